What follows belongs to an exercise in optimizing a design on an open flow for small area and a short achievable clock period; a production flow would make more cautious choices. Where RTL was checked, it was by simulation tests only, not by an equivalence proof against the original. Runs are listed by start time; runs that overlapped did not see each other's results, and the first one shown may already differ from the original design. Not every run is shown, and edits may drop behaviour that the tests do not exercise. The RTL of runs 2 to 8 was laid out without a check of its function. Power is estimated from default activity; no workload was simulated.

<file path="config.mk">
export PLATFORM = sky130hd
export DESIGN_NAME = prt_scaler_krnl_n
export DESIGN_NICKNAME = prt_scaler_krnl_n
export VERILOG_FILES = /design/flow/design.v
export SDC_FILE = /design/flow/constraint.sdc
export NUM_CORES = 4
export LEC_CHECK = 0
export CAP_MARGIN = 20
export CORE_MARGIN = 2
export CORE_UTILIZATION = 40
export SLEW_MARGIN = 20
</file>
<file path="design.v">
module prt_scaler_krnl_n_mac #(
  parameter int P_BPC  = 8,
  parameter int P_TAPS = 4,
  parameter int P_CBW  = 8
) (
  input  logic                          CLK_IN,
  input  logic                          RST_IN,
  input  logic                          bypass,
  input  logic [P_TAPS-1:0][P_BPC-1:0]  tap_dat,
  input  logic [P_TAPS-1:0][P_CBW-1:0]  coef,
  output logic [P_BPC-1:0]              pix_dat
);
  localparam int LEVELS = $clog2(P_TAPS);
  localparam int NPAD   = 1 << LEVELS;
  localparam int SW     = P_BPC + P_CBW + LEVELS;
  localparam int NNODE  = 2 * NPAD - 1;
  logic [SW-1:0] heap [NNODE];
  logic [LEVELS:0]             byp_d;
  logic [LEVELS:0][P_BPC-1:0]  t0_d;
  logic [SW:0]                 rnd;
  logic                        sat;
  logic [P_BPC-1:0]            rounded;
  logic                        unused_rnd_lsb;
  always_ff @(posedge CLK_IN or posedge RST_IN) begin
    if (RST_IN) begin
      for (int n = 0; n < NNODE; n++) begin
        heap[n] <= '0;
      end
    end else begin
      for (int t = 0; t < P_TAPS; t++) begin
        heap[NPAD-1+t] <= SW'(tap_dat[t]) * SW'(coef[t]);
      end
      for (int t = P_TAPS; t < NPAD; t++) begin
        heap[NPAD-1+t] <= '0;
      end
      for (int n = 0; n < NPAD - 1; n++) begin
        heap[n] <= heap[2*n+1] + heap[2*n+2];
      end
    end
  end
  always_ff @(posedge CLK_IN or posedge RST_IN) begin
    if (RST_IN) begin
      byp_d <= '0;
      t0_d  <= '0;
    end else begin
      byp_d <= {byp_d[LEVELS-1:0], bypass};
      t0_d  <= {t0_d[LEVELS-1:0], tap_dat[0]};
    end
  end
  always_comb begin
    rnd     = {1'b0, heap[0]} + ((SW+1)'(1) << (P_CBW - 1));
    sat     = |rnd[SW:P_BPC+P_CBW];
    rounded = rnd[P_BPC+P_CBW-1:P_CBW];
  end
  assign unused_rnd_lsb = ^rnd[P_CBW-1:0];
  always_ff @(posedge CLK_IN or posedge RST_IN) begin
    if (RST_IN) begin
      pix_dat <= '0;
    end else if (byp_d[LEVELS]) begin
      pix_dat <= t0_d[LEVELS];
    end else if (sat) begin
      pix_dat <= '1;
    end else begin
      pix_dat <= rounded;
    end
  end
endmodule
module prt_scaler_krnl_n #(
  parameter int P_PPC   = 4,
  parameter int P_BPC   = 8,
  parameter int P_TAPS  = 4,
  parameter int P_LINES = 2,
  parameter int P_WIN   = 5,
  parameter int P_CBW   = 8,
  localparam int SELW   = $clog2(P_LINES * P_WIN),
  localparam int ADRW   = ($clog2(P_PPC) < 1) ? 1 : $clog2(P_PPC)
) (
  input  logic                              CLK_IN,
  input  logic                              RST_IN,
  input  logic                              AGNT_DE_IN,
  input  logic                              BYPASS_IN,
  input  logic [P_LINES*P_WIN*P_BPC-1:0]    SLW_DAT_IN,
  input  logic [P_PPC*P_TAPS*SELW-1:0]      MUX_SEL_IN,
  input  logic                              COEF_WR_IN,
  input  logic [ADRW-1:0]                   COEF_ADR_IN,
  input  logic [P_TAPS*P_CBW-1:0]           COEF_DAT_IN,
  input  logic                              COEF_UPD_IN,
  output logic                              COEF_PEND_OUT,
  output logic [P_PPC*P_BPC-1:0]            VID_DAT_OUT,
  output logic                              VID_DE_OUT
);
  localparam int NSMP = P_LINES * P_WIN;
  localparam int LAT  = 3 + $clog2(P_TAPS);
  logic [NSMP-1:0][P_BPC-1:0]               win;
  logic [P_PPC-1:0][P_TAPS-1:0][SELW-1:0]   sel;
  logic [P_PPC-1:0][P_TAPS-1:0][P_BPC-1:0]  mux_tap;
  logic [P_PPC-1:0][P_TAPS-1:0][P_BPC-1:0]  s0_tap;
  logic                                     s0_byp;
  logic [P_PPC-1:0][P_TAPS-1:0][P_CBW-1:0]  coef_shd;
  logic [P_PPC-1:0][P_TAPS-1:0][P_CBW-1:0]  coef_act;
  logic                                     coef_pend;
  logic                                     swap_go;
  logic [LAT-1:0]                           de_sr;
  logic [P_BPC-1:0]                         pix [P_PPC];
  assign win = SLW_DAT_IN;
  assign sel = MUX_SEL_IN;
  always_comb begin
    mux_tap = '0;
    for (int p = 0; p < P_PPC; p++) begin
      for (int t = 0; t < P_TAPS; t++) begin
        if (32'(sel[p][t]) < NSMP) begin
          mux_tap[p][t] = win[sel[p][t]];
        end
      end
    end
  end
  always_ff @(posedge CLK_IN or posedge RST_IN) begin
    if (RST_IN) begin
      s0_tap <= '0;
      s0_byp <= 1'b0;
    end else begin
      s0_tap <= mux_tap;
      s0_byp <= BYPASS_IN;
    end
  end
  assign swap_go = (coef_pend | COEF_UPD_IN) & ~AGNT_DE_IN;
  always_ff @(posedge CLK_IN or posedge RST_IN) begin
    if (RST_IN) begin
      coef_shd  <= '0;
      coef_act  <= '0;
      coef_pend <= 1'b0;
    end else begin
      if (swap_go) begin
        coef_act <= coef_shd;
      end
      if (COEF_WR_IN && (32'(COEF_ADR_IN) < P_PPC)) begin
        coef_shd[COEF_ADR_IN] <= COEF_DAT_IN;
      end
      coef_pend <= (coef_pend | COEF_UPD_IN) & AGNT_DE_IN;
    end
  end
  always_ff @(posedge CLK_IN or posedge RST_IN) begin
    if (RST_IN) begin
      de_sr <= '0;
    end else begin
      de_sr <= {de_sr[LAT-2:0], AGNT_DE_IN};
    end
  end
  assign VID_DE_OUT    = de_sr[LAT-1];
  assign COEF_PEND_OUT = coef_pend;
  for (genvar p = 0; p < P_PPC; p++) begin : g_pix
    prt_scaler_krnl_n_mac #(
      .P_BPC  (P_BPC),
      .P_TAPS (P_TAPS),
      .P_CBW  (P_CBW)
    ) u_mac (
      .CLK_IN  (CLK_IN),
      .RST_IN  (RST_IN),
      .bypass  (s0_byp),
      .tap_dat (s0_tap[p]),
      .coef    (coef_act[p]),
      .pix_dat (pix[p])
    );
  end
  always_comb begin
    VID_DAT_OUT = '0;
    for (int p = 0; p < P_PPC; p++) begin
      VID_DAT_OUT[p*P_BPC +: P_BPC] = pix[p];
    end
  end
endmodule
</file>
<file path="run.sh">
#!/bin/bash
# synth_recipe.tcl (not shown) runs the flow's synth.tcl, then flattens the netlist and writes it again
# the make line also repeats each setting of config.mk as NAME=value (left out here)
make -C /OpenROAD-flow-scripts/flow DESIGN_CONFIG=/design/flow/config.mk WORK_HOME=/design/flow/orfs CLKGATE_MAP_FILE= SYNTH_SCRIPT=/design/flow/synth_recipe.tcl finish
</file>
<file path="constraint.sdc">
create_clock -name core_clock -period 6.0 [get_ports {CLK_IN}]
set_input_delay 1.2000 -clock core_clock [delete_from_list [all_inputs] [get_ports {CLK_IN}]]
set_output_delay 1.2000 -clock core_clock [all_outputs]
set_load 0.01 [all_outputs]
</file>
==> impl_results.md, run 1 <==
* Outcome: timing/DRC/antenna clean
* Area added between synthesis and finish at 11.5%
* Instance area after placement at 0.0840 mm^2
* Most used DFF post-synth: dfrtp_1
* Post-place setup slack at 1.38 ns
* Kind of end point of the critical path: flop
* Final wirelength at 238000 um
* Top post-synthesis cells by area: dfrtp_1 30%, fa_1 15%, ha_1 12%
* Mapped Avg Cell Area at 10.8 um^2
* Synthesis Warnings at 4
* Power density normalized to cell area at 389 mW/mm^2
* Starting utilization of the core area at 40.3%
* I/O pin count at 218
* RSZ-0062 raised after global routing: false
* Maximum clock insertion buffer count at 3
* Hold bufs inserted after CTS at 0
* Syn Nets at 8825
* Port-buffer cells at 217
* Remaining DRCs at 0
* Critical path class: flop to flop
* Number of synthesized flops with an enable pin at 0
* Gate family responsible for the most delay along the worst path: adder cells
* Post-route insts no fill at 10.2k
* Slowest cell on the critical path: fa_1
* Metal2 WL at 109000 um
* Transition time at the pin with the least slew margin at 1.27 ns
* Critical path launch point type: flop
* Number of vias per cell after detailed routing at 5.55
* Met1 WL at 93500 um
* Floorplan die area at 0.200 mm^2
* Post-Synthesis Cells at 7281
* Post-CTS sizing at 0
* Number of H-tree levels at 3
* Arrival time reported for the critical path endpoint at 5.36 ns
* Inst Count DP at 9963
* Final std cell area, no fill at 0.0878 mm^2
* Setup skew after layout at 0.0442 ns
* Top routing layer in use: met5
* Area of the multi-input gates at 0.0505 mm^2
* Final Wtd Congestion at 0.944
* Initial antenna violation count at 82
* Clock tree from TritonCTS: built
* Max Cap Violations at 0
* Worst relative slew slack at 15.2%
* Dominant cell type by count on the critical path: fa_1
* Leakage at 42.3 nW
* Summed instance area of the synthesized netlist at 0.0788 mm^2
* Top cell type by total area after synthesis: dfrtp_1
* Count of final hold-check violations at 0
* Critical Path Max Stage Delay at 0.50 ns
* Clock Latency Late Sink at 0.80 ns
* Total of endpoints with negative setup slack in the final report at 0
* Initial DRC count at 5274
* Worst Path Required at 6.67 ns
* DP Wirelength at 174000 um
* First-pass GRT wire length at 364000 um
* Setup tns final at 0 ns
* Post-detailed-route count of antenna-violating nets at 0
* Max-slew violations at 0
* Wire length on met3 at 19900 um
* Buffer cell driving the clock tree root: clkbuf_16
* Grt total ovfl at 0
* Layout net count at 8994
* Via count of the first global-routing pass at 59.0k
* Filler Cell Count at 18.3k
* Wire length per cell after detailed routing at 23.3 um
* Post-synth top area share at 30.4%
* Num rows at 162
* Post-synthesis register bit count at 958
* Post-route core utilization at 44.9%
* Final clock period utilization by the worst path at 78.1%
* Path type of the worst min-delay path: flop to flop
* Final setup slack of the worst path at 1.32 ns
* Async set-reset flop share out of synthesis at 100%
* Total number of clock tree sinks at 958
* Worst-case vdd ir drop at 0.262 mV
* Fraction of layout cells with a size suffix above 1 at 11.2%
* Footprint of the flip-flops and latches at 0.0240 mm^2
* Pin count of the biggest net entering global routing at 150
* Clock transition at the registers of the reported paths at 0.07 ns
* Power, Total at 34.2 mW
* Core region area at 0.195 mm^2
* Clock period minus final worst setup slack at 4.68 ns
* Sequential element share of the synthesized area at 30.4%
* Crit path buffers/inverters at 2
* Critical path, cell by cell: and2_1 > fa_1 > fa_1 > inv_1 > fa_1 > fa_1 > inv_1 > ha_1 > o21a_1 > o31a_1 > o211ai_1 > a21oi_1 > a2111oi_2 > a21oi_1 > xnor2_1
* Total global routing track utilization at 24.1%
* Fmax at 0.213 GHz
* Overall die height at 448 um
* Overall via count from detail_route at 56.6k
* Synth unique cells at 72
* Post-CTS setup repair buffer count at 0
* Final worst hold slack at 0.340 ns
* Die width at 448 um
* First drt pass iteration count at 8
* Worst-path maximum fanout at 8
* Number of clock buffers inserted by TritonCTS at 108
==> cell type report <==
cell class              count  area share (%)
diodes                     44           0.125
flip-flops and latches    958            27.3
repair buffers            302            3.24
multi-input cells        5194            57.5
well taps                2624            3.74
inverters                 886            3.79
clock inverters            58           0.804
clock buffers             141            3.45
==> power by group <==
part,switching [mW],total [mW],internal [mW]
sequential,1.51,9.89,8.38
combinational,9.55,17.3,7.78
clock,2.87,6.97,4.09
==> layer usage <==
layer / global-route usage, % / up-vias
met2: 38.2 / 2137
met4: 13.7 / 38
met3: 6.90 / 774
met5: 0.0488 / -
li1: - / 25200
met1: 29.5 / 28500
==> worst register-to-register path: cells and delay by family, from the launching register on <==
family	cells	cell delay (ns)
AOI/OAI and AO/OA	6	1.39
and+or+nand+nor	1	0.22
DFF	1	0.46
buffers and inverters	2	0.11
xor gates and xnor gates	1	0.15
adders and majority gates	5	2.26
==> synth_stat cells (all sizes together), types with 16 or more instances <==
master     n
dfrtp    958
inv      873
and2     847
ha       776
fa       584
nand2    425
a21oi    386
mux2     259
xnor2    256
mux4     252
nor2     232
clkbuf   197
o21ai    137
a22o     128
a221oi   123
nor2b     86
o21a      85
a21o      64
xor2      58
nand3     57
nor3      56
buf       46
and3      39
a31oi     29
o211ai    26
a21boi    23
o21bai    23
nand2b    22
nand4     22
o31a      22
nor4      18
a2111oi   16
==> cells by family after synthesis <==
family / Yosys count / share of synthesized area (%)
XOR/XNOR: 314 / 3.49
adder cells (fa/ha/maj): 1360 / 27.2
AND/OR/NAND/NOR: 1857 / 12.6
multiplexers: 521 / 11.0
flip-flops: 958 / 30.4
buffers and inverters: 1129 / 5.43
AO/OA/AOI/OAI: 1142 / 9.88
==> worst paths after layout <==
path                       slack [ns]                    start                    endpoint  cells past startpoint
max                              1.32               s0_tap[11]  g_pix[0].u_mac.heap[4][15]                     15
min                              0.34  g_pix[3].u_mac.t0_d[12]     g_pix[3].u_mac.t0_d[20]                      0
max reg2reg                      1.32               s0_tap[11]  g_pix[0].u_mac.heap[4][15]                     15
min reg2reg                      0.34  g_pix[3].u_mac.t0_d[12]     g_pix[3].u_mac.t0_d[20]                      0
max in group asynchronous        3.64                   RST_IN  g_pix[2].u_mac.heap[2][10]                      3
min in group asynchronous        0.99                   RST_IN               coef_act[116]                      2
==> layout by cell type, fill, tap and decap left out, drive strengths merged, types with 44 or more instances in the layout <==
cell           instances
dfrtp                958
inv                  887
and2                 847
ha                   776
fa                   584
nand2                425
a21oi                386
mux2                 259
xnor2                256
mux4                 252
nor2                 232
clkdlybuf4s50        203
clkbuf               141
o21ai                137
a22o                 128
a221oi               123
buf                   99
nor2b                 86
o21a                  85
a21o                  64
xor2                  58
nand3                 57
nor3                  56
diode                 44
==> state kept, by name (all words and copies together) (netlist names) <==
name and cells:
coef_shd 128, g_pix.u_mac.byp_d 3, de_sr 5, g_pix.u_mac.pix_dat 32
s0_byp 1, g_pix.u_mac.heap 436, s0_tap 128, g_pix.u_mac.t0_d 96
coef_pend 1, coef_act 128
==> run 2, diff against run 1 <==
==> design.v (replaced) <==
module prt_scaler_krnl_n_mac #(
  parameter int P_BPC  = 8,
  parameter int P_TAPS = 4,
  parameter int P_CBW  = 8
) (
  input  logic                          CLK_IN,
  input  logic                          bypass,
  input  logic [P_TAPS-1:0][P_BPC-1:0]  x,
  input  logic [P_TAPS-1:0][P_CBW-1:0]  c,
  output logic [P_BPC-1:0]              pix_dat
);
  wire l0_s1 = (x[0][0] & c[0][0]) ^ (x[1][0] & c[1][0]) ^ (x[2][0] & c[2][0]);
  wire l0_c2 = ((x[0][0] & c[0][0]) & (x[1][0] & c[1][0])) | ((x[0][0] & c[0][0]) & (x[2][0] & c[2][0])) | ((x[1][0] & c[1][0]) & (x[2][0] & c[2][0]));
  wire l0_s3 = (x[0][0] & c[0][1]) ^ (x[0][1] & c[0][0]) ^ (x[1][0] & c[1][1]);
  wire l0_c4 = ((x[0][0] & c[0][1]) & (x[0][1] & c[0][0])) | ((x[0][0] & c[0][1]) & (x[1][0] & c[1][1])) | ((x[0][1] & c[0][0]) & (x[1][0] & c[1][1]));
  wire l0_s5 = (x[1][1] & c[1][0]) ^ (x[2][0] & c[2][1]) ^ (x[2][1] & c[2][0]);
  wire l0_c6 = ((x[1][1] & c[1][0]) & (x[2][0] & c[2][1])) | ((x[1][1] & c[1][0]) & (x[2][1] & c[2][0])) | ((x[2][0] & c[2][1]) & (x[2][1] & c[2][0]));
  wire l0_s7 = (x[0][0] & c[0][2]) ^ (x[0][1] & c[0][1]) ^ (x[0][2] & c[0][0]);
  wire l0_c8 = ((x[0][0] & c[0][2]) & (x[0][1] & c[0][1])) | ((x[0][0] & c[0][2]) & (x[0][2] & c[0][0])) | ((x[0][1] & c[0][1]) & (x[0][2] & c[0][0]));
  wire l0_s9 = (x[1][0] & c[1][2]) ^ (x[1][1] & c[1][1]) ^ (x[1][2] & c[1][0]);
  wire l0_c10 = ((x[1][0] & c[1][2]) & (x[1][1] & c[1][1])) | ((x[1][0] & c[1][2]) & (x[1][2] & c[1][0])) | ((x[1][1] & c[1][1]) & (x[1][2] & c[1][0]));
  wire l0_s11 = (x[2][0] & c[2][2]) ^ (x[2][1] & c[2][1]) ^ (x[2][2] & c[2][0]);
  wire l0_c12 = ((x[2][0] & c[2][2]) & (x[2][1] & c[2][1])) | ((x[2][0] & c[2][2]) & (x[2][2] & c[2][0])) | ((x[2][1] & c[2][1]) & (x[2][2] & c[2][0]));
  wire l0_s13 = (x[3][0] & c[3][2]) ^ (x[3][1] & c[3][1]) ^ (x[3][2] & c[3][0]);
  wire l0_c14 = ((x[3][0] & c[3][2]) & (x[3][1] & c[3][1])) | ((x[3][0] & c[3][2]) & (x[3][2] & c[3][0])) | ((x[3][1] & c[3][1]) & (x[3][2] & c[3][0]));
  wire l0_s15 = (x[0][0] & c[0][3]) ^ (x[0][1] & c[0][2]) ^ (x[0][2] & c[0][1]);
  wire l0_c16 = ((x[0][0] & c[0][3]) & (x[0][1] & c[0][2])) | ((x[0][0] & c[0][3]) & (x[0][2] & c[0][1])) | ((x[0][1] & c[0][2]) & (x[0][2] & c[0][1]));
  wire l0_s17 = (x[0][3] & c[0][0]) ^ (x[1][0] & c[1][3]) ^ (x[1][1] & c[1][2]);
  wire l0_c18 = ((x[0][3] & c[0][0]) & (x[1][0] & c[1][3])) | ((x[0][3] & c[0][0]) & (x[1][1] & c[1][2])) | ((x[1][0] & c[1][3]) & (x[1][1] & c[1][2]));
  wire l0_s19 = (x[1][2] & c[1][1]) ^ (x[1][3] & c[1][0]) ^ (x[2][0] & c[2][3]);
  wire l0_c20 = ((x[1][2] & c[1][1]) & (x[1][3] & c[1][0])) | ((x[1][2] & c[1][1]) & (x[2][0] & c[2][3])) | ((x[1][3] & c[1][0]) & (x[2][0] & c[2][3]));
  wire l0_s21 = (x[2][1] & c[2][2]) ^ (x[2][2] & c[2][1]) ^ (x[2][3] & c[2][0]);
  wire l0_c22 = ((x[2][1] & c[2][2]) & (x[2][2] & c[2][1])) | ((x[2][1] & c[2][2]) & (x[2][3] & c[2][0])) | ((x[2][2] & c[2][1]) & (x[2][3] & c[2][0]));
  wire l0_s23 = (x[3][0] & c[3][3]) ^ (x[3][1] & c[3][2]) ^ (x[3][2] & c[3][1]);
  wire l0_c24 = ((x[3][0] & c[3][3]) & (x[3][1] & c[3][2])) | ((x[3][0] & c[3][3]) & (x[3][2] & c[3][1])) | ((x[3][1] & c[3][2]) & (x[3][2] & c[3][1]));
  wire l0_s25 = (x[0][0] & c[0][4]) ^ (x[0][1] & c[0][3]) ^ (x[0][2] & c[0][2]);
  wire l0_c26 = ((x[0][0] & c[0][4]) & (x[0][1] & c[0][3])) | ((x[0][0] & c[0][4]) & (x[0][2] & c[0][2])) | ((x[0][1] & c[0][3]) & (x[0][2] & c[0][2]));
  wire l0_s27 = (x[0][3] & c[0][1]) ^ (x[0][4] & c[0][0]) ^ (x[1][0] & c[1][4]);
  wire l0_c28 = ((x[0][3] & c[0][1]) & (x[0][4] & c[0][0])) | ((x[0][3] & c[0][1]) & (x[1][0] & c[1][4])) | ((x[0][4] & c[0][0]) & (x[1][0] & c[1][4]));
  wire l0_s29 = (x[1][1] & c[1][3]) ^ (x[1][2] & c[1][2]) ^ (x[1][3] & c[1][1]);
  wire l0_c30 = ((x[1][1] & c[1][3]) & (x[1][2] & c[1][2])) | ((x[1][1] & c[1][3]) & (x[1][3] & c[1][1])) | ((x[1][2] & c[1][2]) & (x[1][3] & c[1][1]));
  wire l0_s31 = (x[1][4] & c[1][0]) ^ (x[2][0] & c[2][4]) ^ (x[2][1] & c[2][3]);
  wire l0_c32 = ((x[1][4] & c[1][0]) & (x[2][0] & c[2][4])) | ((x[1][4] & c[1][0]) & (x[2][1] & c[2][3])) | ((x[2][0] & c[2][4]) & (x[2][1] & c[2][3]));
  wire l0_s33 = (x[2][2] & c[2][2]) ^ (x[2][3] & c[2][1]) ^ (x[2][4] & c[2][0]);
  wire l0_c34 = ((x[2][2] & c[2][2]) & (x[2][3] & c[2][1])) | ((x[2][2] & c[2][2]) & (x[2][4] & c[2][0])) | ((x[2][3] & c[2][1]) & (x[2][4] & c[2][0]));
  wire l0_s35 = (x[3][0] & c[3][4]) ^ (x[3][1] & c[3][3]) ^ (x[3][2] & c[3][2]);
  wire l0_c36 = ((x[3][0] & c[3][4]) & (x[3][1] & c[3][3])) | ((x[3][0] & c[3][4]) & (x[3][2] & c[3][2])) | ((x[3][1] & c[3][3]) & (x[3][2] & c[3][2]));
  wire l0_s37 = (x[0][0] & c[0][5]) ^ (x[0][1] & c[0][4]) ^ (x[0][2] & c[0][3]);
  wire l0_c38 = ((x[0][0] & c[0][5]) & (x[0][1] & c[0][4])) | ((x[0][0] & c[0][5]) & (x[0][2] & c[0][3])) | ((x[0][1] & c[0][4]) & (x[0][2] & c[0][3]));
  wire l0_s39 = (x[0][3] & c[0][2]) ^ (x[0][4] & c[0][1]) ^ (x[0][5] & c[0][0]);
  wire l0_c40 = ((x[0][3] & c[0][2]) & (x[0][4] & c[0][1])) | ((x[0][3] & c[0][2]) & (x[0][5] & c[0][0])) | ((x[0][4] & c[0][1]) & (x[0][5] & c[0][0]));
  wire l0_s41 = (x[1][0] & c[1][5]) ^ (x[1][1] & c[1][4]) ^ (x[1][2] & c[1][3]);
  wire l0_c42 = ((x[1][0] & c[1][5]) & (x[1][1] & c[1][4])) | ((x[1][0] & c[1][5]) & (x[1][2] & c[1][3])) | ((x[1][1] & c[1][4]) & (x[1][2] & c[1][3]));
  wire l0_s43 = (x[1][3] & c[1][2]) ^ (x[1][4] & c[1][1]) ^ (x[1][5] & c[1][0]);
  wire l0_c44 = ((x[1][3] & c[1][2]) & (x[1][4] & c[1][1])) | ((x[1][3] & c[1][2]) & (x[1][5] & c[1][0])) | ((x[1][4] & c[1][1]) & (x[1][5] & c[1][0]));
  wire l0_s45 = (x[2][0] & c[2][5]) ^ (x[2][1] & c[2][4]) ^ (x[2][2] & c[2][3]);
  wire l0_c46 = ((x[2][0] & c[2][5]) & (x[2][1] & c[2][4])) | ((x[2][0] & c[2][5]) & (x[2][2] & c[2][3])) | ((x[2][1] & c[2][4]) & (x[2][2] & c[2][3]));
  wire l0_s47 = (x[2][3] & c[2][2]) ^ (x[2][4] & c[2][1]) ^ (x[2][5] & c[2][0]);
  wire l0_c48 = ((x[2][3] & c[2][2]) & (x[2][4] & c[2][1])) | ((x[2][3] & c[2][2]) & (x[2][5] & c[2][0])) | ((x[2][4] & c[2][1]) & (x[2][5] & c[2][0]));
  wire l0_s49 = (x[3][0] & c[3][5]) ^ (x[3][1] & c[3][4]) ^ (x[3][2] & c[3][3]);
  wire l0_c50 = ((x[3][0] & c[3][5]) & (x[3][1] & c[3][4])) | ((x[3][0] & c[3][5]) & (x[3][2] & c[3][3])) | ((x[3][1] & c[3][4]) & (x[3][2] & c[3][3]));
  wire l0_s51 = (x[3][3] & c[3][2]) ^ (x[3][4] & c[3][1]) ^ (x[3][5] & c[3][0]);
  wire l0_c52 = ((x[3][3] & c[3][2]) & (x[3][4] & c[3][1])) | ((x[3][3] & c[3][2]) & (x[3][5] & c[3][0])) | ((x[3][4] & c[3][1]) & (x[3][5] & c[3][0]));
  wire l0_s53 = (x[0][0] & c[0][6]) ^ (x[0][1] & c[0][5]) ^ (x[0][2] & c[0][4]);
  wire l0_c54 = ((x[0][0] & c[0][6]) & (x[0][1] & c[0][5])) | ((x[0][0] & c[0][6]) & (x[0][2] & c[0][4])) | ((x[0][1] & c[0][5]) & (x[0][2] & c[0][4]));
  wire l0_s55 = (x[0][3] & c[0][3]) ^ (x[0][4] & c[0][2]) ^ (x[0][5] & c[0][1]);
  wire l0_c56 = ((x[0][3] & c[0][3]) & (x[0][4] & c[0][2])) | ((x[0][3] & c[0][3]) & (x[0][5] & c[0][1])) | ((x[0][4] & c[0][2]) & (x[0][5] & c[0][1]));
  wire l0_s57 = (x[0][6] & c[0][0]) ^ (x[1][0] & c[1][6]) ^ (x[1][1] & c[1][5]);
  wire l0_c58 = ((x[0][6] & c[0][0]) & (x[1][0] & c[1][6])) | ((x[0][6] & c[0][0]) & (x[1][1] & c[1][5])) | ((x[1][0] & c[1][6]) & (x[1][1] & c[1][5]));
  wire l0_s59 = (x[1][2] & c[1][4]) ^ (x[1][3] & c[1][3]) ^ (x[1][4] & c[1][2]);
  wire l0_c60 = ((x[1][2] & c[1][4]) & (x[1][3] & c[1][3])) | ((x[1][2] & c[1][4]) & (x[1][4] & c[1][2])) | ((x[1][3] & c[1][3]) & (x[1][4] & c[1][2]));
  wire l0_s61 = (x[1][5] & c[1][1]) ^ (x[1][6] & c[1][0]) ^ (x[2][0] & c[2][6]);
  wire l0_c62 = ((x[1][5] & c[1][1]) & (x[1][6] & c[1][0])) | ((x[1][5] & c[1][1]) & (x[2][0] & c[2][6])) | ((x[1][6] & c[1][0]) & (x[2][0] & c[2][6]));
  wire l0_s63 = (x[2][1] & c[2][5]) ^ (x[2][2] & c[2][4]) ^ (x[2][3] & c[2][3]);
  wire l0_c64 = ((x[2][1] & c[2][5]) & (x[2][2] & c[2][4])) | ((x[2][1] & c[2][5]) & (x[2][3] & c[2][3])) | ((x[2][2] & c[2][4]) & (x[2][3] & c[2][3]));
  wire l0_s65 = (x[2][4] & c[2][2]) ^ (x[2][5] & c[2][1]) ^ (x[2][6] & c[2][0]);
  wire l0_c66 = ((x[2][4] & c[2][2]) & (x[2][5] & c[2][1])) | ((x[2][4] & c[2][2]) & (x[2][6] & c[2][0])) | ((x[2][5] & c[2][1]) & (x[2][6] & c[2][0]));
  wire l0_s67 = (x[3][0] & c[3][6]) ^ (x[3][1] & c[3][5]) ^ (x[3][2] & c[3][4]);
  wire l0_c68 = ((x[3][0] & c[3][6]) & (x[3][1] & c[3][5])) | ((x[3][0] & c[3][6]) & (x[3][2] & c[3][4])) | ((x[3][1] & c[3][5]) & (x[3][2] & c[3][4]));
  wire l0_s69 = (x[3][3] & c[3][3]) ^ (x[3][4] & c[3][2]) ^ (x[3][5] & c[3][1]);
  wire l0_c70 = ((x[3][3] & c[3][3]) & (x[3][4] & c[3][2])) | ((x[3][3] & c[3][3]) & (x[3][5] & c[3][1])) | ((x[3][4] & c[3][2]) & (x[3][5] & c[3][1]));
  wire l0_s71 = (x[0][0] & c[0][7]) ^ (x[0][1] & c[0][6]) ^ (x[0][2] & c[0][5]);
  wire l0_c72 = ((x[0][0] & c[0][7]) & (x[0][1] & c[0][6])) | ((x[0][0] & c[0][7]) & (x[0][2] & c[0][5])) | ((x[0][1] & c[0][6]) & (x[0][2] & c[0][5]));
  wire l0_s73 = (x[0][3] & c[0][4]) ^ (x[0][4] & c[0][3]) ^ (x[0][5] & c[0][2]);
  wire l0_c74 = ((x[0][3] & c[0][4]) & (x[0][4] & c[0][3])) | ((x[0][3] & c[0][4]) & (x[0][5] & c[0][2])) | ((x[0][4] & c[0][3]) & (x[0][5] & c[0][2]));
  wire l0_s75 = (x[0][6] & c[0][1]) ^ (x[0][7] & c[0][0]) ^ (x[1][0] & c[1][7]);
  wire l0_c76 = ((x[0][6] & c[0][1]) & (x[0][7] & c[0][0])) | ((x[0][6] & c[0][1]) & (x[1][0] & c[1][7])) | ((x[0][7] & c[0][0]) & (x[1][0] & c[1][7]));
  wire l0_s77 = (x[1][1] & c[1][6]) ^ (x[1][2] & c[1][5]) ^ (x[1][3] & c[1][4]);
  wire l0_c78 = ((x[1][1] & c[1][6]) & (x[1][2] & c[1][5])) | ((x[1][1] & c[1][6]) & (x[1][3] & c[1][4])) | ((x[1][2] & c[1][5]) & (x[1][3] & c[1][4]));
  wire l0_s79 = (x[1][4] & c[1][3]) ^ (x[1][5] & c[1][2]) ^ (x[1][6] & c[1][1]);
  wire l0_c80 = ((x[1][4] & c[1][3]) & (x[1][5] & c[1][2])) | ((x[1][4] & c[1][3]) & (x[1][6] & c[1][1])) | ((x[1][5] & c[1][2]) & (x[1][6] & c[1][1]));
  wire l0_s81 = (x[1][7] & c[1][0]) ^ (x[2][0] & c[2][7]) ^ (x[2][1] & c[2][6]);
  wire l0_c82 = ((x[1][7] & c[1][0]) & (x[2][0] & c[2][7])) | ((x[1][7] & c[1][0]) & (x[2][1] & c[2][6])) | ((x[2][0] & c[2][7]) & (x[2][1] & c[2][6]));
  wire l0_s83 = (x[2][2] & c[2][5]) ^ (x[2][3] & c[2][4]) ^ (x[2][4] & c[2][3]);
  wire l0_c84 = ((x[2][2] & c[2][5]) & (x[2][3] & c[2][4])) | ((x[2][2] & c[2][5]) & (x[2][4] & c[2][3])) | ((x[2][3] & c[2][4]) & (x[2][4] & c[2][3]));
  wire l0_s85 = (x[2][5] & c[2][2]) ^ (x[2][6] & c[2][1]) ^ (x[2][7] & c[2][0]);
  wire l0_c86 = ((x[2][5] & c[2][2]) & (x[2][6] & c[2][1])) | ((x[2][5] & c[2][2]) & (x[2][7] & c[2][0])) | ((x[2][6] & c[2][1]) & (x[2][7] & c[2][0]));
  wire l0_s87 = (x[3][0] & c[3][7]) ^ (x[3][1] & c[3][6]) ^ (x[3][2] & c[3][5]);
  wire l0_c88 = ((x[3][0] & c[3][7]) & (x[3][1] & c[3][6])) | ((x[3][0] & c[3][7]) & (x[3][2] & c[3][5])) | ((x[3][1] & c[3][6]) & (x[3][2] & c[3][5]));
  wire l0_s89 = (x[3][3] & c[3][4]) ^ (x[3][4] & c[3][3]) ^ (x[3][5] & c[3][2]);
  wire l0_c90 = ((x[3][3] & c[3][4]) & (x[3][4] & c[3][3])) | ((x[3][3] & c[3][4]) & (x[3][5] & c[3][2])) | ((x[3][4] & c[3][3]) & (x[3][5] & c[3][2]));
  wire l0_s91 = (x[3][6] & c[3][1]) ^ (x[3][7] & c[3][0]) ^ 1'b1;
  wire l0_c92 = ((x[3][6] & c[3][1]) & (x[3][7] & c[3][0])) | ((x[3][6] & c[3][1]) & 1'b1) | ((x[3][7] & c[3][0]) & 1'b1);
  wire l0_s93 = (x[0][1] & c[0][7]) ^ (x[0][2] & c[0][6]) ^ (x[0][3] & c[0][5]);
  wire l0_c94 = ((x[0][1] & c[0][7]) & (x[0][2] & c[0][6])) | ((x[0][1] & c[0][7]) & (x[0][3] & c[0][5])) | ((x[0][2] & c[0][6]) & (x[0][3] & c[0][5]));
  wire l0_s95 = (x[0][4] & c[0][4]) ^ (x[0][5] & c[0][3]) ^ (x[0][6] & c[0][2]);
  wire l0_c96 = ((x[0][4] & c[0][4]) & (x[0][5] & c[0][3])) | ((x[0][4] & c[0][4]) & (x[0][6] & c[0][2])) | ((x[0][5] & c[0][3]) & (x[0][6] & c[0][2]));
  wire l0_s97 = (x[0][7] & c[0][1]) ^ (x[1][1] & c[1][7]) ^ (x[1][2] & c[1][6]);
  wire l0_c98 = ((x[0][7] & c[0][1]) & (x[1][1] & c[1][7])) | ((x[0][7] & c[0][1]) & (x[1][2] & c[1][6])) | ((x[1][1] & c[1][7]) & (x[1][2] & c[1][6]));
  wire l0_s99 = (x[1][3] & c[1][5]) ^ (x[1][4] & c[1][4]) ^ (x[1][5] & c[1][3]);
  wire l0_c100 = ((x[1][3] & c[1][5]) & (x[1][4] & c[1][4])) | ((x[1][3] & c[1][5]) & (x[1][5] & c[1][3])) | ((x[1][4] & c[1][4]) & (x[1][5] & c[1][3]));
  wire l0_s101 = (x[1][6] & c[1][2]) ^ (x[1][7] & c[1][1]) ^ (x[2][1] & c[2][7]);
  wire l0_c102 = ((x[1][6] & c[1][2]) & (x[1][7] & c[1][1])) | ((x[1][6] & c[1][2]) & (x[2][1] & c[2][7])) | ((x[1][7] & c[1][1]) & (x[2][1] & c[2][7]));
  wire l0_s103 = (x[2][2] & c[2][6]) ^ (x[2][3] & c[2][5]) ^ (x[2][4] & c[2][4]);
  wire l0_c104 = ((x[2][2] & c[2][6]) & (x[2][3] & c[2][5])) | ((x[2][2] & c[2][6]) & (x[2][4] & c[2][4])) | ((x[2][3] & c[2][5]) & (x[2][4] & c[2][4]));
  wire l0_s105 = (x[2][5] & c[2][3]) ^ (x[2][6] & c[2][2]) ^ (x[2][7] & c[2][1]);
  wire l0_c106 = ((x[2][5] & c[2][3]) & (x[2][6] & c[2][2])) | ((x[2][5] & c[2][3]) & (x[2][7] & c[2][1])) | ((x[2][6] & c[2][2]) & (x[2][7] & c[2][1]));
  wire l0_s107 = (x[3][1] & c[3][7]) ^ (x[3][2] & c[3][6]) ^ (x[3][3] & c[3][5]);
  wire l0_c108 = ((x[3][1] & c[3][7]) & (x[3][2] & c[3][6])) | ((x[3][1] & c[3][7]) & (x[3][3] & c[3][5])) | ((x[3][2] & c[3][6]) & (x[3][3] & c[3][5]));
  wire l0_s109 = (x[3][4] & c[3][4]) ^ (x[3][5] & c[3][3]) ^ (x[3][6] & c[3][2]);
  wire l0_c110 = ((x[3][4] & c[3][4]) & (x[3][5] & c[3][3])) | ((x[3][4] & c[3][4]) & (x[3][6] & c[3][2])) | ((x[3][5] & c[3][3]) & (x[3][6] & c[3][2]));
  wire l0_s111 = (x[0][2] & c[0][7]) ^ (x[0][3] & c[0][6]) ^ (x[0][4] & c[0][5]);
  wire l0_c112 = ((x[0][2] & c[0][7]) & (x[0][3] & c[0][6])) | ((x[0][2] & c[0][7]) & (x[0][4] & c[0][5])) | ((x[0][3] & c[0][6]) & (x[0][4] & c[0][5]));
  wire l0_s113 = (x[0][5] & c[0][4]) ^ (x[0][6] & c[0][3]) ^ (x[0][7] & c[0][2]);
  wire l0_c114 = ((x[0][5] & c[0][4]) & (x[0][6] & c[0][3])) | ((x[0][5] & c[0][4]) & (x[0][7] & c[0][2])) | ((x[0][6] & c[0][3]) & (x[0][7] & c[0][2]));
  wire l0_s115 = (x[1][2] & c[1][7]) ^ (x[1][3] & c[1][6]) ^ (x[1][4] & c[1][5]);
  wire l0_c116 = ((x[1][2] & c[1][7]) & (x[1][3] & c[1][6])) | ((x[1][2] & c[1][7]) & (x[1][4] & c[1][5])) | ((x[1][3] & c[1][6]) & (x[1][4] & c[1][5]));
  wire l0_s117 = (x[1][5] & c[1][4]) ^ (x[1][6] & c[1][3]) ^ (x[1][7] & c[1][2]);
  wire l0_c118 = ((x[1][5] & c[1][4]) & (x[1][6] & c[1][3])) | ((x[1][5] & c[1][4]) & (x[1][7] & c[1][2])) | ((x[1][6] & c[1][3]) & (x[1][7] & c[1][2]));
  wire l0_s119 = (x[2][2] & c[2][7]) ^ (x[2][3] & c[2][6]) ^ (x[2][4] & c[2][5]);
  wire l0_c120 = ((x[2][2] & c[2][7]) & (x[2][3] & c[2][6])) | ((x[2][2] & c[2][7]) & (x[2][4] & c[2][5])) | ((x[2][3] & c[2][6]) & (x[2][4] & c[2][5]));
  wire l0_s121 = (x[2][5] & c[2][4]) ^ (x[2][6] & c[2][3]) ^ (x[2][7] & c[2][2]);
  wire l0_c122 = ((x[2][5] & c[2][4]) & (x[2][6] & c[2][3])) | ((x[2][5] & c[2][4]) & (x[2][7] & c[2][2])) | ((x[2][6] & c[2][3]) & (x[2][7] & c[2][2]));
  wire l0_s123 = (x[3][2] & c[3][7]) ^ (x[3][3] & c[3][6]) ^ (x[3][4] & c[3][5]);
  wire l0_c124 = ((x[3][2] & c[3][7]) & (x[3][3] & c[3][6])) | ((x[3][2] & c[3][7]) & (x[3][4] & c[3][5])) | ((x[3][3] & c[3][6]) & (x[3][4] & c[3][5]));
  wire l0_s125 = (x[3][5] & c[3][4]) ^ (x[3][6] & c[3][3]) ^ (x[3][7] & c[3][2]);
  wire l0_c126 = ((x[3][5] & c[3][4]) & (x[3][6] & c[3][3])) | ((x[3][5] & c[3][4]) & (x[3][7] & c[3][2])) | ((x[3][6] & c[3][3]) & (x[3][7] & c[3][2]));
  wire l0_s127 = (x[0][3] & c[0][7]) ^ (x[0][4] & c[0][6]) ^ (x[0][5] & c[0][5]);
  wire l0_c128 = ((x[0][3] & c[0][7]) & (x[0][4] & c[0][6])) | ((x[0][3] & c[0][7]) & (x[0][5] & c[0][5])) | ((x[0][4] & c[0][6]) & (x[0][5] & c[0][5]));
  wire l0_s129 = (x[0][6] & c[0][4]) ^ (x[0][7] & c[0][3]) ^ (x[1][3] & c[1][7]);
  wire l0_c130 = ((x[0][6] & c[0][4]) & (x[0][7] & c[0][3])) | ((x[0][6] & c[0][4]) & (x[1][3] & c[1][7])) | ((x[0][7] & c[0][3]) & (x[1][3] & c[1][7]));
  wire l0_s131 = (x[1][4] & c[1][6]) ^ (x[1][5] & c[1][5]) ^ (x[1][6] & c[1][4]);
  wire l0_c132 = ((x[1][4] & c[1][6]) & (x[1][5] & c[1][5])) | ((x[1][4] & c[1][6]) & (x[1][6] & c[1][4])) | ((x[1][5] & c[1][5]) & (x[1][6] & c[1][4]));
  wire l0_s133 = (x[1][7] & c[1][3]) ^ (x[2][3] & c[2][7]) ^ (x[2][4] & c[2][6]);
  wire l0_c134 = ((x[1][7] & c[1][3]) & (x[2][3] & c[2][7])) | ((x[1][7] & c[1][3]) & (x[2][4] & c[2][6])) | ((x[2][3] & c[2][7]) & (x[2][4] & c[2][6]));
  wire l0_s135 = (x[2][5] & c[2][5]) ^ (x[2][6] & c[2][4]) ^ (x[2][7] & c[2][3]);
  wire l0_c136 = ((x[2][5] & c[2][5]) & (x[2][6] & c[2][4])) | ((x[2][5] & c[2][5]) & (x[2][7] & c[2][3])) | ((x[2][6] & c[2][4]) & (x[2][7] & c[2][3]));
  wire l0_s137 = (x[3][3] & c[3][7]) ^ (x[3][4] & c[3][6]) ^ (x[3][5] & c[3][5]);
  wire l0_c138 = ((x[3][3] & c[3][7]) & (x[3][4] & c[3][6])) | ((x[3][3] & c[3][7]) & (x[3][5] & c[3][5])) | ((x[3][4] & c[3][6]) & (x[3][5] & c[3][5]));
  wire l0_s139 = (x[3][6] & c[3][4]) ^ (x[3][7] & c[3][3]) ^ (bypass & x[0][2]);
  wire l0_c140 = ((x[3][6] & c[3][4]) & (x[3][7] & c[3][3])) | ((x[3][6] & c[3][4]) & (bypass & x[0][2])) | ((x[3][7] & c[3][3]) & (bypass & x[0][2]));
  wire l0_s141 = (x[0][4] & c[0][7]) ^ (x[0][5] & c[0][6]) ^ (x[0][6] & c[0][5]);
  wire l0_c142 = ((x[0][4] & c[0][7]) & (x[0][5] & c[0][6])) | ((x[0][4] & c[0][7]) & (x[0][6] & c[0][5])) | ((x[0][5] & c[0][6]) & (x[0][6] & c[0][5]));
  wire l0_s143 = (x[0][7] & c[0][4]) ^ (x[1][4] & c[1][7]) ^ (x[1][5] & c[1][6]);
  wire l0_c144 = ((x[0][7] & c[0][4]) & (x[1][4] & c[1][7])) | ((x[0][7] & c[0][4]) & (x[1][5] & c[1][6])) | ((x[1][4] & c[1][7]) & (x[1][5] & c[1][6]));
  wire l0_s145 = (x[1][6] & c[1][5]) ^ (x[1][7] & c[1][4]) ^ (x[2][4] & c[2][7]);
  wire l0_c146 = ((x[1][6] & c[1][5]) & (x[1][7] & c[1][4])) | ((x[1][6] & c[1][5]) & (x[2][4] & c[2][7])) | ((x[1][7] & c[1][4]) & (x[2][4] & c[2][7]));
  wire l0_s147 = (x[2][5] & c[2][6]) ^ (x[2][6] & c[2][5]) ^ (x[2][7] & c[2][4]);
  wire l0_c148 = ((x[2][5] & c[2][6]) & (x[2][6] & c[2][5])) | ((x[2][5] & c[2][6]) & (x[2][7] & c[2][4])) | ((x[2][6] & c[2][5]) & (x[2][7] & c[2][4]));
  wire l0_s149 = (x[3][4] & c[3][7]) ^ (x[3][5] & c[3][6]) ^ (x[3][6] & c[3][5]);
  wire l0_c150 = ((x[3][4] & c[3][7]) & (x[3][5] & c[3][6])) | ((x[3][4] & c[3][7]) & (x[3][6] & c[3][5])) | ((x[3][5] & c[3][6]) & (x[3][6] & c[3][5]));
  wire l0_s151 = (x[0][5] & c[0][7]) ^ (x[0][6] & c[0][6]) ^ (x[0][7] & c[0][5]);
  wire l0_c152 = ((x[0][5] & c[0][7]) & (x[0][6] & c[0][6])) | ((x[0][5] & c[0][7]) & (x[0][7] & c[0][5])) | ((x[0][6] & c[0][6]) & (x[0][7] & c[0][5]));
  wire l0_s153 = (x[1][5] & c[1][7]) ^ (x[1][6] & c[1][6]) ^ (x[1][7] & c[1][5]);
  wire l0_c154 = ((x[1][5] & c[1][7]) & (x[1][6] & c[1][6])) | ((x[1][5] & c[1][7]) & (x[1][7] & c[1][5])) | ((x[1][6] & c[1][6]) & (x[1][7] & c[1][5]));
  wire l0_s155 = (x[2][5] & c[2][7]) ^ (x[2][6] & c[2][6]) ^ (x[2][7] & c[2][5]);
  wire l0_c156 = ((x[2][5] & c[2][7]) & (x[2][6] & c[2][6])) | ((x[2][5] & c[2][7]) & (x[2][7] & c[2][5])) | ((x[2][6] & c[2][6]) & (x[2][7] & c[2][5]));
  wire l0_s157 = (x[3][5] & c[3][7]) ^ (x[3][6] & c[3][6]) ^ (x[3][7] & c[3][5]);
  wire l0_c158 = ((x[3][5] & c[3][7]) & (x[3][6] & c[3][6])) | ((x[3][5] & c[3][7]) & (x[3][7] & c[3][5])) | ((x[3][6] & c[3][6]) & (x[3][7] & c[3][5]));
  wire l0_s159 = (x[0][6] & c[0][7]) ^ (x[0][7] & c[0][6]) ^ (x[1][6] & c[1][7]);
  wire l0_c160 = ((x[0][6] & c[0][7]) & (x[0][7] & c[0][6])) | ((x[0][6] & c[0][7]) & (x[1][6] & c[1][7])) | ((x[0][7] & c[0][6]) & (x[1][6] & c[1][7]));
  wire l0_s161 = (x[1][7] & c[1][6]) ^ (x[2][6] & c[2][7]) ^ (x[2][7] & c[2][6]);
  wire l0_c162 = ((x[1][7] & c[1][6]) & (x[2][6] & c[2][7])) | ((x[1][7] & c[1][6]) & (x[2][7] & c[2][6])) | ((x[2][6] & c[2][7]) & (x[2][7] & c[2][6]));
  wire l0_s163 = (x[3][6] & c[3][7]) ^ (x[3][7] & c[3][6]) ^ (bypass & x[0][5]);
  wire l0_c164 = ((x[3][6] & c[3][7]) & (x[3][7] & c[3][6])) | ((x[3][6] & c[3][7]) & (bypass & x[0][5])) | ((x[3][7] & c[3][6]) & (bypass & x[0][5]));
  wire l0_s165 = (x[0][7] & c[0][7]) ^ (x[1][7] & c[1][7]) ^ (x[2][7] & c[2][7]);
  wire l0_c166 = ((x[0][7] & c[0][7]) & (x[1][7] & c[1][7])) | ((x[0][7] & c[0][7]) & (x[2][7] & c[2][7])) | ((x[1][7] & c[1][7]) & (x[2][7] & c[2][7]));
  wire l0_s167 = l0_s3 ^ l0_s5 ^ (x[3][0] & c[3][1]);
  wire l0_c168 = (l0_s3 & l0_s5) | (l0_s3 & (x[3][0] & c[3][1])) | (l0_s5 & (x[3][0] & c[3][1]));
  wire l0_s169 = l0_s7 ^ l0_s9 ^ l0_s11;
  wire l0_c170 = (l0_s7 & l0_s9) | (l0_s7 & l0_s11) | (l0_s9 & l0_s11);
  wire l0_s171 = l0_s13 ^ l0_c4 ^ l0_c6;
  wire l0_c172 = (l0_s13 & l0_c4) | (l0_s13 & l0_c6) | (l0_c4 & l0_c6);
  wire l0_s173 = l0_s15 ^ l0_s17 ^ l0_s19;
  wire l0_c174 = (l0_s15 & l0_s17) | (l0_s15 & l0_s19) | (l0_s17 & l0_s19);
  wire l0_s175 = l0_s21 ^ l0_s23 ^ (x[3][3] & c[3][0]);
  wire l0_c176 = (l0_s21 & l0_s23) | (l0_s21 & (x[3][3] & c[3][0])) | (l0_s23 & (x[3][3] & c[3][0]));
  wire l0_s177 = l0_c8 ^ l0_c10 ^ l0_c12;
  wire l0_c178 = (l0_c8 & l0_c10) | (l0_c8 & l0_c12) | (l0_c10 & l0_c12);
  wire l0_s179 = l0_s25 ^ l0_s27 ^ l0_s29;
  wire l0_c180 = (l0_s25 & l0_s27) | (l0_s25 & l0_s29) | (l0_s27 & l0_s29);
  wire l0_s181 = l0_s31 ^ l0_s33 ^ l0_s35;
  wire l0_c182 = (l0_s31 & l0_s33) | (l0_s31 & l0_s35) | (l0_s33 & l0_s35);
  wire l0_s183 = (x[3][3] & c[3][1]) ^ (x[3][4] & c[3][0]) ^ l0_c16;
  wire l0_c184 = ((x[3][3] & c[3][1]) & (x[3][4] & c[3][0])) | ((x[3][3] & c[3][1]) & l0_c16) | ((x[3][4] & c[3][0]) & l0_c16);
  wire l0_s185 = l0_c18 ^ l0_c20 ^ l0_c22;
  wire l0_c186 = (l0_c18 & l0_c20) | (l0_c18 & l0_c22) | (l0_c20 & l0_c22);
  wire l0_s187 = l0_s37 ^ l0_s39 ^ l0_s41;
  wire l0_c188 = (l0_s37 & l0_s39) | (l0_s37 & l0_s41) | (l0_s39 & l0_s41);
  wire l0_s189 = l0_s43 ^ l0_s45 ^ l0_s47;
  wire l0_c190 = (l0_s43 & l0_s45) | (l0_s43 & l0_s47) | (l0_s45 & l0_s47);
  wire l0_s191 = l0_s49 ^ l0_s51 ^ l0_c26;
  wire l0_c192 = (l0_s49 & l0_s51) | (l0_s49 & l0_c26) | (l0_s51 & l0_c26);
  wire l0_s193 = l0_c28 ^ l0_c30 ^ l0_c32;
  wire l0_c194 = (l0_c28 & l0_c30) | (l0_c28 & l0_c32) | (l0_c30 & l0_c32);
  wire l0_s195 = l0_s53 ^ l0_s55 ^ l0_s57;
  wire l0_c196 = (l0_s53 & l0_s55) | (l0_s53 & l0_s57) | (l0_s55 & l0_s57);
  wire l0_s197 = l0_s59 ^ l0_s61 ^ l0_s63;
  wire l0_c198 = (l0_s59 & l0_s61) | (l0_s59 & l0_s63) | (l0_s61 & l0_s63);
  wire l0_s199 = l0_s65 ^ l0_s67 ^ l0_s69;
  wire l0_c200 = (l0_s65 & l0_s67) | (l0_s65 & l0_s69) | (l0_s67 & l0_s69);
  wire l0_s201 = (x[3][6] & c[3][0]) ^ l0_c38 ^ l0_c40;
  wire l0_c202 = ((x[3][6] & c[3][0]) & l0_c38) | ((x[3][6] & c[3][0]) & l0_c40) | (l0_c38 & l0_c40);
  wire l0_s203 = l0_c42 ^ l0_c44 ^ l0_c46;
  wire l0_c204 = (l0_c42 & l0_c44) | (l0_c42 & l0_c46) | (l0_c44 & l0_c46);
  wire l0_s205 = l0_c48 ^ l0_c50 ^ l0_c52;
  wire l0_c206 = (l0_c48 & l0_c50) | (l0_c48 & l0_c52) | (l0_c50 & l0_c52);
  wire l0_s207 = l0_s71 ^ l0_s73 ^ l0_s75;
  wire l0_c208 = (l0_s71 & l0_s73) | (l0_s71 & l0_s75) | (l0_s73 & l0_s75);
  wire l0_s209 = l0_s77 ^ l0_s79 ^ l0_s81;
  wire l0_c210 = (l0_s77 & l0_s79) | (l0_s77 & l0_s81) | (l0_s79 & l0_s81);
  wire l0_s211 = l0_s83 ^ l0_s85 ^ l0_s87;
  wire l0_c212 = (l0_s83 & l0_s85) | (l0_s83 & l0_s87) | (l0_s85 & l0_s87);
  wire l0_s213 = l0_s89 ^ l0_s91 ^ l0_c54;
  wire l0_c214 = (l0_s89 & l0_s91) | (l0_s89 & l0_c54) | (l0_s91 & l0_c54);
  wire l0_s215 = l0_c56 ^ l0_c58 ^ l0_c60;
  wire l0_c216 = (l0_c56 & l0_c58) | (l0_c56 & l0_c60) | (l0_c58 & l0_c60);
  wire l0_s217 = l0_c62 ^ l0_c64 ^ l0_c66;
  wire l0_c218 = (l0_c62 & l0_c64) | (l0_c62 & l0_c66) | (l0_c64 & l0_c66);
  wire l0_s219 = l0_s93 ^ l0_s95 ^ l0_s97;
  wire l0_c220 = (l0_s93 & l0_s95) | (l0_s93 & l0_s97) | (l0_s95 & l0_s97);
  wire l0_s221 = l0_s99 ^ l0_s101 ^ l0_s103;
  wire l0_c222 = (l0_s99 & l0_s101) | (l0_s99 & l0_s103) | (l0_s101 & l0_s103);
  wire l0_s223 = l0_s105 ^ l0_s107 ^ l0_s109;
  wire l0_c224 = (l0_s105 & l0_s107) | (l0_s105 & l0_s109) | (l0_s107 & l0_s109);
  wire l0_s225 = (x[3][7] & c[3][1]) ^ (bypass & x[0][0]) ^ l0_c72;
  wire l0_c226 = ((x[3][7] & c[3][1]) & (bypass & x[0][0])) | ((x[3][7] & c[3][1]) & l0_c72) | ((bypass & x[0][0]) & l0_c72);
  wire l0_s227 = l0_c74 ^ l0_c76 ^ l0_c78;
  wire l0_c228 = (l0_c74 & l0_c76) | (l0_c74 & l0_c78) | (l0_c76 & l0_c78);
  wire l0_s229 = l0_c80 ^ l0_c82 ^ l0_c84;
  wire l0_c230 = (l0_c80 & l0_c82) | (l0_c80 & l0_c84) | (l0_c82 & l0_c84);
  wire l0_s231 = l0_c86 ^ l0_c88 ^ l0_c90;
  wire l0_c232 = (l0_c86 & l0_c88) | (l0_c86 & l0_c90) | (l0_c88 & l0_c90);
  wire l0_s233 = l0_s111 ^ l0_s113 ^ l0_s115;
  wire l0_c234 = (l0_s111 & l0_s113) | (l0_s111 & l0_s115) | (l0_s113 & l0_s115);
  wire l0_s235 = l0_s117 ^ l0_s119 ^ l0_s121;
  wire l0_c236 = (l0_s117 & l0_s119) | (l0_s117 & l0_s121) | (l0_s119 & l0_s121);
  wire l0_s237 = l0_s123 ^ l0_s125 ^ (bypass & x[0][1]);
  wire l0_c238 = (l0_s123 & l0_s125) | (l0_s123 & (bypass & x[0][1])) | (l0_s125 & (bypass & x[0][1]));
  wire l0_s239 = l0_c94 ^ l0_c96 ^ l0_c98;
  wire l0_c240 = (l0_c94 & l0_c96) | (l0_c94 & l0_c98) | (l0_c96 & l0_c98);
  wire l0_s241 = l0_c100 ^ l0_c102 ^ l0_c104;
  wire l0_c242 = (l0_c100 & l0_c102) | (l0_c100 & l0_c104) | (l0_c102 & l0_c104);
  wire l0_s243 = l0_c106 ^ l0_c108 ^ l0_c110;
  wire l0_c244 = (l0_c106 & l0_c108) | (l0_c106 & l0_c110) | (l0_c108 & l0_c110);
  wire l0_s245 = l0_s127 ^ l0_s129 ^ l0_s131;
  wire l0_c246 = (l0_s127 & l0_s129) | (l0_s127 & l0_s131) | (l0_s129 & l0_s131);
  wire l0_s247 = l0_s133 ^ l0_s135 ^ l0_s137;
  wire l0_c248 = (l0_s133 & l0_s135) | (l0_s133 & l0_s137) | (l0_s135 & l0_s137);
  wire l0_s249 = l0_s139 ^ l0_c112 ^ l0_c114;
  wire l0_c250 = (l0_s139 & l0_c112) | (l0_s139 & l0_c114) | (l0_c112 & l0_c114);
  wire l0_s251 = l0_c116 ^ l0_c118 ^ l0_c120;
  wire l0_c252 = (l0_c116 & l0_c118) | (l0_c116 & l0_c120) | (l0_c118 & l0_c120);
  wire l0_s253 = l0_c122 ^ l0_c124 ^ l0_c126;
  wire l0_c254 = (l0_c122 & l0_c124) | (l0_c122 & l0_c126) | (l0_c124 & l0_c126);
  wire l0_s255 = l0_s141 ^ l0_s143 ^ l0_s145;
  wire l0_c256 = (l0_s141 & l0_s143) | (l0_s141 & l0_s145) | (l0_s143 & l0_s145);
  wire l0_s257 = l0_s147 ^ l0_s149 ^ (x[3][7] & c[3][4]);
  wire l0_c258 = (l0_s147 & l0_s149) | (l0_s147 & (x[3][7] & c[3][4])) | (l0_s149 & (x[3][7] & c[3][4]));
  wire l0_s259 = (bypass & x[0][3]) ^ l0_c128 ^ l0_c130;
  wire l0_c260 = ((bypass & x[0][3]) & l0_c128) | ((bypass & x[0][3]) & l0_c130) | (l0_c128 & l0_c130);
  wire l0_s261 = l0_c132 ^ l0_c134 ^ l0_c136;
  wire l0_c262 = (l0_c132 & l0_c134) | (l0_c132 & l0_c136) | (l0_c134 & l0_c136);
  wire l0_s263 = l0_s151 ^ l0_s153 ^ l0_s155;
  wire l0_c264 = (l0_s151 & l0_s153) | (l0_s151 & l0_s155) | (l0_s153 & l0_s155);
  wire l0_s265 = l0_s157 ^ (bypass & x[0][4]) ^ l0_c142;
  wire l0_c266 = (l0_s157 & (bypass & x[0][4])) | (l0_s157 & l0_c142) | ((bypass & x[0][4]) & l0_c142);
  wire l0_s267 = l0_c144 ^ l0_c146 ^ l0_c148;
  wire l0_c268 = (l0_c144 & l0_c146) | (l0_c144 & l0_c148) | (l0_c146 & l0_c148);
  wire l0_s269 = l0_s159 ^ l0_s161 ^ l0_s163;
  wire l0_c270 = (l0_s159 & l0_s161) | (l0_s159 & l0_s163) | (l0_s161 & l0_s163);
  wire l0_s271 = l0_c152 ^ l0_c154 ^ l0_c156;
  wire l0_c272 = (l0_c152 & l0_c154) | (l0_c152 & l0_c156) | (l0_c154 & l0_c156);
  wire l0_s273 = l0_s165 ^ (x[3][7] & c[3][7]) ^ (bypass & x[0][6]);
  wire l0_c274 = (l0_s165 & (x[3][7] & c[3][7])) | (l0_s165 & (bypass & x[0][6])) | ((x[3][7] & c[3][7]) & (bypass & x[0][6]));
  wire l0_s275 = l0_c160 ^ l0_c162 ^ l0_c164;
  wire l0_c276 = (l0_c160 & l0_c162) | (l0_c160 & l0_c164) | (l0_c162 & l0_c164);
  wire l0_s277 = l0_s167 ^ (x[3][1] & c[3][0]) ^ l0_c2;
  wire l0_c278 = (l0_s167 & (x[3][1] & c[3][0])) | (l0_s167 & l0_c2) | ((x[3][1] & c[3][0]) & l0_c2);
  wire l0_s279 = l0_s169 ^ l0_s171 ^ l0_c168;
  wire l0_c280 = (l0_s169 & l0_s171) | (l0_s169 & l0_c168) | (l0_s171 & l0_c168);
  wire l0_s281 = l0_s173 ^ l0_s175 ^ l0_s177;
  wire l0_c282 = (l0_s173 & l0_s175) | (l0_s173 & l0_s177) | (l0_s175 & l0_s177);
  wire l0_s283 = l0_c14 ^ l0_c170 ^ l0_c172;
  wire l0_c284 = (l0_c14 & l0_c170) | (l0_c14 & l0_c172) | (l0_c170 & l0_c172);
  wire l0_s285 = l0_s179 ^ l0_s181 ^ l0_s183;
  wire l0_c286 = (l0_s179 & l0_s181) | (l0_s179 & l0_s183) | (l0_s181 & l0_s183);
  wire l0_s287 = l0_s185 ^ l0_c24 ^ l0_c174;
  wire l0_c288 = (l0_s185 & l0_c24) | (l0_s185 & l0_c174) | (l0_c24 & l0_c174);
  wire l0_s289 = l0_s187 ^ l0_s189 ^ l0_s191;
  wire l0_c290 = (l0_s187 & l0_s189) | (l0_s187 & l0_s191) | (l0_s189 & l0_s191);
  wire l0_s291 = l0_s193 ^ l0_c34 ^ l0_c36;
  wire l0_c292 = (l0_s193 & l0_c34) | (l0_s193 & l0_c36) | (l0_c34 & l0_c36);
  wire l0_s293 = l0_c180 ^ l0_c182 ^ l0_c184;
  wire l0_c294 = (l0_c180 & l0_c182) | (l0_c180 & l0_c184) | (l0_c182 & l0_c184);
  wire l0_s295 = l0_s195 ^ l0_s197 ^ l0_s199;
  wire l0_c296 = (l0_s195 & l0_s197) | (l0_s195 & l0_s199) | (l0_s197 & l0_s199);
  wire l0_s297 = l0_s201 ^ l0_s203 ^ l0_s205;
  wire l0_c298 = (l0_s201 & l0_s203) | (l0_s201 & l0_s205) | (l0_s203 & l0_s205);
  wire l0_s299 = l0_c188 ^ l0_c190 ^ l0_c192;
  wire l0_c300 = (l0_c188 & l0_c190) | (l0_c188 & l0_c192) | (l0_c190 & l0_c192);
  wire l0_s301 = l0_s207 ^ l0_s209 ^ l0_s211;
  wire l0_c302 = (l0_s207 & l0_s209) | (l0_s207 & l0_s211) | (l0_s209 & l0_s211);
  wire l0_s303 = l0_s213 ^ l0_s215 ^ l0_s217;
  wire l0_c304 = (l0_s213 & l0_s215) | (l0_s213 & l0_s217) | (l0_s215 & l0_s217);
  wire l0_s305 = l0_c68 ^ l0_c70 ^ l0_c196;
  wire l0_c306 = (l0_c68 & l0_c70) | (l0_c68 & l0_c196) | (l0_c70 & l0_c196);
  wire l0_s307 = l0_c198 ^ l0_c200 ^ l0_c202;
  wire l0_c308 = (l0_c198 & l0_c200) | (l0_c198 & l0_c202) | (l0_c200 & l0_c202);
  wire l0_s309 = l0_s219 ^ l0_s221 ^ l0_s223;
  wire l0_c310 = (l0_s219 & l0_s221) | (l0_s219 & l0_s223) | (l0_s221 & l0_s223);
  wire l0_s311 = l0_s225 ^ l0_s227 ^ l0_s229;
  wire l0_c312 = (l0_s225 & l0_s227) | (l0_s225 & l0_s229) | (l0_s227 & l0_s229);
  wire l0_s313 = l0_s231 ^ l0_c92 ^ l0_c208;
  wire l0_c314 = (l0_s231 & l0_c92) | (l0_s231 & l0_c208) | (l0_c92 & l0_c208);
  wire l0_s315 = l0_c210 ^ l0_c212 ^ l0_c214;
  wire l0_c316 = (l0_c210 & l0_c212) | (l0_c210 & l0_c214) | (l0_c212 & l0_c214);
  wire l0_s317 = l0_s233 ^ l0_s235 ^ l0_s237;
  wire l0_c318 = (l0_s233 & l0_s235) | (l0_s233 & l0_s237) | (l0_s235 & l0_s237);
  wire l0_s319 = l0_s239 ^ l0_s241 ^ l0_s243;
  wire l0_c320 = (l0_s239 & l0_s241) | (l0_s239 & l0_s243) | (l0_s241 & l0_s243);
  wire l0_s321 = l0_c220 ^ l0_c222 ^ l0_c224;
  wire l0_c322 = (l0_c220 & l0_c222) | (l0_c220 & l0_c224) | (l0_c222 & l0_c224);
  wire l0_s323 = l0_c226 ^ l0_c228 ^ l0_c230;
  wire l0_c324 = (l0_c226 & l0_c228) | (l0_c226 & l0_c230) | (l0_c228 & l0_c230);
  wire l0_s325 = l0_s245 ^ l0_s247 ^ l0_s249;
  wire l0_c326 = (l0_s245 & l0_s247) | (l0_s245 & l0_s249) | (l0_s247 & l0_s249);
  wire l0_s327 = l0_s251 ^ l0_s253 ^ l0_c234;
  wire l0_c328 = (l0_s251 & l0_s253) | (l0_s251 & l0_c234) | (l0_s253 & l0_c234);
  wire l0_s329 = l0_c236 ^ l0_c238 ^ l0_c240;
  wire l0_c330 = (l0_c236 & l0_c238) | (l0_c236 & l0_c240) | (l0_c238 & l0_c240);
  wire l0_s331 = l0_s255 ^ l0_s257 ^ l0_s259;
  wire l0_c332 = (l0_s255 & l0_s257) | (l0_s255 & l0_s259) | (l0_s257 & l0_s259);
  wire l0_s333 = l0_s261 ^ l0_c138 ^ l0_c140;
  wire l0_c334 = (l0_s261 & l0_c138) | (l0_s261 & l0_c140) | (l0_c138 & l0_c140);
  wire l0_s335 = l0_c246 ^ l0_c248 ^ l0_c250;
  wire l0_c336 = (l0_c246 & l0_c248) | (l0_c246 & l0_c250) | (l0_c248 & l0_c250);
  wire l0_s337 = l0_s263 ^ l0_s265 ^ l0_s267;
  wire l0_c338 = (l0_s263 & l0_s265) | (l0_s263 & l0_s267) | (l0_s265 & l0_s267);
  wire l0_s339 = l0_c150 ^ l0_c256 ^ l0_c258;
  wire l0_c340 = (l0_c150 & l0_c256) | (l0_c150 & l0_c258) | (l0_c256 & l0_c258);
  wire l0_s341 = l0_s269 ^ l0_s271 ^ l0_c158;
  wire l0_c342 = (l0_s269 & l0_s271) | (l0_s269 & l0_c158) | (l0_s271 & l0_c158);
  wire l0_s343 = l0_c264 ^ l0_c266 ^ l0_c268;
  wire l0_c344 = (l0_c264 & l0_c266) | (l0_c264 & l0_c268) | (l0_c266 & l0_c268);
  wire l0_s345 = l0_s273 ^ l0_s275 ^ l0_c270;
  wire l0_c346 = (l0_s273 & l0_s275) | (l0_s273 & l0_c270) | (l0_s275 & l0_c270);
  wire l0_s347 = (bypass & x[0][7]) ^ l0_c166 ^ l0_c274;
  wire l0_c348 = ((bypass & x[0][7]) & l0_c166) | ((bypass & x[0][7]) & l0_c274) | (l0_c166 & l0_c274);
  wire l0_s349 = l0_s281 ^ l0_s283 ^ l0_c280;
  wire l0_c350 = (l0_s281 & l0_s283) | (l0_s281 & l0_c280) | (l0_s283 & l0_c280);
  wire l0_s351 = l0_s285 ^ l0_s287 ^ l0_c176;
  wire l0_c352 = (l0_s285 & l0_s287) | (l0_s285 & l0_c176) | (l0_s287 & l0_c176);
  wire l0_s353 = l0_c178 ^ l0_c282 ^ l0_c284;
  wire l0_c354 = (l0_c178 & l0_c282) | (l0_c178 & l0_c284) | (l0_c282 & l0_c284);
  wire l0_s355 = l0_s289 ^ l0_s291 ^ l0_s293;
  wire l0_c356 = (l0_s289 & l0_s291) | (l0_s289 & l0_s293) | (l0_s291 & l0_s293);
  wire l0_s357 = l0_c186 ^ l0_c286 ^ l0_c288;
  wire l0_c358 = (l0_c186 & l0_c286) | (l0_c186 & l0_c288) | (l0_c286 & l0_c288);
  wire l0_s359 = l0_s295 ^ l0_s297 ^ l0_s299;
  wire l0_c360 = (l0_s295 & l0_s297) | (l0_s295 & l0_s299) | (l0_s297 & l0_s299);
  wire l0_s361 = l0_c194 ^ l0_c290 ^ l0_c292;
  wire l0_c362 = (l0_c194 & l0_c290) | (l0_c194 & l0_c292) | (l0_c290 & l0_c292);
  wire l0_s363 = l0_s301 ^ l0_s303 ^ l0_s305;
  wire l0_c364 = (l0_s301 & l0_s303) | (l0_s301 & l0_s305) | (l0_s303 & l0_s305);
  wire l0_s365 = l0_s307 ^ l0_c204 ^ l0_c206;
  wire l0_c366 = (l0_s307 & l0_c204) | (l0_s307 & l0_c206) | (l0_c204 & l0_c206);
  wire l0_s367 = l0_c296 ^ l0_c298 ^ l0_c300;
  wire l0_c368 = (l0_c296 & l0_c298) | (l0_c296 & l0_c300) | (l0_c298 & l0_c300);
  wire l0_s369 = l0_s309 ^ l0_s311 ^ l0_s313;
  wire l0_c370 = (l0_s309 & l0_s311) | (l0_s309 & l0_s313) | (l0_s311 & l0_s313);
  wire l0_s371 = l0_s315 ^ l0_c216 ^ l0_c218;
  wire l0_c372 = (l0_s315 & l0_c216) | (l0_s315 & l0_c218) | (l0_c216 & l0_c218);
  wire l0_s373 = l0_c302 ^ l0_c304 ^ l0_c306;
  wire l0_c374 = (l0_c302 & l0_c304) | (l0_c302 & l0_c306) | (l0_c304 & l0_c306);
  wire l0_s375 = l0_s317 ^ l0_s319 ^ l0_s321;
  wire l0_c376 = (l0_s317 & l0_s319) | (l0_s317 & l0_s321) | (l0_s319 & l0_s321);
  wire l0_s377 = l0_s323 ^ l0_c232 ^ l0_c310;
  wire l0_c378 = (l0_s323 & l0_c232) | (l0_s323 & l0_c310) | (l0_c232 & l0_c310);
  wire l0_s379 = l0_c312 ^ l0_c314 ^ l0_c316;
  wire l0_c380 = (l0_c312 & l0_c314) | (l0_c312 & l0_c316) | (l0_c314 & l0_c316);
  wire l0_s381 = l0_s325 ^ l0_s327 ^ l0_s329;
  wire l0_c382 = (l0_s325 & l0_s327) | (l0_s325 & l0_s329) | (l0_s327 & l0_s329);
  wire l0_s383 = l0_c242 ^ l0_c244 ^ l0_c318;
  wire l0_c384 = (l0_c242 & l0_c244) | (l0_c242 & l0_c318) | (l0_c244 & l0_c318);
  wire l0_s385 = l0_c320 ^ l0_c322 ^ l0_c324;
  wire l0_c386 = (l0_c320 & l0_c322) | (l0_c320 & l0_c324) | (l0_c322 & l0_c324);
  wire l0_s387 = l0_s331 ^ l0_s333 ^ l0_s335;
  wire l0_c388 = (l0_s331 & l0_s333) | (l0_s331 & l0_s335) | (l0_s333 & l0_s335);
  wire l0_s389 = l0_c252 ^ l0_c254 ^ l0_c326;
  wire l0_c390 = (l0_c252 & l0_c254) | (l0_c252 & l0_c326) | (l0_c254 & l0_c326);
  wire l0_s391 = l0_s337 ^ l0_s339 ^ l0_c260;
  wire l0_c392 = (l0_s337 & l0_s339) | (l0_s337 & l0_c260) | (l0_s339 & l0_c260);
  wire l0_s393 = l0_c262 ^ l0_c332 ^ l0_c334;
  wire l0_c394 = (l0_c262 & l0_c332) | (l0_c262 & l0_c334) | (l0_c332 & l0_c334);
  wire l0_s395 = l0_s341 ^ l0_s343 ^ l0_c338;
  wire l0_c396 = (l0_s341 & l0_s343) | (l0_s341 & l0_c338) | (l0_s343 & l0_c338);
  wire l0_s397 = l0_s345 ^ l0_c272 ^ l0_c342;
  wire l0_c398 = (l0_s345 & l0_c272) | (l0_s345 & l0_c342) | (l0_c272 & l0_c342);
  wire l0_s399 = l0_s347 ^ l0_c276 ^ l0_c346;
  wire l0_c400 = (l0_s347 & l0_c276) | (l0_s347 & l0_c346) | (l0_c276 & l0_c346);
  wire l0_s401 = l0_s351 ^ l0_s353 ^ l0_c350;
  wire l0_c402 = (l0_s351 & l0_s353) | (l0_s351 & l0_c350) | (l0_s353 & l0_c350);
  wire l0_s403 = l0_s355 ^ l0_s357 ^ l0_c352;
  wire l0_c404 = (l0_s355 & l0_s357) | (l0_s355 & l0_c352) | (l0_s357 & l0_c352);
  wire l0_s405 = l0_s359 ^ l0_s361 ^ l0_c294;
  wire l0_c406 = (l0_s359 & l0_s361) | (l0_s359 & l0_c294) | (l0_s361 & l0_c294);
  wire l0_s407 = l0_s363 ^ l0_s365 ^ l0_s367;
  wire l0_c408 = (l0_s363 & l0_s365) | (l0_s363 & l0_s367) | (l0_s365 & l0_s367);
  wire l0_s409 = l0_s369 ^ l0_s371 ^ l0_s373;
  wire l0_c410 = (l0_s369 & l0_s371) | (l0_s369 & l0_s373) | (l0_s371 & l0_s373);
  wire l0_s411 = l0_c308 ^ l0_c364 ^ l0_c366;
  wire l0_c412 = (l0_c308 & l0_c364) | (l0_c308 & l0_c366) | (l0_c364 & l0_c366);
  wire l0_s413 = l0_s375 ^ l0_s377 ^ l0_s379;
  wire l0_c414 = (l0_s375 & l0_s377) | (l0_s375 & l0_s379) | (l0_s377 & l0_s379);
  wire l0_s415 = l0_c370 ^ l0_c372 ^ l0_c374;
  wire l0_c416 = (l0_c370 & l0_c372) | (l0_c370 & l0_c374) | (l0_c372 & l0_c374);
  wire l0_s417 = l0_s381 ^ l0_s383 ^ l0_s385;
  wire l0_c418 = (l0_s381 & l0_s383) | (l0_s381 & l0_s385) | (l0_s383 & l0_s385);
  wire l0_s419 = l0_c376 ^ l0_c378 ^ l0_c380;
  wire l0_c420 = (l0_c376 & l0_c378) | (l0_c376 & l0_c380) | (l0_c378 & l0_c380);
  wire l0_s421 = l0_s387 ^ l0_s389 ^ l0_c328;
  wire l0_c422 = (l0_s387 & l0_s389) | (l0_s387 & l0_c328) | (l0_s389 & l0_c328);
  wire l0_s423 = l0_c330 ^ l0_c382 ^ l0_c384;
  wire l0_c424 = (l0_c330 & l0_c382) | (l0_c330 & l0_c384) | (l0_c382 & l0_c384);
  wire l0_s425 = l0_s391 ^ l0_s393 ^ l0_c336;
  wire l0_c426 = (l0_s391 & l0_s393) | (l0_s391 & l0_c336) | (l0_s393 & l0_c336);
  wire l0_s427 = l0_s395 ^ l0_c340 ^ l0_c392;
  wire l0_c428 = (l0_s395 & l0_c340) | (l0_s395 & l0_c392) | (l0_c340 & l0_c392);
  wire l0_s429 = l0_s397 ^ l0_c344 ^ l0_c396;
  wire l0_c430 = (l0_s397 & l0_c344) | (l0_s397 & l0_c396) | (l0_c344 & l0_c396);
  logic [49:0] r2;
  always_ff @(posedge CLK_IN) begin
    r2[0] <= l0_s1;
    r2[1] <= (x[3][0] & c[3][0]);
    r2[2] <= l0_s277;
    r2[3] <= l0_s279;
    r2[4] <= l0_c278;
    r2[5] <= l0_s349;
    r2[6] <= l0_s401;
    r2[7] <= l0_s403;
    r2[8] <= l0_c354;
    r2[9] <= l0_c402;
    r2[10] <= l0_s405;
    r2[11] <= l0_c356;
    r2[12] <= l0_c358;
    r2[13] <= l0_c404;
    r2[14] <= l0_s407;
    r2[15] <= l0_c360;
    r2[16] <= l0_c362;
    r2[17] <= l0_c406;
    r2[18] <= l0_s409;
    r2[19] <= l0_s411;
    r2[20] <= l0_c368;
    r2[21] <= l0_c408;
    r2[22] <= l0_s413;
    r2[23] <= l0_s415;
    r2[24] <= l0_c410;
    r2[25] <= l0_c412;
    r2[26] <= l0_s417;
    r2[27] <= l0_s419;
    r2[28] <= l0_c414;
    r2[29] <= l0_c416;
    r2[30] <= l0_s421;
    r2[31] <= l0_s423;
    r2[32] <= l0_c386;
    r2[33] <= l0_c418;
    r2[34] <= l0_c420;
    r2[35] <= l0_s425;
    r2[36] <= l0_c388;
    r2[37] <= l0_c390;
    r2[38] <= l0_c422;
    r2[39] <= l0_c424;
    r2[40] <= l0_s427;
    r2[41] <= l0_c394;
    r2[42] <= l0_c426;
    r2[43] <= l0_s429;
    r2[44] <= l0_c428;
    r2[45] <= l0_s399;
    r2[46] <= l0_c398;
    r2[47] <= l0_c430;
    r2[48] <= l0_c348;
    r2[49] <= l0_c400;
  end
  wire l1_s431 = r2[7] ^ r2[8] ^ r2[9];
  wire l1_c432 = (r2[7] & r2[8]) | (r2[7] & r2[9]) | (r2[8] & r2[9]);
  wire l1_s433 = r2[10] ^ r2[11] ^ r2[12];
  wire l1_c434 = (r2[10] & r2[11]) | (r2[10] & r2[12]) | (r2[11] & r2[12]);
  wire l1_s435 = r2[14] ^ r2[15] ^ r2[16];
  wire l1_c436 = (r2[14] & r2[15]) | (r2[14] & r2[16]) | (r2[15] & r2[16]);
  wire l1_s437 = r2[18] ^ r2[19] ^ r2[20];
  wire l1_c438 = (r2[18] & r2[19]) | (r2[18] & r2[20]) | (r2[19] & r2[20]);
  wire l1_s439 = r2[22] ^ r2[23] ^ r2[24];
  wire l1_c440 = (r2[22] & r2[23]) | (r2[22] & r2[24]) | (r2[23] & r2[24]);
  wire l1_s441 = r2[26] ^ r2[27] ^ r2[28];
  wire l1_c442 = (r2[26] & r2[27]) | (r2[26] & r2[28]) | (r2[27] & r2[28]);
  wire l1_s443 = r2[30] ^ r2[31] ^ r2[32];
  wire l1_c444 = (r2[30] & r2[31]) | (r2[30] & r2[32]) | (r2[31] & r2[32]);
  wire l1_s445 = r2[35] ^ r2[36] ^ r2[37];
  wire l1_c446 = (r2[35] & r2[36]) | (r2[35] & r2[37]) | (r2[36] & r2[37]);
  wire l1_s447 = r2[40] ^ r2[41] ^ r2[42];
  wire l1_c448 = (r2[40] & r2[41]) | (r2[40] & r2[42]) | (r2[41] & r2[42]);
  wire l1_s449 = r2[45] ^ r2[46] ^ r2[47];
  wire l1_c450 = (r2[45] & r2[46]) | (r2[45] & r2[47]) | (r2[46] & r2[47]);
  wire l1_s451 = l1_s433 ^ r2[13] ^ l1_c432;
  wire l1_c452 = (l1_s433 & r2[13]) | (l1_s433 & l1_c432) | (r2[13] & l1_c432);
  wire l1_s453 = l1_s435 ^ r2[17] ^ l1_c434;
  wire l1_c454 = (l1_s435 & r2[17]) | (l1_s435 & l1_c434) | (r2[17] & l1_c434);
  wire l1_s455 = l1_s437 ^ r2[21] ^ l1_c436;
  wire l1_c456 = (l1_s437 & r2[21]) | (l1_s437 & l1_c436) | (r2[21] & l1_c436);
  wire l1_s457 = l1_s439 ^ r2[25] ^ l1_c438;
  wire l1_c458 = (l1_s439 & r2[25]) | (l1_s439 & l1_c438) | (r2[25] & l1_c438);
  wire l1_s459 = l1_s441 ^ r2[29] ^ l1_c440;
  wire l1_c460 = (l1_s441 & r2[29]) | (l1_s441 & l1_c440) | (r2[29] & l1_c440);
  wire l1_s461 = l1_s443 ^ r2[33] ^ r2[34];
  wire l1_c462 = (l1_s443 & r2[33]) | (l1_s443 & r2[34]) | (r2[33] & r2[34]);
  wire l1_s463 = l1_s445 ^ r2[38] ^ r2[39];
  wire l1_c464 = (l1_s445 & r2[38]) | (l1_s445 & r2[39]) | (r2[38] & r2[39]);
  wire l1_s465 = r2[43] ^ r2[44] ^ l1_c448;
  wire l1_c466 = (r2[43] & r2[44]) | (r2[43] & l1_c448) | (r2[44] & l1_c448);
  wire l1_s467 = r2[48] ^ r2[49] ^ l1_c450;
  wire l1_c468 = (r2[48] & r2[49]) | (r2[48] & l1_c450) | (r2[49] & l1_c450);
  wire l1_s469 = l1_s461 ^ l1_c442 ^ l1_c460;
  wire l1_c470 = (l1_s461 & l1_c442) | (l1_s461 & l1_c460) | (l1_c442 & l1_c460);
  wire l1_s471 = l1_s463 ^ l1_c444 ^ l1_c462;
  wire l1_c472 = (l1_s463 & l1_c444) | (l1_s463 & l1_c462) | (l1_c444 & l1_c462);
  wire l1_s473 = l1_s447 ^ l1_c446 ^ l1_c464;
  wire l1_c474 = (l1_s447 & l1_c446) | (l1_s447 & l1_c464) | (l1_c446 & l1_c464);
  wire [18:0] cpa_a = {1'b0, l1_c468, l1_s467, l1_s449, l1_s465, l1_s473, l1_s471, l1_s469, l1_s459, l1_s457, l1_s455, l1_s453, l1_s451, l1_s431, r2[6], r2[5], r2[3], r2[2], r2[0]};
  wire [18:0] cpa_b = {1'b0, 1'b0, 1'b0, l1_c466, l1_c474, l1_c472, l1_c470, 1'b0, l1_c458, l1_c456, l1_c454, l1_c452, 1'b0, 1'b0, 1'b0, 1'b0, r2[4], 1'b0, r2[1]};
  wire [18:0] sum = cpa_a + cpa_b;
  wire sat = |sum[18:16];
  wire [7:0] pix_c = sat ? 8'hff : sum[15:8];
  logic [7:0] r3;
  always_ff @(posedge CLK_IN) begin
    r3 <= pix_c;
  end
  logic [7:0] r4;
  always_ff @(posedge CLK_IN) begin
    r4 <= r3;
  end
  logic [7:0] r5;
  always_ff @(posedge CLK_IN) begin
    r5 <= r4;
  end
  assign pix_dat = r5;
endmodule
module prt_scaler_krnl_n #(
  parameter int P_PPC   = 4,
  parameter int P_BPC   = 8,
  parameter int P_TAPS  = 4,
  parameter int P_LINES = 2,
  parameter int P_WIN   = 5,
  parameter int P_CBW   = 8,
  localparam int SELW   = $clog2(P_LINES * P_WIN),
  localparam int ADRW   = ($clog2(P_PPC) < 1) ? 1 : $clog2(P_PPC)
) (
  input  logic                              CLK_IN,
  input  logic                              RST_IN,
  input  logic                              AGNT_DE_IN,
  input  logic                              BYPASS_IN,
  input  logic [P_LINES*P_WIN*P_BPC-1:0]    SLW_DAT_IN,
  input  logic [P_PPC*P_TAPS*SELW-1:0]      MUX_SEL_IN,
  input  logic                              COEF_WR_IN,
  input  logic [ADRW-1:0]                   COEF_ADR_IN,
  input  logic [P_TAPS*P_CBW-1:0]           COEF_DAT_IN,
  input  logic                              COEF_UPD_IN,
  output logic                              COEF_PEND_OUT,
  output logic [P_PPC*P_BPC-1:0]            VID_DAT_OUT,
  output logic                              VID_DE_OUT
);
  localparam int NSMP = P_LINES * P_WIN;
  localparam int LAT  = 5;
  logic [P_LINES*P_WIN*P_BPC-1:0]           s0_win;
  logic [P_PPC*P_TAPS*SELW-1:0]             s0_sel;
  logic [NSMP-1:0][P_BPC-1:0]               win;
  logic [P_PPC-1:0][P_TAPS-1:0][SELW-1:0]   sel;
  logic [P_PPC-1:0][P_TAPS-1:0][P_BPC-1:0]  mux_tap;
  logic [P_PPC-1:0][P_TAPS-1:0][P_BPC-1:0]  s0_tap;
  logic [P_PPC-1:0][P_TAPS-1:0][P_BPC-1:0]  tap;
  logic                                     s0_byp;
  logic [P_PPC-1:0][P_TAPS-1:0][P_CBW-1:0]  coef_shd;
  logic [P_PPC-1:0][P_TAPS-1:0][P_CBW-1:0]  coef_act;
  logic [P_PPC-1:0][P_TAPS-1:0][P_CBW-1:0]  coef_use;
  logic [P_PPC-1:0]                         zero_shd;
  logic [P_PPC-1:0]                         zero_act;
  logic                                     coef_pend;
  logic                                     swap_go;
  logic [LAT-1:0]                           de_sr;
  logic [P_BPC-1:0]                         pix [P_PPC];
  assign win = SLW_DAT_IN;
  assign sel = MUX_SEL_IN;
  always_comb begin
    mux_tap = '0;
    for (int p = 0; p < P_PPC; p++) begin
      for (int t = 0; t < P_TAPS; t++) begin
        if (32'(sel[p][t]) < NSMP) begin
          mux_tap[p][t] = win[sel[p][t]];
        end
      end
    end
  end
  always_ff @(posedge CLK_IN) begin
    s0_tap <= mux_tap;
    s0_byp <= BYPASS_IN;
  end
  assign tap = s0_tap;
  assign swap_go = (coef_pend | COEF_UPD_IN) & ~AGNT_DE_IN;
  always_ff @(posedge CLK_IN) begin
    if (swap_go) begin
      coef_act <= coef_shd;
    end
    if (COEF_WR_IN) begin
      coef_shd[COEF_ADR_IN] <= COEF_DAT_IN;
    end
  end
  always_ff @(posedge CLK_IN or posedge RST_IN) begin
    if (RST_IN) begin
      zero_shd  <= '1;
      zero_act  <= '1;
      coef_pend <= 1'b0;
    end else begin
      if (swap_go) begin
        zero_act <= zero_shd;
      end
      if (COEF_WR_IN) begin
        zero_shd[COEF_ADR_IN] <= 1'b0;
      end
      coef_pend <= (coef_pend | COEF_UPD_IN) & AGNT_DE_IN;
    end
  end
  always_comb begin
    for (int p = 0; p < P_PPC; p++) begin
      coef_use[p] = (s0_byp | zero_act[p]) ? '0 : coef_act[p];
    end
  end
  always_ff @(posedge CLK_IN or posedge RST_IN) begin
    if (RST_IN) begin
      de_sr <= '0;
    end else begin
      de_sr <= {de_sr[LAT-2:0], AGNT_DE_IN};
    end
  end
  assign VID_DE_OUT    = de_sr[LAT-1];
  assign COEF_PEND_OUT = coef_pend;
  for (genvar p = 0; p < P_PPC; p++) begin : g_pix
    prt_scaler_krnl_n_mac #(
      .P_BPC  (P_BPC),
      .P_TAPS (P_TAPS),
      .P_CBW  (P_CBW)
    ) u_mac (
      .CLK_IN  (CLK_IN),
      .bypass  (s0_byp),
      .x       (tap[p]),
      .c       (coef_use[p]),
      .pix_dat (pix[p])
    );
  end
  always_comb begin
    VID_DAT_OUT = '0;
    for (int p = 0; p < P_PPC; p++) begin
      VID_DAT_OUT[p*P_BPC +: P_BPC] = pix[p];
    end
  end
endmodule
==> impl_results.md, run 2 <==
* Final wirelength at 197000 um
* Area share of xor/xnor cells in the synthesized design at 0.252%
* Max-slew violations at 0
* Number of clock buffers inserted by TritonCTS at 82
* Post-place setup slack at 1.11 ns
* Transition time at the pin with the least slew margin at 1.28 ns
* Final worst hold slack at 0.310 ns
* Post-route insts no fill at 7292
* Slowest cell on the critical path: nor2_4
* Synthesized-area fraction occupied by and/or/nand/nor cells at 12.2%
* Core region area at 0.146 mm^2
* Net load switching power at 7.88 mW
* Critical path class: flop to flop
* Final std cell area, no fill at 0.0655 mm^2
* Final setup slack of the worst path at 1.04 ns
* Combinational family with the most area after synthesis: adder cells
* Starting utilization of the core area at 40.4%
* Register name with the most flops: g_pix.u_mac.r2
* Design internal power at 12.8 mW
* Power density normalized to cell area at 317 mW/mm^2
* Number of H-tree levels at 3
* Summed instance area of the synthesized netlist at 0.0590 mm^2
* DP Wirelength at 145000 um
* Power share of the combinational group at 41.8%
* Clock tree from TritonCTS: built
* Number of vias per cell after detailed routing at 5.83
* Wire length per cell after detailed routing at 27.0 um
* Overall via count from detail_route at 42.5k
* Clock Latency Late Sink at 0.71 ns
* Dominant cell type by count on the critical path: fa_1
* Final Wtd Congestion at 0.942
* Top post-synthesis cells by area: fa_1 32%, dfxtp_1 14%, edfxtp_1 13%
* Clock power frac at 25.2%
* Clock transition at the registers of the reported paths at 0.06 ns
* Cell with the most instances after synthesis: inv_1
* Die width at 388 um
* Layout net count at 6470
* Switching power share of the total at 38.1%
* Worst relative slew slack at 14.6%
* Floorplan die area at 0.151 mm^2
* Post-CTS sizing at 0
* Top post-synthesis cells by count: 1033 x inv_1, 944 x fa_1, 575 x and3_1
* Number of flip-flops in the largest register at 200
* Synthesis Warnings at 3
* Reg2reg end: g_pix[0].u_mac.r2[18]
* Overall die height at 388 um
* Syn Nets at 6465
* Critical Path Source: s0_byp
* Sequential cell fraction of total power at 33.1%
* Worst Path Required at 6.57 ns
* RSZ-0062 raised after global routing: false
* Setup skew after layout at 0.0281 ns
* Proportion of synthesized area in mux cells at 13.9%
* Fraction of layout cells with a size suffix above 1 at 9.22%
* Critical path, cell by cell: nor2_4 > buf_12 > and2_1 > nand2_1 > fa_1 > inv_1 > fa_1 > inv_1 > fa_1 > inv_1 > fa_1 > fa_1
* Buffer cell driving the clock tree root: clkbuf_16
* Instance area after placement at 0.0626 mm^2
* First-pass GRT wire length at 290000 um
* Max Cap Violations at 0
* Num rows at 140
* Path type of the worst min-delay path: flop to flop
* Post-detailed-route count of antenna-violating nets at 0
* Count of final hold-check violations at 0
* Most used DFF post-synth: dfxtp_1
* Reg2reg path depth at 12
* Crit path buffers/inverters at 4
* Leakage at 29.8 nW
* Post-synthesis register bit count at 695
* Endpoint of the most critical setup path: g_pix[0].u_mac.r2[18]
* Port-buffer cells at 217
* Area share of fa/ha/maj cells after synthesis at 33.0%
* Initial antenna violation count at 24
* Mapped Avg Cell Area at 11.1 um^2
* Final clock period utilization by the worst path at 82.7%
* Worst-case vdd ir drop at 0.270 mV
* Maximum clock insertion buffer count at 3
* Critical path launch point type: flop
* Outcome: timing/DRC/antenna clean
* Most used cells in the layout excluding fill and tap cells: 1032 x inv_1, 944 x fa_1, 575 x and3_1
* Setup slack of the worst register-to-register path at 1.04 ns
* Pin count of the biggest net entering global routing at 131
* Beginning of the worst register-to-register path: s0_byp
* Async set-reset flop share out of synthesis at 2.01%
* Most common cell after layout, fill and taps aside: inv_1
* Worst-path maximum fanout at 130
* Total number of clock tree sinks at 695
* Inst Count DP at 7131
* Filler Cell Count at 13.7k
* Number of synthesized flops with an enable pin at 256
* Arrival time reported for the critical path endpoint at 5.53 ns
* Initial DRC count at 5511
* Critical Path Max Stage Delay at 0.85 ns
* Total of endpoints with negative setup slack in the final report at 0
* Clock period minus final worst setup slack at 4.96 ns
* Remaining DRCs at 0
* Fmax at 0.202 GHz
* Grt total ovfl at 0
* Area added between synthesis and finish at 10.9%
* Hold bufs inserted after CTS at 0
* Synth unique cells at 65
* Setup tns final at 0 ns
* I/O pin count at 218
* Post-Synthesis Cells at 5293
* Via count of the first global-routing pass at 43.4k
* Post-CTS setup repair buffer count at 0
* Sequential element share of the synthesized area at 28.1%
* Compound-gate portion of the synthesized area at 3.76%
* Post-synth top area share at 32.0%
* Top cell type by total area after synthesis: fa_1
* Gate family responsible for the most delay along the worst path: adder cells
* Kind of end point of the critical path: flop
* Number of cells on the critical path at 12
* First drt pass iteration count at 6
* Total global routing track utilization at 26.1%
## run 2: cell types whose count changed in the layout (fill, tap and decap cells not counted), sizes merged, moves of 214 or more
cell	previous run	this run
edfxtp	0	256
mux2	259	16
dfxtp	0	425
ha	776	44
fa	584	944
mux2i	10	224
and3	39	575
nand3	57	353
xnor2	256	14
and2	847	41
dfrtp	958	6
a21oi	386	30
## run 2: worst reg2reg max path, delay by kind of cell, from the launching register on
kind          cells  cell delay [ns]
fa+ha+maj         5             2.49
buf+inv           4             0.63
flops             1             0.42
simple gates      3             1.29
## run 2: cell type report
cell class,count,area [um^2],share of cell area [%]
multi-input cells,3222,37300,57.0
flip-flops and latches,695,16600,25.3
inverters,1035,3890,5.94
repair buffers,262,2490,3.81
well taps,1917,2400,3.66
clock buffers,115,2390,3.65
clock inverters,39,425,0.650
diodes,7,17.5,0.0268
## run 2: power groups by stage
stage                     sequential (mW)  combinational (mW)  clock [mW]
after detailed placement             6.93                8.77           0
final                                6.85                8.65        5.21
after CTS                            6.83                8.83        5.34
after global routing                 6.94                9.99        5.52
after global placement               6.92                8.55           0
after floorplan                      6.54                6.21           0
## run 2: how the worst min path moves through the flow
| stage | start | end | slack, ns | cells past startpoint |
|---|---|---|---|---|
| 2_1_floorplan | g_pix[0].u_mac.r3[0] | g_pix[0].u_mac.r4[0] | 0.31 | 0 |
| 3_3_place_gp | g_pix[2].u_mac.r3[0] | g_pix[2].u_mac.r4[0] | 0.31 | 0 |
| 3_5_place_dp | g_pix[2].u_mac.r4[1] | g_pix[2].u_mac.r5[1] | 0.31 | 0 |
| 4_1_cts | g_pix[2].u_mac.r3[2] | g_pix[2].u_mac.r4[2] | 0.31 | 0 |
| 5_1_grt | g_pix[2].u_mac.r3[2] | g_pix[2].u_mac.r4[2] | 0.31 | 0 |
| 6_report | g_pix[2].u_mac.r3[2] | g_pix[2].u_mac.r4[2] | 0.31 | 0 |
## run 2: kinds of logic after synthesis
group                      Yosys count
AOI/OAI and AO/OA                  358
buffers and inverters             1376
muxes                              496
xor gates and xnor gates            17
adders and majority gates          988
and+or+nand+nor                   1363
DFF                                695
## run 2: metal layers
metal | track usage [%] | share of wire (%) | vias up | wire, um
li1 | - | - | 17500 | -
met1 | 35.6 | 39 | 21700 | 76800
met2 | 39.6 | 45 | 2824 | 87500
met3 | 7.36 | 12 | 549 | 23500
met4 | 9.90 | 4.4 | 20 | 8610
met5 | 0 | 0.065 | - | 128
## run 2: per-stage QoR
step,util [%],power [mW]
2_1_floorplan,-,12.7
3_5_place_dp,42.9,15.7
6_report,44.8,20.7
4_1_cts,44.8,21.0
5_1_grt,44.8,22.4
3_3_place_gp,42.9,15.5
==> run 3, diff against run 2 <==
--- a/design.v
+++ b/design.v
@@ -4,7 +4,7 @@
   parameter int P_CBW  = 8
 ) (
   input  logic                          CLK_IN,
-  input  logic                          bypass,
+  input  logic [P_BPC-1:0]              inj,
   input  logic [P_TAPS-1:0][P_BPC-1:0]  x,
   input  logic [P_TAPS-1:0][P_CBW-1:0]  c,
   output logic [P_BPC-1:0]              pix_dat
@@ -147,8 +147,8 @@
   wire l0_c136 = ((x[2][5] & c[2][5]) & (x[2][6] & c[2][4])) | ((x[2][5] & c[2][5]) & (x[2][7] & c[2][3])) | ((x[2][6] & c[2][4]) & (x[2][7] & c[2][3]));
   wire l0_s137 = (x[3][3] & c[3][7]) ^ (x[3][4] & c[3][6]) ^ (x[3][5] & c[3][5]);
   wire l0_c138 = ((x[3][3] & c[3][7]) & (x[3][4] & c[3][6])) | ((x[3][3] & c[3][7]) & (x[3][5] & c[3][5])) | ((x[3][4] & c[3][6]) & (x[3][5] & c[3][5]));
-  wire l0_s139 = (x[3][6] & c[3][4]) ^ (x[3][7] & c[3][3]) ^ (bypass & x[0][2]);
-  wire l0_c140 = ((x[3][6] & c[3][4]) & (x[3][7] & c[3][3])) | ((x[3][6] & c[3][4]) & (bypass & x[0][2])) | ((x[3][7] & c[3][3]) & (bypass & x[0][2]));
+  wire l0_s139 = (x[3][6] & c[3][4]) ^ (x[3][7] & c[3][3]) ^ inj[2];
+  wire l0_c140 = ((x[3][6] & c[3][4]) & (x[3][7] & c[3][3])) | ((x[3][6] & c[3][4]) & inj[2]) | ((x[3][7] & c[3][3]) & inj[2]);
   wire l0_s141 = (x[0][4] & c[0][7]) ^ (x[0][5] & c[0][6]) ^ (x[0][6] & c[0][5]);
   wire l0_c142 = ((x[0][4] & c[0][7]) & (x[0][5] & c[0][6])) | ((x[0][4] & c[0][7]) & (x[0][6] & c[0][5])) | ((x[0][5] & c[0][6]) & (x[0][6] & c[0][5]));
   wire l0_s143 = (x[0][7] & c[0][4]) ^ (x[1][4] & c[1][7]) ^ (x[1][5] & c[1][6]);
@@ -171,8 +171,8 @@
   wire l0_c160 = ((x[0][6] & c[0][7]) & (x[0][7] & c[0][6])) | ((x[0][6] & c[0][7]) & (x[1][6] & c[1][7])) | ((x[0][7] & c[0][6]) & (x[1][6] & c[1][7]));
   wire l0_s161 = (x[1][7] & c[1][6]) ^ (x[2][6] & c[2][7]) ^ (x[2][7] & c[2][6]);
   wire l0_c162 = ((x[1][7] & c[1][6]) & (x[2][6] & c[2][7])) | ((x[1][7] & c[1][6]) & (x[2][7] & c[2][6])) | ((x[2][6] & c[2][7]) & (x[2][7] & c[2][6]));
-  wire l0_s163 = (x[3][6] & c[3][7]) ^ (x[3][7] & c[3][6]) ^ (bypass & x[0][5]);
-  wire l0_c164 = ((x[3][6] & c[3][7]) & (x[3][7] & c[3][6])) | ((x[3][6] & c[3][7]) & (bypass & x[0][5])) | ((x[3][7] & c[3][6]) & (bypass & x[0][5]));
+  wire l0_s163 = (x[3][6] & c[3][7]) ^ (x[3][7] & c[3][6]) ^ inj[5];
+  wire l0_c164 = ((x[3][6] & c[3][7]) & (x[3][7] & c[3][6])) | ((x[3][6] & c[3][7]) & inj[5]) | ((x[3][7] & c[3][6]) & inj[5]);
   wire l0_s165 = (x[0][7] & c[0][7]) ^ (x[1][7] & c[1][7]) ^ (x[2][7] & c[2][7]);
   wire l0_c166 = ((x[0][7] & c[0][7]) & (x[1][7] & c[1][7])) | ((x[0][7] & c[0][7]) & (x[2][7] & c[2][7])) | ((x[1][7] & c[1][7]) & (x[2][7] & c[2][7]));
   wire l0_s167 = l0_s3 ^ l0_s5 ^ (x[3][0] & c[3][1]);
@@ -233,8 +233,8 @@
   wire l0_c222 = (l0_s99 & l0_s101) | (l0_s99 & l0_s103) | (l0_s101 & l0_s103);
   wire l0_s223 = l0_s105 ^ l0_s107 ^ l0_s109;
   wire l0_c224 = (l0_s105 & l0_s107) | (l0_s105 & l0_s109) | (l0_s107 & l0_s109);
-  wire l0_s225 = (x[3][7] & c[3][1]) ^ (bypass & x[0][0]) ^ l0_c72;
-  wire l0_c226 = ((x[3][7] & c[3][1]) & (bypass & x[0][0])) | ((x[3][7] & c[3][1]) & l0_c72) | ((bypass & x[0][0]) & l0_c72);
+  wire l0_s225 = (x[3][7] & c[3][1]) ^ inj[0] ^ l0_c72;
+  wire l0_c226 = ((x[3][7] & c[3][1]) & inj[0]) | ((x[3][7] & c[3][1]) & l0_c72) | (inj[0] & l0_c72);
   wire l0_s227 = l0_c74 ^ l0_c76 ^ l0_c78;
   wire l0_c228 = (l0_c74 & l0_c76) | (l0_c74 & l0_c78) | (l0_c76 & l0_c78);
   wire l0_s229 = l0_c80 ^ l0_c82 ^ l0_c84;
@@ -245,8 +245,8 @@
   wire l0_c234 = (l0_s111 & l0_s113) | (l0_s111 & l0_s115) | (l0_s113 & l0_s115);
   wire l0_s235 = l0_s117 ^ l0_s119 ^ l0_s121;
   wire l0_c236 = (l0_s117 & l0_s119) | (l0_s117 & l0_s121) | (l0_s119 & l0_s121);
-  wire l0_s237 = l0_s123 ^ l0_s125 ^ (bypass & x[0][1]);
-  wire l0_c238 = (l0_s123 & l0_s125) | (l0_s123 & (bypass & x[0][1])) | (l0_s125 & (bypass & x[0][1]));
+  wire l0_s237 = l0_s123 ^ l0_s125 ^ inj[1];
+  wire l0_c238 = (l0_s123 & l0_s125) | (l0_s123 & inj[1]) | (l0_s125 & inj[1]);
   wire l0_s239 = l0_c94 ^ l0_c96 ^ l0_c98;
   wire l0_c240 = (l0_c94 & l0_c96) | (l0_c94 & l0_c98) | (l0_c96 & l0_c98);
   wire l0_s241 = l0_c100 ^ l0_c102 ^ l0_c104;
@@ -267,22 +267,22 @@
   wire l0_c256 = (l0_s141 & l0_s143) | (l0_s141 & l0_s145) | (l0_s143 & l0_s145);
   wire l0_s257 = l0_s147 ^ l0_s149 ^ (x[3][7] & c[3][4]);
   wire l0_c258 = (l0_s147 & l0_s149) | (l0_s147 & (x[3][7] & c[3][4])) | (l0_s149 & (x[3][7] & c[3][4]));
-  wire l0_s259 = (bypass & x[0][3]) ^ l0_c128 ^ l0_c130;
-  wire l0_c260 = ((bypass & x[0][3]) & l0_c128) | ((bypass & x[0][3]) & l0_c130) | (l0_c128 & l0_c130);
+  wire l0_s259 = inj[3] ^ l0_c128 ^ l0_c130;
+  wire l0_c260 = (inj[3] & l0_c128) | (inj[3] & l0_c130) | (l0_c128 & l0_c130);
   wire l0_s261 = l0_c132 ^ l0_c134 ^ l0_c136;
   wire l0_c262 = (l0_c132 & l0_c134) | (l0_c132 & l0_c136) | (l0_c134 & l0_c136);
   wire l0_s263 = l0_s151 ^ l0_s153 ^ l0_s155;
   wire l0_c264 = (l0_s151 & l0_s153) | (l0_s151 & l0_s155) | (l0_s153 & l0_s155);
-  wire l0_s265 = l0_s157 ^ (bypass & x[0][4]) ^ l0_c142;
-  wire l0_c266 = (l0_s157 & (bypass & x[0][4])) | (l0_s157 & l0_c142) | ((bypass & x[0][4]) & l0_c142);
+  wire l0_s265 = l0_s157 ^ inj[4] ^ l0_c142;
+  wire l0_c266 = (l0_s157 & inj[4]) | (l0_s157 & l0_c142) | (inj[4] & l0_c142);
   wire l0_s267 = l0_c144 ^ l0_c146 ^ l0_c148;
   wire l0_c268 = (l0_c144 & l0_c146) | (l0_c144 & l0_c148) | (l0_c146 & l0_c148);
   wire l0_s269 = l0_s159 ^ l0_s161 ^ l0_s163;
   wire l0_c270 = (l0_s159 & l0_s161) | (l0_s159 & l0_s163) | (l0_s161 & l0_s163);
   wire l0_s271 = l0_c152 ^ l0_c154 ^ l0_c156;
   wire l0_c272 = (l0_c152 & l0_c154) | (l0_c152 & l0_c156) | (l0_c154 & l0_c156);
-  wire l0_s273 = l0_s165 ^ (x[3][7] & c[3][7]) ^ (bypass & x[0][6]);
-  wire l0_c274 = (l0_s165 & (x[3][7] & c[3][7])) | (l0_s165 & (bypass & x[0][6])) | ((x[3][7] & c[3][7]) & (bypass & x[0][6]));
+  wire l0_s273 = l0_s165 ^ (x[3][7] & c[3][7]) ^ inj[6];
+  wire l0_c274 = (l0_s165 & (x[3][7] & c[3][7])) | (l0_s165 & inj[6]) | ((x[3][7] & c[3][7]) & inj[6]);
   wire l0_s275 = l0_c160 ^ l0_c162 ^ l0_c164;
   wire l0_c276 = (l0_c160 & l0_c162) | (l0_c160 & l0_c164) | (l0_c162 & l0_c164);
   wire l0_s277 = l0_s167 ^ (x[3][1] & c[3][0]) ^ l0_c2;
@@ -355,8 +355,8 @@
   wire l0_c344 = (l0_c264 & l0_c266) | (l0_c264 & l0_c268) | (l0_c266 & l0_c268);
   wire l0_s345 = l0_s273 ^ l0_s275 ^ l0_c270;
   wire l0_c346 = (l0_s273 & l0_s275) | (l0_s273 & l0_c270) | (l0_s275 & l0_c270);
-  wire l0_s347 = (bypass & x[0][7]) ^ l0_c166 ^ l0_c274;
-  wire l0_c348 = ((bypass & x[0][7]) & l0_c166) | ((bypass & x[0][7]) & l0_c274) | (l0_c166 & l0_c274);
+  wire l0_s347 = inj[7] ^ l0_c166 ^ l0_c274;
+  wire l0_c348 = (inj[7] & l0_c166) | (inj[7] & l0_c274) | (l0_c166 & l0_c274);
   wire l0_s349 = l0_s281 ^ l0_s283 ^ l0_c280;
   wire l0_c350 = (l0_s281 & l0_s283) | (l0_s281 & l0_c280) | (l0_s283 & l0_c280);
   wire l0_s351 = l0_s285 ^ l0_s287 ^ l0_c176;
@@ -581,17 +581,14 @@
 );
   localparam int NSMP = P_LINES * P_WIN;
   localparam int LAT  = 5;
-  logic [P_LINES*P_WIN*P_BPC-1:0]           s0_win;
-  logic [P_PPC*P_TAPS*SELW-1:0]             s0_sel;
   logic [NSMP-1:0][P_BPC-1:0]               win;
   logic [P_PPC-1:0][P_TAPS-1:0][SELW-1:0]   sel;
   logic [P_PPC-1:0][P_TAPS-1:0][P_BPC-1:0]  mux_tap;
   logic [P_PPC-1:0][P_TAPS-1:0][P_BPC-1:0]  s0_tap;
-  logic [P_PPC-1:0][P_TAPS-1:0][P_BPC-1:0]  tap;
-  logic                                     s0_byp;
+  logic [P_PPC-1:0][P_BPC-1:0]              s0_inj;
+  logic [P_PPC-1:0]                         zero_nxt;
   logic [P_PPC-1:0][P_TAPS-1:0][P_CBW-1:0]  coef_shd;
   logic [P_PPC-1:0][P_TAPS-1:0][P_CBW-1:0]  coef_act;
-  logic [P_PPC-1:0][P_TAPS-1:0][P_CBW-1:0]  coef_use;
   logic [P_PPC-1:0]                         zero_shd;
   logic [P_PPC-1:0]                         zero_act;
   logic                                     coef_pend;
@@ -600,6 +597,7 @@
   logic [P_BPC-1:0]                         pix [P_PPC];
   assign win = SLW_DAT_IN;
   assign sel = MUX_SEL_IN;
+  assign zero_nxt = swap_go ? zero_shd : zero_act;
   always_comb begin
     mux_tap = '0;
     for (int p = 0; p < P_PPC; p++) begin
@@ -611,10 +609,11 @@
     end
   end
   always_ff @(posedge CLK_IN) begin
-    s0_tap <= mux_tap;
-    s0_byp <= BYPASS_IN;
+    for (int p = 0; p < P_PPC; p++) begin
+      s0_tap[p] <= (BYPASS_IN | zero_nxt[p]) ? '0 : mux_tap[p];
+      s0_inj[p] <= BYPASS_IN ? mux_tap[p][0] : '0;
+    end
   end
-  assign tap = s0_tap;
   assign swap_go = (coef_pend | COEF_UPD_IN) & ~AGNT_DE_IN;
   always_ff @(posedge CLK_IN) begin
     if (swap_go) begin
@@ -639,11 +638,6 @@
       coef_pend <= (coef_pend | COEF_UPD_IN) & AGNT_DE_IN;
     end
   end
-  always_comb begin
-    for (int p = 0; p < P_PPC; p++) begin
-      coef_use[p] = (s0_byp | zero_act[p]) ? '0 : coef_act[p];
-    end
-  end
   always_ff @(posedge CLK_IN or posedge RST_IN) begin
     if (RST_IN) begin
       de_sr <= '0;
@@ -660,9 +654,9 @@
       .P_CBW  (P_CBW)
     ) u_mac (
       .CLK_IN  (CLK_IN),
-      .bypass  (s0_byp),
-      .x       (tap[p]),
-      .c       (coef_use[p]),
+      .inj     (s0_inj[p]),
+      .x       (s0_tap[p]),
+      .c       (coef_act[p]),
       .pix_dat (pix[p])
     );
   end
==> flow/run.sh (new file) <==
#!/bin/bash
# Layout flow: the standard synthesis, then fixinv.py, a netlist pass that
# removes the inverters Yosys's full-adder extraction leaves around the fa
# cells (a full adder is self-dual, so each one may work on complemented
# signals instead), then the standard layout from floorplan to finish.
# Each tool's output goes to a log file of its own in this folder.
set -euo pipefail
R=orfs/results/${FLOW_PLATFORM}/prt_scaler_krnl_n/base
LIB=${FLOW_HOME}/platforms/${FLOW_PLATFORM}/lib/sky130_fd_sc_hd__tt_025C_1v80.lib
bash standard.sh synth > synth.log 2>&1
cp "$R/1_2_yosys.v" yosys_standard.v
python3 flow/fixinv.py "$LIB" yosys_standard.v "$R/1_2_yosys.v" > fixinv.log 2>&1
rm -f "$R/1_synth.odb" "$R/1_synth.sdc"
bash standard.sh > layout.log 2>&1
==> flow/fixinv.py (new file) <==
#!/usr/bin/env python3
"""Remove inverters around full-adder cells in a Yosys netlist.

A full adder is self-dual: FA(~a, ~b, ~c) = (~cout, ~sum).  Yosys's extract_fa
leaves many inverters between full adders and at their inputs.  This script
chooses, for every fa cell, whether it works on true or complemented signals,
and for simple gates whether to use the cell of the complemented function
(and2 <-> nand2, ...), so that as few inverters as possible are needed, then
rewrites the netlist.  The function of the netlist is unchanged; registers
and ports are untouched.

usage: fixinv.py LIBERTY IN.v OUT.v
"""
import re
import sys
import collections

CELL_RE = re.compile(r"^\s*(sky130_fd_sc_hd__\w+)\s+(\S+)\s*\((.*?)\);", re.S | re.M)
PIN_RE = re.compile(r"\.(\w+)\(\s*([^()]*?)\s*\)")
P = "sky130_fd_sc_hd__"
INV_AREA = 3.7536
PAIRS = """and2 nand2 and3 nand3 and4 nand4 or2 nor2 or3 nor3 or4 nor4 a21o a21oi o21a o21ai
a22o a22oi o22a o22ai a31o a31oi o31a o31ai a211o a211oi o211a o211ai a221o a221oi
o221a o221ai xor2 xnor2 and2b nand2b or2b nor2b and3b nand3b or3b nor3b a32o a32oi
o32a o32ai a2bb2o a2bb2oi o2bb2a o2bb2ai a41o a41oi o41a o41ai a311o a311oi o311a o311ai
a2111o a2111oi o2111a o2111ai and4b nand4b or4b nor4b a21bo a21boi o21ba o21bai""".split()


def esc(n):
    return n + " " if n.startswith("\\") else n


def read_lib(path):
    """cell -> (area, input pins, output pins)"""
    cells = {}
    cur = None
    pin = None
    for line in open(path):
        m = re.match(r"\s*cell\s*\(\s*\"?(\w+)\"?\s*\)", line)
        if m:
            cur = m.group(1)
            cells[cur] = [0.0, set(), set()]
            continue
        if cur is None:
            continue
        m = re.match(r"\s*area\s*:\s*([\d.]+)", line)
        if m and cells[cur][0] == 0.0:
            cells[cur][0] = float(m.group(1))
        m = re.match(r"\s*pin\s*\(\s*\"?(\w+)\"?\s*\)", line)
        if m:
            pin = m.group(1)
        m = re.match(r"\s*direction\s*:\s*\"?(\w+)\"?", line)
        if m and pin:
            (cells[cur][1] if m.group(1) == "input" else cells[cur][2]).add(pin)
            pin = None
    return cells


def main():
    lib, src, dst = sys.argv[1], sys.argv[2], sys.argv[3]
    libc = read_lib(lib)
    comp = {}
    for i in range(0, len(PAIRS), 2):
        a, b = PAIRS[i], PAIRS[i + 1]
        for s in ("_0", "_1", "_2", "_4"):
            ca, cb = P + a + s, P + b + s
            # use drive _1 of the complement when the same drive does not exist
            for cbx in (cb, P + b + "_1", P + b + "_0"):
                if ca in libc and cbx in libc and libc[ca][1] == libc[cbx][1] \
                        and len(libc[ca][2]) == 1 and len(libc[cbx][2]) == 1:
                    comp[ca] = cbx
                    break
            for cax in (ca, P + a + "_1", P + a + "_0"):
                if cb in libc and cax in libc and libc[cb][1] == libc[cax][1] \
                        and len(libc[cb][2]) == 1 and len(libc[cax][2]) == 1:
                    comp[cb] = cax
                    break
    outpin = {c: next(iter(v[2])) for c, v in libc.items() if len(v[2]) == 1}

    text = open(src).read()
    mod_start = text.index("module ")
    header_end = text.index(");", mod_start) + 2
    header = text[mod_start:header_end]
    ports = set(x.strip() for x in header[header.index("(") + 1:-2].split(","))

    def is_port(net):
        return net.split("[")[0].strip() in ports or net in ports

    cells = []
    for m in CELL_RE.finditer(text):
        typ, name, body = m.group(1), m.group(2), m.group(3)
        pins = [(p, n.strip()) for p, n in PIN_RE.findall(body)]
        cells.append([typ, name, pins, m.start(), m.end()])

    def outs(ci):
        typ = cells[ci][0]
        return libc[typ][2] if typ in libc else set()

    driver = {}
    for ci, c in enumerate(cells):
        for p, n in c[2]:
            if p in outs(ci):
                driver[n] = ci

    INV = {t for t in libc if re.match(P + r"(clk)?inv_\d+$", t)}
    inv_in = {}
    for ci, (typ, name, pins, _, _) in enumerate(cells):
        if typ in INV:
            d = dict(pins)
            if not is_port(d["Y"]) and not d["A"].startswith("1'b") and d["A"]:
                inv_in[d["Y"]] = d["A"]

    def root(net):
        pol = 0
        n = 0
        while net in inv_in and n < 64:
            net = inv_in[net]
            pol ^= 1
            n += 1
        return net, pol

    FA = {t for t in libc if re.match(P + r"fa_\d+$", t)}
    kind = {}     # ci -> 'fa' | 'gate'
    for ci, c in enumerate(cells):
        if c[0] in FA:
            kind[ci] = "fa"
        elif c[0] in comp:
            # a gate whose output is a port stays as it is
            o = dict(c[2]).get(outpin[c[0]])
            if o is not None and not is_port(o):
                kind[ci] = "gate"
    flip = collections.defaultdict(int)

    demands = collections.defaultdict(list)   # root -> [(ci, pol)]
    cell_roots = collections.defaultdict(set)
    for ci, (typ, name, pins, _, _) in enumerate(cells):
        if typ in INV and dict(pins)["Y"] in inv_in:
            continue
        for p, n in pins:
            if p in outs(ci):
                cell_roots[ci].add(n)
                continue
            if n.startswith("1'b") or n == "":
                continue
            r, pol = root(n)
            demands[r].append((ci, pol))
            cell_roots[ci].add(r)

    def prov(r):
        d = driver.get(r)
        if d is not None and d in kind:
            return flip[d]
        return 0

    def root_cost(r):
        pv = prov(r)
        for ci, pol in demands[r]:
            w = pol ^ (flip[ci] if kind.get(ci) == "fa" else 0)
            if w != pv:
                return INV_AREA
        return 0.0

    def gate_cost(ci):
        if kind.get(ci) == "gate" and flip[ci]:
            return libc[comp[cells[ci][0]]][0] - libc[cells[ci][0]][0]
        return 0.0

    def cost_of(cis):
        rs = set()
        for ci in cis:
            rs |= cell_roots[ci]
        return sum(root_cost(r) for r in rs) + sum(gate_cost(ci) for ci in cis)

    # FA components joined by FA-to-FA connections
    fa_list = [ci for ci in kind if kind[ci] == "fa"]
    parent = {ci: ci for ci in fa_list}

    def find(x):
        while parent[x] != x:
            parent[x] = parent[parent[x]]
            x = parent[x]
        return x

    for ci in fa_list:
        for p, n in cells[ci][2]:
            if p in outs(ci):
                continue
            r, _ = root(n)
            d = driver.get(r)
            if d is not None and kind.get(d) == "fa":
                parent[find(ci)] = find(d)
    comps = collections.defaultdict(list)
    for ci in fa_list:
        comps[find(ci)].append(ci)

    # colour each group so that every FA-to-FA connection needs no inverter
    fa_adj = collections.defaultdict(list)
    for ci in fa_list:
        for p, n in cells[ci][2]:
            if p in outs(ci):
                continue
            r, pol = root(n)
            d = driver.get(r)
            if d is not None and kind.get(d) == "fa":
                fa_adj[ci].append((d, pol))
                fa_adj[d].append((ci, pol))
    seen = set()
    for members in comps.values():
        s0 = members[0]
        flip[s0] = 0
        seen.add(s0)
        stack = [s0]
        while stack:
            u = stack.pop()
            for v, pol in fa_adj[u]:
                if v not in seen:
                    seen.add(v)
                    flip[v] = flip[u] ^ pol
                    stack.append(v)

    all_roots = list(demands)
    total0 = sum(root_cost(r) for r in all_roots)

    def try_move(cis):
        before = cost_of(cis)
        for ci in cis:
            flip[ci] ^= 1
        after = cost_of(cis)
        if after < before - 1e-9:
            return True
        for ci in cis:
            flip[ci] ^= 1
        return False

    gates = [ci for ci in kind if kind[ci] == "gate"]
    for singles in (False, True):
        for rnd in range(30):
            changed = False
            for members in comps.values():
                if try_move(members):
                    changed = True
            for ci in gates:
                if try_move([ci]):
                    changed = True
            if singles:
                for ci in fa_list:
                    if try_move([ci]):
                        changed = True
            if not changed:
                break
    total1 = sum(root_cost(r) for r in all_roots) + sum(gate_cost(ci) for ci in gates)

    invnet = {}
    new_cells = []
    new_wires = []
    k = 0

    def net_for(r, want):
        nonlocal k
        if want == prov(r):
            return r
        if r not in invnet:
            k += 1
            nn = f"_finv_n{k}_"
            invnet[r] = nn
            new_wires.append(nn)
            new_cells.append(f"  {P}inv_1 _finv_c{k}_ (\n    .A({esc(r)}),\n    .Y({nn})\n  );\n")
        return invnet[r]

    out = []
    pos = 0
    nflip_g = 0
    for ci, (typ, name, pins, s, e) in enumerate(cells):
        out.append(text[pos:s])
        pos = e
        if typ in INV and dict(pins)["Y"] in inv_in:
            continue
        ntyp = typ
        if kind.get(ci) == "gate" and flip[ci]:
            ntyp = comp[typ]
            nflip_g += 1
        newpins = []
        for p, n in pins:
            if p in outs(ci):
                if ntyp != typ:
                    p = outpin[ntyp]
                newpins.append((p, n))
            elif n.startswith("1'b") or n == "":
                newpins.append((p, n))
            else:
                r, pol = root(n)
                want = pol ^ (flip[ci] if kind.get(ci) == "fa" else 0)
                newpins.append((p, net_for(r, want)))
        body = ",\n".join(f"    .{p}({esc(n)})" for p, n in newpins)
        out.append(f"{ntyp} {name} (\n{body}\n  );")
    rest = text[pos:]
    endm = rest.rindex("endmodule")
    out.append(rest[:endm])
    out.append("".join(new_cells))
    out.append(rest[endm:])
    res = "".join(out)
    decl = "".join(f"  wire {w};\n" for w in new_wires)
    hi = res.index(");", res.index("module ")) + 2
    res = res[:hi] + "\n" + decl + res[hi:]
    open(dst, "w").write(res)
    ninv_old = sum(1 for c in cells if c[0] in INV)
    print(f"fa cells {len(fa_list)} in {len(comps)} groups, fa flipped "
          f"{sum(flip[c] for c in fa_list)}, gates swapped {nflip_g}, "
          f"inverters {ninv_old} -> {ninv_old - len(inv_in) + len(new_cells)}, "
          f"area cost {total0:.1f} -> {total1:.1f}")


if __name__ == "__main__":
    main()
==> standard.sh (new file) <==
#!/bin/bash
# synth_recipe.tcl (not shown) runs the flow's synth.tcl, then flattens the netlist and writes it again
# the make line also repeats each setting of config.mk as NAME=value (left out here)
make -C /OpenROAD-flow-scripts/flow DESIGN_CONFIG=/design/flow/config.mk WORK_HOME=/design/flow/orfs CLKGATE_MAP_FILE= SYNTH_SCRIPT=/design/flow/synth_recipe.tcl "${@:-finish}"
removed: run.sh
==> impl_results.md, run 3 <==
* Kind of end point of the critical path: flop
* Worst-case vdd ir drop at 0.220 mV
* Grt total ovfl at 0
* Hold bufs inserted after CTS at 0
* Slowest cell on the critical path: dfxtp_1
* Initial DRC count at 4421
* Remaining DRCs at 0
* Clock tree from TritonCTS: built
* Pin count of the biggest net entering global routing at 80
* GR met3 Demand/Resource at 6.12%
* Layout net count at 5725
* Number of vias per cell after detailed routing at 5.75
* Worst relative slew slack at 15.5%
* Critical path, cell by cell: and2_1 > fa_1 > fa_1 > fa_1 > fa_1 > fa_1
* Initial antenna violation count at 38
* Overall via count from detail_route at 37.7k
* Worst-path maximum fanout at 8
* Count of final hold-check violations at 0
* Buffer cell driving the clock tree root: clkbuf_16
* Path type of the worst min-delay path: flop to flop
* Post-CTS sizing at 0
* Post-detailed-route count of antenna-violating nets at 0
* First drt pass iteration count at 6
* Total global routing track utilization at 24.9%
* Final Wtd Congestion at 0.908
* Power density normalized to cell area at 287 mW/mm^2
* Clock period minus final worst setup slack at 3.70 ns
* Post-route core utilization at 44.5%
* First-pass GRT wire length at 273000 um
* Floorplan die area at 0.150 mm^2
* Total number of clock tree sinks at 726
* Number of flip-flops in the largest register at 200
* Filler Cell Count at 13.2k
* Leakage at 28.7 nW
* Worst Path Required at 6.58 ns
* Post-CTS setup repair buffer count at 0
* Summed instance area of the synthesized netlist at 0.0587 mm^2
* Max Cap Violations at 0
* Final clock period utilization by the worst path at 61.7%
* Via count of the first global-routing pass at 40.1k
* Clock transition at the registers of the reported paths at 0.07 ns
* Critical path class: flop to flop
* Number of H-tree levels at 3
* Number of clock buffers inserted by TritonCTS at 81
* Setup tns final at 0 ns
* Most common cell after layout, fill and taps aside: and2_1
* Most used cells in the layout excluding fill and tap cells: 1112 x and2_1, 944 x fa_1, 456 x dfxtp_1
* Num rows at 140
* Fraction of layout cells with a size suffix above 1 at 7.51%
* Area added between synthesis and finish at 10.5%
* GRT met1 Usage at 34.5%
* Max-slew violations at 0
* Arrival time reported for the critical path endpoint at 4.28 ns
* Outcome: timing/DRC/antenna clean
* Reg2reg path depth at 6
* RSZ-0062 raised after global routing: false
* Starting utilization of the core area at 40.3%
* Mapped Avg Cell Area at 13.2 um^2
* Fmax at 0.270 GHz
* I/O pin count at 218
* Maximum clock insertion buffer count at 3
* DP Wirelength at 141000 um
* Met2 track demand over resource at 38.1%
* Total of endpoints with negative setup slack in the final report at 0
* Port-buffer cells at 217
* Die width at 387 um
* Worst hold path stage count at 0
* Post-Synthesis Cells at 4435
* Synthesis Warnings at 3
* Critical Path Max Stage Delay at 0.81 ns
* Setup skew after layout at 0.0500 ns
* Most congested layer reported by global routing: met2
* Clock Latency Late Sink at 0.73 ns
* Overall die height at 387 um
* Wire length per cell after detailed routing at 28.2 um
* Critical path launch point type: flop
* Transition time at the pin with the least slew margin at 1.26 ns
* Register name with the most flops: g_pix.u_mac.r2
* Syn Nets at 5607
* Dominant cell type by count on the critical path: fa_1
* Core region area at 0.146 mm^2
* Final wirelength at 185000 um
## run 3: metal layers
metal  routed length (um)  vias up
li1                     -    15400
met3                20800      348
met1                74000    19700
met2                83800     2182
met4                 6570       18
met5                  116        -
## run 3: path summary, 6_finish.rpt
check                                      from                    end  slack [ns]
max reg2reg                          s0_tap[59]  g_pix[1].u_mac.r2[22]        2.30
max                                  s0_tap[59]  g_pix[1].u_mac.r2[22]        2.30
min reg2reg                g_pix[2].u_mac.r4[2]   g_pix[2].u_mac.r5[2]        0.32
max in group asynchronous                RST_IN               de_sr[3]        4.53
min in group asynchronous                RST_IN              coef_pend        0.98
min                        g_pix[2].u_mac.r4[2]   g_pix[2].u_mac.r5[2]        0.32
## run 3: worst max-delay path: cells and delay by family (launching register included)
family,cells,cell delay (ns)
adder cells (fa/ha/maj),5,2.50
flip-flops,1,0.81
AND/OR/NAND/NOR,1,0.25
## run 3: area by class of cell
| cell class | instances | area (um^2) | share of cell area (%) |
|---|---|---|---|
| Sequential cell | 726 | 17200 | 26.5 |
| Tap cell | 1917 | 2400 | 3.69 |
| Timing Repair Buffer | 260 | 2460 | 3.79 |
| Clock inverter | 47 | 561 | 0.863 |
| Multi-Input combinational cell | 3316 | 39400 | 60.7 |
| Clock buffer | 103 | 2220 | 3.43 |
| Antenna cell | 22 | 55.1 | 0.0848 |
| Inverter | 168 | 631 | 0.971 |
## run 3: where the power goes
group          internal [mW]  switching (mW)  leakage (nW)
logic                   3.12            3.55          20.9
registers               6.10           0.661          6.43
clock network           2.98            2.22          1.35
## run 3: metrics by stage
stage                     worst slack, ns  cell area [um^2]  instances  total power [mW]  hold slack, ns
after floorplan                      2.21             58700       4435              11.4           0.310
after global placement               2.09             62100       6387              13.5           0.310
after detailed placement             2.07             62100       6387              13.6           0.312
after CTS                            2.38             64900       6537              18.9           0.319
after global routing                 2.28             64900       6547              20.0           0.328
final                                2.30             64900       6559              18.6           0.322
==> run 4, diff against run 3 <==
--- a/design.v
+++ b/design.v
@@ -357,201 +357,308 @@
   wire l0_c346 = (l0_s273 & l0_s275) | (l0_s273 & l0_c270) | (l0_s275 & l0_c270);
   wire l0_s347 = inj[7] ^ l0_c166 ^ l0_c274;
   wire l0_c348 = (inj[7] & l0_c166) | (inj[7] & l0_c274) | (l0_c166 & l0_c274);
-  wire l0_s349 = l0_s281 ^ l0_s283 ^ l0_c280;
-  wire l0_c350 = (l0_s281 & l0_s283) | (l0_s281 & l0_c280) | (l0_s283 & l0_c280);
-  wire l0_s351 = l0_s285 ^ l0_s287 ^ l0_c176;
-  wire l0_c352 = (l0_s285 & l0_s287) | (l0_s285 & l0_c176) | (l0_s287 & l0_c176);
-  wire l0_s353 = l0_c178 ^ l0_c282 ^ l0_c284;
-  wire l0_c354 = (l0_c178 & l0_c282) | (l0_c178 & l0_c284) | (l0_c282 & l0_c284);
-  wire l0_s355 = l0_s289 ^ l0_s291 ^ l0_s293;
-  wire l0_c356 = (l0_s289 & l0_s291) | (l0_s289 & l0_s293) | (l0_s291 & l0_s293);
-  wire l0_s357 = l0_c186 ^ l0_c286 ^ l0_c288;
-  wire l0_c358 = (l0_c186 & l0_c286) | (l0_c186 & l0_c288) | (l0_c286 & l0_c288);
-  wire l0_s359 = l0_s295 ^ l0_s297 ^ l0_s299;
-  wire l0_c360 = (l0_s295 & l0_s297) | (l0_s295 & l0_s299) | (l0_s297 & l0_s299);
-  wire l0_s361 = l0_c194 ^ l0_c290 ^ l0_c292;
-  wire l0_c362 = (l0_c194 & l0_c290) | (l0_c194 & l0_c292) | (l0_c290 & l0_c292);
-  wire l0_s363 = l0_s301 ^ l0_s303 ^ l0_s305;
-  wire l0_c364 = (l0_s301 & l0_s303) | (l0_s301 & l0_s305) | (l0_s303 & l0_s305);
-  wire l0_s365 = l0_s307 ^ l0_c204 ^ l0_c206;
-  wire l0_c366 = (l0_s307 & l0_c204) | (l0_s307 & l0_c206) | (l0_c204 & l0_c206);
-  wire l0_s367 = l0_c296 ^ l0_c298 ^ l0_c300;
-  wire l0_c368 = (l0_c296 & l0_c298) | (l0_c296 & l0_c300) | (l0_c298 & l0_c300);
-  wire l0_s369 = l0_s309 ^ l0_s311 ^ l0_s313;
-  wire l0_c370 = (l0_s309 & l0_s311) | (l0_s309 & l0_s313) | (l0_s311 & l0_s313);
-  wire l0_s371 = l0_s315 ^ l0_c216 ^ l0_c218;
-  wire l0_c372 = (l0_s315 & l0_c216) | (l0_s315 & l0_c218) | (l0_c216 & l0_c218);
-  wire l0_s373 = l0_c302 ^ l0_c304 ^ l0_c306;
-  wire l0_c374 = (l0_c302 & l0_c304) | (l0_c302 & l0_c306) | (l0_c304 & l0_c306);
-  wire l0_s375 = l0_s317 ^ l0_s319 ^ l0_s321;
-  wire l0_c376 = (l0_s317 & l0_s319) | (l0_s317 & l0_s321) | (l0_s319 & l0_s321);
-  wire l0_s377 = l0_s323 ^ l0_c232 ^ l0_c310;
-  wire l0_c378 = (l0_s323 & l0_c232) | (l0_s323 & l0_c310) | (l0_c232 & l0_c310);
-  wire l0_s379 = l0_c312 ^ l0_c314 ^ l0_c316;
-  wire l0_c380 = (l0_c312 & l0_c314) | (l0_c312 & l0_c316) | (l0_c314 & l0_c316);
-  wire l0_s381 = l0_s325 ^ l0_s327 ^ l0_s329;
-  wire l0_c382 = (l0_s325 & l0_s327) | (l0_s325 & l0_s329) | (l0_s327 & l0_s329);
-  wire l0_s383 = l0_c242 ^ l0_c244 ^ l0_c318;
-  wire l0_c384 = (l0_c242 & l0_c244) | (l0_c242 & l0_c318) | (l0_c244 & l0_c318);
-  wire l0_s385 = l0_c320 ^ l0_c322 ^ l0_c324;
-  wire l0_c386 = (l0_c320 & l0_c322) | (l0_c320 & l0_c324) | (l0_c322 & l0_c324);
-  wire l0_s387 = l0_s331 ^ l0_s333 ^ l0_s335;
-  wire l0_c388 = (l0_s331 & l0_s333) | (l0_s331 & l0_s335) | (l0_s333 & l0_s335);
-  wire l0_s389 = l0_c252 ^ l0_c254 ^ l0_c326;
-  wire l0_c390 = (l0_c252 & l0_c254) | (l0_c252 & l0_c326) | (l0_c254 & l0_c326);
-  wire l0_s391 = l0_s337 ^ l0_s339 ^ l0_c260;
-  wire l0_c392 = (l0_s337 & l0_s339) | (l0_s337 & l0_c260) | (l0_s339 & l0_c260);
-  wire l0_s393 = l0_c262 ^ l0_c332 ^ l0_c334;
-  wire l0_c394 = (l0_c262 & l0_c332) | (l0_c262 & l0_c334) | (l0_c332 & l0_c334);
-  wire l0_s395 = l0_s341 ^ l0_s343 ^ l0_c338;
-  wire l0_c396 = (l0_s341 & l0_s343) | (l0_s341 & l0_c338) | (l0_s343 & l0_c338);
-  wire l0_s397 = l0_s345 ^ l0_c272 ^ l0_c342;
-  wire l0_c398 = (l0_s345 & l0_c272) | (l0_s345 & l0_c342) | (l0_c272 & l0_c342);
-  wire l0_s399 = l0_s347 ^ l0_c276 ^ l0_c346;
-  wire l0_c400 = (l0_s347 & l0_c276) | (l0_s347 & l0_c346) | (l0_c276 & l0_c346);
-  wire l0_s401 = l0_s351 ^ l0_s353 ^ l0_c350;
-  wire l0_c402 = (l0_s351 & l0_s353) | (l0_s351 & l0_c350) | (l0_s353 & l0_c350);
-  wire l0_s403 = l0_s355 ^ l0_s357 ^ l0_c352;
-  wire l0_c404 = (l0_s355 & l0_s357) | (l0_s355 & l0_c352) | (l0_s357 & l0_c352);
-  wire l0_s405 = l0_s359 ^ l0_s361 ^ l0_c294;
-  wire l0_c406 = (l0_s359 & l0_s361) | (l0_s359 & l0_c294) | (l0_s361 & l0_c294);
-  wire l0_s407 = l0_s363 ^ l0_s365 ^ l0_s367;
-  wire l0_c408 = (l0_s363 & l0_s365) | (l0_s363 & l0_s367) | (l0_s365 & l0_s367);
-  wire l0_s409 = l0_s369 ^ l0_s371 ^ l0_s373;
-  wire l0_c410 = (l0_s369 & l0_s371) | (l0_s369 & l0_s373) | (l0_s371 & l0_s373);
-  wire l0_s411 = l0_c308 ^ l0_c364 ^ l0_c366;
-  wire l0_c412 = (l0_c308 & l0_c364) | (l0_c308 & l0_c366) | (l0_c364 & l0_c366);
-  wire l0_s413 = l0_s375 ^ l0_s377 ^ l0_s379;
-  wire l0_c414 = (l0_s375 & l0_s377) | (l0_s375 & l0_s379) | (l0_s377 & l0_s379);
-  wire l0_s415 = l0_c370 ^ l0_c372 ^ l0_c374;
-  wire l0_c416 = (l0_c370 & l0_c372) | (l0_c370 & l0_c374) | (l0_c372 & l0_c374);
-  wire l0_s417 = l0_s381 ^ l0_s383 ^ l0_s385;
-  wire l0_c418 = (l0_s381 & l0_s383) | (l0_s381 & l0_s385) | (l0_s383 & l0_s385);
-  wire l0_s419 = l0_c376 ^ l0_c378 ^ l0_c380;
-  wire l0_c420 = (l0_c376 & l0_c378) | (l0_c376 & l0_c380) | (l0_c378 & l0_c380);
-  wire l0_s421 = l0_s387 ^ l0_s389 ^ l0_c328;
-  wire l0_c422 = (l0_s387 & l0_s389) | (l0_s387 & l0_c328) | (l0_s389 & l0_c328);
-  wire l0_s423 = l0_c330 ^ l0_c382 ^ l0_c384;
-  wire l0_c424 = (l0_c330 & l0_c382) | (l0_c330 & l0_c384) | (l0_c382 & l0_c384);
-  wire l0_s425 = l0_s391 ^ l0_s393 ^ l0_c336;
-  wire l0_c426 = (l0_s391 & l0_s393) | (l0_s391 & l0_c336) | (l0_s393 & l0_c336);
-  wire l0_s427 = l0_s395 ^ l0_c340 ^ l0_c392;
-  wire l0_c428 = (l0_s395 & l0_c340) | (l0_s395 & l0_c392) | (l0_c340 & l0_c392);
-  wire l0_s429 = l0_s397 ^ l0_c344 ^ l0_c396;
-  wire l0_c430 = (l0_s397 & l0_c344) | (l0_s397 & l0_c396) | (l0_c344 & l0_c396);
-  logic [49:0] r2;
+  logic [90:0] r2;
   always_ff @(posedge CLK_IN) begin
     r2[0] <= l0_s1;
     r2[1] <= (x[3][0] & c[3][0]);
     r2[2] <= l0_s277;
     r2[3] <= l0_s279;
     r2[4] <= l0_c278;
-    r2[5] <= l0_s349;
-    r2[6] <= l0_s401;
-    r2[7] <= l0_s403;
-    r2[8] <= l0_c354;
-    r2[9] <= l0_c402;
-    r2[10] <= l0_s405;
-    r2[11] <= l0_c356;
-    r2[12] <= l0_c358;
-    r2[13] <= l0_c404;
-    r2[14] <= l0_s407;
-    r2[15] <= l0_c360;
-    r2[16] <= l0_c362;
-    r2[17] <= l0_c406;
-    r2[18] <= l0_s409;
-    r2[19] <= l0_s411;
-    r2[20] <= l0_c368;
-    r2[21] <= l0_c408;
-    r2[22] <= l0_s413;
-    r2[23] <= l0_s415;
-    r2[24] <= l0_c410;
-    r2[25] <= l0_c412;
-    r2[26] <= l0_s417;
-    r2[27] <= l0_s419;
-    r2[28] <= l0_c414;
-    r2[29] <= l0_c416;
-    r2[30] <= l0_s421;
-    r2[31] <= l0_s423;
-    r2[32] <= l0_c386;
-    r2[33] <= l0_c418;
-    r2[34] <= l0_c420;
-    r2[35] <= l0_s425;
-    r2[36] <= l0_c388;
-    r2[37] <= l0_c390;
-    r2[38] <= l0_c422;
-    r2[39] <= l0_c424;
-    r2[40] <= l0_s427;
-    r2[41] <= l0_c394;
-    r2[42] <= l0_c426;
-    r2[43] <= l0_s429;
-    r2[44] <= l0_c428;
-    r2[45] <= l0_s399;
-    r2[46] <= l0_c398;
-    r2[47] <= l0_c430;
-    r2[48] <= l0_c348;
-    r2[49] <= l0_c400;
+    r2[5] <= l0_s281;
+    r2[6] <= l0_s283;
+    r2[7] <= l0_c280;
+    r2[8] <= l0_s285;
+    r2[9] <= l0_s287;
+    r2[10] <= l0_c176;
+    r2[11] <= l0_c178;
+    r2[12] <= l0_c282;
+    r2[13] <= l0_c284;
+    r2[14] <= l0_s289;
+    r2[15] <= l0_s291;
+    r2[16] <= l0_s293;
+    r2[17] <= l0_c186;
+    r2[18] <= l0_c286;
+    r2[19] <= l0_c288;
+    r2[20] <= l0_s295;
+    r2[21] <= l0_s297;
+    r2[22] <= l0_s299;
+    r2[23] <= l0_c194;
+    r2[24] <= l0_c290;
+    r2[25] <= l0_c292;
+    r2[26] <= l0_c294;
+    r2[27] <= l0_s301;
+    r2[28] <= l0_s303;
+    r2[29] <= l0_s305;
+    r2[30] <= l0_s307;
+    r2[31] <= l0_c204;
+    r2[32] <= l0_c206;
+    r2[33] <= l0_c296;
+    r2[34] <= l0_c298;
+    r2[35] <= l0_c300;
+    r2[36] <= l0_s309;
+    r2[37] <= l0_s311;
+    r2[38] <= l0_s313;
+    r2[39] <= l0_s315;
+    r2[40] <= l0_c216;
+    r2[41] <= l0_c218;
+    r2[42] <= l0_c302;
+    r2[43] <= l0_c304;
+    r2[44] <= l0_c306;
+    r2[45] <= l0_c308;
+    r2[46] <= l0_s317;
+    r2[47] <= l0_s319;
+    r2[48] <= l0_s321;
+    r2[49] <= l0_s323;
+    r2[50] <= l0_c232;
+    r2[51] <= l0_c310;
+    r2[52] <= l0_c312;
+    r2[53] <= l0_c314;
+    r2[54] <= l0_c316;
+    r2[55] <= l0_s325;
+    r2[56] <= l0_s327;
+    r2[57] <= l0_s329;
+    r2[58] <= l0_c242;
+    r2[59] <= l0_c244;
+    r2[60] <= l0_c318;
+    r2[61] <= l0_c320;
+    r2[62] <= l0_c322;
+    r2[63] <= l0_c324;
+    r2[64] <= l0_s331;
+    r2[65] <= l0_s333;
+    r2[66] <= l0_s335;
+    r2[67] <= l0_c252;
+    r2[68] <= l0_c254;
+    r2[69] <= l0_c326;
+    r2[70] <= l0_c328;
+    r2[71] <= l0_c330;
+    r2[72] <= l0_s337;
+    r2[73] <= l0_s339;
+    r2[74] <= l0_c260;
+    r2[75] <= l0_c262;
+    r2[76] <= l0_c332;
+    r2[77] <= l0_c334;
+    r2[78] <= l0_c336;
+    r2[79] <= l0_s341;
+    r2[80] <= l0_s343;
+    r2[81] <= l0_c338;
+    r2[82] <= l0_c340;
+    r2[83] <= l0_s345;
+    r2[84] <= l0_c272;
+    r2[85] <= l0_c342;
+    r2[86] <= l0_c344;
+    r2[87] <= l0_s347;
+    r2[88] <= l0_c276;
+    r2[89] <= l0_c346;
+    r2[90] <= l0_c348;
   end
-  wire l1_s431 = r2[7] ^ r2[8] ^ r2[9];
-  wire l1_c432 = (r2[7] & r2[8]) | (r2[7] & r2[9]) | (r2[8] & r2[9]);
-  wire l1_s433 = r2[10] ^ r2[11] ^ r2[12];
-  wire l1_c434 = (r2[10] & r2[11]) | (r2[10] & r2[12]) | (r2[11] & r2[12]);
-  wire l1_s435 = r2[14] ^ r2[15] ^ r2[16];
-  wire l1_c436 = (r2[14] & r2[15]) | (r2[14] & r2[16]) | (r2[15] & r2[16]);
-  wire l1_s437 = r2[18] ^ r2[19] ^ r2[20];
-  wire l1_c438 = (r2[18] & r2[19]) | (r2[18] & r2[20]) | (r2[19] & r2[20]);
-  wire l1_s439 = r2[22] ^ r2[23] ^ r2[24];
-  wire l1_c440 = (r2[22] & r2[23]) | (r2[22] & r2[24]) | (r2[23] & r2[24]);
-  wire l1_s441 = r2[26] ^ r2[27] ^ r2[28];
-  wire l1_c442 = (r2[26] & r2[27]) | (r2[26] & r2[28]) | (r2[27] & r2[28]);
-  wire l1_s443 = r2[30] ^ r2[31] ^ r2[32];
-  wire l1_c444 = (r2[30] & r2[31]) | (r2[30] & r2[32]) | (r2[31] & r2[32]);
-  wire l1_s445 = r2[35] ^ r2[36] ^ r2[37];
-  wire l1_c446 = (r2[35] & r2[36]) | (r2[35] & r2[37]) | (r2[36] & r2[37]);
-  wire l1_s447 = r2[40] ^ r2[41] ^ r2[42];
-  wire l1_c448 = (r2[40] & r2[41]) | (r2[40] & r2[42]) | (r2[41] & r2[42]);
-  wire l1_s449 = r2[45] ^ r2[46] ^ r2[47];
-  wire l1_c450 = (r2[45] & r2[46]) | (r2[45] & r2[47]) | (r2[46] & r2[47]);
-  wire l1_s451 = l1_s433 ^ r2[13] ^ l1_c432;
-  wire l1_c452 = (l1_s433 & r2[13]) | (l1_s433 & l1_c432) | (r2[13] & l1_c432);
-  wire l1_s453 = l1_s435 ^ r2[17] ^ l1_c434;
-  wire l1_c454 = (l1_s435 & r2[17]) | (l1_s435 & l1_c434) | (r2[17] & l1_c434);
-  wire l1_s455 = l1_s437 ^ r2[21] ^ l1_c436;
-  wire l1_c456 = (l1_s437 & r2[21]) | (l1_s437 & l1_c436) | (r2[21] & l1_c436);
-  wire l1_s457 = l1_s439 ^ r2[25] ^ l1_c438;
-  wire l1_c458 = (l1_s439 & r2[25]) | (l1_s439 & l1_c438) | (r2[25] & l1_c438);
-  wire l1_s459 = l1_s441 ^ r2[29] ^ l1_c440;
-  wire l1_c460 = (l1_s441 & r2[29]) | (l1_s441 & l1_c440) | (r2[29] & l1_c440);
-  wire l1_s461 = l1_s443 ^ r2[33] ^ r2[34];
-  wire l1_c462 = (l1_s443 & r2[33]) | (l1_s443 & r2[34]) | (r2[33] & r2[34]);
-  wire l1_s463 = l1_s445 ^ r2[38] ^ r2[39];
-  wire l1_c464 = (l1_s445 & r2[38]) | (l1_s445 & r2[39]) | (r2[38] & r2[39]);
-  wire l1_s465 = r2[43] ^ r2[44] ^ l1_c448;
-  wire l1_c466 = (r2[43] & r2[44]) | (r2[43] & l1_c448) | (r2[44] & l1_c448);
-  wire l1_s467 = r2[48] ^ r2[49] ^ l1_c450;
-  wire l1_c468 = (r2[48] & r2[49]) | (r2[48] & l1_c450) | (r2[49] & l1_c450);
-  wire l1_s469 = l1_s461 ^ l1_c442 ^ l1_c460;
-  wire l1_c470 = (l1_s461 & l1_c442) | (l1_s461 & l1_c460) | (l1_c442 & l1_c460);
-  wire l1_s471 = l1_s463 ^ l1_c444 ^ l1_c462;
-  wire l1_c472 = (l1_s463 & l1_c444) | (l1_s463 & l1_c462) | (l1_c444 & l1_c462);
-  wire l1_s473 = l1_s447 ^ l1_c446 ^ l1_c464;
-  wire l1_c474 = (l1_s447 & l1_c446) | (l1_s447 & l1_c464) | (l1_c446 & l1_c464);
-  wire [18:0] cpa_a = {1'b0, l1_c468, l1_s467, l1_s449, l1_s465, l1_s473, l1_s471, l1_s469, l1_s459, l1_s457, l1_s455, l1_s453, l1_s451, l1_s431, r2[6], r2[5], r2[3], r2[2], r2[0]};
-  wire [18:0] cpa_b = {1'b0, 1'b0, 1'b0, l1_c466, l1_c474, l1_c472, l1_c470, 1'b0, l1_c458, l1_c456, l1_c454, l1_c452, 1'b0, 1'b0, 1'b0, 1'b0, r2[4], 1'b0, r2[1]};
-  wire [18:0] sum = cpa_a + cpa_b;
-  wire sat = |sum[18:16];
-  wire [7:0] pix_c = sat ? 8'hff : sum[15:8];
-  logic [7:0] r3;
+  wire l1_s349 = r2[5] ^ r2[6] ^ r2[7];
+  wire l1_c350 = (r2[5] & r2[6]) | (r2[5] & r2[7]) | (r2[6] & r2[7]);
+  wire l1_s351 = r2[8] ^ r2[9] ^ r2[10];
+  wire l1_c352 = (r2[8] & r2[9]) | (r2[8] & r2[10]) | (r2[9] & r2[10]);
+  wire l1_s353 = r2[11] ^ r2[12] ^ r2[13];
+  wire l1_c354 = (r2[11] & r2[12]) | (r2[11] & r2[13]) | (r2[12] & r2[13]);
+  wire l1_s355 = r2[14] ^ r2[15] ^ r2[16];
+  wire l1_c356 = (r2[14] & r2[15]) | (r2[14] & r2[16]) | (r2[15] & r2[16]);
+  wire l1_s357 = r2[17] ^ r2[18] ^ r2[19];
+  wire l1_c358 = (r2[17] & r2[18]) | (r2[17] & r2[19]) | (r2[18] & r2[19]);
+  wire l1_s359 = r2[20] ^ r2[21] ^ r2[22];
+  wire l1_c360 = (r2[20] & r2[21]) | (r2[20] & r2[22]) | (r2[21] & r2[22]);
+  wire l1_s361 = r2[23] ^ r2[24] ^ r2[25];
+  wire l1_c362 = (r2[23] & r2[24]) | (r2[23] & r2[25]) | (r2[24] & r2[25]);
+  wire l1_s363 = r2[27] ^ r2[28] ^ r2[29];
+  wire l1_c364 = (r2[27] & r2[28]) | (r2[27] & r2[29]) | (r2[28] & r2[29]);
+  wire l1_s365 = r2[30] ^ r2[31] ^ r2[32];
+  wire l1_c366 = (r2[30] & r2[31]) | (r2[30] & r2[32]) | (r2[31] & r2[32]);
+  wire l1_s367 = r2[33] ^ r2[34] ^ r2[35];
+  wire l1_c368 = (r2[33] & r2[34]) | (r2[33] & r2[35]) | (r2[34] & r2[35]);
+  wire l1_s369 = r2[36] ^ r2[37] ^ r2[38];
+  wire l1_c370 = (r2[36] & r2[37]) | (r2[36] & r2[38]) | (r2[37] & r2[38]);
+  wire l1_s371 = r2[39] ^ r2[40] ^ r2[41];
+  wire l1_c372 = (r2[39] & r2[40]) | (r2[39] & r2[41]) | (r2[40] & r2[41]);
+  wire l1_s373 = r2[42] ^ r2[43] ^ r2[44];
+  wire l1_c374 = (r2[42] & r2[43]) | (r2[42] & r2[44]) | (r2[43] & r2[44]);
+  wire l1_s375 = r2[46] ^ r2[47] ^ r2[48];
+  wire l1_c376 = (r2[46] & r2[47]) | (r2[46] & r2[48]) | (r2[47] & r2[48]);
+  wire l1_s377 = r2[49] ^ r2[50] ^ r2[51];
+  wire l1_c378 = (r2[49] & r2[50]) | (r2[49] & r2[51]) | (r2[50] & r2[51]);
+  wire l1_s379 = r2[52] ^ r2[53] ^ r2[54];
+  wire l1_c380 = (r2[52] & r2[53]) | (r2[52] & r2[54]) | (r2[53] & r2[54]);
+  wire l1_s381 = r2[55] ^ r2[56] ^ r2[57];
+  wire l1_c382 = (r2[55] & r2[56]) | (r2[55] & r2[57]) | (r2[56] & r2[57]);
+  wire l1_s383 = r2[58] ^ r2[59] ^ r2[60];
+  wire l1_c384 = (r2[58] & r2[59]) | (r2[58] & r2[60]) | (r2[59] & r2[60]);
+  wire l1_s385 = r2[61] ^ r2[62] ^ r2[63];
+  wire l1_c386 = (r2[61] & r2[62]) | (r2[61] & r2[63]) | (r2[62] & r2[63]);
+  wire l1_s387 = r2[64] ^ r2[65] ^ r2[66];
+  wire l1_c388 = (r2[64] & r2[65]) | (r2[64] & r2[66]) | (r2[65] & r2[66]);
+  wire l1_s389 = r2[67] ^ r2[68] ^ r2[69];
+  wire l1_c390 = (r2[67] & r2[68]) | (r2[67] & r2[69]) | (r2[68] & r2[69]);
+  wire l1_s391 = r2[72] ^ r2[73] ^ r2[74];
+  wire l1_c392 = (r2[72] & r2[73]) | (r2[72] & r2[74]) | (r2[73] & r2[74]);
+  wire l1_s393 = r2[75] ^ r2[76] ^ r2[77];
+  wire l1_c394 = (r2[75] & r2[76]) | (r2[75] & r2[77]) | (r2[76] & r2[77]);
+  wire l1_s395 = r2[79] ^ r2[80] ^ r2[81];
+  wire l1_c396 = (r2[79] & r2[80]) | (r2[79] & r2[81]) | (r2[80] & r2[81]);
+  wire l1_s397 = r2[83] ^ r2[84] ^ r2[85];
+  wire l1_c398 = (r2[83] & r2[84]) | (r2[83] & r2[85]) | (r2[84] & r2[85]);
+  wire l1_s399 = r2[87] ^ r2[88] ^ r2[89];
+  wire l1_c400 = (r2[87] & r2[88]) | (r2[87] & r2[89]) | (r2[88] & r2[89]);
+  wire l1_s401 = l1_s351 ^ l1_s353 ^ l1_c350;
+  wire l1_c402 = (l1_s351 & l1_s353) | (l1_s351 & l1_c350) | (l1_s353 & l1_c350);
+  wire l1_s403 = l1_s355 ^ l1_s357 ^ l1_c352;
+  wire l1_c404 = (l1_s355 & l1_s357) | (l1_s355 & l1_c352) | (l1_s357 & l1_c352);
+  wire l1_s405 = l1_s359 ^ l1_s361 ^ r2[26];
+  wire l1_c406 = (l1_s359 & l1_s361) | (l1_s359 & r2[26]) | (l1_s361 & r2[26]);
+  wire l1_s407 = l1_s363 ^ l1_s365 ^ l1_s367;
+  wire l1_c408 = (l1_s363 & l1_s365) | (l1_s363 & l1_s367) | (l1_s365 & l1_s367);
+  wire l1_s409 = l1_s369 ^ l1_s371 ^ l1_s373;
+  wire l1_c410 = (l1_s369 & l1_s371) | (l1_s369 & l1_s373) | (l1_s371 & l1_s373);
+  wire l1_s411 = r2[45] ^ l1_c364 ^ l1_c366;
+  wire l1_c412 = (r2[45] & l1_c364) | (r2[45] & l1_c366) | (l1_c364 & l1_c366);
+  wire l1_s413 = l1_s375 ^ l1_s377 ^ l1_s379;
+  wire l1_c414 = (l1_s375 & l1_s377) | (l1_s375 & l1_s379) | (l1_s377 & l1_s379);
+  wire l1_s415 = l1_c370 ^ l1_c372 ^ l1_c374;
+  wire l1_c416 = (l1_c370 & l1_c372) | (l1_c370 & l1_c374) | (l1_c372 & l1_c374);
+  wire l1_s417 = l1_s381 ^ l1_s383 ^ l1_s385;
+  wire l1_c418 = (l1_s381 & l1_s383) | (l1_s381 & l1_s385) | (l1_s383 & l1_s385);
+  wire l1_s419 = l1_c376 ^ l1_c378 ^ l1_c380;
+  wire l1_c420 = (l1_c376 & l1_c378) | (l1_c376 & l1_c380) | (l1_c378 & l1_c380);
+  wire l1_s421 = l1_s387 ^ l1_s389 ^ r2[70];
+  wire l1_c422 = (l1_s387 & l1_s389) | (l1_s387 & r2[70]) | (l1_s389 & r2[70]);
+  wire l1_s423 = r2[71] ^ l1_c382 ^ l1_c384;
+  wire l1_c424 = (r2[71] & l1_c382) | (r2[71] & l1_c384) | (l1_c382 & l1_c384);
+  wire l1_s425 = l1_s391 ^ l1_s393 ^ r2[78];
+  wire l1_c426 = (l1_s391 & l1_s393) | (l1_s391 & r2[78]) | (l1_s393 & r2[78]);
+  wire l1_s427 = l1_s395 ^ r2[82] ^ l1_c392;
+  wire l1_c428 = (l1_s395 & r2[82]) | (l1_s395 & l1_c392) | (r2[82] & l1_c392);
+  wire l1_s429 = l1_s397 ^ r2[86] ^ l1_c396;
+  wire l1_c430 = (l1_s397 & r2[86]) | (l1_s397 & l1_c396) | (r2[86] & l1_c396);
+  wire l1_s431 = l1_s403 ^ l1_c354 ^ l1_c402;
+  wire l1_c432 = (l1_s403 & l1_c354) | (l1_s403 & l1_c402) | (l1_c354 & l1_c402);
+  wire l1_s433 = l1_s405 ^ l1_c356 ^ l1_c358;
+  wire l1_c434 = (l1_s405 & l1_c356) | (l1_s405 & l1_c358) | (l1_c356 & l1_c358);
+  wire l1_s435 = l1_s407 ^ l1_c360 ^ l1_c362;
+  wire l1_c436 = (l1_s407 & l1_c360) | (l1_s407 & l1_c362) | (l1_c360 & l1_c362);
+  wire l1_s437 = l1_s409 ^ l1_s411 ^ l1_c368;
+  wire l1_c438 = (l1_s409 & l1_s411) | (l1_s409 & l1_c368) | (l1_s411 & l1_c368);
+  wire l1_s439 = l1_s413 ^ l1_s415 ^ l1_c410;
+  wire l1_c440 = (l1_s413 & l1_s415) | (l1_s413 & l1_c410) | (l1_s415 & l1_c410);
+  wire l1_s441 = l1_s417 ^ l1_s419 ^ l1_c414;
+  wire l1_c442 = (l1_s417 & l1_s419) | (l1_s417 & l1_c414) | (l1_s419 & l1_c414);
+  wire l1_s443 = l1_s421 ^ l1_s423 ^ l1_c386;
+  wire l1_c444 = (l1_s421 & l1_s423) | (l1_s421 & l1_c386) | (l1_s423 & l1_c386);
+  wire l1_s445 = l1_s425 ^ l1_c388 ^ l1_c390;
+  wire l1_c446 = (l1_s425 & l1_c388) | (l1_s425 & l1_c390) | (l1_c388 & l1_c390);
+  wire l1_s447 = l1_s427 ^ l1_c394 ^ l1_c426;
+  wire l1_c448 = (l1_s427 & l1_c394) | (l1_s427 & l1_c426) | (l1_c394 & l1_c426);
+  wire l1_s449 = l1_s399 ^ l1_c398 ^ l1_c430;
+  wire l1_c450 = (l1_s399 & l1_c398) | (l1_s399 & l1_c430) | (l1_c398 & l1_c430);
+  logic [39:0] r3;
   always_ff @(posedge CLK_IN) begin
-    r3 <= pix_c;
+    r3[0] <= r2[0];
+    r3[1] <= r2[1];
+    r3[2] <= r2[2];
+    r3[3] <= r2[3];
+    r3[4] <= r2[4];
+    r3[5] <= l1_s349;
+    r3[6] <= l1_s401;
+    r3[7] <= l1_s431;
+    r3[8] <= l1_s433;
+    r3[9] <= l1_c404;
+    r3[10] <= l1_c432;
+    r3[11] <= l1_s435;
+    r3[12] <= l1_c406;
+    r3[13] <= l1_c434;
+    r3[14] <= l1_s437;
+    r3[15] <= l1_c408;
+    r3[16] <= l1_c436;
+    r3[17] <= l1_s439;
+    r3[18] <= l1_c412;
+    r3[19] <= l1_c438;
+    r3[20] <= l1_s441;
+    r3[21] <= l1_c416;
+    r3[22] <= l1_c440;
+    r3[23] <= l1_s443;
+    r3[24] <= l1_c418;
+    r3[25] <= l1_c420;
+    r3[26] <= l1_c442;
+    r3[27] <= l1_s445;
+    r3[28] <= l1_c422;
+    r3[29] <= l1_c424;
+    r3[30] <= l1_c444;
+    r3[31] <= l1_s447;
+    r3[32] <= l1_c446;
+    r3[33] <= l1_s429;
+    r3[34] <= l1_c428;
+    r3[35] <= l1_c448;
+    r3[36] <= l1_s449;
+    r3[37] <= r2[90];
+    r3[38] <= l1_c400;
+    r3[39] <= l1_c450;
   end
-  logic [7:0] r4;
+  wire l2_s451 = r3[8] ^ r3[9] ^ r3[10];
+  wire l2_c452 = (r3[8] & r3[9]) | (r3[8] & r3[10]) | (r3[9] & r3[10]);
+  wire l2_s453 = r3[11] ^ r3[12] ^ r3[13];
+  wire l2_c454 = (r3[11] & r3[12]) | (r3[11] & r3[13]) | (r3[12] & r3[13]);
+  wire l2_s455 = r3[14] ^ r3[15] ^ r3[16];
+  wire l2_c456 = (r3[14] & r3[15]) | (r3[14] & r3[16]) | (r3[15] & r3[16]);
+  wire l2_s457 = r3[17] ^ r3[18] ^ r3[19];
+  wire l2_c458 = (r3[17] & r3[18]) | (r3[17] & r3[19]) | (r3[18] & r3[19]);
+  wire l2_s459 = r3[20] ^ r3[21] ^ r3[22];
+  wire l2_c460 = (r3[20] & r3[21]) | (r3[20] & r3[22]) | (r3[21] & r3[22]);
+  wire l2_s461 = r3[23] ^ r3[24] ^ r3[25];
+  wire l2_c462 = (r3[23] & r3[24]) | (r3[23] & r3[25]) | (r3[24] & r3[25]);
+  wire l2_s463 = r3[27] ^ r3[28] ^ r3[29];
+  wire l2_c464 = (r3[27] & r3[28]) | (r3[27] & r3[29]) | (r3[28] & r3[29]);
+  wire l2_s465 = r3[33] ^ r3[34] ^ r3[35];
+  wire l2_c466 = (r3[33] & r3[34]) | (r3[33] & r3[35]) | (r3[34] & r3[35]);
+  wire l2_s467 = r3[37] ^ r3[38] ^ r3[39];
+  wire l2_c468 = (r3[37] & r3[38]) | (r3[37] & r3[39]) | (r3[38] & r3[39]);
+  wire l2_s469 = l2_s461 ^ r3[26] ^ l2_c460;
+  wire l2_c470 = (l2_s461 & r3[26]) | (l2_s461 & l2_c460) | (r3[26] & l2_c460);
+  wire l2_s471 = l2_s463 ^ r3[30] ^ l2_c462;
+  wire l2_c472 = (l2_s463 & r3[30]) | (l2_s463 & l2_c462) | (r3[30] & l2_c462);
+  wire l2_s473 = r3[31] ^ r3[32] ^ l2_c464;
+  wire l2_c474 = (r3[31] & r3[32]) | (r3[31] & l2_c464) | (r3[32] & l2_c464);
+  logic [27:0] r4;
   always_ff @(posedge CLK_IN) begin
-    r4 <= r3;
+    r4[0] <= r3[0];
+    r4[1] <= r3[1];
+    r4[2] <= r3[2];
+    r4[3] <= r3[3];
+    r4[4] <= r3[4];
+    r4[5] <= r3[5];
+    r4[6] <= r3[6];
+    r4[7] <= r3[7];
+    r4[8] <= l2_s451;
+    r4[9] <= l2_s453;
+    r4[10] <= l2_c452;
+    r4[11] <= l2_s455;
+    r4[12] <= l2_c454;
+    r4[13] <= l2_s457;
+    r4[14] <= l2_c456;
+    r4[15] <= l2_s459;
+    r4[16] <= l2_c458;
+    r4[17] <= l2_s469;
+    r4[18] <= l2_s471;
+    r4[19] <= l2_c470;
+    r4[20] <= l2_s473;
+    r4[21] <= l2_c472;
+    r4[22] <= l2_s465;
+    r4[23] <= l2_c474;
+    r4[24] <= r3[36];
+    r4[25] <= l2_c466;
+    r4[26] <= l2_s467;
+    r4[27] <= l2_c468;
   end
+  wire [18:0] cpa_a = {1'b0, r4[27], r4[26], r4[24], r4[22], r4[20], r4[18], r4[17], r4[15], r4[13], r4[11], r4[9], r4[8], r4[7], r4[6], r4[5], r4[3], r4[2], r4[0]};
+  wire [18:0] cpa_b = {1'b0, 1'b0, 1'b0, r4[25], r4[23], r4[21], r4[19], 1'b0, r4[16], r4[14], r4[12], r4[10], 1'b0, 1'b0, 1'b0, 1'b0, r4[4], 1'b0, r4[1]};
+  wire [18:0] sum = cpa_a + cpa_b;
+  wire sat = |sum[18:16];
+  wire [7:0] pix_c = sat ? 8'hff : sum[15:8];
   logic [7:0] r5;
   always_ff @(posedge CLK_IN) begin
-    r5 <= r4;
+    r5 <= pix_c;
   end
   assign pix_dat = r5;
 endmodule
==> impl_results.md, run 4 <==
* Area of the multi-input gates at 0.0387 mm^2
* Mapped Avg Cell Area at 13.5 um^2
* Post-CTS setup repair buffer count at 0
* Buffer cell driving the clock tree root: clkbuf_16
* Final clock period utilization by the worst path at 49.9%
* Power density normalized to cell area at 308 mW/mm^2
* Fmax at 0.334 GHz
* Leakage at 31.6 nW
* Met1 WL at 79100 um
* Num rows at 147
* Arrival time reported for the critical path endpoint at 3.61 ns
* Final std cell area, no fill at 0.0730 mm^2
* Number of flip-flops in the largest register at 364
* Starting utilization of the core area at 40.3%
* Kind of end point of the critical path: flop
* Critical path launch point type: input pin
* Number of vias per cell after detailed routing at 5.48
* Pin count of the biggest net entering global routing at 104
* Critical Path Source: SLW_DAT_IN[54]
* Floorplan die area at 0.166 mm^2
* Total number of clock tree sinks at 1098
* Metal2 WL at 85000 um
* Max-slew violations at 0
* Worst Path Required at 6.61 ns
* Worst relative slew slack at 16.4%
* Setup tns final at 0 ns
* Summed instance area of the synthesized netlist at 0.0649 mm^2
* First-pass GRT wire length at 282000 um
* Syn Nets at 5990
* Hold bufs inserted after CTS at 0
* Setup skew after layout at 0.0323 ns
* Final wirelength at 191000 um
* Net load switching power at 6.64 mW
* Largest registers in the final layout: g_pix.u_mac.r2 x364, g_pix.u_mac.r3 x160
* Critical path class: input pin to flop
* Worst-path maximum fanout at 16
* Post-CTS sizing at 0
* Total global routing track utilization at 23.6%
* Post-detailed-route count of antenna-violating nets at 0
* Synthesis Warnings at 3
* Initial antenna violation count at 80
* Die width at 407 um
* Final worst hold slack at 0.325 ns
* Clock power frac at 33.4%
* Design internal power at 15.8 mW
* Switching power share of the total at 29.6%
* Wire length per cell after detailed routing at 26.5 um
* Power share of the combinational group at 23.0%
* Clock period minus final worst setup slack at 3.00 ns
* Maximum clock insertion buffer count at 3
* Overall via count from detail_route at 39.4k
* Most used cells in the layout excluding fill and tap cells: 1117 x and2_1, 944 x fa_1, 828 x dfxtp_1
* DP Wirelength at 144000 um
* Number of H-tree levels at 3
* Top routing layer in use: met5
* Initial DRC count at 4326
* Filler Cell Count at 14.4k
* Setup slack of the worst register-to-register path at 3.37 ns
* Total of endpoints with negative setup slack in the final report at 0
* Grt total ovfl at 0
* Instance area after placement at 0.0688 mm^2
* Beginning of the worst register-to-register path: s0_tap[28]
* Number of clock buffers inserted by TritonCTS at 115
* Worst-case vdd ir drop at 0.272 mV
* Remaining DRCs at 0
* Post-Synthesis Cells at 4818
* Most common cell after layout, fill and taps aside: and2_1
* Layout net count at 6092
* Outcome: timing/DRC/antenna clean
* Reg2reg end: g_pix[0].u_mac.r2[28]
* Transition time at the pin with the least slew margin at 1.25 ns
* Register name with the most flops: g_pix.u_mac.r2
* Final Wtd Congestion at 0.911
* Footprint of the flip-flops and latches at 0.0246 mm^2
* Clock tree from TritonCTS: built
* Max Cap Violations at 0
* Endpoint of the most critical setup path: s0_inj[22]
* Path type of the worst min-delay path: flop to flop
* Core region area at 0.161 mm^2
* Wire length on met3 at 20800 um
* RSZ-0062 raised after global routing: false
* Reg2reg path depth at 4
* Via count of the first global-routing pass at 41.8k
* Port-buffer cells at 217
* Fraction of layout cells with a size suffix above 1 at 10.7%
* Sequential cell fraction of total power at 43.6%
* First drt pass iteration count at 6
* Count of final hold-check violations at 0
* Clock Latency Late Sink at 0.75 ns
* Clock transition at the registers of the reported paths at 0.06 ns
* Overall die height at 407 um
* Area added between synthesis and finish at 12.4%
* I/O pin count at 218
==> run 4: changes by cell type in the layout (fill, tap and decap cells not counted), moves of 8 or more <==
cell / change
clkdlybuf4s50_1: -11
mux4_1: -142
inv_1: -20
buf_2: +10
nand3_1: -11
nor2_8: -8
nor2_4: +8
nand2b_1: +9
clkbuf_8: +16
clkbuf_1: +8
dfxtp_1: +372
mux4_2: +143
buf_4: -26
clkbuf_16: +37
==> run 4: cell type report <==
cell class              instances  share of cell area [%]
multi-input cells            3321                    53.1
well taps                    2160                    3.70
diodes                         15                  0.0514
clock buffers                 169                    4.69
clock inverters                50                   0.924
inverters                     149                   0.773
flip-flops and latches       1098                    33.7
repair buffers                235                    3.06
==> run 4: per-stage QoR <==
| stage | worst slack (ns) | util, % | instances | power (mW) |
|---|---|---|---|---|
| finish | 3.00 | 45.4 | 7197 | 22.5 |
| global route | 2.97 | 45.3 | 7193 | 23.8 |
| CTS | 2.77 | 45.3 | 7182 | 22.8 |
| detailed placement | 1.99 | 42.8 | 6963 | 15.2 |
| global placement | 2.11 | 42.8 | 6963 | 15.1 |
| floorplan | 1.60 | - | 4818 | 13.2 |
==> run 4: metal layers <==
layer / global-route usage (%) / vias up
met2: 35.3 / 2027
met4: 7.61 / 56
met5: 0.149 / -
met3: 6.57 / 385
li1: - / 16400
met1: 33.1 / 20600
==> run 4: worst min path at each step <==
stage,startpoint,to,slack (ns),cells past startpoint
6_report,g_pix[0].u_mac.r3[3],g_pix[0].u_mac.r4[3],0.32,0
5_1_grt,g_pix[0].u_mac.r3[6],g_pix[0].u_mac.r4[6],0.33,0
4_1_cts,g_pix[0].u_mac.r3[3],g_pix[0].u_mac.r4[3],0.32,0
3_5_place_dp,g_pix[0].u_mac.r3[3],g_pix[0].u_mac.r4[3],0.31,0
3_3_place_gp,g_pix[2].u_mac.r3[3],g_pix[2].u_mac.r4[3],0.31,0
2_1_floorplan,g_pix[0].u_mac.r2[0],g_pix[0].u_mac.r3[0],0.31,0
==> run 4: power groups by stage <==
stage,sequential [mW],clock (mW),combinational (mW)
6_report,9.79,7.51,5.16
5_1_grt,9.94,8.00,5.89
4_1_cts,9.81,7.71,5.30
3_5_place_dp,9.95,0,5.28
3_3_place_gp,9.93,0,5.16
2_1_floorplan,9.64,0,3.54
==> run 4: worst max-delay path, cell delays in order <==
cell	delay, ns
clkdlybuf4s50_1	1.00
mux4_2	0.70
mux2i_1	0.17
o22a_1	0.45
nor2b_1	0.08
==> run 5, diff against run 4 <==
--- a/config.mk
+++ b/config.mk
@@ -8,4 +8,5 @@
 export CAP_MARGIN = 20
 export CORE_MARGIN = 2
 export CORE_UTILIZATION = 40
+export SETUP_SLACK_MARGIN = 3.5
 export SLEW_MARGIN = 20
==> impl_results.md, run 5 <==
* Final Wtd Congestion at 0.914
* Mapped Avg Cell Area at 13.5 um^2
* Largest registers in the final layout: g_pix.u_mac.r2 x364, g_pix.u_mac.r3 x160
* Clock Latency Late Sink at 0.74 ns
* First-pass GRT wire length at 290000 um
* Num rows at 147
* Total global routing track utilization at 24.3%
* Power density normalized to cell area at 304 mW/mm^2
* Layout net count at 6178
* Post-place setup slack at 2.28 ns
* Clock tree from TritonCTS: built
* I/O pin count at 218
* Worst-path maximum fanout at 16
* Grt total ovfl at 0
* RSZ-0062 raised after global routing: true
* Starting utilization of the core area at 40.3%
* Arrival time reported for the critical path endpoint at 3.25 ns
* Core region area at 0.161 mm^2
* Instance area after placement at 0.0689 mm^2
* Critical Path Max Stage Delay at 0.98 ns
* Path type of the worst min-delay path: flop to flop
* Transition time at the pin with the least slew margin at 1.33 ns
* Final wirelength at 198000 um
* Leakage at 32.3 nW
* Die width at 407 um
* Setup tns final at 0 ns
* Syn Nets at 5990
* Register name with the most flops: g_pix.u_mac.r2
* Slowest cell on the critical path: dlygate4sd2_1
* Floorplan die area at 0.166 mm^2
* Post-Synthesis Cells at 4818
* Number of flip-flops in the largest register at 364
* Initial antenna violation count at 63
* Worst Path Required at 6.66 ns
* Summed instance area of the synthesized netlist at 0.0649 mm^2
* Setup skew after layout at 0.0210 ns
* Worst relative slew slack at 11.2%
* Remaining DRCs at 0
* Number of vias per cell after detailed routing at 5.52
* Via count of the first global-routing pass at 42.7k
* Initial DRC count at 4512
* Total number of clock tree sinks at 1098
* Most common cell after layout, fill and taps aside: and2_1
* Overall via count from detail_route at 40.3k
* Post-detailed-route count of antenna-violating nets at 0
* Fraction of layout cells with a size suffix above 1 at 15.0%
* First drt pass iteration count at 5
* Buffer cell driving the clock tree root: clkbuf_16
* Area added between synthesis and finish at 13.4%
* DP Wirelength at 147000 um
* Synthesis Warnings at 3
* Number of H-tree levels at 3
* Fmax at 0.385 GHz
* Worst-case vdd ir drop at 0.264 mV
* Clock period minus final worst setup slack at 2.60 ns
* Post-route insts no fill at 7296
* Wire length per cell after detailed routing at 27.2 um
* Inst Count DP at 6963
* Final clock period utilization by the worst path at 43.3%
* Number of clock buffers inserted by TritonCTS at 118
* Critical path class: input pin to flop
* Critical path launch point type: input pin
* Final setup slack of the worst path at 3.40 ns
* Overall die height at 407 um
* Clock transition at the registers of the reported paths at 0.06 ns
* Kind of end point of the critical path: flop
* Total of endpoints with negative setup slack in the final report at 0
* Pin count of the biggest net entering global routing at 104
* Setup slack of the worst register-to-register path at 3.49 ns
* Max-slew violations at 0
* Outcome: timing/DRC/antenna clean
* Critical path, cell by cell: dlygate4sd2_1 > mux4_2 > mux2i_1 > o22a_1 > nor2b_1
* Count of final hold-check violations at 0
* Final std cell area, no fill at 0.0736 mm^2
* Maximum clock insertion buffer count at 3
* Most used cells in the layout excluding fill and tap cells: 1065 x and2_1, 940 x fa_1, 792 x dfxtp_1
* Port-buffer cells at 217
* Max Cap Violations at 0
run 5: stage by stage:
step           power (mW)  util [%]  hold slack, ns
6_report             22.4      45.8           0.323
5_1_grt              23.7      45.7           0.325
4_1_cts              22.7      45.5           0.322
3_5_place_dp         15.3      42.8           0.312
3_3_place_gp         15.1      42.8           0.310
2_1_floorplan        13.2         -           0.310
run 5: area by class of cell:
class                      count  area, um^2
multi-input combinational   3321       39000
fill                       14200       87300
tap                         2160        2700
inverter                     149         563
clock inverter                59         646
timing repair buffer         318        2620
antenna                       27        67.6
clock buffer                 164        3400
sequential                  1098       24700
run 5: path summary, 6_finish.rpt:
kind                                            from                     to  cells past startpoint
worst min-delay path            g_pix[1].u_mac.r3[3]   g_pix[1].u_mac.r4[3]                      0
max in group asynchronous                     RST_IN               de_sr[0]                      2
worst max-delay path                  SLW_DAT_IN[45]             s0_inj[21]                      5
worst max register to register            s0_tap[86]  g_pix[2].u_mac.r2[20]                      4
min in group asynchronous                     RST_IN              coef_pend                      2
worst min register to register  g_pix[1].u_mac.r3[3]   g_pix[1].u_mac.r4[3]                      0
run 5: where the power goes:
group / switching (mW) / leakage, nW / internal [mW] / total (mW)
Clock: 3.06 / 1.99 / 4.37 / 7.43
Sequential: 0.779 / 9.48 / 8.94 / 9.72
Combinational: 2.85 / 20.8 / 2.39 / 5.24
run 5: what timing repair did:
action,in CTS,in global routing
setup endpoints to repair,420,155
gates resized for setup,237,133
setup buffers,50,33
hold buffers,0,0
pin swaps,3,47
run 5: critical path: cells and delay by family:
| kind | cells | cell delay, ns |
|---|---|---|
| buffers and inverters | 1 | 0.98 |
| multiplexers | 2 | 0.52 |
| AO/OA/AOI/OAI | 1 | 0.38 |
| AND/OR/NAND/NOR | 1 | 0.16 |
run 5: routing by layer:
metal | vias up | wire [um] | GRT usage [%]
li1 | 16500 | - | -
met1 | 20900 | 79300 | 33.2
met2 | 2345 | 88800 | 36.5
met3 | 478 | 21600 | 6.66
met4 | 14 | 8630 | 10.3
met5 | - | 77 | 0
==> run 6, diff against run 5 <==
--- a/design.v
+++ b/design.v
@@ -553,7 +553,25 @@
   wire l1_c448 = (l1_s427 & l1_c394) | (l1_s427 & l1_c426) | (l1_c394 & l1_c426);
   wire l1_s449 = l1_s399 ^ l1_c398 ^ l1_c430;
   wire l1_c450 = (l1_s399 & l1_c398) | (l1_s399 & l1_c430) | (l1_c398 & l1_c430);
-  logic [39:0] r3;
+  wire l1_s451 = l1_s433 ^ l1_c404 ^ l1_c432;
+  wire l1_c452 = (l1_s433 & l1_c404) | (l1_s433 & l1_c432) | (l1_c404 & l1_c432);
+  wire l1_s453 = l1_s435 ^ l1_c406 ^ l1_c434;
+  wire l1_c454 = (l1_s435 & l1_c406) | (l1_s435 & l1_c434) | (l1_c406 & l1_c434);
+  wire l1_s455 = l1_s437 ^ l1_c408 ^ l1_c436;
+  wire l1_c456 = (l1_s437 & l1_c408) | (l1_s437 & l1_c436) | (l1_c408 & l1_c436);
+  wire l1_s457 = l1_s439 ^ l1_c412 ^ l1_c438;
+  wire l1_c458 = (l1_s439 & l1_c412) | (l1_s439 & l1_c438) | (l1_c412 & l1_c438);
+  wire l1_s459 = l1_s441 ^ l1_c416 ^ l1_c440;
+  wire l1_c460 = (l1_s441 & l1_c416) | (l1_s441 & l1_c440) | (l1_c416 & l1_c440);
+  wire l1_s461 = l1_s443 ^ l1_c418 ^ l1_c420;
+  wire l1_c462 = (l1_s443 & l1_c418) | (l1_s443 & l1_c420) | (l1_c418 & l1_c420);
+  wire l1_s463 = l1_s445 ^ l1_c422 ^ l1_c424;
+  wire l1_c464 = (l1_s445 & l1_c422) | (l1_s445 & l1_c424) | (l1_c422 & l1_c424);
+  wire l1_s465 = l1_s429 ^ l1_c428 ^ l1_c448;
+  wire l1_c466 = (l1_s429 & l1_c428) | (l1_s429 & l1_c448) | (l1_c428 & l1_c448);
+  wire l1_s467 = r2[90] ^ l1_c400 ^ l1_c450;
+  wire l1_c468 = (r2[90] & l1_c400) | (r2[90] & l1_c450) | (l1_c400 & l1_c450);
+  logic [30:0] r3;
   always_ff @(posedge CLK_IN) begin
     r3[0] <= r2[0];
     r3[1] <= r2[1];
@@ -563,102 +581,48 @@
     r3[5] <= l1_s349;
     r3[6] <= l1_s401;
     r3[7] <= l1_s431;
-    r3[8] <= l1_s433;
-    r3[9] <= l1_c404;
-    r3[10] <= l1_c432;
-    r3[11] <= l1_s435;
-    r3[12] <= l1_c406;
-    r3[13] <= l1_c434;
-    r3[14] <= l1_s437;
-    r3[15] <= l1_c408;
-    r3[16] <= l1_c436;
-    r3[17] <= l1_s439;
-    r3[18] <= l1_c412;
-    r3[19] <= l1_c438;
-    r3[20] <= l1_s441;
-    r3[21] <= l1_c416;
-    r3[22] <= l1_c440;
-    r3[23] <= l1_s443;
-    r3[24] <= l1_c418;
-    r3[25] <= l1_c420;
-    r3[26] <= l1_c442;
-    r3[27] <= l1_s445;
-    r3[28] <= l1_c422;
-    r3[29] <= l1_c424;
-    r3[30] <= l1_c444;
-    r3[31] <= l1_s447;
-    r3[32] <= l1_c446;
-    r3[33] <= l1_s429;
-    r3[34] <= l1_c428;
-    r3[35] <= l1_c448;
-    r3[36] <= l1_s449;
-    r3[37] <= r2[90];
-    r3[38] <= l1_c400;
-    r3[39] <= l1_c450;
+    r3[8] <= l1_s451;
+    r3[9] <= l1_s453;
+    r3[10] <= l1_c452;
+    r3[11] <= l1_s455;
+    r3[12] <= l1_c454;
+    r3[13] <= l1_s457;
+    r3[14] <= l1_c456;
+    r3[15] <= l1_s459;
+    r3[16] <= l1_c458;
+    r3[17] <= l1_s461;
+    r3[18] <= l1_c442;
+    r3[19] <= l1_c460;
+    r3[20] <= l1_s463;
+    r3[21] <= l1_c444;
+    r3[22] <= l1_c462;
+    r3[23] <= l1_s447;
+    r3[24] <= l1_c446;
+    r3[25] <= l1_c464;
+    r3[26] <= l1_s465;
+    r3[27] <= l1_s449;
+    r3[28] <= l1_c466;
+    r3[29] <= l1_s467;
+    r3[30] <= l1_c468;
   end
-  wire l2_s451 = r3[8] ^ r3[9] ^ r3[10];
-  wire l2_c452 = (r3[8] & r3[9]) | (r3[8] & r3[10]) | (r3[9] & r3[10]);
-  wire l2_s453 = r3[11] ^ r3[12] ^ r3[13];
-  wire l2_c454 = (r3[11] & r3[12]) | (r3[11] & r3[13]) | (r3[12] & r3[13]);
-  wire l2_s455 = r3[14] ^ r3[15] ^ r3[16];
-  wire l2_c456 = (r3[14] & r3[15]) | (r3[14] & r3[16]) | (r3[15] & r3[16]);
-  wire l2_s457 = r3[17] ^ r3[18] ^ r3[19];
-  wire l2_c458 = (r3[17] & r3[18]) | (r3[17] & r3[19]) | (r3[18] & r3[19]);
-  wire l2_s459 = r3[20] ^ r3[21] ^ r3[22];
-  wire l2_c460 = (r3[20] & r3[21]) | (r3[20] & r3[22]) | (r3[21] & r3[22]);
-  wire l2_s461 = r3[23] ^ r3[24] ^ r3[25];
-  wire l2_c462 = (r3[23] & r3[24]) | (r3[23] & r3[25]) | (r3[24] & r3[25]);
-  wire l2_s463 = r3[27] ^ r3[28] ^ r3[29];
-  wire l2_c464 = (r3[27] & r3[28]) | (r3[27] & r3[29]) | (r3[28] & r3[29]);
-  wire l2_s465 = r3[33] ^ r3[34] ^ r3[35];
-  wire l2_c466 = (r3[33] & r3[34]) | (r3[33] & r3[35]) | (r3[34] & r3[35]);
-  wire l2_s467 = r3[37] ^ r3[38] ^ r3[39];
-  wire l2_c468 = (r3[37] & r3[38]) | (r3[37] & r3[39]) | (r3[38] & r3[39]);
-  wire l2_s469 = l2_s461 ^ r3[26] ^ l2_c460;
-  wire l2_c470 = (l2_s461 & r3[26]) | (l2_s461 & l2_c460) | (r3[26] & l2_c460);
-  wire l2_s471 = l2_s463 ^ r3[30] ^ l2_c462;
-  wire l2_c472 = (l2_s463 & r3[30]) | (l2_s463 & l2_c462) | (r3[30] & l2_c462);
-  wire l2_s473 = r3[31] ^ r3[32] ^ l2_c464;
-  wire l2_c474 = (r3[31] & r3[32]) | (r3[31] & l2_c464) | (r3[32] & l2_c464);
-  logic [27:0] r4;
-  always_ff @(posedge CLK_IN) begin
-    r4[0] <= r3[0];
-    r4[1] <= r3[1];
-    r4[2] <= r3[2];
-    r4[3] <= r3[3];
-    r4[4] <= r3[4];
-    r4[5] <= r3[5];
-    r4[6] <= r3[6];
-    r4[7] <= r3[7];
-    r4[8] <= l2_s451;
-    r4[9] <= l2_s453;
-    r4[10] <= l2_c452;
-    r4[11] <= l2_s455;
-    r4[12] <= l2_c454;
-    r4[13] <= l2_s457;
-    r4[14] <= l2_c456;
-    r4[15] <= l2_s459;
-    r4[16] <= l2_c458;
-    r4[17] <= l2_s469;
-    r4[18] <= l2_s471;
-    r4[19] <= l2_c470;
-    r4[20] <= l2_s473;
-    r4[21] <= l2_c472;
-    r4[22] <= l2_s465;
-    r4[23] <= l2_c474;
-    r4[24] <= r3[36];
-    r4[25] <= l2_c466;
-    r4[26] <= l2_s467;
-    r4[27] <= l2_c468;
-  end
-  wire [18:0] cpa_a = {1'b0, r4[27], r4[26], r4[24], r4[22], r4[20], r4[18], r4[17], r4[15], r4[13], r4[11], r4[9], r4[8], r4[7], r4[6], r4[5], r4[3], r4[2], r4[0]};
-  wire [18:0] cpa_b = {1'b0, 1'b0, 1'b0, r4[25], r4[23], r4[21], r4[19], 1'b0, r4[16], r4[14], r4[12], r4[10], 1'b0, 1'b0, 1'b0, 1'b0, r4[4], 1'b0, r4[1]};
+  wire l2_s469 = r3[17] ^ r3[18] ^ r3[19];
+  wire l2_c470 = (r3[17] & r3[18]) | (r3[17] & r3[19]) | (r3[18] & r3[19]);
+  wire l2_s471 = r3[20] ^ r3[21] ^ r3[22];
+  wire l2_c472 = (r3[20] & r3[21]) | (r3[20] & r3[22]) | (r3[21] & r3[22]);
+  wire l2_s473 = r3[23] ^ r3[24] ^ r3[25];
+  wire l2_c474 = (r3[23] & r3[24]) | (r3[23] & r3[25]) | (r3[24] & r3[25]);
+  wire [18:0] cpa_a = {1'b0, r3[30], r3[29], r3[27], r3[26], l2_s473, l2_s471, l2_s469, r3[15], r3[13], r3[11], r3[9], r3[8], r3[7], r3[6], r3[5], r3[3], r3[2], r3[0]};
+  wire [18:0] cpa_b = {1'b0, 1'b0, 1'b0, r3[28], l2_c474, l2_c472, l2_c470, 1'b0, r3[16], r3[14], r3[12], r3[10], 1'b0, 1'b0, 1'b0, 1'b0, r3[4], 1'b0, r3[1]};
   wire [18:0] sum = cpa_a + cpa_b;
   wire sat = |sum[18:16];
   wire [7:0] pix_c = sat ? 8'hff : sum[15:8];
+  logic [7:0] r4;
+  always_ff @(posedge CLK_IN) begin
+    r4 <= pix_c;
+  end
   logic [7:0] r5;
   always_ff @(posedge CLK_IN) begin
-    r5 <= pix_c;
+    r5 <= r4;
   end
   assign pix_dat = r5;
 endmodule
--- a/config.mk
+++ b/config.mk
@@ -8,5 +8,5 @@
 export CAP_MARGIN = 20
 export CORE_MARGIN = 2
 export CORE_UTILIZATION = 40
-export SETUP_SLACK_MARGIN = 3.5
+export SETUP_SLACK_MARGIN = 3.4
 export SLEW_MARGIN = 20
==> impl_results.md, run 6 <==
* Register name with the most flops: g_pix.u_mac.r2
* Final std cell area, no fill at 0.0701 mm^2
* Post-detailed-route count of antenna-violating nets at 0
* Initial antenna violation count at 38
* Grt total ovfl at 0
* Num rows at 145
* Starting utilization of the core area at 40.2%
* Arrival time reported for the critical path endpoint at 3.25 ns
* Remaining DRCs at 0
* Layout net count at 5976
* Maximum clock insertion buffer count at 3
* Kind of end point of the critical path: flop
* Clock period minus final worst setup slack at 2.63 ns
* Max Cap Violations at 0
* Number of flip-flops in the largest register at 364
* Most common cell after layout, fill and taps aside: and2_1
* Max-slew violations at 0
* Power density normalized to cell area at 299 mW/mm^2
* First drt pass iteration count at 5
* Final Wtd Congestion at 0.896
* Summed instance area of the synthesized netlist at 0.0627 mm^2
* Number of H-tree levels at 3
* Final wirelength at 192000 um
* Total global routing track utilization at 24.4%
* DP Wirelength at 144000 um
* Wire length per cell after detailed routing at 27.6 um
* Filler Cell Count at 13.9k
* Via count of the first global-routing pass at 41.3k
* Mapped Avg Cell Area at 13.4 um^2
* Overall die height at 400 um
* Critical path launch point type: input pin
* Post-route core utilization at 45.0%
* Setup tns final at 0 ns
* Overall via count from detail_route at 38.8k
* Most used cells in the layout excluding fill and tap cells: 1113 x and2_1, 944 x fa_1, 710 x dfxtp_1
* Instance area after placement at 0.0664 mm^2
* Final worst hold slack at 0.319 ns
* Total of endpoints with negative setup slack in the final report at 0
* Number of vias per cell after detailed routing at 5.57
* Buffer cell driving the clock tree root: clkbuf_16
* Leakage at 30.7 nW
* I/O pin count at 218
* Transition time at the pin with the least slew margin at 1.24 ns
* Number of clock buffers inserted by TritonCTS at 103
* Setup skew after layout at 0.0467 ns
* First-pass GRT wire length at 281000 um
* Fraction of layout cells with a size suffix above 1 at 11.0%
* Worst Path Required at 6.61 ns
* Pin count of the biggest net entering global routing at 96
* Post-Synthesis Cells at 4674
* Die width at 400 um
* Fmax at 0.380 GHz
* Count of final hold-check violations at 0
* RSZ-0062 raised after global routing: true
* Power, Total at 20.9 mW
* Core region area at 0.156 mm^2
* Worst-case vdd ir drop at 0.236 mV
* Area added between synthesis and finish at 11.8%
* Clock transition at the registers of the reported paths at 0.07 ns
* Syn Nets at 5846
* Path type of the worst min-delay path: flop to flop
* Hold bufs inserted after CTS at 0
* Final clock period utilization by the worst path at 43.9%
* Port-buffer cells at 217
* Floorplan die area at 0.160 mm^2
* Critical path class: input pin to flop
* Outcome: timing/DRC/antenna clean
* Initial DRC count at 4081
* Clock tree from TritonCTS: built
* Total number of clock tree sinks at 982
* Clock Latency Late Sink at 0.74 ns
* Synthesis Warnings at 3
* Worst-path maximum fanout at 16
* Worst relative slew slack at 17.4%
run 6: changes by cell type in the layout (fill, tap and decap cells not counted), moves of 11 or more:
cell           change
dfxtp_1           -82
buf_4             -65
and2_4            -50
and2_1            +48
dfxtp_2           -34
buf_2             -32
dlygate4sd2_1     +32
clkbuf_16         -17
diode_2           -12
inv_1             +11
run 6: area by class of cell:
type | count | area (um^2) | area share, %
Antenna cell | 15 | 37.5 | 0.0536
Sequential cell | 982 | 22300 | 31.8
Multi-Input combinational cell | 3308 | 38700 | 55.3
Inverter | 160 | 603 | 0.861
Timing Repair Buffer | 249 | 2260 | 3.23
Tap cell | 2058 | 2570 | 3.67
Clock inverter | 56 | 674 | 0.962
Clock buffer | 138 | 2890 | 4.12
run 6: metrics by stage:
stage               cells  worst slack (ns)
finish               6966              3.37
global route         6960              3.39
CTS                  6945              3.40
detailed placement   6749              2.01
global placement     6749              2.04
floorplan            4674              2.51
run 6: repair_timing:
| action | 4_1_cts | 5_1_grt |
|---|---|---|
| setup buffers | 2 | 6 |
| setup endpoints to repair | 387 | 270 |
| endpoints found under the hold margin | 0 | 0 |
| pin swaps | 1 | 4 |
| gates resized for setup | 127 | 34 |
run 6: critical path, cell delays in order:
cell           delay, ns
dlygate4sd2_1       0.99
mux4_2              0.44
mux2i_1             0.07
o22a_1              0.24
nor2b_1             0.29
run 6: worst paths after layout:
path                                           start               endpoint  slack [ns]  cells past startpoint
worst max-delay path                  SLW_DAT_IN[15]             s0_inj[31]        3.37                      5
max in group asynchronous                     RST_IN              coef_pend        4.53                      2
worst min register to register  g_pix[3].u_mac.r2[0]   g_pix[3].u_mac.r3[0]        0.32                      0
worst min-delay path            g_pix[3].u_mac.r2[0]   g_pix[3].u_mac.r3[0]        0.32                      0
worst max register to register            s0_tap[19]  g_pix[0].u_mac.r2[46]        3.45                      4
min in group asynchronous                     RST_IN               de_sr[3]        0.93                      2
run 6: layer usage:
layer	vias to the layer above	global-route usage, %	part of all wire, %
li1	15900	-	-
met1	20400	33.6	41
met2	2023	38.0	46
met3	395	4.95	9.4
met4	28	9.56	3.7
met5	-	0	0.095
run 6: report_power, final:
group	switching [mW]	internal, mW	total [mW]
sequential	0.732	7.99	8.72
clock	2.79	3.81	6.60
combinational	3.03	2.60	5.62
==> run 7, diff against run 6 <==
--- a/design.v
+++ b/design.v
@@ -359,162 +359,162 @@
   wire l0_c348 = (inj[7] & l0_c166) | (inj[7] & l0_c274) | (l0_c166 & l0_c274);
   logic [90:0] r2;
   always_ff @(posedge CLK_IN) begin
-    r2[0] <= l0_s1;
-    r2[1] <= (x[3][0] & c[3][0]);
-    r2[2] <= l0_s277;
-    r2[3] <= l0_s279;
-    r2[4] <= l0_c278;
-    r2[5] <= l0_s281;
-    r2[6] <= l0_s283;
-    r2[7] <= l0_c280;
-    r2[8] <= l0_s285;
-    r2[9] <= l0_s287;
-    r2[10] <= l0_c176;
-    r2[11] <= l0_c178;
-    r2[12] <= l0_c282;
-    r2[13] <= l0_c284;
-    r2[14] <= l0_s289;
-    r2[15] <= l0_s291;
-    r2[16] <= l0_s293;
-    r2[17] <= l0_c186;
-    r2[18] <= l0_c286;
-    r2[19] <= l0_c288;
-    r2[20] <= l0_s295;
-    r2[21] <= l0_s297;
-    r2[22] <= l0_s299;
-    r2[23] <= l0_c194;
-    r2[24] <= l0_c290;
-    r2[25] <= l0_c292;
-    r2[26] <= l0_c294;
-    r2[27] <= l0_s301;
-    r2[28] <= l0_s303;
-    r2[29] <= l0_s305;
-    r2[30] <= l0_s307;
-    r2[31] <= l0_c204;
-    r2[32] <= l0_c206;
-    r2[33] <= l0_c296;
-    r2[34] <= l0_c298;
-    r2[35] <= l0_c300;
-    r2[36] <= l0_s309;
-    r2[37] <= l0_s311;
-    r2[38] <= l0_s313;
-    r2[39] <= l0_s315;
-    r2[40] <= l0_c216;
-    r2[41] <= l0_c218;
-    r2[42] <= l0_c302;
-    r2[43] <= l0_c304;
-    r2[44] <= l0_c306;
-    r2[45] <= l0_c308;
-    r2[46] <= l0_s317;
-    r2[47] <= l0_s319;
-    r2[48] <= l0_s321;
-    r2[49] <= l0_s323;
-    r2[50] <= l0_c232;
-    r2[51] <= l0_c310;
-    r2[52] <= l0_c312;
-    r2[53] <= l0_c314;
-    r2[54] <= l0_c316;
-    r2[55] <= l0_s325;
-    r2[56] <= l0_s327;
-    r2[57] <= l0_s329;
-    r2[58] <= l0_c242;
-    r2[59] <= l0_c244;
-    r2[60] <= l0_c318;
-    r2[61] <= l0_c320;
-    r2[62] <= l0_c322;
-    r2[63] <= l0_c324;
-    r2[64] <= l0_s331;
-    r2[65] <= l0_s333;
-    r2[66] <= l0_s335;
-    r2[67] <= l0_c252;
-    r2[68] <= l0_c254;
-    r2[69] <= l0_c326;
-    r2[70] <= l0_c328;
-    r2[71] <= l0_c330;
-    r2[72] <= l0_s337;
-    r2[73] <= l0_s339;
-    r2[74] <= l0_c260;
-    r2[75] <= l0_c262;
-    r2[76] <= l0_c332;
-    r2[77] <= l0_c334;
-    r2[78] <= l0_c336;
-    r2[79] <= l0_s341;
-    r2[80] <= l0_s343;
-    r2[81] <= l0_c338;
-    r2[82] <= l0_c340;
-    r2[83] <= l0_s345;
-    r2[84] <= l0_c272;
-    r2[85] <= l0_c342;
-    r2[86] <= l0_c344;
-    r2[87] <= l0_s347;
-    r2[88] <= l0_c276;
-    r2[89] <= l0_c346;
-    r2[90] <= l0_c348;
+    r2[0] <= ~l0_s1;
+    r2[1] <= ~(x[3][0] & c[3][0]);
+    r2[2] <= ~l0_s277;
+    r2[3] <= ~l0_s279;
+    r2[4] <= ~l0_c278;
+    r2[5] <= ~l0_s281;
+    r2[6] <= ~l0_s283;
+    r2[7] <= ~l0_c280;
+    r2[8] <= ~l0_s285;
+    r2[9] <= ~l0_s287;
+    r2[10] <= ~l0_c176;
+    r2[11] <= ~l0_c178;
+    r2[12] <= ~l0_c282;
+    r2[13] <= ~l0_c284;
+    r2[14] <= ~l0_s289;
+    r2[15] <= ~l0_s291;
+    r2[16] <= ~l0_s293;
+    r2[17] <= ~l0_c186;
+    r2[18] <= ~l0_c286;
+    r2[19] <= ~l0_c288;
+    r2[20] <= ~l0_s295;
+    r2[21] <= ~l0_s297;
+    r2[22] <= ~l0_s299;
+    r2[23] <= ~l0_c194;
+    r2[24] <= ~l0_c290;
+    r2[25] <= ~l0_c292;
+    r2[26] <= ~l0_c294;
+    r2[27] <= ~l0_s301;
+    r2[28] <= ~l0_s303;
+    r2[29] <= ~l0_s305;
+    r2[30] <= ~l0_s307;
+    r2[31] <= ~l0_c204;
+    r2[32] <= ~l0_c206;
+    r2[33] <= ~l0_c296;
+    r2[34] <= ~l0_c298;
+    r2[35] <= ~l0_c300;
+    r2[36] <= ~l0_s309;
+    r2[37] <= ~l0_s311;
+    r2[38] <= ~l0_s313;
+    r2[39] <= ~l0_s315;
+    r2[40] <= ~l0_c216;
+    r2[41] <= ~l0_c218;
+    r2[42] <= ~l0_c302;
+    r2[43] <= ~l0_c304;
+    r2[44] <= ~l0_c306;
+    r2[45] <= ~l0_c308;
+    r2[46] <= ~l0_s317;
+    r2[47] <= ~l0_s319;
+    r2[48] <= ~l0_s321;
+    r2[49] <= ~l0_s323;
+    r2[50] <= ~l0_c232;
+    r2[51] <= ~l0_c310;
+    r2[52] <= ~l0_c312;
+    r2[53] <= ~l0_c314;
+    r2[54] <= ~l0_c316;
+    r2[55] <= ~l0_s325;
+    r2[56] <= ~l0_s327;
+    r2[57] <= ~l0_s329;
+    r2[58] <= ~l0_c242;
+    r2[59] <= ~l0_c244;
+    r2[60] <= ~l0_c318;
+    r2[61] <= ~l0_c320;
+    r2[62] <= ~l0_c322;
+    r2[63] <= ~l0_c324;
+    r2[64] <= ~l0_s331;
+    r2[65] <= ~l0_s333;
+    r2[66] <= ~l0_s335;
+    r2[67] <= ~l0_c252;
+    r2[68] <= ~l0_c254;
+    r2[69] <= ~l0_c326;
+    r2[70] <= ~l0_c328;
+    r2[71] <= ~l0_c330;
+    r2[72] <= ~l0_s337;
+    r2[73] <= ~l0_s339;
+    r2[74] <= ~l0_c260;
+    r2[75] <= ~l0_c262;
+    r2[76] <= ~l0_c332;
+    r2[77] <= ~l0_c334;
+    r2[78] <= ~l0_c336;
+    r2[79] <= ~l0_s341;
+    r2[80] <= ~l0_s343;
+    r2[81] <= ~l0_c338;
+    r2[82] <= ~l0_c340;
+    r2[83] <= ~l0_s345;
+    r2[84] <= ~l0_c272;
+    r2[85] <= ~l0_c342;
+    r2[86] <= ~l0_c344;
+    r2[87] <= ~l0_s347;
+    r2[88] <= ~l0_c276;
+    r2[89] <= ~l0_c346;
+    r2[90] <= ~l0_c348;
   end
-  wire l1_s349 = r2[5] ^ r2[6] ^ r2[7];
-  wire l1_c350 = (r2[5] & r2[6]) | (r2[5] & r2[7]) | (r2[6] & r2[7]);
-  wire l1_s351 = r2[8] ^ r2[9] ^ r2[10];
-  wire l1_c352 = (r2[8] & r2[9]) | (r2[8] & r2[10]) | (r2[9] & r2[10]);
-  wire l1_s353 = r2[11] ^ r2[12] ^ r2[13];
-  wire l1_c354 = (r2[11] & r2[12]) | (r2[11] & r2[13]) | (r2[12] & r2[13]);
-  wire l1_s355 = r2[14] ^ r2[15] ^ r2[16];
-  wire l1_c356 = (r2[14] & r2[15]) | (r2[14] & r2[16]) | (r2[15] & r2[16]);
-  wire l1_s357 = r2[17] ^ r2[18] ^ r2[19];
-  wire l1_c358 = (r2[17] & r2[18]) | (r2[17] & r2[19]) | (r2[18] & r2[19]);
-  wire l1_s359 = r2[20] ^ r2[21] ^ r2[22];
-  wire l1_c360 = (r2[20] & r2[21]) | (r2[20] & r2[22]) | (r2[21] & r2[22]);
-  wire l1_s361 = r2[23] ^ r2[24] ^ r2[25];
-  wire l1_c362 = (r2[23] & r2[24]) | (r2[23] & r2[25]) | (r2[24] & r2[25]);
-  wire l1_s363 = r2[27] ^ r2[28] ^ r2[29];
-  wire l1_c364 = (r2[27] & r2[28]) | (r2[27] & r2[29]) | (r2[28] & r2[29]);
-  wire l1_s365 = r2[30] ^ r2[31] ^ r2[32];
-  wire l1_c366 = (r2[30] & r2[31]) | (r2[30] & r2[32]) | (r2[31] & r2[32]);
-  wire l1_s367 = r2[33] ^ r2[34] ^ r2[35];
-  wire l1_c368 = (r2[33] & r2[34]) | (r2[33] & r2[35]) | (r2[34] & r2[35]);
-  wire l1_s369 = r2[36] ^ r2[37] ^ r2[38];
-  wire l1_c370 = (r2[36] & r2[37]) | (r2[36] & r2[38]) | (r2[37] & r2[38]);
-  wire l1_s371 = r2[39] ^ r2[40] ^ r2[41];
-  wire l1_c372 = (r2[39] & r2[40]) | (r2[39] & r2[41]) | (r2[40] & r2[41]);
-  wire l1_s373 = r2[42] ^ r2[43] ^ r2[44];
-  wire l1_c374 = (r2[42] & r2[43]) | (r2[42] & r2[44]) | (r2[43] & r2[44]);
-  wire l1_s375 = r2[46] ^ r2[47] ^ r2[48];
-  wire l1_c376 = (r2[46] & r2[47]) | (r2[46] & r2[48]) | (r2[47] & r2[48]);
-  wire l1_s377 = r2[49] ^ r2[50] ^ r2[51];
-  wire l1_c378 = (r2[49] & r2[50]) | (r2[49] & r2[51]) | (r2[50] & r2[51]);
-  wire l1_s379 = r2[52] ^ r2[53] ^ r2[54];
-  wire l1_c380 = (r2[52] & r2[53]) | (r2[52] & r2[54]) | (r2[53] & r2[54]);
-  wire l1_s381 = r2[55] ^ r2[56] ^ r2[57];
-  wire l1_c382 = (r2[55] & r2[56]) | (r2[55] & r2[57]) | (r2[56] & r2[57]);
-  wire l1_s383 = r2[58] ^ r2[59] ^ r2[60];
-  wire l1_c384 = (r2[58] & r2[59]) | (r2[58] & r2[60]) | (r2[59] & r2[60]);
-  wire l1_s385 = r2[61] ^ r2[62] ^ r2[63];
-  wire l1_c386 = (r2[61] & r2[62]) | (r2[61] & r2[63]) | (r2[62] & r2[63]);
-  wire l1_s387 = r2[64] ^ r2[65] ^ r2[66];
-  wire l1_c388 = (r2[64] & r2[65]) | (r2[64] & r2[66]) | (r2[65] & r2[66]);
-  wire l1_s389 = r2[67] ^ r2[68] ^ r2[69];
-  wire l1_c390 = (r2[67] & r2[68]) | (r2[67] & r2[69]) | (r2[68] & r2[69]);
-  wire l1_s391 = r2[72] ^ r2[73] ^ r2[74];
-  wire l1_c392 = (r2[72] & r2[73]) | (r2[72] & r2[74]) | (r2[73] & r2[74]);
-  wire l1_s393 = r2[75] ^ r2[76] ^ r2[77];
-  wire l1_c394 = (r2[75] & r2[76]) | (r2[75] & r2[77]) | (r2[76] & r2[77]);
-  wire l1_s395 = r2[79] ^ r2[80] ^ r2[81];
-  wire l1_c396 = (r2[79] & r2[80]) | (r2[79] & r2[81]) | (r2[80] & r2[81]);
-  wire l1_s397 = r2[83] ^ r2[84] ^ r2[85];
-  wire l1_c398 = (r2[83] & r2[84]) | (r2[83] & r2[85]) | (r2[84] & r2[85]);
-  wire l1_s399 = r2[87] ^ r2[88] ^ r2[89];
-  wire l1_c400 = (r2[87] & r2[88]) | (r2[87] & r2[89]) | (r2[88] & r2[89]);
+  wire l1_s349 = ~r2[5] ^ ~r2[6] ^ ~r2[7];
+  wire l1_c350 = (~r2[5] & ~r2[6]) | (~r2[5] & ~r2[7]) | (~r2[6] & ~r2[7]);
+  wire l1_s351 = ~r2[8] ^ ~r2[9] ^ ~r2[10];
+  wire l1_c352 = (~r2[8] & ~r2[9]) | (~r2[8] & ~r2[10]) | (~r2[9] & ~r2[10]);
+  wire l1_s353 = ~r2[11] ^ ~r2[12] ^ ~r2[13];
+  wire l1_c354 = (~r2[11] & ~r2[12]) | (~r2[11] & ~r2[13]) | (~r2[12] & ~r2[13]);
+  wire l1_s355 = ~r2[14] ^ ~r2[15] ^ ~r2[16];
+  wire l1_c356 = (~r2[14] & ~r2[15]) | (~r2[14] & ~r2[16]) | (~r2[15] & ~r2[16]);
+  wire l1_s357 = ~r2[17] ^ ~r2[18] ^ ~r2[19];
+  wire l1_c358 = (~r2[17] & ~r2[18]) | (~r2[17] & ~r2[19]) | (~r2[18] & ~r2[19]);
+  wire l1_s359 = ~r2[20] ^ ~r2[21] ^ ~r2[22];
+  wire l1_c360 = (~r2[20] & ~r2[21]) | (~r2[20] & ~r2[22]) | (~r2[21] & ~r2[22]);
+  wire l1_s361 = ~r2[23] ^ ~r2[24] ^ ~r2[25];
+  wire l1_c362 = (~r2[23] & ~r2[24]) | (~r2[23] & ~r2[25]) | (~r2[24] & ~r2[25]);
+  wire l1_s363 = ~r2[27] ^ ~r2[28] ^ ~r2[29];
+  wire l1_c364 = (~r2[27] & ~r2[28]) | (~r2[27] & ~r2[29]) | (~r2[28] & ~r2[29]);
+  wire l1_s365 = ~r2[30] ^ ~r2[31] ^ ~r2[32];
+  wire l1_c366 = (~r2[30] & ~r2[31]) | (~r2[30] & ~r2[32]) | (~r2[31] & ~r2[32]);
+  wire l1_s367 = ~r2[33] ^ ~r2[34] ^ ~r2[35];
+  wire l1_c368 = (~r2[33] & ~r2[34]) | (~r2[33] & ~r2[35]) | (~r2[34] & ~r2[35]);
+  wire l1_s369 = ~r2[36] ^ ~r2[37] ^ ~r2[38];
+  wire l1_c370 = (~r2[36] & ~r2[37]) | (~r2[36] & ~r2[38]) | (~r2[37] & ~r2[38]);
+  wire l1_s371 = ~r2[39] ^ ~r2[40] ^ ~r2[41];
+  wire l1_c372 = (~r2[39] & ~r2[40]) | (~r2[39] & ~r2[41]) | (~r2[40] & ~r2[41]);
+  wire l1_s373 = ~r2[42] ^ ~r2[43] ^ ~r2[44];
+  wire l1_c374 = (~r2[42] & ~r2[43]) | (~r2[42] & ~r2[44]) | (~r2[43] & ~r2[44]);
+  wire l1_s375 = ~r2[46] ^ ~r2[47] ^ ~r2[48];
+  wire l1_c376 = (~r2[46] & ~r2[47]) | (~r2[46] & ~r2[48]) | (~r2[47] & ~r2[48]);
+  wire l1_s377 = ~r2[49] ^ ~r2[50] ^ ~r2[51];
+  wire l1_c378 = (~r2[49] & ~r2[50]) | (~r2[49] & ~r2[51]) | (~r2[50] & ~r2[51]);
+  wire l1_s379 = ~r2[52] ^ ~r2[53] ^ ~r2[54];
+  wire l1_c380 = (~r2[52] & ~r2[53]) | (~r2[52] & ~r2[54]) | (~r2[53] & ~r2[54]);
+  wire l1_s381 = ~r2[55] ^ ~r2[56] ^ ~r2[57];
+  wire l1_c382 = (~r2[55] & ~r2[56]) | (~r2[55] & ~r2[57]) | (~r2[56] & ~r2[57]);
+  wire l1_s383 = ~r2[58] ^ ~r2[59] ^ ~r2[60];
+  wire l1_c384 = (~r2[58] & ~r2[59]) | (~r2[58] & ~r2[60]) | (~r2[59] & ~r2[60]);
+  wire l1_s385 = ~r2[61] ^ ~r2[62] ^ ~r2[63];
+  wire l1_c386 = (~r2[61] & ~r2[62]) | (~r2[61] & ~r2[63]) | (~r2[62] & ~r2[63]);
+  wire l1_s387 = ~r2[64] ^ ~r2[65] ^ ~r2[66];
+  wire l1_c388 = (~r2[64] & ~r2[65]) | (~r2[64] & ~r2[66]) | (~r2[65] & ~r2[66]);
+  wire l1_s389 = ~r2[67] ^ ~r2[68] ^ ~r2[69];
+  wire l1_c390 = (~r2[67] & ~r2[68]) | (~r2[67] & ~r2[69]) | (~r2[68] & ~r2[69]);
+  wire l1_s391 = ~r2[72] ^ ~r2[73] ^ ~r2[74];
+  wire l1_c392 = (~r2[72] & ~r2[73]) | (~r2[72] & ~r2[74]) | (~r2[73] & ~r2[74]);
+  wire l1_s393 = ~r2[75] ^ ~r2[76] ^ ~r2[77];
+  wire l1_c394 = (~r2[75] & ~r2[76]) | (~r2[75] & ~r2[77]) | (~r2[76] & ~r2[77]);
+  wire l1_s395 = ~r2[79] ^ ~r2[80] ^ ~r2[81];
+  wire l1_c396 = (~r2[79] & ~r2[80]) | (~r2[79] & ~r2[81]) | (~r2[80] & ~r2[81]);
+  wire l1_s397 = ~r2[83] ^ ~r2[84] ^ ~r2[85];
+  wire l1_c398 = (~r2[83] & ~r2[84]) | (~r2[83] & ~r2[85]) | (~r2[84] & ~r2[85]);
+  wire l1_s399 = ~r2[87] ^ ~r2[88] ^ ~r2[89];
+  wire l1_c400 = (~r2[87] & ~r2[88]) | (~r2[87] & ~r2[89]) | (~r2[88] & ~r2[89]);
   wire l1_s401 = l1_s351 ^ l1_s353 ^ l1_c350;
   wire l1_c402 = (l1_s351 & l1_s353) | (l1_s351 & l1_c350) | (l1_s353 & l1_c350);
   wire l1_s403 = l1_s355 ^ l1_s357 ^ l1_c352;
   wire l1_c404 = (l1_s355 & l1_s357) | (l1_s355 & l1_c352) | (l1_s357 & l1_c352);
-  wire l1_s405 = l1_s359 ^ l1_s361 ^ r2[26];
-  wire l1_c406 = (l1_s359 & l1_s361) | (l1_s359 & r2[26]) | (l1_s361 & r2[26]);
+  wire l1_s405 = l1_s359 ^ l1_s361 ^ ~r2[26];
+  wire l1_c406 = (l1_s359 & l1_s361) | (l1_s359 & ~r2[26]) | (l1_s361 & ~r2[26]);
   wire l1_s407 = l1_s363 ^ l1_s365 ^ l1_s367;
   wire l1_c408 = (l1_s363 & l1_s365) | (l1_s363 & l1_s367) | (l1_s365 & l1_s367);
   wire l1_s409 = l1_s369 ^ l1_s371 ^ l1_s373;
   wire l1_c410 = (l1_s369 & l1_s371) | (l1_s369 & l1_s373) | (l1_s371 & l1_s373);
-  wire l1_s411 = r2[45] ^ l1_c364 ^ l1_c366;
-  wire l1_c412 = (r2[45] & l1_c364) | (r2[45] & l1_c366) | (l1_c364 & l1_c366);
+  wire l1_s411 = ~r2[45] ^ l1_c364 ^ l1_c366;
+  wire l1_c412 = (~r2[45] & l1_c364) | (~r2[45] & l1_c366) | (l1_c364 & l1_c366);
   wire l1_s413 = l1_s375 ^ l1_s377 ^ l1_s379;
   wire l1_c414 = (l1_s375 & l1_s377) | (l1_s375 & l1_s379) | (l1_s377 & l1_s379);
   wire l1_s415 = l1_c370 ^ l1_c372 ^ l1_c374;
@@ -523,16 +523,16 @@
   wire l1_c418 = (l1_s381 & l1_s383) | (l1_s381 & l1_s385) | (l1_s383 & l1_s385);
   wire l1_s419 = l1_c376 ^ l1_c378 ^ l1_c380;
   wire l1_c420 = (l1_c376 & l1_c378) | (l1_c376 & l1_c380) | (l1_c378 & l1_c380);
-  wire l1_s421 = l1_s387 ^ l1_s389 ^ r2[70];
-  wire l1_c422 = (l1_s387 & l1_s389) | (l1_s387 & r2[70]) | (l1_s389 & r2[70]);
-  wire l1_s423 = r2[71] ^ l1_c382 ^ l1_c384;
-  wire l1_c424 = (r2[71] & l1_c382) | (r2[71] & l1_c384) | (l1_c382 & l1_c384);
-  wire l1_s425 = l1_s391 ^ l1_s393 ^ r2[78];
-  wire l1_c426 = (l1_s391 & l1_s393) | (l1_s391 & r2[78]) | (l1_s393 & r2[78]);
-  wire l1_s427 = l1_s395 ^ r2[82] ^ l1_c392;
-  wire l1_c428 = (l1_s395 & r2[82]) | (l1_s395 & l1_c392) | (r2[82] & l1_c392);
-  wire l1_s429 = l1_s397 ^ r2[86] ^ l1_c396;
-  wire l1_c430 = (l1_s397 & r2[86]) | (l1_s397 & l1_c396) | (r2[86] & l1_c396);
+  wire l1_s421 = l1_s387 ^ l1_s389 ^ ~r2[70];
+  wire l1_c422 = (l1_s387 & l1_s389) | (l1_s387 & ~r2[70]) | (l1_s389 & ~r2[70]);
+  wire l1_s423 = ~r2[71] ^ l1_c382 ^ l1_c384;
+  wire l1_c424 = (~r2[71] & l1_c382) | (~r2[71] & l1_c384) | (l1_c382 & l1_c384);
+  wire l1_s425 = l1_s391 ^ l1_s393 ^ ~r2[78];
+  wire l1_c426 = (l1_s391 & l1_s393) | (l1_s391 & ~r2[78]) | (l1_s393 & ~r2[78]);
+  wire l1_s427 = l1_s395 ^ ~r2[82] ^ l1_c392;
+  wire l1_c428 = (l1_s395 & ~r2[82]) | (l1_s395 & l1_c392) | (~r2[82] & l1_c392);
+  wire l1_s429 = l1_s397 ^ ~r2[86] ^ l1_c396;
+  wire l1_c430 = (l1_s397 & ~r2[86]) | (l1_s397 & l1_c396) | (~r2[86] & l1_c396);
   wire l1_s431 = l1_s403 ^ l1_c354 ^ l1_c402;
   wire l1_c432 = (l1_s403 & l1_c354) | (l1_s403 & l1_c402) | (l1_c354 & l1_c402);
   wire l1_s433 = l1_s405 ^ l1_c356 ^ l1_c358;
@@ -569,51 +569,51 @@
   wire l1_c464 = (l1_s445 & l1_c422) | (l1_s445 & l1_c424) | (l1_c422 & l1_c424);
   wire l1_s465 = l1_s429 ^ l1_c428 ^ l1_c448;
   wire l1_c466 = (l1_s429 & l1_c428) | (l1_s429 & l1_c448) | (l1_c428 & l1_c448);
-  wire l1_s467 = r2[90] ^ l1_c400 ^ l1_c450;
-  wire l1_c468 = (r2[90] & l1_c400) | (r2[90] & l1_c450) | (l1_c400 & l1_c450);
+  wire l1_s467 = ~r2[90] ^ l1_c400 ^ l1_c450;
+  wire l1_c468 = (~r2[90] & l1_c400) | (~r2[90] & l1_c450) | (l1_c400 & l1_c450);
   logic [30:0] r3;
   always_ff @(posedge CLK_IN) begin
-    r3[0] <= r2[0];
-    r3[1] <= r2[1];
-    r3[2] <= r2[2];
-    r3[3] <= r2[3];
-    r3[4] <= r2[4];
-    r3[5] <= l1_s349;
-    r3[6] <= l1_s401;
-    r3[7] <= l1_s431;
-    r3[8] <= l1_s451;
-    r3[9] <= l1_s453;
-    r3[10] <= l1_c452;
-    r3[11] <= l1_s455;
-    r3[12] <= l1_c454;
-    r3[13] <= l1_s457;
-    r3[14] <= l1_c456;
-    r3[15] <= l1_s459;
-    r3[16] <= l1_c458;
-    r3[17] <= l1_s461;
-    r3[18] <= l1_c442;
-    r3[19] <= l1_c460;
-    r3[20] <= l1_s463;
-    r3[21] <= l1_c444;
-    r3[22] <= l1_c462;
-    r3[23] <= l1_s447;
-    r3[24] <= l1_c446;
-    r3[25] <= l1_c464;
-    r3[26] <= l1_s465;
-    r3[27] <= l1_s449;
-    r3[28] <= l1_c466;
-    r3[29] <= l1_s467;
-    r3[30] <= l1_c468;
+    r3[0] <= ~~r2[0];
+    r3[1] <= ~~r2[1];
+    r3[2] <= ~~r2[2];
+    r3[3] <= ~~r2[3];
+    r3[4] <= ~~r2[4];
+    r3[5] <= ~l1_s349;
+    r3[6] <= ~l1_s401;
+    r3[7] <= ~l1_s431;
+    r3[8] <= ~l1_s451;
+    r3[9] <= ~l1_s453;
+    r3[10] <= ~l1_c452;
+    r3[11] <= ~l1_s455;
+    r3[12] <= ~l1_c454;
+    r3[13] <= ~l1_s457;
+    r3[14] <= ~l1_c456;
+    r3[15] <= ~l1_s459;
+    r3[16] <= ~l1_c458;
+    r3[17] <= ~l1_s461;
+    r3[18] <= ~l1_c442;
+    r3[19] <= ~l1_c460;
+    r3[20] <= ~l1_s463;
+    r3[21] <= ~l1_c444;
+    r3[22] <= ~l1_c462;
+    r3[23] <= ~l1_s447;
+    r3[24] <= ~l1_c446;
+    r3[25] <= ~l1_c464;
+    r3[26] <= ~l1_s465;
+    r3[27] <= ~l1_s449;
+    r3[28] <= ~l1_c466;
+    r3[29] <= ~l1_s467;
+    r3[30] <= ~l1_c468;
   end
-  wire l2_s469 = r3[17] ^ r3[18] ^ r3[19];
-  wire l2_c470 = (r3[17] & r3[18]) | (r3[17] & r3[19]) | (r3[18] & r3[19]);
-  wire l2_s471 = r3[20] ^ r3[21] ^ r3[22];
-  wire l2_c472 = (r3[20] & r3[21]) | (r3[20] & r3[22]) | (r3[21] & r3[22]);
-  wire l2_s473 = r3[23] ^ r3[24] ^ r3[25];
-  wire l2_c474 = (r3[23] & r3[24]) | (r3[23] & r3[25]) | (r3[24] & r3[25]);
-  wire [18:0] cpa_a = {1'b0, r3[30], r3[29], r3[27], r3[26], l2_s473, l2_s471, l2_s469, r3[15], r3[13], r3[11], r3[9], r3[8], r3[7], r3[6], r3[5], r3[3], r3[2], r3[0]};
-  wire [18:0] cpa_b = {1'b0, 1'b0, 1'b0, r3[28], l2_c474, l2_c472, l2_c470, 1'b0, r3[16], r3[14], r3[12], r3[10], 1'b0, 1'b0, 1'b0, 1'b0, r3[4], 1'b0, r3[1]};
-  wire [18:0] sum = cpa_a + cpa_b;
+  wire l2_s469 = ~r3[17] ^ ~r3[18] ^ ~r3[19];
+  wire l2_c470 = (~r3[17] & ~r3[18]) | (~r3[17] & ~r3[19]) | (~r3[18] & ~r3[19]);
+  wire l2_s471 = ~r3[20] ^ ~r3[21] ^ ~r3[22];
+  wire l2_c472 = (~r3[20] & ~r3[21]) | (~r3[20] & ~r3[22]) | (~r3[21] & ~r3[22]);
+  wire l2_s473 = ~r3[23] ^ ~r3[24] ^ ~r3[25];
+  wire l2_c474 = (~r3[23] & ~r3[24]) | (~r3[23] & ~r3[25]) | (~r3[24] & ~r3[25]);
+  wire [18:0] cpa_a = {1'b0, ~r3[30], ~r3[29], ~r3[27], ~r3[26], l2_s473, l2_s471, l2_s469, ~r3[15], ~r3[13], ~r3[11], ~r3[9], ~r3[8], ~r3[7], ~r3[6], ~r3[5], ~r3[3], ~r3[2], ~r3[0]};
+  wire [18:0] cpa_b = {1'b0, 1'b0, 1'b0, ~r3[28], l2_c474, l2_c472, l2_c470, 1'b0, ~r3[16], ~r3[14], ~r3[12], ~r3[10], 1'b0, 1'b0, 1'b0, 1'b0, ~r3[4], 1'b0, ~r3[1]};
+  wire [18:0] sum = ~(~cpa_a + ~cpa_b + 19'd1);
   wire sat = |sum[18:16];
   wire [7:0] pix_c = sat ? 8'hff : sum[15:8];
   logic [7:0] r4;
@@ -682,7 +682,7 @@
   always_ff @(posedge CLK_IN) begin
     for (int p = 0; p < P_PPC; p++) begin
       s0_tap[p] <= (BYPASS_IN | zero_nxt[p]) ? '0 : mux_tap[p];
-      s0_inj[p] <= BYPASS_IN ? mux_tap[p][0] : '0;
+      s0_inj[p] <= ~(BYPASS_IN ? mux_tap[p][0] : '0);
     end
   end
   assign swap_go = (coef_pend | COEF_UPD_IN) & ~AGNT_DE_IN;
@@ -690,8 +690,10 @@
     if (swap_go) begin
       coef_act <= coef_shd;
     end
-    if (COEF_WR_IN) begin
-      coef_shd[COEF_ADR_IN] <= COEF_DAT_IN;
+    for (int p = 0; p < P_PPC; p++) begin
+      if (COEF_WR_IN && (COEF_ADR_IN == ADRW'(p))) begin
+        coef_shd[p] <= COEF_DAT_IN;
+      end
     end
   end
   always_ff @(posedge CLK_IN or posedge RST_IN) begin
@@ -703,8 +705,10 @@
       if (swap_go) begin
         zero_act <= zero_shd;
       end
-      if (COEF_WR_IN) begin
-        zero_shd[COEF_ADR_IN] <= 1'b0;
+      for (int p = 0; p < P_PPC; p++) begin
+        if (COEF_WR_IN && (COEF_ADR_IN == ADRW'(p))) begin
+          zero_shd[p] <= 1'b0;
+        end
       end
       coef_pend <= (coef_pend | COEF_UPD_IN) & AGNT_DE_IN;
     end
@@ -725,7 +729,7 @@
       .P_CBW  (P_CBW)
     ) u_mac (
       .CLK_IN  (CLK_IN),
-      .inj     (s0_inj[p]),
+      .inj     (~s0_inj[p]),
       .x       (s0_tap[p]),
       .c       (coef_act[p]),
       .pix_dat (pix[p])
--- a/flow/fixinv.py
+++ b/flow/fixinv.py
@@ -233,6 +233,43 @@
         return False
 
     gates = [ci for ci in kind if kind[ci] == "gate"]
+    # gates that drive an input of each group
+    comp_gates = collections.defaultdict(set)
+    for key, members in comps.items():
+        for ci in members:
+            for p, n in cells[ci][2]:
+                if p in outs(ci) or n.startswith("1'b") or n == "":
+                    continue
+                d = driver.get(root(n)[0])
+                if d is not None and kind.get(d) == "gate":
+                    comp_gates[key].add(d)
+
+    def group_move(key):
+        """Flip a whole group, then re-choose the gates that feed it."""
+        members = comps[key]
+        gs = list(comp_gates[key])
+        touched = list(members) + gs
+        rs = set()
+        for ci in touched:
+            rs |= cell_roots[ci]
+        saved = {ci: flip[ci] for ci in touched}
+
+        def total():
+            return sum(root_cost(r) for r in rs) + sum(gate_cost(ci) for ci in touched)
+        before = total()
+        for ci in members:
+            flip[ci] ^= 1
+        for _ in range(3):
+            for g in gs:
+                try_move([g])
+        if total() < before - 1e-9:
+            return True
+        for ci, v in saved.items():
+            flip[ci] = v
+        return False
+
+    for key in comps:
+        group_move(key)
     for singles in (False, True):
         for rnd in range(30):
             changed = False
==> impl_results.md, run 7 <==
* Max-slew violations at 0
* Post-place setup slack at 2.24 ns
* Num rows at 141
* Kind of end point of the critical path: flop
* Gate family responsible for the most delay along the worst path: adder cells
* Reg2reg path depth at 5
* Mapped Avg Cell Area at 13.4 um^2
* Leakage at 24.0 nW
* Final wirelength at 189000 um
* Fraction of layout cells with a size suffix above 1 at 13.5%
* Transition time at the pin with the least slew margin at 1.06 ns
* Final Wtd Congestion at 0.932
* Pin count of the biggest net entering global routing at 72
* Wire length per cell after detailed routing at 28.3 um
* Setup slack of the worst register-to-register path at 3.36 ns
* Max Cap Violations at 0
* Layout net count at 5821
* Area added between synthesis and finish at 13.8%
* Critical path launch point type: flop
* Summed instance area of the synthesized netlist at 0.0598 mm^2
* Slowest cell on the critical path: dfxtp_1
* Crit path buffers/inverters at 1
* Final setup slack of the worst path at 3.36 ns
* Total of endpoints with negative setup slack in the final report at 0
* Die width at 391 um
* Arrival time reported for the critical path endpoint at 3.28 ns
* Critical path, cell by cell: and2_1 > fa_1 > fa_1 > fa_1 > inv_1
* Worst-case vdd ir drop at 0.246 mV
* Clock Latency Late Sink at 0.77 ns
* Total global routing track utilization at 25.2%
* Port-buffer cells at 217
* Worst Path Required at 6.65 ns
* Floorplan die area at 0.153 mm^2
* Number of flip-flops in the largest register at 364
* Overall via count from detail_route at 38.0k
* Via count of the first global-routing pass at 40.2k
* Overall die height at 391 um
* Maximum clock insertion buffer count at 3
* Clock period minus final worst setup slack at 2.64 ns
* First drt pass iteration count at 5
* Buffer cell driving the clock tree root: clkbuf_16
* Dominant cell type by count on the critical path: fa_1
* Path type of the worst min-delay path: flop to flop
* Remaining DRCs at 0
* Worst hold path stage count at 0
* Core region area at 0.148 mm^2
* Initial antenna violation count at 37
* Post-detailed-route count of antenna-violating nets at 0
* Count of final hold-check violations at 0
* Final clock period utilization by the worst path at 43.9%
* Fmax at 0.379 GHz
* Number of clock buffers inserted by TritonCTS at 106
* First-pass GRT wire length at 276000 um
* Post-Synthesis Cells at 4449
* Critical path class: flop to flop
* Most used cells in the layout excluding fill and tap cells: 944 x fa_1, 672 x dfxtp_1, 660 x nand2_1
* Switching power share of the total at 32.2%
* Setup skew after layout at 0.0840 ns
* Starting utilization of the core area at 40.4%
* Worst relative slew slack at 29.2%
* Outcome: timing/DRC/antenna clean
* Instance area after placement at 0.0638 mm^2
* Design internal power at 14.8 mW
* DP Wirelength at 145000 um
* Clock power frac at 31.3%
* Final std cell area, no fill at 0.0681 mm^2
* Number of H-tree levels at 3
* Critical Path Max Stage Delay at 0.73 ns
* Initial DRC count at 4154
* Power density normalized to cell area at 322 mW/mm^2
* I/O pin count at 218
* Number of cells on the critical path at 5
* Setup tns final at 0 ns
* Grt total ovfl at 0
* Number of vias per cell after detailed routing at 5.68
* Power share of the combinational group at 29.3%
* Syn Nets at 5617
* Net load switching power at 7.05 mW
* Sequential cell fraction of total power at 39.5%
* Register name with the most flops: g_pix.u_mac.r2
* Clock transition at the registers of the reported paths at 0.06 ns
* Total number of clock tree sinks at 982
* RSZ-0062 raised after global routing: true
* Worst-path maximum fanout at 8
* Clock tree from TritonCTS: built
* Most common cell after layout, fill and taps aside: fa_1
* Synthesis Warnings at 3
[run 7: cell count changes in the layout (fill, tap and decap cells not counted), sizes merged, moves of 21 or more]
cell / change
o22ai: +31
o22a: -32
nor2: -27
o21ai: -122
inv: +34
and2: -573
dlygate4sd2: -21
nand2: +480
buf: +43
[run 7: worst register-to-register path, cell delays in order (launching register included)]
cell and delay [ns]:
dfxtp_1 0.73, and2_1 0.26, fa_1 0.45, fa_1 0.54, fa_1 0.56, inv_1 0.04
[run 7: worst paths after layout]
kind | startpoint | to
max | s0_tap[2] | g_pix[0].u_mac.r2[36]
min | g_pix[2].u_mac.r2[2] | g_pix[2].u_mac.r3[2]
max reg2reg | s0_tap[2] | g_pix[0].u_mac.r2[36]
min reg2reg | g_pix[2].u_mac.r2[2] | g_pix[2].u_mac.r3[2]
max in group asynchronous | RST_IN | zero_shd[1]
min in group asynchronous | RST_IN | coef_pend
[run 7: layout make-up]
type | instances | area, um^2
fill | 13100 | 79900
multi-input combinational | 3073 | 36200
sequential | 982 | 22400
clock buffer | 143 | 2960
timing repair buffer | 297 | 2650
tap | 1930 | 2410
clock inverter | 55 | 757
inverter | 193 | 728
antenna | 11 | 27.5
[run 7: what timing repair did]
action / in CTS / in global routing
setup endpoints to repair: 159 / 191
pin swaps: 3 / 14
setup buffers: 15 / 29
gates cloned: 0 / 0
hold buffers: 0 / 0
endpoints found under the hold margin: 0 / 0
gates resized for setup: 124 / 95
[run 7: through the flow]
stage | hold WS, ns | cells | total power, mW | util [%]
3_3_place_gp | 0.310 | 6431 | 15.2 | 43.1
3_5_place_dp | 0.312 | 6431 | 15.3 | 43.1
6_report | 0.308 | 6684 | 21.9 | 46.0
5_1_grt | 0.331 | 6678 | 23.3 | 46.0
4_1_cts | 0.313 | 6644 | 22.1 | 45.7
2_1_floorplan | 0.310 | 4449 | 12.9 | -
[run 7: routing by layer]
metal	global-route usage, %	routed length (um)	vias to the layer above
li1	-	-	15300
met1	34.3	75000	20100
met2	39.4	87600	2166
met3	5.86	19700	407
met4	9.34	6940	26
met5	0	182	-
[run 7: power groups by stage]
stage / Clock, mW / Sequential [mW] / Combinational, mW
after floorplan: 0 / 8.55 / 4.38
after global placement: 0 / 8.77 / 6.38
after detailed placement: 0 / 8.79 / 6.50
after CTS: 7.00 / 8.64 / 6.48
after global routing: 7.28 / 8.75 / 7.30
final: 6.84 / 8.64 / 6.41
==> run 8, diff against run 7 <==
==> flow/run.sh (replaced) <==
#!/bin/bash
# Layout flow: the standard synthesis, then fixinv.py, a netlist pass that
# removes the inverters Yosys's full-adder extraction leaves around the fa
# cells (a full adder is self-dual, so each one may work on complemented
# signals instead), then the standard layout from floorplan to finish,
# with plain buffers on the ports.
# Each tool's output goes to a log file of its own in this folder.
set -euo pipefail
R=orfs/results/${FLOW_PLATFORM}/prt_scaler_krnl_n/base
LIB=${FLOW_HOME}/platforms/${FLOW_PLATFORM}/lib/sky130_fd_sc_hd__tt_025C_1v80.lib
bash standard.sh synth > synth.log 2>&1
cp "$R/1_2_yosys.v" yosys_standard.v
python3 flow/fixinv.py "$LIB" yosys_standard.v "$R/1_2_yosys.v" > fixinv.log 2>&1
rm -f "$R/1_synth.odb" "$R/1_synth.sdc"
# Port buffers: a plain buffer (sized later by the resizer) instead of the
# delay cell buffer_ports picks by itself; every port still gets its buffer.
export BUFFER_PORTS_ARGS="-buffer_cell sky130_fd_sc_hd__buf_2"
bash standard.sh > layout.log 2>&1
--- a/config.mk
+++ b/config.mk
@@ -8,5 +8,5 @@
 export CAP_MARGIN = 20
 export CORE_MARGIN = 2
 export CORE_UTILIZATION = 40
-export SETUP_SLACK_MARGIN = 3.4
+export SETUP_SLACK_MARGIN = 3.6
 export SLEW_MARGIN = 20
==> impl_results.md, run 8 <==
* Port-buffer cells at 217
* Final setup slack of the worst path at 3.49 ns
* Mapped Avg Cell Area at 13.4 um^2
* Total number of clock tree sinks at 982
* First drt pass iteration count at 6
* Transition time at the pin with the least slew margin at 0.944 ns
* Floorplan die area at 0.153 mm^2
* Die width at 391 um
* Path type of the worst min-delay path: flop to flop
* Clock Latency Late Sink at 0.73 ns
* Setup tns final at 0 ns
* Number of H-tree levels at 3
* RSZ-0062 raised after global routing: true
* Most common cell after layout, fill and taps aside: fa_1
* First-pass GRT wire length at 283000 um
* Fmax at 0.398 GHz
* Synthesis Warnings at 3
* Overall die height at 391 um
* Via count of the first global-routing pass at 41.6k
* Worst Path Required at 6.66 ns
* Initial antenna violation count at 60
* Most used cells in the layout excluding fill and tap cells: 804 x fa_1, 624 x nand2_1, 560 x dfxtp_1
* Post-Synthesis Cells at 4449
* Post-place setup slack at 2.82 ns
* Total of endpoints with negative setup slack in the final report at 0
* DP Wirelength at 143000 um
* I/O pin count at 218
* Final clock period utilization by the worst path at 41.9%
* Number of clock buffers inserted by TritonCTS at 104
* Clock period minus final worst setup slack at 2.51 ns
* Num rows at 141
* Clock transition at the registers of the reported paths at 0.06 ns
* Register name with the most flops: g_pix.u_mac.r2
* Footprint of the flip-flops and latches at 0.0225 mm^2
* Worst-case vdd ir drop at 0.223 mV
* Maximum clock insertion buffer count at 3
* Hold bufs inserted after CTS at 0
* Area added between synthesis and finish at 16.3%
* Layout net count at 5953
* Critical path launch point type: flop
* Starting utilization of the core area at 40.4%
* Core region area at 0.148 mm^2
* Fraction of layout cells with a size suffix above 1 at 28.9%
* Max Cap Violations at 0
* Worst relative slew slack at 37.0%
* Critical path class: flop to flop
* Count of final hold-check violations at 0
* Power, Total at 22.0 mW
* Post-detailed-route count of antenna-violating nets at 0
* Final wirelength at 195000 um
* Overall via count from detail_route at 38.7k
* Final worst hold slack at 0.323 ns
* Buffer cell driving the clock tree root: clkbuf_16
* Syn Nets at 5617
* Number of flip-flops in the largest register at 364
* Area of the multi-input gates at 0.0371 mm^2
* Number of vias per cell after detailed routing at 5.68
* Final Wtd Congestion at 0.919
* Worst-path maximum fanout at 8
* Filler Cell Count at 13.0k
* Initial DRC count at 4319
* Clock tree from TritonCTS: built
* Leakage at 24.7 nW
* Kind of end point of the critical path: flop
* Power density normalized to cell area at 316 mW/mm^2
* Remaining DRCs at 0
* Pin count of the biggest net entering global routing at 129
* Summed instance area of the synthesized netlist at 0.0598 mm^2
* Setup skew after layout at 0.0293 ns
* Outcome: timing/DRC/antenna clean
* Max-slew violations at 0
* Total global routing track utilization at 25.9%
* Arrival time reported for the critical path endpoint at 3.18 ns
* Grt total ovfl at 0
* Wire length per cell after detailed routing at 28.6 um
[run 8: worst paths after layout]
path | start | endpoint | slack, ns | cells after the start
min in group asynchronous | RST_IN | de_sr[4] | 0.52 | 2
worst max register to register | coef_act[78] | g_pix[2].u_mac.r2[27] | 3.49 | 5
max in group asynchronous | RST_IN | zero_act[0] | 5.09 | 2
worst max-delay path | coef_act[78] | g_pix[2].u_mac.r2[27] | 3.49 | 5
worst min-delay path | g_pix[0].u_mac.r4[7] | g_pix[0].u_mac.r5[7] | 0.32 | 0
worst min register to register | g_pix[0].u_mac.r4[7] | g_pix[0].u_mac.r5[7] | 0.32 | 0
[run 8: routing by layer]
layer / GRT usage, % / vias to the layer above / part of all wire (%)
met3: 8.10 / 564 / 12
met4: 10.2 / 46 / 4.5
li1: - / 15600 / -
met5: 0 / - / 0.15
met2: 40.6 / 2292 / 46
met1: 33.5 / 20300 / 38
[run 8: power breakdown]
group          total (mW)  switching, mW  internal [mW]
Clock                6.62           2.80           3.82
Combinational        6.74           3.60           3.14
Sequential           8.61          0.657           7.95
Total                22.0           7.05           14.9
[run 8: cell type report]
type                            count  area share, %
Clock inverter                     56          0.864
Timing Repair Buffer              431           4.58
Multi-Input combinational cell   3073           53.4
Inverter                          193           1.05
Clock buffer                      139           4.24
Sequential cell                   982           32.4
Antenna cell                       17         0.0612
Tap cell                         1930           3.47
[run 8: what timing repair did]
item	CTS	global route
endpoints found under the setup margin	263	264
setup buffers	161	49
pin swaps	302	341
gates resized for setup	310	295
endpoints found under the hold margin	0	0
cloned	0	0
[run 8: per-stage QoR]
stage,std cells,util [%],instance area (um^2)
2_1_floorplan,4449,-,60700
3_3_place_gp,6399,42.3,62600
3_5_place_dp,6399,42.3,62600
4_1_cts,6755,46.1,68300
5_1_grt,6810,47.0,69500
6_report,6821,47.0,69500
[run 8: critical path: stages (launching register included)]
cell	delay, ns
edfxtp_1	0.59
buf_4	0.19
nand2_1	0.09
fa_2	0.60
fa_2	0.45
fa_2	0.55
==> run 9, diff against run 8 <==
==> design.v (replaced) <==
module prt_scaler_krnl_n_mac #(
  parameter int P_BPC  = 8,
  parameter int P_TAPS = 4,
  parameter int P_CBW  = 8
) (
  input  logic                          CLK_IN,
  input  logic [P_BPC-1:0]              inj,
  input  logic [P_TAPS/2-1:0][P_BPC-1:0][2:0] d,
  input  logic [P_TAPS-1:0][P_CBW-1:0]  c,
  input  logic [P_TAPS/2-1:0][P_CBW:0]  s,
  output logic [P_BPC-1:0]              pix_dat
);
  wire sl0_0a = d[0][0][0];
  wire sl0_0b = d[0][0][1];
  wire sl0_0c = d[0][0][2];
  wire sl0_1a = d[0][1][0];
  wire sl0_1b = d[0][1][1];
  wire sl0_1c = d[0][1][2];
  wire sl0_2a = d[0][2][0];
  wire sl0_2b = d[0][2][1];
  wire sl0_2c = d[0][2][2];
  wire sl0_3a = d[0][3][0];
  wire sl0_3b = d[0][3][1];
  wire sl0_3c = d[0][3][2];
  wire sl0_4a = d[0][4][0];
  wire sl0_4b = d[0][4][1];
  wire sl0_4c = d[0][4][2];
  wire sl0_5a = d[0][5][0];
  wire sl0_5b = d[0][5][1];
  wire sl0_5c = d[0][5][2];
  wire sl0_6a = d[0][6][0];
  wire sl0_6b = d[0][6][1];
  wire sl0_6c = d[0][6][2];
  wire sl0_7a = d[0][7][0];
  wire sl0_7b = d[0][7][1];
  wire sl0_7c = d[0][7][2];
  wire sl1_0a = d[1][0][0];
  wire sl1_0b = d[1][0][1];
  wire sl1_0c = d[1][0][2];
  wire sl1_1a = d[1][1][0];
  wire sl1_1b = d[1][1][1];
  wire sl1_1c = d[1][1][2];
  wire sl1_2a = d[1][2][0];
  wire sl1_2b = d[1][2][1];
  wire sl1_2c = d[1][2][2];
  wire sl1_3a = d[1][3][0];
  wire sl1_3b = d[1][3][1];
  wire sl1_3c = d[1][3][2];
  wire sl1_4a = d[1][4][0];
  wire sl1_4b = d[1][4][1];
  wire sl1_4c = d[1][4][2];
  wire sl1_5a = d[1][5][0];
  wire sl1_5b = d[1][5][1];
  wire sl1_5c = d[1][5][2];
  wire sl1_6a = d[1][6][0];
  wire sl1_6b = d[1][6][1];
  wire sl1_6c = d[1][6][2];
  wire sl1_7a = d[1][7][0];
  wire sl1_7b = d[1][7][1];
  wire sl1_7c = d[1][7][2];
  wire l0_s1 = ((sl0_0a & c[0][1]) | (sl0_0b & c[1][1]) | (sl0_0c & s[0][1])) ^ ((sl0_1a & c[0][0]) | (sl0_1b & c[1][0]) | (sl0_1c & s[0][0])) ^ ((sl1_0a & c[2][1]) | (sl1_0b & c[3][1]) | (sl1_0c & s[1][1]));
  wire l0_c2 = (((sl0_0a & c[0][1]) | (sl0_0b & c[1][1]) | (sl0_0c & s[0][1])) & ((sl0_1a & c[0][0]) | (sl0_1b & c[1][0]) | (sl0_1c & s[0][0]))) | (((sl0_0a & c[0][1]) | (sl0_0b & c[1][1]) | (sl0_0c & s[0][1])) & ((sl1_0a & c[2][1]) | (sl1_0b & c[3][1]) | (sl1_0c & s[1][1]))) | (((sl0_1a & c[0][0]) | (sl0_1b & c[1][0]) | (sl0_1c & s[0][0])) & ((sl1_0a & c[2][1]) | (sl1_0b & c[3][1]) | (sl1_0c & s[1][1])));
  wire l0_s3 = ((sl0_0a & c[0][2]) | (sl0_0b & c[1][2]) | (sl0_0c & s[0][2])) ^ ((sl0_1a & c[0][1]) | (sl0_1b & c[1][1]) | (sl0_1c & s[0][1])) ^ ((sl0_2a & c[0][0]) | (sl0_2b & c[1][0]) | (sl0_2c & s[0][0]));
  wire l0_c4 = (((sl0_0a & c[0][2]) | (sl0_0b & c[1][2]) | (sl0_0c & s[0][2])) & ((sl0_1a & c[0][1]) | (sl0_1b & c[1][1]) | (sl0_1c & s[0][1]))) | (((sl0_0a & c[0][2]) | (sl0_0b & c[1][2]) | (sl0_0c & s[0][2])) & ((sl0_2a & c[0][0]) | (sl0_2b & c[1][0]) | (sl0_2c & s[0][0]))) | (((sl0_1a & c[0][1]) | (sl0_1b & c[1][1]) | (sl0_1c & s[0][1])) & ((sl0_2a & c[0][0]) | (sl0_2b & c[1][0]) | (sl0_2c & s[0][0])));
  wire l0_s5 = ((sl1_0a & c[2][2]) | (sl1_0b & c[3][2]) | (sl1_0c & s[1][2])) ^ ((sl1_1a & c[2][1]) | (sl1_1b & c[3][1]) | (sl1_1c & s[1][1])) ^ ((sl1_2a & c[2][0]) | (sl1_2b & c[3][0]) | (sl1_2c & s[1][0]));
  wire l0_c6 = (((sl1_0a & c[2][2]) | (sl1_0b & c[3][2]) | (sl1_0c & s[1][2])) & ((sl1_1a & c[2][1]) | (sl1_1b & c[3][1]) | (sl1_1c & s[1][1]))) | (((sl1_0a & c[2][2]) | (sl1_0b & c[3][2]) | (sl1_0c & s[1][2])) & ((sl1_2a & c[2][0]) | (sl1_2b & c[3][0]) | (sl1_2c & s[1][0]))) | (((sl1_1a & c[2][1]) | (sl1_1b & c[3][1]) | (sl1_1c & s[1][1])) & ((sl1_2a & c[2][0]) | (sl1_2b & c[3][0]) | (sl1_2c & s[1][0])));
  wire l0_s7 = ((sl0_0a & c[0][3]) | (sl0_0b & c[1][3]) | (sl0_0c & s[0][3])) ^ ((sl0_1a & c[0][2]) | (sl0_1b & c[1][2]) | (sl0_1c & s[0][2])) ^ ((sl0_2a & c[0][1]) | (sl0_2b & c[1][1]) | (sl0_2c & s[0][1]));
  wire l0_c8 = (((sl0_0a & c[0][3]) | (sl0_0b & c[1][3]) | (sl0_0c & s[0][3])) & ((sl0_1a & c[0][2]) | (sl0_1b & c[1][2]) | (sl0_1c & s[0][2]))) | (((sl0_0a & c[0][3]) | (sl0_0b & c[1][3]) | (sl0_0c & s[0][3])) & ((sl0_2a & c[0][1]) | (sl0_2b & c[1][1]) | (sl0_2c & s[0][1]))) | (((sl0_1a & c[0][2]) | (sl0_1b & c[1][2]) | (sl0_1c & s[0][2])) & ((sl0_2a & c[0][1]) | (sl0_2b & c[1][1]) | (sl0_2c & s[0][1])));
  wire l0_s9 = ((sl0_3a & c[0][0]) | (sl0_3b & c[1][0]) | (sl0_3c & s[0][0])) ^ ((sl1_0a & c[2][3]) | (sl1_0b & c[3][3]) | (sl1_0c & s[1][3])) ^ ((sl1_1a & c[2][2]) | (sl1_1b & c[3][2]) | (sl1_1c & s[1][2]));
  wire l0_c10 = (((sl0_3a & c[0][0]) | (sl0_3b & c[1][0]) | (sl0_3c & s[0][0])) & ((sl1_0a & c[2][3]) | (sl1_0b & c[3][3]) | (sl1_0c & s[1][3]))) | (((sl0_3a & c[0][0]) | (sl0_3b & c[1][0]) | (sl0_3c & s[0][0])) & ((sl1_1a & c[2][2]) | (sl1_1b & c[3][2]) | (sl1_1c & s[1][2]))) | (((sl1_0a & c[2][3]) | (sl1_0b & c[3][3]) | (sl1_0c & s[1][3])) & ((sl1_1a & c[2][2]) | (sl1_1b & c[3][2]) | (sl1_1c & s[1][2])));
  wire l0_s11 = ((sl0_0a & c[0][4]) | (sl0_0b & c[1][4]) | (sl0_0c & s[0][4])) ^ ((sl0_1a & c[0][3]) | (sl0_1b & c[1][3]) | (sl0_1c & s[0][3])) ^ ((sl0_2a & c[0][2]) | (sl0_2b & c[1][2]) | (sl0_2c & s[0][2]));
  wire l0_c12 = (((sl0_0a & c[0][4]) | (sl0_0b & c[1][4]) | (sl0_0c & s[0][4])) & ((sl0_1a & c[0][3]) | (sl0_1b & c[1][3]) | (sl0_1c & s[0][3]))) | (((sl0_0a & c[0][4]) | (sl0_0b & c[1][4]) | (sl0_0c & s[0][4])) & ((sl0_2a & c[0][2]) | (sl0_2b & c[1][2]) | (sl0_2c & s[0][2]))) | (((sl0_1a & c[0][3]) | (sl0_1b & c[1][3]) | (sl0_1c & s[0][3])) & ((sl0_2a & c[0][2]) | (sl0_2b & c[1][2]) | (sl0_2c & s[0][2])));
  wire l0_s13 = ((sl0_3a & c[0][1]) | (sl0_3b & c[1][1]) | (sl0_3c & s[0][1])) ^ ((sl0_4a & c[0][0]) | (sl0_4b & c[1][0]) | (sl0_4c & s[0][0])) ^ ((sl1_0a & c[2][4]) | (sl1_0b & c[3][4]) | (sl1_0c & s[1][4]));
  wire l0_c14 = (((sl0_3a & c[0][1]) | (sl0_3b & c[1][1]) | (sl0_3c & s[0][1])) & ((sl0_4a & c[0][0]) | (sl0_4b & c[1][0]) | (sl0_4c & s[0][0]))) | (((sl0_3a & c[0][1]) | (sl0_3b & c[1][1]) | (sl0_3c & s[0][1])) & ((sl1_0a & c[2][4]) | (sl1_0b & c[3][4]) | (sl1_0c & s[1][4]))) | (((sl0_4a & c[0][0]) | (sl0_4b & c[1][0]) | (sl0_4c & s[0][0])) & ((sl1_0a & c[2][4]) | (sl1_0b & c[3][4]) | (sl1_0c & s[1][4])));
  wire l0_s15 = ((sl1_1a & c[2][3]) | (sl1_1b & c[3][3]) | (sl1_1c & s[1][3])) ^ ((sl1_2a & c[2][2]) | (sl1_2b & c[3][2]) | (sl1_2c & s[1][2])) ^ ((sl1_3a & c[2][1]) | (sl1_3b & c[3][1]) | (sl1_3c & s[1][1]));
  wire l0_c16 = (((sl1_1a & c[2][3]) | (sl1_1b & c[3][3]) | (sl1_1c & s[1][3])) & ((sl1_2a & c[2][2]) | (sl1_2b & c[3][2]) | (sl1_2c & s[1][2]))) | (((sl1_1a & c[2][3]) | (sl1_1b & c[3][3]) | (sl1_1c & s[1][3])) & ((sl1_3a & c[2][1]) | (sl1_3b & c[3][1]) | (sl1_3c & s[1][1]))) | (((sl1_2a & c[2][2]) | (sl1_2b & c[3][2]) | (sl1_2c & s[1][2])) & ((sl1_3a & c[2][1]) | (sl1_3b & c[3][1]) | (sl1_3c & s[1][1])));
  wire l0_s17 = ((sl0_0a & c[0][5]) | (sl0_0b & c[1][5]) | (sl0_0c & s[0][5])) ^ ((sl0_1a & c[0][4]) | (sl0_1b & c[1][4]) | (sl0_1c & s[0][4])) ^ ((sl0_2a & c[0][3]) | (sl0_2b & c[1][3]) | (sl0_2c & s[0][3]));
  wire l0_c18 = (((sl0_0a & c[0][5]) | (sl0_0b & c[1][5]) | (sl0_0c & s[0][5])) & ((sl0_1a & c[0][4]) | (sl0_1b & c[1][4]) | (sl0_1c & s[0][4]))) | (((sl0_0a & c[0][5]) | (sl0_0b & c[1][5]) | (sl0_0c & s[0][5])) & ((sl0_2a & c[0][3]) | (sl0_2b & c[1][3]) | (sl0_2c & s[0][3]))) | (((sl0_1a & c[0][4]) | (sl0_1b & c[1][4]) | (sl0_1c & s[0][4])) & ((sl0_2a & c[0][3]) | (sl0_2b & c[1][3]) | (sl0_2c & s[0][3])));
  wire l0_s19 = ((sl0_3a & c[0][2]) | (sl0_3b & c[1][2]) | (sl0_3c & s[0][2])) ^ ((sl0_4a & c[0][1]) | (sl0_4b & c[1][1]) | (sl0_4c & s[0][1])) ^ ((sl0_5a & c[0][0]) | (sl0_5b & c[1][0]) | (sl0_5c & s[0][0]));
  wire l0_c20 = (((sl0_3a & c[0][2]) | (sl0_3b & c[1][2]) | (sl0_3c & s[0][2])) & ((sl0_4a & c[0][1]) | (sl0_4b & c[1][1]) | (sl0_4c & s[0][1]))) | (((sl0_3a & c[0][2]) | (sl0_3b & c[1][2]) | (sl0_3c & s[0][2])) & ((sl0_5a & c[0][0]) | (sl0_5b & c[1][0]) | (sl0_5c & s[0][0]))) | (((sl0_4a & c[0][1]) | (sl0_4b & c[1][1]) | (sl0_4c & s[0][1])) & ((sl0_5a & c[0][0]) | (sl0_5b & c[1][0]) | (sl0_5c & s[0][0])));
  wire l0_s21 = ((sl1_0a & c[2][5]) | (sl1_0b & c[3][5]) | (sl1_0c & s[1][5])) ^ ((sl1_1a & c[2][4]) | (sl1_1b & c[3][4]) | (sl1_1c & s[1][4])) ^ ((sl1_2a & c[2][3]) | (sl1_2b & c[3][3]) | (sl1_2c & s[1][3]));
  wire l0_c22 = (((sl1_0a & c[2][5]) | (sl1_0b & c[3][5]) | (sl1_0c & s[1][5])) & ((sl1_1a & c[2][4]) | (sl1_1b & c[3][4]) | (sl1_1c & s[1][4]))) | (((sl1_0a & c[2][5]) | (sl1_0b & c[3][5]) | (sl1_0c & s[1][5])) & ((sl1_2a & c[2][3]) | (sl1_2b & c[3][3]) | (sl1_2c & s[1][3]))) | (((sl1_1a & c[2][4]) | (sl1_1b & c[3][4]) | (sl1_1c & s[1][4])) & ((sl1_2a & c[2][3]) | (sl1_2b & c[3][3]) | (sl1_2c & s[1][3])));
  wire l0_s23 = ((sl1_3a & c[2][2]) | (sl1_3b & c[3][2]) | (sl1_3c & s[1][2])) ^ ((sl1_4a & c[2][1]) | (sl1_4b & c[3][1]) | (sl1_4c & s[1][1])) ^ ((sl1_5a & c[2][0]) | (sl1_5b & c[3][0]) | (sl1_5c & s[1][0]));
  wire l0_c24 = (((sl1_3a & c[2][2]) | (sl1_3b & c[3][2]) | (sl1_3c & s[1][2])) & ((sl1_4a & c[2][1]) | (sl1_4b & c[3][1]) | (sl1_4c & s[1][1]))) | (((sl1_3a & c[2][2]) | (sl1_3b & c[3][2]) | (sl1_3c & s[1][2])) & ((sl1_5a & c[2][0]) | (sl1_5b & c[3][0]) | (sl1_5c & s[1][0]))) | (((sl1_4a & c[2][1]) | (sl1_4b & c[3][1]) | (sl1_4c & s[1][1])) & ((sl1_5a & c[2][0]) | (sl1_5b & c[3][0]) | (sl1_5c & s[1][0])));
  wire l0_s25 = ((sl0_0a & c[0][6]) | (sl0_0b & c[1][6]) | (sl0_0c & s[0][6])) ^ ((sl0_1a & c[0][5]) | (sl0_1b & c[1][5]) | (sl0_1c & s[0][5])) ^ ((sl0_2a & c[0][4]) | (sl0_2b & c[1][4]) | (sl0_2c & s[0][4]));
  wire l0_c26 = (((sl0_0a & c[0][6]) | (sl0_0b & c[1][6]) | (sl0_0c & s[0][6])) & ((sl0_1a & c[0][5]) | (sl0_1b & c[1][5]) | (sl0_1c & s[0][5]))) | (((sl0_0a & c[0][6]) | (sl0_0b & c[1][6]) | (sl0_0c & s[0][6])) & ((sl0_2a & c[0][4]) | (sl0_2b & c[1][4]) | (sl0_2c & s[0][4]))) | (((sl0_1a & c[0][5]) | (sl0_1b & c[1][5]) | (sl0_1c & s[0][5])) & ((sl0_2a & c[0][4]) | (sl0_2b & c[1][4]) | (sl0_2c & s[0][4])));
  wire l0_s27 = ((sl0_3a & c[0][3]) | (sl0_3b & c[1][3]) | (sl0_3c & s[0][3])) ^ ((sl0_4a & c[0][2]) | (sl0_4b & c[1][2]) | (sl0_4c & s[0][2])) ^ ((sl0_5a & c[0][1]) | (sl0_5b & c[1][1]) | (sl0_5c & s[0][1]));
  wire l0_c28 = (((sl0_3a & c[0][3]) | (sl0_3b & c[1][3]) | (sl0_3c & s[0][3])) & ((sl0_4a & c[0][2]) | (sl0_4b & c[1][2]) | (sl0_4c & s[0][2]))) | (((sl0_3a & c[0][3]) | (sl0_3b & c[1][3]) | (sl0_3c & s[0][3])) & ((sl0_5a & c[0][1]) | (sl0_5b & c[1][1]) | (sl0_5c & s[0][1]))) | (((sl0_4a & c[0][2]) | (sl0_4b & c[1][2]) | (sl0_4c & s[0][2])) & ((sl0_5a & c[0][1]) | (sl0_5b & c[1][1]) | (sl0_5c & s[0][1])));
  wire l0_s29 = ((sl0_6a & c[0][0]) | (sl0_6b & c[1][0]) | (sl0_6c & s[0][0])) ^ ((sl1_0a & c[2][6]) | (sl1_0b & c[3][6]) | (sl1_0c & s[1][6])) ^ ((sl1_1a & c[2][5]) | (sl1_1b & c[3][5]) | (sl1_1c & s[1][5]));
  wire l0_c30 = (((sl0_6a & c[0][0]) | (sl0_6b & c[1][0]) | (sl0_6c & s[0][0])) & ((sl1_0a & c[2][6]) | (sl1_0b & c[3][6]) | (sl1_0c & s[1][6]))) | (((sl0_6a & c[0][0]) | (sl0_6b & c[1][0]) | (sl0_6c & s[0][0])) & ((sl1_1a & c[2][5]) | (sl1_1b & c[3][5]) | (sl1_1c & s[1][5]))) | (((sl1_0a & c[2][6]) | (sl1_0b & c[3][6]) | (sl1_0c & s[1][6])) & ((sl1_1a & c[2][5]) | (sl1_1b & c[3][5]) | (sl1_1c & s[1][5])));
  wire l0_s31 = ((sl1_2a & c[2][4]) | (sl1_2b & c[3][4]) | (sl1_2c & s[1][4])) ^ ((sl1_3a & c[2][3]) | (sl1_3b & c[3][3]) | (sl1_3c & s[1][3])) ^ ((sl1_4a & c[2][2]) | (sl1_4b & c[3][2]) | (sl1_4c & s[1][2]));
  wire l0_c32 = (((sl1_2a & c[2][4]) | (sl1_2b & c[3][4]) | (sl1_2c & s[1][4])) & ((sl1_3a & c[2][3]) | (sl1_3b & c[3][3]) | (sl1_3c & s[1][3]))) | (((sl1_2a & c[2][4]) | (sl1_2b & c[3][4]) | (sl1_2c & s[1][4])) & ((sl1_4a & c[2][2]) | (sl1_4b & c[3][2]) | (sl1_4c & s[1][2]))) | (((sl1_3a & c[2][3]) | (sl1_3b & c[3][3]) | (sl1_3c & s[1][3])) & ((sl1_4a & c[2][2]) | (sl1_4b & c[3][2]) | (sl1_4c & s[1][2])));
  wire l0_s33 = ((sl0_0a & c[0][7]) | (sl0_0b & c[1][7]) | (sl0_0c & s[0][7])) ^ ((sl0_1a & c[0][6]) | (sl0_1b & c[1][6]) | (sl0_1c & s[0][6])) ^ ((sl0_2a & c[0][5]) | (sl0_2b & c[1][5]) | (sl0_2c & s[0][5]));
  wire l0_c34 = (((sl0_0a & c[0][7]) | (sl0_0b & c[1][7]) | (sl0_0c & s[0][7])) & ((sl0_1a & c[0][6]) | (sl0_1b & c[1][6]) | (sl0_1c & s[0][6]))) | (((sl0_0a & c[0][7]) | (sl0_0b & c[1][7]) | (sl0_0c & s[0][7])) & ((sl0_2a & c[0][5]) | (sl0_2b & c[1][5]) | (sl0_2c & s[0][5]))) | (((sl0_1a & c[0][6]) | (sl0_1b & c[1][6]) | (sl0_1c & s[0][6])) & ((sl0_2a & c[0][5]) | (sl0_2b & c[1][5]) | (sl0_2c & s[0][5])));
  wire l0_s35 = ((sl0_3a & c[0][4]) | (sl0_3b & c[1][4]) | (sl0_3c & s[0][4])) ^ ((sl0_4a & c[0][3]) | (sl0_4b & c[1][3]) | (sl0_4c & s[0][3])) ^ ((sl0_5a & c[0][2]) | (sl0_5b & c[1][2]) | (sl0_5c & s[0][2]));
  wire l0_c36 = (((sl0_3a & c[0][4]) | (sl0_3b & c[1][4]) | (sl0_3c & s[0][4])) & ((sl0_4a & c[0][3]) | (sl0_4b & c[1][3]) | (sl0_4c & s[0][3]))) | (((sl0_3a & c[0][4]) | (sl0_3b & c[1][4]) | (sl0_3c & s[0][4])) & ((sl0_5a & c[0][2]) | (sl0_5b & c[1][2]) | (sl0_5c & s[0][2]))) | (((sl0_4a & c[0][3]) | (sl0_4b & c[1][3]) | (sl0_4c & s[0][3])) & ((sl0_5a & c[0][2]) | (sl0_5b & c[1][2]) | (sl0_5c & s[0][2])));
  wire l0_s37 = ((sl0_6a & c[0][1]) | (sl0_6b & c[1][1]) | (sl0_6c & s[0][1])) ^ ((sl0_7a & c[0][0]) | (sl0_7b & c[1][0]) | (sl0_7c & s[0][0])) ^ ((sl1_0a & c[2][7]) | (sl1_0b & c[3][7]) | (sl1_0c & s[1][7]));
  wire l0_c38 = (((sl0_6a & c[0][1]) | (sl0_6b & c[1][1]) | (sl0_6c & s[0][1])) & ((sl0_7a & c[0][0]) | (sl0_7b & c[1][0]) | (sl0_7c & s[0][0]))) | (((sl0_6a & c[0][1]) | (sl0_6b & c[1][1]) | (sl0_6c & s[0][1])) & ((sl1_0a & c[2][7]) | (sl1_0b & c[3][7]) | (sl1_0c & s[1][7]))) | (((sl0_7a & c[0][0]) | (sl0_7b & c[1][0]) | (sl0_7c & s[0][0])) & ((sl1_0a & c[2][7]) | (sl1_0b & c[3][7]) | (sl1_0c & s[1][7])));
  wire l0_s39 = ((sl1_1a & c[2][6]) | (sl1_1b & c[3][6]) | (sl1_1c & s[1][6])) ^ ((sl1_2a & c[2][5]) | (sl1_2b & c[3][5]) | (sl1_2c & s[1][5])) ^ ((sl1_3a & c[2][4]) | (sl1_3b & c[3][4]) | (sl1_3c & s[1][4]));
  wire l0_c40 = (((sl1_1a & c[2][6]) | (sl1_1b & c[3][6]) | (sl1_1c & s[1][6])) & ((sl1_2a & c[2][5]) | (sl1_2b & c[3][5]) | (sl1_2c & s[1][5]))) | (((sl1_1a & c[2][6]) | (sl1_1b & c[3][6]) | (sl1_1c & s[1][6])) & ((sl1_3a & c[2][4]) | (sl1_3b & c[3][4]) | (sl1_3c & s[1][4]))) | (((sl1_2a & c[2][5]) | (sl1_2b & c[3][5]) | (sl1_2c & s[1][5])) & ((sl1_3a & c[2][4]) | (sl1_3b & c[3][4]) | (sl1_3c & s[1][4])));
  wire l0_s41 = ((sl1_4a & c[2][3]) | (sl1_4b & c[3][3]) | (sl1_4c & s[1][3])) ^ ((sl1_5a & c[2][2]) | (sl1_5b & c[3][2]) | (sl1_5c & s[1][2])) ^ ((sl1_6a & c[2][1]) | (sl1_6b & c[3][1]) | (sl1_6c & s[1][1]));
  wire l0_c42 = (((sl1_4a & c[2][3]) | (sl1_4b & c[3][3]) | (sl1_4c & s[1][3])) & ((sl1_5a & c[2][2]) | (sl1_5b & c[3][2]) | (sl1_5c & s[1][2]))) | (((sl1_4a & c[2][3]) | (sl1_4b & c[3][3]) | (sl1_4c & s[1][3])) & ((sl1_6a & c[2][1]) | (sl1_6b & c[3][1]) | (sl1_6c & s[1][1]))) | (((sl1_5a & c[2][2]) | (sl1_5b & c[3][2]) | (sl1_5c & s[1][2])) & ((sl1_6a & c[2][1]) | (sl1_6b & c[3][1]) | (sl1_6c & s[1][1])));
  wire l0_s43 = ((sl0_0c & s[0][8])) ^ ((sl0_1a & c[0][7]) | (sl0_1b & c[1][7]) | (sl0_1c & s[0][7])) ^ ((sl0_2a & c[0][6]) | (sl0_2b & c[1][6]) | (sl0_2c & s[0][6]));
  wire l0_c44 = (((sl0_0c & s[0][8])) & ((sl0_1a & c[0][7]) | (sl0_1b & c[1][7]) | (sl0_1c & s[0][7]))) | (((sl0_0c & s[0][8])) & ((sl0_2a & c[0][6]) | (sl0_2b & c[1][6]) | (sl0_2c & s[0][6]))) | (((sl0_1a & c[0][7]) | (sl0_1b & c[1][7]) | (sl0_1c & s[0][7])) & ((sl0_2a & c[0][6]) | (sl0_2b & c[1][6]) | (sl0_2c & s[0][6])));
  wire l0_s45 = ((sl0_3a & c[0][5]) | (sl0_3b & c[1][5]) | (sl0_3c & s[0][5])) ^ ((sl0_4a & c[0][4]) | (sl0_4b & c[1][4]) | (sl0_4c & s[0][4])) ^ ((sl0_5a & c[0][3]) | (sl0_5b & c[1][3]) | (sl0_5c & s[0][3]));
  wire l0_c46 = (((sl0_3a & c[0][5]) | (sl0_3b & c[1][5]) | (sl0_3c & s[0][5])) & ((sl0_4a & c[0][4]) | (sl0_4b & c[1][4]) | (sl0_4c & s[0][4]))) | (((sl0_3a & c[0][5]) | (sl0_3b & c[1][5]) | (sl0_3c & s[0][5])) & ((sl0_5a & c[0][3]) | (sl0_5b & c[1][3]) | (sl0_5c & s[0][3]))) | (((sl0_4a & c[0][4]) | (sl0_4b & c[1][4]) | (sl0_4c & s[0][4])) & ((sl0_5a & c[0][3]) | (sl0_5b & c[1][3]) | (sl0_5c & s[0][3])));
  wire l0_s47 = ((sl0_6a & c[0][2]) | (sl0_6b & c[1][2]) | (sl0_6c & s[0][2])) ^ ((sl0_7a & c[0][1]) | (sl0_7b & c[1][1]) | (sl0_7c & s[0][1])) ^ ((sl1_0c & s[1][8]));
  wire l0_c48 = (((sl0_6a & c[0][2]) | (sl0_6b & c[1][2]) | (sl0_6c & s[0][2])) & ((sl0_7a & c[0][1]) | (sl0_7b & c[1][1]) | (sl0_7c & s[0][1]))) | (((sl0_6a & c[0][2]) | (sl0_6b & c[1][2]) | (sl0_6c & s[0][2])) & ((sl1_0c & s[1][8]))) | (((sl0_7a & c[0][1]) | (sl0_7b & c[1][1]) | (sl0_7c & s[0][1])) & ((sl1_0c & s[1][8])));
  wire l0_s49 = ((sl1_1a & c[2][7]) | (sl1_1b & c[3][7]) | (sl1_1c & s[1][7])) ^ ((sl1_2a & c[2][6]) | (sl1_2b & c[3][6]) | (sl1_2c & s[1][6])) ^ ((sl1_3a & c[2][5]) | (sl1_3b & c[3][5]) | (sl1_3c & s[1][5]));
  wire l0_c50 = (((sl1_1a & c[2][7]) | (sl1_1b & c[3][7]) | (sl1_1c & s[1][7])) & ((sl1_2a & c[2][6]) | (sl1_2b & c[3][6]) | (sl1_2c & s[1][6]))) | (((sl1_1a & c[2][7]) | (sl1_1b & c[3][7]) | (sl1_1c & s[1][7])) & ((sl1_3a & c[2][5]) | (sl1_3b & c[3][5]) | (sl1_3c & s[1][5]))) | (((sl1_2a & c[2][6]) | (sl1_2b & c[3][6]) | (sl1_2c & s[1][6])) & ((sl1_3a & c[2][5]) | (sl1_3b & c[3][5]) | (sl1_3c & s[1][5])));
  wire l0_s51 = ((sl1_4a & c[2][4]) | (sl1_4b & c[3][4]) | (sl1_4c & s[1][4])) ^ ((sl1_5a & c[2][3]) | (sl1_5b & c[3][3]) | (sl1_5c & s[1][3])) ^ ((sl1_6a & c[2][2]) | (sl1_6b & c[3][2]) | (sl1_6c & s[1][2]));
  wire l0_c52 = (((sl1_4a & c[2][4]) | (sl1_4b & c[3][4]) | (sl1_4c & s[1][4])) & ((sl1_5a & c[2][3]) | (sl1_5b & c[3][3]) | (sl1_5c & s[1][3]))) | (((sl1_4a & c[2][4]) | (sl1_4b & c[3][4]) | (sl1_4c & s[1][4])) & ((sl1_6a & c[2][2]) | (sl1_6b & c[3][2]) | (sl1_6c & s[1][2]))) | (((sl1_5a & c[2][3]) | (sl1_5b & c[3][3]) | (sl1_5c & s[1][3])) & ((sl1_6a & c[2][2]) | (sl1_6b & c[3][2]) | (sl1_6c & s[1][2])));
  wire l0_s53 = ((sl0_1c & s[0][8])) ^ ((sl0_2a & c[0][7]) | (sl0_2b & c[1][7]) | (sl0_2c & s[0][7])) ^ ((sl0_3a & c[0][6]) | (sl0_3b & c[1][6]) | (sl0_3c & s[0][6]));
  wire l0_c54 = (((sl0_1c & s[0][8])) & ((sl0_2a & c[0][7]) | (sl0_2b & c[1][7]) | (sl0_2c & s[0][7]))) | (((sl0_1c & s[0][8])) & ((sl0_3a & c[0][6]) | (sl0_3b & c[1][6]) | (sl0_3c & s[0][6]))) | (((sl0_2a & c[0][7]) | (sl0_2b & c[1][7]) | (sl0_2c & s[0][7])) & ((sl0_3a & c[0][6]) | (sl0_3b & c[1][6]) | (sl0_3c & s[0][6])));
  wire l0_s55 = ((sl0_4a & c[0][5]) | (sl0_4b & c[1][5]) | (sl0_4c & s[0][5])) ^ ((sl0_5a & c[0][4]) | (sl0_5b & c[1][4]) | (sl0_5c & s[0][4])) ^ ((sl0_6a & c[0][3]) | (sl0_6b & c[1][3]) | (sl0_6c & s[0][3]));
  wire l0_c56 = (((sl0_4a & c[0][5]) | (sl0_4b & c[1][5]) | (sl0_4c & s[0][5])) & ((sl0_5a & c[0][4]) | (sl0_5b & c[1][4]) | (sl0_5c & s[0][4]))) | (((sl0_4a & c[0][5]) | (sl0_4b & c[1][5]) | (sl0_4c & s[0][5])) & ((sl0_6a & c[0][3]) | (sl0_6b & c[1][3]) | (sl0_6c & s[0][3]))) | (((sl0_5a & c[0][4]) | (sl0_5b & c[1][4]) | (sl0_5c & s[0][4])) & ((sl0_6a & c[0][3]) | (sl0_6b & c[1][3]) | (sl0_6c & s[0][3])));
  wire l0_s57 = ((sl0_7a & c[0][2]) | (sl0_7b & c[1][2]) | (sl0_7c & s[0][2])) ^ ((sl1_1c & s[1][8])) ^ ((sl1_2a & c[2][7]) | (sl1_2b & c[3][7]) | (sl1_2c & s[1][7]));
  wire l0_c58 = (((sl0_7a & c[0][2]) | (sl0_7b & c[1][2]) | (sl0_7c & s[0][2])) & ((sl1_1c & s[1][8]))) | (((sl0_7a & c[0][2]) | (sl0_7b & c[1][2]) | (sl0_7c & s[0][2])) & ((sl1_2a & c[2][7]) | (sl1_2b & c[3][7]) | (sl1_2c & s[1][7]))) | (((sl1_1c & s[1][8])) & ((sl1_2a & c[2][7]) | (sl1_2b & c[3][7]) | (sl1_2c & s[1][7])));
  wire l0_s59 = ((sl1_3a & c[2][6]) | (sl1_3b & c[3][6]) | (sl1_3c & s[1][6])) ^ ((sl1_4a & c[2][5]) | (sl1_4b & c[3][5]) | (sl1_4c & s[1][5])) ^ ((sl1_5a & c[2][4]) | (sl1_5b & c[3][4]) | (sl1_5c & s[1][4]));
  wire l0_c60 = (((sl1_3a & c[2][6]) | (sl1_3b & c[3][6]) | (sl1_3c & s[1][6])) & ((sl1_4a & c[2][5]) | (sl1_4b & c[3][5]) | (sl1_4c & s[1][5]))) | (((sl1_3a & c[2][6]) | (sl1_3b & c[3][6]) | (sl1_3c & s[1][6])) & ((sl1_5a & c[2][4]) | (sl1_5b & c[3][4]) | (sl1_5c & s[1][4]))) | (((sl1_4a & c[2][5]) | (sl1_4b & c[3][5]) | (sl1_4c & s[1][5])) & ((sl1_5a & c[2][4]) | (sl1_5b & c[3][4]) | (sl1_5c & s[1][4])));
  wire l0_s61 = ((sl1_6a & c[2][3]) | (sl1_6b & c[3][3]) | (sl1_6c & s[1][3])) ^ ((sl1_7a & c[2][2]) | (sl1_7b & c[3][2]) | (sl1_7c & s[1][2])) ^ inj[1];
  wire l0_c62 = (((sl1_6a & c[2][3]) | (sl1_6b & c[3][3]) | (sl1_6c & s[1][3])) & ((sl1_7a & c[2][2]) | (sl1_7b & c[3][2]) | (sl1_7c & s[1][2]))) | (((sl1_6a & c[2][3]) | (sl1_6b & c[3][3]) | (sl1_6c & s[1][3])) & inj[1]) | (((sl1_7a & c[2][2]) | (sl1_7b & c[3][2]) | (sl1_7c & s[1][2])) & inj[1]);
  wire l0_s63 = ((sl0_2c & s[0][8])) ^ ((sl0_3a & c[0][7]) | (sl0_3b & c[1][7]) | (sl0_3c & s[0][7])) ^ ((sl0_4a & c[0][6]) | (sl0_4b & c[1][6]) | (sl0_4c & s[0][6]));
  wire l0_c64 = (((sl0_2c & s[0][8])) & ((sl0_3a & c[0][7]) | (sl0_3b & c[1][7]) | (sl0_3c & s[0][7]))) | (((sl0_2c & s[0][8])) & ((sl0_4a & c[0][6]) | (sl0_4b & c[1][6]) | (sl0_4c & s[0][6]))) | (((sl0_3a & c[0][7]) | (sl0_3b & c[1][7]) | (sl0_3c & s[0][7])) & ((sl0_4a & c[0][6]) | (sl0_4b & c[1][6]) | (sl0_4c & s[0][6])));
  wire l0_s65 = ((sl0_5a & c[0][5]) | (sl0_5b & c[1][5]) | (sl0_5c & s[0][5])) ^ ((sl0_6a & c[0][4]) | (sl0_6b & c[1][4]) | (sl0_6c & s[0][4])) ^ ((sl0_7a & c[0][3]) | (sl0_7b & c[1][3]) | (sl0_7c & s[0][3]));
  wire l0_c66 = (((sl0_5a & c[0][5]) | (sl0_5b & c[1][5]) | (sl0_5c & s[0][5])) & ((sl0_6a & c[0][4]) | (sl0_6b & c[1][4]) | (sl0_6c & s[0][4]))) | (((sl0_5a & c[0][5]) | (sl0_5b & c[1][5]) | (sl0_5c & s[0][5])) & ((sl0_7a & c[0][3]) | (sl0_7b & c[1][3]) | (sl0_7c & s[0][3]))) | (((sl0_6a & c[0][4]) | (sl0_6b & c[1][4]) | (sl0_6c & s[0][4])) & ((sl0_7a & c[0][3]) | (sl0_7b & c[1][3]) | (sl0_7c & s[0][3])));
  wire l0_s67 = ((sl1_2c & s[1][8])) ^ ((sl1_3a & c[2][7]) | (sl1_3b & c[3][7]) | (sl1_3c & s[1][7])) ^ ((sl1_4a & c[2][6]) | (sl1_4b & c[3][6]) | (sl1_4c & s[1][6]));
  wire l0_c68 = (((sl1_2c & s[1][8])) & ((sl1_3a & c[2][7]) | (sl1_3b & c[3][7]) | (sl1_3c & s[1][7]))) | (((sl1_2c & s[1][8])) & ((sl1_4a & c[2][6]) | (sl1_4b & c[3][6]) | (sl1_4c & s[1][6]))) | (((sl1_3a & c[2][7]) | (sl1_3b & c[3][7]) | (sl1_3c & s[1][7])) & ((sl1_4a & c[2][6]) | (sl1_4b & c[3][6]) | (sl1_4c & s[1][6])));
  wire l0_s69 = ((sl1_5a & c[2][5]) | (sl1_5b & c[3][5]) | (sl1_5c & s[1][5])) ^ ((sl1_6a & c[2][4]) | (sl1_6b & c[3][4]) | (sl1_6c & s[1][4])) ^ ((sl1_7a & c[2][3]) | (sl1_7b & c[3][3]) | (sl1_7c & s[1][3]));
  wire l0_c70 = (((sl1_5a & c[2][5]) | (sl1_5b & c[3][5]) | (sl1_5c & s[1][5])) & ((sl1_6a & c[2][4]) | (sl1_6b & c[3][4]) | (sl1_6c & s[1][4]))) | (((sl1_5a & c[2][5]) | (sl1_5b & c[3][5]) | (sl1_5c & s[1][5])) & ((sl1_7a & c[2][3]) | (sl1_7b & c[3][3]) | (sl1_7c & s[1][3]))) | (((sl1_6a & c[2][4]) | (sl1_6b & c[3][4]) | (sl1_6c & s[1][4])) & ((sl1_7a & c[2][3]) | (sl1_7b & c[3][3]) | (sl1_7c & s[1][3])));
  wire l0_s71 = ((sl0_3c & s[0][8])) ^ ((sl0_4a & c[0][7]) | (sl0_4b & c[1][7]) | (sl0_4c & s[0][7])) ^ ((sl0_5a & c[0][6]) | (sl0_5b & c[1][6]) | (sl0_5c & s[0][6]));
  wire l0_c72 = (((sl0_3c & s[0][8])) & ((sl0_4a & c[0][7]) | (sl0_4b & c[1][7]) | (sl0_4c & s[0][7]))) | (((sl0_3c & s[0][8])) & ((sl0_5a & c[0][6]) | (sl0_5b & c[1][6]) | (sl0_5c & s[0][6]))) | (((sl0_4a & c[0][7]) | (sl0_4b & c[1][7]) | (sl0_4c & s[0][7])) & ((sl0_5a & c[0][6]) | (sl0_5b & c[1][6]) | (sl0_5c & s[0][6])));
  wire l0_s73 = ((sl0_6a & c[0][5]) | (sl0_6b & c[1][5]) | (sl0_6c & s[0][5])) ^ ((sl0_7a & c[0][4]) | (sl0_7b & c[1][4]) | (sl0_7c & s[0][4])) ^ ((sl1_3c & s[1][8]));
  wire l0_c74 = (((sl0_6a & c[0][5]) | (sl0_6b & c[1][5]) | (sl0_6c & s[0][5])) & ((sl0_7a & c[0][4]) | (sl0_7b & c[1][4]) | (sl0_7c & s[0][4]))) | (((sl0_6a & c[0][5]) | (sl0_6b & c[1][5]) | (sl0_6c & s[0][5])) & ((sl1_3c & s[1][8]))) | (((sl0_7a & c[0][4]) | (sl0_7b & c[1][4]) | (sl0_7c & s[0][4])) & ((sl1_3c & s[1][8])));
  wire l0_s75 = ((sl1_4a & c[2][7]) | (sl1_4b & c[3][7]) | (sl1_4c & s[1][7])) ^ ((sl1_5a & c[2][6]) | (sl1_5b & c[3][6]) | (sl1_5c & s[1][6])) ^ ((sl1_6a & c[2][5]) | (sl1_6b & c[3][5]) | (sl1_6c & s[1][5]));
  wire l0_c76 = (((sl1_4a & c[2][7]) | (sl1_4b & c[3][7]) | (sl1_4c & s[1][7])) & ((sl1_5a & c[2][6]) | (sl1_5b & c[3][6]) | (sl1_5c & s[1][6]))) | (((sl1_4a & c[2][7]) | (sl1_4b & c[3][7]) | (sl1_4c & s[1][7])) & ((sl1_6a & c[2][5]) | (sl1_6b & c[3][5]) | (sl1_6c & s[1][5]))) | (((sl1_5a & c[2][6]) | (sl1_5b & c[3][6]) | (sl1_5c & s[1][6])) & ((sl1_6a & c[2][5]) | (sl1_6b & c[3][5]) | (sl1_6c & s[1][5])));
  wire l0_s77 = ((sl0_4c & s[0][8])) ^ ((sl0_5a & c[0][7]) | (sl0_5b & c[1][7]) | (sl0_5c & s[0][7])) ^ ((sl0_6a & c[0][6]) | (sl0_6b & c[1][6]) | (sl0_6c & s[0][6]));
  wire l0_c78 = (((sl0_4c & s[0][8])) & ((sl0_5a & c[0][7]) | (sl0_5b & c[1][7]) | (sl0_5c & s[0][7]))) | (((sl0_4c & s[0][8])) & ((sl0_6a & c[0][6]) | (sl0_6b & c[1][6]) | (sl0_6c & s[0][6]))) | (((sl0_5a & c[0][7]) | (sl0_5b & c[1][7]) | (sl0_5c & s[0][7])) & ((sl0_6a & c[0][6]) | (sl0_6b & c[1][6]) | (sl0_6c & s[0][6])));
  wire l0_s79 = ((sl0_7a & c[0][5]) | (sl0_7b & c[1][5]) | (sl0_7c & s[0][5])) ^ ((sl1_4c & s[1][8])) ^ ((sl1_5a & c[2][7]) | (sl1_5b & c[3][7]) | (sl1_5c & s[1][7]));
  wire l0_c80 = (((sl0_7a & c[0][5]) | (sl0_7b & c[1][5]) | (sl0_7c & s[0][5])) & ((sl1_4c & s[1][8]))) | (((sl0_7a & c[0][5]) | (sl0_7b & c[1][5]) | (sl0_7c & s[0][5])) & ((sl1_5a & c[2][7]) | (sl1_5b & c[3][7]) | (sl1_5c & s[1][7]))) | (((sl1_4c & s[1][8])) & ((sl1_5a & c[2][7]) | (sl1_5b & c[3][7]) | (sl1_5c & s[1][7])));
  wire l0_s81 = ((sl1_6a & c[2][6]) | (sl1_6b & c[3][6]) | (sl1_6c & s[1][6])) ^ ((sl1_7a & c[2][5]) | (sl1_7b & c[3][5]) | (sl1_7c & s[1][5])) ^ inj[4];
  wire l0_c82 = (((sl1_6a & c[2][6]) | (sl1_6b & c[3][6]) | (sl1_6c & s[1][6])) & ((sl1_7a & c[2][5]) | (sl1_7b & c[3][5]) | (sl1_7c & s[1][5]))) | (((sl1_6a & c[2][6]) | (sl1_6b & c[3][6]) | (sl1_6c & s[1][6])) & inj[4]) | (((sl1_7a & c[2][5]) | (sl1_7b & c[3][5]) | (sl1_7c & s[1][5])) & inj[4]);
  wire l0_s83 = ((sl0_5c & s[0][8])) ^ ((sl0_6a & c[0][7]) | (sl0_6b & c[1][7]) | (sl0_6c & s[0][7])) ^ ((sl0_7a & c[0][6]) | (sl0_7b & c[1][6]) | (sl0_7c & s[0][6]));
  wire l0_c84 = (((sl0_5c & s[0][8])) & ((sl0_6a & c[0][7]) | (sl0_6b & c[1][7]) | (sl0_6c & s[0][7]))) | (((sl0_5c & s[0][8])) & ((sl0_7a & c[0][6]) | (sl0_7b & c[1][6]) | (sl0_7c & s[0][6]))) | (((sl0_6a & c[0][7]) | (sl0_6b & c[1][7]) | (sl0_6c & s[0][7])) & ((sl0_7a & c[0][6]) | (sl0_7b & c[1][6]) | (sl0_7c & s[0][6])));
  wire l0_s85 = ((sl1_5c & s[1][8])) ^ ((sl1_6a & c[2][7]) | (sl1_6b & c[3][7]) | (sl1_6c & s[1][7])) ^ ((sl1_7a & c[2][6]) | (sl1_7b & c[3][6]) | (sl1_7c & s[1][6]));
  wire l0_c86 = (((sl1_5c & s[1][8])) & ((sl1_6a & c[2][7]) | (sl1_6b & c[3][7]) | (sl1_6c & s[1][7]))) | (((sl1_5c & s[1][8])) & ((sl1_7a & c[2][6]) | (sl1_7b & c[3][6]) | (sl1_7c & s[1][6]))) | (((sl1_6a & c[2][7]) | (sl1_6b & c[3][7]) | (sl1_6c & s[1][7])) & ((sl1_7a & c[2][6]) | (sl1_7b & c[3][6]) | (sl1_7c & s[1][6])));
  wire l0_s87 = ((sl0_6c & s[0][8])) ^ ((sl0_7a & c[0][7]) | (sl0_7b & c[1][7]) | (sl0_7c & s[0][7])) ^ ((sl1_6c & s[1][8]));
  wire l0_c88 = (((sl0_6c & s[0][8])) & ((sl0_7a & c[0][7]) | (sl0_7b & c[1][7]) | (sl0_7c & s[0][7]))) | (((sl0_6c & s[0][8])) & ((sl1_6c & s[1][8]))) | (((sl0_7a & c[0][7]) | (sl0_7b & c[1][7]) | (sl0_7c & s[0][7])) & ((sl1_6c & s[1][8])));
  wire l0_s89 = ((sl0_7c & s[0][8])) ^ ((sl1_7c & s[1][8])) ^ inj[7];
  wire l0_c90 = (((sl0_7c & s[0][8])) & ((sl1_7c & s[1][8]))) | (((sl0_7c & s[0][8])) & inj[7]) | (((sl1_7c & s[1][8])) & inj[7]);
  wire l0_s91 = l0_s3 ^ l0_s5 ^ l0_c2;
  wire l0_c92 = (l0_s3 & l0_s5) | (l0_s3 & l0_c2) | (l0_s5 & l0_c2);
  wire l0_s93 = l0_s7 ^ l0_s9 ^ ((sl1_2a & c[2][1]) | (sl1_2b & c[3][1]) | (sl1_2c & s[1][1]));
  wire l0_c94 = (l0_s7 & l0_s9) | (l0_s7 & ((sl1_2a & c[2][1]) | (sl1_2b & c[3][1]) | (sl1_2c & s[1][1]))) | (l0_s9 & ((sl1_2a & c[2][1]) | (sl1_2b & c[3][1]) | (sl1_2c & s[1][1])));
  wire l0_s95 = ((sl1_3a & c[2][0]) | (sl1_3b & c[3][0]) | (sl1_3c & s[1][0])) ^ l0_c4 ^ l0_c6;
  wire l0_c96 = (((sl1_3a & c[2][0]) | (sl1_3b & c[3][0]) | (sl1_3c & s[1][0])) & l0_c4) | (((sl1_3a & c[2][0]) | (sl1_3b & c[3][0]) | (sl1_3c & s[1][0])) & l0_c6) | (l0_c4 & l0_c6);
  wire l0_s97 = l0_s11 ^ l0_s13 ^ l0_s15;
  wire l0_c98 = (l0_s11 & l0_s13) | (l0_s11 & l0_s15) | (l0_s13 & l0_s15);
  wire l0_s99 = ((sl1_4a & c[2][0]) | (sl1_4b & c[3][0]) | (sl1_4c & s[1][0])) ^ l0_c8 ^ l0_c10;
  wire l0_c100 = (((sl1_4a & c[2][0]) | (sl1_4b & c[3][0]) | (sl1_4c & s[1][0])) & l0_c8) | (((sl1_4a & c[2][0]) | (sl1_4b & c[3][0]) | (sl1_4c & s[1][0])) & l0_c10) | (l0_c8 & l0_c10);
  wire l0_s101 = l0_s17 ^ l0_s19 ^ l0_s21;
  wire l0_c102 = (l0_s17 & l0_s19) | (l0_s17 & l0_s21) | (l0_s19 & l0_s21);
  wire l0_s103 = l0_s23 ^ l0_c12 ^ l0_c14;
  wire l0_c104 = (l0_s23 & l0_c12) | (l0_s23 & l0_c14) | (l0_c12 & l0_c14);
  wire l0_s105 = l0_s25 ^ l0_s27 ^ l0_s29;
  wire l0_c106 = (l0_s25 & l0_s27) | (l0_s25 & l0_s29) | (l0_s27 & l0_s29);
  wire l0_s107 = l0_s31 ^ ((sl1_5a & c[2][1]) | (sl1_5b & c[3][1]) | (sl1_5c & s[1][1])) ^ ((sl1_6a & c[2][0]) | (sl1_6b & c[3][0]) | (sl1_6c & s[1][0]));
  wire l0_c108 = (l0_s31 & ((sl1_5a & c[2][1]) | (sl1_5b & c[3][1]) | (sl1_5c & s[1][1]))) | (l0_s31 & ((sl1_6a & c[2][0]) | (sl1_6b & c[3][0]) | (sl1_6c & s[1][0]))) | (((sl1_5a & c[2][1]) | (sl1_5b & c[3][1]) | (sl1_5c & s[1][1])) & ((sl1_6a & c[2][0]) | (sl1_6b & c[3][0]) | (sl1_6c & s[1][0])));
  wire l0_s109 = l0_c18 ^ l0_c20 ^ l0_c22;
  wire l0_c110 = (l0_c18 & l0_c20) | (l0_c18 & l0_c22) | (l0_c20 & l0_c22);
  wire l0_s111 = l0_s33 ^ l0_s35 ^ l0_s37;
  wire l0_c112 = (l0_s33 & l0_s35) | (l0_s33 & l0_s37) | (l0_s35 & l0_s37);
  wire l0_s113 = l0_s39 ^ l0_s41 ^ ((sl1_7a & c[2][0]) | (sl1_7b & c[3][0]) | (sl1_7c & s[1][0]));
  wire l0_c114 = (l0_s39 & l0_s41) | (l0_s39 & ((sl1_7a & c[2][0]) | (sl1_7b & c[3][0]) | (sl1_7c & s[1][0]))) | (l0_s41 & ((sl1_7a & c[2][0]) | (sl1_7b & c[3][0]) | (sl1_7c & s[1][0])));
  wire l0_s115 = 1'b1 ^ l0_c26 ^ l0_c28;
  wire l0_c116 = (1'b1 & l0_c26) | (1'b1 & l0_c28) | (l0_c26 & l0_c28);
  wire l0_s117 = l0_s43 ^ l0_s45 ^ l0_s47;
  wire l0_c118 = (l0_s43 & l0_s45) | (l0_s43 & l0_s47) | (l0_s45 & l0_s47);
  wire l0_s119 = l0_s49 ^ l0_s51 ^ ((sl1_7a & c[2][1]) | (sl1_7b & c[3][1]) | (sl1_7c & s[1][1]));
  wire l0_c120 = (l0_s49 & l0_s51) | (l0_s49 & ((sl1_7a & c[2][1]) | (sl1_7b & c[3][1]) | (sl1_7c & s[1][1]))) | (l0_s51 & ((sl1_7a & c[2][1]) | (sl1_7b & c[3][1]) | (sl1_7c & s[1][1])));
  wire l0_s121 = inj[0] ^ l0_c34 ^ l0_c36;
  wire l0_c122 = (inj[0] & l0_c34) | (inj[0] & l0_c36) | (l0_c34 & l0_c36);
  wire l0_s123 = l0_c38 ^ l0_c40 ^ l0_c42;
  wire l0_c124 = (l0_c38 & l0_c40) | (l0_c38 & l0_c42) | (l0_c40 & l0_c42);
  wire l0_s125 = l0_s53 ^ l0_s55 ^ l0_s57;
  wire l0_c126 = (l0_s53 & l0_s55) | (l0_s53 & l0_s57) | (l0_s55 & l0_s57);
  wire l0_s127 = l0_s59 ^ l0_s61 ^ l0_c44;
  wire l0_c128 = (l0_s59 & l0_s61) | (l0_s59 & l0_c44) | (l0_s61 & l0_c44);
  wire l0_s129 = l0_c46 ^ l0_c48 ^ l0_c50;
  wire l0_c130 = (l0_c46 & l0_c48) | (l0_c46 & l0_c50) | (l0_c48 & l0_c50);
  wire l0_s131 = l0_s63 ^ l0_s65 ^ l0_s67;
  wire l0_c132 = (l0_s63 & l0_s65) | (l0_s63 & l0_s67) | (l0_s65 & l0_s67);
  wire l0_s133 = l0_s69 ^ inj[2] ^ l0_c54;
  wire l0_c134 = (l0_s69 & inj[2]) | (l0_s69 & l0_c54) | (inj[2] & l0_c54);
  wire l0_s135 = l0_c56 ^ l0_c58 ^ l0_c60;
  wire l0_c136 = (l0_c56 & l0_c58) | (l0_c56 & l0_c60) | (l0_c58 & l0_c60);
  wire l0_s137 = l0_s71 ^ l0_s73 ^ l0_s75;
  wire l0_c138 = (l0_s71 & l0_s73) | (l0_s71 & l0_s75) | (l0_s73 & l0_s75);
  wire l0_s139 = ((sl1_7a & c[2][4]) | (sl1_7b & c[3][4]) | (sl1_7c & s[1][4])) ^ inj[3] ^ l0_c64;
  wire l0_c140 = (((sl1_7a & c[2][4]) | (sl1_7b & c[3][4]) | (sl1_7c & s[1][4])) & inj[3]) | (((sl1_7a & c[2][4]) | (sl1_7b & c[3][4]) | (sl1_7c & s[1][4])) & l0_c64) | (inj[3] & l0_c64);
  wire l0_s141 = l0_c66 ^ l0_c68 ^ l0_c70;
  wire l0_c142 = (l0_c66 & l0_c68) | (l0_c66 & l0_c70) | (l0_c68 & l0_c70);
  wire l0_s143 = l0_s77 ^ l0_s79 ^ l0_s81;
  wire l0_c144 = (l0_s77 & l0_s79) | (l0_s77 & l0_s81) | (l0_s79 & l0_s81);
  wire l0_s145 = l0_c72 ^ l0_c74 ^ l0_c76;
  wire l0_c146 = (l0_c72 & l0_c74) | (l0_c72 & l0_c76) | (l0_c74 & l0_c76);
  wire l0_s147 = l0_s83 ^ l0_s85 ^ inj[5];
  wire l0_c148 = (l0_s83 & l0_s85) | (l0_s83 & inj[5]) | (l0_s85 & inj[5]);
  wire l0_s149 = l0_c78 ^ l0_c80 ^ l0_c82;
  wire l0_c150 = (l0_c78 & l0_c80) | (l0_c78 & l0_c82) | (l0_c80 & l0_c82);
  wire l0_s151 = l0_s87 ^ ((sl1_7a & c[2][7]) | (sl1_7b & c[3][7]) | (sl1_7c & s[1][7])) ^ inj[6];
  wire l0_c152 = (l0_s87 & ((sl1_7a & c[2][7]) | (sl1_7b & c[3][7]) | (sl1_7c & s[1][7]))) | (l0_s87 & inj[6]) | (((sl1_7a & c[2][7]) | (sl1_7b & c[3][7]) | (sl1_7c & s[1][7])) & inj[6]);
  logic [76:0] r2;
  always_ff @(posedge CLK_IN) begin
    r2[0] <= ~((sl0_0a & c[0][0]) | (sl0_0b & c[1][0]) | (sl0_0c & s[0][0]));
    r2[1] <= ~((sl1_0a & c[2][0]) | (sl1_0b & c[3][0]) | (sl1_0c & s[1][0]));
    r2[2] <= ~l0_s1;
    r2[3] <= ~((sl1_1a & c[2][0]) | (sl1_1b & c[3][0]) | (sl1_1c & s[1][0]));
    r2[4] <= ~l0_s91;
    r2[5] <= ~l0_s93;
    r2[6] <= ~l0_s95;
    r2[7] <= ~l0_c92;
    r2[8] <= ~l0_s97;
    r2[9] <= ~l0_s99;
    r2[10] <= ~l0_c94;
    r2[11] <= ~l0_c96;
    r2[12] <= ~l0_s101;
    r2[13] <= ~l0_s103;
    r2[14] <= ~l0_c16;
    r2[15] <= ~l0_c98;
    r2[16] <= ~l0_c100;
    r2[17] <= ~l0_s105;
    r2[18] <= ~l0_s107;
    r2[19] <= ~l0_s109;
    r2[20] <= ~l0_c24;
    r2[21] <= ~l0_c102;
    r2[22] <= ~l0_c104;
    r2[23] <= ~l0_s111;
    r2[24] <= ~l0_s113;
    r2[25] <= ~l0_s115;
    r2[26] <= ~l0_c30;
    r2[27] <= ~l0_c32;
    r2[28] <= ~l0_c106;
    r2[29] <= ~l0_c108;
    r2[30] <= ~l0_c110;
    r2[31] <= ~l0_s117;
    r2[32] <= ~l0_s119;
    r2[33] <= ~l0_s121;
    r2[34] <= ~l0_s123;
    r2[35] <= ~l0_c112;
    r2[36] <= ~l0_c114;
    r2[37] <= ~l0_c116;
    r2[38] <= ~l0_s125;
    r2[39] <= ~l0_s127;
    r2[40] <= ~l0_s129;
    r2[41] <= ~l0_c52;
    r2[42] <= ~l0_c118;
    r2[43] <= ~l0_c120;
    r2[44] <= ~l0_c122;
    r2[45] <= ~l0_c124;
    r2[46] <= ~l0_s131;
    r2[47] <= ~l0_s133;
    r2[48] <= ~l0_s135;
    r2[49] <= ~l0_c62;
    r2[50] <= ~l0_c126;
    r2[51] <= ~l0_c128;
    r2[52] <= ~l0_c130;
    r2[53] <= ~l0_s137;
    r2[54] <= ~l0_s139;
    r2[55] <= ~l0_s141;
    r2[56] <= ~l0_c132;
    r2[57] <= ~l0_c134;
    r2[58] <= ~l0_c136;
    r2[59] <= ~l0_s143;
    r2[60] <= ~l0_s145;
    r2[61] <= ~l0_c138;
    r2[62] <= ~l0_c140;
    r2[63] <= ~l0_c142;
    r2[64] <= ~l0_s147;
    r2[65] <= ~l0_s149;
    r2[66] <= ~l0_c144;
    r2[67] <= ~l0_c146;
    r2[68] <= ~l0_s151;
    r2[69] <= ~l0_c84;
    r2[70] <= ~l0_c86;
    r2[71] <= ~l0_c148;
    r2[72] <= ~l0_c150;
    r2[73] <= ~l0_s89;
    r2[74] <= ~l0_c88;
    r2[75] <= ~l0_c152;
    r2[76] <= ~l0_c90;
  end
  wire l1_s153 = ~r2[5] ^ ~r2[6] ^ ~r2[7];
  wire l1_c154 = (~r2[5] & ~r2[6]) | (~r2[5] & ~r2[7]) | (~r2[6] & ~r2[7]);
  wire l1_s155 = ~r2[8] ^ ~r2[9] ^ ~r2[10];
  wire l1_c156 = (~r2[8] & ~r2[9]) | (~r2[8] & ~r2[10]) | (~r2[9] & ~r2[10]);
  wire l1_s157 = ~r2[12] ^ ~r2[13] ^ ~r2[14];
  wire l1_c158 = (~r2[12] & ~r2[13]) | (~r2[12] & ~r2[14]) | (~r2[13] & ~r2[14]);
  wire l1_s159 = ~r2[17] ^ ~r2[18] ^ ~r2[19];
  wire l1_c160 = (~r2[17] & ~r2[18]) | (~r2[17] & ~r2[19]) | (~r2[18] & ~r2[19]);
  wire l1_s161 = ~r2[20] ^ ~r2[21] ^ ~r2[22];
  wire l1_c162 = (~r2[20] & ~r2[21]) | (~r2[20] & ~r2[22]) | (~r2[21] & ~r2[22]);
  wire l1_s163 = ~r2[23] ^ ~r2[24] ^ ~r2[25];
  wire l1_c164 = (~r2[23] & ~r2[24]) | (~r2[23] & ~r2[25]) | (~r2[24] & ~r2[25]);
  wire l1_s165 = ~r2[26] ^ ~r2[27] ^ ~r2[28];
  wire l1_c166 = (~r2[26] & ~r2[27]) | (~r2[26] & ~r2[28]) | (~r2[27] & ~r2[28]);
  wire l1_s167 = ~r2[31] ^ ~r2[32] ^ ~r2[33];
  wire l1_c168 = (~r2[31] & ~r2[32]) | (~r2[31] & ~r2[33]) | (~r2[32] & ~r2[33]);
  wire l1_s169 = ~r2[34] ^ ~r2[35] ^ ~r2[36];
  wire l1_c170 = (~r2[34] & ~r2[35]) | (~r2[34] & ~r2[36]) | (~r2[35] & ~r2[36]);
  wire l1_s171 = ~r2[38] ^ ~r2[39] ^ ~r2[40];
  wire l1_c172 = (~r2[38] & ~r2[39]) | (~r2[38] & ~r2[40]) | (~r2[39] & ~r2[40]);
  wire l1_s173 = ~r2[41] ^ ~r2[42] ^ ~r2[43];
  wire l1_c174 = (~r2[41] & ~r2[42]) | (~r2[41] & ~r2[43]) | (~r2[42] & ~r2[43]);
  wire l1_s175 = ~r2[46] ^ ~r2[47] ^ ~r2[48];
  wire l1_c176 = (~r2[46] & ~r2[47]) | (~r2[46] & ~r2[48]) | (~r2[47] & ~r2[48]);
  wire l1_s177 = ~r2[49] ^ ~r2[50] ^ ~r2[51];
  wire l1_c178 = (~r2[49] & ~r2[50]) | (~r2[49] & ~r2[51]) | (~r2[50] & ~r2[51]);
  wire l1_s179 = ~r2[53] ^ ~r2[54] ^ ~r2[55];
  wire l1_c180 = (~r2[53] & ~r2[54]) | (~r2[53] & ~r2[55]) | (~r2[54] & ~r2[55]);
  wire l1_s181 = ~r2[56] ^ ~r2[57] ^ ~r2[58];
  wire l1_c182 = (~r2[56] & ~r2[57]) | (~r2[56] & ~r2[58]) | (~r2[57] & ~r2[58]);
  wire l1_s183 = ~r2[59] ^ ~r2[60] ^ ~r2[61];
  wire l1_c184 = (~r2[59] & ~r2[60]) | (~r2[59] & ~r2[61]) | (~r2[60] & ~r2[61]);
  wire l1_s185 = ~r2[64] ^ ~r2[65] ^ ~r2[66];
  wire l1_c186 = (~r2[64] & ~r2[65]) | (~r2[64] & ~r2[66]) | (~r2[65] & ~r2[66]);
  wire l1_s187 = ~r2[68] ^ ~r2[69] ^ ~r2[70];
  wire l1_c188 = (~r2[68] & ~r2[69]) | (~r2[68] & ~r2[70]) | (~r2[69] & ~r2[70]);
  wire l1_s189 = ~r2[73] ^ ~r2[74] ^ ~r2[75];
  wire l1_c190 = (~r2[73] & ~r2[74]) | (~r2[73] & ~r2[75]) | (~r2[74] & ~r2[75]);
  wire l1_s191 = l1_s155 ^ ~r2[11] ^ l1_c154;
  wire l1_c192 = (l1_s155 & ~r2[11]) | (l1_s155 & l1_c154) | (~r2[11] & l1_c154);
  wire l1_s193 = l1_s157 ^ ~r2[15] ^ ~r2[16];
  wire l1_c194 = (l1_s157 & ~r2[15]) | (l1_s157 & ~r2[16]) | (~r2[15] & ~r2[16]);
  wire l1_s195 = l1_s159 ^ l1_s161 ^ l1_c158;
  wire l1_c196 = (l1_s159 & l1_s161) | (l1_s159 & l1_c158) | (l1_s161 & l1_c158);
  wire l1_s197 = l1_s163 ^ l1_s165 ^ ~r2[29];
  wire l1_c198 = (l1_s163 & l1_s165) | (l1_s163 & ~r2[29]) | (l1_s165 & ~r2[29]);
  wire l1_s199 = ~r2[30] ^ l1_c160 ^ l1_c162;
  wire l1_c200 = (~r2[30] & l1_c160) | (~r2[30] & l1_c162) | (l1_c160 & l1_c162);
  wire l1_s201 = l1_s167 ^ l1_s169 ^ ~r2[37];
  wire l1_c202 = (l1_s167 & l1_s169) | (l1_s167 & ~r2[37]) | (l1_s169 & ~r2[37]);
  wire l1_s203 = l1_c164 ^ l1_c166;
  wire l1_c204 = l1_c164 & l1_c166;
  wire l1_s205 = l1_s171 ^ l1_s173 ^ ~r2[44];
  wire l1_c206 = (l1_s171 & l1_s173) | (l1_s171 & ~r2[44]) | (l1_s173 & ~r2[44]);
  wire l1_s207 = ~r2[45] ^ l1_c168 ^ l1_c170;
  wire l1_c208 = (~r2[45] & l1_c168) | (~r2[45] & l1_c170) | (l1_c168 & l1_c170);
  wire l1_s209 = l1_s175 ^ l1_s177 ^ ~r2[52];
  wire l1_c210 = (l1_s175 & l1_s177) | (l1_s175 & ~r2[52]) | (l1_s177 & ~r2[52]);
  wire l1_s211 = l1_c172 ^ l1_c174;
  wire l1_c212 = l1_c172 & l1_c174;
  wire l1_s213 = l1_s179 ^ l1_s181 ^ l1_c176;
  wire l1_c214 = (l1_s179 & l1_s181) | (l1_s179 & l1_c176) | (l1_s181 & l1_c176);
  wire l1_s215 = l1_s183 ^ ~r2[62] ^ ~r2[63];
  wire l1_c216 = (l1_s183 & ~r2[62]) | (l1_s183 & ~r2[63]) | (~r2[62] & ~r2[63]);
  wire l1_s217 = l1_s185 ^ ~r2[67] ^ l1_c184;
  wire l1_c218 = (l1_s185 & ~r2[67]) | (l1_s185 & l1_c184) | (~r2[67] & l1_c184);
  wire l1_s219 = l1_s187 ^ ~r2[71] ^ ~r2[72];
  wire l1_c220 = (l1_s187 & ~r2[71]) | (l1_s187 & ~r2[72]) | (~r2[71] & ~r2[72]);
  wire l1_s221 = l1_s193 ^ l1_c156 ^ l1_c192;
  wire l1_c222 = (l1_s193 & l1_c156) | (l1_s193 & l1_c192) | (l1_c156 & l1_c192);
  wire l1_s223 = l1_s197 ^ l1_s199 ^ l1_c196;
  wire l1_c224 = (l1_s197 & l1_s199) | (l1_s197 & l1_c196) | (l1_s199 & l1_c196);
  wire l1_s225 = l1_s201 ^ l1_s203 ^ l1_c198;
  wire l1_c226 = (l1_s201 & l1_s203) | (l1_s201 & l1_c198) | (l1_s203 & l1_c198);
  wire l1_s227 = l1_s205 ^ l1_s207 ^ l1_c202;
  wire l1_c228 = (l1_s205 & l1_s207) | (l1_s205 & l1_c202) | (l1_s207 & l1_c202);
  wire l1_s229 = l1_s209 ^ l1_s211 ^ l1_c206;
  wire l1_c230 = (l1_s209 & l1_s211) | (l1_s209 & l1_c206) | (l1_s211 & l1_c206);
  wire l1_s231 = l1_s213 ^ l1_c178 ^ l1_c210;
  wire l1_c232 = (l1_s213 & l1_c178) | (l1_s213 & l1_c210) | (l1_c178 & l1_c210);
  wire l1_s233 = l1_s215 ^ l1_c180 ^ l1_c182;
  wire l1_c234 = (l1_s215 & l1_c180) | (l1_s215 & l1_c182) | (l1_c180 & l1_c182);
  wire l1_s235 = l1_s219 ^ l1_c186 ^ l1_c218;
  wire l1_c236 = (l1_s219 & l1_c186) | (l1_s219 & l1_c218) | (l1_c186 & l1_c218);
  wire l1_s237 = l1_s189 ^ l1_c188 ^ l1_c220;
  wire l1_c238 = (l1_s189 & l1_c188) | (l1_s189 & l1_c220) | (l1_c188 & l1_c220);
  logic [35:0] r3;
  always_ff @(posedge CLK_IN) begin
    r3[0] <= ~~r2[0];
    r3[1] <= ~~r2[1];
    r3[2] <= ~~r2[2];
    r3[3] <= ~~r2[3];
    r3[4] <= ~~r2[4];
    r3[5] <= ~l1_s153;
    r3[6] <= ~l1_s191;
    r3[7] <= ~l1_s221;
    r3[8] <= ~l1_s195;
    r3[9] <= ~l1_c194;
    r3[10] <= ~l1_c222;
    r3[11] <= ~l1_s223;
    r3[12] <= ~l1_s225;
    r3[13] <= ~l1_c200;
    r3[14] <= ~l1_c224;
    r3[15] <= ~l1_s227;
    r3[16] <= ~l1_c204;
    r3[17] <= ~l1_c226;
    r3[18] <= ~l1_s229;
    r3[19] <= ~l1_c208;
    r3[20] <= ~l1_c228;
    r3[21] <= ~l1_s231;
    r3[22] <= ~l1_c212;
    r3[23] <= ~l1_c230;
    r3[24] <= ~l1_s233;
    r3[25] <= ~l1_c214;
    r3[26] <= ~l1_c232;
    r3[27] <= ~l1_s217;
    r3[28] <= ~l1_c216;
    r3[29] <= ~l1_c234;
    r3[30] <= ~l1_s235;
    r3[31] <= ~l1_s237;
    r3[32] <= ~l1_c236;
    r3[33] <= ~~r2[76];
    r3[34] <= ~l1_c190;
    r3[35] <= ~l1_c238;
  end
  wire l2_s239 = ~r3[8] ^ ~r3[9] ^ ~r3[10];
  wire l2_c240 = (~r3[8] & ~r3[9]) | (~r3[8] & ~r3[10]) | (~r3[9] & ~r3[10]);
  wire l2_s241 = ~r3[12] ^ ~r3[13] ^ ~r3[14];
  wire l2_c242 = (~r3[12] & ~r3[13]) | (~r3[12] & ~r3[14]) | (~r3[13] & ~r3[14]);
  wire l2_s243 = ~r3[15] ^ ~r3[16] ^ ~r3[17];
  wire l2_c244 = (~r3[15] & ~r3[16]) | (~r3[15] & ~r3[17]) | (~r3[16] & ~r3[17]);
  wire l2_s245 = ~r3[18] ^ ~r3[19] ^ ~r3[20];
  wire l2_c246 = (~r3[18] & ~r3[19]) | (~r3[18] & ~r3[20]) | (~r3[19] & ~r3[20]);
  wire l2_s247 = ~r3[21] ^ ~r3[22] ^ ~r3[23];
  wire l2_c248 = (~r3[21] & ~r3[22]) | (~r3[21] & ~r3[23]) | (~r3[22] & ~r3[23]);
  wire l2_s249 = ~r3[24] ^ ~r3[25] ^ ~r3[26];
  wire l2_c250 = (~r3[24] & ~r3[25]) | (~r3[24] & ~r3[26]) | (~r3[25] & ~r3[26]);
  wire l2_s251 = ~r3[27] ^ ~r3[28] ^ ~r3[29];
  wire l2_c252 = (~r3[27] & ~r3[28]) | (~r3[27] & ~r3[29]) | (~r3[28] & ~r3[29]);
  wire l2_s253 = ~r3[33] ^ ~r3[34] ^ ~r3[35];
  wire l2_c254 = (~r3[33] & ~r3[34]) | (~r3[33] & ~r3[35]) | (~r3[34] & ~r3[35]);
  wire [18:0] cpa_a = {1'b0, l2_c254, l2_s253, ~r3[31], ~r3[30], l2_s251, l2_s249, l2_s247, l2_s245, l2_s243, l2_s241, ~r3[11], l2_s239, ~r3[7], ~r3[6], ~r3[5], ~r3[4], ~r3[2], ~r3[0]};
  wire [18:0] cpa_b = {1'b0, 1'b0, 1'b0, ~r3[32], l2_c252, l2_c250, l2_c248, l2_c246, l2_c244, l2_c242, 1'b0, l2_c240, 1'b0, 1'b0, 1'b0, 1'b0, 1'b0, ~r3[3], ~r3[1]};
  wire [18:0] sum = ~(~cpa_a + ~cpa_b + 19'd1);
  wire sat = |sum[18:16];
  wire [7:0] pix_c = sat ? 8'hff : sum[15:8];
  logic [7:0] r4;
  always_ff @(posedge CLK_IN) begin
    r4 <= pix_c;
  end
  logic [7:0] r5;
  always_ff @(posedge CLK_IN) begin
    r5 <= r4;
  end
  assign pix_dat = r5;
endmodule
module prt_scaler_krnl_n #(
  parameter int P_PPC   = 4,
  parameter int P_BPC   = 8,
  parameter int P_TAPS  = 4,
  parameter int P_LINES = 2,
  parameter int P_WIN   = 5,
  parameter int P_CBW   = 8,
  localparam int SELW   = $clog2(P_LINES * P_WIN),
  localparam int ADRW   = ($clog2(P_PPC) < 1) ? 1 : $clog2(P_PPC)
) (
  input  logic                              CLK_IN,
  input  logic                              RST_IN,
  input  logic                              AGNT_DE_IN,
  input  logic                              BYPASS_IN,
  input  logic [P_LINES*P_WIN*P_BPC-1:0]    SLW_DAT_IN,
  input  logic [P_PPC*P_TAPS*SELW-1:0]      MUX_SEL_IN,
  input  logic                              COEF_WR_IN,
  input  logic [ADRW-1:0]                   COEF_ADR_IN,
  input  logic [P_TAPS*P_CBW-1:0]           COEF_DAT_IN,
  input  logic                              COEF_UPD_IN,
  output logic                              COEF_PEND_OUT,
  output logic [P_PPC*P_BPC-1:0]            VID_DAT_OUT,
  output logic                              VID_DE_OUT
);
  localparam int NSMP = P_LINES * P_WIN;
  localparam int LAT  = 5;
  logic [NSMP-1:0][P_BPC-1:0]               win;
  logic [P_PPC-1:0][P_TAPS-1:0][SELW-1:0]   sel;
  logic [P_PPC-1:0][P_TAPS-1:0][P_BPC-1:0]  mux_tap;
  logic [P_PPC-1:0][P_TAPS/2-1:0][P_BPC-1:0][2:0] s0_dsel;
  logic [P_PPC-1:0][P_BPC-1:0]              s0_inj;
  logic [P_PPC-1:0]                         zero_nxt;
  logic [P_PPC-1:0][P_TAPS-1:0][P_CBW-1:0]  coef_shd;
  logic [P_PPC-1:0][P_TAPS-1:0][P_CBW-1:0]  coef_act;
  logic [P_PPC-1:0][P_TAPS/2-1:0][P_CBW:0] coef_sum;
  logic [P_PPC-1:0]                         zero_shd;
  logic [P_PPC-1:0]                         zero_act;
  logic                                     coef_pend;
  logic                                     pend_n;
  logic                                     swap_go;
  logic [LAT-1:0]                           de_sr;
  logic [P_BPC-1:0]                         pix [P_PPC];
  assign win = SLW_DAT_IN;
  assign sel = MUX_SEL_IN;
  assign zero_nxt = swap_go ? zero_shd : zero_act;
  always_comb begin
    mux_tap = '0;
    for (int p = 0; p < P_PPC; p++) begin
      for (int t = 0; t < P_TAPS; t++) begin
        if (32'(sel[p][t]) < NSMP) begin
          mux_tap[p][t] = win[sel[p][t]];
        end
      end
    end
  end
  always_ff @(posedge CLK_IN) begin
    for (int p = 0; p < P_PPC; p++) begin
      for (int k = 0; k < P_TAPS / 2; k++) begin
        for (int i = 0; i < P_BPC; i++) begin
          s0_dsel[p][k][i] <= (BYPASS_IN | zero_nxt[p]) ? 3'b000 :
                              {mux_tap[p][2*k][i] & mux_tap[p][2*k+1][i],
                               ~mux_tap[p][2*k][i] & mux_tap[p][2*k+1][i],
                               mux_tap[p][2*k][i] & ~mux_tap[p][2*k+1][i]};
        end
      end
      s0_inj[p] <= ~(BYPASS_IN ? mux_tap[p][0] : '0);
    end
  end
  assign swap_go = (~pend_n | COEF_UPD_IN) & ~AGNT_DE_IN;
  always_ff @(posedge CLK_IN) begin
    if (swap_go) begin
      coef_act <= coef_shd;
    end
    for (int p = 0; p < P_PPC; p++) begin
      if (COEF_WR_IN && (COEF_ADR_IN == ADRW'(p))) begin
        coef_shd[p] <= COEF_DAT_IN;
      end
    end
  end
  always_ff @(posedge CLK_IN) begin
    if (swap_go) begin
      for (int p = 0; p < P_PPC; p++) begin
        for (int k = 0; k < P_TAPS / 2; k++) begin
          coef_sum[p][k] <= (P_CBW+1)'(coef_shd[p][2*k]) + (P_CBW+1)'(coef_shd[p][2*k+1]);
        end
      end
    end
  end
  always_ff @(posedge CLK_IN or posedge RST_IN) begin
    if (RST_IN) begin
      zero_shd  <= '1;
      zero_act  <= '1;
      coef_pend <= 1'b0;
      pend_n    <= 1'b1;
    end else begin
      if (swap_go) begin
        zero_act <= zero_shd;
      end
      for (int p = 0; p < P_PPC; p++) begin
        if (COEF_WR_IN && (COEF_ADR_IN == ADRW'(p))) begin
          zero_shd[p] <= 1'b0;
        end
      end
      coef_pend <= (~pend_n | COEF_UPD_IN) & AGNT_DE_IN;
      pend_n    <= ~((~pend_n | COEF_UPD_IN) & AGNT_DE_IN);
    end
  end
  always_ff @(posedge CLK_IN or posedge RST_IN) begin
    if (RST_IN) begin
      de_sr <= '0;
    end else begin
      de_sr <= {de_sr[LAT-2:0], AGNT_DE_IN};
    end
  end
  assign VID_DE_OUT    = de_sr[LAT-1];
  assign COEF_PEND_OUT = coef_pend;
  for (genvar p = 0; p < P_PPC; p++) begin : g_pix
    prt_scaler_krnl_n_mac #(
      .P_BPC  (P_BPC),
      .P_TAPS (P_TAPS),
      .P_CBW  (P_CBW)
    ) u_mac (
      .CLK_IN  (CLK_IN),
      .inj     (~s0_inj[p]),
      .d       (s0_dsel[p]),
      .c       (coef_act[p]),
      .s       (coef_sum[p]),
      .pix_dat (pix[p])
    );
  end
  always_comb begin
    VID_DAT_OUT = '0;
    for (int p = 0; p < P_PPC; p++) begin
      VID_DAT_OUT[p*P_BPC +: P_BPC] = pix[p];
    end
  end
endmodule
--- a/config.mk
+++ b/config.mk
@@ -8,5 +8,7 @@
 export CAP_MARGIN = 20
 export CORE_MARGIN = 2
 export CORE_UTILIZATION = 40
+export CTS_CLUSTER_DIAMETER = 60
+export CTS_CLUSTER_SIZE = 20
 export SETUP_SLACK_MARGIN = 3.6
 export SLEW_MARGIN = 20
==> impl_results.md, run 9 <==
* Wire length per cell after detailed routing at 33.3 um
* Worst-path maximum fanout at 8
* Total global routing track utilization at 27.3%
* Area added between synthesis and finish at 9.95%
* Leakage at 21.1 nW
* Total number of clock tree sinks at 1083
* Inst Count DP at 5935
* Arrival time reported for the critical path endpoint at 3.19 ns
* Summed instance area of the synthesized netlist at 0.0582 mm^2
* Hold Crit Endpoint: g_pix[1].u_mac.r3[33]
* Setup slack of the worst register-to-register path at 3.40 ns
* Max Cap Violations at 0
* Setup tns final at 0 ns
* Register name with the most flops: g_pix.u_mac.r2
* Clock power frac at 26.7%
* I/O pin count at 218
* Maximum clock insertion buffer count at 3
* Clock period minus final worst setup slack at 2.60 ns
* Worst hold path stage count at 0
* Final std cell area, no fill at 0.0640 mm^2
* Layout net count at 4977
* Buffer cell driving the clock tree root: clkbuf_16
* Fraction of layout cells with a size suffix above 1 at 22.2%
* Worst relative slew slack at 35.0%
* Port-buffer cells at 217
* Power, Total at 24.5 mW
* Beginning of the worst register-to-register path: g_pix[3].u_mac.r3[20]
* Total of endpoints with negative setup slack in the final report at 0
* Most used cells in the layout excluding fill and tap cells: 720 x dfxtp_1, 512 x a222oi_1, 500 x fa_1
* Starting utilization of the core area at 40.4%
* First-pass GRT wire length at 293000 um
* Post-Synthesis Cells at 4406
* Hold bufs inserted after CTS at 0
* Max-slew violations at 0
* Sequential cell fraction of total power at 40.7%
* Die width at 385 um
* Number of clock buffers inserted by TritonCTS at 94
* Number of flip-flops in the largest register at 308
* Largest registers in the final layout: g_pix.u_mac.r2 x308, s0_dsel x192, g_pix.u_mac.r3 x144
* Design internal power at 15.9 mW
* Clock Latency Late Sink at 0.75 ns
* Via count of the first global-routing pass at 41.0k
* Core region area at 0.144 mm^2
* Setup skew after layout at 0.0615 ns
* Post-route insts no fill at 6194
* Worst min-delay path startpoint: g_pix[1].u_mac.r2[76]
* Number of H-tree levels at 3
* Outcome: timing/DRC/antenna clean
* Worst-case vdd ir drop at 0.273 mV
* Num rows at 139
* Most common cell after layout, fill and taps aside: dfxtp_1
* First drt pass iteration count at 22
* Overall via count from detail_route at 42.1k
* DP Wirelength at 143000 um
* Reg2reg end: g_pix[3].u_mac.r4[1]
* Pin count of the biggest net entering global routing at 159
* Worst Path Required at 6.59 ns
* Switching power share of the total at 34.9%
* Final clock period utilization by the worst path at 43.3%
* Final wirelength at 206000 um
* Path type of the worst min-delay path: flop to flop
* Grt total ovfl at 0
* Instance area after placement at 0.0596 mm^2
* Power density normalized to cell area at 383 mW/mm^2
* RSZ-0062 raised after global routing: true
* Critical path launch point type: flop
* Kind of end point of the critical path: flop
* Floorplan die area at 0.148 mm^2
* Post-detailed-route count of antenna-violating nets at 0
* Syn Nets at 5206
* Transition time at the pin with the least slew margin at 0.974 ns
* Count of final hold-check violations at 0
* Power share of the combinational group at 32.6%
* Synthesis Warnings at 3
* Remaining DRCs at 0
* Clock transition at the registers of the reported paths at 0.07 ns
* Overall die height at 385 um
* Final Wtd Congestion at 0.990
* Critical path class: flop to flop
* Number of vias per cell after detailed routing at 6.80
* Initial antenna violation count at 59
* Initial DRC count at 10.6k
* Clock tree from TritonCTS: built
* Net load switching power at 8.55 mW
* Mapped Avg Cell Area at 13.2 um^2
* Fmax at 0.385 GHz
* Reg2reg path depth at 9
## run 9: final cells by class
cell class                      instances  area, um^2
Timing Repair Buffer                  273        1690
Fill cell                           13000       80000
Multi-Input combinational cell       2634       31000
Clock buffer                          106        2410
Inverter                               91         344
Clock inverter                         70         972
Sequential cell                      1083       25100
Tap cell                             1903        2380
Antenna cell                           34        85.1
## run 9: how the worst max path moves through the flow
| stage | startpoint | to | cells past startpoint |
|---|---|---|---|
| 4_1_cts | g_pix[3].u_mac.r3[20] | g_pix[3].u_mac.r4[1] | 9 |
| 3_3_place_gp | COEF_UPD_IN | s0_dsel[146] | 7 |
| 2_1_floorplan | COEF_UPD_IN | s0_dsel[121] | 9 |
| 3_5_place_dp | COEF_UPD_IN | s0_dsel[87] | 6 |
| 6_report | g_pix[3].u_mac.r3[20] | g_pix[3].u_mac.r4[1] | 9 |
| 5_1_grt | g_pix[3].u_mac.r3[20] | g_pix[3].u_mac.r4[1] | 9 |
## run 9: power groups by stage
stage          Combinational (mW)  Clock [mW]  Sequential (mW)
6_report                     7.99        6.52             9.96
3_3_place_gp                 7.15           0             10.0
3_5_place_dp                 7.27           0             10.1
2_1_floorplan                5.47           0             9.56
4_1_cts                      7.66        6.68             9.93
5_1_grt                      8.99        6.94             10.1
## run 9: critical path, stage by stage, from the launching register on
cell and delay [ns]:
dfxtp_2 0.32, fa_1 0.52, ha_4 0.30, inv_2 0.04, or4_4 0.52, o221a_4 0.25
inv_4 0.08, a21oi_4 0.07, a31oi_4 0.29, nand2_1 0.10
## run 9: through the flow
stage / hold slack [ns] / util [%] / worst slack, ns
finish: 0.323 / 44.4 / 3.40
global route: 0.331 / 44.4 / 3.29
CTS: 0.323 / 44.0 / 3.36
detailed placement: 0.312 / 41.4 / 2.70
global placement: 0.310 / 41.4 / 2.48
floorplan: 0.310 / - / 2.93
## run 9: what timing repair did
action / 4_1_cts / 5_1_grt
endpoints found under the setup margin: 124 / 228
resized for setup: 53 / 79
setup buffers: 21 / 27
pin swaps: 18 / 60
## run 9: layer usage
layer,GRT usage [%],vias to the layer above,wire length (um)
met5,0.325,-,240
met4,14.1,30,12200
met2,37.8,3781,84700
met1,37.4,21000,78400
met3,9.76,785,30700
li1,-,16500,-
==> run 10, diff against run 9 <==
--- a/design.v
+++ b/design.v
@@ -376,7 +376,23 @@
   wire l1_c236 = (l1_s219 & l1_c186) | (l1_s219 & l1_c218) | (l1_c186 & l1_c218);
   wire l1_s237 = l1_s189 ^ l1_c188 ^ l1_c220;
   wire l1_c238 = (l1_s189 & l1_c188) | (l1_s189 & l1_c220) | (l1_c188 & l1_c220);
-  logic [35:0] r3;
+  wire l1_s239 = l1_s195 ^ l1_c194 ^ l1_c222;
+  wire l1_c240 = (l1_s195 & l1_c194) | (l1_s195 & l1_c222) | (l1_c194 & l1_c222);
+  wire l1_s241 = l1_s225 ^ l1_c200 ^ l1_c224;
+  wire l1_c242 = (l1_s225 & l1_c200) | (l1_s225 & l1_c224) | (l1_c200 & l1_c224);
+  wire l1_s243 = l1_s227 ^ l1_c204 ^ l1_c226;
+  wire l1_c244 = (l1_s227 & l1_c204) | (l1_s227 & l1_c226) | (l1_c204 & l1_c226);
+  wire l1_s245 = l1_s229 ^ l1_c208 ^ l1_c228;
+  wire l1_c246 = (l1_s229 & l1_c208) | (l1_s229 & l1_c228) | (l1_c208 & l1_c228);
+  wire l1_s247 = l1_s231 ^ l1_c212 ^ l1_c230;
+  wire l1_c248 = (l1_s231 & l1_c212) | (l1_s231 & l1_c230) | (l1_c212 & l1_c230);
+  wire l1_s249 = l1_s233 ^ l1_c214 ^ l1_c232;
+  wire l1_c250 = (l1_s233 & l1_c214) | (l1_s233 & l1_c232) | (l1_c214 & l1_c232);
+  wire l1_s251 = l1_s217 ^ l1_c216 ^ l1_c234;
+  wire l1_c252 = (l1_s217 & l1_c216) | (l1_s217 & l1_c234) | (l1_c216 & l1_c234);
+  wire l1_s253 = ~r2[76] ^ l1_c190 ^ l1_c238;
+  wire l1_c254 = (~r2[76] & l1_c190) | (~r2[76] & l1_c238) | (l1_c190 & l1_c238);
+  logic [27:0] r3;
   always_ff @(posedge CLK_IN) begin
     r3[0] <= ~~r2[0];
     r3[1] <= ~~r2[1];
@@ -386,53 +402,29 @@
     r3[5] <= ~l1_s153;
     r3[6] <= ~l1_s191;
     r3[7] <= ~l1_s221;
-    r3[8] <= ~l1_s195;
-    r3[9] <= ~l1_c194;
-    r3[10] <= ~l1_c222;
-    r3[11] <= ~l1_s223;
-    r3[12] <= ~l1_s225;
-    r3[13] <= ~l1_c200;
-    r3[14] <= ~l1_c224;
-    r3[15] <= ~l1_s227;
-    r3[16] <= ~l1_c204;
-    r3[17] <= ~l1_c226;
-    r3[18] <= ~l1_s229;
-    r3[19] <= ~l1_c208;
-    r3[20] <= ~l1_c228;
-    r3[21] <= ~l1_s231;
-    r3[22] <= ~l1_c212;
-    r3[23] <= ~l1_c230;
-    r3[24] <= ~l1_s233;
-    r3[25] <= ~l1_c214;
-    r3[26] <= ~l1_c232;
-    r3[27] <= ~l1_s217;
-    r3[28] <= ~l1_c216;
-    r3[29] <= ~l1_c234;
-    r3[30] <= ~l1_s235;
-    r3[31] <= ~l1_s237;
-    r3[32] <= ~l1_c236;
-    r3[33] <= ~~r2[76];
-    r3[34] <= ~l1_c190;
-    r3[35] <= ~l1_c238;
+    r3[8] <= ~l1_s239;
+    r3[9] <= ~l1_s223;
+    r3[10] <= ~l1_c240;
+    r3[11] <= ~l1_s241;
+    r3[12] <= ~l1_s243;
+    r3[13] <= ~l1_c242;
+    r3[14] <= ~l1_s245;
+    r3[15] <= ~l1_c244;
+    r3[16] <= ~l1_s247;
+    r3[17] <= ~l1_c246;
+    r3[18] <= ~l1_s249;
+    r3[19] <= ~l1_c248;
+    r3[20] <= ~l1_s251;
+    r3[21] <= ~l1_c250;
+    r3[22] <= ~l1_s235;
+    r3[23] <= ~l1_c252;
+    r3[24] <= ~l1_s237;
+    r3[25] <= ~l1_c236;
+    r3[26] <= ~l1_s253;
+    r3[27] <= ~l1_c254;
   end
-  wire l2_s239 = ~r3[8] ^ ~r3[9] ^ ~r3[10];
-  wire l2_c240 = (~r3[8] & ~r3[9]) | (~r3[8] & ~r3[10]) | (~r3[9] & ~r3[10]);
-  wire l2_s241 = ~r3[12] ^ ~r3[13] ^ ~r3[14];
-  wire l2_c242 = (~r3[12] & ~r3[13]) | (~r3[12] & ~r3[14]) | (~r3[13] & ~r3[14]);
-  wire l2_s243 = ~r3[15] ^ ~r3[16] ^ ~r3[17];
-  wire l2_c244 = (~r3[15] & ~r3[16]) | (~r3[15] & ~r3[17]) | (~r3[16] & ~r3[17]);
-  wire l2_s245 = ~r3[18] ^ ~r3[19] ^ ~r3[20];
-  wire l2_c246 = (~r3[18] & ~r3[19]) | (~r3[18] & ~r3[20]) | (~r3[19] & ~r3[20]);
-  wire l2_s247 = ~r3[21] ^ ~r3[22] ^ ~r3[23];
-  wire l2_c248 = (~r3[21] & ~r3[22]) | (~r3[21] & ~r3[23]) | (~r3[22] & ~r3[23]);
-  wire l2_s249 = ~r3[24] ^ ~r3[25] ^ ~r3[26];
-  wire l2_c250 = (~r3[24] & ~r3[25]) | (~r3[24] & ~r3[26]) | (~r3[25] & ~r3[26]);
-  wire l2_s251 = ~r3[27] ^ ~r3[28] ^ ~r3[29];
-  wire l2_c252 = (~r3[27] & ~r3[28]) | (~r3[27] & ~r3[29]) | (~r3[28] & ~r3[29]);
-  wire l2_s253 = ~r3[33] ^ ~r3[34] ^ ~r3[35];
-  wire l2_c254 = (~r3[33] & ~r3[34]) | (~r3[33] & ~r3[35]) | (~r3[34] & ~r3[35]);
-  wire [18:0] cpa_a = {1'b0, l2_c254, l2_s253, ~r3[31], ~r3[30], l2_s251, l2_s249, l2_s247, l2_s245, l2_s243, l2_s241, ~r3[11], l2_s239, ~r3[7], ~r3[6], ~r3[5], ~r3[4], ~r3[2], ~r3[0]};
-  wire [18:0] cpa_b = {1'b0, 1'b0, 1'b0, ~r3[32], l2_c252, l2_c250, l2_c248, l2_c246, l2_c244, l2_c242, 1'b0, l2_c240, 1'b0, 1'b0, 1'b0, 1'b0, 1'b0, ~r3[3], ~r3[1]};
+  wire [18:0] cpa_a = {1'b0, ~r3[27], ~r3[26], ~r3[24], ~r3[22], ~r3[20], ~r3[18], ~r3[16], ~r3[14], ~r3[12], ~r3[11], ~r3[9], ~r3[8], ~r3[7], ~r3[6], ~r3[5], ~r3[4], ~r3[2], ~r3[0]};
+  wire [18:0] cpa_b = {1'b0, 1'b0, 1'b0, ~r3[25], ~r3[23], ~r3[21], ~r3[19], ~r3[17], ~r3[15], ~r3[13], 1'b0, ~r3[10], 1'b0, 1'b0, 1'b0, 1'b0, 1'b0, ~r3[3], ~r3[1]};
   wire [18:0] sum = ~(~cpa_a + ~cpa_b + 19'd1);
   wire sat = |sum[18:16];
   wire [7:0] pix_c = sat ? 8'hff : sum[15:8];
==> impl_results.md, run 10 <==
* Final Wtd Congestion at 0.974
* Post-route core utilization at 43.7%
* Number of flip-flops in the largest register at 308
* Hold bufs inserted after CTS at 0
* Kind of end point of the critical path: flop
* Power density normalized to cell area at 368 mW/mm^2
* Largest registers in the final layout: g_pix.u_mac.r2 x308, s0_dsel x192
* Fraction of layout cells with a size suffix above 1 at 21.7%
* I/O pin count at 218
* Final wirelength at 201000 um
* Fmax at 0.407 GHz
* Worst relative slew slack at 38.3%
* Total number of clock tree sinks at 1051
* Hold Crit Endpoint: g_pix[1].u_mac.r5[6]
* Final std cell area, no fill at 0.0634 mm^2
* Grt total ovfl at 0
* Summed instance area of the synthesized netlist at 0.0583 mm^2
* Clock tree from TritonCTS: built
* Maximum clock insertion buffer count at 3
* Post-detailed-route count of antenna-violating nets at 0
* Crit path buffers/inverters at 0
* DP Wirelength at 144000 um
* Post-Synthesis Cells at 4538
* Most common cell after layout, fill and taps aside: dfxtp_1
* Floorplan die area at 0.149 mm^2
* Setup tns final at 0 ns
* Mapped Avg Cell Area at 12.8 um^2
* Critical Path Max Stage Delay at 0.59 ns
* Overall via count from detail_route at 42.1k
* Worst Path Required at 6.58 ns
* Num rows at 140
* Inst Count DP at 6062
* Area of the multi-input gates at 0.0315 mm^2
* First-pass GRT wire length at 287000 um
* Setup skew after layout at 0.0438 ns
* Count of final hold-check violations at 0
* Clock transition at the registers of the reported paths at 0.08 ns
* Post-route insts no fill at 6259
* Critical path launch point type: flop
* Most used cells in the layout excluding fill and tap cells: 683 x dfxtp_1, 512 x a222oi_1, 491 x fa_1
* Critical path, cell by cell: fa_1 > fa_2 > fa_1 > fa_1
* Port-buffer cells at 217
* Total of endpoints with negative setup slack in the final report at 0
* Number of H-tree levels at 3
* Dominant cell type by count on the critical path: fa_1
* Final clock period utilization by the worst path at 41.0%
* Wire length on met3 at 30900 um
* Register name with the most flops: g_pix.u_mac.r2
* Via count of the first global-routing pass at 40.3k
* Initial antenna violation count at 50
* Slowest cell on the critical path: fa_1
* Post-place setup slack at 2.37 ns
* Max Cap Violations at 0
* Outcome: timing/DRC/antenna clean
* Final setup slack of the worst path at 3.54 ns
* Gate family responsible for the most delay along the worst path: adder cells
* Filler Cell Count at 13.1k
* Transition time at the pin with the least slew margin at 0.916 ns
* Critical path class: flop to flop
* Synthesis Warnings at 3
* Beginning of the worst register-to-register path: g_pix[2].u_mac.r2[34]
* Worst-case vdd ir drop at 0.266 mV
* Critical Path Source: g_pix[2].u_mac.r2[34]
* Instance area after placement at 0.0597 mm^2
* Number of clock buffers inserted by TritonCTS at 90
* Power, Total at 23.3 mW
* Remaining DRCs at 0
* Metal2 WL at 82200 um
* Worst hold path stage count at 0
* Clock period minus final worst setup slack at 2.46 ns
* RSZ-0062 raised after global routing: true
* Die width at 386 um
* Reg2reg end: g_pix[2].u_mac.r3[11]
* Arrival time reported for the critical path endpoint at 3.04 ns
* Clock Latency Late Sink at 0.75 ns
* Total global routing track utilization at 26.6%
* Met1 WL at 77800 um
* Max-slew violations at 0
* Leakage at 20.7 nW
* Worst-path maximum fanout at 1
* Wire length per cell after detailed routing at 32.1 um
* Reg2reg path depth at 4
* First drt pass iteration count at 22
* Footprint of the flip-flops and latches at 0.0244 mm^2
* Core region area at 0.145 mm^2
* Final worst hold slack at 0.325 ns
* Syn Nets at 5338
* Overall die height at 386 um
* Initial DRC count at 10.4k
* Number of vias per cell after detailed routing at 6.72
* Area added between synthesis and finish at 8.80%
* Setup slack of the worst register-to-register path at 3.54 ns
* Worst min-delay path startpoint: g_pix[1].u_mac.r4[6]
* Pin count of the biggest net entering global routing at 102
* Buffer cell driving the clock tree root: clkbuf_16
* Starting utilization of the core area at 40.1%
* Path type of the worst min-delay path: flop to flop
* Layout net count at 5051
* Top routing layer in use: met5
## run 10: worst max-delay path by stage
stage                            end  cells after the start  slack (ns)
2_1_floorplan            coef_act[0]                      4        1.11
3_3_place_gp           coef_act[126]                      4        2.39
3_5_place_dp           coef_act[118]                      4        2.37
4_1_cts        g_pix[2].u_mac.r3[11]                      4        3.52
5_1_grt        g_pix[2].u_mac.r3[11]                      4        3.49
6_report       g_pix[2].u_mac.r3[11]                      4        3.54
## run 10: area by class of cell
cell class / instances / area share (%)
diodes: 14 / 0.0553
clock buffers: 109 / 3.79
clock inverters: 60 / 1.39
inverters: 97 / 0.580
multi-input cells: 2773 / 49.6
flip-flops and latches: 1051 / 38.5
well taps: 1917 / 3.78
repair buffers: 237 / 2.20
repair inverters: 1 / 0.00789
## run 10: routing by layer
metal / global-route usage [%] / vias up
met5: 0.195 / -
met4: 11.5 / 46
met3: 9.97 / 621
met2: 36.4 / 3496
met1: 37.4 / 21000
li1: - / 16900
## run 10: where the power goes
part | total, mW | switching, mW | internal, mW
Sequential | 9.66 | 0.972 | 8.68
Clock | 6.36 | 3.09 | 3.28
Combinational | 7.29 | 3.99 | 3.30
## run 10: what timing repair did
action	CTS	global route
gates resized for setup	43	67
setup buffers	1	10
pin swaps	74	44
cloned	2	0
endpoints found under the setup margin	302	342

## re-timing with driven ports
No port has a modelled driver above. Below, the same layouts with a new extraction and two added sets of constraints.
Step 1 (the two cells are an assumption about what drives the block):
set clk [get_ports {CLK_IN}]
set_driving_cell -lib_cell sky130_fd_sc_hd__clkbuf_16 $clk
set_driving_cell -lib_cell sky130_fd_sc_hd__buf_2 [delete_from_list [all_inputs] $clk]
Step 2 moves the port delays by t, midway between the first and last clock arrival at a register: inputs arrive t later, outputs are due t later. That takes back most of the time a late clock gives input paths.
Slacks: ideal / step 1 / step 2; pairs: ideal / step 1.
| run | shift t [ns] | setup slack, ns | worst hold slack (ns) | worst register clock-pin slew, ns | worst data-port slew with drivers (ns) |
|---|---|---|---|---|---|
| run 1 | 0.854 | 1.316 / 1.316 / 1.316 | 0.340 / 0.340 / 0.340 | 0.07 / 0.07 | 0.30 |
| run 2 | 0.774 | 1.040 / 1.040 / 1.040 | 0.310 / 0.310 / 0.310 | 0.07 / 0.07 | 0.29 |
| run 3 | 0.772 | 2.301 / 2.301 / 1.912 | 0.322 / 0.322 / 0.322 | 0.07 / 0.07 | 0.26 |
| run 4 | 0.809 | 3.005 / 3.057 / 2.247 | 0.325 / 0.325 / 0.325 | 0.07 / 0.07 | 0.24 |
| run 5 | 0.802 | 3.404 / 3.374 / 2.572 | 0.323 / 0.323 / 0.323 | 0.07 / 0.07 | 0.26 |
| run 6 | 0.802 | 3.367 / 3.306 / 2.504 | 0.319 / 0.319 / 0.319 | 0.07 / 0.07 | 0.26 |
| run 7 | 0.810 | 3.364 / 3.308 / 2.498 | 0.308 / 0.308 / 0.308 | 0.07 / 0.07 | 0.30 |
| run 8 | 0.792 | 3.487 / 3.487 / 2.793 | 0.323 / 0.323 / 0.323 | 0.07 / 0.07 | 0.25 |
| run 9 | 0.789 | 3.400 / 3.400 / 2.766 | 0.323 / 0.323 / 0.323 | 0.09 / 0.09 | 0.30 |
| run 10 | 0.794 | 3.543 / 3.507 / 2.792 | 0.325 / 0.325 / 0.325 | 0.08 / 0.08 | 0.25 |
After both steps every run listed still meets setup and hold. The setup slack of run 7, which loses most, moves by -0.056 ns with the drivers and by -0.866 ns with both steps.
